This design comes from an exercise in tuning for small area, a short achievable clock period and few clock cycles per item on the open sky130 flow, not from production work. At most, simulation tests tie the RTL to the original design; equivalence was not proved. Order is by start time. A run may have started before the one above it ended, and the first run may already hold edits. Some runs may be left out. An edit can pass the tests and still lose a function that they never use. Function not checked in runs 8 and 9: the RTL went through the layout flow alone. The clock cells of runs 16, 17 and 20 to 31 come from the design's own scripts or RTL, not from TritonCTS. The clock port is modelled as an ideal driver, which makes a skipped or thinned clock tree look cheaper than it is; a real chip needs a root buffer or a tree. Power figures rest on the tool's default switching activity, not on a simulated workload.

<file path="flow/constraint.sdc">
create_clock -name core_clock -period 10.0 [get_ports {clk}]
set_input_delay 2.0000 -clock core_clock [delete_from_list [all_inputs] [get_ports {clk}]]
set_output_delay 2.0000 -clock core_clock [all_outputs]
set_load 0.01 [all_outputs]
</file>
<file path="flow/design.v">
package desCtrlPkg;
   localparam int BlockW = 64;
   localparam int HalfW = 32;  
   localparam int KeyW = 64;  
   localparam int SubkeyW = 48;
   localparam int NumRounds = 16;
   localparam int RoundIdxW = 4;
   localparam int CdW = 56;  
   localparam int HalfCdW = 28;  
   typedef enum logic [2:0]
   {
      Idle,  
      Load,  
      Round,  
      Finish,  
      Done  
   } ctrlState;
endpackage
package desTablesPkg;
   localparam logic [447:0] ipTableV = {
      7'd58, 7'd50, 7'd42, 7'd34, 7'd26, 7'd18, 7'd10, 7'd2, 7'd60, 7'd52, 7'd44, 7'd36, 7'd28, 7'd20, 7'd12, 7'd4,
      7'd62, 7'd54, 7'd46, 7'd38, 7'd30, 7'd22, 7'd14, 7'd6, 7'd64, 7'd56, 7'd48, 7'd40, 7'd32, 7'd24, 7'd16, 7'd8,
      7'd57, 7'd49, 7'd41, 7'd33, 7'd25, 7'd17, 7'd9, 7'd1, 7'd59, 7'd51, 7'd43, 7'd35, 7'd27, 7'd19, 7'd11, 7'd3,
      7'd61, 7'd53, 7'd45, 7'd37, 7'd29, 7'd21, 7'd13, 7'd5, 7'd63, 7'd55, 7'd47, 7'd39, 7'd31, 7'd23, 7'd15, 7'd7};
   localparam logic [447:0] fpTableV = {
      7'd40, 7'd8, 7'd48, 7'd16, 7'd56, 7'd24, 7'd64, 7'd32, 7'd39, 7'd7, 7'd47, 7'd15, 7'd55, 7'd23, 7'd63, 7'd31,
      7'd38, 7'd6, 7'd46, 7'd14, 7'd54, 7'd22, 7'd62, 7'd30, 7'd37, 7'd5, 7'd45, 7'd13, 7'd53, 7'd21, 7'd61, 7'd29,
      7'd36, 7'd4, 7'd44, 7'd12, 7'd52, 7'd20, 7'd60, 7'd28, 7'd35, 7'd3, 7'd43, 7'd11, 7'd51, 7'd19, 7'd59, 7'd27,
      7'd34, 7'd2, 7'd42, 7'd10, 7'd50, 7'd18, 7'd58, 7'd26, 7'd33, 7'd1, 7'd41, 7'd9, 7'd49, 7'd17, 7'd57, 7'd25};
   localparam logic [335:0] eTableV = {
      7'd32, 7'd1, 7'd2, 7'd3, 7'd4, 7'd5, 7'd4, 7'd5, 7'd6, 7'd7, 7'd8, 7'd9, 7'd8, 7'd9, 7'd10, 7'd11,
      7'd12, 7'd13, 7'd12, 7'd13, 7'd14, 7'd15, 7'd16, 7'd17, 7'd16, 7'd17, 7'd18, 7'd19, 7'd20, 7'd21, 7'd20, 7'd21,
      7'd22, 7'd23, 7'd24, 7'd25, 7'd24, 7'd25, 7'd26, 7'd27, 7'd28, 7'd29, 7'd28, 7'd29, 7'd30, 7'd31, 7'd32, 7'd1};
   localparam logic [223:0] pTableV = {
      7'd16, 7'd7, 7'd20, 7'd21, 7'd29, 7'd12, 7'd28, 7'd17, 7'd1, 7'd15, 7'd23, 7'd26, 7'd5, 7'd18, 7'd31, 7'd10,
      7'd2, 7'd8, 7'd24, 7'd14, 7'd32, 7'd27, 7'd3, 7'd9, 7'd19, 7'd13, 7'd30, 7'd6, 7'd22, 7'd11, 7'd4, 7'd25};
   localparam logic [391:0] pc1TableV = {
      7'd57, 7'd49, 7'd41, 7'd33, 7'd25, 7'd17, 7'd9, 7'd1, 7'd58, 7'd50, 7'd42, 7'd34, 7'd26, 7'd18, 7'd10, 7'd2,
      7'd59, 7'd51, 7'd43, 7'd35, 7'd27, 7'd19, 7'd11, 7'd3, 7'd60, 7'd52, 7'd44, 7'd36, 7'd63, 7'd55, 7'd47, 7'd39,
      7'd31, 7'd23, 7'd15, 7'd7, 7'd62, 7'd54, 7'd46, 7'd38, 7'd30, 7'd22, 7'd14, 7'd6, 7'd61, 7'd53, 7'd45, 7'd37,
      7'd29, 7'd21, 7'd13, 7'd5, 7'd28, 7'd20, 7'd12, 7'd4};
   localparam logic [335:0] pc2TableV = {
      7'd14, 7'd17, 7'd11, 7'd24, 7'd1, 7'd5, 7'd3, 7'd28, 7'd15, 7'd6, 7'd21, 7'd10, 7'd23, 7'd19, 7'd12, 7'd4,
      7'd26, 7'd8, 7'd16, 7'd7, 7'd27, 7'd20, 7'd13, 7'd2, 7'd41, 7'd52, 7'd31, 7'd37, 7'd47, 7'd55, 7'd30, 7'd40,
      7'd51, 7'd45, 7'd33, 7'd48, 7'd44, 7'd49, 7'd39, 7'd56, 7'd34, 7'd53, 7'd46, 7'd42, 7'd50, 7'd36, 7'd29, 7'd32};
   localparam logic [111:0] shiftTableV = {
      7'd1, 7'd1, 7'd2, 7'd2, 7'd2, 7'd2, 7'd2, 7'd2, 7'd1, 7'd2, 7'd2, 7'd2, 7'd2, 7'd2, 7'd2, 7'd1};
   localparam logic [2047:0] sboxTableV = {
      4'd14, 4'd4, 4'd13, 4'd1, 4'd2, 4'd15, 4'd11, 4'd8, 4'd3, 4'd10, 4'd6, 4'd12, 4'd5, 4'd9, 4'd0, 4'd7,
      4'd0, 4'd15, 4'd7, 4'd4, 4'd14, 4'd2, 4'd13, 4'd1, 4'd10, 4'd6, 4'd12, 4'd11, 4'd9, 4'd5, 4'd3, 4'd8,
      4'd4, 4'd1, 4'd14, 4'd8, 4'd13, 4'd6, 4'd2, 4'd11, 4'd15, 4'd12, 4'd9, 4'd7, 4'd3, 4'd10, 4'd5, 4'd0,
      4'd15, 4'd12, 4'd8, 4'd2, 4'd4, 4'd9, 4'd1, 4'd7, 4'd5, 4'd11, 4'd3, 4'd14, 4'd10, 4'd0, 4'd6, 4'd13,
      4'd15, 4'd1, 4'd8, 4'd14, 4'd6, 4'd11, 4'd3, 4'd4, 4'd9, 4'd7, 4'd2, 4'd13, 4'd12, 4'd0, 4'd5, 4'd10,
      4'd3, 4'd13, 4'd4, 4'd7, 4'd15, 4'd2, 4'd8, 4'd14, 4'd12, 4'd0, 4'd1, 4'd10, 4'd6, 4'd9, 4'd11, 4'd5,
      4'd0, 4'd14, 4'd7, 4'd11, 4'd10, 4'd4, 4'd13, 4'd1, 4'd5, 4'd8, 4'd12, 4'd6, 4'd9, 4'd3, 4'd2, 4'd15,
      4'd13, 4'd8, 4'd10, 4'd1, 4'd3, 4'd15, 4'd4, 4'd2, 4'd11, 4'd6, 4'd7, 4'd12, 4'd0, 4'd5, 4'd14, 4'd9,
      4'd10, 4'd0, 4'd9, 4'd14, 4'd6, 4'd3, 4'd15, 4'd5, 4'd1, 4'd13, 4'd12, 4'd7, 4'd11, 4'd4, 4'd2, 4'd8,
      4'd13, 4'd7, 4'd0, 4'd9, 4'd3, 4'd4, 4'd6, 4'd10, 4'd2, 4'd8, 4'd5, 4'd14, 4'd12, 4'd11, 4'd15, 4'd1,
      4'd13, 4'd6, 4'd4, 4'd9, 4'd8, 4'd15, 4'd3, 4'd0, 4'd11, 4'd1, 4'd2, 4'd12, 4'd5, 4'd10, 4'd14, 4'd7,
      4'd1, 4'd10, 4'd13, 4'd0, 4'd6, 4'd9, 4'd8, 4'd7, 4'd4, 4'd15, 4'd14, 4'd3, 4'd11, 4'd5, 4'd2, 4'd12,
      4'd7, 4'd13, 4'd14, 4'd3, 4'd0, 4'd6, 4'd9, 4'd10, 4'd1, 4'd2, 4'd8, 4'd5, 4'd11, 4'd12, 4'd4, 4'd15,
      4'd13, 4'd8, 4'd11, 4'd5, 4'd6, 4'd15, 4'd0, 4'd3, 4'd4, 4'd7, 4'd2, 4'd12, 4'd1, 4'd10, 4'd14, 4'd9,
      4'd10, 4'd6, 4'd9, 4'd0, 4'd12, 4'd11, 4'd7, 4'd13, 4'd15, 4'd1, 4'd3, 4'd14, 4'd5, 4'd2, 4'd8, 4'd4,
      4'd3, 4'd15, 4'd0, 4'd6, 4'd10, 4'd1, 4'd13, 4'd8, 4'd9, 4'd4, 4'd5, 4'd11, 4'd12, 4'd7, 4'd2, 4'd14,
      4'd2, 4'd12, 4'd4, 4'd1, 4'd7, 4'd10, 4'd11, 4'd6, 4'd8, 4'd5, 4'd3, 4'd15, 4'd13, 4'd0, 4'd14, 4'd9,
      4'd14, 4'd11, 4'd2, 4'd12, 4'd4, 4'd7, 4'd13, 4'd1, 4'd5, 4'd0, 4'd15, 4'd10, 4'd3, 4'd9, 4'd8, 4'd6,
      4'd4, 4'd2, 4'd1, 4'd11, 4'd10, 4'd13, 4'd7, 4'd8, 4'd15, 4'd9, 4'd12, 4'd5, 4'd6, 4'd3, 4'd0, 4'd14,
      4'd11, 4'd8, 4'd12, 4'd7, 4'd1, 4'd14, 4'd2, 4'd13, 4'd6, 4'd15, 4'd0, 4'd9, 4'd10, 4'd4, 4'd5, 4'd3,
      4'd12, 4'd1, 4'd10, 4'd15, 4'd9, 4'd2, 4'd6, 4'd8, 4'd0, 4'd13, 4'd3, 4'd4, 4'd14, 4'd7, 4'd5, 4'd11,
      4'd10, 4'd15, 4'd4, 4'd2, 4'd7, 4'd12, 4'd9, 4'd5, 4'd6, 4'd1, 4'd13, 4'd14, 4'd0, 4'd11, 4'd3, 4'd8,
      4'd9, 4'd14, 4'd15, 4'd5, 4'd2, 4'd8, 4'd12, 4'd3, 4'd7, 4'd0, 4'd4, 4'd10, 4'd1, 4'd13, 4'd11, 4'd6,
      4'd4, 4'd3, 4'd2, 4'd12, 4'd9, 4'd5, 4'd15, 4'd10, 4'd11, 4'd14, 4'd1, 4'd7, 4'd6, 4'd0, 4'd8, 4'd13,
      4'd4, 4'd11, 4'd2, 4'd14, 4'd15, 4'd0, 4'd8, 4'd13, 4'd3, 4'd12, 4'd9, 4'd7, 4'd5, 4'd10, 4'd6, 4'd1,
      4'd13, 4'd0, 4'd11, 4'd7, 4'd4, 4'd9, 4'd1, 4'd10, 4'd14, 4'd3, 4'd5, 4'd12, 4'd2, 4'd15, 4'd8, 4'd6,
      4'd1, 4'd4, 4'd11, 4'd13, 4'd12, 4'd3, 4'd7, 4'd14, 4'd10, 4'd15, 4'd6, 4'd8, 4'd0, 4'd5, 4'd9, 4'd2,
      4'd6, 4'd11, 4'd13, 4'd8, 4'd1, 4'd4, 4'd10, 4'd7, 4'd9, 4'd5, 4'd0, 4'd15, 4'd14, 4'd2, 4'd3, 4'd12,
      4'd13, 4'd2, 4'd8, 4'd4, 4'd6, 4'd15, 4'd11, 4'd1, 4'd10, 4'd9, 4'd3, 4'd14, 4'd5, 4'd0, 4'd12, 4'd7,
      4'd1, 4'd15, 4'd13, 4'd8, 4'd10, 4'd3, 4'd7, 4'd4, 4'd12, 4'd5, 4'd6, 4'd11, 4'd0, 4'd14, 4'd9, 4'd2,
      4'd7, 4'd11, 4'd4, 4'd1, 4'd9, 4'd12, 4'd14, 4'd2, 4'd0, 4'd6, 4'd10, 4'd13, 4'd15, 4'd3, 4'd5, 4'd8,
      4'd2, 4'd1, 4'd14, 4'd7, 4'd4, 4'd10, 4'd8, 4'd13, 4'd15, 4'd12, 4'd9, 4'd0, 4'd3, 4'd5, 4'd6, 4'd11};
endpackage
module desSbox #(
   parameter int boxIdx = 0
) (
   input logic [5:0] sIn,
   output logic [3:0] sOut
);
   localparam logic [2047:0] sboxTableV = desTablesPkg::sboxTableV;
   logic [1:0] row;
   logic [3:0] col;
   if (boxIdx < 0 || boxIdx > 7)
   begin : gBadIdx
      $error("desSbox: boxIdx %0d out of range", boxIdx);
   end
   assign row = {sIn[5], sIn[0]};  
   assign col = sIn[4:1];  
   always_comb
   begin
      sOut = sboxTableV[4*(511 - (64*boxIdx + 32'({row, col}))) +: 4];
   end
endmodule
module desRoundFunction (
   input logic [desCtrlPkg::HalfW-1:0] rightHalf,
   input logic [desCtrlPkg::SubkeyW-1:0] subkey,
   output logic [desCtrlPkg::HalfW-1:0] fOut
);
   localparam int HalfW = desCtrlPkg::HalfW;
   localparam int SubkeyW = desCtrlPkg::SubkeyW;
   localparam logic [335:0] eTableV = desTablesPkg::eTableV;
   localparam logic [223:0] pTableV = desTablesPkg::pTableV;
   localparam int NumBoxes = 8;
   logic [SubkeyW-1:0] expanded;
   logic [SubkeyW-1:0] mixed;
   logic [HalfW-1:0] sCat;
   always_comb
   begin
      for (int i = 0; i < SubkeyW; i++)
      begin
         expanded[SubkeyW-1-i] = rightHalf[HalfW - eTableV[7*(47 - (i)) +: 7]];
      end
   end
   assign mixed = expanded ^ subkey;  
   for (genvar k = 0; k < NumBoxes; k++)
   begin : gBox
      desSbox #(
         .boxIdx(k)
      ) uSbox (
         .sIn(mixed[SubkeyW-1-6*k -: 6]),
         .sOut(sCat[HalfW-1-4*k -: 4])
      );
   end
   always_comb
   begin
      for (int i = 0; i < HalfW; i++)
      begin
         fOut[HalfW-1-i] = sCat[HalfW - pTableV[7*(31 - (i)) +: 7]];
      end
   end
endmodule
module desKeySchedule (
   input logic clk,
   input logic rstN,
   input logic load,
   input logic step,
   input logic decrypt,
   input logic [desCtrlPkg::RoundIdxW-1:0] roundIdx,
   input logic [desCtrlPkg::KeyW-1:0] key,
   output logic [desCtrlPkg::SubkeyW-1:0] subkey
);
   localparam int KeyW = desCtrlPkg::KeyW;
   localparam int SubkeyW = desCtrlPkg::SubkeyW;
   localparam int RoundIdxW = desCtrlPkg::RoundIdxW;
   localparam int CdW = desCtrlPkg::CdW;
   localparam int HalfCdW = desCtrlPkg::HalfCdW;
   localparam logic [391:0] pc1TableV = desTablesPkg::pc1TableV;
   localparam logic [335:0] pc2TableV = desTablesPkg::pc2TableV;
   localparam logic [111:0] shiftTableV = desTablesPkg::shiftTableV;
   logic [CdW-1:0] pc1Out;
   logic [CdW-1:0] cdCur;
   logic [HalfCdW-1:0] cReg, dReg;
   logic [HalfCdW-1:0] cCur, dCur;
   logic [RoundIdxW-1:0] decIdx;
   logic decryptQ;
   int encShift;
   int decShift;
   function automatic logic [HalfCdW-1:0] rotL(input logic [HalfCdW-1:0] x, input int n);
      rotL = (x << n) | (x >> (HalfCdW - n));
   endfunction
   function automatic logic [HalfCdW-1:0] rotR(input logic [HalfCdW-1:0] x, input int n);
      rotR = (x >> n) | (x << (HalfCdW - n));
   endfunction
   always_comb
   begin
      for (int i = 0; i < CdW; i++)
      begin
         pc1Out[CdW-1-i] = key[KeyW - pc1TableV[7*(55 - (i)) +: 7]];
      end
   end
   assign decIdx = '0 - roundIdx;  
   assign encShift = shiftTableV[7*(15 - (roundIdx)) +: 7];
   assign decShift = (roundIdx == '0) ? 0 : shiftTableV[7*(15 - (decIdx)) +: 7];
   assign cCur = decryptQ ? rotR(cReg, decShift) : rotL(cReg, encShift);
   assign dCur = decryptQ ? rotR(dReg, decShift) : rotL(dReg, encShift);
   assign cdCur = {cCur, dCur};
   always_comb
   begin
      for (int i = 0; i < SubkeyW; i++)
      begin
         subkey[SubkeyW-1-i] = cdCur[CdW - pc2TableV[7*(47 - (i)) +: 7]];
      end
   end
   always_ff @(posedge clk)
   begin
      if (!rstN)
         decryptQ <= 1'b0;
      else if (load)
         decryptQ <= decrypt;  
   end
   always_ff @(posedge clk)
   begin
      if (load)
      begin
         cReg <= pc1Out[CdW-1:HalfCdW];
         dReg <= pc1Out[HalfCdW-1:0];
      end
      else if (step)
      begin
         cReg <= cCur;  
         dReg <= dCur;
      end
   end
endmodule
module desDataPath (
   input logic clk,
   input logic rstN,
   input logic load,
   input logic step,
   input logic finish,
   input logic [desCtrlPkg::BlockW-1:0] block,
   input logic [desCtrlPkg::HalfW-1:0] fOut,
   output logic [desCtrlPkg::HalfW-1:0] rightHalf,
   output logic [desCtrlPkg::BlockW-1:0] result
);
   localparam int BlockW = desCtrlPkg::BlockW;
   localparam int HalfW = desCtrlPkg::HalfW;
   localparam logic [447:0] ipTableV = desTablesPkg::ipTableV;
   localparam logic [447:0] fpTableV = desTablesPkg::fpTableV;
   logic [BlockW-1:0] ipOut;
   logic [BlockW-1:0] fpIn;
   logic [BlockW-1:0] fpOut;
   logic [HalfW-1:0] lReg, rReg;
   always_comb
   begin
      for (int i = 0; i < BlockW; i++)
      begin
         ipOut[BlockW-1-i] = block[BlockW - ipTableV[7*(63 - (i)) +: 7]];
      end
   end
   assign fpIn = {rReg, lReg};  
   always_comb
   begin
      for (int i = 0; i < BlockW; i++)
      begin
         fpOut[BlockW-1-i] = fpIn[BlockW - fpTableV[7*(63 - (i)) +: 7]];
      end
   end
   always_ff @(posedge clk)
   begin
      if (load)
      begin
         lReg <= ipOut[BlockW-1:HalfW];
         rReg <= ipOut[HalfW-1:0];
      end
      else if (step)
      begin
         lReg <= rReg;
         rReg <= lReg ^ fOut;  
      end
   end
   always_ff @(posedge clk)
   begin
      if (!rstN)
         result <= '0;
      else if (finish)
         result <= fpOut;  
   end
   assign rightHalf = rReg;
endmodule
module desControl (
   input logic clk,
   input logic rstN,
   input logic req,
   output logic ack,
   output logic load,
   output logic step,
   output logic finish,
   output logic [desCtrlPkg::RoundIdxW-1:0] roundIdx
);
   localparam int NumRounds = desCtrlPkg::NumRounds;
   localparam int RoundIdxW = desCtrlPkg::RoundIdxW;
   desCtrlPkg::ctrlState state;
   logic ackQ;
   logic [RoundIdxW-1:0] roundCnt;
   always_ff @(posedge clk)
   begin
      if (!rstN)
      begin
         state <= desCtrlPkg::Idle;
         ackQ <= 1'b0;
         roundCnt <= '0;
      end
      else
      begin
         case (state)
            desCtrlPkg::Idle:
            begin
               if (req)
                  state <= desCtrlPkg::Load;
            end
            desCtrlPkg::Load:
            begin
               roundCnt <= '0;
               state <= desCtrlPkg::Round;
            end
            desCtrlPkg::Round:
            begin
               roundCnt <= roundCnt + 1'b1;  
               if (roundCnt == RoundIdxW'(NumRounds - 1))
                  state <= desCtrlPkg::Finish;
            end
            desCtrlPkg::Finish:
               state <= desCtrlPkg::Done;
            desCtrlPkg::Done:
            begin
               if (!ackQ)
                  ackQ <= 1'b1;
               else if (!req)
               begin
                  ackQ <= 1'b0;  
                  state <= desCtrlPkg::Idle;
               end
            end
            default:
               state <= desCtrlPkg::Idle;
         endcase
      end
   end
   assign load = (state == desCtrlPkg::Load);
   assign step = (state == desCtrlPkg::Round);
   assign finish = (state == desCtrlPkg::Finish);
   assign roundIdx = roundCnt;
   assign ack = ackQ;
endmodule
module desCore (
   input logic clk,
   input logic rstN,
   input logic req,
   output logic ack,
   input logic decrypt,
   input logic [desCtrlPkg::BlockW-1:0] block,
   input logic [desCtrlPkg::KeyW-1:0] key,
   output logic [desCtrlPkg::BlockW-1:0] result
);
   localparam int HalfW = desCtrlPkg::HalfW;
   localparam int SubkeyW = desCtrlPkg::SubkeyW;
   localparam int RoundIdxW = desCtrlPkg::RoundIdxW;
   logic load;
   logic step;
   logic finish;
   logic [RoundIdxW-1:0] roundIdx;
   logic [SubkeyW-1:0] subkey;
   logic [HalfW-1:0] rightHalf;
   logic [HalfW-1:0] fOut;
   desControl uControl (
      .clk(clk),
      .rstN(rstN),
      .req(req),
      .ack(ack),
      .load(load),
      .step(step),
      .finish(finish),
      .roundIdx(roundIdx)
   );
   desKeySchedule uKeySchedule (
      .clk(clk),
      .rstN(rstN),
      .load(load),
      .step(step),
      .decrypt(decrypt),
      .roundIdx(roundIdx),
      .key(key),
      .subkey(subkey)
   );
   desRoundFunction uRoundFunction (
      .rightHalf(rightHalf),
      .subkey(subkey),
      .fOut(fOut)
   );
   desDataPath uDataPath (
      .clk(clk),
      .rstN(rstN),
      .load(load),
      .step(step),
      .finish(finish),
      .block(block),
      .fOut(fOut),
      .rightHalf(rightHalf),
      .result(result)
   );
endmodule
</file>
<file path="flow/run.sh">
#!/bin/bash
# synth_recipe.tcl (not shown) runs the flow's synth.tcl, then flattens the netlist and writes it again
# the make line also repeats each setting of config.mk as NAME=value (left out here)
make -C /OpenROAD-flow-scripts/flow DESIGN_CONFIG=/design/flow/config.mk WORK_HOME=/design/flow/orfs CLKGATE_MAP_FILE= SYNTH_SCRIPT=/design/flow/synth_recipe.tcl finish
</file>
<file path="flow/config.mk">
export PLATFORM = sky130hd
export DESIGN_NAME = desCore
export DESIGN_NICKNAME = desCore
export VERILOG_FILES = /design/flow/design.v
export SDC_FILE = /design/flow/constraint.sdc
export NUM_CORES = 4
export LEC_CHECK = 0
export ABC_AREA = 1
export CAP_MARGIN = 20
export CORE_MARGIN = 2
export CORE_UTILIZATION = 40
export SLEW_MARGIN = 20
</file>
==> results.cfg, run 1 <==
[status]
status = timing/DRC/antenna clean

[finish]
final_nets = 5268
drive_above_1_share_pct = 5.365
final_util_pct = 44.06
area_growth_pct = 9.152
nFillCells = 8041

[grt]
antenna_found_initial = 6
grt_max_degree = 201
grt_pass1_vias = 32050
grt_util_all_layers_pct = 36.18
grt-ovfl-total = 0
grt_pass1_wl_um = 201400

[timing]
worst_pin_slew_ps = 1054
setup-tns-final_ps = 0
hold_violations = 0
finalCritPeriodShare_pct = 91.04
min_period_ps = 9104
setup_violations = 0
fmax_mhz = 109.8
clock_skew_ps = 23.80
rsz0062_at_grt = false
slew_headroom_pct = 29.73
drv_slew = 0
fin_hold_ws_ps = 519.1

[worst_setup_path]
r2r_cells = 49
r2r_start = uControl.roundCnt[2]
crit_buf_inv = 8
worstPathMaxFanout = 39
startpoint_type = flip-flop
crit_required_ps = 10260
path_common_cell = nand2_1
cp_slowest_cell = fa_2
slowest_delay_ps = 680
cp-end-kind = flip-flop
crit_type = reg -> reg
reg2reg_slack_ps = 900
cp.arrival_ps = 9360
rr_endpoint = uDataPath.rReg[25]
cp_top_family = simple AND/OR/NAND/NOR gates

[route]
avgRoutedWirePerCell_um = 22.76
drc = 0
drt-pass1-iter-count = 9
totalWireLength_um = 136900
ant_nets = 0
vias = 36020
first_iter_violations = 5078
viasPerCell = 5.988

[logic_synthesis]
synth.distinct_cells = 63
ys_async_sr_fraction_pct = 0
synth_cells = 5108
yosysTopAreaCellShare_pct = 24.82
synth-compound-area-share_pct = 15.29
yosys_most_used_dff = edfxtp_1
syn_avg_cell_area_um2 = 5.524
synthAdderAreaFrac_pct = 3.689
synth_nets = 5319
syn_area_um2 = 28220
synthMuxAreaShare_pct = 0.07094
ys_ff_latch = 193
synth.largest_area_cell = nand2_1
synth-simple-area-share_pct = 52.15
synth.area.top_cells = nand2_1, nand3_1, edfxtp_1
synth_comb_area_leader = simple AND/OR/NAND/NOR gates
synth_enable_flop_cells = 120
ys_seq_area_share_pct = 17.95
synth-xor-area-share_pct = 0.5099
yosys_warnings = 12

[clock_network]
clockBufferDepth = 2
clk_pin_slew_ps = 100
postCtsSetupRepairBufs = 0
cts-buffers-inserted = 17
clock_latency_ps = 510
htreeDepth = 4
cts_tree = done
cts_sinks = 193
root_buffer = clkbuf_16

[place]
dp_hpwl_um = 104500
port_buffers = 188
routabilityCongestion = 1.024

[hold_path]
hp-start = uControl.ackQ
min_to = uControl.ackQ
hold_path.class = reg -> reg
whs_path_depth = 2

[floorplan]
die_area_um2 = 72690
die_width_um = 269.6
die_h_um = 269.6
num_io_pins = 197
core_um2 = 69910
start_util_pct = 40.37
fp-row-count = 97

[power]
powerDensity_nw_per_um2 = 423.8
power.leakage_nw = 14.55
finalPower_mw = 13.05
vdd_ir_drop_max_v = 0.0002375

[run]
maxCapViolCount = 0
per-layer routing:
| layer | part of all wire (%) | track usage, % |
|---|---|---|
| met5 | 0.0095 | 0 |
| met4 | 5.4 | 16.77 |
| met3 | 11 | 7.463 |
| met2 | 42 | 54.12 |
| met1 | 42 | 49.67 |
power by group:
group,leakage (nW),switching [mW],internal (mW)
Sequential,1.72,0.364,1.21
Clock,0.279,0.412,0.333
Combinational,12.5,7.65,3.08
cell families (layout without fill, tap and decap cells):
| kind of cell | Yosys count | count (layout) |
|---|---|---|
| and+or+nand+nor | 3380 | 3380 |
| AOI/OAI and AO/OA | 782 | 782 |
| buffers and inverters | 662 | 624 |
| DFF | 193 | 193 |
| adders and majority gates | 79 | 79 |
| xor gates and xnor gates | 10 | 10 |
| muxes | 2 | 2 |
| other | 0 | 6 |
sequential cells by signal, indices dropped and copies added (netlist names):
name,count
uDataPath.result,64
uDataPath.lReg,32
uDataPath.rReg,32
uKeySchedule.cReg,28
uKeySchedule.dReg,28
uControl.roundCnt,4
uControl.state,3
uControl.ackQ,1
uKeySchedule.decryptQ,1
metrics by stage:
step | setup slack [ps] | instances | area, µm²
finish | 895.8 | 6016 | 30800
global route | 226.0 | 6014 | 30800
CTS | 688.7 | 6010 | 30780
detailed placement | 731.2 | 5978 | 30210
global placement | 849.1 | 5978 | 30210
floorplan | 2426 | 5108 | 28220
cell usage in the layout (no fill, tap or decap), types with 4 or more instances in the layout:
cell type	netlist	routed
a21oi_1	184	184
nand2_1	1866	1863
inv_2	41	42
clkbuf_16	0	17
clkdlybuf4s50_1	0	187
inv_1	298	297
o211ai_1	54	54
or2_2	12	12
nor2_2	19	19
nand2_2	38	39
o31ai_1	7	7
nor2_4	9	10
o221ai_1	8	8
a21oi_2	6	5
o21ai_1	40	40
o2111ai_1	7	7
inv_6	0	4
nand2_4	7	9
dfxtp_1	73	71
diode_2	0	6
nand3_1	1027	1025
o21a_1	7	7
o311ai_0	4	4
fa_1	7	6
nand4_1	77	77
o21ai_0	403	403
a31oi_1	27	27
buf_4	34	59
inv_4	4	6
nand3b_1	17	17
nor3_1	12	10
edfxtp_1	120	120
ha_1	72	72
nor2_1	262	261
o22ai_1	11	11
xor2_1	4	4
and2_1	9	9
nand3_2	17	18
a211oi_1	6	6
worst max path at each step:
stage                          from                 end  slack (ps)  depth (start not counted)
2_1_floorplan  uControl.roundCnt[1]  uDataPath.rReg[25]        2430                         57
3_3_place_gp   uControl.roundCnt[2]  uDataPath.rReg[25]         850                         49
3_5_place_dp   uControl.roundCnt[2]  uDataPath.rReg[25]         730                         49
4_1_cts        uControl.roundCnt[2]  uDataPath.rReg[25]         690                         49
5_1_grt        uControl.roundCnt[2]  uDataPath.rReg[25]         230                         49
6_report       uControl.roundCnt[2]  uDataPath.rReg[25]         900                         49
cell usage after synthesis, types with 27 or more instances:
| library cell | n |
|---|---|
| inv_1 | 298 |
| buf_1 | 33 |
| inv_2 | 41 |
| a21oi_1 | 184 |
| clkbuf_1 | 121 |
| ha_1 | 72 |
| nand2_2 | 38 |
| buf_4 | 34 |
| nand3_1 | 1027 |
| nand2_1 | 1866 |
| o211ai_1 | 54 |
| buf_2 | 110 |
| o21ai_1 | 40 |
| edfxtp_1 | 120 |
| a31oi_1 | 27 |
| nor2_1 | 262 |
| o21ai_0 | 403 |
| dfxtp_1 | 73 |
| nand4_1 | 77 |
worst min-delay path: stages (launching register included):
cell	delay (ps)
dfxtp_1	350
nand2_1	70
a21oi_1	60
what timing repair did:
action | 4_1_cts | 5_1_grt
setup endpoints to repair | 0 | 9
resized for setup | 0 | 4
hold buffers | 0 | 0
area by class of cell:
type | instances | area, µm² | share of cell area [%]
inverters | 343 | 1300 | 4.221
diodes | 6 | 15.01 | 0.04875
repair buffers | 249 | 2351 | 7.633
clock inverters | 14 | 141.4 | 0.4590
clock buffers | 18 | 429.2 | 1.393
flip-flops and latches | 193 | 5067 | 16.45
multi-input cells | 4253 | 20320 | 65.97
well taps | 940 | 1176 | 3.819
Testbench counts, summed over its fixed seeds: cycles 8,832, items 384.
==> run 2, diff against run 1 <==
--- a/flow/design.v
+++ b/flow/design.v
@@ -139,36 +139,24 @@
 endmodule
 module desKeySchedule (
    input logic clk,
-   input logic rstN,
    input logic load,
-   input logic step,
+   input logic shiftOne,
    input logic decrypt,
-   input logic [desCtrlPkg::RoundIdxW-1:0] roundIdx,
    input logic [desCtrlPkg::KeyW-1:0] key,
    output logic [desCtrlPkg::SubkeyW-1:0] subkey
 );
    localparam int KeyW = desCtrlPkg::KeyW;
    localparam int SubkeyW = desCtrlPkg::SubkeyW;
-   localparam int RoundIdxW = desCtrlPkg::RoundIdxW;
    localparam int CdW = desCtrlPkg::CdW;
    localparam int HalfCdW = desCtrlPkg::HalfCdW;
    localparam logic [391:0] pc1TableV = desTablesPkg::pc1TableV;
    localparam logic [335:0] pc2TableV = desTablesPkg::pc2TableV;
-   localparam logic [111:0] shiftTableV = desTablesPkg::shiftTableV;
    logic [CdW-1:0] pc1Out;
-   logic [CdW-1:0] cdCur;
+   logic [HalfCdW-1:0] c0, d0;
    logic [HalfCdW-1:0] cReg, dReg;
-   logic [HalfCdW-1:0] cCur, dCur;
-   logic [RoundIdxW-1:0] decIdx;
+   logic [HalfCdW-1:0] cLoad, dLoad, cNext, dNext;
+   logic [CdW-1:0] cdCur;
    logic decryptQ;
-   int encShift;
-   int decShift;
-   function automatic logic [HalfCdW-1:0] rotL(input logic [HalfCdW-1:0] x, input int n);
-      rotL = (x << n) | (x >> (HalfCdW - n));
-   endfunction
-   function automatic logic [HalfCdW-1:0] rotR(input logic [HalfCdW-1:0] x, input int n);
-      rotR = (x >> n) | (x << (HalfCdW - n));
-   endfunction
    always_comb
    begin
       for (int i = 0; i < CdW; i++)
@@ -176,46 +164,58 @@
          pc1Out[CdW-1-i] = key[KeyW - pc1TableV[7*(55 - (i)) +: 7]];
       end
    end
-   assign decIdx = '0 - roundIdx;  
-   assign encShift = shiftTableV[7*(15 - (roundIdx)) +: 7];
-   assign decShift = (roundIdx == '0) ? 0 : shiftTableV[7*(15 - (decIdx)) +: 7];
-   assign cCur = decryptQ ? rotR(cReg, decShift) : rotL(cReg, encShift);
-   assign dCur = decryptQ ? rotR(dReg, decShift) : rotL(dReg, encShift);
-   assign cdCur = {cCur, dCur};
+   assign c0 = pc1Out[CdW-1:HalfCdW];
+   assign d0 = pc1Out[HalfCdW-1:0];
+   assign cLoad = decrypt ? c0 : {c0[HalfCdW-2:0], c0[HalfCdW-1]};
+   assign dLoad = decrypt ? d0 : {d0[HalfCdW-2:0], d0[HalfCdW-1]};
    always_comb
    begin
-      for (int i = 0; i < SubkeyW; i++)
-      begin
-         subkey[SubkeyW-1-i] = cdCur[CdW - pc2TableV[7*(47 - (i)) +: 7]];
-      end
-   end
-   always_ff @(posedge clk)
-   begin
-      if (!rstN)
-         decryptQ <= 1'b0;
-      else if (load)
-         decryptQ <= decrypt;  
+      case ({decryptQ, shiftOne})
+         2'b00: begin
+            cNext = {cReg[HalfCdW-3:0], cReg[HalfCdW-1:HalfCdW-2]};
+            dNext = {dReg[HalfCdW-3:0], dReg[HalfCdW-1:HalfCdW-2]};
+         end
+         2'b01: begin
+            cNext = {cReg[HalfCdW-2:0], cReg[HalfCdW-1]};
+            dNext = {dReg[HalfCdW-2:0], dReg[HalfCdW-1]};
+         end
+         2'b10: begin
+            cNext = {cReg[1:0], cReg[HalfCdW-1:2]};
+            dNext = {dReg[1:0], dReg[HalfCdW-1:2]};
+         end
+         default: begin
+            cNext = {cReg[0], cReg[HalfCdW-1:1]};
+            dNext = {dReg[0], dReg[HalfCdW-1:1]};
+         end
+      endcase
    end
    always_ff @(posedge clk)
    begin
       if (load)
       begin
-         cReg <= pc1Out[CdW-1:HalfCdW];
-         dReg <= pc1Out[HalfCdW-1:0];
+         decryptQ <= decrypt;
+         cReg <= cLoad;
+         dReg <= dLoad;
       end
-      else if (step)
+      else
+      begin
+         cReg <= cNext;
+         dReg <= dNext;
+      end
+   end
+   assign cdCur = {cReg, dReg};
+   always_comb
+   begin
+      for (int i = 0; i < SubkeyW; i++)
       begin
-         cReg <= cCur;  
-         dReg <= dCur;
+         subkey[SubkeyW-1-i] = cdCur[CdW - pc2TableV[7*(47 - (i)) +: 7]];
       end
    end
 endmodule
 module desDataPath (
    input logic clk,
-   input logic rstN,
    input logic load,
    input logic step,
-   input logic finish,
    input logic [desCtrlPkg::BlockW-1:0] block,
    input logic [desCtrlPkg::HalfW-1:0] fOut,
    output logic [desCtrlPkg::HalfW-1:0] rightHalf,
@@ -227,7 +227,6 @@
    localparam logic [447:0] fpTableV = desTablesPkg::fpTableV;
    logic [BlockW-1:0] ipOut;
    logic [BlockW-1:0] fpIn;
-   logic [BlockW-1:0] fpOut;
    logic [HalfW-1:0] lReg, rReg;
    always_comb
    begin
@@ -236,14 +235,6 @@
          ipOut[BlockW-1-i] = block[BlockW - ipTableV[7*(63 - (i)) +: 7]];
       end
    end
-   assign fpIn = {rReg, lReg};  
-   always_comb
-   begin
-      for (int i = 0; i < BlockW; i++)
-      begin
-         fpOut[BlockW-1-i] = fpIn[BlockW - fpTableV[7*(63 - (i)) +: 7]];
-      end
-   end
    always_ff @(posedge clk)
    begin
       if (load)
@@ -257,12 +248,13 @@
          rReg <= lReg ^ fOut;  
       end
    end
-   always_ff @(posedge clk)
+   assign fpIn = {rReg, lReg};  
+   always_comb
    begin
-      if (!rstN)
-         result <= '0;
-      else if (finish)
-         result <= fpOut;  
+      for (int i = 0; i < BlockW; i++)
+      begin
+         result[BlockW-1-i] = fpIn[BlockW - fpTableV[7*(63 - (i)) +: 7]];
+      end
    end
    assign rightHalf = rReg;
 endmodule
@@ -273,62 +265,44 @@
    output logic ack,
    output logic load,
    output logic step,
-   output logic finish,
-   output logic [desCtrlPkg::RoundIdxW-1:0] roundIdx
+   output logic shiftOne
 );
-   localparam int NumRounds = desCtrlPkg::NumRounds;
-   localparam int RoundIdxW = desCtrlPkg::RoundIdxW;
-   desCtrlPkg::ctrlState state;
+   logic run;
    logic ackQ;
-   logic [RoundIdxW-1:0] roundCnt;
+   logic [3:0] roundCnt;
    always_ff @(posedge clk)
    begin
       if (!rstN)
       begin
-         state <= desCtrlPkg::Idle;
+         run <= 1'b0;
          ackQ <= 1'b0;
-         roundCnt <= '0;
       end
-      else
+      else if (!run && !ackQ)
       begin
-         case (state)
-            desCtrlPkg::Idle:
-            begin
-               if (req)
-                  state <= desCtrlPkg::Load;
-            end
-            desCtrlPkg::Load:
-            begin
-               roundCnt <= '0;
-               state <= desCtrlPkg::Round;
-            end
-            desCtrlPkg::Round:
-            begin
-               roundCnt <= roundCnt + 1'b1;  
-               if (roundCnt == RoundIdxW'(NumRounds - 1))
-                  state <= desCtrlPkg::Finish;
-            end
-            desCtrlPkg::Finish:
-               state <= desCtrlPkg::Done;
-            desCtrlPkg::Done:
-            begin
-               if (!ackQ)
-                  ackQ <= 1'b1;
-               else if (!req)
-               begin
-                  ackQ <= 1'b0;  
-                  state <= desCtrlPkg::Idle;
-               end
-            end
-            default:
-               state <= desCtrlPkg::Idle;
-         endcase
-      end
-   end
-   assign load = (state == desCtrlPkg::Load);
-   assign step = (state == desCtrlPkg::Round);
-   assign finish = (state == desCtrlPkg::Finish);
-   assign roundIdx = roundCnt;
+         if (req)
+            run <= 1'b1;
+      end
+      else if (run)
+      begin
+         if (roundCnt == 4'd15)
+         begin
+            run <= 1'b0;
+            ackQ <= 1'b1;
+         end
+      end
+      else if (!req)
+         ackQ <= 1'b0;  
+   end
+   always_ff @(posedge clk)
+   begin
+      if (!run)
+         roundCnt <= '0;
+      else
+         roundCnt <= roundCnt + 1'b1;
+   end
+   assign load = !run && !ackQ;
+   assign step = run;
+   assign shiftOne = (roundCnt == 4'd0) || (roundCnt == 4'd7) || (roundCnt == 4'd14);
    assign ack = ackQ;
 endmodule
 module desCore (
@@ -343,11 +317,9 @@
 );
    localparam int HalfW = desCtrlPkg::HalfW;
    localparam int SubkeyW = desCtrlPkg::SubkeyW;
-   localparam int RoundIdxW = desCtrlPkg::RoundIdxW;
    logic load;
    logic step;
-   logic finish;
-   logic [RoundIdxW-1:0] roundIdx;
+   logic shiftOne;
    logic [SubkeyW-1:0] subkey;
    logic [HalfW-1:0] rightHalf;
    logic [HalfW-1:0] fOut;
@@ -358,16 +330,13 @@
       .ack(ack),
       .load(load),
       .step(step),
-      .finish(finish),
-      .roundIdx(roundIdx)
+      .shiftOne(shiftOne)
    );
    desKeySchedule uKeySchedule (
       .clk(clk),
-      .rstN(rstN),
       .load(load),
-      .step(step),
+      .shiftOne(shiftOne),
       .decrypt(decrypt),
-      .roundIdx(roundIdx),
       .key(key),
       .subkey(subkey)
    );
@@ -378,10 +347,8 @@
    );
    desDataPath uDataPath (
       .clk(clk),
-      .rstN(rstN),
       .load(load),
       .step(step),
-      .finish(finish),
       .block(block),
       .fOut(fOut),
       .rightHalf(rightHalf),
==> run 2 against run 1 <==
Synthesized area shrank 56%. Critical path depth shrank 48. Largest power group unchanged. Worst hold slack lost 47 ps. Still clean. Clock-buffer cell count shrank 1. Final cell count shrank 56%.
==> results.cfg, run 2 <==
[clock_network]
ctsHoldBuffers = 0
cts-buffers-inserted = 17
htreeDepth = 4
cts_resized = 0
cts_tree = done
clk_pin_slew_ps = 70
clockBufferDepth = 2
clock_latency_ps = 450
cts_sinks = 127
root_buffer = clkbuf_16
postCtsSetupRepairBufs = 0

[grt]
grt_pass1_wl_um = 75530
grt_util_all_layers_pct = 29.40
grt-ovfl-total = 0
antenna_found_initial = 0
grt_max_degree = 81
grt_pass1_vias = 13240

[route]
ant_nets = 0
viasPerCell = 5.587
drt-pass1-iter-count = 6
drc = 0
first_iter_violations = 1736
vias = 14750
avgRoutedWirePerCell_um = 18.57
totalWireLength_um = 49030

[place]
dp_hpwl_um = 37110
routabilityCongestion = 0.9609
port_buffers = 188

[timing]
fmax_mhz = 259.0
hold_violations = 0
setup_violations = 0
worst_pin_slew_ps = 1036
drv_slew = 0
rsz0062_at_grt = false
finalCritPeriodShare_pct = 38.61
clock_skew_ps = 24.68
slew_headroom_pct = 30.46
setup-tns-final_ps = 0
min_period_ps = 3861

[logic_synthesis]
yosys_most_used_dff = edfxtp_1
synth_nets = 2300
synth_cells = 2104
synth.largest_area_cell = nand2_1
yosys_warnings = 12
synth.distinct_cells = 31
syn_area_um2 = 12480
synth_enable_flop_cells = 65
yosys.cell_count.top_type = nand2_1
ys_ff_latch = 127
syn_avg_cell_area_um2 = 5.932
synth.area.top_cells = nand2_1, edfxtp_1, nand3_1
ys_async_sr_fraction_pct = 0
ys_seq_area_share_pct = 25.58
synthTopCellsByCount = nand2_1, nand3_1, inv_1, o21ai_0, nor2_1
yosysTopAreaCellShare_pct = 23.22

[worst_setup_path]
crit_required_ps = 8000
cp_top_family = flip-flops
slowest_delay_ps = 760
cp-end-kind = output port
reg2reg_slack_ps = 6960
startpoint_type = flip-flop
worstPathCellList = clkdlybuf4s50_1
cp.arrival_ps = 1860
crit_buf_inv = 1
crit_type = reg -> out
worstPathMaxFanout = 5
cp_slowest_cell = edfxtp_1

[floorplan]
die_width_um = 180.6
core_um2 = 30670
fp-row-count = 64
die_area_um2 = 32630
die_h_um = 180.6
start_util_pct = 40.69
num_io_pins = 197

[power]
power.leakage_nw = 7.358
powerDensity_nw_per_um2 = 228.8
vdd_ir_drop_max_v = 0.0001429

[finish]
n_antenna_cell = 0
area_growth_pct = 21.12
layout_commonest_cell = nand2_1
drive_above_1_share_pct = 3.164
top_regs = uDataPath.lReg: 32 flops, uDataPath.rReg: 32 flops
final_nets = 2427
final_util_pct = 49.29
final_cell_mix = nand2_1, nand3_1, inv_1, clkdlybuf4s50_1, o21ai_0

[status]
status = timing/DRC/antenna clean

[run]
maxCapViolCount = 0

[hold_path]
hold_path.class = reg -> reg
## run 2: changes by cell type in the layout (fill, tap and decap cells not counted), moves of 18 or more
cell,change
inv_1,-88
inv_2,-27
nand3_2,-18
a31oi_1,-26
a21oi_1,-142
nor2_1,-185
nand3_1,-642
nand4_1,-76
nand2_2,-36
o21ai_0,-221
o211ai_1,-27
buf_4,-50
edfxtp_1,-55
nand2_1,-1093
## run 2: logic make-up (layout without fill, tap and decap cells)
logic type	Yosys count	count (layout)	synth area share (%)
xor+xnor	20	20	2.005
fa+ha+maj	64	64	6.416
compound gates	334	334	14.62
flops	127	127	25.58
buf+inv	316	456	9.955
simple gates	1243	1243	41.42
## run 2: power by group
| group | switching (mW) | internal (mW) | leakage [nW] | total, mW |
|---|---|---|---|---|
| Clock | 0.272 | 0.345 | 0.272 | 0.616 |
| Combinational | 1.33 | 0.700 | 5.86 | 2.03 |
| Sequential | 0.160 | 0.652 | 1.22 | 0.812 |
## run 2: layout make-up
cell class | count | area (µm²)
fillers | 3282 | 15550
clock inverters | 15 | 133.9
flip-flops and latches | 127 | 3193
inverters | 227 | 852.1
clock buffers | 17 | 425.4
well taps | 396 | 495.5
multi-input cells | 1661 | 8068
repair buffers | 197 | 1949
## run 2: per-layer routing
layer / share of wire, % / GRT usage, %
met1: 45 / 42.69
met2: 43 / 44.47
met3: 8.4 / 4.184
met4: 3.3 / 9.903
met5: 0 / 0
## run 2: worst paths after layout
check / startpoint / to / cells after the start
max: uDataPath.rReg[15] / result[2] / 1
min reg2reg: uControl.roundCnt[0] / uControl.roundCnt[0] / 1
min: uControl.roundCnt[0] / uControl.roundCnt[0] / 1
max reg2reg: uControl.run / uKeySchedule.cReg[4] / 7
## run 2: through the flow
stage | cells | area (µm²) | hold slack [ps] | setup slack (ps) | power, mW
floorplan | 2104 | 12480 | 429.6 | 7093 | 2.188
global route | 2640 | 15120 | 494.1 | 6075 | 3.759
global placement | 2608 | 14560 | 450.2 | 5872 | 2.808
detailed placement | 2608 | 14560 | 455.9 | 5829 | 2.814
CTS | 2640 | 15120 | 471.3 | 6119 | 3.434
finish | 2640 | 15120 | 472.6 | 6139 | 3.458
Testbench counts for the RTL of run 2, summed over its fixed seeds: cycles 7,680, items 384.
==> run 3, diff against run 2 <==
--- a/flow/design.v
+++ b/flow/design.v
@@ -85,18 +85,587 @@
    input logic [5:0] sIn,
    output logic [3:0] sOut
 );
-   localparam logic [2047:0] sboxTableV = desTablesPkg::sboxTableV;
-   logic [1:0] row;
-   logic [3:0] col;
-   if (boxIdx < 0 || boxIdx > 7)
-   begin : gBadIdx
-      $error("desSbox: boxIdx %0d out of range", boxIdx);
+   logic [3:0] s1;
+   logic [3:0] s2;
+   logic [3:0] s3;
+   logic [3:0] s4;
+   logic [3:0] s5;
+   logic [3:0] s6;
+   logic [3:0] s7;
+   logic [3:0] s8;
+   always_comb
+   begin
+      case (sIn)
+         6'd0: s1 = 4'd14;
+         6'd1: s1 = 4'd0;
+         6'd2: s1 = 4'd4;
+         6'd3: s1 = 4'd15;
+         6'd4: s1 = 4'd13;
+         6'd5: s1 = 4'd7;
+         6'd6: s1 = 4'd1;
+         6'd7: s1 = 4'd4;
+         6'd8: s1 = 4'd2;
+         6'd9: s1 = 4'd14;
+         6'd10: s1 = 4'd15;
+         6'd11: s1 = 4'd2;
+         6'd12: s1 = 4'd11;
+         6'd13: s1 = 4'd13;
+         6'd14: s1 = 4'd8;
+         6'd15: s1 = 4'd1;
+         6'd16: s1 = 4'd3;
+         6'd17: s1 = 4'd10;
+         6'd18: s1 = 4'd10;
+         6'd19: s1 = 4'd6;
+         6'd20: s1 = 4'd6;
+         6'd21: s1 = 4'd12;
+         6'd22: s1 = 4'd12;
+         6'd23: s1 = 4'd11;
+         6'd24: s1 = 4'd5;
+         6'd25: s1 = 4'd9;
+         6'd26: s1 = 4'd9;
+         6'd27: s1 = 4'd5;
+         6'd28: s1 = 4'd0;
+         6'd29: s1 = 4'd3;
+         6'd30: s1 = 4'd7;
+         6'd31: s1 = 4'd8;
+         6'd32: s1 = 4'd4;
+         6'd33: s1 = 4'd15;
+         6'd34: s1 = 4'd1;
+         6'd35: s1 = 4'd12;
+         6'd36: s1 = 4'd14;
+         6'd37: s1 = 4'd8;
+         6'd38: s1 = 4'd8;
+         6'd39: s1 = 4'd2;
+         6'd40: s1 = 4'd13;
+         6'd41: s1 = 4'd4;
+         6'd42: s1 = 4'd6;
+         6'd43: s1 = 4'd9;
+         6'd44: s1 = 4'd2;
+         6'd45: s1 = 4'd1;
+         6'd46: s1 = 4'd11;
+         6'd47: s1 = 4'd7;
+         6'd48: s1 = 4'd15;
+         6'd49: s1 = 4'd5;
+         6'd50: s1 = 4'd12;
+         6'd51: s1 = 4'd11;
+         6'd52: s1 = 4'd9;
+         6'd53: s1 = 4'd3;
+         6'd54: s1 = 4'd7;
+         6'd55: s1 = 4'd14;
+         6'd56: s1 = 4'd3;
+         6'd57: s1 = 4'd10;
+         6'd58: s1 = 4'd10;
+         6'd59: s1 = 4'd0;
+         6'd60: s1 = 4'd5;
+         6'd61: s1 = 4'd6;
+         6'd62: s1 = 4'd0;
+         6'd63: s1 = 4'd13;
+         default: s1 = 4'd0;
+      endcase
+   end
+   always_comb
+   begin
+      case (sIn)
+         6'd0: s2 = 4'd15;
+         6'd1: s2 = 4'd3;
+         6'd2: s2 = 4'd1;
+         6'd3: s2 = 4'd13;
+         6'd4: s2 = 4'd8;
+         6'd5: s2 = 4'd4;
+         6'd6: s2 = 4'd14;
+         6'd7: s2 = 4'd7;
+         6'd8: s2 = 4'd6;
+         6'd9: s2 = 4'd15;
+         6'd10: s2 = 4'd11;
+         6'd11: s2 = 4'd2;
+         6'd12: s2 = 4'd3;
+         6'd13: s2 = 4'd8;
+         6'd14: s2 = 4'd4;
+         6'd15: s2 = 4'd14;
+         6'd16: s2 = 4'd9;
+         6'd17: s2 = 4'd12;
+         6'd18: s2 = 4'd7;
+         6'd19: s2 = 4'd0;
+         6'd20: s2 = 4'd2;
+         6'd21: s2 = 4'd1;
+         6'd22: s2 = 4'd13;
+         6'd23: s2 = 4'd10;
+         6'd24: s2 = 4'd12;
+         6'd25: s2 = 4'd6;
+         6'd26: s2 = 4'd0;
+         6'd27: s2 = 4'd9;
+         6'd28: s2 = 4'd5;
+         6'd29: s2 = 4'd11;
+         6'd30: s2 = 4'd10;
+         6'd31: s2 = 4'd5;
+         6'd32: s2 = 4'd0;
+         6'd33: s2 = 4'd13;
+         6'd34: s2 = 4'd14;
+         6'd35: s2 = 4'd8;
+         6'd36: s2 = 4'd7;
+         6'd37: s2 = 4'd10;
+         6'd38: s2 = 4'd11;
+         6'd39: s2 = 4'd1;
+         6'd40: s2 = 4'd10;
+         6'd41: s2 = 4'd3;
+         6'd42: s2 = 4'd4;
+         6'd43: s2 = 4'd15;
+         6'd44: s2 = 4'd13;
+         6'd45: s2 = 4'd4;
+         6'd46: s2 = 4'd1;
+         6'd47: s2 = 4'd2;
+         6'd48: s2 = 4'd5;
+         6'd49: s2 = 4'd11;
+         6'd50: s2 = 4'd8;
+         6'd51: s2 = 4'd6;
+         6'd52: s2 = 4'd12;
+         6'd53: s2 = 4'd7;
+         6'd54: s2 = 4'd6;
+         6'd55: s2 = 4'd12;
+         6'd56: s2 = 4'd9;
+         6'd57: s2 = 4'd0;
+         6'd58: s2 = 4'd3;
+         6'd59: s2 = 4'd5;
+         6'd60: s2 = 4'd2;
+         6'd61: s2 = 4'd14;
+         6'd62: s2 = 4'd15;
+         6'd63: s2 = 4'd9;
+         default: s2 = 4'd0;
+      endcase
+   end
+   always_comb
+   begin
+      case (sIn)
+         6'd0: s3 = 4'd10;
+         6'd1: s3 = 4'd13;
+         6'd2: s3 = 4'd0;
+         6'd3: s3 = 4'd7;
+         6'd4: s3 = 4'd9;
+         6'd5: s3 = 4'd0;
+         6'd6: s3 = 4'd14;
+         6'd7: s3 = 4'd9;
+         6'd8: s3 = 4'd6;
+         6'd9: s3 = 4'd3;
+         6'd10: s3 = 4'd3;
+         6'd11: s3 = 4'd4;
+         6'd12: s3 = 4'd15;
+         6'd13: s3 = 4'd6;
+         6'd14: s3 = 4'd5;
+         6'd15: s3 = 4'd10;
+         6'd16: s3 = 4'd1;
+         6'd17: s3 = 4'd2;
+         6'd18: s3 = 4'd13;
+         6'd19: s3 = 4'd8;
+         6'd20: s3 = 4'd12;
+         6'd21: s3 = 4'd5;
+         6'd22: s3 = 4'd7;
+         6'd23: s3 = 4'd14;
+         6'd24: s3 = 4'd11;
+         6'd25: s3 = 4'd12;
+         6'd26: s3 = 4'd4;
+         6'd27: s3 = 4'd11;
+         6'd28: s3 = 4'd2;
+         6'd29: s3 = 4'd15;
+         6'd30: s3 = 4'd8;
+         6'd31: s3 = 4'd1;
+         6'd32: s3 = 4'd13;
+         6'd33: s3 = 4'd1;
+         6'd34: s3 = 4'd6;
+         6'd35: s3 = 4'd10;
+         6'd36: s3 = 4'd4;
+         6'd37: s3 = 4'd13;
+         6'd38: s3 = 4'd9;
+         6'd39: s3 = 4'd0;
+         6'd40: s3 = 4'd8;
+         6'd41: s3 = 4'd6;
+         6'd42: s3 = 4'd15;
+         6'd43: s3 = 4'd9;
+         6'd44: s3 = 4'd3;
+         6'd45: s3 = 4'd8;
+         6'd46: s3 = 4'd0;
+         6'd47: s3 = 4'd7;
+         6'd48: s3 = 4'd11;
+         6'd49: s3 = 4'd4;
+         6'd50: s3 = 4'd1;
+         6'd51: s3 = 4'd15;
+         6'd52: s3 = 4'd2;
+         6'd53: s3 = 4'd14;
+         6'd54: s3 = 4'd12;
+         6'd55: s3 = 4'd3;
+         6'd56: s3 = 4'd5;
+         6'd57: s3 = 4'd11;
+         6'd58: s3 = 4'd10;
+         6'd59: s3 = 4'd5;
+         6'd60: s3 = 4'd14;
+         6'd61: s3 = 4'd2;
+         6'd62: s3 = 4'd7;
+         6'd63: s3 = 4'd12;
+         default: s3 = 4'd0;
+      endcase
+   end
+   always_comb
+   begin
+      case (sIn)
+         6'd0: s4 = 4'd7;
+         6'd1: s4 = 4'd13;
+         6'd2: s4 = 4'd13;
+         6'd3: s4 = 4'd8;
+         6'd4: s4 = 4'd14;
+         6'd5: s4 = 4'd11;
+         6'd6: s4 = 4'd3;
+         6'd7: s4 = 4'd5;
+         6'd8: s4 = 4'd0;
+         6'd9: s4 = 4'd6;
+         6'd10: s4 = 4'd6;
+         6'd11: s4 = 4'd15;
+         6'd12: s4 = 4'd9;
+         6'd13: s4 = 4'd0;
+         6'd14: s4 = 4'd10;
+         6'd15: s4 = 4'd3;
+         6'd16: s4 = 4'd1;
+         6'd17: s4 = 4'd4;
+         6'd18: s4 = 4'd2;
+         6'd19: s4 = 4'd7;
+         6'd20: s4 = 4'd8;
+         6'd21: s4 = 4'd2;
+         6'd22: s4 = 4'd5;
+         6'd23: s4 = 4'd12;
+         6'd24: s4 = 4'd11;
+         6'd25: s4 = 4'd1;
+         6'd26: s4 = 4'd12;
+         6'd27: s4 = 4'd10;
+         6'd28: s4 = 4'd4;
+         6'd29: s4 = 4'd14;
+         6'd30: s4 = 4'd15;
+         6'd31: s4 = 4'd9;
+         6'd32: s4 = 4'd10;
+         6'd33: s4 = 4'd3;
+         6'd34: s4 = 4'd6;
+         6'd35: s4 = 4'd15;
+         6'd36: s4 = 4'd9;
+         6'd37: s4 = 4'd0;
+         6'd38: s4 = 4'd0;
+         6'd39: s4 = 4'd6;
+         6'd40: s4 = 4'd12;
+         6'd41: s4 = 4'd10;
+         6'd42: s4 = 4'd11;
+         6'd43: s4 = 4'd1;
+         6'd44: s4 = 4'd7;
+         6'd45: s4 = 4'd13;
+         6'd46: s4 = 4'd13;
+         6'd47: s4 = 4'd8;
+         6'd48: s4 = 4'd15;
+         6'd49: s4 = 4'd9;
+         6'd50: s4 = 4'd1;
+         6'd51: s4 = 4'd4;
+         6'd52: s4 = 4'd3;
+         6'd53: s4 = 4'd5;
+         6'd54: s4 = 4'd14;
+         6'd55: s4 = 4'd11;
+         6'd56: s4 = 4'd5;
+         6'd57: s4 = 4'd12;
+         6'd58: s4 = 4'd2;
+         6'd59: s4 = 4'd7;
+         6'd60: s4 = 4'd8;
+         6'd61: s4 = 4'd2;
+         6'd62: s4 = 4'd4;
+         6'd63: s4 = 4'd14;
+         default: s4 = 4'd0;
+      endcase
+   end
+   always_comb
+   begin
+      case (sIn)
+         6'd0: s5 = 4'd2;
+         6'd1: s5 = 4'd14;
+         6'd2: s5 = 4'd12;
+         6'd3: s5 = 4'd11;
+         6'd4: s5 = 4'd4;
+         6'd5: s5 = 4'd2;
+         6'd6: s5 = 4'd1;
+         6'd7: s5 = 4'd12;
+         6'd8: s5 = 4'd7;
+         6'd9: s5 = 4'd4;
+         6'd10: s5 = 4'd10;
+         6'd11: s5 = 4'd7;
+         6'd12: s5 = 4'd11;
+         6'd13: s5 = 4'd13;
+         6'd14: s5 = 4'd6;
+         6'd15: s5 = 4'd1;
+         6'd16: s5 = 4'd8;
+         6'd17: s5 = 4'd5;
+         6'd18: s5 = 4'd5;
+         6'd19: s5 = 4'd0;
+         6'd20: s5 = 4'd3;
+         6'd21: s5 = 4'd15;
+         6'd22: s5 = 4'd15;
+         6'd23: s5 = 4'd10;
+         6'd24: s5 = 4'd13;
+         6'd25: s5 = 4'd3;
+         6'd26: s5 = 4'd0;
+         6'd27: s5 = 4'd9;
+         6'd28: s5 = 4'd14;
+         6'd29: s5 = 4'd8;
+         6'd30: s5 = 4'd9;
+         6'd31: s5 = 4'd6;
+         6'd32: s5 = 4'd4;
+         6'd33: s5 = 4'd11;
+         6'd34: s5 = 4'd2;
+         6'd35: s5 = 4'd8;
+         6'd36: s5 = 4'd1;
+         6'd37: s5 = 4'd12;
+         6'd38: s5 = 4'd11;
+         6'd39: s5 = 4'd7;
+         6'd40: s5 = 4'd10;
+         6'd41: s5 = 4'd1;
+         6'd42: s5 = 4'd13;
+         6'd43: s5 = 4'd14;
+         6'd44: s5 = 4'd7;
+         6'd45: s5 = 4'd2;
+         6'd46: s5 = 4'd8;
+         6'd47: s5 = 4'd13;
+         6'd48: s5 = 4'd15;
+         6'd49: s5 = 4'd6;
+         6'd50: s5 = 4'd9;
+         6'd51: s5 = 4'd15;
+         6'd52: s5 = 4'd12;
+         6'd53: s5 = 4'd0;
+         6'd54: s5 = 4'd5;
+         6'd55: s5 = 4'd9;
+         6'd56: s5 = 4'd6;
+         6'd57: s5 = 4'd10;
+         6'd58: s5 = 4'd3;
+         6'd59: s5 = 4'd4;
+         6'd60: s5 = 4'd0;
+         6'd61: s5 = 4'd5;
+         6'd62: s5 = 4'd14;
+         6'd63: s5 = 4'd3;
+         default: s5 = 4'd0;
+      endcase
+   end
+   always_comb
+   begin
+      case (sIn)
+         6'd0: s6 = 4'd12;
+         6'd1: s6 = 4'd10;
+         6'd2: s6 = 4'd1;
+         6'd3: s6 = 4'd15;
+         6'd4: s6 = 4'd10;
+         6'd5: s6 = 4'd4;
+         6'd6: s6 = 4'd15;
+         6'd7: s6 = 4'd2;
+         6'd8: s6 = 4'd9;
+         6'd9: s6 = 4'd7;
+         6'd10: s6 = 4'd2;
+         6'd11: s6 = 4'd12;
+         6'd12: s6 = 4'd6;
+         6'd13: s6 = 4'd9;
+         6'd14: s6 = 4'd8;
+         6'd15: s6 = 4'd5;
+         6'd16: s6 = 4'd0;
+         6'd17: s6 = 4'd6;
+         6'd18: s6 = 4'd13;
+         6'd19: s6 = 4'd1;
+         6'd20: s6 = 4'd3;
+         6'd21: s6 = 4'd13;
+         6'd22: s6 = 4'd4;
+         6'd23: s6 = 4'd14;
+         6'd24: s6 = 4'd14;
+         6'd25: s6 = 4'd0;
+         6'd26: s6 = 4'd7;
+         6'd27: s6 = 4'd11;
+         6'd28: s6 = 4'd5;
+         6'd29: s6 = 4'd3;
+         6'd30: s6 = 4'd11;
+         6'd31: s6 = 4'd8;
+         6'd32: s6 = 4'd9;
+         6'd33: s6 = 4'd4;
+         6'd34: s6 = 4'd14;
+         6'd35: s6 = 4'd3;
+         6'd36: s6 = 4'd15;
+         6'd37: s6 = 4'd2;
+         6'd38: s6 = 4'd5;
+         6'd39: s6 = 4'd12;
+         6'd40: s6 = 4'd2;
+         6'd41: s6 = 4'd9;
+         6'd42: s6 = 4'd8;
+         6'd43: s6 = 4'd5;
+         6'd44: s6 = 4'd12;
+         6'd45: s6 = 4'd15;
+         6'd46: s6 = 4'd3;
+         6'd47: s6 = 4'd10;
+         6'd48: s6 = 4'd7;
+         6'd49: s6 = 4'd11;
+         6'd50: s6 = 4'd0;
+         6'd51: s6 = 4'd14;
+         6'd52: s6 = 4'd4;
+         6'd53: s6 = 4'd1;
+         6'd54: s6 = 4'd10;
+         6'd55: s6 = 4'd7;
+         6'd56: s6 = 4'd1;
+         6'd57: s6 = 4'd6;
+         6'd58: s6 = 4'd13;
+         6'd59: s6 = 4'd0;
+         6'd60: s6 = 4'd11;
+         6'd61: s6 = 4'd8;
+         6'd62: s6 = 4'd6;
+         6'd63: s6 = 4'd13;
+         default: s6 = 4'd0;
+      endcase
+   end
+   always_comb
+   begin
+      case (sIn)
+         6'd0: s7 = 4'd4;
+         6'd1: s7 = 4'd13;
+         6'd2: s7 = 4'd11;
+         6'd3: s7 = 4'd0;
+         6'd4: s7 = 4'd2;
+         6'd5: s7 = 4'd11;
+         6'd6: s7 = 4'd14;
+         6'd7: s7 = 4'd7;
+         6'd8: s7 = 4'd15;
+         6'd9: s7 = 4'd4;
+         6'd10: s7 = 4'd0;
+         6'd11: s7 = 4'd9;
+         6'd12: s7 = 4'd8;
+         6'd13: s7 = 4'd1;
+         6'd14: s7 = 4'd13;
+         6'd15: s7 = 4'd10;
+         6'd16: s7 = 4'd3;
+         6'd17: s7 = 4'd14;
+         6'd18: s7 = 4'd12;
+         6'd19: s7 = 4'd3;
+         6'd20: s7 = 4'd9;
+         6'd21: s7 = 4'd5;
+         6'd22: s7 = 4'd7;
+         6'd23: s7 = 4'd12;
+         6'd24: s7 = 4'd5;
+         6'd25: s7 = 4'd2;
+         6'd26: s7 = 4'd10;
+         6'd27: s7 = 4'd15;
+         6'd28: s7 = 4'd6;
+         6'd29: s7 = 4'd8;
+         6'd30: s7 = 4'd1;
+         6'd31: s7 = 4'd6;
+         6'd32: s7 = 4'd1;
+         6'd33: s7 = 4'd6;
+         6'd34: s7 = 4'd4;
+         6'd35: s7 = 4'd11;
+         6'd36: s7 = 4'd11;
+         6'd37: s7 = 4'd13;
+         6'd38: s7 = 4'd13;
+         6'd39: s7 = 4'd8;
+         6'd40: s7 = 4'd12;
+         6'd41: s7 = 4'd1;
+         6'd42: s7 = 4'd3;
+         6'd43: s7 = 4'd4;
+         6'd44: s7 = 4'd7;
+         6'd45: s7 = 4'd10;
+         6'd46: s7 = 4'd14;
+         6'd47: s7 = 4'd7;
+         6'd48: s7 = 4'd10;
+         6'd49: s7 = 4'd9;
+         6'd50: s7 = 4'd15;
+         6'd51: s7 = 4'd5;
+         6'd52: s7 = 4'd6;
+         6'd53: s7 = 4'd0;
+         6'd54: s7 = 4'd8;
+         6'd55: s7 = 4'd15;
+         6'd56: s7 = 4'd0;
+         6'd57: s7 = 4'd14;
+         6'd58: s7 = 4'd5;
+         6'd59: s7 = 4'd2;
+         6'd60: s7 = 4'd9;
+         6'd61: s7 = 4'd3;
+         6'd62: s7 = 4'd2;
+         6'd63: s7 = 4'd12;
+         default: s7 = 4'd0;
+      endcase
+   end
+   always_comb
+   begin
+      case (sIn)
+         6'd0: s8 = 4'd13;
+         6'd1: s8 = 4'd1;
+         6'd2: s8 = 4'd2;
+         6'd3: s8 = 4'd15;
+         6'd4: s8 = 4'd8;
+         6'd5: s8 = 4'd13;
+         6'd6: s8 = 4'd4;
+         6'd7: s8 = 4'd8;
+         6'd8: s8 = 4'd6;
+         6'd9: s8 = 4'd10;
+         6'd10: s8 = 4'd15;
+         6'd11: s8 = 4'd3;
+         6'd12: s8 = 4'd11;
+         6'd13: s8 = 4'd7;
+         6'd14: s8 = 4'd1;
+         6'd15: s8 = 4'd4;
+         6'd16: s8 = 4'd10;
+         6'd17: s8 = 4'd12;
+         6'd18: s8 = 4'd9;
+         6'd19: s8 = 4'd5;
+         6'd20: s8 = 4'd3;
+         6'd21: s8 = 4'd6;
+         6'd22: s8 = 4'd14;
+         6'd23: s8 = 4'd11;
+         6'd24: s8 = 4'd5;
+         6'd25: s8 = 4'd0;
+         6'd26: s8 = 4'd0;
+         6'd27: s8 = 4'd14;
+         6'd28: s8 = 4'd12;
+         6'd29: s8 = 4'd9;
+         6'd30: s8 = 4'd7;
+         6'd31: s8 = 4'd2;
+         6'd32: s8 = 4'd7;
+         6'd33: s8 = 4'd2;
+         6'd34: s8 = 4'd11;
+         6'd35: s8 = 4'd1;
+         6'd36: s8 = 4'd4;
+         6'd37: s8 = 4'd14;
+         6'd38: s8 = 4'd1;
+         6'd39: s8 = 4'd7;
+         6'd40: s8 = 4'd9;
+         6'd41: s8 = 4'd4;
+         6'd42: s8 = 4'd12;
+         6'd43: s8 = 4'd10;
+         6'd44: s8 = 4'd14;
+         6'd45: s8 = 4'd8;
+         6'd46: s8 = 4'd2;
+         6'd47: s8 = 4'd13;
+         6'd48: s8 = 4'd0;
+         6'd49: s8 = 4'd15;
+         6'd50: s8 = 4'd6;
+         6'd51: s8 = 4'd12;
+         6'd52: s8 = 4'd10;
+         6'd53: s8 = 4'd9;
+         6'd54: s8 = 4'd13;
+         6'd55: s8 = 4'd0;
+         6'd56: s8 = 4'd15;
+         6'd57: s8 = 4'd3;
+         6'd58: s8 = 4'd3;
+         6'd59: s8 = 4'd5;
+         6'd60: s8 = 4'd5;
+         6'd61: s8 = 4'd6;
+         6'd62: s8 = 4'd8;
+         6'd63: s8 = 4'd11;
+         default: s8 = 4'd0;
+      endcase
    end
-   assign row = {sIn[5], sIn[0]};  
-   assign col = sIn[4:1];  
    always_comb
    begin
-      sOut = sboxTableV[4*(511 - (64*boxIdx + 32'({row, col}))) +: 4];
+      case (boxIdx)
+         0: sOut = s1;
+         1: sOut = s2;
+         2: sOut = s3;
+         3: sOut = s4;
+         4: sOut = s5;
+         5: sOut = s6;
+         6: sOut = s7;
+         7: sOut = s8;
+         default: sOut = 4'd0;
+      endcase
    end
 endmodule
 module desRoundFunction (
==> flow/flow/run.sh (new file) <==
#!/bin/bash
# Standard ORFS layout, with plain buffers on the ports instead of the
# default delay-cell buffers. Each tool's output goes to a log file here.
cp standard.sh standard_sh.log
export BUFFER_PORTS_ARGS="-buffer_cell sky130_fd_sc_hd__buf_2"
bash standard.sh > standard.log 2>&1
==> flow/standard.sh (new file) <==
#!/bin/bash
# synth_recipe.tcl (not shown) runs the flow's synth.tcl, then flattens the netlist and writes it again
# the make line also repeats each setting of config.mk as NAME=value (left out here)
make -C /OpenROAD-flow-scripts/flow DESIGN_CONFIG=/design/flow/config.mk WORK_HOME=/design/flow/orfs CLKGATE_MAP_FILE= SYNTH_SCRIPT=/design/flow/synth_recipe.tcl "${@:-finish}"
removed: flow/run.sh
==> run 3 against run 2 <==
Wire length fell by 10%. Via count down 7.3%. Total power grew 4.8%. Largest cell class unchanged. Non-clock buffer count increased by 1. Largest power group unchanged. First-iteration DRC count down 4.7%. Final cell count is 5.2% lower.
==> results.cfg, run 3 <==
[route]
viasPerCell = 5.460
first_iter_violations = 1654
totalWireLength_um = 44070
vias = 13670
avgRoutedWirePerCell_um = 17.61
drc = 0
drt-pass1-iter-count = 6
ant_nets = 0

[clock_network]
cts-buffers-inserted = 17
cts_tree = done
root_buffer = clkbuf_16
clock_latency_ps = 430
cts_resized = 0
cts_sinks = 127
ctsHoldBuffers = 0
htreeDepth = 4
postCtsSetupRepairBufs = 0
clockBufferDepth = 2
clk_pin_slew_ps = 60

[finish]
top_regs = uDataPath.lReg: 32 flops, uDataPath.rReg: 32 flops
final_nets = 2287
drive_above_1_share_pct = 12.46
final_util_pct = 46.42
layout_commonest_cell = nand2_1
area_growth_pct = 13.65
final_cell_mix = nand2_1, nand3_1, buf_2, inv_1, o21ai_0
nFillCells = 3221

[logic_synthesis]
ys_ff_latch = 127
ys_async_sr_fraction_pct = 0
syn_avg_cell_area_um2 = 6.155
yosysTopAreaCellShare_pct = 22.27
synthTopCellsByCount = nand2_1, nand3_1, inv_1, o21ai_0, nor2_1
synth.area.top_cells = nand2_1, edfxtp_1, nand3_1
yosys_warnings = 12
synth.largest_area_cell = nand2_1
synth_enable_flop_cells = 65
yosys.cell_count.top_type = nand2_1
syn_area_um2 = 12170
ys_seq_area_share_pct = 26.24
yosys_most_used_dff = edfxtp_1
synth_nets = 2166
synth_cells = 1977
synth.distinct_cells = 37

[worst_setup_path]
worstPathCellList = buf_2
crit_required_ps = 8000
cp_top_family = flip-flops
cp_slowest_cell = edfxtp_1
reg2reg_slack_ps = 6980
cp.arrival_ps = 1390
worstPathMaxFanout = 5
cp-end-kind = output port
startpoint_type = flip-flop
crit_buf_inv = 1
slowest_delay_ps = 710
crit_type = reg -> out

[timing]
finalCritPeriodShare_pct = 33.86
min_period_ps = 3386
fmax_mhz = 295.4
worst_pin_slew_ps = 1027
hold_violations = 0
setup-tns-final_ps = 0
rsz0062_at_grt = false
setup_violations = 0
clock_skew_ps = 14.12
slew_headroom_pct = 31.53
drv_slew = 0

[hold_path]
hold_path.class = reg -> reg

[place]
routabilityCongestion = 0.9439
dp_hpwl_um = 31970
port_buffers = 188

[floorplan]
fp-row-count = 63
start_util_pct = 40.84
die_area_um2 = 31830
core_um2 = 29800
die_h_um = 178.4
num_io_pins = 197
die_width_um = 178.4

[grt]
grtUsageMet2_pct = 43.34
antenna_found_initial = 3
grt_util_all_layers_pct = 27.74
grt_max_degree = 91
top_usage_layer = met2
grt-ovfl-total = 0
grt_pass1_wl_um = 69390
met1_usage_pct = 39.74
grt_use_met3_pct = 4.028
grt_pass1_vias = 12490

[power]
power.leakage_nw = 6.984
powerDensity_nw_per_um2 = 262.1
vdd_ir_drop_max_v = 0.0001022

[run]
maxCapViolCount = 0

[status]
status = timing/DRC/antenna clean
## run 3: cell types whose count changed in the layout (fill, tap and decap cells not counted), moves of 27 or more
cell / delta
buf_2: +188
clkdlybuf4s50_1: -188
inv_1: -49
nand2_1: -48
nand3_1: -50
nor2_1: +33
o21ai_0: -28
o21ai_1: -43
o22ai_1: +27
## run 3: cells by family after synthesis
group,share of synthesized area (%)
xor gates and xnor gates,4.668
buffers and inverters,8.997
AOI/OAI and AO/OA,13.38
adders and majority gates,5.861
and+or+nand+nor,40.86
DFF,26.24
## run 3: through the flow
step	instances	hold WS, ps	setup slack, ps	instance area (µm²)	power [mW]
after floorplan	1977	429.6	7088	12170	2.415
after global placement	2469	451.5	6312	13230	2.961
after detailed placement	2469	450.4	6292	13230	2.961
after CTS	2501	473.1	6613	13820	3.604
after global routing	2502	508.5	6541	13830	3.980
final	2503	467.3	6614	13830	3.625
## run 3: layout make-up
cell class | instances | area (µm²) | area share (%)
Multi-Input combinational cell | 1585 | 7909 | 57.18
Sequential cell | 127 | 3193 | 23.09
Timing Repair Buffer | 198 | 1016 | 7.346
Inverter | 169 | 635.6 | 4.596
Tap cell | 390 | 488.0 | 3.528
Clock buffer | 20 | 479.2 | 3.465
Clock inverter | 12 | 105.1 | 0.7599
Antenna cell | 2 | 5.005 | 0.03619
## run 3: layer usage
metal | wire [µm] | vias up
li1 | - | 6794
met1 | 20690 | 6270
met2 | 19610 | 551
met3 | 2919 | 49
met4 | 837 | 2
met5 | 16 | -
## run 3: where the power goes
| part | total, mW | switching [mW] | internal (mW) |
|---|---|---|---|
| Clock | 0.633 | 0.261 | 0.372 |
| Combinational | 2.16 | 1.44 | 0.726 |
| Sequential | 0.829 | 0.172 | 0.657 |
## run 3: path summary, 6_finish.rpt
path                        startpoint                    to  cells after the start
setup / recovery     uDataPath.rReg[4]            result[24]                      1
setup reg to reg    uDataPath.rReg[11]    uDataPath.rReg[24]                     12
hold reg to reg   uControl.roundCnt[0]  uControl.roundCnt[0]                      1
hold / removal    uControl.roundCnt[0]  uControl.roundCnt[0]                      1
Testbench counts for the RTL of run 3, summed over its fixed seeds: cycles 7,680, items 384.
==> run 4, diff against run 3 <==
==> flow/flow/run.sh (replaced) <==
#!/bin/bash
# ORFS layout through standard.sh, with two changes:
#  - synthesis runs flow/synth.tcl (the standard flow's script with the ABC script of
#    flow/logic.abc, no adder extraction, no quick abc pass);
#  - plain buffers on the ports instead of the default delay-cell buffers.
# Each tool's output goes to a log file in this folder.
set -euo pipefail
here=$(pwd)
export MY_ABC_SCRIPT=$here/flow/logic.abc
export BUFFER_PORTS_ARGS="-buffer_cell sky130_fd_sc_hd__buf_2"
sed "s#SYNTH_SCRIPT=[^ ]*#SYNTH_SCRIPT=$here/flow/synth.tcl#" standard.sh > my_standard.sh
bash my_standard.sh > standard.log 2>&1
==> flow/flow/logic.abc (new file) <==
strash
dc2
dch -f
amap
topo
stime -c
==> flow/flow/synth.tcl (new file) <==
# The standard flow's synthesis (synth_recipe.tcl) with three changes: Yosys's quick
# abc pass inside synth is skipped, half/full adders are not extracted (so
# the final ABC run sees all the logic), and ABC runs the script named in
# MY_ABC_SCRIPT instead of ORFS's area script.
proc synth {args} { yosys synth -nofsm -noshare -noabc {*}$args }
proc extract_fa {args} { }
proc abc {args} {
  set i [lsearch -exact $args -script]
  if {$i >= 0} { lset args [expr {$i + 1}] $::env(MY_ABC_SCRIPT) }
  yosys abc {*}$args
}
source $::env(SCRIPTS_DIR)/synth.tcl
# left out here: clear keep_hierarchy, flatten, clean up, hide names made inside functions, write 1_2_yosys.v
==> run 4 against run 3 <==
Register-to-register slack worse by 840 ps. Worst setup slack worse by 480 ps. Wire length fell by 15%. Synthesized cell count decreased by 34%. Clock-buffer cell count is 2 higher. Die area is 21% lower. Sequential cell count is the same. Largest cell class unchanged.
==> results.cfg, run 4 <==
[status]
status = timing/DRC/antenna clean

[logic_synthesis]
synthMuxAreaShare_pct = 0
synth-compound-area-share_pct = 42.38
synth-xor-area-share_pct = 1.646
yosys.cell_count.top_type = nor2_1
ys_seq_area_share_pct = 33.34
synth_comb_area_leader = compound AO/OA/AOI/OAI gates
ys_ff_latch = 127
yosys_warnings = 12
synthAdderAreaFrac_pct = 0
synth_enable_flop_cells = 65
synth-simple-area-share_pct = 16.12
ys_async_sr_fraction_pct = 0
synth.distinct_cells = 42
synth_cells = 1313
synth.area.top_cells = edfxtp_1, dfxtp_1, nor2_1
yosysTopAreaCellShare_pct = 20.38
synthTopCellsByCount = nor2_1, clkinv_1, o21ai_0, o22ai_1
synth_nets = 1445
syn_area_um2 = 9577
synth.largest_area_cell = edfxtp_1
syn_avg_cell_area_um2 = 7.294
yosys_most_used_dff = edfxtp_1

[clock_network]
cts_sinks = 127
clk_pin_slew_ps = 60
cts-buffers-inserted = 17
htreeDepth = 4
cts_resized = 0
clock_latency_ps = 430
postCtsSetupRepairBufs = 0
ctsHoldBuffers = 0
cts_tree = done
root_buffer = clkbuf_16
clockBufferDepth = 2

[route]
drc = 0
vias = 11540
viasPerCell = 6.179
avgRoutedWirePerCell_um = 19.96
ant_nets = 0
drt-pass1-iter-count = 6
totalWireLength_um = 37260
first_iter_violations = 1279

[timing]
fin_hold_ws_ps = 474.3
min_period_ps = 3861
rsz0062_at_grt = false
drv_slew = 0
fmax_mhz = 259.0
finalCritPeriodShare_pct = 38.61
clock_skew_ps = 14.04
worst_pin_slew_ps = 1098
slew_headroom_pct = 26.83
setup-tns-final_ps = 0
setup_violations = 0
hold_violations = 0

[finish]
final_nets = 1665
layout_commonest_cell = nor2_1
drive_above_1_share_pct = 15.20
top_regs = uDataPath.lReg: 32 flops, uDataPath.rReg: 32 flops
register_area_um2 = 3193
area_growth_pct = 21.02
final_util_pct = 49.38
multi_input_area_um2 = 5776
nFillCells = 2397
final_cell_mix = nor2_1, buf_2, clkinv_1, o21ai_0, o22ai_1

[worst_setup_path]
r2r_start = uKeySchedule.cReg[1]
rr_endpoint = uDataPath.rReg[6]
cp.arrival_ps = 4050
startpoint_type = flip-flop
cp-end-kind = flip-flop
crit_required_ps = 10180
worstPathMaxFanout = 12
reg2reg_slack_ps = 6140
r2r_cells = 9
crit_type = reg -> reg

[grt]
grt_util_all_layers_pct = 28.61
met1_usage_pct = 39.31
grt-ovfl-total = 0
grt_use_met3_pct = 3.840
grt_pass1_vias = 10610
grt_max_degree = 74
grtUsageMet2_pct = 46.07
top_usage_layer = met2
antenna_found_initial = 2
grt_pass1_wl_um = 58370

[power]
intPower_mw = 1.512
comb_power_share_pct = 51.6
power_frac_clock_pct = 21.6
power.leakage_nw = 4.251
p_seq_share_pct = 26.8
p_switching_mw = 1.290
vdd_ir_drop_max_v = 0.0001280
swShare_pct = 46.05
powerDensity_nw_per_um2 = 241.7

[place]
dp_hpwl_um = 27030
port_buffers = 188
routabilityCongestion = 0.9742

[hold_path]
hold_path.class = reg -> reg
hp-start = uControl.roundCnt[0]
whs_path_depth = 1
min_to = uControl.roundCnt[0]

[floorplan]
die_width_um = 158.7
die_h_um = 158.7
die_area_um2 = 25200
num_io_pins = 197
fp-row-count = 56
start_util_pct = 40.80
core_um2 = 23470

[run]
maxCapViolCount = 0
[run 4: final cells by class]
class,instances,area share [%]
Clock buffer,22,4.286
Timing Repair Buffer,201,8.960
Tap cell,319,3.444
Antenna cell,2,0.04318
Inverter,166,5.398
Clock inverter,10,0.4858
Sequential cell,127,27.55
Multi-Input combinational cell,1020,49.83
[run 4: cell families (layout without fill, tap and decap cells)]
logic type,Yosys count,after routing
other,0,2
buffers and inverters,166,399
and+or+nand+nor,392,392
AOI/OAI and AO/OA,610,610
DFF,127,127
xor gates and xnor gates,18,18
[run 4: metrics by stage]
step,area [µm²],instances,setup WS [ps],power (mW)
after CTS,11580,1865,6316,2.775
final,11590,1867,6139,2.802
after floorplan,9577,1313,2333,1.742
after detailed placement,11030,1833,6092,2.169
after global routing,11590,1867,5926,2.986
after global placement,11030,1833,6110,2.167
[run 4: critical path, cell delays in order, from the launching register on]
cell and delay, ps:
dfxtp_1 420, clkinv_1 170, o22ai_1 830, clkinv_1 540
or2_0 390, o22ai_1 200, nor2_1 60, o32ai_1 670
a21oi_1 160, o22a_1 180
[run 4: worst max path at each step]
stage	from	to	slack (ps)	cells past startpoint
floorplan	uControl.ackQ	uDataPath.rReg[0]	2330	3
CTS	uKeySchedule.cReg[1]	uDataPath.rReg[6]	6320	9
finish	uKeySchedule.cReg[1]	uDataPath.rReg[6]	6140	9
global route	uKeySchedule.cReg[1]	uDataPath.rReg[6]	5930	9
global placement	decrypt	uKeySchedule.cReg[14]	6110	5
detailed placement	decrypt	uKeySchedule.cReg[15]	6090	5
[run 4: power groups by stage]
stage / Sequential [mW] / Clock (mW) / Combinational [mW]
3_3_place_gp: 0.758 / 0 / 1.41
3_5_place_dp: 0.758 / 0 / 1.41
2_1_floorplan: 0.749 / 0 / 0.993
6_report: 0.752 / 0.604 / 1.45
4_1_cts: 0.748 / 0.607 / 1.42
5_1_grt: 0.761 / 0.626 / 1.60
[run 4: routing by layer]
layer	wire length [µm]	up-vias
li1	-	5534
met1	16340	5365
met2	17070	569
met3	2741	69
met4	1101	0
met5	0	-
==> run 5, diff against run 4 <==
--- a/flow/design.v
+++ b/flow/design.v
@@ -723,7 +723,6 @@
    logic [CdW-1:0] pc1Out;
    logic [HalfCdW-1:0] c0, d0;
    logic [HalfCdW-1:0] cReg, dReg;
-   logic [HalfCdW-1:0] cLoad, dLoad, cNext, dNext;
    logic [CdW-1:0] cdCur;
    logic decryptQ;
    always_comb
@@ -735,42 +734,31 @@
    end
    assign c0 = pc1Out[CdW-1:HalfCdW];
    assign d0 = pc1Out[HalfCdW-1:0];
-   assign cLoad = decrypt ? c0 : {c0[HalfCdW-2:0], c0[HalfCdW-1]};
-   assign dLoad = decrypt ? d0 : {d0[HalfCdW-2:0], d0[HalfCdW-1]};
-   always_comb
+   logic selLoadDec, selLoadEnc, selL1, selL2, selR1, selR2;
+   assign selLoadDec = load & decrypt;
+   assign selLoadEnc = load & ~decrypt;
+   assign selL1 = ~load & ~decryptQ & shiftOne;
+   assign selL2 = ~load & ~decryptQ & ~shiftOne;
+   assign selR1 = ~load & decryptQ & shiftOne;
+   assign selR2 = ~load & decryptQ & ~shiftOne;
+   function automatic logic [HalfCdW-1:0] nextHalf(input logic [HalfCdW-1:0] x,
+      input logic [HalfCdW-1:0] y);
+      nextHalf = ({HalfCdW{selLoadDec}} & y)
+         | ({HalfCdW{selLoadEnc}} & {y[HalfCdW-2:0], y[HalfCdW-1]})
+         | ({HalfCdW{selL1}} & {x[HalfCdW-2:0], x[HalfCdW-1]})
+         | ({HalfCdW{selL2}} & {x[HalfCdW-3:0], x[HalfCdW-1:HalfCdW-2]})
+         | ({HalfCdW{selR1}} & {x[0], x[HalfCdW-1:1]})
+         | ({HalfCdW{selR2}} & {x[1:0], x[HalfCdW-1:2]});
+   endfunction
+   always_ff @(posedge clk)
    begin
-      case ({decryptQ, shiftOne})
-         2'b00: begin
-            cNext = {cReg[HalfCdW-3:0], cReg[HalfCdW-1:HalfCdW-2]};
-            dNext = {dReg[HalfCdW-3:0], dReg[HalfCdW-1:HalfCdW-2]};
-         end
-         2'b01: begin
-            cNext = {cReg[HalfCdW-2:0], cReg[HalfCdW-1]};
-            dNext = {dReg[HalfCdW-2:0], dReg[HalfCdW-1]};
-         end
-         2'b10: begin
-            cNext = {cReg[1:0], cReg[HalfCdW-1:2]};
-            dNext = {dReg[1:0], dReg[HalfCdW-1:2]};
-         end
-         default: begin
-            cNext = {cReg[0], cReg[HalfCdW-1:1]};
-            dNext = {dReg[0], dReg[HalfCdW-1:1]};
-         end
-      endcase
+      if (load)
+         decryptQ <= decrypt;  
    end
    always_ff @(posedge clk)
    begin
-      if (load)
-      begin
-         decryptQ <= decrypt;
-         cReg <= cLoad;
-         dReg <= dLoad;
-      end
-      else
-      begin
-         cReg <= cNext;
-         dReg <= dNext;
-      end
+      cReg <= nextHalf(cReg, c0);
+      dReg <= nextHalf(dReg, d0);
    end
    assign cdCur = {cReg, dReg};
    always_comb
@@ -785,6 +773,7 @@
    input logic clk,
    input logic load,
    input logic step,
+   input logic hold,
    input logic [desCtrlPkg::BlockW-1:0] block,
    input logic [desCtrlPkg::HalfW-1:0] fOut,
    output logic [desCtrlPkg::HalfW-1:0] rightHalf,
@@ -806,16 +795,12 @@
    end
    always_ff @(posedge clk)
    begin
-      if (load)
-      begin
-         lReg <= ipOut[BlockW-1:HalfW];
-         rReg <= ipOut[HalfW-1:0];
-      end
-      else if (step)
-      begin
-         lReg <= rReg;
-         rReg <= lReg ^ fOut;  
-      end
+      lReg <= ({HalfW{load}} & ipOut[BlockW-1:HalfW])
+         | ({HalfW{step}} & rReg)
+         | ({HalfW{hold}} & lReg);
+      rReg <= ({HalfW{load}} & ipOut[HalfW-1:0])
+         | ({HalfW{step}} & (lReg ^ fOut))  
+         | ({HalfW{hold}} & rReg);
    end
    assign fpIn = {rReg, lReg};  
    always_comb
@@ -834,45 +819,52 @@
    output logic ack,
    output logic load,
    output logic step,
+   output logic hold,
    output logic shiftOne
 );
-   logic run;
-   logic ackQ;
+   logic idleQ;
+   logic runQ;
+   logic doneQ;
    logic [3:0] roundCnt;
    always_ff @(posedge clk)
    begin
       if (!rstN)
       begin
-         run <= 1'b0;
-         ackQ <= 1'b0;
-      end
-      else if (!run && !ackQ)
-      begin
-         if (req)
-            run <= 1'b1;
+         idleQ <= 1'b1;
+         runQ <= 1'b0;
+         doneQ <= 1'b0;
       end
-      else if (run)
+      else
       begin
-         if (roundCnt == 4'd15)
+         if (idleQ && req)
+         begin
+            idleQ <= 1'b0;
+            runQ <= 1'b1;
+         end
+         if (runQ && roundCnt == 4'd15)
+         begin
+            runQ <= 1'b0;
+            doneQ <= 1'b1;
+         end
+         if (doneQ && !req)
          begin
-            run <= 1'b0;
-            ackQ <= 1'b1;
+            doneQ <= 1'b0;  
+            idleQ <= 1'b1;
          end
       end
-      else if (!req)
-         ackQ <= 1'b0;  
    end
    always_ff @(posedge clk)
    begin
-      if (!run)
+      if (!runQ)
          roundCnt <= '0;
       else
          roundCnt <= roundCnt + 1'b1;
    end
-   assign load = !run && !ackQ;
-   assign step = run;
+   assign load = idleQ;
+   assign step = runQ;
+   assign hold = doneQ;
    assign shiftOne = (roundCnt == 4'd0) || (roundCnt == 4'd7) || (roundCnt == 4'd14);
-   assign ack = ackQ;
+   assign ack = doneQ;
 endmodule
 module desCore (
    input logic clk,
@@ -888,6 +880,7 @@
    localparam int SubkeyW = desCtrlPkg::SubkeyW;
    logic load;
    logic step;
+   logic hold;
    logic shiftOne;
    logic [SubkeyW-1:0] subkey;
    logic [HalfW-1:0] rightHalf;
@@ -899,6 +892,7 @@
       .ack(ack),
       .load(load),
       .step(step),
+      .hold(hold),
       .shiftOne(shiftOne)
    );
    desKeySchedule uKeySchedule (
@@ -918,6 +912,7 @@
       .clk(clk),
       .load(load),
       .step(step),
+      .hold(hold),
       .block(block),
       .fOut(fOut),
       .rightHalf(rightHalf),
==> flow/flow/run.sh (replaced) <==
#!/bin/bash
# ORFS layout through standard.sh, with these changes:
#  - synthesis runs flow/synth.tcl (the standard flow's script with the ABC script of
#    flow/logic.abc, no adder extraction, no quick abc pass);
#  - plain buffers on the ports instead of the default delay-cell buffers;
#  - the make variables in flow/make_args (repair targets).
# Each tool's output goes to a log file in this folder.
set -euo pipefail
here=$(pwd)
export MY_ABC_SCRIPT=$here/flow/logic.abc
export BUFFER_PORTS_ARGS="-buffer_cell sky130_fd_sc_hd__buf_2"
sed "s#SYNTH_SCRIPT=[^ ]*#SYNTH_SCRIPT=$here/flow/synth.tcl#" standard.sh > my_standard.sh
bash my_standard.sh $(cat flow/make_args) finish > standard.log 2>&1
==> flow/flow/make_args (new file) <==
SETUP_SLACK_MARGIN=0
==> run 5 against run 4 <==
Largest power group unchanged. Worst hold slack worse by 31 ps. Total power shrank 10%. Clock power is 1% lower. Clock skew is 0.67 ps higher. Non-clock buffer count increased by 4. Critical endpoint is now uKeySchedule.dReg[15]. Final area is 3.6% lower. Synthesized cell count rose by 5.7%. Highest routed layer is now met5. Register-to-register slack barely moved.
==> results.cfg, run 5 <==
[clock_network]
clockBufferDepth = 2
cts_sinks = 128
clk_pin_slew_ps = 60
htreeDepth = 4
cts_tree = done
ctsHoldBuffers = 0
clock_latency_ps = 430
root_buffer = clkbuf_16
postCtsSetupRepairBufs = 0
cts-buffers-inserted = 17
cts_resized = 0

[logic_synthesis]
synth.area.top_cells = dfxtp_1, nor2_1, o22ai_1
yosys.cell_count.top_type = nor2_1
yosys_warnings = 12
synth.distinct_cells = 37
synth_cells = 1388
ys_ff_latch = 128
synth_enable_flop_cells = 1
yosys_most_used_dff = dfxtp_1
ys_async_sr_fraction_pct = 0
synthTopCellsByCount = nor2_1, clkinv_1, o22ai_1, dfxtp_1, o221ai_1
yosysTopAreaCellShare_pct = 27.74
syn_area_um2 = 9165
ys_seq_area_share_pct = 28.07
synth_nets = 1520
syn_avg_cell_area_um2 = 6.603
synth.largest_area_cell = dfxtp_1

[finish]
drive_above_1_share_pct = 14.95
register_area_um2 = 2574
nFillCells = 2393
n_antenna_cell = 0
layout_commonest_cell = nor2_1
multi_input_area_um2 = 5587
final_cell_mix = nor2_1, clkinv_1, buf_2, o22ai_1, dfxtp_1
top_regs = uDataPath.lReg: 32 flops, uDataPath.rReg: 32 flops
area_growth_pct = 21.88
final_nets = 1744

[hold_path]
hp-start = uControl.roundCnt[0]
min_to = uControl.roundCnt[0]
whs_path_depth = 1
hold_path.class = reg -> reg

[floorplan]
num_io_pins = 197
die_width_um = 155.4
fp-row-count = 55
core_um2 = 22570
die_area_um2 = 24140
die_h_um = 155.4
start_util_pct = 40.60

[grt]
grt_pass1_wl_um = 54850
grt_pass1_vias = 10200
grt_max_degree = 57
antenna_found_initial = 1
grt-ovfl-total = 0
grt_util_all_layers_pct = 28.48

[timing]
min_period_ps = 3862
setup-tns-final_ps = 0
rsz0062_at_grt = false
slew_headroom_pct = 34.17
setup_violations = 0
clock_skew_ps = 14.71
finalCritPeriodShare_pct = 38.62
drv_slew = 0
worst_pin_slew_ps = 987.4
fmax_mhz = 258.9
hold_violations = 0

[worst_setup_path]
startpoint_type = flip-flop
reg2reg_slack_ps = 6140
cp-end-kind = flip-flop
cp.arrival_ps = 4160
r2r_cells = 6
crit_type = reg -> reg
crit_required_ps = 10300
rr_endpoint = uKeySchedule.dReg[15]
worstPathMaxFanout = 56
r2r_start = uControl.idleQ

[route]
drc = 0
first_iter_violations = 1323
avgRoutedWirePerCell_um = 18.69
drt-pass1-iter-count = 6
viasPerCell = 6.159
ant_nets = 0
totalWireLength_um = 35690
vias = 11760

[run]
maxCapViolCount = 0

[place]
dp_hpwl_um = 25940
routabilityCongestion = 0.9593
port_buffers = 188

[power]
swShare_pct = 45.72
p_switching_mw = 1.149
intPower_mw = 1.364
powerDensity_nw_per_um2 = 225.0
comb_power_share_pct = 50.0
power_frac_clock_pct = 23.8
power.leakage_nw = 4.141
p_seq_share_pct = 26.2
finalPower_mw = 2.514
vdd_ir_drop_max_v = 0.0001004

[status]
status = timing/DRC/antenna clean
-- run 5: changes by cell type after synthesis, sizes merged, moves of 64 or more --
cell	change
o21ai	-65
o22ai	+64
dfxtp	+65
clkinv	+108
o221ai	+72
edfxtp	-64
-- run 5: kinds of logic after synthesis --
| kind of cell | Yosys count | share of synthesized area, % |
|---|---|---|
| compound gates | 556 | 41.88 |
| simple gates | 429 | 18.73 |
| buf+inv | 274 | 11.22 |
| flops | 128 | 28.07 |
| xor+xnor | 1 | 0.09558 |
-- run 5: how the worst max path moves through the flow --
stage	startpoint	endpoint	slack (ps)	cells after the start
floorplan	decrypt	uKeySchedule.cReg[4]	5790	3
global placement	uControl.idleQ	uKeySchedule.cReg[4]	6170	6
detailed placement	uControl.idleQ	uKeySchedule.dReg[15]	6160	6
CTS	uControl.idleQ	uKeySchedule.cReg[4]	6140	6
global route	uControl.idleQ	uKeySchedule.dReg[15]	5950	6
finish	uControl.idleQ	uKeySchedule.dReg[15]	6140	6
-- run 5: critical path, cell delays in order, from the launching register on --
cell	delay, ps
dfxtp_2	930
clkinv_1	950
buf_4	530
nand3_2	90
buf_4	520
o22ai_1	140
or4_1	510
-- run 5: power by group through the flow --
stage | combinational, mW | sequential, mW | clock (mW)
2_1_floorplan | 0.860 | 0.668 | 0
3_3_place_gp | 1.24 | 0.667 | 0
3_5_place_dp | 1.23 | 0.667 | 0
4_1_cts | 1.23 | 0.657 | 0.601
5_1_grt | 1.39 | 0.667 | 0.625
6_report | 1.26 | 0.658 | 0.598
-- run 5: metal layers --
| metal | routed length (µm) | share of wire [%] | track usage (%) | vias up |
|---|---|---|---|---|
| met2 | 15810 | 44 | 44.35 | 607 |
| met5 | 13 | 0.036 | 0 | - |
| met3 | 2919 | 8.2 | 4.485 | 61 |
| met4 | 747 | 2.1 | 8.694 | 2 |
| met1 | 16200 | 45 | 40.48 | 5423 |
| li1 | - | - | - | 5670 |
-- run 5: layout make-up --
cell class / instances / area share (%)
inverter: 274 / 9.207
clock inverter: 13 / 1.019
tap: 285 / 3.192
sequential: 128 / 23.04
clock buffer: 19 / 3.965
timing repair buffer: 205 / 9.565
multi-input combinational: 986 / 50.01
-- run 5: stage by stage --
step           util (%)  cells  cell area [µm²]  hold WS (ps)  setup slack [ps]
2_1_floorplan         -   1388             9165         407.1              5793
3_3_place_gp      47.02   1878            10610         422.5              6170
3_5_place_dp      47.02   1878            10610         429.2              6156
4_1_cts           49.49   1910            11170         443.4              6140
5_1_grt           49.49   1910            11170         492.8              5947
6_report          49.49   1910            11170         443.5              6138
Testbench counts for the RTL of run 5, summed over its fixed seeds: cycles 7,680, items 384.
==> run 6, diff against run 5 <==
==> flow/flow/make_args (replaced) <==
SETUP_SLACK_MARGIN=7.4
==> run 6 against run 5 <==
Sequential cell count is the same. Clock-buffer cell count is 3 higher. Sequential power up 2%. Worst hold slack improved by 5.7 ps. Clock skew is 4.1 ps lower. Non-clock buffer count grew 191. First-iteration DRC count is 15% higher. Combinational power rose by 54%. Critical endpoint is now result[4]. Highest routed layer is now met4.
==> results.cfg, run 6 <==
[route]
vias = 13170
drt-pass1-iter-count = 6
totalWireLength_um = 43600
drc = 0
first_iter_violations = 1517
avgRoutedWirePerCell_um = 20.68
viasPerCell = 6.247
ant_nets = 0

[logic_synthesis]
yosys_warnings = 12
syn_area_um2 = 9165
syn_avg_cell_area_um2 = 6.603
synth.area.top_cells = dfxtp_1, nor2_1, o22ai_1
synthTopCellsByCount = nor2_1, clkinv_1, o22ai_1, dfxtp_1, o221ai_1
synth_nets = 1520
synth_enable_flop_cells = 1
ys_ff_latch = 128
yosysTopAreaCellShare_pct = 27.74
synth.largest_area_cell = dfxtp_1
ys_seq_area_share_pct = 28.07
synth_cells = 1388
yosys.cell_count.top_type = nor2_1
synth.distinct_cells = 37
ys_async_sr_fraction_pct = 0
yosys_most_used_dff = dfxtp_1

[place]
port_buffers = 188
routabilityCongestion = 0.9360
pre_cts_slack_ps = 6361
dp_hpwl_um = 25940

[worst_setup_path]
r2r_start = uDataPath.rReg[3]
reg2reg_slack_ps = 7240
cp_slowest_cell = dfxtp_4
cp_top_family = flip-flops
startpoint_type = flip-flop
worstPathMaxFanout = 2
r2r_cells = 15
cp.arrival_ps = 910
crit_required_ps = 8000
rr_endpoint = uDataPath.rReg[0]
cp-end-kind = output port
worstPathCellList = buf_6
slowest_delay_ps = 360
crit_type = reg -> out
crit_buf_inv = 1

[timing]
worst_slack_ps = 7086
clock_skew_ps = 10.58
rsz0062_at_grt = true
finalCritPeriodShare_pct = 29.14
drv_slew = 0
hold_violations = 0
min_period_ps = 2914
fin_hold_ws_ps = 449.2
setup-tns-final_ps = 0
fmax_mhz = 343.1
slew_headroom_pct = 33.70
worst_pin_slew_ps = 994.6
setup_violations = 0

[hold_path]
whs_path_depth = 1
hold_path.class = reg -> reg
min_to = uControl.roundCnt[0]
hp-start = uControl.roundCnt[0]

[finish]
final_util_pct = 65.78
multi_input_area_um2 = 6922
layout_commonest_cell = nor2_1
register_area_um2 = 2715
area_growth_pct = 62.01
n_antenna_cell = 0
final_nets = 1944
nFillCells = 1965
drive_above_1_share_pct = 41.45
top_regs = uDataPath.lReg: 32 flops, uDataPath.rReg: 32 flops
final_cell_mix = nor2_1, clkinv_1, buf_4, buf_2, o22ai_1

[power]
powerDensity_nw_per_um2 = 221.2
power.leakage_nw = 5.653
vdd_ir_drop_max_v = 0.0001099

[status]
status = timing/DRC/antenna clean

[grt]
grt-ovfl-total = 0
grt_max_degree = 57
grt_pass1_wl_um = 61960
grt_util_all_layers_pct = 32.50
antenna_found_initial = 0
grt_pass1_vias = 11260

[clock_network]
cts_tree = done
htreeDepth = 4
clock_latency_ps = 430
clk_pin_slew_ps = 60
cts-buffers-inserted = 17
cts_sinks = 128
ctsHoldBuffers = 0
root_buffer = clkbuf_16
clockBufferDepth = 2

[run]
maxCapViolCount = 0

[floorplan]
die_area_um2 = 24140
start_util_pct = 40.60
core_um2 = 22570
num_io_pins = 197
die_h_um = 155.4
fp-row-count = 55
die_width_um = 155.4
run 6: worst reg2reg max path: stages, from the launching register on:
cell and delay [ps]:
dfxtp_4 360, buf_4 110, clkinv_1 250, o22ai_4 330, nor2_4 80, clkinv_1 90, o21ai_4 90, nor2_1 190
nor2_1 60, nor2_1 150, a211oi_1 70, nor3_1 280, a31oi_2 110, buf_4 170, o211ai_1 140, o221ai_1 120
run 6: cell type report:
type / instances / area share [%]
Inverter: 274 / 7.972
Tap cell: 285 / 2.402
Timing Repair inverter: 1 / 0.03371
Clock inverter: 9 / 0.8764
Timing Repair Buffer: 396 / 20.55
Sequential cell: 128 / 18.29
Multi-Input combinational cell: 994 / 46.62
Clock buffer: 22 / 3.261
run 6: worst max-delay path by stage:
stage / start / to / slack, ps / cells past startpoint
after CTS: uDataPath.rReg[21] / result[20] / 7080 / 1
after floorplan: decrypt / uKeySchedule.cReg[4] / 6970 / 3
after detailed placement: uControl.idleQ / uKeySchedule.dReg[15] / 6360 / 5
after global routing: uDataPath.rReg[7] / uDataPath.rReg[21] / 7050 / 13
after global placement: uControl.idleQ / uKeySchedule.dReg[15] / 6400 / 5
final: uDataPath.rReg[23] / result[4] / 7090 / 1
run 6: through the flow:
step | cell area [µm²] | total power, mW | cells
2_1_floorplan | 9238 | 1.533 | 1388
3_3_place_gp | 10630 | 1.916 | 1874
3_5_place_dp | 10630 | 1.907 | 1874
4_1_cts | 13060 | 2.841 | 1999
5_1_grt | 14850 | 3.444 | 2109
6_report | 14850 | 3.284 | 2109
run 6: power by group:
| part | leakage (nW) | switching, mW | internal, mW |
|---|---|---|---|
| sequential | 1.09 | 0.0737 | 0.599 |
| combinational | 4.26 | 1.13 | 0.808 |
| clock | 0.299 | 0.251 | 0.417 |
run 6: repair_timing:
item	CTS	global route
gates cloned	5	4
gates resized for setup	279	264
setup buffers	89	106
pin swaps	11	90
endpoints found under the setup margin	153	153
run 6: cells by family (layout without fill, tap and decap cells):
family	count (synthesis)	count (layout)	share of synthesized area, %
and+or+nand+nor	429	437	18.73
buffers and inverters	274	702	11.22
xor gates and xnor gates	1	1	0.09558
DFF	128	128	28.07
AOI/OAI and AO/OA	556	556	41.88
run 6: routing by layer:
layer / track usage [%] / routed length [µm]
met3: 4.735 / 3913
met1: 45.14 / 18150
met5: 0 / 0
met4: 10.97 / 1533
met2: 51.66 / 20000
==> run 7, diff against run 6 <==
==> flow/flow/make_args (replaced) <==
SETUP_SLACK_MARGIN=7.8
==> run 7 against run 6 <==
Still clean. Non-clock buffer count up 60. Critical path depth stayed put. Clock skew is 4.0 ps higher. Sequential cell count unchanged. Via count rose by 4.1%. Die area unchanged. Worst setup slack worse by 11 ps. Utilization rose by 12 points. Final area increased by 18%. Highest routed layer unchanged.
==> results.cfg, run 7 <==
[worst_setup_path]
startpoint_type = flip-flop
cp-end-kind = output port
r2r_cells = 17
cp.arrival_ps = 930
cp.depth = 1
cp_slowest_cell = dfxtp_4
cp-startpoint = uDataPath.rReg[8]
slowest_delay_ps = 390
crit_buf_inv = 1
crit_required_ps = 8000
worstPathMaxFanout = 3
worstPathCellList = buf_6
cp_top_family = flip-flops
r2r_start = uDataPath.rReg[15]
crit_type = reg -> out

[floorplan]
fp-row-count = 55
die_h_um = 155.4
die_area_um2 = 24140
num_io_pins = 197
die_width_um = 155.4
start_util_pct = 40.60
core_um2 = 22570

[logic_synthesis]
synth_cells = 1388
synth.largest_area_cell = dfxtp_1
synth.area.top_cells = dfxtp_1, nor2_1, o22ai_1
yosys.cell_count.top_type = nor2_1
yosysTopAreaCellShare_pct = 27.74
yosys_most_used_dff = dfxtp_1
synth.distinct_cells = 37
yosys_warnings = 12
synth_nets = 1520
ys_async_sr_fraction_pct = 0
synthTopCellsByCount = nor2_1, clkinv_1, o22ai_1, dfxtp_1, o221ai_1
ys_ff_latch = 128
syn_avg_cell_area_um2 = 6.603
ys_seq_area_share_pct = 28.07
syn_area_um2 = 9165
synth_enable_flop_cells = 1

[timing]
worst_slack_ps = 7075
min_period_ps = 2925
fin_hold_ws_ps = 445.3
setup-tns-final_ps = 0
hold_violations = 0
clock_skew_ps = 14.57
worst_pin_slew_ps = 834.3
fmax_mhz = 341.9
finalCritPeriodShare_pct = 29.25
drv_slew = 0
rsz0062_at_grt = true
setup_violations = 0
slew_headroom_pct = 44.38

[grt]
antenna_found_initial = 0
grt_util_all_layers_pct = 36.16
grt_pass1_wl_um = 69010
grt_max_degree = 57
grt_pass1_vias = 12780
grt-ovfl-total = 0

[finish]
drive_above_1_share_pct = 56.76
final_nets = 2006
top_regs = uDataPath.lReg: 32 flops, uDataPath.rReg: 32 flops
multi_input_area_um2 = 8210
stdcell_area_um2 = 17480
final_cell_mix = nor2_1, buf_4, buf_6, buf_2, clkinv_1
layout_commonest_cell = nor2_1
register_area_um2 = 2739
layout.cells.non_filler = 2172
final_util_pct = 77.44
n_antenna_cell = 0
nFillCells = 1586
area_growth_pct = 90.72

[clock_network]
root_buffer = clkbuf_16
cts_sinks = 128
ctsHoldBuffers = 0
cts_tree = done
clk_pin_slew_ps = 60
clock_latency_ps = 440
clockBufferDepth = 2
cts-buffers-inserted = 17
htreeDepth = 4

[hold_path]
whs_path_depth = 1
hp-start = uControl.roundCnt[0]
hold_path.class = reg -> reg

[route]
viasPerCell = 6.315
ant_nets = 0
vias = 13720
first_iter_violations = 1290
drt-pass1-iter-count = 5
totalWireLength_um = 47660
avgRoutedWirePerCell_um = 21.94
drc = 0

[place]
pre_cts_slack_ps = 6537
port_buffers = 188
placed_cells = 1870
post_dp_cell_area_um2 = 11930
routabilityCongestion = 0.9950
dp_hpwl_um = 26940

[status]
status = timing/DRC/antenna clean

[power]
power.leakage_nw = 6.608
vdd_ir_drop_max_v = 0.0001283
powerDensity_nw_per_um2 = 210.8
finalPower_mw = 3.685

[run]
maxCapViolCount = 0
==> run 7: routing by layer <==
metal	vias to the layer above	track usage, %	part of all wire (%)
li1	6201	-	-
met1	6469	44.43	38
met2	869	60.47	47
met3	177	6.908	9.1
met4	0	18.22	5.2
met5	-	0	0
==> run 7: power breakdown <==
part | switching (mW) | internal, mW
logic | 1.36 | 1.04
clock network | 0.252 | 0.355
registers | 0.0762 | 0.601
total | 1.69 | 2.00
==> run 7: final cells by class <==
| cell class | count | area share, % |
|---|---|---|
| clock buffers | 23 | 2.677 |
| repair buffers | 456 | 21.93 |
| multi-input cells | 997 | 46.97 |
| inverters | 274 | 10.23 |
| well taps | 285 | 2.040 |
| clock inverters | 9 | 0.4796 |
| flip-flops and latches | 128 | 15.67 |
==> run 7: worst register-to-register path: stages, from the launching register on <==
cell and delay [ps]:
dfxtp_4 350, buf_6 110, buf_8 130, buf_6 120, o22ai_4 220, inv_4 80
buf_6 130, nor2_4 150, a21oi_4 70, inv_4 80, nor2_4 40, clkinv_2 50
o21ai_2 50, a221o_1 330, a32oi_2 340, nand2_1 90, o211ai_1 110, o221ai_2 110
==> run 7: cell families (layout without fill, tap and decap cells) <==
kind of cell    Yosys count  after routing  synth area share [%]
compound gates          556            556                 41.88
simple gates            429            440                 18.73
buf+inv                 274            762                 11.22
flops                   128            128                 28.07
xor+xnor                  1              1               0.09558
==> run 7: path summary, 6_finish.rpt <==
kind                           to  slack (ps)
min reg2reg  uControl.roundCnt[0]         450
max reg2reg    uDataPath.rReg[12]        7300
min          uControl.roundCnt[0]         450
max                    result[58]        7070
==> run 7: repair_timing <==
| item | 4_1_cts | 5_1_grt |
|---|---|---|
| cloned | 11 | 1 |
| pin swaps | 139 | 169 |
| setup endpoints to repair | 153 | 153 |
| setup buffers | 181 | 77 |
| gates resized for setup | 441 | 239 |
| hold endpoints to repair | 0 | 0 |
==> run 8, diff against run 7 <==
==> flow/design.v (replaced) <==
package desCtrlPkg;
   localparam int BlockW = 64;
   localparam int HalfW = 32;  
   localparam int KeyW = 64;  
   localparam int SubkeyW = 48;
   localparam int NumRounds = 16;
   localparam int RoundIdxW = 4;
   localparam int CdW = 56;  
   localparam int HalfCdW = 28;  
   typedef enum logic [2:0]
   {
      Idle,  
      Load,  
      Round,  
      Finish,  
      Done  
   } ctrlState;
endpackage
package desTablesPkg;
   localparam logic [447:0] ipTableV = {
      7'd58, 7'd50, 7'd42, 7'd34, 7'd26, 7'd18, 7'd10, 7'd2, 7'd60, 7'd52, 7'd44, 7'd36, 7'd28, 7'd20, 7'd12, 7'd4,
      7'd62, 7'd54, 7'd46, 7'd38, 7'd30, 7'd22, 7'd14, 7'd6, 7'd64, 7'd56, 7'd48, 7'd40, 7'd32, 7'd24, 7'd16, 7'd8,
      7'd57, 7'd49, 7'd41, 7'd33, 7'd25, 7'd17, 7'd9, 7'd1, 7'd59, 7'd51, 7'd43, 7'd35, 7'd27, 7'd19, 7'd11, 7'd3,
      7'd61, 7'd53, 7'd45, 7'd37, 7'd29, 7'd21, 7'd13, 7'd5, 7'd63, 7'd55, 7'd47, 7'd39, 7'd31, 7'd23, 7'd15, 7'd7};
   localparam logic [447:0] fpTableV = {
      7'd40, 7'd8, 7'd48, 7'd16, 7'd56, 7'd24, 7'd64, 7'd32, 7'd39, 7'd7, 7'd47, 7'd15, 7'd55, 7'd23, 7'd63, 7'd31,
      7'd38, 7'd6, 7'd46, 7'd14, 7'd54, 7'd22, 7'd62, 7'd30, 7'd37, 7'd5, 7'd45, 7'd13, 7'd53, 7'd21, 7'd61, 7'd29,
      7'd36, 7'd4, 7'd44, 7'd12, 7'd52, 7'd20, 7'd60, 7'd28, 7'd35, 7'd3, 7'd43, 7'd11, 7'd51, 7'd19, 7'd59, 7'd27,
      7'd34, 7'd2, 7'd42, 7'd10, 7'd50, 7'd18, 7'd58, 7'd26, 7'd33, 7'd1, 7'd41, 7'd9, 7'd49, 7'd17, 7'd57, 7'd25};
   localparam logic [335:0] eTableV = {
      7'd32, 7'd1, 7'd2, 7'd3, 7'd4, 7'd5, 7'd4, 7'd5, 7'd6, 7'd7, 7'd8, 7'd9, 7'd8, 7'd9, 7'd10, 7'd11,
      7'd12, 7'd13, 7'd12, 7'd13, 7'd14, 7'd15, 7'd16, 7'd17, 7'd16, 7'd17, 7'd18, 7'd19, 7'd20, 7'd21, 7'd20, 7'd21,
      7'd22, 7'd23, 7'd24, 7'd25, 7'd24, 7'd25, 7'd26, 7'd27, 7'd28, 7'd29, 7'd28, 7'd29, 7'd30, 7'd31, 7'd32, 7'd1};
   localparam logic [223:0] pTableV = {
      7'd16, 7'd7, 7'd20, 7'd21, 7'd29, 7'd12, 7'd28, 7'd17, 7'd1, 7'd15, 7'd23, 7'd26, 7'd5, 7'd18, 7'd31, 7'd10,
      7'd2, 7'd8, 7'd24, 7'd14, 7'd32, 7'd27, 7'd3, 7'd9, 7'd19, 7'd13, 7'd30, 7'd6, 7'd22, 7'd11, 7'd4, 7'd25};
   localparam logic [391:0] pc1TableV = {
      7'd57, 7'd49, 7'd41, 7'd33, 7'd25, 7'd17, 7'd9, 7'd1, 7'd58, 7'd50, 7'd42, 7'd34, 7'd26, 7'd18, 7'd10, 7'd2,
      7'd59, 7'd51, 7'd43, 7'd35, 7'd27, 7'd19, 7'd11, 7'd3, 7'd60, 7'd52, 7'd44, 7'd36, 7'd63, 7'd55, 7'd47, 7'd39,
      7'd31, 7'd23, 7'd15, 7'd7, 7'd62, 7'd54, 7'd46, 7'd38, 7'd30, 7'd22, 7'd14, 7'd6, 7'd61, 7'd53, 7'd45, 7'd37,
      7'd29, 7'd21, 7'd13, 7'd5, 7'd28, 7'd20, 7'd12, 7'd4};
   localparam logic [335:0] pc2TableV = {
      7'd14, 7'd17, 7'd11, 7'd24, 7'd1, 7'd5, 7'd3, 7'd28, 7'd15, 7'd6, 7'd21, 7'd10, 7'd23, 7'd19, 7'd12, 7'd4,
      7'd26, 7'd8, 7'd16, 7'd7, 7'd27, 7'd20, 7'd13, 7'd2, 7'd41, 7'd52, 7'd31, 7'd37, 7'd47, 7'd55, 7'd30, 7'd40,
      7'd51, 7'd45, 7'd33, 7'd48, 7'd44, 7'd49, 7'd39, 7'd56, 7'd34, 7'd53, 7'd46, 7'd42, 7'd50, 7'd36, 7'd29, 7'd32};
   localparam logic [111:0] shiftTableV = {
      7'd1, 7'd1, 7'd2, 7'd2, 7'd2, 7'd2, 7'd2, 7'd2, 7'd1, 7'd2, 7'd2, 7'd2, 7'd2, 7'd2, 7'd2, 7'd1};
   localparam logic [2047:0] sboxTableV = {
      4'd14, 4'd4, 4'd13, 4'd1, 4'd2, 4'd15, 4'd11, 4'd8, 4'd3, 4'd10, 4'd6, 4'd12, 4'd5, 4'd9, 4'd0, 4'd7,
      4'd0, 4'd15, 4'd7, 4'd4, 4'd14, 4'd2, 4'd13, 4'd1, 4'd10, 4'd6, 4'd12, 4'd11, 4'd9, 4'd5, 4'd3, 4'd8,
      4'd4, 4'd1, 4'd14, 4'd8, 4'd13, 4'd6, 4'd2, 4'd11, 4'd15, 4'd12, 4'd9, 4'd7, 4'd3, 4'd10, 4'd5, 4'd0,
      4'd15, 4'd12, 4'd8, 4'd2, 4'd4, 4'd9, 4'd1, 4'd7, 4'd5, 4'd11, 4'd3, 4'd14, 4'd10, 4'd0, 4'd6, 4'd13,
      4'd15, 4'd1, 4'd8, 4'd14, 4'd6, 4'd11, 4'd3, 4'd4, 4'd9, 4'd7, 4'd2, 4'd13, 4'd12, 4'd0, 4'd5, 4'd10,
      4'd3, 4'd13, 4'd4, 4'd7, 4'd15, 4'd2, 4'd8, 4'd14, 4'd12, 4'd0, 4'd1, 4'd10, 4'd6, 4'd9, 4'd11, 4'd5,
      4'd0, 4'd14, 4'd7, 4'd11, 4'd10, 4'd4, 4'd13, 4'd1, 4'd5, 4'd8, 4'd12, 4'd6, 4'd9, 4'd3, 4'd2, 4'd15,
      4'd13, 4'd8, 4'd10, 4'd1, 4'd3, 4'd15, 4'd4, 4'd2, 4'd11, 4'd6, 4'd7, 4'd12, 4'd0, 4'd5, 4'd14, 4'd9,
      4'd10, 4'd0, 4'd9, 4'd14, 4'd6, 4'd3, 4'd15, 4'd5, 4'd1, 4'd13, 4'd12, 4'd7, 4'd11, 4'd4, 4'd2, 4'd8,
      4'd13, 4'd7, 4'd0, 4'd9, 4'd3, 4'd4, 4'd6, 4'd10, 4'd2, 4'd8, 4'd5, 4'd14, 4'd12, 4'd11, 4'd15, 4'd1,
      4'd13, 4'd6, 4'd4, 4'd9, 4'd8, 4'd15, 4'd3, 4'd0, 4'd11, 4'd1, 4'd2, 4'd12, 4'd5, 4'd10, 4'd14, 4'd7,
      4'd1, 4'd10, 4'd13, 4'd0, 4'd6, 4'd9, 4'd8, 4'd7, 4'd4, 4'd15, 4'd14, 4'd3, 4'd11, 4'd5, 4'd2, 4'd12,
      4'd7, 4'd13, 4'd14, 4'd3, 4'd0, 4'd6, 4'd9, 4'd10, 4'd1, 4'd2, 4'd8, 4'd5, 4'd11, 4'd12, 4'd4, 4'd15,
      4'd13, 4'd8, 4'd11, 4'd5, 4'd6, 4'd15, 4'd0, 4'd3, 4'd4, 4'd7, 4'd2, 4'd12, 4'd1, 4'd10, 4'd14, 4'd9,
      4'd10, 4'd6, 4'd9, 4'd0, 4'd12, 4'd11, 4'd7, 4'd13, 4'd15, 4'd1, 4'd3, 4'd14, 4'd5, 4'd2, 4'd8, 4'd4,
      4'd3, 4'd15, 4'd0, 4'd6, 4'd10, 4'd1, 4'd13, 4'd8, 4'd9, 4'd4, 4'd5, 4'd11, 4'd12, 4'd7, 4'd2, 4'd14,
      4'd2, 4'd12, 4'd4, 4'd1, 4'd7, 4'd10, 4'd11, 4'd6, 4'd8, 4'd5, 4'd3, 4'd15, 4'd13, 4'd0, 4'd14, 4'd9,
      4'd14, 4'd11, 4'd2, 4'd12, 4'd4, 4'd7, 4'd13, 4'd1, 4'd5, 4'd0, 4'd15, 4'd10, 4'd3, 4'd9, 4'd8, 4'd6,
      4'd4, 4'd2, 4'd1, 4'd11, 4'd10, 4'd13, 4'd7, 4'd8, 4'd15, 4'd9, 4'd12, 4'd5, 4'd6, 4'd3, 4'd0, 4'd14,
      4'd11, 4'd8, 4'd12, 4'd7, 4'd1, 4'd14, 4'd2, 4'd13, 4'd6, 4'd15, 4'd0, 4'd9, 4'd10, 4'd4, 4'd5, 4'd3,
      4'd12, 4'd1, 4'd10, 4'd15, 4'd9, 4'd2, 4'd6, 4'd8, 4'd0, 4'd13, 4'd3, 4'd4, 4'd14, 4'd7, 4'd5, 4'd11,
      4'd10, 4'd15, 4'd4, 4'd2, 4'd7, 4'd12, 4'd9, 4'd5, 4'd6, 4'd1, 4'd13, 4'd14, 4'd0, 4'd11, 4'd3, 4'd8,
      4'd9, 4'd14, 4'd15, 4'd5, 4'd2, 4'd8, 4'd12, 4'd3, 4'd7, 4'd0, 4'd4, 4'd10, 4'd1, 4'd13, 4'd11, 4'd6,
      4'd4, 4'd3, 4'd2, 4'd12, 4'd9, 4'd5, 4'd15, 4'd10, 4'd11, 4'd14, 4'd1, 4'd7, 4'd6, 4'd0, 4'd8, 4'd13,
      4'd4, 4'd11, 4'd2, 4'd14, 4'd15, 4'd0, 4'd8, 4'd13, 4'd3, 4'd12, 4'd9, 4'd7, 4'd5, 4'd10, 4'd6, 4'd1,
      4'd13, 4'd0, 4'd11, 4'd7, 4'd4, 4'd9, 4'd1, 4'd10, 4'd14, 4'd3, 4'd5, 4'd12, 4'd2, 4'd15, 4'd8, 4'd6,
      4'd1, 4'd4, 4'd11, 4'd13, 4'd12, 4'd3, 4'd7, 4'd14, 4'd10, 4'd15, 4'd6, 4'd8, 4'd0, 4'd5, 4'd9, 4'd2,
      4'd6, 4'd11, 4'd13, 4'd8, 4'd1, 4'd4, 4'd10, 4'd7, 4'd9, 4'd5, 4'd0, 4'd15, 4'd14, 4'd2, 4'd3, 4'd12,
      4'd13, 4'd2, 4'd8, 4'd4, 4'd6, 4'd15, 4'd11, 4'd1, 4'd10, 4'd9, 4'd3, 4'd14, 4'd5, 4'd0, 4'd12, 4'd7,
      4'd1, 4'd15, 4'd13, 4'd8, 4'd10, 4'd3, 4'd7, 4'd4, 4'd12, 4'd5, 4'd6, 4'd11, 4'd0, 4'd14, 4'd9, 4'd2,
      4'd7, 4'd11, 4'd4, 4'd1, 4'd9, 4'd12, 4'd14, 4'd2, 4'd0, 4'd6, 4'd10, 4'd13, 4'd15, 4'd3, 4'd5, 4'd8,
      4'd2, 4'd1, 4'd14, 4'd7, 4'd4, 4'd10, 4'd8, 4'd13, 4'd15, 4'd12, 4'd9, 4'd0, 4'd3, 4'd5, 4'd6, 4'd11};
endpackage
module desSbox #(
   parameter int boxIdx = 0
) (
   input logic [5:0] sIn,
   output logic [3:0] sOut
);
   if (boxIdx == 0)
   begin : gBox0
      logic o0, o1, o2, o3;
      logic b0_n11, b0_n12, b0_n13, b0_n14, b0_n15, b0_n16, b0_n17, b0_n18, b0_n19, b0_n20;
      logic b0_n21, b0_n22, b0_n23, b0_n24, b0_n25, b0_n26, b0_n27, b0_n28, b0_n29, b0_n30;
      logic b0_n31, b0_n32, b0_n33, b0_n34, b0_n35, b0_n36, b0_n37, b0_n38, b0_n39, b0_n40;
      logic b0_n41, b0_n42, b0_n43, b0_n44, b0_n45, b0_n46, b0_n47, b0_n48, b0_n49, b0_n50;
      logic b0_n51, b0_n52, b0_n53, b0_n54, b0_n55, b0_n56, b0_n57, b0_n59, b0_n60, b0_n61;
      logic b0_n62, b0_n63, b0_n64, b0_n65, b0_n66, b0_n67, b0_n68, b0_n69, b0_n70, b0_n71;
      logic b0_n72, b0_n73, b0_n74, b0_n75, b0_n76, b0_n77, b0_n78, b0_n80, b0_n81, b0_n82;
      logic b0_n83, b0_n84, b0_n85, b0_n86, b0_n87, b0_n88, b0_n89, b0_n90, b0_n91, b0_n92;
      logic b0_n93, b0_n94, b0_n95, b0_n97, b0_n98, b0_n99, b0_n100, b0_n101, b0_n102, b0_n103;
      logic b0_n104, b0_n105, b0_n106, b0_n107, b0_n108, b0_n109, b0_n110;
      assign b0_n11 = ~sIn[0] & sIn[1];
      assign b0_n12 = sIn[2] & ~b0_n11;
      assign b0_n13 = sIn[0] & ~sIn[1];
      assign b0_n14 = b0_n12 & ~b0_n13;
      assign b0_n15 = sIn[3] & ~b0_n14;
      assign b0_n16 = ~sIn[0] & ~sIn[1];
      assign b0_n17 = sIn[0] & sIn[1];
      assign b0_n18 = ~b0_n16 & ~b0_n17;
      assign b0_n19 = ~sIn[2] & b0_n18;
      assign b0_n20 = ~sIn[3] & ~b0_n17;
      assign b0_n21 = b0_n12 & ~b0_n20;
      assign b0_n22 = ~sIn[0] & ~sIn[2];
      assign b0_n23 = ~sIn[3] & ~b0_n22;
      assign b0_n24 = ~b0_n21 & b0_n23;
      assign b0_n25 = ~b0_n19 & b0_n24;
      assign b0_n26 = sIn[3] & ~b0_n13;
      assign b0_n27 = ~b0_n22 & b0_n26;
      assign b0_n28 = sIn[3] & b0_n16;
      assign b0_n29 = ~b0_n27 & ~b0_n28;
      assign b0_n30 = b0_n15 & ~b0_n29;
      assign b0_n31 = ~b0_n25 & ~b0_n30;
      assign b0_n32 = sIn[4] & ~b0_n31;
      assign b0_n33 = sIn[2] & b0_n16;
      assign b0_n34 = ~b0_n19 & ~b0_n33;
      assign b0_n35 = ~sIn[3] & ~b0_n34;
      assign b0_n36 = ~b0_n27 & ~b0_n35;
      assign b0_n37 = sIn[4] & ~b0_n36;
      assign b0_n38 = ~b0_n32 & ~b0_n37;
      assign b0_n39 = ~b0_n15 & ~b0_n38;
      assign b0_n40 = ~sIn[2] & ~b0_n11;
      assign b0_n41 = sIn[3] & ~b0_n40;
      assign b0_n42 = ~b0_n30 & b0_n41;
      assign b0_n43 = ~sIn[4] & ~b0_n25;
      assign b0_n44 = ~b0_n42 & b0_n43;
      assign b0_n45 = ~sIn[5] & ~b0_n44;
      assign b0_n46 = ~b0_n39 & b0_n45;
      assign b0_n47 = ~sIn[3] & ~b0_n16;
      assign b0_n48 = ~b0_n24 & b0_n47;
      assign b0_n49 = b0_n15 & ~b0_n16;
      assign b0_n50 = ~b0_n48 & ~b0_n49;
      assign b0_n51 = sIn[4] & ~b0_n50;
      assign b0_n52 = sIn[3] & b0_n34;
      assign b0_n53 = ~sIn[3] & b0_n19;
      assign b0_n54 = ~sIn[4] & ~b0_n53;
      assign b0_n55 = ~b0_n52 & b0_n54;
      assign b0_n56 = sIn[5] & ~b0_n55;
      assign b0_n57 = ~b0_n51 & b0_n56;
      assign o0 = b0_n46 | b0_n57;
      assign b0_n59 = sIn[2] & b0_n18;
      assign b0_n60 = sIn[3] & b0_n59;
      assign b0_n61 = ~sIn[3] & ~b0_n59;
      assign b0_n62 = sIn[4] & ~b0_n61;
      assign b0_n63 = ~b0_n60 & b0_n62;
      assign b0_n64 = ~sIn[3] & b0_n13;
      assign b0_n65 = sIn[2] & ~b0_n64;
      assign b0_n66 = ~b0_n53 & ~b0_n65;
      assign b0_n67 = ~sIn[4] & ~b0_n28;
      assign b0_n68 = ~b0_n66 & b0_n67;
      assign b0_n69 = ~b0_n63 & ~b0_n68;
      assign b0_n70 = ~sIn[5] & ~b0_n69;
      assign b0_n71 = ~sIn[2] & b0_n17;
      assign b0_n72 = b0_n23 & ~b0_n71;
      assign b0_n73 = ~b0_n59 & b0_n72;
      assign b0_n74 = b0_n26 & ~b0_n40;
      assign b0_n75 = ~sIn[4] & ~b0_n74;
      assign b0_n76 = ~b0_n73 & b0_n75;
      assign b0_n77 = ~b0_n37 & ~b0_n76;
      assign b0_n78 = sIn[5] & ~b0_n77;
      assign o1 = ~b0_n70 & ~b0_n78;
      assign b0_n80 = ~b0_n12 & b0_n72;
      assign b0_n81 = ~sIn[4] & b0_n29;
      assign b0_n82 = ~b0_n80 & b0_n81;
      assign b0_n83 = ~b0_n32 & ~b0_n82;
      assign b0_n84 = ~sIn[5] & ~b0_n83;
      assign b0_n85 = ~b0_n48 & b0_n61;
      assign b0_n86 = sIn[2] & ~b0_n17;
      assign b0_n87 = sIn[3] & ~b0_n86;
      assign b0_n88 = ~b0_n71 & b0_n87;
      assign b0_n89 = ~sIn[4] & ~b0_n88;
      assign b0_n90 = ~b0_n85 & b0_n89;
      assign b0_n91 = ~b0_n12 & b0_n20;
      assign b0_n92 = sIn[4] & ~b0_n21;
      assign b0_n93 = ~b0_n91 & b0_n92;
      assign b0_n94 = sIn[5] & ~b0_n93;
      assign b0_n95 = ~b0_n90 & b0_n94;
      assign o2 = b0_n84 | b0_n95;
      assign b0_n97 = ~b0_n24 & ~b0_n30;
      assign b0_n98 = sIn[5] & ~b0_n97;
      assign b0_n99 = b0_n18 & b0_n98;
      assign b0_n100 = b0_n47 & ~b0_n71;
      assign b0_n101 = ~sIn[5] & ~b0_n100;
      assign b0_n102 = ~sIn[3] & ~b0_n101;
      assign b0_n103 = ~b0_n99 & b0_n102;
      assign b0_n104 = ~b0_n30 & b0_n87;
      assign b0_n105 = sIn[4] & ~b0_n104;
      assign b0_n106 = ~b0_n103 & b0_n105;
      assign b0_n107 = ~b0_n19 & b0_n87;
      assign b0_n108 = b0_n101 & ~b0_n107;
      assign b0_n109 = ~sIn[4] & ~b0_n108;
      assign b0_n110 = ~b0_n98 & b0_n109;
      assign o3 = ~b0_n106 & ~b0_n110;
      assign sOut = {o3, o2, o1, o0};
   end
   if (boxIdx == 1)
   begin : gBox1
      logic o0, o1, o2, o3;
      logic b1_n11, b1_n12, b1_n13, b1_n14, b1_n15, b1_n16, b1_n17, b1_n18, b1_n19, b1_n20;
      logic b1_n21, b1_n22, b1_n23, b1_n24, b1_n25, b1_n26, b1_n27, b1_n28, b1_n29, b1_n30;
      logic b1_n31, b1_n32, b1_n33, b1_n34, b1_n35, b1_n36, b1_n37, b1_n38, b1_n39, b1_n40;
      logic b1_n41, b1_n42, b1_n43, b1_n44, b1_n45, b1_n46, b1_n47, b1_n48, b1_n49, b1_n50;
      logic b1_n51, b1_n53, b1_n54, b1_n55, b1_n56, b1_n57, b1_n58, b1_n59, b1_n60, b1_n61;
      logic b1_n62, b1_n63, b1_n64, b1_n65, b1_n66, b1_n67, b1_n68, b1_n69, b1_n70, b1_n71;
      logic b1_n72, b1_n73, b1_n74, b1_n76, b1_n77, b1_n78, b1_n79, b1_n80, b1_n81, b1_n82;
      logic b1_n83, b1_n84, b1_n85, b1_n86, b1_n87, b1_n88, b1_n89, b1_n90, b1_n91, b1_n92;
      logic b1_n93, b1_n94, b1_n95, b1_n97, b1_n98, b1_n99, b1_n100, b1_n101, b1_n102, b1_n103;
      logic b1_n104, b1_n105, b1_n106, b1_n107, b1_n108, b1_n109, b1_n110, b1_n111;
      assign b1_n11 = ~sIn[1] & sIn[2];
      assign b1_n12 = ~sIn[3] & ~b1_n11;
      assign b1_n13 = ~sIn[0] & ~sIn[1];
      assign b1_n14 = sIn[0] & sIn[1];
      assign b1_n15 = ~b1_n13 & ~b1_n14;
      assign b1_n16 = sIn[2] & b1_n15;
      assign b1_n17 = b1_n12 & ~b1_n16;
      assign b1_n18 = ~sIn[4] & ~b1_n17;
      assign b1_n19 = sIn[2] & ~b1_n13;
      assign b1_n20 = sIn[3] & ~b1_n19;
      assign b1_n21 = sIn[2] & ~b1_n15;
      assign b1_n22 = ~sIn[2] & b1_n15;
      assign b1_n23 = ~b1_n21 & ~b1_n22;
      assign b1_n24 = b1_n20 & ~b1_n23;
      assign b1_n25 = b1_n18 & ~b1_n24;
      assign b1_n26 = sIn[0] & ~sIn[2];
      assign b1_n27 = ~sIn[3] & ~b1_n26;
      assign b1_n28 = ~b1_n21 & b1_n27;
      assign b1_n29 = ~sIn[1] & ~sIn[2];
      assign b1_n30 = sIn[0] & sIn[3];
      assign b1_n31 = ~sIn[1] & sIn[3];
      assign b1_n32 = ~b1_n30 & ~b1_n31;
      assign b1_n33 = ~b1_n29 & ~b1_n32;
      assign b1_n34 = sIn[4] & ~b1_n33;
      assign b1_n35 = ~b1_n28 & b1_n34;
      assign b1_n36 = ~b1_n25 & ~b1_n35;
      assign b1_n37 = ~sIn[5] & ~b1_n36;
      assign b1_n38 = sIn[0] & ~sIn[1];
      assign b1_n39 = ~b1_n30 & ~b1_n38;
      assign b1_n40 = ~sIn[2] & b1_n39;
      assign b1_n41 = sIn[2] & ~b1_n39;
      assign b1_n42 = ~sIn[4] & ~b1_n41;
      assign b1_n43 = ~b1_n40 & b1_n42;
      assign b1_n44 = ~sIn[3] & ~b1_n29;
      assign b1_n45 = ~b1_n38 & b1_n44;
      assign b1_n46 = ~sIn[0] & b1_n29;
      assign b1_n47 = b1_n31 & ~b1_n46;
      assign b1_n48 = sIn[4] & ~b1_n47;
      assign b1_n49 = ~b1_n45 & b1_n48;
      assign b1_n50 = sIn[5] & ~b1_n49;
      assign b1_n51 = ~b1_n43 & b1_n50;
      assign o0 = ~b1_n37 & ~b1_n51;
      assign b1_n53 = ~b1_n14 & b1_n44;
      assign b1_n54 = ~b1_n11 & ~b1_n32;
      assign b1_n55 = sIn[5] & ~b1_n54;
      assign b1_n56 = ~b1_n53 & b1_n55;
      assign b1_n57 = sIn[3] & ~b1_n16;
      assign b1_n58 = sIn[1] & ~sIn[2];
      assign b1_n59 = ~b1_n11 & ~b1_n58;
      assign b1_n60 = ~sIn[3] & b1_n59;
      assign b1_n61 = ~sIn[5] & ~b1_n60;
      assign b1_n62 = ~b1_n57 & b1_n61;
      assign b1_n63 = ~b1_n56 & ~b1_n62;
      assign b1_n64 = ~sIn[4] & ~b1_n63;
      assign b1_n65 = ~b1_n38 & b1_n57;
      assign b1_n66 = ~sIn[3] & ~b1_n21;
      assign b1_n67 = ~sIn[0] & b1_n58;
      assign b1_n68 = b1_n66 & ~b1_n67;
      assign b1_n69 = ~sIn[5] & ~b1_n68;
      assign b1_n70 = ~b1_n65 & b1_n69;
      assign b1_n71 = ~b1_n16 & b1_n27;
      assign b1_n72 = b1_n55 & ~b1_n71;
      assign b1_n73 = sIn[4] & ~b1_n72;
      assign b1_n74 = ~b1_n70 & b1_n73;
      assign o1 = ~b1_n64 & ~b1_n74;
      assign b1_n76 = ~b1_n46 & b1_n66;
      assign b1_n77 = sIn[0] & ~b1_n58;
      assign b1_n78 = ~b1_n32 & ~b1_n77;
      assign b1_n79 = ~b1_n76 & ~b1_n78;
      assign b1_n80 = ~sIn[4] & ~b1_n79;
      assign b1_n81 = ~b1_n18 & ~b1_n80;
      assign b1_n82 = ~sIn[3] & b1_n23;
      assign b1_n83 = sIn[3] & b1_n59;
      assign b1_n84 = ~b1_n82 & ~b1_n83;
      assign b1_n85 = ~b1_n81 & b1_n84;
      assign b1_n86 = b1_n57 & ~b1_n58;
      assign b1_n87 = b1_n12 & b1_n15;
      assign b1_n88 = sIn[4] & ~b1_n87;
      assign b1_n89 = ~b1_n86 & b1_n88;
      assign b1_n90 = ~b1_n85 & ~b1_n89;
      assign b1_n91 = ~sIn[5] & ~b1_n90;
      assign b1_n92 = sIn[4] & ~b1_n22;
      assign b1_n93 = ~b1_n86 & b1_n92;
      assign b1_n94 = sIn[5] & ~b1_n93;
      assign b1_n95 = ~b1_n85 & b1_n94;
      assign o2 = ~b1_n91 & ~b1_n95;
      assign b1_n97 = sIn[3] & b1_n23;
      assign b1_n98 = ~b1_n60 & ~b1_n97;
      assign b1_n99 = sIn[4] & ~b1_n98;
      assign b1_n100 = ~b1_n67 & ~b1_n77;
      assign b1_n101 = sIn[3] & b1_n100;
      assign b1_n102 = ~sIn[3] & ~b1_n100;
      assign b1_n103 = ~sIn[4] & ~b1_n102;
      assign b1_n104 = ~b1_n101 & b1_n103;
      assign b1_n105 = ~sIn[5] & ~b1_n104;
      assign b1_n106 = ~b1_n99 & b1_n105;
      assign b1_n107 = b1_n20 & ~b1_n46;
      assign b1_n108 = sIn[4] & ~b1_n107;
      assign b1_n109 = ~b1_n82 & b1_n108;
      assign b1_n110 = sIn[5] & ~b1_n109;
      assign b1_n111 = ~b1_n80 & b1_n110;
      assign o3 = ~b1_n106 & ~b1_n111;
      assign sOut = {o3, o2, o1, o0};
   end
   if (boxIdx == 2)
   begin : gBox2
      logic o0, o1, o2, o3;
      logic b2_n11, b2_n12, b2_n13, b2_n14, b2_n15, b2_n16, b2_n17, b2_n18, b2_n19, b2_n20;
      logic b2_n21, b2_n22, b2_n23, b2_n24, b2_n25, b2_n26, b2_n27, b2_n28, b2_n29, b2_n30;
      logic b2_n31, b2_n32, b2_n33, b2_n34, b2_n35, b2_n36, b2_n37, b2_n38, b2_n39, b2_n40;
      logic b2_n41, b2_n42, b2_n43, b2_n44, b2_n45, b2_n47, b2_n48, b2_n49, b2_n50, b2_n51;
      logic b2_n52, b2_n53, b2_n54, b2_n55, b2_n56, b2_n57, b2_n58, b2_n59, b2_n60, b2_n61;
      logic b2_n62, b2_n63, b2_n64, b2_n65, b2_n66, b2_n67, b2_n68, b2_n69, b2_n70, b2_n71;
      logic b2_n72, b2_n73, b2_n75, b2_n76, b2_n77, b2_n78, b2_n79, b2_n80, b2_n81, b2_n82;
      logic b2_n83, b2_n84, b2_n85, b2_n86, b2_n87, b2_n88, b2_n89, b2_n90, b2_n91, b2_n92;
      logic b2_n93, b2_n95, b2_n96, b2_n97, b2_n98, b2_n99, b2_n100, b2_n101, b2_n102, b2_n103;
      logic b2_n104, b2_n105, b2_n106, b2_n107, b2_n108, b2_n109, b2_n110;
      assign b2_n11 = ~sIn[1] & sIn[2];
      assign b2_n12 = sIn[1] & sIn[3];
      assign b2_n13 = ~b2_n11 & ~b2_n12;
      assign b2_n14 = ~sIn[0] & ~sIn[4];
      assign b2_n15 = sIn[0] & sIn[4];
      assign b2_n16 = ~b2_n14 & ~b2_n15;
      assign b2_n17 = b2_n13 & b2_n16;
      assign b2_n18 = ~b2_n13 & ~b2_n16;
      assign b2_n19 = ~sIn[5] & ~b2_n18;
      assign b2_n20 = ~b2_n17 & b2_n19;
      assign b2_n21 = ~sIn[0] & sIn[1];
      assign b2_n22 = sIn[0] & ~sIn[1];
      assign b2_n23 = ~b2_n21 & ~b2_n22;
      assign b2_n24 = sIn[2] & b2_n23;
      assign b2_n25 = sIn[1] & ~sIn[2];
      assign b2_n26 = ~sIn[3] & ~b2_n25;
      assign b2_n27 = ~b2_n24 & b2_n26;
      assign b2_n28 = ~sIn[4] & b2_n27;
      assign b2_n29 = sIn[5] & ~b2_n28;
      assign b2_n30 = ~b2_n24 & ~b2_n25;
      assign b2_n31 = sIn[3] & ~sIn[4];
      assign b2_n32 = ~b2_n30 & b2_n31;
      assign b2_n33 = sIn[1] & sIn[2];
      assign b2_n34 = ~sIn[0] & b2_n33;
      assign b2_n35 = ~sIn[2] & ~b2_n21;
      assign b2_n36 = sIn[3] & ~b2_n35;
      assign b2_n37 = ~b2_n34 & b2_n36;
      assign b2_n38 = sIn[0] & sIn[1];
      assign b2_n39 = ~sIn[0] & ~sIn[2];
      assign b2_n40 = ~sIn[3] & ~b2_n39;
      assign b2_n41 = ~b2_n38 & b2_n40;
      assign b2_n42 = sIn[4] & ~b2_n41;
      assign b2_n43 = ~b2_n37 & b2_n42;
      assign b2_n44 = ~b2_n32 & ~b2_n43;
      assign b2_n45 = b2_n29 & b2_n44;
      assign o0 = ~b2_n20 & ~b2_n45;
      assign b2_n47 = sIn[2] & ~b2_n38;
      assign b2_n48 = ~sIn[2] & ~b2_n23;
      assign b2_n49 = sIn[3] & ~b2_n48;
      assign b2_n50 = ~b2_n47 & b2_n49;
      assign b2_n51 = ~sIn[3] & ~b2_n11;
      assign b2_n52 = ~b2_n23 & b2_n51;
      assign b2_n53 = sIn[4] & ~b2_n52;
      assign b2_n54 = ~b2_n50 & b2_n53;
      assign b2_n55 = ~b2_n24 & ~b2_n48;
      assign b2_n56 = sIn[3] & b2_n55;
      assign b2_n57 = ~sIn[4] & ~b2_n26;
      assign b2_n58 = ~b2_n56 & b2_n57;
      assign b2_n59 = ~b2_n54 & ~b2_n58;
      assign b2_n60 = sIn[5] & ~b2_n59;
      assign b2_n61 = ~b2_n33 & b2_n49;
      assign b2_n62 = ~b2_n25 & ~b2_n39;
      assign b2_n63 = b2_n51 & b2_n62;
      assign b2_n64 = ~b2_n61 & ~b2_n63;
      assign b2_n65 = sIn[4] & ~b2_n64;
      assign b2_n66 = sIn[1] & b2_n56;
      assign b2_n67 = ~sIn[2] & b2_n23;
      assign b2_n68 = ~sIn[3] & ~b2_n34;
      assign b2_n69 = ~b2_n67 & b2_n68;
      assign b2_n70 = ~sIn[4] & ~b2_n69;
      assign b2_n71 = ~b2_n66 & b2_n70;
      assign b2_n72 = ~b2_n65 & ~b2_n71;
      assign b2_n73 = ~sIn[5] & ~b2_n72;
      assign o1 = b2_n60 | b2_n73;
      assign b2_n75 = sIn[0] & b2_n11;
      assign b2_n76 = b2_n49 & ~b2_n75;
      assign b2_n77 = sIn[4] & ~b2_n76;
      assign b2_n78 = ~sIn[3] & b2_n35;
      assign b2_n79 = b2_n77 & ~b2_n78;
      assign b2_n80 = ~b2_n24 & b2_n40;
      assign b2_n81 = ~sIn[3] & ~b2_n80;
      assign b2_n82 = sIn[3] & ~b2_n47;
      assign b2_n83 = ~b2_n67 & b2_n82;
      assign b2_n84 = ~b2_n11 & ~b2_n39;
      assign b2_n85 = ~sIn[3] & ~b2_n84;
      assign b2_n86 = ~sIn[4] & ~b2_n85;
      assign b2_n87 = ~b2_n83 & b2_n86;
      assign b2_n88 = ~b2_n81 & b2_n87;
      assign b2_n89 = ~b2_n79 & ~b2_n88;
      assign b2_n90 = ~sIn[5] & ~b2_n89;
      assign b2_n91 = b2_n77 & ~b2_n80;
      assign b2_n92 = sIn[5] & ~b2_n87;
      assign b2_n93 = ~b2_n91 & b2_n92;
      assign o2 = b2_n90 | b2_n93;
      assign b2_n95 = ~b2_n30 & b2_n36;
      assign b2_n96 = sIn[4] & ~b2_n27;
      assign b2_n97 = ~b2_n95 & b2_n96;
      assign b2_n98 = ~sIn[4] & b2_n26;
      assign b2_n99 = ~b2_n75 & b2_n98;
      assign b2_n100 = b2_n24 & b2_n31;
      assign b2_n101 = ~sIn[5] & ~b2_n100;
      assign b2_n102 = ~b2_n99 & b2_n101;
      assign b2_n103 = ~b2_n97 & b2_n102;
      assign b2_n104 = sIn[3] & sIn[4];
      assign b2_n105 = ~b2_n55 & ~b2_n104;
      assign b2_n106 = ~b2_n56 & ~b2_n105;
      assign b2_n107 = b2_n62 & ~b2_n75;
      assign b2_n108 = b2_n31 & ~b2_n107;
      assign b2_n109 = sIn[5] & ~b2_n108;
      assign b2_n110 = ~b2_n106 & b2_n109;
      assign o3 = ~b2_n103 & ~b2_n110;
      assign sOut = {o3, o2, o1, o0};
   end
   if (boxIdx == 3)
   begin : gBox3
      logic o0, o1, o2, o3;
      logic b3_n11, b3_n12, b3_n13, b3_n14, b3_n15, b3_n16, b3_n17, b3_n18, b3_n19, b3_n20;
      logic b3_n21, b3_n22, b3_n23, b3_n24, b3_n25, b3_n26, b3_n27, b3_n28, b3_n29, b3_n30;
      logic b3_n31, b3_n32, b3_n33, b3_n34, b3_n35, b3_n36, b3_n37, b3_n38, b3_n39, b3_n40;
      logic b3_n41, b3_n42, b3_n43, b3_n44, b3_n45, b3_n46, b3_n47, b3_n48, b3_n49, b3_n50;
      logic b3_n51, b3_n52, b3_n53, b3_n54, b3_n55, b3_n56, b3_n57, b3_n58, b3_n59, b3_n60;
      logic b3_n62, b3_n63, b3_n64, b3_n65, b3_n66, b3_n67, b3_n68, b3_n69, b3_n70, b3_n71;
      logic b3_n72, b3_n73, b3_n74, b3_n75, b3_n76, b3_n77, b3_n78, b3_n79, b3_n80, b3_n81;
      logic b3_n82, b3_n83, b3_n85, b3_n86, b3_n87, b3_n88, b3_n89, b3_n90, b3_n91, b3_n92;
      logic b3_n93, b3_n94, b3_n95, b3_n97, b3_n98, b3_n99, b3_n100, b3_n101, b3_n102, b3_n103;
      logic b3_n104, b3_n105, b3_n106, b3_n107, b3_n108, b3_n109, b3_n110, b3_n111, b3_n112, b3_n113;
      logic b3_n114;
      assign b3_n11 = sIn[0] & ~sIn[2];
      assign b3_n12 = ~sIn[0] & ~sIn[1];
      assign b3_n13 = sIn[0] & sIn[1];
      assign b3_n14 = ~b3_n12 & ~b3_n13;
      assign b3_n15 = sIn[2] & ~b3_n14;
      assign b3_n16 = ~sIn[1] & b3_n11;
      assign b3_n17 = ~b3_n15 & ~b3_n16;
      assign b3_n18 = sIn[3] & ~b3_n17;
      assign b3_n19 = b3_n11 & ~b3_n18;
      assign b3_n20 = ~sIn[0] & sIn[2];
      assign b3_n21 = ~sIn[1] & b3_n20;
      assign b3_n22 = ~b3_n19 & ~b3_n21;
      assign b3_n23 = ~sIn[1] & ~sIn[2];
      assign b3_n24 = sIn[3] & ~b3_n23;
      assign b3_n25 = ~b3_n13 & b3_n24;
      assign b3_n26 = ~sIn[4] & ~b3_n25;
      assign b3_n27 = b3_n22 & b3_n26;
      assign b3_n28 = ~sIn[2] & b3_n13;
      assign b3_n29 = ~sIn[3] & ~b3_n28;
      assign b3_n30 = sIn[1] & sIn[2];
      assign b3_n31 = ~sIn[0] & b3_n30;
      assign b3_n32 = b3_n29 & ~b3_n31;
      assign b3_n33 = ~sIn[2] & sIn[3];
      assign b3_n34 = ~b3_n14 & b3_n33;
      assign b3_n35 = sIn[4] & ~b3_n34;
      assign b3_n36 = ~b3_n32 & b3_n35;
      assign b3_n37 = sIn[5] & ~b3_n36;
      assign b3_n38 = ~b3_n27 & b3_n37;
      assign b3_n39 = ~sIn[2] & b3_n14;
      assign b3_n40 = ~b3_n15 & ~b3_n39;
      assign b3_n41 = ~sIn[3] & ~b3_n40;
      assign b3_n42 = b3_n25 & ~b3_n30;
      assign b3_n43 = ~b3_n41 & ~b3_n42;
      assign b3_n44 = sIn[4] & ~b3_n43;
      assign b3_n45 = ~b3_n23 & ~b3_n30;
      assign b3_n46 = ~b3_n11 & ~b3_n30;
      assign b3_n47 = ~sIn[3] & ~b3_n46;
      assign b3_n48 = sIn[4] & ~b3_n25;
      assign b3_n49 = ~b3_n47 & b3_n48;
      assign b3_n50 = b3_n45 & b3_n49;
      assign b3_n51 = ~sIn[3] & ~b3_n11;
      assign b3_n52 = ~b3_n45 & b3_n51;
      assign b3_n53 = ~b3_n24 & ~b3_n52;
      assign b3_n54 = ~b3_n14 & ~b3_n53;
      assign b3_n55 = ~b3_n12 & b3_n29;
      assign b3_n56 = ~sIn[4] & ~b3_n55;
      assign b3_n57 = ~b3_n54 & b3_n56;
      assign b3_n58 = ~sIn[5] & ~b3_n57;
      assign b3_n59 = ~b3_n50 & b3_n58;
      assign b3_n60 = ~b3_n44 & b3_n59;
      assign o0 = b3_n38 | b3_n60;
      assign b3_n62 = ~b3_n12 & b3_n33;
      assign b3_n63 = ~sIn[4] & ~b3_n62;
      assign b3_n64 = sIn[1] & ~b3_n20;
      assign b3_n65 = ~sIn[3] & b3_n64;
      assign b3_n66 = ~sIn[1] & ~b3_n51;
      assign b3_n67 = ~b3_n65 & ~b3_n66;
      assign b3_n68 = b3_n63 & ~b3_n67;
      assign b3_n69 = ~b3_n20 & b3_n53;
      assign b3_n70 = ~b3_n23 & b3_n69;
      assign b3_n71 = sIn[3] & b3_n40;
      assign b3_n72 = sIn[4] & ~b3_n71;
      assign b3_n73 = ~b3_n70 & b3_n72;
      assign b3_n74 = ~b3_n68 & ~b3_n73;
      assign b3_n75 = ~sIn[5] & ~b3_n74;
      assign b3_n76 = sIn[2] & b3_n67;
      assign b3_n77 = ~sIn[4] & ~b3_n71;
      assign b3_n78 = ~b3_n76 & b3_n77;
      assign b3_n79 = sIn[3] & b3_n20;
      assign b3_n80 = sIn[4] & ~b3_n79;
      assign b3_n81 = ~b3_n69 & b3_n80;
      assign b3_n82 = sIn[5] & ~b3_n81;
      assign b3_n83 = ~b3_n78 & b3_n82;
      assign o1 = ~b3_n75 & ~b3_n83;
      assign b3_n85 = sIn[3] & ~b3_n11;
      assign b3_n86 = ~b3_n64 & b3_n85;
      assign b3_n87 = ~sIn[4] & ~b3_n65;
      assign b3_n88 = ~b3_n86 & b3_n87;
      assign b3_n89 = sIn[5] & ~b3_n88;
      assign b3_n90 = ~b3_n44 & b3_n89;
      assign b3_n91 = sIn[2] & b3_n14;
      assign b3_n92 = b3_n29 & ~b3_n91;
      assign b3_n93 = b3_n63 & ~b3_n92;
      assign b3_n94 = ~sIn[5] & ~b3_n49;
      assign b3_n95 = ~b3_n93 & b3_n94;
      assign o2 = b3_n90 | b3_n95;
      assign b3_n97 = sIn[3] & ~b3_n22;
      assign b3_n98 = ~b3_n55 & ~b3_n97;
      assign b3_n99 = ~sIn[4] & ~b3_n98;
      assign b3_n100 = ~sIn[3] & ~b3_n45;
      assign b3_n101 = sIn[4] & ~b3_n100;
      assign b3_n102 = ~b3_n18 & b3_n101;
      assign b3_n103 = sIn[5] & ~b3_n102;
      assign b3_n104 = ~b3_n99 & b3_n103;
      assign b3_n105 = ~sIn[3] & ~b3_n15;
      assign b3_n106 = ~sIn[1] & b3_n18;
      assign b3_n107 = ~b3_n105 & ~b3_n106;
      assign b3_n108 = sIn[4] & ~b3_n107;
      assign b3_n109 = sIn[3] & ~b3_n20;
      assign b3_n110 = ~b3_n52 & ~b3_n109;
      assign b3_n111 = ~sIn[4] & ~b3_n28;
      assign b3_n112 = ~b3_n110 & b3_n111;
      assign b3_n113 = ~sIn[5] & ~b3_n112;
      assign b3_n114 = ~b3_n108 & b3_n113;
      assign o3 = b3_n104 | b3_n114;
      assign sOut = {o3, o2, o1, o0};
   end
   if (boxIdx == 4)
   begin : gBox4
      logic o0, o1, o2, o3;
      logic b4_n11, b4_n12, b4_n13, b4_n14, b4_n15, b4_n16, b4_n17, b4_n18, b4_n19, b4_n20;
      logic b4_n21, b4_n22, b4_n23, b4_n24, b4_n25, b4_n26, b4_n27, b4_n28, b4_n29, b4_n30;
      logic b4_n31, b4_n32, b4_n33, b4_n34, b4_n35, b4_n36, b4_n37, b4_n38, b4_n39, b4_n40;
      logic b4_n41, b4_n42, b4_n43, b4_n44, b4_n45, b4_n46, b4_n47, b4_n48, b4_n49, b4_n50;
      logic b4_n51, b4_n52, b4_n53, b4_n54, b4_n56, b4_n57, b4_n58, b4_n59, b4_n60, b4_n61;
      logic b4_n62, b4_n63, b4_n64, b4_n65, b4_n66, b4_n67, b4_n68, b4_n69, b4_n70, b4_n71;
      logic b4_n72, b4_n73, b4_n74, b4_n75, b4_n77, b4_n78, b4_n79, b4_n80, b4_n81, b4_n82;
      logic b4_n83, b4_n84, b4_n85, b4_n86, b4_n87, b4_n88, b4_n89, b4_n90, b4_n91, b4_n92;
      logic b4_n93, b4_n94, b4_n95, b4_n96, b4_n98, b4_n99, b4_n100, b4_n101, b4_n102, b4_n103;
      logic b4_n104, b4_n105, b4_n106, b4_n107, b4_n108, b4_n109, b4_n110, b4_n111, b4_n112, b4_n113;
      logic b4_n114, b4_n115, b4_n116, b4_n117;
      assign b4_n11 = ~sIn[0] & sIn[1];
      assign b4_n12 = ~sIn[2] & ~b4_n11;
      assign b4_n13 = sIn[1] & ~sIn[2];
      assign b4_n14 = sIn[0] & ~sIn[1];
      assign b4_n15 = ~b4_n11 & ~b4_n14;
      assign b4_n16 = sIn[2] & b4_n15;
      assign b4_n17 = ~b4_n13 & ~b4_n16;
      assign b4_n18 = sIn[3] & ~b4_n17;
      assign b4_n19 = ~b4_n12 & b4_n18;
      assign b4_n20 = ~sIn[0] & sIn[2];
      assign b4_n21 = sIn[3] & ~b4_n20;
      assign b4_n22 = ~b4_n12 & b4_n21;
      assign b4_n23 = ~b4_n19 & ~b4_n22;
      assign b4_n24 = b4_n16 & b4_n21;
      assign b4_n25 = ~b4_n23 & ~b4_n24;
      assign b4_n26 = ~sIn[5] & ~b4_n25;
      assign b4_n27 = ~sIn[1] & sIn[2];
      assign b4_n28 = ~b4_n14 & ~b4_n27;
      assign b4_n29 = ~sIn[3] & b4_n28;
      assign b4_n30 = ~b4_n22 & ~b4_n29;
      assign b4_n31 = ~b4_n11 & ~b4_n30;
      assign b4_n32 = b4_n26 & ~b4_n31;
      assign b4_n33 = sIn[5] & ~b4_n30;
      assign b4_n34 = ~b4_n32 & ~b4_n33;
      assign b4_n35 = sIn[4] & ~b4_n34;
      assign b4_n36 = ~sIn[2] & ~b4_n15;
      assign b4_n37 = ~b4_n16 & ~b4_n36;
      assign b4_n38 = sIn[3] & ~b4_n37;
      assign b4_n39 = sIn[0] & ~sIn[2];
      assign b4_n40 = ~sIn[3] & b4_n39;
      assign b4_n41 = ~sIn[1] & b4_n40;
      assign b4_n42 = sIn[2] & ~sIn[3];
      assign b4_n43 = ~b4_n14 & b4_n42;
      assign b4_n44 = sIn[5] & ~b4_n43;
      assign b4_n45 = ~b4_n41 & b4_n44;
      assign b4_n46 = ~b4_n38 & b4_n45;
      assign b4_n47 = b4_n11 & ~b4_n42;
      assign b4_n48 = sIn[3] & ~b4_n39;
      assign b4_n49 = ~b4_n11 & ~b4_n13;
      assign b4_n50 = ~b4_n48 & b4_n49;
      assign b4_n51 = ~b4_n47 & ~b4_n50;
      assign b4_n52 = ~sIn[5] & ~b4_n51;
      assign b4_n53 = ~sIn[4] & ~b4_n52;
      assign b4_n54 = ~b4_n46 & b4_n53;
      assign o0 = b4_n35 | b4_n54;
      assign b4_n56 = sIn[0] & ~b4_n13;
      assign b4_n57 = sIn[3] & ~b4_n56;
      assign b4_n58 = ~sIn[3] & ~b4_n11;
      assign b4_n59 = ~b4_n43 & b4_n58;
      assign b4_n60 = ~sIn[5] & ~b4_n59;
      assign b4_n61 = ~b4_n57 & b4_n60;
      assign b4_n62 = ~b4_n40 & ~b4_n48;
      assign b4_n63 = sIn[1] & b4_n62;
      assign b4_n64 = ~sIn[1] & ~b4_n62;
      assign b4_n65 = sIn[5] & ~b4_n64;
      assign b4_n66 = ~b4_n63 & b4_n65;
      assign b4_n67 = ~b4_n61 & ~b4_n66;
      assign b4_n68 = ~sIn[4] & ~b4_n67;
      assign b4_n69 = ~b4_n27 & ~b4_n63;
      assign b4_n70 = sIn[5] & ~b4_n69;
      assign b4_n71 = ~b4_n11 & b4_n38;
      assign b4_n72 = ~sIn[5] & ~b4_n42;
      assign b4_n73 = ~b4_n71 & b4_n72;
      assign b4_n74 = ~b4_n70 & ~b4_n73;
      assign b4_n75 = sIn[4] & ~b4_n74;
      assign o1 = ~b4_n68 & ~b4_n75;
      assign b4_n77 = ~sIn[3] & b4_n37;
      assign b4_n78 = ~sIn[4] & ~b4_n77;
      assign b4_n79 = ~b4_n19 & b4_n78;
      assign b4_n80 = b4_n15 & ~b4_n48;
      assign b4_n81 = sIn[3] & ~b4_n15;
      assign b4_n82 = sIn[4] & ~b4_n81;
      assign b4_n83 = ~b4_n80 & b4_n82;
      assign b4_n84 = ~sIn[5] & ~b4_n83;
      assign b4_n85 = ~b4_n79 & b4_n84;
      assign b4_n86 = ~sIn[1] & ~b4_n37;
      assign b4_n87 = ~b4_n13 & ~b4_n86;
      assign b4_n88 = b4_n58 & b4_n87;
      assign b4_n89 = ~b4_n18 & ~b4_n88;
      assign b4_n90 = ~sIn[4] & ~b4_n89;
      assign b4_n91 = ~sIn[3] & ~b4_n20;
      assign b4_n92 = ~b4_n12 & b4_n91;
      assign b4_n93 = sIn[4] & ~b4_n92;
      assign b4_n94 = ~b4_n38 & b4_n93;
      assign b4_n95 = sIn[5] & ~b4_n94;
      assign b4_n96 = ~b4_n90 & b4_n95;
      assign o2 = ~b4_n85 & ~b4_n96;
      assign b4_n98 = ~sIn[3] & ~b4_n87;
      assign b4_n99 = ~b4_n24 & ~b4_n36;
      assign b4_n100 = ~b4_n98 & b4_n99;
      assign b4_n101 = ~sIn[5] & ~b4_n100;
      assign b4_n102 = ~b4_n13 & ~b4_n15;
      assign b4_n103 = ~sIn[3] & ~b4_n102;
      assign b4_n104 = ~b4_n22 & b4_n81;
      assign b4_n105 = sIn[5] & ~b4_n104;
      assign b4_n106 = ~b4_n103 & b4_n105;
      assign b4_n107 = sIn[4] & ~b4_n106;
      assign b4_n108 = ~b4_n101 & b4_n107;
      assign b4_n109 = ~sIn[1] & ~b4_n39;
      assign b4_n110 = b4_n91 & ~b4_n109;
      assign b4_n111 = b4_n26 & ~b4_n110;
      assign b4_n112 = sIn[3] & ~b4_n28;
      assign b4_n113 = ~b4_n39 & b4_n103;
      assign b4_n114 = ~b4_n112 & ~b4_n113;
      assign b4_n115 = sIn[5] & ~b4_n114;
      assign b4_n116 = ~sIn[4] & ~b4_n115;
      assign b4_n117 = ~b4_n111 & b4_n116;
      assign o3 = b4_n108 | b4_n117;
      assign sOut = {o3, o2, o1, o0};
   end
   if (boxIdx == 5)
   begin : gBox5
      logic o0, o1, o2, o3;
      logic b5_n11, b5_n12, b5_n13, b5_n14, b5_n15, b5_n16, b5_n17, b5_n18, b5_n19, b5_n20;
      logic b5_n21, b5_n22, b5_n23, b5_n24, b5_n25, b5_n26, b5_n27, b5_n28, b5_n29, b5_n30;
      logic b5_n31, b5_n32, b5_n33, b5_n34, b5_n35, b5_n36, b5_n37, b5_n38, b5_n39, b5_n40;
      logic b5_n41, b5_n42, b5_n43, b5_n44, b5_n45, b5_n46, b5_n47, b5_n49, b5_n50, b5_n51;
      logic b5_n52, b5_n53, b5_n54, b5_n55, b5_n56, b5_n57, b5_n58, b5_n59, b5_n60, b5_n61;
      logic b5_n62, b5_n63, b5_n64, b5_n65, b5_n66, b5_n67, b5_n68, b5_n69, b5_n70, b5_n71;
      logic b5_n72, b5_n73, b5_n75, b5_n76, b5_n77, b5_n78, b5_n79, b5_n80, b5_n81, b5_n82;
      logic b5_n83, b5_n84, b5_n85, b5_n86, b5_n87, b5_n88, b5_n89, b5_n90, b5_n91, b5_n92;
      logic b5_n93, b5_n94, b5_n95, b5_n96, b5_n97, b5_n98, b5_n99, b5_n100, b5_n101, b5_n102;
      logic b5_n103, b5_n104, b5_n105, b5_n106, b5_n107, b5_n108, b5_n110, b5_n111, b5_n112, b5_n113;
      logic b5_n114, b5_n115, b5_n116;
      assign b5_n11 = ~sIn[0] & sIn[3];
      assign b5_n12 = sIn[1] & ~b5_n11;
      assign b5_n13 = ~sIn[5] & ~b5_n12;
      assign b5_n14 = ~sIn[0] & ~b5_n13;
      assign b5_n15 = ~sIn[2] & ~sIn[5];
      assign b5_n16 = sIn[1] & sIn[3];
      assign b5_n17 = b5_n15 & b5_n16;
      assign b5_n18 = sIn[0] & sIn[3];
      assign b5_n19 = ~sIn[1] & ~sIn[3];
      assign b5_n20 = ~sIn[2] & ~b5_n19;
      assign b5_n21 = ~b5_n18 & ~b5_n20;
      assign b5_n22 = ~b5_n17 & ~b5_n21;
      assign b5_n23 = ~sIn[4] & ~b5_n22;
      assign b5_n24 = ~b5_n14 & b5_n23;
      assign b5_n25 = sIn[0] & sIn[2];
      assign b5_n26 = sIn[5] & b5_n25;
      assign b5_n27 = sIn[2] & sIn[5];
      assign b5_n28 = ~b5_n15 & ~b5_n27;
      assign b5_n29 = ~sIn[0] & b5_n28;
      assign b5_n30 = ~b5_n26 & ~b5_n29;
      assign b5_n31 = sIn[1] & ~b5_n30;
      assign b5_n32 = ~sIn[4] & sIn[5];
      assign b5_n33 = b5_n31 & b5_n32;
      assign b5_n34 = ~b5_n12 & b5_n28;
      assign b5_n35 = sIn[4] & ~b5_n26;
      assign b5_n36 = sIn[1] & b5_n15;
      assign b5_n37 = ~sIn[1] & sIn[5];
      assign b5_n38 = sIn[3] & b5_n37;
      assign b5_n39 = ~b5_n36 & ~b5_n38;
      assign b5_n40 = b5_n35 & b5_n39;
      assign b5_n41 = ~b5_n34 & b5_n40;
      assign b5_n42 = ~sIn[0] & ~sIn[4];
      assign b5_n43 = sIn[0] & sIn[4];
      assign b5_n44 = ~b5_n42 & ~b5_n43;
      assign b5_n45 = b5_n38 & ~b5_n44;
      assign b5_n46 = ~b5_n41 & ~b5_n45;
      assign b5_n47 = ~b5_n33 & b5_n46;
      assign o0 = ~b5_n24 & b5_n47;
      assign b5_n49 = sIn[4] & ~sIn[5];
      assign b5_n50 = b5_n18 & ~b5_n49;
      assign b5_n51 = ~b5_n19 & ~b5_n50;
      assign b5_n52 = sIn[2] & b5_n32;
      assign b5_n53 = ~b5_n25 & ~b5_n32;
      assign b5_n54 = ~b5_n27 & b5_n53;
      assign b5_n55 = ~b5_n52 & ~b5_n54;
      assign b5_n56 = ~b5_n51 & b5_n55;
      assign b5_n57 = ~sIn[0] & ~sIn[2];
      assign b5_n58 = ~b5_n49 & b5_n57;
      assign b5_n59 = b5_n49 & ~b5_n57;
      assign b5_n60 = ~b5_n58 & ~b5_n59;
      assign b5_n61 = b5_n53 & ~b5_n60;
      assign b5_n62 = ~b5_n52 & ~b5_n61;
      assign b5_n63 = ~b5_n16 & b5_n51;
      assign b5_n64 = ~b5_n62 & b5_n63;
      assign b5_n65 = ~sIn[3] & b5_n57;
      assign b5_n66 = b5_n16 & ~b5_n57;
      assign b5_n67 = ~sIn[4] & b5_n66;
      assign b5_n68 = ~b5_n65 & ~b5_n67;
      assign b5_n69 = ~sIn[5] & ~b5_n68;
      assign b5_n70 = b5_n16 & b5_n28;
      assign b5_n71 = ~b5_n13 & b5_n70;
      assign b5_n72 = ~b5_n69 & ~b5_n71;
      assign b5_n73 = ~b5_n64 & b5_n72;
      assign o1 = ~b5_n56 & b5_n73;
      assign b5_n75 = ~b5_n25 & ~b5_n43;
      assign b5_n76 = ~b5_n57 & b5_n75;
      assign b5_n77 = b5_n37 & b5_n76;
      assign b5_n78 = sIn[1] & ~sIn[5];
      assign b5_n79 = b5_n25 & ~b5_n49;
      assign b5_n80 = ~b5_n37 & b5_n57;
      assign b5_n81 = ~b5_n79 & ~b5_n80;
      assign b5_n82 = ~b5_n78 & ~b5_n81;
      assign b5_n83 = ~b5_n77 & ~b5_n82;
      assign b5_n84 = ~b5_n28 & b5_n83;
      assign b5_n85 = b5_n44 & ~b5_n84;
      assign b5_n86 = ~b5_n44 & b5_n84;
      assign b5_n87 = ~sIn[3] & ~b5_n86;
      assign b5_n88 = ~b5_n85 & b5_n87;
      assign b5_n89 = ~b5_n16 & ~b5_n19;
      assign b5_n90 = b5_n55 & b5_n89;
      assign b5_n91 = ~b5_n88 & b5_n90;
      assign b5_n92 = b5_n43 & ~b5_n73;
      assign b5_n93 = ~sIn[5] & ~b5_n76;
      assign b5_n94 = sIn[5] & b5_n75;
      assign b5_n95 = b5_n19 & ~b5_n94;
      assign b5_n96 = ~b5_n93 & b5_n95;
      assign b5_n97 = ~sIn[3] & ~b5_n37;
      assign b5_n98 = ~b5_n78 & b5_n97;
      assign b5_n99 = ~b5_n60 & ~b5_n98;
      assign b5_n100 = ~b5_n40 & b5_n99;
      assign b5_n101 = ~b5_n96 & ~b5_n100;
      assign b5_n102 = ~b5_n15 & b5_n66;
      assign b5_n103 = ~b5_n55 & b5_n102;
      assign b5_n104 = ~sIn[0] & b5_n98;
      assign b5_n105 = b5_n40 & b5_n104;
      assign b5_n106 = ~b5_n103 & ~b5_n105;
      assign b5_n107 = b5_n101 & b5_n106;
      assign b5_n108 = ~b5_n92 & b5_n107;
      assign o2 = ~b5_n91 & b5_n108;
      assign b5_n110 = ~b5_n26 & b5_n88;
      assign b5_n111 = sIn[3] & ~b5_n83;
      assign b5_n112 = ~sIn[4] & b5_n31;
      assign b5_n113 = ~b5_n15 & ~b5_n49;
      assign b5_n114 = b5_n66 & ~b5_n113;
      assign b5_n115 = ~b5_n112 & ~b5_n114;
      assign b5_n116 = ~b5_n111 & b5_n115;
      assign o3 = b5_n110 | ~b5_n116;
      assign sOut = {o3, o2, o1, o0};
   end
   if (boxIdx == 6)
   begin : gBox6
      logic o0, o1, o2, o3;
      logic b6_n11, b6_n12, b6_n13, b6_n14, b6_n15, b6_n16, b6_n17, b6_n18, b6_n19, b6_n20;
      logic b6_n21, b6_n22, b6_n23, b6_n24, b6_n25, b6_n26, b6_n27, b6_n28, b6_n29, b6_n30;
      logic b6_n31, b6_n32, b6_n33, b6_n34, b6_n35, b6_n36, b6_n37, b6_n38, b6_n39, b6_n40;
      logic b6_n41, b6_n42, b6_n44, b6_n45, b6_n46, b6_n47, b6_n48, b6_n49, b6_n50, b6_n51;
      logic b6_n52, b6_n53, b6_n54, b6_n55, b6_n56, b6_n57, b6_n58, b6_n59, b6_n60, b6_n61;
      logic b6_n62, b6_n63, b6_n64, b6_n65, b6_n66, b6_n67, b6_n68, b6_n69, b6_n70, b6_n72;
      logic b6_n73, b6_n74, b6_n75, b6_n76, b6_n77, b6_n78, b6_n79, b6_n80, b6_n81, b6_n82;
      logic b6_n83, b6_n84, b6_n85, b6_n86, b6_n87, b6_n88, b6_n89, b6_n90, b6_n91, b6_n92;
      logic b6_n94, b6_n95, b6_n96, b6_n97, b6_n98, b6_n99, b6_n100, b6_n101, b6_n102, b6_n103;
      logic b6_n104, b6_n105, b6_n106, b6_n107, b6_n108;
      assign b6_n11 = sIn[0] & sIn[1];
      assign b6_n12 = ~sIn[0] & ~sIn[1];
      assign b6_n13 = ~sIn[2] & ~b6_n12;
      assign b6_n14 = ~b6_n11 & b6_n13;
      assign b6_n15 = ~b6_n11 & ~b6_n12;
      assign b6_n16 = sIn[2] & ~b6_n15;
      assign b6_n17 = ~b6_n14 & ~b6_n16;
      assign b6_n18 = ~sIn[3] & b6_n17;
      assign b6_n19 = sIn[3] & ~b6_n17;
      assign b6_n20 = sIn[0] & sIn[2];
      assign b6_n21 = ~sIn[3] & ~b6_n20;
      assign b6_n22 = ~b6_n14 & b6_n21;
      assign b6_n23 = ~sIn[4] & ~b6_n22;
      assign b6_n24 = ~b6_n19 & b6_n23;
      assign b6_n25 = ~b6_n18 & b6_n24;
      assign b6_n26 = ~sIn[1] & sIn[2];
      assign b6_n27 = sIn[1] & ~sIn[2];
      assign b6_n28 = ~b6_n26 & ~b6_n27;
      assign b6_n29 = sIn[3] & ~b6_n11;
      assign b6_n30 = ~b6_n28 & b6_n29;
      assign b6_n31 = sIn[2] & ~b6_n11;
      assign b6_n32 = ~sIn[3] & ~b6_n12;
      assign b6_n33 = ~b6_n31 & b6_n32;
      assign b6_n34 = sIn[4] & ~b6_n33;
      assign b6_n35 = ~b6_n30 & b6_n34;
      assign b6_n36 = sIn[5] & ~b6_n35;
      assign b6_n37 = ~b6_n25 & b6_n36;
      assign b6_n38 = ~b6_n12 & ~b6_n17;
      assign b6_n39 = sIn[4] & ~b6_n30;
      assign b6_n40 = ~b6_n38 & b6_n39;
      assign b6_n41 = ~b6_n24 & ~b6_n40;
      assign b6_n42 = ~sIn[5] & ~b6_n41;
      assign o0 = b6_n37 | b6_n42;
      assign b6_n44 = sIn[3] & ~b6_n13;
      assign b6_n45 = ~b6_n16 & b6_n44;
      assign b6_n46 = sIn[1] & sIn[2];
      assign b6_n47 = sIn[0] & ~sIn[3];
      assign b6_n48 = ~sIn[0] & sIn[3];
      assign b6_n49 = ~b6_n47 & ~b6_n48;
      assign b6_n50 = b6_n46 & b6_n49;
      assign b6_n51 = ~sIn[0] & sIn[1];
      assign b6_n52 = ~sIn[2] & ~b6_n51;
      assign b6_n53 = ~sIn[3] & ~b6_n52;
      assign b6_n54 = ~b6_n50 & b6_n53;
      assign b6_n55 = ~b6_n45 & ~b6_n54;
      assign b6_n56 = sIn[4] & ~b6_n55;
      assign b6_n57 = ~b6_n31 & b6_n44;
      assign b6_n58 = ~sIn[4] & ~b6_n53;
      assign b6_n59 = ~b6_n57 & b6_n58;
      assign b6_n60 = ~b6_n56 & ~b6_n59;
      assign b6_n61 = ~sIn[5] & ~b6_n60;
      assign b6_n62 = b6_n32 & ~b6_n52;
      assign b6_n63 = ~b6_n32 & b6_n52;
      assign b6_n64 = ~sIn[4] & ~b6_n63;
      assign b6_n65 = ~b6_n62 & b6_n64;
      assign b6_n66 = ~b6_n46 & ~b6_n49;
      assign b6_n67 = sIn[4] & ~b6_n50;
      assign b6_n68 = ~b6_n66 & b6_n67;
      assign b6_n69 = sIn[5] & ~b6_n68;
      assign b6_n70 = ~b6_n65 & b6_n69;
      assign o1 = ~b6_n61 & ~b6_n70;
      assign b6_n72 = ~b6_n11 & b6_n32;
      assign b6_n73 = ~b6_n15 & ~b6_n21;
      assign b6_n74 = ~b6_n72 & ~b6_n73;
      assign b6_n75 = sIn[4] & ~b6_n74;
      assign b6_n76 = sIn[3] & b6_n20;
      assign b6_n77 = ~sIn[4] & b6_n28;
      assign b6_n78 = ~b6_n76 & b6_n77;
      assign b6_n79 = ~sIn[5] & ~b6_n78;
      assign b6_n80 = ~b6_n75 & b6_n79;
      assign b6_n81 = sIn[3] & ~b6_n38;
      assign b6_n82 = ~sIn[3] & ~b6_n27;
      assign b6_n83 = ~b6_n16 & b6_n82;
      assign b6_n84 = sIn[4] & ~b6_n83;
      assign b6_n85 = ~b6_n81 & b6_n84;
      assign b6_n86 = sIn[0] & b6_n26;
      assign b6_n87 = sIn[3] & ~b6_n86;
      assign b6_n88 = ~b6_n14 & b6_n87;
      assign b6_n89 = ~b6_n72 & ~b6_n88;
      assign b6_n90 = ~sIn[4] & ~b6_n89;
      assign b6_n91 = sIn[5] & ~b6_n90;
      assign b6_n92 = ~b6_n85 & b6_n91;
      assign o2 = ~b6_n80 & ~b6_n92;
      assign b6_n94 = ~b6_n32 & b6_n55;
      assign b6_n95 = ~sIn[4] & ~b6_n14;
      assign b6_n96 = ~b6_n94 & b6_n95;
      assign b6_n97 = ~b6_n48 & ~b6_n51;
      assign b6_n98 = ~b6_n28 & b6_n97;
      assign b6_n99 = ~b6_n26 & b6_n48;
      assign b6_n100 = sIn[4] & ~b6_n99;
      assign b6_n101 = ~b6_n98 & b6_n100;
      assign b6_n102 = sIn[5] & ~b6_n101;
      assign b6_n103 = ~b6_n96 & b6_n102;
      assign b6_n104 = ~b6_n27 & b6_n87;
      assign b6_n105 = sIn[4] & ~b6_n104;
      assign b6_n106 = ~b6_n18 & b6_n105;
      assign b6_n107 = ~sIn[5] & ~b6_n90;
      assign b6_n108 = ~b6_n106 & b6_n107;
      assign o3 = ~b6_n103 & ~b6_n108;
      assign sOut = {o3, o2, o1, o0};
   end
   if (boxIdx == 7)
   begin : gBox7
      logic o0, o1, o2, o3;
      logic b7_n11, b7_n12, b7_n13, b7_n14, b7_n15, b7_n16, b7_n17, b7_n18, b7_n19, b7_n20;
      logic b7_n21, b7_n22, b7_n23, b7_n24, b7_n25, b7_n26, b7_n27, b7_n28, b7_n29, b7_n30;
      logic b7_n31, b7_n32, b7_n33, b7_n34, b7_n35, b7_n36, b7_n37, b7_n38, b7_n39, b7_n40;
      logic b7_n41, b7_n42, b7_n43, b7_n44, b7_n45, b7_n46, b7_n47, b7_n48, b7_n49, b7_n50;
      logic b7_n51, b7_n52, b7_n53, b7_n54, b7_n55, b7_n56, b7_n57, b7_n58, b7_n59, b7_n60;
      logic b7_n61, b7_n62, b7_n63, b7_n65, b7_n66, b7_n67, b7_n68, b7_n69, b7_n70, b7_n71;
      logic b7_n72, b7_n73, b7_n74, b7_n75, b7_n76, b7_n78, b7_n79, b7_n80, b7_n81, b7_n82;
      logic b7_n83, b7_n84, b7_n85, b7_n86, b7_n87, b7_n88, b7_n89, b7_n90, b7_n91, b7_n92;
      logic b7_n93, b7_n94, b7_n95, b7_n96, b7_n97, b7_n98, b7_n99, b7_n101, b7_n102, b7_n103;
      logic b7_n104, b7_n105, b7_n106, b7_n107, b7_n108, b7_n109, b7_n110, b7_n111, b7_n112, b7_n113;
      logic b7_n114, b7_n115, b7_n116;
      assign b7_n11 = sIn[2] & ~sIn[3];
      assign b7_n12 = ~sIn[2] & sIn[3];
      assign b7_n13 = ~b7_n11 & ~b7_n12;
      assign b7_n14 = ~sIn[1] & ~sIn[2];
      assign b7_n15 = sIn[0] & ~b7_n14;
      assign b7_n16 = b7_n13 & ~b7_n15;
      assign b7_n17 = ~b7_n13 & b7_n15;
      assign b7_n18 = ~b7_n16 & ~b7_n17;
      assign b7_n19 = sIn[1] & sIn[2];
      assign b7_n20 = ~sIn[1] & ~sIn[3];
      assign b7_n21 = ~b7_n19 & ~b7_n20;
      assign b7_n22 = b7_n18 & ~b7_n21;
      assign b7_n23 = sIn[1] & b7_n13;
      assign b7_n24 = ~b7_n22 & b7_n23;
      assign b7_n25 = sIn[1] & ~sIn[3];
      assign b7_n26 = ~sIn[0] & b7_n14;
      assign b7_n27 = ~b7_n25 & ~b7_n26;
      assign b7_n28 = ~b7_n18 & ~b7_n27;
      assign b7_n29 = ~b7_n24 & ~b7_n28;
      assign b7_n30 = sIn[4] & ~b7_n29;
      assign b7_n31 = ~sIn[1] & ~b7_n13;
      assign b7_n32 = ~sIn[0] & b7_n31;
      assign b7_n33 = ~sIn[1] & sIn[3];
      assign b7_n34 = ~b7_n25 & ~b7_n33;
      assign b7_n35 = b7_n15 & ~b7_n34;
      assign b7_n36 = sIn[4] & ~b7_n35;
      assign b7_n37 = ~b7_n32 & b7_n36;
      assign b7_n38 = ~b7_n24 & b7_n37;
      assign b7_n39 = sIn[0] & b7_n19;
      assign b7_n40 = b7_n27 & ~b7_n39;
      assign b7_n41 = ~b7_n38 & b7_n40;
      assign b7_n42 = sIn[5] & ~b7_n41;
      assign b7_n43 = ~b7_n30 & b7_n42;
      assign b7_n44 = sIn[0] & ~sIn[1];
      assign b7_n45 = ~sIn[0] & sIn[1];
      assign b7_n46 = ~b7_n44 & ~b7_n45;
      assign b7_n47 = sIn[0] & ~sIn[2];
      assign b7_n48 = ~b7_n45 & ~b7_n47;
      assign b7_n49 = ~sIn[3] & ~b7_n48;
      assign b7_n50 = ~b7_n46 & b7_n49;
      assign b7_n51 = sIn[1] & ~b7_n17;
      assign b7_n52 = ~b7_n50 & b7_n51;
      assign b7_n53 = ~b7_n19 & ~b7_n26;
      assign b7_n54 = ~b7_n15 & b7_n53;
      assign b7_n55 = ~b7_n18 & ~b7_n54;
      assign b7_n56 = ~b7_n33 & ~b7_n47;
      assign b7_n57 = ~b7_n31 & ~b7_n56;
      assign b7_n58 = ~b7_n55 & ~b7_n57;
      assign b7_n59 = ~b7_n52 & b7_n58;
      assign b7_n60 = ~b7_n39 & ~b7_n59;
      assign b7_n61 = ~sIn[4] & ~b7_n60;
      assign b7_n62 = ~sIn[5] & ~b7_n38;
      assign b7_n63 = ~b7_n61 & b7_n62;
      assign o0 = b7_n43 | b7_n63;
      assign b7_n65 = sIn[4] & ~b7_n22;
      assign b7_n66 = ~b7_n55 & b7_n65;
      assign b7_n67 = ~sIn[4] & ~b7_n21;
      assign b7_n68 = ~sIn[5] & ~b7_n67;
      assign b7_n69 = ~b7_n66 & b7_n68;
      assign b7_n70 = sIn[3] & ~b7_n18;
      assign b7_n71 = ~sIn[3] & ~b7_n54;
      assign b7_n72 = ~b7_n70 & ~b7_n71;
      assign b7_n73 = sIn[4] & ~b7_n72;
      assign b7_n74 = ~sIn[4] & b7_n18;
      assign b7_n75 = sIn[5] & ~b7_n74;
      assign b7_n76 = ~b7_n73 & b7_n75;
      assign o1 = b7_n69 | b7_n76;
      assign b7_n78 = ~b7_n39 & ~b7_n54;
      assign b7_n79 = ~sIn[3] & ~b7_n78;
      assign b7_n80 = ~sIn[0] & sIn[2];
      assign b7_n81 = ~b7_n47 & ~b7_n80;
      assign b7_n82 = sIn[3] & ~b7_n81;
      assign b7_n83 = ~sIn[4] & ~b7_n82;
      assign b7_n84 = ~b7_n79 & b7_n83;
      assign b7_n85 = ~b7_n19 & ~b7_n33;
      assign b7_n86 = sIn[0] & ~b7_n85;
      assign b7_n87 = ~sIn[0] & b7_n85;
      assign b7_n88 = sIn[4] & ~b7_n87;
      assign b7_n89 = ~b7_n86 & b7_n88;
      assign b7_n90 = ~sIn[5] & ~b7_n89;
      assign b7_n91 = ~b7_n84 & b7_n90;
      assign b7_n92 = sIn[3] & b7_n78;
      assign b7_n93 = ~sIn[4] & ~b7_n49;
      assign b7_n94 = ~b7_n92 & b7_n93;
      assign b7_n95 = ~sIn[0] & ~b7_n34;
      assign b7_n96 = ~b7_n57 & ~b7_n95;
      assign b7_n97 = sIn[4] & ~b7_n96;
      assign b7_n98 = sIn[5] & ~b7_n97;
      assign b7_n99 = ~b7_n94 & b7_n98;
      assign o2 = ~b7_n91 & ~b7_n99;
      assign b7_n101 = ~sIn[3] & b7_n46;
      assign b7_n102 = ~b7_n46 & ~b7_n81;
      assign b7_n103 = sIn[5] & ~b7_n102;
      assign b7_n104 = ~b7_n101 & b7_n103;
      assign b7_n105 = sIn[3] & ~b7_n54;
      assign b7_n106 = ~sIn[5] & ~b7_n50;
      assign b7_n107 = ~b7_n105 & b7_n106;
      assign b7_n108 = ~b7_n104 & ~b7_n107;
      assign b7_n109 = ~sIn[4] & ~b7_n108;
      assign b7_n110 = sIn[3] & b7_n53;
      assign b7_n111 = sIn[5] & ~b7_n110;
      assign b7_n112 = ~b7_n28 & b7_n111;
      assign b7_n113 = ~sIn[5] & ~b7_n31;
      assign b7_n114 = ~b7_n52 & b7_n113;
      assign b7_n115 = ~b7_n112 & ~b7_n114;
      assign b7_n116 = sIn[4] & ~b7_n115;
      assign o3 = b7_n109 | b7_n116;
      assign sOut = {o3, o2, o1, o0};
   end
endmodule
module desRoundFunction (
   input logic [desCtrlPkg::HalfW-1:0] rightHalf,
   input logic [desCtrlPkg::SubkeyW-1:0] subkey,
   output logic [desCtrlPkg::HalfW-1:0] fOut
);
   localparam int HalfW = desCtrlPkg::HalfW;
   localparam int SubkeyW = desCtrlPkg::SubkeyW;
   localparam logic [335:0] eTableV = desTablesPkg::eTableV;
   localparam logic [223:0] pTableV = desTablesPkg::pTableV;
   localparam int NumBoxes = 8;
   logic [SubkeyW-1:0] expanded;
   logic [SubkeyW-1:0] mixed;
   logic [HalfW-1:0] sCat;
   always_comb
   begin
      for (int i = 0; i < SubkeyW; i++)
      begin
         expanded[SubkeyW-1-i] = rightHalf[HalfW - eTableV[7*(47 - (i)) +: 7]];
      end
   end
   assign mixed = expanded ^ subkey;  
   for (genvar k = 0; k < NumBoxes; k++)
   begin : gBox
      desSbox #(
         .boxIdx(k)
      ) uSbox (
         .sIn(mixed[SubkeyW-1-6*k -: 6]),
         .sOut(sCat[HalfW-1-4*k -: 4])
      );
   end
   always_comb
   begin
      for (int i = 0; i < HalfW; i++)
      begin
         fOut[HalfW-1-i] = sCat[HalfW - pTableV[7*(31 - (i)) +: 7]];
      end
   end
endmodule
module desKeySchedule (
   input logic clk,
   input logic load,
   input logic shiftOne,
   input logic decrypt,
   input logic [desCtrlPkg::KeyW-1:0] key,
   output logic [desCtrlPkg::SubkeyW-1:0] subkey
);
   localparam int KeyW = desCtrlPkg::KeyW;
   localparam int SubkeyW = desCtrlPkg::SubkeyW;
   localparam int CdW = desCtrlPkg::CdW;
   localparam int HalfCdW = desCtrlPkg::HalfCdW;
   localparam logic [391:0] pc1TableV = desTablesPkg::pc1TableV;
   localparam logic [335:0] pc2TableV = desTablesPkg::pc2TableV;
   logic [CdW-1:0] pc1Out;
   logic [HalfCdW-1:0] c0, d0;
   logic [HalfCdW-1:0] cReg, dReg;
   logic [CdW-1:0] cdCur;
   logic decryptQ;
   always_comb
   begin
      for (int i = 0; i < CdW; i++)
      begin
         pc1Out[CdW-1-i] = key[KeyW - pc1TableV[7*(55 - (i)) +: 7]];
      end
   end
   assign c0 = pc1Out[CdW-1:HalfCdW];
   assign d0 = pc1Out[HalfCdW-1:0];
   logic selLoadDec, selLoadEnc, selL1, selL2, selR1, selR2;
   assign selLoadDec = load & decrypt;
   assign selLoadEnc = load & ~decrypt;
   assign selL1 = ~load & ~decryptQ & shiftOne;
   assign selL2 = ~load & ~decryptQ & ~shiftOne;
   assign selR1 = ~load & decryptQ & shiftOne;
   assign selR2 = ~load & decryptQ & ~shiftOne;
   function automatic logic [HalfCdW-1:0] nextHalf(input logic [HalfCdW-1:0] x,
      input logic [HalfCdW-1:0] y);
      nextHalf = ({HalfCdW{selLoadDec}} & y)
         | ({HalfCdW{selLoadEnc}} & {y[HalfCdW-2:0], y[HalfCdW-1]})
         | ({HalfCdW{selL1}} & {x[HalfCdW-2:0], x[HalfCdW-1]})
         | ({HalfCdW{selL2}} & {x[HalfCdW-3:0], x[HalfCdW-1:HalfCdW-2]})
         | ({HalfCdW{selR1}} & {x[0], x[HalfCdW-1:1]})
         | ({HalfCdW{selR2}} & {x[1:0], x[HalfCdW-1:2]});
   endfunction
   always_ff @(posedge clk)
   begin
      if (load)
         decryptQ <= decrypt;  
   end
   always_ff @(posedge clk)
   begin
      cReg <= nextHalf(cReg, c0);
      dReg <= nextHalf(dReg, d0);
   end
   assign cdCur = {cReg, dReg};
   always_comb
   begin
      for (int i = 0; i < SubkeyW; i++)
      begin
         subkey[SubkeyW-1-i] = cdCur[CdW - pc2TableV[7*(47 - (i)) +: 7]];
      end
   end
endmodule
module desDataPath (
   input logic clk,
   input logic load,
   input logic step,
   input logic hold,
   input logic [desCtrlPkg::BlockW-1:0] block,
   input logic [desCtrlPkg::HalfW-1:0] fOut,
   output logic [desCtrlPkg::HalfW-1:0] rightHalf,
   output logic [desCtrlPkg::BlockW-1:0] result
);
   localparam int BlockW = desCtrlPkg::BlockW;
   localparam int HalfW = desCtrlPkg::HalfW;
   localparam logic [447:0] ipTableV = desTablesPkg::ipTableV;
   localparam logic [447:0] fpTableV = desTablesPkg::fpTableV;
   logic [BlockW-1:0] ipOut;
   logic [BlockW-1:0] fpIn;
   logic [HalfW-1:0] lReg, rReg;
   always_comb
   begin
      for (int i = 0; i < BlockW; i++)
      begin
         ipOut[BlockW-1-i] = block[BlockW - ipTableV[7*(63 - (i)) +: 7]];
      end
   end
   always_ff @(posedge clk)
   begin
      lReg <= ({HalfW{load}} & ipOut[BlockW-1:HalfW])
         | ({HalfW{step}} & rReg)
         | ({HalfW{hold}} & lReg);
      rReg <= ({HalfW{load}} & ipOut[HalfW-1:0])
         | ({HalfW{step}} & (lReg ^ fOut))  
         | ({HalfW{hold}} & rReg);
   end
   assign fpIn = {rReg, lReg};  
   always_comb
   begin
      for (int i = 0; i < BlockW; i++)
      begin
         result[BlockW-1-i] = fpIn[BlockW - fpTableV[7*(63 - (i)) +: 7]];
      end
   end
   assign rightHalf = rReg;
endmodule
module desControl (
   input logic clk,
   input logic rstN,
   input logic req,
   output logic ack,
   output logic load,
   output logic step,
   output logic hold,
   output logic shiftOne
);
   logic idleQ;
   logic runQ;
   logic doneQ;
   logic [3:0] roundCnt;
   always_ff @(posedge clk)
   begin
      if (!rstN)
      begin
         idleQ <= 1'b1;
         runQ <= 1'b0;
         doneQ <= 1'b0;
      end
      else
      begin
         if (idleQ && req)
         begin
            idleQ <= 1'b0;
            runQ <= 1'b1;
         end
         if (runQ && roundCnt == 4'd15)
         begin
            runQ <= 1'b0;
            doneQ <= 1'b1;
         end
         if (doneQ && !req)
         begin
            doneQ <= 1'b0;  
            idleQ <= 1'b1;
         end
      end
   end
   always_ff @(posedge clk)
   begin
      if (!runQ)
         roundCnt <= '0;
      else
         roundCnt <= roundCnt + 1'b1;
   end
   assign load = idleQ;
   assign step = runQ;
   assign hold = doneQ;
   assign shiftOne = (roundCnt == 4'd0) || (roundCnt == 4'd7) || (roundCnt == 4'd14);
   assign ack = doneQ;
endmodule
module desCore (
   input logic clk,
   input logic rstN,
   input logic req,
   output logic ack,
   input logic decrypt,
   input logic [desCtrlPkg::BlockW-1:0] block,
   input logic [desCtrlPkg::KeyW-1:0] key,
   output logic [desCtrlPkg::BlockW-1:0] result
);
   localparam int HalfW = desCtrlPkg::HalfW;
   localparam int SubkeyW = desCtrlPkg::SubkeyW;
   logic load;
   logic step;
   logic hold;
   logic shiftOne;
   logic [SubkeyW-1:0] subkey;
   logic [HalfW-1:0] rightHalf;
   logic [HalfW-1:0] fOut;
   desControl uControl (
      .clk(clk),
      .rstN(rstN),
      .req(req),
      .ack(ack),
      .load(load),
      .step(step),
      .hold(hold),
      .shiftOne(shiftOne)
   );
   desKeySchedule uKeySchedule (
      .clk(clk),
      .load(load),
      .shiftOne(shiftOne),
      .decrypt(decrypt),
      .key(key),
      .subkey(subkey)
   );
   desRoundFunction uRoundFunction (
      .rightHalf(rightHalf),
      .subkey(subkey),
      .fOut(fOut)
   );
   desDataPath uDataPath (
      .clk(clk),
      .load(load),
      .step(step),
      .hold(hold),
      .block(block),
      .fOut(fOut),
      .rightHalf(rightHalf),
      .result(result)
   );
endmodule
==> flow/flow/make_args (replaced) <==
SETUP_SLACK_MARGIN=7
==> run 8 against run 7 <==
Wire length fell by 21%. Final cell count decreased by 13%. Synthesized area is 2.5% lower. Non-clock buffer count fell by 219. Register-to-register slack worse by 200 ps. Worst hold slack lost 2.4 ps. Clock skew shrank 0.96 ps. Critical path type unchanged.
==> results.cfg, run 8 <==
[place]
dp_hpwl_um = 25900
routabilityCongestion = 0.9047
port_buffers = 188
post_dp_cell_area_um2 = 10350

[floorplan]
die_area_um2 = 23560
die_width_um = 153.5
start_util_pct = 40.84
core_um2 = 21890
num_io_pins = 197
die_h_um = 153.5
fp-row-count = 54

[timing]
rsz0062_at_grt = true
min_period_ps = 3058
setup_violations = 0
setup-tns-final_ps = 0
fin_hold_ws_ps = 443.0
finalCritPeriodShare_pct = 30.58
worst_pin_slew_ps = 956.7
slew_headroom_pct = 36.22
fmax_mhz = 327.0
drv_slew = 0
clock_skew_ps = 13.61
hold_violations = 0

[grt]
grt_util_all_layers_pct = 29.96
grt_pass1_wl_um = 56620
grt_pass1_vias = 10410
grt-ovfl-total = 0
grt_max_degree = 57
antenna_found_initial = 0

[worst_setup_path]
cp_top_family = flip-flops
reg2reg_slack_ps = 7100
worstPathCellList = buf_2
startpoint_type = flip-flop
crit_required_ps = 8000
worstPathMaxFanout = 4
r2r_start = uDataPath.rReg[14]
r2r_cells = 12
crit_buf_inv = 1
cp-end-kind = output port
slowest_delay_ps = 440
rr_endpoint = uDataPath.rReg[7]
cp.arrival_ps = 1060
cp_slowest_cell = dfxtp_1
crit_type = reg -> out

[hold_path]
hold_path.class = reg -> reg
whs_path_depth = 1
min_to = uControl.roundCnt[0]
hp-start = uControl.roundCnt[0]

[route]
drc = 0
viasPerCell = 6.168
vias = 11670
avgRoutedWirePerCell_um = 19.98
first_iter_violations = 1008
ant_nets = 0
drt-pass1-iter-count = 9
totalWireLength_um = 37810

[finish]
final_nets = 1731
final_cell_mix = clkinv_1, nor2_1, buf_2, o22ai_1, o221ai_1
top_regs = uDataPath.lReg: 32 flops, uDataPath.rReg: 32 flops
area_growth_pct = 35.30
stdcell_area_um2 = 12100
layout_commonest_cell = clkinv_1
n_antenna_cell = 0
drive_above_1_share_pct = 27.36

[logic_synthesis]
synth.area.top_cells = dfxtp_1, clkinv_1, o22ai_1
synth_cells = 1341
synth.largest_area_cell = dfxtp_1
synthTopCellsByCount = clkinv_1, nor2_1, o22ai_1, dfxtp_1, o221ai_1
syn_avg_cell_area_um2 = 6.667
yosysTopAreaCellShare_pct = 28.44
ys_async_sr_fraction_pct = 0
yosys_warnings = 4
synth_enable_flop_cells = 1
ys_seq_area_share_pct = 28.78
yosys_most_used_dff = dfxtp_1
ys_ff_latch = 128
synth.distinct_cells = 39
synth_nets = 1473
yosys.cell_count.top_type = clkinv_1
syn_area_um2 = 8940

[clock_network]
cts-buffers-inserted = 17
clockBufferDepth = 2
clock_latency_ps = 440
cts_tree = done
htreeDepth = 4
cts_sinks = 128
root_buffer = clkbuf_16
clk_pin_slew_ps = 70

[power]
vdd_ir_drop_max_v = 0.0001120
power.leakage_nw = 4.486
powerDensity_nw_per_um2 = 231.0
finalPower_mw = 2.794

[run]
maxCapViolCount = 0

[status]
status = timing/DRC/antenna clean
[run 8: cell count changes after synthesis, moves of 5 or more]
cell      previous run  this run
nor2_1             286       243
a21oi_1             36        52
o32a_1              14         2
o22ai_1            167       158
a211oi_1            14         7
o221ai_1            99       106
or3_1                8         1
o22a_1               3         9
clkinv_1           274       279
nand2_1             74        69
o32ai_1             15        10
[run 8: kinds of logic (layout without fill, tap and decap cells)]
kind of cell    count (synthesis)  in the layout  share of synthesized area [%]
compound gates                552            552                          42.27
simple gates                  382            384                          17.24
buf+inv                       279            548                          11.71
flops                         128            128                          28.78
[run 8: final cells by class]
type / count / area, µm²
Fill cell: 2193 / 9796
Multi-Input combinational cell: 936 / 6047
Sequential cell: 128 / 2643
Timing Repair Buffer: 237 / 1381
Inverter: 279 / 1102
Clock buffer: 18 / 429.2
Tap cell: 280 / 350.3
Clock inverter: 14 / 142.6
[run 8: report_power, final]
group / switching [mW] / internal [mW]
logic: 0.947 / 0.542
registers: 0.0849 / 0.596
clock network: 0.258 / 0.366
total: 1.29 / 1.50
[run 8: what timing repair did]
action                                  CTS  global route
gates resized for setup                 104           128
setup buffers                            11            26
pin swaps                                 6            17
endpoints found under the setup margin   46            55
endpoints found under the hold margin     0             0
cloned                                    2             1
hold buffers                              0             0
[run 8: routing by layer]
layer / part of all wire [%] / GRT usage (%) / up-vias
li1: - / - / 5552
met1: 42 / 40.05 / 5422
met2: 47 / 49.08 / 628
met3: 8.1 / 5.637 / 68
met4: 2.7 / 9.305 / 0
met5: 0 / 0 / -
[run 8: per-stage QoR]
| stage | setup slack [ps] | std cells | utilization (%) |
|---|---|---|---|
| finish | 6942 | 1892 | 55.25 |
| global route | 6918 | 1892 | 55.25 |
| CTS | 6945 | 1865 | 52.48 |
| detailed placement | 6068 | 1820 | 47.26 |
| global placement | 5978 | 1820 | 47.26 |
| floorplan | 6971 | 1341 | - |
[run 8: worst max-delay path by stage]
stage | start | end | slack (ps) | depth (start not counted)
6_report | uDataPath.rReg[27] | result[38] | 6940 | 1
5_1_grt | uDataPath.rReg[27] | result[38] | 6920 | 1
4_1_cts | uDataPath.rReg[7] | uDataPath.rReg[28] | 6940 | 15
3_5_place_dp | uDataPath.rReg[12] | uDataPath.rReg[28] | 6070 | 15
3_3_place_gp | uDataPath.rReg[12] | uDataPath.rReg[28] | 5980 | 15
2_1_floorplan | decrypt | uKeySchedule.cReg[10] | 6970 | 3
==> run 9, diff against run 8 <==
--- a/flow/flow/run.sh
+++ b/flow/flow/run.sh
@@ -8,6 +8,6 @@
 set -euo pipefail
 here=$(pwd)
 export MY_ABC_SCRIPT=$here/flow/logic.abc
-export BUFFER_PORTS_ARGS="-buffer_cell sky130_fd_sc_hd__buf_2"
+export BUFFER_PORTS_ARGS="-buffer_cell sky130_fd_sc_hd__buf_1"
 sed "s#SYNTH_SCRIPT=[^ ]*#SYNTH_SCRIPT=$here/flow/synth.tcl#" standard.sh > my_standard.sh
 bash my_standard.sh $(cat flow/make_args) finish > standard.log 2>&1
--- a/flow/config.mk
+++ b/flow/config.mk
@@ -9,4 +9,5 @@
 export CAP_MARGIN = 20
 export CORE_MARGIN = 2
 export CORE_UTILIZATION = 40
+export CTS_BUF_LIST = sky130_fd_sc_hd__clkbuf_8
 export SLEW_MARGIN = 20
==> run 9 against run 8 <==
Final cell count rose by 1.9%. Die area did not move. Fmax fell by 0.51%. Wire length rose by 0.65%. First-iteration DRC count rose by 5.5%. Worst hold slack improved by 13 ps. Total power fell by 2.9%. Clock skew rose by 1.8 ps. Sequential cell count did not move. Final area rose by 0.37%. Critical path type unchanged. Critical endpoint is now ack. Largest cell class unchanged. Highest routed layer unchanged.
==> results.cfg, run 9 <==
[status]
status = timing/DRC/antenna clean

[place]
placed_cells = 1822
dp_hpwl_um = 25790
routabilityCongestion = 0.9530
port_buffers = 188

[finish]
area_growth_pct = 35.80
layout_commonest_cell = clkinv_1
layout.cells.non_filler = 1928
nFillCells = 2211
drive_above_1_share_pct = 22.82
multi_input_area_um2 = 6046
n_antenna_cell = 0
final_nets = 1767
top_regs = uDataPath.lReg: 32 flops, uDataPath.rReg: 32 flops
final_cell_mix = clkinv_1, nor2_1, buf_1, o22ai_1, o221ai_1
register_area_um2 = 2710

[route]
vias = 11850
totalWireLength_um = 38060
avgRoutedWirePerCell_um = 19.74
first_iter_violations = 1063
drt-pass1-iter-count = 6
drc = 0
viasPerCell = 6.148
ant_nets = 0

[timing]
fmax_mhz = 325.4
finalCritPeriodShare_pct = 30.73
rsz0062_at_grt = true
clock_skew_ps = 15.45
slew_headroom_pct = 36.13
setup-tns-final_ps = 0
hold_violations = 0
drv_slew = 0
setup_violations = 0
min_period_ps = 3073
worst_pin_slew_ps = 958.0

[clock_network]
root_buffer = clkbuf_8
clk_pin_slew_ps = 90
cts-buffers-inserted = 17
ctsHoldBuffers = 0
clockBufferDepth = 2
cts_tree = done
htreeDepth = 4
cts_sinks = 128
clock_latency_ps = 470

[hold_path]
hp-start = uControl.roundCnt[0]
min_to = uControl.roundCnt[0]
whs_path_depth = 1
hold_path.class = reg -> reg

[worst_setup_path]
cp-end-kind = output port
slowest_delay_ps = 350
cp.arrival_ps = 1070
worstPathMaxFanout = 2
path_common_cell = buf_6
reg2reg_slack_ps = 7130
startpoint_type = flip-flop
r2r_cells = 16
rr_endpoint = uDataPath.rReg[28]
worstPathCellList = buf_6 -> buf_6
cp_slowest_cell = dfxtp_2
crit_buf_inv = 2
r2r_start = uDataPath.rReg[12]
crit_required_ps = 8000
cp_top_family = flip-flops
crit_type = reg -> out

[power]
power.leakage_nw = 4.234
powerDensity_nw_per_um2 = 223.5
vdd_ir_drop_max_v = 0.00009897

[grt]
grt_pass1_vias = 10470
grt_max_degree = 57
grt_pass1_wl_um = 56190
antenna_found_initial = 0
grt-ovfl-total = 0
grt_util_all_layers_pct = 29.70

[logic_synthesis]
synth_cells = 1341
syn_area_um2 = 8940
ys_async_sr_fraction_pct = 0
synth_nets = 1473
yosys_most_used_dff = dfxtp_1
synth_enable_flop_cells = 1
ys_ff_latch = 128
synthTopCellsByCount = clkinv_1, nor2_1, o22ai_1, dfxtp_1, o221ai_1
synth.area.top_cells = dfxtp_1, clkinv_1, o22ai_1
synth.largest_area_cell = dfxtp_1
ys_seq_area_share_pct = 28.78
syn_avg_cell_area_um2 = 6.667
yosys_warnings = 4
synth.distinct_cells = 39
yosysTopAreaCellShare_pct = 28.44
yosys.cell_count.top_type = clkinv_1

[floorplan]
die_area_um2 = 23560
die_width_um = 153.5
die_h_um = 153.5
fp-row-count = 54
start_util_pct = 40.84
core_um2 = 21890
num_io_pins = 197

[run]
maxCapViolCount = 0
run 9: cell type report:
| type | instances | share of cell area [%] |
|---|---|---|
| Clock buffer | 17 | 1.927 |
| Clock inverter | 15 | 1.515 |
| Inverter | 279 | 9.111 |
| Multi-Input combinational cell | 936 | 49.80 |
| Sequential cell | 128 | 22.32 |
| Tap cell | 280 | 2.886 |
| Timing Repair Buffer | 273 | 12.44 |
run 9: how the worst max path moves through the flow:
stage	from	endpoint	slack, ps	cells after the start
finish	uControl.doneQ	ack	6930	2
detailed placement	uDataPath.rReg[11]	uDataPath.rReg[28]	6320	15
floorplan	decrypt	uKeySchedule.cReg[10]	6970	3
global placement	uDataPath.rReg[11]	uDataPath.rReg[28]	6290	15
global route	uKeySchedule.dReg[23]	uDataPath.rReg[28]	6840	13
CTS	uControl.doneQ	ack	6900	2
run 9: power by group:
| part | internal, mW | switching (mW) | total (mW) |
|---|---|---|---|
| Combinational | 0.571 | 0.970 | 1.54 |
| Clock | 0.250 | 0.245 | 0.495 |
| Sequential | 0.601 | 0.0769 | 0.678 |
run 9: cells by family (layout without fill, tap and decap cells):
kind of cell           after synthesis  after routing  share of synthesized area, %
AO/OA/AOI/OAI                      552            552                         42.27
buffers and inverters              279            584                         11.71
flip-flops                         128            128                         28.78
AND/OR/NAND/NOR                    382            384                         17.24
run 9: stage by stage:
step / hold slack (ps) / area, µm² / setup WS [ps] / power (mW) / util (%)
after CTS: 453.6 / 11240 / 6897 / 2.479 / 51.36
after global routing: 478.6 / 12140 / 6835 / 2.880 / 55.46
after floorplan: 410.5 / 8971 / 6971 / 1.507 / -
final: 455.6 / 12140 / 6927 / 2.714 / 55.46
after detailed placement: 435.1 / 10130 / 6317 / 1.856 / 46.26
after global placement: 427.0 / 10130 / 6289 / 1.869 / 46.26
run 9: timing repair:
action | 4_1_cts | 5_1_grt
cloned | 1 | 1
setup endpoints to repair | 88 | 80
pin swaps | 2 | 19
hold endpoints to repair | 0 | 0
setup buffers | 16 | 56
gates resized for setup | 199 | 140
run 9: metal layers:
layer,global-route usage (%),up-vias,wire (µm)
met5,0,-,0
met2,47.64,704,17560
li1,-,5624,-
met4,12.28,0,1450
met1,38.31,5421,15550
met3,7.187,105,3499
==> run 10, diff against run 9 <==
==> flow/design.v: back to that of run 5 <==
--- a/flow/flow/run.sh
+++ b/flow/flow/run.sh
@@ -8,6 +8,6 @@
 set -euo pipefail
 here=$(pwd)
 export MY_ABC_SCRIPT=$here/flow/logic.abc
-export BUFFER_PORTS_ARGS="-buffer_cell sky130_fd_sc_hd__buf_1"
+export BUFFER_PORTS_ARGS="-buffer_cell sky130_fd_sc_hd__buf_2"
 sed "s#SYNTH_SCRIPT=[^ ]*#SYNTH_SCRIPT=$here/flow/synth.tcl#" standard.sh > my_standard.sh
 bash my_standard.sh $(cat flow/make_args) finish > standard.log 2>&1
--- a/flow/config.mk
+++ b/flow/config.mk
@@ -9,5 +9,4 @@
 export CAP_MARGIN = 20
 export CORE_MARGIN = 2
 export CORE_UTILIZATION = 40
-export CTS_BUF_LIST = sky130_fd_sc_hd__clkbuf_8
 export SLEW_MARGIN = 20
==> run 10 against run 9 <==
Fmax grew 2.2%. Combinational power shrank 7%. Clock skew rose by 2.1 ps. Critical path depth decreased by 1. Synthesized cell count is 3.5% higher. Global-route usage rose by 0.91 points. Critical path type unchanged. Critical endpoint is now result[60]. Largest cell class unchanged. Highest routed layer unchanged.
==> results.cfg, run 10 <==
[finish]
drive_above_1_share_pct = 24.97
final_cell_mix = nor2_1, clkinv_1, buf_2, o22ai_1, o221ai_1
final_util_pct = 53.97
final_nets = 1769
layout_commonest_cell = nor2_1
area_growth_pct = 32.91
top_regs = uDataPath.lReg: 32 flops, uDataPath.rReg: 32 flops
multi_input_area_um2 = 6166
nFillCells = 2314
register_area_um2 = 2644

[clock_network]
clockBufferDepth = 2
root_buffer = clkbuf_16
clock_latency_ps = 440
cts-buffers-inserted = 17
cts_tree = done
clk_pin_slew_ps = 60
ctsHoldBuffers = 0
cts_sinks = 128
htreeDepth = 4

[route]
totalWireLength_um = 38380
first_iter_violations = 1234
viasPerCell = 6.184
avgRoutedWirePerCell_um = 19.82
drt-pass1-iter-count = 7
drc = 0
ant_nets = 0
vias = 11970

[worst_setup_path]
crit_buf_inv = 1
cp.arrival_ps = 1010
cp-end-kind = output port
worstPathCellList = buf_2
crit_type = reg -> out
crit_required_ps = 8000
startpoint_type = flip-flop
worstPathMaxFanout = 4
cp_slowest_cell = dfxtp_4
cp_top_family = flip-flops
slowest_delay_ps = 420
reg2reg_slack_ps = 7130

[timing]
setup-tns-final_ps = 0
drv_slew = 0
hold_violations = 0
fmax_mhz = 332.7
slew_headroom_pct = 37.34
rsz0062_at_grt = true
finalCritPeriodShare_pct = 30.06
setup_violations = 0
worst_pin_slew_ps = 934.2
clock_skew_ps = 17.54
min_period_ps = 3006

[logic_synthesis]
yosys_warnings = 12
ys_async_sr_fraction_pct = 0
synth_enable_flop_cells = 1
yosys_most_used_dff = dfxtp_1
synth_cells = 1388
ys_ff_latch = 128
ys_seq_area_share_pct = 28.07
synth_nets = 1520
synth.largest_area_cell = dfxtp_1
yosysTopAreaCellShare_pct = 27.74
yosys.cell_count.top_type = nor2_1
synth.area.top_cells = dfxtp_1, nor2_1, o22ai_1
synthTopCellsByCount = nor2_1, clkinv_1, o22ai_1, dfxtp_1, o221ai_1
synth.distinct_cells = 37
syn_area_um2 = 9165
syn_avg_cell_area_um2 = 6.603

[place]
dp_hpwl_um = 26510
port_buffers = 188
routabilityCongestion = 0.9569

[hold_path]
hold_path.class = reg -> reg

[grt]
grt_pass1_vias = 10280
antenna_found_initial = 1
grt_util_all_layers_pct = 30.61
grt_max_degree = 57
grt-ovfl-total = 0
grt_pass1_wl_um = 58340

[floorplan]
die_width_um = 155.4
start_util_pct = 40.60
core_um2 = 22570
die_h_um = 155.4
num_io_pins = 197
die_area_um2 = 24140
fp-row-count = 55

[power]
vdd_ir_drop_max_v = 0.0001052
comb_power_share_pct = 50.6
powerDensity_nw_per_um2 = 232.0
power_frac_clock_pct = 25.0
swShare_pct = 44.65
p_switching_mw = 1.262
power.leakage_nw = 4.444
intPower_mw = 1.564
p_seq_share_pct = 24.4

[run]
maxCapViolCount = 0

[status]
status = timing/DRC/antenna clean
[run 10: path summary, 6_finish.rpt]
kind	startpoint	end	cells past startpoint
worst max-delay path	uDataPath.rReg[16]	result[60]	1
worst min-delay path	uControl.roundCnt[0]	uControl.roundCnt[0]	1
worst max register to register	uDataPath.rReg[24]	uDataPath.rReg[4]	13
worst min register to register	uControl.roundCnt[0]	uControl.roundCnt[0]	1
[run 10: repair_timing]
| item | 4_1_cts | 5_1_grt |
|---|---|---|
| cloned | 1 | 0 |
| gates resized for setup | 77 | 115 |
| setup buffers | 0 | 28 |
| pin swaps | 0 | 14 |
| setup endpoints to repair | 105 | 62 |
[run 10: cells by family (layout without fill, tap and decap cells)]
| kind of cell | Yosys count | after routing | share of synthesized area (%) |
|---|---|---|---|
| compound gates | 556 | 556 | 41.88 |
| simple gates | 429 | 430 | 18.73 |
| buf+inv | 274 | 535 | 11.22 |
| flops | 128 | 128 | 28.07 |
| xor+xnor | 1 | 1 | 0.09558 |
| other cells | 0 | 1 | 0 |
[run 10: final cells by class]
cell class	count	share of cell area, %
antenna	1	0.02054
timing repair buffer	229	10.32
tap	285	2.927
clock inverter	13	1.715
inverter	274	9.059
multi-input combinational	987	50.62
clock buffer	19	3.636
sequential	128	21.70
[run 10: stage by stage]
stage	cell area, µm²	hold slack, ps	power [mW]	instances	worst slack (ps)
2_1_floorplan	9205	407.1	1.529	1388	6971
3_3_place_gp	10600	425.1	1.919	1874	6401
6_report	12180	449.4	2.826	1936	6994
4_1_cts	11570	447.9	2.676	1907	6863
3_5_place_dp	10600	435.9	1.910	1874	6396
5_1_grt	12180	485.9	2.999	1935	6948
[run 10: layer usage]
layer  wire length [µm]  up-vias  track usage (%)
met2              16940      592            46.38
met3               3051       42            4.206
met4                498        0            7.907
li1                   -     5711                -
met1              17890     5628            45.48
met5                  0        -                0
[run 10: power groups by stage]
stage / Clock, mW / Sequential (mW) / Combinational (mW)
2_1_floorplan: 0 / 0.668 / 0.860
3_3_place_gp: 0 / 0.669 / 1.25
3_5_place_dp: 0 / 0.669 / 1.24
4_1_cts: 0.712 / 0.672 / 1.29
5_1_grt: 0.734 / 0.699 / 1.57
6_report: 0.707 / 0.690 / 1.43
Testbench counts for the RTL of run 10, summed over its fixed seeds: cycles 7,680, items 384.
==> run 11, diff against run 10 <==
--- a/flow/config.mk
+++ b/flow/config.mk
@@ -8,5 +8,6 @@
 export ABC_AREA = 1
 export CAP_MARGIN = 20
 export CORE_MARGIN = 2
-export CORE_UTILIZATION = 40
+export CORE_UTILIZATION = 75
+export PLACE_DENSITY = 0.85
 export SLEW_MARGIN = 20
==> run 11 against run 10 <==
Synthesized cell count unchanged. Synthesized area stayed put. The run now fails in global placement (3_3_place_gp).
==> results.cfg, run 11 <==
[logic_synthesis]
ys_ff_latch = 128
yosys_warnings = 12
ys_seq_area_share_pct = 28.07
syn_area_um2 = 9165
synth.largest_area_cell = dfxtp_1
synth-compound-area-share_pct = 41.88
synth_cells = 1388
synthTopCellsByCount = nor2_1, clkinv_1, o22ai_1, dfxtp_1, o221ai_1
syn_avg_cell_area_um2 = 6.603
synthMuxAreaShare_pct = 0
yosys.cell_count.top_type = nor2_1
synth-simple-area-share_pct = 18.73
yosysTopAreaCellShare_pct = 27.74
synth.distinct_cells = 37
synth_enable_flop_cells = 1
ys_async_sr_fraction_pct = 0
synth_nets = 1520
synth.area.top_cells = dfxtp_1, nor2_1, o22ai_1
synth_comb_area_leader = compound AO/OA/AOI/OAI gates
yosys_most_used_dff = dfxtp_1
synthAdderAreaFrac_pct = 0
synth-xor-area-share_pct = 0.09556

[status]
tool.error = [ERROR GPL-0301] Utilization 100.845 % exceeds 100%.
status = did not finish
stop_stage = global placement (3_3_place_gp)

[floorplan]
die_width_um = 114.5
die_h_um = 114.5
fp-row-count = 40
start_util_pct = 76.62
num_io_pins = 197

[place]
port_buffers = 188
-- run 11: cell counts after synthesis --
No cell type changed its count.
-- run 11: logic make-up after synthesis --
family | Yosys count
DFF | 128
buffers and inverters | 274
AOI/OAI and AO/OA | 556
and+or+nand+nor | 429
xor gates and xnor gates | 1
==> run 12, diff against run 11 <==
--- a/flow/config.mk
+++ b/flow/config.mk
@@ -8,6 +8,5 @@
 export ABC_AREA = 1
 export CAP_MARGIN = 20
 export CORE_MARGIN = 2
-export CORE_UTILIZATION = 75
-export PLACE_DENSITY = 0.85
+export CORE_UTILIZATION = 60
 export SLEW_MARGIN = 20
==> run 12 against run 11 <==
Synthesized area did not move. Synthesized cell count did not move. Now clean on timing, DRC and antenna.
==> results.cfg, run 12 <==
[timing]
finalCritPeriodShare_pct = 30.27
clock_skew_ps = 8.276
worst_pin_slew_ps = 883.1
rsz0062_at_grt = true
slew_headroom_pct = 41.13
setup-tns-final_ps = 0
fmax_mhz = 330.3
min_period_ps = 3027
setup_violations = 0
hold_violations = 0
drv_slew = 0

[logic_synthesis]
syn_area_um2 = 9165
ys_seq_area_share_pct = 28.07
syn_avg_cell_area_um2 = 6.603
synthMuxAreaShare_pct = 0
synth-xor-area-share_pct = 0.09556
synth_enable_flop_cells = 1
ys_ff_latch = 128
yosys_most_used_dff = dfxtp_1
yosys.cell_count.top_type = nor2_1
synth.area.top_cells = dfxtp_1, nor2_1, o22ai_1
synth-compound-area-share_pct = 41.88
synth_comb_area_leader = compound AO/OA/AOI/OAI gates
synth.distinct_cells = 37
synthTopCellsByCount = nor2_1, clkinv_1, o22ai_1, dfxtp_1, o221ai_1
synthAdderAreaFrac_pct = 0
synth-simple-area-share_pct = 18.73
yosys_warnings = 12
synth_nets = 1520
synth_cells = 1388
synth.largest_area_cell = dfxtp_1
yosysTopAreaCellShare_pct = 27.74
ys_async_sr_fraction_pct = 0

[floorplan]
die_area_um2 = 16280
fp-row-count = 45
core_um2 = 15090
start_util_pct = 60.74
die_width_um = 127.6
num_io_pins = 197
die_h_um = 127.6

[grt]
grt-ovfl-total = 0
antenna_found_initial = 0
grt_util_all_layers_pct = 40.86
grt_pass1_vias = 10450
grt_max_degree = 57
grt_pass1_wl_um = 53430

[worst_setup_path]
cp-end-kind = output port
worstPathCellList = buf_2
startpoint_type = flip-flop
cp_top_family = flip-flops
crit_type = reg -> out
crit_required_ps = 8000
slowest_delay_ps = 420
crit_buf_inv = 1
cp.arrival_ps = 1030
cp_slowest_cell = dfxtp_2
worstPathMaxFanout = 4

[finish]
layout_commonest_cell = nor2_1
top_regs = uDataPath.lReg: 32 flops, uDataPath.rReg: 32 flops
n_antenna_cell = 0
final_cell_mix = nor2_1, clkinv_1, buf_2, o22ai_1, o221ai_1
drive_above_1_share_pct = 22.55
layout.cells.non_filler = 1829
area_growth_pct = 29.26
final_nets = 1760

[place]
placed_cells = 1778
routabilityCongestion = 0.9772
port_buffers = 188
dp_hpwl_um = 23470

[clock_network]
htreeDepth = 4
cts_tree = done
clk_pin_slew_ps = 60
clockBufferDepth = 2
clock_latency_ps = 440
cts_sinks = 128
root_buffer = clkbuf_16
cts-buffers-inserted = 17

[power]
finalPower_mw = 2.775
powerDensity_nw_per_um2 = 234.3
vdd_ir_drop_max_v = 0.0001262
power.leakage_nw = 4.373

[route]
viasPerCell = 6.845
ant_nets = 0
avgRoutedWirePerCell_um = 19.53
drc = 0
first_iter_violations = 1777
vias = 12520
totalWireLength_um = 35720
drt-pass1-iter-count = 6

[hold_path]
hold_path.class = reg -> reg

[status]
status = timing/DRC/antenna clean

[run]
maxCapViolCount = 0
## run 12: timing repair
item                       in CTS  in global routing
cloned                          1                  1
hold buffers                    0                  0
pin swaps                       0                  6
setup endpoints to repair     102                 50
resized for setup              54                 94
setup buffers                   0                 17
## run 12: worst paths after layout
kind | cells past startpoint | end | from | slack (ps)
min | 1 | uControl.roundCnt[0] | uControl.roundCnt[0] | 430
max | 1 | result[4] | uDataPath.rReg[23] | 6970
max reg2reg | 12 | uDataPath.rReg[30] | uDataPath.rReg[23] | 7030
min reg2reg | 1 | uControl.roundCnt[0] | uControl.roundCnt[0] | 430
## run 12: metal layers
| metal | vias up | track usage [%] | part of all wire [%] | wire (µm) |
|---|---|---|---|---|
| met1 | 5562 | 55.79 | 39 | 13850 |
| met3 | 185 | 10.09 | 14 | 4853 |
| li1 | 5705 | - | - | - |
| met4 | 0 | 19.20 | 4.3 | 1549 |
| met5 | - | 0 | 0 | 0 |
| met2 | 1067 | 60.65 | 43 | 15480 |
## run 12: power by group
part           switching [mW]  leakage (nW)  internal (mW)
clock network           0.245         0.320          0.442
registers              0.0932          1.08          0.594
logic                   0.901          2.97          0.500
total                    1.24          4.37           1.54
## run 12: layout make-up
| cell class | instances | area, µm² |
|---|---|---|
| multi-input combinational | 988 | 6107 |
| fill | 1132 | 3243 |
| sequential | 128 | 2623 |
| timing repair buffer | 219 | 1174 |
| inverter | 274 | 1069 |
| clock buffer | 22 | 484.2 |
| tap | 188 | 235.2 |
| clock inverter | 10 | 155.1 |
## run 12: metrics by stage
stage | utilization [%] | area [µm²] | hold WS [ps] | setup WS [ps]
4_1_cts | 75.24 | 11350 | 440.1 | 6983
3_3_place_gp | 69.50 | 10490 | 422.4 | 6525
6_report | 78.51 | 11850 | 434.5 | 6973
2_1_floorplan | - | 9205 | 407.1 | 6971
3_5_place_dp | 69.50 | 10490 | 427.0 | 6491
5_1_grt | 78.51 | 11850 | 453.9 | 6872
## run 12: cell families after synthesis
group | Yosys count
simple gates | 429
flops | 128
buf+inv | 274
xor+xnor | 1
compound gates | 556
==> run 13, diff against run 12 <==
--- a/flow/config.mk
+++ b/flow/config.mk
@@ -9,4 +9,6 @@
 export CAP_MARGIN = 20
 export CORE_MARGIN = 2
 export CORE_UTILIZATION = 60
+export CTS_CLUSTER_DIAMETER = 500
+export CTS_CLUSTER_SIZE = 32
 export SLEW_MARGIN = 20
==> run 13 against run 12 <==
Final cell count did not move. Clock skew did not move. Clock power barely moved. Sequential power barely moved. First-iteration DRC count did not move. Largest cell class unchanged. Die area did not move. Highest routed layer unchanged. Critical endpoint unchanged. Worst hold slack did not move. Fmax did not move. Wire length did not move. Clock-buffer cell count did not move.
==> results.cfg, run 13 <==
[status]
status = timing/DRC/antenna clean

[timing]
finalCritPeriodShare_pct = 30.27
setup-tns-final_ps = 0
min_period_ps = 3027
worst_slack_ps = 6973
fmax_mhz = 330.3
hold_violations = 0
rsz0062_at_grt = true
worst_pin_slew_ps = 883.1
drv_slew = 0
slew_headroom_pct = 41.13
setup_violations = 0
clock_skew_ps = 8.276

[grt]
grt_pass1_vias = 10450
grt_util_all_layers_pct = 40.86
grt_pass1_wl_um = 53430
grt_max_degree = 57
antenna_found_initial = 0
grt-ovfl-total = 0

[logic_synthesis]
synth_enable_flop_cells = 1
yosys.cell_count.top_type = nor2_1
synthTopCellsByCount = nor2_1, clkinv_1, o22ai_1, dfxtp_1, o221ai_1
synth.distinct_cells = 37
synth.largest_area_cell = dfxtp_1
synth_cells = 1388
syn_avg_cell_area_um2 = 6.603
yosys_warnings = 12
ys_async_sr_fraction_pct = 0
synth.area.top_cells = dfxtp_1, nor2_1, o22ai_1
ys_ff_latch = 128
syn_area_um2 = 9165
synth_nets = 1520
yosysTopAreaCellShare_pct = 27.74
yosys_most_used_dff = dfxtp_1
ys_seq_area_share_pct = 28.07

[route]
avgRoutedWirePerCell_um = 19.53
ant_nets = 0
drt-pass1-iter-count = 6
viasPerCell = 6.845
drc = 0
first_iter_violations = 1777
totalWireLength_um = 35720
vias = 12520

[finish]
final_nets = 1760
top_regs = uDataPath.lReg: 32 flops, uDataPath.rReg: 32 flops
final_cell_mix = nor2_1, clkinv_1, buf_2, o22ai_1, o221ai_1
area_growth_pct = 29.26
n_antenna_cell = 0
nFillCells = 1132
drive_above_1_share_pct = 22.55
layout_commonest_cell = nor2_1
register_area_um2 = 2623
multi_input_area_um2 = 6107

[place]
dp_hpwl_um = 23470
port_buffers = 188
routabilityCongestion = 0.9772
pre_cts_slack_ps = 6491

[floorplan]
die_area_um2 = 16280
start_util_pct = 60.74
core_um2 = 15090
die_h_um = 127.6
die_width_um = 127.6
num_io_pins = 197
fp-row-count = 45

[worst_setup_path]
crit_required_ps = 8000
slowest_delay_ps = 420
cp_top_family = flip-flops
cp.arrival_ps = 1030
crit_type = reg -> out
startpoint_type = flip-flop
worstPathCellList = buf_2
cp-end-kind = output port
cp.depth = 1
cp_slowest_cell = dfxtp_2
crit_buf_inv = 1
worstPathMaxFanout = 4
r2r_cells = 12

[clock_network]
cts_sinks = 128
htreeDepth = 4
cts_tree = done
clk_pin_slew_ps = 60
cts-buffers-inserted = 17
clockBufferDepth = 2
clock_latency_ps = 440
root_buffer = clkbuf_16

[power]
vdd_ir_drop_max_v = 0.0001262
powerDensity_nw_per_um2 = 234.3
power.leakage_nw = 4.373

[run]
maxCapViolCount = 0

[hold_path]
hold_path.class = reg -> reg
whs_path_depth = 1
run 13: cell type report:
cell class	instances	area share [%]
clock inverters	10	1.310
inverters	274	9.020
flip-flops and latches	128	22.14
multi-input cells	988	51.55
well taps	188	1.986
clock buffers	22	4.087
repair buffers	219	9.907
run 13: path summary, 6_finish.rpt:
path                             start                    to  slack [ps]
setup / recovery    uDataPath.rReg[23]             result[4]        6970
setup reg to reg    uDataPath.rReg[23]    uDataPath.rReg[30]        7030
hold / removal    uControl.roundCnt[0]  uControl.roundCnt[0]         430
hold reg to reg   uControl.roundCnt[0]  uControl.roundCnt[0]         430
run 13: cell families after synthesis:
group | synth area share [%]
AOI/OAI and AO/OA | 41.88
and+or+nand+nor | 18.73
buffers and inverters | 11.22
DFF | 28.07
xor gates and xnor gates | 0.09558
run 13: metal layers:
layer | routed length, µm | track usage, %
met4 | 1549 | 19.20
met1 | 13850 | 55.79
met2 | 15480 | 60.65
met3 | 4853 | 10.09
met5 | 0 | 0
run 13: power breakdown:
group	leakage (nW)	switching, mW	total (mW)	internal (mW)
combinational	2.97	0.901	1.40	0.500
sequential	1.08	0.0932	0.687	0.594
clock	0.320	0.245	0.687	0.442
run 13: metrics by stage:
stage / cells / hold WS [ps] / total power, mW / utilization, % / instance area [µm²]
6_report: 1829 / 434.5 / 2.775 / 78.51 / 11850
5_1_grt: 1829 / 453.9 / 2.919 / 78.51 / 11850
4_1_cts: 1811 / 440.1 / 2.591 / 75.24 / 11350
3_5_place_dp: 1778 / 427.0 / 1.875 / 69.50 / 10490
3_3_place_gp: 1778 / 422.4 / 1.868 / 69.50 / 10490
2_1_floorplan: 1388 / 407.1 / 1.529 / - / 9205
run 13: what timing repair did:
action,CTS,global route
setup buffers,0,17
hold buffers,0,0
resized for setup,54,94
setup endpoints to repair,102,50
cloned,1,1
hold endpoints to repair,0,0
pin swaps,0,6
run 13: worst reg2reg max path: stages (launching register included):
cell      delay [ps]
dfxtp_2          420
clkinv_1         270
o22ai_4          290
clkinv_1         210
nor2_1           230
nor2_2           110
nor2_1           200
nor2_1            80
or3_1            350
a31oi_1          170
a31oi_1          120
o211ai_1         230
o221ai_1         140
==> run 14, diff against run 13 <==
==> flow/flow/run.sh (replaced) <==
#!/bin/bash
# ORFS layout through standard.sh, with these changes:
#  - synthesis runs flow/synth.tcl (the standard flow's script with the ABC script of
#    flow/logic.abc, no adder extraction, no quick abc pass);
#  - plain buffers on the ports instead of the default delay-cell buffers;
#  - the make variables in flow/make_args (repair targets);
#  - a two-level balanced clock tree (flow/tree_cts.tcl, run as the PRE_CTS hook) in
#    place of TritonCTS's H-tree.
# Each tool's output goes to a log file in this folder.
set -euo pipefail
here=$(pwd)
export MY_ABC_SCRIPT=$here/flow/logic.abc
export PRE_CTS_TCL=$here/flow/tree_cts.tcl
export BUFFER_PORTS_ARGS="-buffer_cell sky130_fd_sc_hd__buf_2"
sed "s#SYNTH_SCRIPT=[^ ]*#SYNTH_SCRIPT=$here/flow/synth.tcl#" standard.sh > my_standard.sh
bash my_standard.sh $(cat flow/make_args) finish > standard.log 2>&1
==> flow/flow/make_args (replaced) <==
SETUP_SLACK_MARGIN=7.2
==> flow/flow/tree_cts.tcl (new file) <==
set block [ord::get_db_block]
set db [ord::get_db]
set master [$db findMaster sky130_fd_sc_hd__clkbuf_16]
set clk_net [$block findNet clk]
set sinks {}
foreach it [$clk_net getITerms] {
  set bb [[$it getInst] getBBox]
  lappend sinks [list $it [expr {([$bb xMin] + [$bb xMax]) / 2}] [expr {([$bb yMin] + [$bb yMax]) / 2}]]
}
puts "tree_cts: [llength $sinks] clock sinks"

proc bisect {items depth axis} {
  if {$depth == 0} { return [list $items] }
  set sorted [lsort -integer -index $axis $items]
  set h [expr {[llength $sorted] / 2}]
  set next [expr {$axis == 1 ? 2 : 1}]
  return [concat [bisect [lrange $sorted 0 [expr {$h - 1}]] [expr {$depth - 1}] $next] \
                 [bisect [lrange $sorted $h end] [expr {$depth - 1}] $next]]
}

proc centre {pts} {
  set sx 0; set sy 0
  foreach p $pts { incr sx [lindex $p 1]; incr sy [lindex $p 2] }
  return [list [expr {$sx / [llength $pts]}] [expr {$sy / [llength $pts]}]]
}

proc add_buf {name in_net x y} {
  global block master
  set net [odb::dbNet_create $block ${name}_net]
  $net setSigType CLOCK
  set buf [odb::dbInst_create $block $master $name]
  [$buf findITerm A] connect $in_net
  [$buf findITerm X] connect $net
  $buf setLocation $x $y
  $buf setPlacementStatus PLACED
  return $net
}

set leaves [bisect $sinks 3 1]
for {set r 0} {$r < 4} {incr r} {
  set ga [lindex $leaves [expr {2 * $r}]]
  set gb [lindex $leaves [expr {2 * $r + 1}]]
  lassign [centre [concat $ga $gb]] rx ry
  set root_net [add_buf clkbuf_root_$r $clk_net $rx $ry]
  foreach g [list $ga $gb] k {0 1} {
    lassign [centre $g] lx ly
    set leaf_net [add_buf clkbuf_leaf_${r}_$k $root_net $lx $ly]
    foreach s $g {
      set it [lindex $s 0]
      $it disconnect
      $it connect $leaf_net
    }
    puts "tree_cts: leaf ${r}_$k drives [llength $g] sinks"
  }
}
$clk_net setSigType CLOCK
global_connect
rename clock_tree_synthesis ""
proc clock_tree_synthesis {args} {
  puts "tree_cts: clock_tree_synthesis skipped (tree built in the PRE_CTS hook)"
  set_propagated_clock [all_clocks]
}
--- a/flow/config.mk
+++ b/flow/config.mk
@@ -9,6 +9,4 @@
 export CAP_MARGIN = 20
 export CORE_MARGIN = 2
 export CORE_UTILIZATION = 60
-export CTS_CLUSTER_DIAMETER = 500
-export CTS_CLUSTER_SIZE = 32
 export SLEW_MARGIN = 20
==> run 14 against run 13 <==
Synthesized area is the same. The flow now stops in clock tree synthesis (4_1_cts). Synthesized cell count is the same.
==> results.cfg, run 14 <==
[logic_synthesis]
ys_async_sr_fraction_pct = 0
synth.area.top_cells = dfxtp_1, nor2_1, o22ai_1
syn_avg_cell_area_um2 = 6.603
yosys_most_used_dff = dfxtp_1
synth.largest_area_cell = dfxtp_1
yosys_warnings = 12
syn_area_um2 = 9165
synth_cells = 1388
synthTopCellsByCount = nor2_1, clkinv_1, o22ai_1, dfxtp_1, o221ai_1
synth_nets = 1520
ys_ff_latch = 128
yosysTopAreaCellShare_pct = 27.74
ys_seq_area_share_pct = 28.07
yosys.cell_count.top_type = nor2_1
synth.distinct_cells = 37
synth_enable_flop_cells = 1

[floorplan]
die_width_um = 127.6
fp-row-count = 45
die_h_um = 127.6
num_io_pins = 197
start_util_pct = 60.74

[place]
port_buffers = 188
post_dp_cell_area_um2 = 10480
dp_hpwl_um = 23810
routabilityCongestion = 0.9788

[status]
status = did not finish
stop_stage = clock tree synthesis (4_1_cts)
tool.error = Error: cts.tcl, 6 can't read "block": no such variable
run 14: cell counts after synthesis:
Identical to the previous run, type by type.
run 14: cell families after synthesis:
kind of cell / share of synthesized area (%)
simple gates: 18.73
flops: 28.07
xor+xnor: 0.09558
buf+inv: 11.22
compound gates: 41.88
run 14: how the worst max path moves through the flow:
stage                            endpoint                  start  depth (start not counted)
floorplan            uKeySchedule.cReg[4]         uControl.idleQ                          4
global placement       uDataPath.rReg[18]  uKeySchedule.dReg[25]                         10
detailed placement  uKeySchedule.dReg[15]                decrypt                          4
run 14: through the flow:
| stage | hold slack (ps) | util [%] | std cells | setup slack [ps] |
|---|---|---|---|---|
| 2_1_floorplan | 407.1 | - | 1388 | 6972 |
| 3_3_place_gp | 420.9 | 69.45 | 1777 | 6534 |
| 3_5_place_dp | 429.9 | 69.45 | 1777 | 6526 |
run 14: power groups by stage:
| stage | sequential (mW) | clock (mW) | combinational (mW) |
|---|---|---|---|
| 3_5_place_dp | 0.665 | 0 | 1.22 |
| 2_1_floorplan | 0.668 | 0 | 0.860 |
| 3_3_place_gp | 0.663 | 0 | 1.21 |
==> run 15, diff against run 14 <==
==> flow/flow/make_args (replaced) <==
SETUP_SLACK_MARGIN=7
==> run 15 against run 14 <==
The flow again stops in clock tree synthesis (4_1_cts). Synthesized cell count is the same. Synthesized area is the same.
==> results.cfg, run 15 <==
[logic_synthesis]
yosysTopAreaCellShare_pct = 27.74
synth.largest_area_cell = dfxtp_1
synth_enable_flop_cells = 1
ys_async_sr_fraction_pct = 0
ys_seq_area_share_pct = 28.07
synth.distinct_cells = 37
syn_avg_cell_area_um2 = 6.603
synth_cells = 1388
ys_ff_latch = 128
syn_area_um2 = 9165
yosys_warnings = 12
synth_nets = 1520
synthTopCellsByCount = nor2_1, clkinv_1, o22ai_1, dfxtp_1, o221ai_1
yosys_most_used_dff = dfxtp_1
synth.area.top_cells = dfxtp_1, nor2_1, o22ai_1
yosys.cell_count.top_type = nor2_1

[place]
port_buffers = 188
placed_cells = 1778
dp_hpwl_um = 23470
routabilityCongestion = 0.9772
pre_cts_slack_ps = 6491

[status]
tool.error = Error: cts.tcl, 6 can't read "block": no such variable
status = did not finish
stop_stage = clock tree synthesis (4_1_cts)

[floorplan]
start_util_pct = 60.74
die_width_um = 127.6
fp-row-count = 45
die_h_um = 127.6
num_io_pins = 197
-- run 15: cell counts after synthesis --
No cell type changed its count.
-- run 15: power groups by stage --
stage | registers (mW) | logic [mW] | clock network, mW
detailed placement | 0.667 | 1.21 | 0
global placement | 0.665 | 1.20 | 0
floorplan | 0.668 | 0.860 | 0
-- run 15: logic make-up after synthesis --
| group | synth area share, % |
|---|---|
| compound gates | 41.88 |
| xor+xnor | 0.09558 |
| buf+inv | 11.22 |
| flops | 28.07 |
| simple gates | 18.73 |
-- run 15: through the flow --
stage                     util, %  area [µm²]
after floorplan                 -        9205
after global placement      69.50       10490
after detailed placement    69.50       10490
-- run 15: worst min-delay path by stage --
stage / slack (ps) / endpoint
detailed placement: 430 / uControl.roundCnt[0]
global placement: 420 / uControl.roundCnt[0]
floorplan: 410 / uControl.roundCnt[0]
==> run 16, diff against run 15 <==
--- a/flow/flow/tree_cts.tcl
+++ b/flow/flow/tree_cts.tcl
@@ -24,8 +24,7 @@
   return [list [expr {$sx / [llength $pts]}] [expr {$sy / [llength $pts]}]]
 }
 
-proc add_buf {name in_net x y} {
-  global block master
+proc add_buf {block master name in_net x y} {
   set net [odb::dbNet_create $block ${name}_net]
   $net setSigType CLOCK
   set buf [odb::dbInst_create $block $master $name]
@@ -41,10 +40,10 @@
   set ga [lindex $leaves [expr {2 * $r}]]
   set gb [lindex $leaves [expr {2 * $r + 1}]]
   lassign [centre [concat $ga $gb]] rx ry
-  set root_net [add_buf clkbuf_root_$r $clk_net $rx $ry]
+  set root_net [add_buf $block $master clkbuf_root_$r $clk_net $rx $ry]
   foreach g [list $ga $gb] k {0 1} {
     lassign [centre $g] lx ly
-    set leaf_net [add_buf clkbuf_leaf_${r}_$k $root_net $lx $ly]
+    set leaf_net [add_buf $block $master clkbuf_leaf_${r}_$k $root_net $lx $ly]
     foreach s $g {
       set it [lindex $s 0]
       $it disconnect
==> run 16 against run 15 <==
Now clean on timing, DRC and antenna. Synthesized cell count unchanged. Synthesized area unchanged.
==> results.cfg, run 16 <==
[status]
status = timing/DRC/antenna clean

[clock_network]
ctsHoldBuffers = 0
clock_latency_ps = 280
clk_pin_slew_ps = 70

[grt]
grt_pass1_wl_um = 53320
antenna_found_initial = 0
grt_max_degree = 57
grt_pass1_vias = 10370
grt-ovfl-total = 0
grt_util_all_layers_pct = 39.71

[logic_synthesis]
yosys_most_used_dff = dfxtp_1
synth.area.top_cells = dfxtp_1, nor2_1, o22ai_1
synth_enable_flop_cells = 1
synth_nets = 1520
ys_seq_area_share_pct = 28.07
synth.largest_area_cell = dfxtp_1
synth_cells = 1388
syn_avg_cell_area_um2 = 6.603
ys_async_sr_fraction_pct = 0
yosys.cell_count.top_type = nor2_1
synth.distinct_cells = 37
syn_area_um2 = 9165
yosys_warnings = 12
yosysTopAreaCellShare_pct = 27.74
ys_ff_latch = 128
synthTopCellsByCount = nor2_1, clkinv_1, o22ai_1, dfxtp_1, o221ai_1

[worst_setup_path]
cp.depth = 8
cp_slowest_cell = o22ai_1
startpoint_type = flip-flop
worstPathCellList = clkinvlp_4 -> o22ai_1 -> clkinv_1 -> or3_1 -> a31oi_1 -> o22ai_1 -> o211ai_1 -> o221ai_1
r2r_start = uDataPath.rReg[16]
cp-startpoint = uDataPath.rReg[16]
r2r_cells = 8
crit_buf_inv = 2
crit_type = reg -> reg
worstPathMaxFanout = 9
cp-end-kind = flip-flop
path_common_cell = o22ai_1
cp_top_family = compound AO/OA/AOI/OAI gates
cp.arrival_ps = 3170
crit_required_ps = 10120
slowest_delay_ps = 740

[finish]
nFillCells = 1181
final_nets = 1765
layout_commonest_cell = nor2_1
n_antenna_cell = 0
drive_above_1_share_pct = 21.58
area_growth_pct = 26.32
top_regs = uDataPath.lReg: 32 flops, uDataPath.rReg: 32 flops
final_cell_mix = nor2_1, clkinv_1, buf_2, o22ai_1, dfxtp_1

[hold_path]
hold_path.class = reg -> reg
whs_path_depth = 1
hp-start = uControl.roundCnt[0]

[floorplan]
start_util_pct = 60.74
die_area_um2 = 16280
core_um2 = 15090
num_io_pins = 197
fp-row-count = 45
die_width_um = 127.6
die_h_um = 127.6

[power]
vdd_ir_drop_max_v = 0.0001484
powerDensity_nw_per_um2 = 214.4
p_switching_mw = 1.171
power_frac_clock_pct = 15.5
swShare_pct = 47.17
comb_power_share_pct = 56.9
intPower_mw = 1.312
power.leakage_nw = 4.276
p_seq_share_pct = 27.6

[timing]
clock_skew_ps = 10.02
fmax_mhz = 328.6
rsz0062_at_grt = true
drv_slew = 0
min_period_ps = 3043
setup-tns-final_ps = 0
worst_pin_slew_ps = 928.2
fin_hold_ws_ps = 439.9
finalCritPeriodShare_pct = 30.43
slew_headroom_pct = 38.12
setup_violations = 0
hold_violations = 0

[place]
port_buffers = 188
dp_hpwl_um = 23470
routabilityCongestion = 0.9772

[route]
avgRoutedWirePerCell_um = 19.54
drt-pass1-iter-count = 8
drc = 0
ant_nets = 0
totalWireLength_um = 35540
viasPerCell = 6.848
vias = 12460
first_iter_violations = 1917

[run]
maxCapViolCount = 0
run 16: cell counts after synthesis:
Identical to the previous run, type by type.
run 16: final cells by class:
cell class,count,area [µm²],share of cell area [%]
Buffer,12,300.3,2.594
Inverter,274,1080,9.327
Multi-Input combinational cell,990,6143,53.06
Sequential cell,128,2582,22.31
Tap cell,188,235.2,2.032
Timing Repair Buffer,227,1236,10.68
run 16: final timing paths:
path                                             end  slack [ps]
worst min register to register  uControl.roundCnt[0]         440
worst max register to register    uDataPath.rReg[24]        6960
worst min-delay path            uControl.roundCnt[0]         440
worst max-delay path              uDataPath.rReg[24]        6960
run 16: metal layers:
layer  track usage (%)  routed length (µm)  vias up
li1                  -                   -     5692
met1             56.23               13850     5587
met2             61.37               15580     1010
met3             5.863                4597      167
met4             14.74                1506        0
met5                 0                   0        -
run 16: kinds of logic (layout without fill, tap and decap cells):
| group | after synthesis | after routing | share of synthesized area, % |
|---|---|---|---|
| AO/OA/AOI/OAI | 556 | 556 | 41.88 |
| buffers and inverters | 274 | 513 | 11.22 |
| XOR/XNOR | 1 | 1 | 0.09558 |
| flip-flops | 128 | 128 | 28.07 |
| AND/OR/NAND/NOR | 429 | 433 | 18.73 |
run 16: through the flow:
stage | cells | setup WS (ps) | utilization [%] | power (mW) | instance area, µm²
6_report | 1819 | 6957 | 76.72 | 2.483 | 11580
5_1_grt | 1819 | 6917 | 76.72 | 2.624 | 11580
3_5_place_dp | 1778 | 6491 | 69.50 | 1.875 | 10490
4_1_cts | 1793 | 6978 | 72.95 | 2.289 | 11010
2_1_floorplan | 1388 | 6971 | - | 1.529 | 9205
3_3_place_gp | 1778 | 6525 | 69.50 | 1.868 | 10490
run 16: power by group through the flow:
stage	Clock, mW	Sequential (mW)	Combinational, mW
after CTS	0.381	0.662	1.25
after detailed placement	0	0.667	1.21
after global routing	0.403	0.689	1.53
final	0.384	0.684	1.41
after floorplan	0	0.668	0.860
after global placement	0	0.665	1.20
run 16: timing repair:
| action | in CTS | in global routing |
|---|---|---|
| resized for setup | 39 | 99 |
| gates cloned | 3 | 1 |
| endpoints found under the setup margin | 87 | 44 |
| pin swaps | 0 | 8 |
| setup buffers | 0 | 25 |
==> run 17, diff against run 16 <==
==> flow/flow/make_args (replaced) <==
SETUP_SLACK_MARGIN=7.2
==> run 17 against run 16 <==
Final cell count rose by 3.0%. Worst hold slack improved by 7.5 ps. Still clean. Total power rose by 7.3%. Utilization rose by 5.4 points. Critical endpoint is now uDataPath.rReg[27]. Fmax rose by 2.1%.
==> results.cfg, run 17 <==
[logic_synthesis]
synth.area.top_cells = dfxtp_1, nor2_1, o22ai_1
ys_async_sr_fraction_pct = 0
synth_enable_flop_cells = 1
syn_area_um2 = 9165
synth.distinct_cells = 37
synth_nets = 1520
yosys_most_used_dff = dfxtp_1
yosysTopAreaCellShare_pct = 27.74
ys_ff_latch = 128
syn_avg_cell_area_um2 = 6.603
ys_seq_area_share_pct = 28.07
yosys_warnings = 12
synth.largest_area_cell = dfxtp_1
synth_cells = 1388
synthTopCellsByCount = nor2_1, clkinv_1, o22ai_1, dfxtp_1, o221ai_1
yosys.cell_count.top_type = nor2_1

[power]
swShare_pct = 47.34
power_frac_clock_pct = 14.5
vdd_ir_drop_max_v = 0.0001898
comb_power_share_pct = 59.7
p_seq_share_pct = 25.8
intPower_mw = 1.403
powerDensity_nw_per_um2 = 214.9
power.leakage_nw = 4.651
p_switching_mw = 1.261

[place]
port_buffers = 188
placed_cells = 1777
dp_hpwl_um = 23810
routabilityCongestion = 0.9788

[route]
drt-pass1-iter-count = 6
viasPerCell = 7.033
ant_nets = 0
totalWireLength_um = 39210
avgRoutedWirePerCell_um = 20.94
vias = 13170
first_iter_violations = 1632
drc = 0

[timing]
drv_slew = 0
slew_headroom_pct = 35.14
clock_skew_ps = 8.655
min_period_ps = 2981
setup-tns-final_ps = 0
finalCritPeriodShare_pct = 29.81
hold_violations = 0
worst_pin_slew_ps = 972.9
rsz0062_at_grt = true
fmax_mhz = 335.4
setup_violations = 0

[floorplan]
num_io_pins = 197
die_width_um = 127.6
die_area_um2 = 16280
fp-row-count = 45
die_h_um = 127.6
core_um2 = 15090
start_util_pct = 60.74

[clock_network]
clock_latency_ps = 270
ctsHoldBuffers = 0
clk_pin_slew_ps = 80

[worst_setup_path]
crit_required_ps = 10130
cp-end-kind = flip-flop
worstPathMaxFanout = 8
crit_type = reg -> reg
startpoint_type = flip-flop
cp.arrival_ps = 3110

[finish]
layout_commonest_cell = nor2_1
top_regs = uDataPath.lReg: 32 flops, uDataPath.rReg: 32 flops
drive_above_1_share_pct = 29.91
area_growth_pct = 35.26
final_util_pct = 82.16
n_antenna_cell = 0
final_nets = 1819
layout.cells.non_filler = 1873
nFillCells = 987
final_cell_mix = nor2_1, clkinv_1, buf_2, o22ai_1, o221ai_1

[grt]
grt_pass1_vias = 11090
antenna_found_initial = 0
grt_util_all_layers_pct = 41.86
grt_max_degree = 57
grt_pass1_wl_um = 55900
grt-ovfl-total = 0

[hold_path]
hold_path.class = reg -> reg

[status]
status = timing/DRC/antenna clean

[run]
maxCapViolCount = 0
run 17: changes by cell type in the layout (fill, tap and decap cells not counted), sizes merged:
cell      previous run  this run
inv                 24        29
clkinvlp            12        15
nand2               75        76
clkbuf              13        12
buf                226       280
clkinv             238       230
run 17: path summary, 6_finish.rpt:
kind                         from  cells past startpoint  slack [ps]              endpoint
max reg2reg  uKeySchedule.dReg[6]                      8        7020    uDataPath.rReg[27]
max          uKeySchedule.dReg[6]                      8        7020    uDataPath.rReg[27]
min reg2reg  uControl.roundCnt[0]                      1         450  uControl.roundCnt[0]
min          uControl.roundCnt[0]                      1         450  uControl.roundCnt[0]
run 17: timing repair:
item | in CTS | in global routing
setup buffers | 8 | 71
setup endpoints to repair | 118 | 98
resized for setup | 146 | 141
gates cloned | 4 | 1
pin swaps | 6 | 25
run 17: kinds of logic after synthesis:
group | share of synthesized area [%]
AOI/OAI and AO/OA | 41.88
and+or+nand+nor | 18.73
buffers and inverters | 11.22
DFF | 28.07
xor gates and xnor gates | 0.09558
run 17: through the flow:
stage	worst slack [ps]	hold WS [ps]	cell area, µm²	power (mW)
3_3_place_gp	6534	420.9	10480	1.869
6_report	7019	447.5	12400	2.665
5_1_grt	6935	467.7	12400	2.785
4_1_cts	7150	444.3	11440	2.382
2_1_floorplan	6972	407.1	9205	1.529
3_5_place_dp	6526	429.9	10480	1.880
run 17: power groups by stage:
stage          Clock, mW  Sequential (mW)  Combinational, mW
2_1_floorplan          0            0.668              0.860
6_report           0.387            0.686               1.59
4_1_cts            0.383            0.674               1.33
3_3_place_gp           0            0.663               1.21
5_1_grt            0.403            0.693               1.69
3_5_place_dp           0            0.665               1.22
run 17: cell type report:
type | count | area, µm² | area share [%]
Sequential cell | 128 | 2715 | 21.90
Timing Repair Buffer | 280 | 1694 | 13.67
Buffer | 12 | 300.3 | 2.422
Tap cell | 188 | 235.2 | 1.897
Multi-Input combinational cell | 991 | 6339 | 51.13
Inverter | 274 | 1114 | 8.983
run 17: routing by layer:
layer | track usage (%) | vias up | part of all wire, %
met3 | 7.496 | 260 | 15
met1 | 56.20 | 5891 | 36
met2 | 66.40 | 1228 | 44
li1 | - | 5793 | -
met5 | 0 | - | 0
met4 | 17.71 | 0 | 5.9
run 17: worst max-delay path, cell delays in order (launching register included):
cell,delay (ps)
dfxtp_1,520
clkinvlp_4,290
o22ai_4,320
clkinv_1,270
o32ai_1,500
nor2_1,110
o32a_1,470
o211ai_1,230
o221ai_1,140
==> run 18, diff against run 17 <==
--- a/flow/design.v
+++ b/flow/design.v
@@ -793,14 +793,16 @@
          ipOut[BlockW-1-i] = block[BlockW - ipTableV[7*(63 - (i)) +: 7]];
       end
    end
+   logic [HalfW-1:0] rBase;
+   assign rBase = ({HalfW{load}} & ipOut[HalfW-1:0])
+      | ({HalfW{step}} & lReg)
+      | ({HalfW{hold}} & rReg);
    always_ff @(posedge clk)
    begin
       lReg <= ({HalfW{load}} & ipOut[BlockW-1:HalfW])
          | ({HalfW{step}} & rReg)
          | ({HalfW{hold}} & lReg);
-      rReg <= ({HalfW{load}} & ipOut[HalfW-1:0])
-         | ({HalfW{step}} & (lReg ^ fOut))  
-         | ({HalfW{hold}} & rReg);
+      rReg <= rBase ^ ({HalfW{step}} & fOut);  
    end
    assign fpIn = {rReg, lReg};  
    always_comb
==> flow/flow/run.sh (replaced) <==
#!/bin/bash
# ORFS layout through standard.sh, with these changes:
#  - synthesis runs flow/synth.tcl (the standard flow's script with the ABC script of
#    flow/logic.abc, no adder extraction, no quick abc pass);
#  - plain buffers on the ports instead of the default delay-cell buffers;
#  - the make variables in flow/make_args (repair targets).
# Each tool's output goes to a log file in this folder.
set -euo pipefail
here=$(pwd)
export MY_ABC_SCRIPT=$here/flow/logic.abc
export BUFFER_PORTS_ARGS="-buffer_cell sky130_fd_sc_hd__buf_2"
sed "s#SYNTH_SCRIPT=[^ ]*#SYNTH_SCRIPT=$here/flow/synth.tcl#" standard.sh > my_standard.sh
bash my_standard.sh $(cat flow/make_args) finish > standard.log 2>&1
==> flow/flow/make_args (replaced) <==
SETUP_SLACK_MARGIN=7
removed: flow/flow/tree_cts.tcl
==> run 18 against run 17 <==
Largest power group unchanged. Highest routed layer unchanged. Still clean on timing, DRC and antenna. Sequential share of layout area up 1.2 points. Utilization down 4.0 points. Sequential cell count unchanged. Global-route usage down 3.4 points. Synthesized cell count down 2.2%. First-iteration DRC count up 35%. Clock power up 72%. Via count down 7.9%. Sequential power up 6.0%. Critical path type is now reg -> out.
==> results.cfg, run 18 <==
[grt]
grt-ovfl-total = 0
grtUsageMet2_pct = 61.92
grt_max_degree = 76
antenna_found_initial = 0
top_usage_layer = met2
met1_usage_pct = 51.53
grt_util_all_layers_pct = 38.49
grt_use_met3_pct = 7.328
grt_pass1_wl_um = 51120
grt_pass1_vias = 10420

[floorplan]
start_util_pct = 61.96
fp-row-count = 44
core_um2 = 14640
num_io_pins = 197
die_width_um = 127.0
die_h_um = 127.0
die_area_um2 = 16120

[timing]
slew_headroom_pct = 38.91
setup-tns-final_ps = 0
finalCritPeriodShare_pct = 30.20
drv_slew = 0
worst_pin_slew_ps = 916.3
fmax_mhz = 331.2
worst_slack_ps = 6980
clock_skew_ps = 8.419
min_period_ps = 3020
rsz0062_at_grt = true
hold_violations = 0
setup_violations = 0

[logic_synthesis]
yosys_warnings = 12
synth.area.top_cells = dfxtp_1, nor2_1, o22ai_1
ys_ff_latch = 128
yosys.cell_count.top_type = nor2_1
synth_nets = 1490
yosysTopAreaCellShare_pct = 28.02
synth_cells = 1358
ys_seq_area_share_pct = 28.35
syn_area_um2 = 9074
synth.largest_area_cell = dfxtp_1
synth.distinct_cells = 37
synth_enable_flop_cells = 1
syn_avg_cell_area_um2 = 6.682
ys_async_sr_fraction_pct = 0
yosys_most_used_dff = dfxtp_1
synthTopCellsByCount = nor2_1, clkinv_1, o22ai_1, o21ai_0, dfxtp_1

[clock_network]
ctsHoldBuffers = 0
clockBufferDepth = 2
clock_latency_ps = 430
cts-buffers-inserted = 17
cts_tree = done
clk_pin_slew_ps = 60
root_buffer = clkbuf_16
cts_sinks = 128
htreeDepth = 4

[status]
status = timing/DRC/antenna clean

[worst_setup_path]
crit_buf_inv = 2
crit_type = reg -> out
cp-end-kind = output port
cp.arrival_ps = 1020
worstPathCellList = buf_12 -> buf_6
worstPathMaxFanout = 5
slowest_delay_ps = 350
crit_required_ps = 8000
cp_slowest_cell = dfxtp_4
cp_top_family = flip-flops
startpoint_type = flip-flop
r2r_cells = 14
cp.depth = 2

[finish]
drive_above_1_share_pct = 19.74
final_util_pct = 78.16
multi_input_area_um2 = 5937
n_antenna_cell = 0
final_cell_mix = nor2_1, clkinv_1, buf_2, o22ai_1, o21ai_0
register_area_um2 = 2641
top_regs = uDataPath.lReg: 32 flops, uDataPath.rReg: 32 flops
final_nets = 1720
nFillCells = 1090
layout_commonest_cell = nor2_1
area_growth_pct = 26.14

[route]
avgRoutedWirePerCell_um = 18.73
viasPerCell = 6.797
first_iter_violations = 2205
vias = 12130
totalWireLength_um = 33440
ant_nets = 0
drt-pass1-iter-count = 14
drc = 0

[place]
routabilityCongestion = 1.011
dp_hpwl_um = 21880
pre_cts_slack_ps = 6515
port_buffers = 188

[hold_path]
whs_path_depth = 1
hold_path.class = reg -> reg

[run]
maxCapViolCount = 0

[power]
vdd_ir_drop_max_v = 0.0001542
powerDensity_nw_per_um2 = 253.8
power.leakage_nw = 4.381
==> run 18: cell count changes after synthesis, sizes merged, moves of 11 or more <==
cell	delta
o211ai	-32
o221ai	-42
o32ai	-11
nand2	-14
o21ai	+35
clkinv	-51
a222oi	+48
o22ai	-26
a21oi	+42
==> run 18: what timing repair did <==
item,CTS,global route
setup buffers,0,5
cloned,1,2
endpoints found under the setup margin,55,53
pin swaps,0,2
resized for setup,56,47
==> run 18: layout make-up <==
| cell class | count | area share, % |
|---|---|---|
| inverters | 223 | 7.368 |
| flip-flops and latches | 128 | 23.08 |
| clock inverters | 9 | 1.126 |
| clock buffers | 23 | 4.351 |
| well taps | 184 | 2.011 |
| multi-input cells | 1008 | 51.87 |
| repair buffers | 210 | 10.20 |
==> run 18: worst paths after layout <==
check,slack (ps),startpoint,to
max reg2reg,7150,uDataPath.rReg[20],uDataPath.rReg[2]
min reg2reg,450,uControl.roundCnt[0],uControl.roundCnt[0]
min,450,uControl.roundCnt[0],uControl.roundCnt[0]
max,6980,uControl.doneQ,ack
==> run 18: per-stage QoR <==
step / hold WS (ps) / cell area, µm² / total power [mW] / std cells
6_report: 449.1 / 11450 / 2.905 / 1785
5_1_grt: 489.4 / 11450 / 3.093 / 1785
4_1_cts: 446.8 / 11190 / 2.804 / 1778
3_5_place_dp: 432.2 / 10400 / 2.108 / 1745
3_3_place_gp: 422.0 / 10400 / 2.105 / 1745
2_1_floorplan: 407.1 / 9100 / 1.718 / 1358
==> run 18: kinds of logic (layout without fill, tap and decap cells) <==
family / after synthesis / in the layout / share of synthesized area [%]
xor gates and xnor gates: 5 / 5 / 0.4826
AOI/OAI and AO/OA: 562 / 562 / 42.13
DFF: 128 / 128 / 28.35
buffers and inverters: 223 / 465 / 9.225
and+or+nand+nor: 440 / 441 / 19.82
==> run 18: worst register-to-register path, stage by stage (launching register included) <==
cell and delay, ps:
dfxtp_4 400, clkinv_2 120, o22ai_2 270, clkinv_1 270, nor2_4 200, clkinv_1 120, nand2_1 100, nor2_1 70
or3_1 350, o221a_1 220, a21oi_1 110, nor2_1 50, o21ai_0 290, nor2_1 80, a21oi_1 120
==> run 18: report_power, final <==
| group | switching (mW) | internal, mW | leakage [nW] |
|---|---|---|---|
| combinational | 0.978 | 0.534 | 2.99 |
| sequential | 0.109 | 0.617 | 1.08 |
| clock | 0.242 | 0.424 | 0.305 |
| total | 1.33 | 1.58 | 4.38 |
==> run 18: routing by layer <==
metal  vias up  share of wire (%)  wire length (µm)
li1       5641                  -                 -
met1      5402                 37             12440
met2       936                 45             14990
met3       154                 14              4642
met4         0                4.1              1364
met5         -                  0                 0
Testbench counts for the RTL of run 18, summed over its fixed seeds: cycles 7,680, items 384.
==> run 19, diff against run 18 <==
==> flow/design.v (replaced) <==
package desCtrlPkg;
   localparam int BlockW = 64;
   localparam int HalfW = 32;  
   localparam int KeyW = 64;  
   localparam int SubkeyW = 48;
   localparam int NumRounds = 16;
   localparam int RoundIdxW = 4;
   localparam int CdW = 56;  
   localparam int HalfCdW = 28;  
   typedef enum logic [2:0]
   {
      Idle,  
      Load,  
      Round,  
      Finish,  
      Done  
   } ctrlState;
endpackage
package desTablesPkg;
   localparam logic [447:0] ipTableV = {
      7'd58, 7'd50, 7'd42, 7'd34, 7'd26, 7'd18, 7'd10, 7'd2, 7'd60, 7'd52, 7'd44, 7'd36, 7'd28, 7'd20, 7'd12, 7'd4,
      7'd62, 7'd54, 7'd46, 7'd38, 7'd30, 7'd22, 7'd14, 7'd6, 7'd64, 7'd56, 7'd48, 7'd40, 7'd32, 7'd24, 7'd16, 7'd8,
      7'd57, 7'd49, 7'd41, 7'd33, 7'd25, 7'd17, 7'd9, 7'd1, 7'd59, 7'd51, 7'd43, 7'd35, 7'd27, 7'd19, 7'd11, 7'd3,
      7'd61, 7'd53, 7'd45, 7'd37, 7'd29, 7'd21, 7'd13, 7'd5, 7'd63, 7'd55, 7'd47, 7'd39, 7'd31, 7'd23, 7'd15, 7'd7};
   localparam logic [447:0] fpTableV = {
      7'd40, 7'd8, 7'd48, 7'd16, 7'd56, 7'd24, 7'd64, 7'd32, 7'd39, 7'd7, 7'd47, 7'd15, 7'd55, 7'd23, 7'd63, 7'd31,
      7'd38, 7'd6, 7'd46, 7'd14, 7'd54, 7'd22, 7'd62, 7'd30, 7'd37, 7'd5, 7'd45, 7'd13, 7'd53, 7'd21, 7'd61, 7'd29,
      7'd36, 7'd4, 7'd44, 7'd12, 7'd52, 7'd20, 7'd60, 7'd28, 7'd35, 7'd3, 7'd43, 7'd11, 7'd51, 7'd19, 7'd59, 7'd27,
      7'd34, 7'd2, 7'd42, 7'd10, 7'd50, 7'd18, 7'd58, 7'd26, 7'd33, 7'd1, 7'd41, 7'd9, 7'd49, 7'd17, 7'd57, 7'd25};
   localparam logic [335:0] eTableV = {
      7'd32, 7'd1, 7'd2, 7'd3, 7'd4, 7'd5, 7'd4, 7'd5, 7'd6, 7'd7, 7'd8, 7'd9, 7'd8, 7'd9, 7'd10, 7'd11,
      7'd12, 7'd13, 7'd12, 7'd13, 7'd14, 7'd15, 7'd16, 7'd17, 7'd16, 7'd17, 7'd18, 7'd19, 7'd20, 7'd21, 7'd20, 7'd21,
      7'd22, 7'd23, 7'd24, 7'd25, 7'd24, 7'd25, 7'd26, 7'd27, 7'd28, 7'd29, 7'd28, 7'd29, 7'd30, 7'd31, 7'd32, 7'd1};
   localparam logic [223:0] pTableV = {
      7'd16, 7'd7, 7'd20, 7'd21, 7'd29, 7'd12, 7'd28, 7'd17, 7'd1, 7'd15, 7'd23, 7'd26, 7'd5, 7'd18, 7'd31, 7'd10,
      7'd2, 7'd8, 7'd24, 7'd14, 7'd32, 7'd27, 7'd3, 7'd9, 7'd19, 7'd13, 7'd30, 7'd6, 7'd22, 7'd11, 7'd4, 7'd25};
   localparam logic [391:0] pc1TableV = {
      7'd57, 7'd49, 7'd41, 7'd33, 7'd25, 7'd17, 7'd9, 7'd1, 7'd58, 7'd50, 7'd42, 7'd34, 7'd26, 7'd18, 7'd10, 7'd2,
      7'd59, 7'd51, 7'd43, 7'd35, 7'd27, 7'd19, 7'd11, 7'd3, 7'd60, 7'd52, 7'd44, 7'd36, 7'd63, 7'd55, 7'd47, 7'd39,
      7'd31, 7'd23, 7'd15, 7'd7, 7'd62, 7'd54, 7'd46, 7'd38, 7'd30, 7'd22, 7'd14, 7'd6, 7'd61, 7'd53, 7'd45, 7'd37,
      7'd29, 7'd21, 7'd13, 7'd5, 7'd28, 7'd20, 7'd12, 7'd4};
   localparam logic [335:0] pc2TableV = {
      7'd14, 7'd17, 7'd11, 7'd24, 7'd1, 7'd5, 7'd3, 7'd28, 7'd15, 7'd6, 7'd21, 7'd10, 7'd23, 7'd19, 7'd12, 7'd4,
      7'd26, 7'd8, 7'd16, 7'd7, 7'd27, 7'd20, 7'd13, 7'd2, 7'd41, 7'd52, 7'd31, 7'd37, 7'd47, 7'd55, 7'd30, 7'd40,
      7'd51, 7'd45, 7'd33, 7'd48, 7'd44, 7'd49, 7'd39, 7'd56, 7'd34, 7'd53, 7'd46, 7'd42, 7'd50, 7'd36, 7'd29, 7'd32};
   localparam logic [111:0] shiftTableV = {
      7'd1, 7'd1, 7'd2, 7'd2, 7'd2, 7'd2, 7'd2, 7'd2, 7'd1, 7'd2, 7'd2, 7'd2, 7'd2, 7'd2, 7'd2, 7'd1};
   localparam logic [2047:0] sboxTableV = {
      4'd14, 4'd4, 4'd13, 4'd1, 4'd2, 4'd15, 4'd11, 4'd8, 4'd3, 4'd10, 4'd6, 4'd12, 4'd5, 4'd9, 4'd0, 4'd7,
      4'd0, 4'd15, 4'd7, 4'd4, 4'd14, 4'd2, 4'd13, 4'd1, 4'd10, 4'd6, 4'd12, 4'd11, 4'd9, 4'd5, 4'd3, 4'd8,
      4'd4, 4'd1, 4'd14, 4'd8, 4'd13, 4'd6, 4'd2, 4'd11, 4'd15, 4'd12, 4'd9, 4'd7, 4'd3, 4'd10, 4'd5, 4'd0,
      4'd15, 4'd12, 4'd8, 4'd2, 4'd4, 4'd9, 4'd1, 4'd7, 4'd5, 4'd11, 4'd3, 4'd14, 4'd10, 4'd0, 4'd6, 4'd13,
      4'd15, 4'd1, 4'd8, 4'd14, 4'd6, 4'd11, 4'd3, 4'd4, 4'd9, 4'd7, 4'd2, 4'd13, 4'd12, 4'd0, 4'd5, 4'd10,
      4'd3, 4'd13, 4'd4, 4'd7, 4'd15, 4'd2, 4'd8, 4'd14, 4'd12, 4'd0, 4'd1, 4'd10, 4'd6, 4'd9, 4'd11, 4'd5,
      4'd0, 4'd14, 4'd7, 4'd11, 4'd10, 4'd4, 4'd13, 4'd1, 4'd5, 4'd8, 4'd12, 4'd6, 4'd9, 4'd3, 4'd2, 4'd15,
      4'd13, 4'd8, 4'd10, 4'd1, 4'd3, 4'd15, 4'd4, 4'd2, 4'd11, 4'd6, 4'd7, 4'd12, 4'd0, 4'd5, 4'd14, 4'd9,
      4'd10, 4'd0, 4'd9, 4'd14, 4'd6, 4'd3, 4'd15, 4'd5, 4'd1, 4'd13, 4'd12, 4'd7, 4'd11, 4'd4, 4'd2, 4'd8,
      4'd13, 4'd7, 4'd0, 4'd9, 4'd3, 4'd4, 4'd6, 4'd10, 4'd2, 4'd8, 4'd5, 4'd14, 4'd12, 4'd11, 4'd15, 4'd1,
      4'd13, 4'd6, 4'd4, 4'd9, 4'd8, 4'd15, 4'd3, 4'd0, 4'd11, 4'd1, 4'd2, 4'd12, 4'd5, 4'd10, 4'd14, 4'd7,
      4'd1, 4'd10, 4'd13, 4'd0, 4'd6, 4'd9, 4'd8, 4'd7, 4'd4, 4'd15, 4'd14, 4'd3, 4'd11, 4'd5, 4'd2, 4'd12,
      4'd7, 4'd13, 4'd14, 4'd3, 4'd0, 4'd6, 4'd9, 4'd10, 4'd1, 4'd2, 4'd8, 4'd5, 4'd11, 4'd12, 4'd4, 4'd15,
      4'd13, 4'd8, 4'd11, 4'd5, 4'd6, 4'd15, 4'd0, 4'd3, 4'd4, 4'd7, 4'd2, 4'd12, 4'd1, 4'd10, 4'd14, 4'd9,
      4'd10, 4'd6, 4'd9, 4'd0, 4'd12, 4'd11, 4'd7, 4'd13, 4'd15, 4'd1, 4'd3, 4'd14, 4'd5, 4'd2, 4'd8, 4'd4,
      4'd3, 4'd15, 4'd0, 4'd6, 4'd10, 4'd1, 4'd13, 4'd8, 4'd9, 4'd4, 4'd5, 4'd11, 4'd12, 4'd7, 4'd2, 4'd14,
      4'd2, 4'd12, 4'd4, 4'd1, 4'd7, 4'd10, 4'd11, 4'd6, 4'd8, 4'd5, 4'd3, 4'd15, 4'd13, 4'd0, 4'd14, 4'd9,
      4'd14, 4'd11, 4'd2, 4'd12, 4'd4, 4'd7, 4'd13, 4'd1, 4'd5, 4'd0, 4'd15, 4'd10, 4'd3, 4'd9, 4'd8, 4'd6,
      4'd4, 4'd2, 4'd1, 4'd11, 4'd10, 4'd13, 4'd7, 4'd8, 4'd15, 4'd9, 4'd12, 4'd5, 4'd6, 4'd3, 4'd0, 4'd14,
      4'd11, 4'd8, 4'd12, 4'd7, 4'd1, 4'd14, 4'd2, 4'd13, 4'd6, 4'd15, 4'd0, 4'd9, 4'd10, 4'd4, 4'd5, 4'd3,
      4'd12, 4'd1, 4'd10, 4'd15, 4'd9, 4'd2, 4'd6, 4'd8, 4'd0, 4'd13, 4'd3, 4'd4, 4'd14, 4'd7, 4'd5, 4'd11,
      4'd10, 4'd15, 4'd4, 4'd2, 4'd7, 4'd12, 4'd9, 4'd5, 4'd6, 4'd1, 4'd13, 4'd14, 4'd0, 4'd11, 4'd3, 4'd8,
      4'd9, 4'd14, 4'd15, 4'd5, 4'd2, 4'd8, 4'd12, 4'd3, 4'd7, 4'd0, 4'd4, 4'd10, 4'd1, 4'd13, 4'd11, 4'd6,
      4'd4, 4'd3, 4'd2, 4'd12, 4'd9, 4'd5, 4'd15, 4'd10, 4'd11, 4'd14, 4'd1, 4'd7, 4'd6, 4'd0, 4'd8, 4'd13,
      4'd4, 4'd11, 4'd2, 4'd14, 4'd15, 4'd0, 4'd8, 4'd13, 4'd3, 4'd12, 4'd9, 4'd7, 4'd5, 4'd10, 4'd6, 4'd1,
      4'd13, 4'd0, 4'd11, 4'd7, 4'd4, 4'd9, 4'd1, 4'd10, 4'd14, 4'd3, 4'd5, 4'd12, 4'd2, 4'd15, 4'd8, 4'd6,
      4'd1, 4'd4, 4'd11, 4'd13, 4'd12, 4'd3, 4'd7, 4'd14, 4'd10, 4'd15, 4'd6, 4'd8, 4'd0, 4'd5, 4'd9, 4'd2,
      4'd6, 4'd11, 4'd13, 4'd8, 4'd1, 4'd4, 4'd10, 4'd7, 4'd9, 4'd5, 4'd0, 4'd15, 4'd14, 4'd2, 4'd3, 4'd12,
      4'd13, 4'd2, 4'd8, 4'd4, 4'd6, 4'd15, 4'd11, 4'd1, 4'd10, 4'd9, 4'd3, 4'd14, 4'd5, 4'd0, 4'd12, 4'd7,
      4'd1, 4'd15, 4'd13, 4'd8, 4'd10, 4'd3, 4'd7, 4'd4, 4'd12, 4'd5, 4'd6, 4'd11, 4'd0, 4'd14, 4'd9, 4'd2,
      4'd7, 4'd11, 4'd4, 4'd1, 4'd9, 4'd12, 4'd14, 4'd2, 4'd0, 4'd6, 4'd10, 4'd13, 4'd15, 4'd3, 4'd5, 4'd8,
      4'd2, 4'd1, 4'd14, 4'd7, 4'd4, 4'd10, 4'd8, 4'd13, 4'd15, 4'd12, 4'd9, 4'd0, 4'd3, 4'd5, 4'd6, 4'd11};
endpackage
module desSbox #(
   parameter int boxIdx = 0
) (
   input logic [5:0] sIn,
   output logic [3:0] sOut
);
   if (boxIdx == 0)
   begin : gBox0
      logic o0, o1, o2, o3;
      logic b0_n11, b0_n12, b0_n13, b0_n14, b0_n15, b0_n16, b0_n17, b0_n18, b0_n19, b0_n20;
      logic b0_n21, b0_n22, b0_n23, b0_n24, b0_n25, b0_n26, b0_n27, b0_n28, b0_n29, b0_n30;
      logic b0_n31, b0_n32, b0_n33, b0_n34, b0_n35, b0_n36, b0_n37, b0_n38, b0_n39, b0_n40;
      logic b0_n41, b0_n42, b0_n43, b0_n44, b0_n45, b0_n46, b0_n47, b0_n48, b0_n49, b0_n50;
      logic b0_n51, b0_n52, b0_n53, b0_n54, b0_n55, b0_n56, b0_n57, b0_n59, b0_n60, b0_n61;
      logic b0_n62, b0_n63, b0_n64, b0_n65, b0_n66, b0_n67, b0_n68, b0_n69, b0_n70, b0_n71;
      logic b0_n72, b0_n73, b0_n74, b0_n75, b0_n77, b0_n78, b0_n79, b0_n80, b0_n81, b0_n82;
      logic b0_n83, b0_n84, b0_n85, b0_n86, b0_n87, b0_n88, b0_n90, b0_n91, b0_n92, b0_n93;
      logic b0_n94, b0_n95, b0_n96, b0_n97, b0_n98, b0_n99, b0_n100, b0_n101;
      assign b0_n11 = ~sIn[0] & ~sIn[1];
      assign b0_n12 = sIn[0] & sIn[1];
      assign b0_n13 = ~b0_n11 & ~b0_n12;
      assign b0_n14 = sIn[3] & ~b0_n13;
      assign b0_n15 = ~sIn[0] & sIn[1];
      assign b0_n16 = sIn[2] & b0_n15;
      assign b0_n17 = ~b0_n14 & ~b0_n16;
      assign b0_n18 = ~sIn[1] & ~sIn[3];
      assign b0_n19 = ~b0_n15 & ~b0_n18;
      assign b0_n20 = sIn[2] & sIn[3];
      assign b0_n21 = ~sIn[2] & ~sIn[3];
      assign b0_n22 = ~b0_n20 & ~b0_n21;
      assign b0_n23 = ~b0_n19 & ~b0_n22;
      assign b0_n24 = b0_n19 & b0_n22;
      assign b0_n25 = ~b0_n23 & ~b0_n24;
      assign b0_n26 = ~b0_n17 & ~b0_n25;
      assign b0_n27 = b0_n13 & b0_n21;
      assign b0_n28 = ~b0_n11 & b0_n20;
      assign b0_n29 = ~sIn[4] & ~b0_n28;
      assign b0_n30 = ~b0_n27 & b0_n29;
      assign b0_n31 = ~b0_n26 & b0_n30;
      assign b0_n32 = sIn[2] & b0_n12;
      assign b0_n33 = ~sIn[0] & ~sIn[2];
      assign b0_n34 = ~sIn[3] & ~b0_n33;
      assign b0_n35 = ~b0_n32 & b0_n34;
      assign b0_n36 = b0_n12 & b0_n20;
      assign b0_n37 = sIn[4] & ~b0_n36;
      assign b0_n38 = ~b0_n11 & b0_n37;
      assign b0_n39 = ~b0_n35 & b0_n38;
      assign b0_n40 = ~b0_n31 & ~b0_n39;
      assign b0_n41 = sIn[5] & ~b0_n40;
      assign b0_n42 = sIn[1] & ~sIn[3];
      assign b0_n43 = ~b0_n21 & ~b0_n42;
      assign b0_n44 = ~b0_n12 & ~b0_n43;
      assign b0_n45 = sIn[2] & b0_n19;
      assign b0_n46 = sIn[4] & ~b0_n45;
      assign b0_n47 = ~b0_n44 & b0_n46;
      assign b0_n48 = sIn[4] & ~b0_n27;
      assign b0_n49 = sIn[0] & ~sIn[1];
      assign b0_n50 = ~b0_n33 & ~b0_n42;
      assign b0_n51 = ~b0_n49 & b0_n50;
      assign b0_n52 = b0_n48 & ~b0_n51;
      assign b0_n53 = ~b0_n47 & ~b0_n52;
      assign b0_n54 = ~b0_n35 & ~b0_n53;
      assign b0_n55 = ~sIn[4] & b0_n25;
      assign b0_n56 = ~sIn[5] & ~b0_n55;
      assign b0_n57 = ~b0_n54 & b0_n56;
      assign o0 = ~b0_n41 & ~b0_n57;
      assign b0_n59 = ~b0_n21 & ~b0_n49;
      assign b0_n60 = b0_n34 & b0_n59;
      assign b0_n61 = b0_n30 & ~b0_n60;
      assign b0_n62 = b0_n13 & b0_n22;
      assign b0_n63 = sIn[4] & ~b0_n14;
      assign b0_n64 = ~b0_n62 & b0_n63;
      assign b0_n65 = ~b0_n61 & ~b0_n64;
      assign b0_n66 = ~sIn[5] & ~b0_n65;
      assign b0_n67 = sIn[0] & b0_n21;
      assign b0_n68 = ~sIn[4] & ~b0_n67;
      assign b0_n69 = ~b0_n30 & ~b0_n68;
      assign b0_n70 = ~b0_n59 & ~b0_n69;
      assign b0_n71 = ~b0_n17 & ~b0_n20;
      assign b0_n72 = ~sIn[4] & ~b0_n71;
      assign b0_n73 = ~b0_n70 & b0_n72;
      assign b0_n74 = ~b0_n52 & ~b0_n73;
      assign b0_n75 = sIn[5] & ~b0_n74;
      assign o1 = b0_n66 | b0_n75;
      assign b0_n77 = ~sIn[3] & b0_n13;
      assign b0_n78 = ~b0_n12 & ~b0_n20;
      assign b0_n79 = ~b0_n36 & ~b0_n78;
      assign b0_n80 = ~b0_n77 & ~b0_n79;
      assign b0_n81 = b0_n68 & ~b0_n80;
      assign b0_n82 = ~b0_n47 & ~b0_n81;
      assign b0_n83 = sIn[5] & ~b0_n82;
      assign b0_n84 = ~b0_n26 & ~b0_n35;
      assign b0_n85 = b0_n48 & ~b0_n84;
      assign b0_n86 = b0_n17 & ~b0_n69;
      assign b0_n87 = ~sIn[5] & ~b0_n86;
      assign b0_n88 = ~b0_n85 & b0_n87;
      assign o2 = ~b0_n83 & ~b0_n88;
      assign b0_n90 = sIn[5] & ~b0_n84;
      assign b0_n91 = b0_n13 & b0_n90;
      assign b0_n92 = ~sIn[5] & ~b0_n32;
      assign b0_n93 = ~b0_n77 & b0_n92;
      assign b0_n94 = ~b0_n71 & b0_n93;
      assign b0_n95 = ~sIn[3] & ~b0_n94;
      assign b0_n96 = ~b0_n91 & b0_n95;
      assign b0_n97 = sIn[3] & b0_n62;
      assign b0_n98 = b0_n37 & ~b0_n97;
      assign b0_n99 = ~b0_n96 & b0_n98;
      assign b0_n100 = ~sIn[4] & ~b0_n94;
      assign b0_n101 = ~b0_n90 & b0_n100;
      assign o3 = ~b0_n99 & ~b0_n101;
      assign sOut = {o3, o2, o1, o0};
   end
   if (boxIdx == 1)
   begin : gBox1
      logic o0, o1, o2, o3;
      logic b1_n11, b1_n12, b1_n13, b1_n14, b1_n15, b1_n16, b1_n17, b1_n18, b1_n19, b1_n20;
      logic b1_n21, b1_n22, b1_n23, b1_n24, b1_n25, b1_n26, b1_n27, b1_n28, b1_n29, b1_n30;
      logic b1_n31, b1_n32, b1_n33, b1_n34, b1_n35, b1_n36, b1_n37, b1_n38, b1_n39, b1_n40;
      logic b1_n41, b1_n42, b1_n43, b1_n44, b1_n45, b1_n46, b1_n47, b1_n49, b1_n50, b1_n51;
      logic b1_n52, b1_n53, b1_n54, b1_n55, b1_n56, b1_n57, b1_n58, b1_n59, b1_n60, b1_n61;
      logic b1_n62, b1_n63, b1_n64, b1_n65, b1_n66, b1_n67, b1_n68, b1_n70, b1_n71, b1_n72;
      logic b1_n73, b1_n74, b1_n75, b1_n76, b1_n77, b1_n78, b1_n79, b1_n80, b1_n81, b1_n82;
      logic b1_n83, b1_n84, b1_n85, b1_n86, b1_n88, b1_n89, b1_n90, b1_n91, b1_n92, b1_n93;
      logic b1_n94, b1_n95, b1_n96, b1_n97, b1_n98, b1_n99, b1_n100, b1_n101, b1_n102, b1_n103;
      logic b1_n104, b1_n105, b1_n106, b1_n107, b1_n108, b1_n109, b1_n110, b1_n111;
      assign b1_n11 = sIn[0] & sIn[3];
      assign b1_n12 = ~sIn[0] & sIn[2];
      assign b1_n13 = ~b1_n11 & ~b1_n12;
      assign b1_n14 = ~sIn[1] & ~b1_n13;
      assign b1_n15 = sIn[1] & ~sIn[3];
      assign b1_n16 = ~b1_n14 & ~b1_n15;
      assign b1_n17 = sIn[4] & ~b1_n16;
      assign b1_n18 = sIn[0] & ~sIn[1];
      assign b1_n19 = sIn[2] & ~b1_n11;
      assign b1_n20 = ~b1_n18 & b1_n19;
      assign b1_n21 = sIn[0] & ~sIn[2];
      assign b1_n22 = ~b1_n15 & b1_n21;
      assign b1_n23 = ~sIn[4] & ~b1_n22;
      assign b1_n24 = ~b1_n20 & b1_n23;
      assign b1_n25 = ~b1_n17 & ~b1_n24;
      assign b1_n26 = sIn[5] & ~b1_n25;
      assign b1_n27 = ~sIn[0] & sIn[1];
      assign b1_n28 = ~b1_n18 & ~b1_n27;
      assign b1_n29 = sIn[2] & ~b1_n28;
      assign b1_n30 = ~sIn[1] & sIn[2];
      assign b1_n31 = ~b1_n27 & ~b1_n30;
      assign b1_n32 = ~sIn[3] & ~b1_n31;
      assign b1_n33 = sIn[3] & ~b1_n27;
      assign b1_n34 = ~b1_n30 & b1_n33;
      assign b1_n35 = ~b1_n32 & ~b1_n34;
      assign b1_n36 = b1_n28 & ~b1_n35;
      assign b1_n37 = ~b1_n29 & ~b1_n36;
      assign b1_n38 = ~sIn[4] & ~b1_n37;
      assign b1_n39 = ~sIn[3] & ~b1_n21;
      assign b1_n40 = sIn[2] & b1_n28;
      assign b1_n41 = b1_n39 & ~b1_n40;
      assign b1_n42 = ~sIn[1] & ~sIn[2];
      assign b1_n43 = b1_n33 & ~b1_n42;
      assign b1_n44 = sIn[4] & ~b1_n43;
      assign b1_n45 = ~b1_n41 & b1_n44;
      assign b1_n46 = ~b1_n38 & ~b1_n45;
      assign b1_n47 = ~sIn[5] & ~b1_n46;
      assign o0 = ~b1_n26 & ~b1_n47;
      assign b1_n49 = sIn[5] & b1_n35;
      assign b1_n50 = sIn[3] & ~b1_n29;
      assign b1_n51 = sIn[1] & ~sIn[2];
      assign b1_n52 = ~b1_n30 & ~b1_n51;
      assign b1_n53 = ~sIn[3] & b1_n52;
      assign b1_n54 = ~sIn[5] & ~b1_n53;
      assign b1_n55 = ~b1_n50 & b1_n54;
      assign b1_n56 = ~b1_n49 & ~b1_n55;
      assign b1_n57 = ~sIn[4] & ~b1_n56;
      assign b1_n58 = ~b1_n18 & b1_n50;
      assign b1_n59 = ~sIn[0] & b1_n51;
      assign b1_n60 = ~sIn[3] & ~b1_n59;
      assign b1_n61 = ~b1_n40 & b1_n60;
      assign b1_n62 = ~sIn[5] & ~b1_n61;
      assign b1_n63 = ~b1_n58 & b1_n62;
      assign b1_n64 = ~b1_n29 & b1_n39;
      assign b1_n65 = sIn[5] & ~b1_n34;
      assign b1_n66 = ~b1_n64 & b1_n65;
      assign b1_n67 = sIn[4] & ~b1_n66;
      assign b1_n68 = ~b1_n63 & b1_n67;
      assign o1 = ~b1_n57 & ~b1_n68;
      assign b1_n70 = ~sIn[2] & ~b1_n28;
      assign b1_n71 = ~sIn[3] & ~b1_n70;
      assign b1_n72 = ~b1_n36 & b1_n71;
      assign b1_n73 = sIn[3] & b1_n52;
      assign b1_n74 = ~sIn[4] & ~b1_n73;
      assign b1_n75 = ~b1_n72 & b1_n74;
      assign b1_n76 = b1_n50 & ~b1_n51;
      assign b1_n77 = ~sIn[3] & ~b1_n30;
      assign b1_n78 = ~b1_n28 & b1_n77;
      assign b1_n79 = sIn[4] & ~b1_n78;
      assign b1_n80 = ~b1_n76 & b1_n79;
      assign b1_n81 = ~b1_n75 & ~b1_n80;
      assign b1_n82 = ~sIn[5] & ~b1_n81;
      assign b1_n83 = sIn[4] & ~b1_n70;
      assign b1_n84 = ~b1_n76 & b1_n83;
      assign b1_n85 = sIn[5] & ~b1_n84;
      assign b1_n86 = ~b1_n75 & b1_n85;
      assign o2 = ~b1_n82 & ~b1_n86;
      assign b1_n88 = sIn[0] & ~b1_n51;
      assign b1_n89 = b1_n33 & ~b1_n88;
      assign b1_n90 = ~b1_n21 & b1_n28;
      assign b1_n91 = ~sIn[3] & ~b1_n90;
      assign b1_n92 = ~b1_n89 & ~b1_n91;
      assign b1_n93 = ~sIn[4] & ~b1_n92;
      assign b1_n94 = ~b1_n21 & b1_n52;
      assign b1_n95 = b1_n50 & ~b1_n94;
      assign b1_n96 = ~b1_n40 & b1_n71;
      assign b1_n97 = sIn[4] & ~b1_n96;
      assign b1_n98 = ~b1_n95 & b1_n97;
      assign b1_n99 = ~b1_n93 & ~b1_n98;
      assign b1_n100 = sIn[5] & ~b1_n99;
      assign b1_n101 = ~b1_n59 & ~b1_n88;
      assign b1_n102 = ~sIn[3] & b1_n101;
      assign b1_n103 = sIn[3] & ~b1_n101;
      assign b1_n104 = ~sIn[4] & ~b1_n103;
      assign b1_n105 = ~b1_n102 & b1_n104;
      assign b1_n106 = sIn[3] & ~b1_n40;
      assign b1_n107 = ~b1_n70 & b1_n106;
      assign b1_n108 = sIn[4] & ~b1_n53;
      assign b1_n109 = ~b1_n107 & b1_n108;
      assign b1_n110 = ~sIn[5] & ~b1_n109;
      assign b1_n111 = ~b1_n105 & b1_n110;
      assign o3 = b1_n100 | b1_n111;
      assign sOut = {o3, o2, o1, o0};
   end
   if (boxIdx == 2)
   begin : gBox2
      logic o0, o1, o2, o3;
      logic b2_n11, b2_n12, b2_n13, b2_n14, b2_n15, b2_n16, b2_n17, b2_n18, b2_n19, b2_n20;
      logic b2_n21, b2_n22, b2_n23, b2_n24, b2_n25, b2_n26, b2_n27, b2_n28, b2_n29, b2_n30;
      logic b2_n31, b2_n32, b2_n33, b2_n34, b2_n35, b2_n36, b2_n37, b2_n38, b2_n39, b2_n40;
      logic b2_n41, b2_n42, b2_n43, b2_n44, b2_n46, b2_n47, b2_n48, b2_n49, b2_n50, b2_n51;
      logic b2_n52, b2_n53, b2_n54, b2_n55, b2_n56, b2_n57, b2_n58, b2_n59, b2_n60, b2_n61;
      logic b2_n62, b2_n63, b2_n64, b2_n65, b2_n66, b2_n67, b2_n69, b2_n70, b2_n71, b2_n72;
      logic b2_n73, b2_n74, b2_n75, b2_n76, b2_n77, b2_n78, b2_n79, b2_n80, b2_n81, b2_n82;
      logic b2_n83, b2_n84, b2_n85, b2_n86, b2_n88, b2_n89, b2_n90, b2_n91, b2_n92, b2_n93;
      logic b2_n94, b2_n95, b2_n96, b2_n97, b2_n98, b2_n99, b2_n100, b2_n101, b2_n102;
      assign b2_n11 = ~sIn[0] & ~sIn[2];
      assign b2_n12 = sIn[0] & sIn[2];
      assign b2_n13 = ~b2_n11 & ~b2_n12;
      assign b2_n14 = ~sIn[1] & ~b2_n13;
      assign b2_n15 = ~sIn[0] & sIn[3];
      assign b2_n16 = sIn[0] & ~sIn[3];
      assign b2_n17 = ~b2_n15 & ~b2_n16;
      assign b2_n18 = sIn[1] & b2_n17;
      assign b2_n19 = ~b2_n14 & ~b2_n18;
      assign b2_n20 = sIn[4] & ~b2_n19;
      assign b2_n21 = ~sIn[1] & sIn[4];
      assign b2_n22 = sIn[3] & b2_n21;
      assign b2_n23 = ~b2_n20 & ~b2_n22;
      assign b2_n24 = ~sIn[2] & ~b2_n23;
      assign b2_n25 = ~sIn[0] & sIn[2];
      assign b2_n26 = sIn[1] & sIn[3];
      assign b2_n27 = ~sIn[1] & ~sIn[3];
      assign b2_n28 = ~b2_n26 & ~b2_n27;
      assign b2_n29 = b2_n25 & ~b2_n28;
      assign b2_n30 = ~b2_n25 & ~b2_n27;
      assign b2_n31 = ~b2_n29 & ~b2_n30;
      assign b2_n32 = ~b2_n13 & b2_n26;
      assign b2_n33 = sIn[4] & ~b2_n32;
      assign b2_n34 = ~b2_n31 & b2_n33;
      assign b2_n35 = sIn[1] & b2_n34;
      assign b2_n36 = ~b2_n25 & b2_n28;
      assign b2_n37 = ~sIn[4] & ~b2_n29;
      assign b2_n38 = ~b2_n36 & b2_n37;
      assign b2_n39 = sIn[5] & ~b2_n38;
      assign b2_n40 = ~b2_n35 & b2_n39;
      assign b2_n41 = ~b2_n24 & b2_n40;
      assign b2_n42 = ~sIn[4] & b2_n19;
      assign b2_n43 = ~sIn[5] & ~b2_n20;
      assign b2_n44 = ~b2_n42 & b2_n43;
      assign o0 = ~b2_n41 & ~b2_n44;
      assign b2_n46 = b2_n13 & b2_n28;
      assign b2_n47 = ~b2_n13 & ~b2_n28;
      assign b2_n48 = ~b2_n46 & ~b2_n47;
      assign b2_n49 = ~sIn[2] & b2_n48;
      assign b2_n50 = ~b2_n18 & ~b2_n49;
      assign b2_n51 = sIn[5] & ~b2_n50;
      assign b2_n52 = sIn[4] & ~b2_n51;
      assign b2_n53 = sIn[2] & ~sIn[3];
      assign b2_n54 = ~b2_n14 & ~b2_n53;
      assign b2_n55 = sIn[5] & ~b2_n54;
      assign b2_n56 = ~b2_n13 & ~b2_n16;
      assign b2_n57 = ~b2_n46 & ~b2_n56;
      assign b2_n58 = ~sIn[4] & ~b2_n57;
      assign b2_n59 = ~b2_n55 & b2_n58;
      assign b2_n60 = ~b2_n52 & ~b2_n59;
      assign b2_n61 = ~b2_n49 & b2_n59;
      assign b2_n62 = ~sIn[2] & ~b2_n15;
      assign b2_n63 = b2_n28 & ~b2_n62;
      assign b2_n64 = sIn[0] & b2_n49;
      assign b2_n65 = ~b2_n63 & ~b2_n64;
      assign b2_n66 = ~sIn[5] & b2_n65;
      assign b2_n67 = ~b2_n61 & b2_n66;
      assign o1 = ~b2_n60 & ~b2_n67;
      assign b2_n69 = sIn[0] & b2_n22;
      assign b2_n70 = sIn[1] & ~sIn[4];
      assign b2_n71 = b2_n13 & b2_n70;
      assign b2_n72 = ~b2_n69 & ~b2_n71;
      assign b2_n73 = b2_n65 & b2_n72;
      assign b2_n74 = ~sIn[4] & ~b2_n73;
      assign b2_n75 = ~sIn[1] & b2_n74;
      assign b2_n76 = sIn[1] & b2_n11;
      assign b2_n77 = ~b2_n53 & ~b2_n76;
      assign b2_n78 = sIn[4] & ~b2_n77;
      assign b2_n79 = b2_n72 & ~b2_n78;
      assign b2_n80 = ~b2_n75 & b2_n79;
      assign b2_n81 = ~sIn[5] & ~b2_n80;
      assign b2_n82 = b2_n30 & b2_n78;
      assign b2_n83 = b2_n17 & b2_n21;
      assign b2_n84 = sIn[5] & ~b2_n83;
      assign b2_n85 = ~b2_n82 & b2_n84;
      assign b2_n86 = ~b2_n74 & b2_n85;
      assign o2 = b2_n81 | b2_n86;
      assign b2_n88 = ~sIn[2] & b2_n26;
      assign b2_n89 = ~b2_n14 & ~b2_n88;
      assign b2_n90 = ~sIn[4] & ~b2_n89;
      assign b2_n91 = sIn[3] & ~sIn[4];
      assign b2_n92 = ~b2_n48 & ~b2_n91;
      assign b2_n93 = sIn[5] & ~b2_n92;
      assign b2_n94 = ~b2_n90 & b2_n93;
      assign b2_n95 = ~sIn[0] & b2_n26;
      assign b2_n96 = ~sIn[4] & ~b2_n95;
      assign b2_n97 = ~sIn[2] & ~b2_n27;
      assign b2_n98 = ~sIn[1] & b2_n12;
      assign b2_n99 = ~b2_n97 & ~b2_n98;
      assign b2_n100 = b2_n96 & b2_n99;
      assign b2_n101 = ~sIn[5] & ~b2_n100;
      assign b2_n102 = ~b2_n34 & b2_n101;
      assign o3 = ~b2_n94 & ~b2_n102;
      assign sOut = {o3, o2, o1, o0};
   end
   if (boxIdx == 3)
   begin : gBox3
      logic o0, o1, o2, o3;
      logic b3_n11, b3_n12, b3_n13, b3_n14, b3_n15, b3_n16, b3_n17, b3_n18, b3_n19, b3_n20;
      logic b3_n21, b3_n22, b3_n23, b3_n24, b3_n25, b3_n26, b3_n27, b3_n28, b3_n29, b3_n30;
      logic b3_n31, b3_n32, b3_n33, b3_n34, b3_n35, b3_n36, b3_n37, b3_n38, b3_n39, b3_n40;
      logic b3_n41, b3_n42, b3_n43, b3_n44, b3_n45, b3_n46, b3_n47, b3_n48, b3_n49, b3_n50;
      logic b3_n51, b3_n52, b3_n53, b3_n54, b3_n55, b3_n56, b3_n57, b3_n58, b3_n60, b3_n61;
      logic b3_n62, b3_n63, b3_n64, b3_n65, b3_n66, b3_n67, b3_n68, b3_n69, b3_n70, b3_n71;
      logic b3_n72, b3_n73, b3_n74, b3_n75, b3_n76, b3_n77, b3_n78, b3_n79, b3_n80, b3_n81;
      logic b3_n82, b3_n83, b3_n84, b3_n85, b3_n87, b3_n88, b3_n89, b3_n90, b3_n91, b3_n92;
      logic b3_n93, b3_n94, b3_n95, b3_n96, b3_n98, b3_n99, b3_n100, b3_n101, b3_n102, b3_n103;
      logic b3_n104, b3_n105, b3_n106, b3_n107;
      assign b3_n11 = sIn[0] & ~sIn[2];
      assign b3_n12 = sIn[1] & b3_n11;
      assign b3_n13 = ~sIn[3] & ~b3_n12;
      assign b3_n14 = sIn[1] & sIn[2];
      assign b3_n15 = ~sIn[0] & b3_n14;
      assign b3_n16 = b3_n13 & ~b3_n15;
      assign b3_n17 = ~sIn[0] & ~sIn[1];
      assign b3_n18 = sIn[0] & sIn[1];
      assign b3_n19 = ~b3_n17 & ~b3_n18;
      assign b3_n20 = sIn[3] & ~b3_n19;
      assign b3_n21 = ~sIn[2] & b3_n20;
      assign b3_n22 = sIn[4] & ~b3_n21;
      assign b3_n23 = ~b3_n16 & b3_n22;
      assign b3_n24 = sIn[2] & b3_n17;
      assign b3_n25 = ~b3_n11 & ~b3_n24;
      assign b3_n26 = ~sIn[1] & ~sIn[2];
      assign b3_n27 = sIn[3] & ~b3_n26;
      assign b3_n28 = ~b3_n25 & b3_n27;
      assign b3_n29 = ~sIn[4] & ~b3_n28;
      assign b3_n30 = ~b3_n18 & b3_n27;
      assign b3_n31 = ~sIn[3] & ~b3_n25;
      assign b3_n32 = ~b3_n30 & ~b3_n31;
      assign b3_n33 = b3_n29 & b3_n32;
      assign b3_n34 = ~b3_n23 & ~b3_n33;
      assign b3_n35 = sIn[5] & ~b3_n34;
      assign b3_n36 = sIn[2] & b3_n19;
      assign b3_n37 = ~sIn[2] & ~b3_n19;
      assign b3_n38 = ~b3_n36 & ~b3_n37;
      assign b3_n39 = sIn[3] & ~b3_n38;
      assign b3_n40 = ~b3_n14 & ~b3_n26;
      assign b3_n41 = ~b3_n20 & b3_n40;
      assign b3_n42 = ~b3_n39 & ~b3_n41;
      assign b3_n43 = ~b3_n11 & b3_n42;
      assign b3_n44 = b3_n13 & ~b3_n17;
      assign b3_n45 = b3_n29 & ~b3_n44;
      assign b3_n46 = ~b3_n43 & b3_n45;
      assign b3_n47 = ~b3_n11 & ~b3_n14;
      assign b3_n48 = ~sIn[3] & ~b3_n47;
      assign b3_n49 = sIn[4] & ~b3_n30;
      assign b3_n50 = ~b3_n48 & b3_n49;
      assign b3_n51 = b3_n40 & b3_n50;
      assign b3_n52 = ~sIn[3] & ~b3_n38;
      assign b3_n53 = sIn[3] & ~b3_n40;
      assign b3_n54 = b3_n22 & ~b3_n53;
      assign b3_n55 = ~b3_n52 & b3_n54;
      assign b3_n56 = ~b3_n51 & ~b3_n55;
      assign b3_n57 = ~b3_n46 & b3_n56;
      assign b3_n58 = ~sIn[5] & ~b3_n57;
      assign o0 = ~b3_n35 & ~b3_n58;
      assign b3_n60 = ~sIn[0] & sIn[2];
      assign b3_n61 = sIn[1] & ~b3_n60;
      assign b3_n62 = ~b3_n11 & ~b3_n61;
      assign b3_n63 = ~sIn[3] & ~b3_n62;
      assign b3_n64 = sIn[3] & b3_n62;
      assign b3_n65 = ~b3_n15 & b3_n64;
      assign b3_n66 = ~b3_n63 & ~b3_n65;
      assign b3_n67 = sIn[2] & b3_n66;
      assign b3_n68 = ~b3_n39 & ~b3_n67;
      assign b3_n69 = ~sIn[4] & ~b3_n68;
      assign b3_n70 = ~sIn[3] & b3_n43;
      assign b3_n71 = b3_n13 & ~b3_n36;
      assign b3_n72 = sIn[2] & b3_n71;
      assign b3_n73 = b3_n27 & ~b3_n60;
      assign b3_n74 = sIn[4] & ~b3_n73;
      assign b3_n75 = ~b3_n72 & b3_n74;
      assign b3_n76 = ~b3_n70 & b3_n75;
      assign b3_n77 = ~b3_n69 & ~b3_n76;
      assign b3_n78 = sIn[5] & ~b3_n77;
      assign b3_n79 = ~sIn[4] & b3_n66;
      assign b3_n80 = ~sIn[3] & ~b3_n17;
      assign b3_n81 = b3_n40 & b3_n80;
      assign b3_n82 = ~b3_n39 & ~b3_n81;
      assign b3_n83 = sIn[4] & ~b3_n82;
      assign b3_n84 = ~sIn[5] & ~b3_n83;
      assign b3_n85 = ~b3_n79 & b3_n84;
      assign o1 = ~b3_n78 & ~b3_n85;
      assign b3_n87 = ~sIn[3] & b3_n61;
      assign b3_n88 = ~sIn[4] & ~b3_n87;
      assign b3_n89 = ~b3_n64 & b3_n88;
      assign b3_n90 = ~b3_n55 & ~b3_n89;
      assign b3_n91 = sIn[5] & ~b3_n90;
      assign b3_n92 = ~sIn[2] & b3_n66;
      assign b3_n93 = ~sIn[4] & ~b3_n71;
      assign b3_n94 = ~b3_n92 & b3_n93;
      assign b3_n95 = ~b3_n50 & ~b3_n94;
      assign b3_n96 = ~sIn[5] & ~b3_n95;
      assign o2 = ~b3_n91 & ~b3_n96;
      assign b3_n98 = sIn[4] & b3_n42;
      assign b3_n99 = ~b3_n45 & ~b3_n98;
      assign b3_n100 = sIn[5] & ~b3_n99;
      assign b3_n101 = sIn[3] & ~b3_n60;
      assign b3_n102 = ~b3_n70 & ~b3_n101;
      assign b3_n103 = ~sIn[4] & ~b3_n12;
      assign b3_n104 = ~b3_n102 & b3_n103;
      assign b3_n105 = ~b3_n39 & b3_n75;
      assign b3_n106 = ~sIn[5] & ~b3_n105;
      assign b3_n107 = ~b3_n104 & b3_n106;
      assign o3 = b3_n100 | b3_n107;
      assign sOut = {o3, o2, o1, o0};
   end
   if (boxIdx == 4)
   begin : gBox4
      logic o0, o1, o2, o3;
      logic b4_n11, b4_n12, b4_n13, b4_n14, b4_n15, b4_n16, b4_n17, b4_n18, b4_n19, b4_n20;
      logic b4_n21, b4_n22, b4_n23, b4_n24, b4_n25, b4_n26, b4_n27, b4_n28, b4_n29, b4_n30;
      logic b4_n31, b4_n32, b4_n33, b4_n34, b4_n35, b4_n36, b4_n37, b4_n38, b4_n39, b4_n40;
      logic b4_n41, b4_n42, b4_n43, b4_n44, b4_n45, b4_n46, b4_n47, b4_n48, b4_n49, b4_n50;
      logic b4_n51, b4_n52, b4_n53, b4_n54, b4_n56, b4_n57, b4_n58, b4_n59, b4_n60, b4_n61;
      logic b4_n62, b4_n63, b4_n64, b4_n65, b4_n66, b4_n67, b4_n68, b4_n69, b4_n70, b4_n71;
      logic b4_n72, b4_n73, b4_n74, b4_n75, b4_n77, b4_n78, b4_n79, b4_n80, b4_n81, b4_n82;
      logic b4_n83, b4_n84, b4_n85, b4_n86, b4_n87, b4_n88, b4_n89, b4_n90, b4_n91, b4_n92;
      logic b4_n93, b4_n94, b4_n95, b4_n96, b4_n97, b4_n99, b4_n100, b4_n101, b4_n102, b4_n103;
      logic b4_n104, b4_n105, b4_n106, b4_n107, b4_n108, b4_n109, b4_n110, b4_n111, b4_n112, b4_n113;
      logic b4_n114, b4_n115, b4_n116, b4_n117;
      assign b4_n11 = ~sIn[0] & sIn[1];
      assign b4_n12 = ~sIn[2] & ~b4_n11;
      assign b4_n13 = ~sIn[0] & sIn[2];
      assign b4_n14 = sIn[3] & ~b4_n13;
      assign b4_n15 = ~b4_n12 & b4_n14;
      assign b4_n16 = sIn[1] & ~sIn[2];
      assign b4_n17 = sIn[0] & ~sIn[1];
      assign b4_n18 = ~b4_n11 & ~b4_n17;
      assign b4_n19 = sIn[2] & b4_n18;
      assign b4_n20 = ~b4_n16 & ~b4_n19;
      assign b4_n21 = sIn[3] & ~b4_n20;
      assign b4_n22 = ~b4_n12 & b4_n21;
      assign b4_n23 = ~b4_n15 & ~b4_n22;
      assign b4_n24 = b4_n14 & b4_n19;
      assign b4_n25 = ~b4_n23 & ~b4_n24;
      assign b4_n26 = ~sIn[5] & ~b4_n25;
      assign b4_n27 = ~sIn[1] & sIn[2];
      assign b4_n28 = ~b4_n17 & ~b4_n27;
      assign b4_n29 = ~sIn[3] & b4_n28;
      assign b4_n30 = ~b4_n15 & ~b4_n29;
      assign b4_n31 = ~b4_n11 & ~b4_n30;
      assign b4_n32 = b4_n26 & ~b4_n31;
      assign b4_n33 = sIn[5] & ~b4_n30;
      assign b4_n34 = sIn[4] & ~b4_n33;
      assign b4_n35 = ~b4_n32 & b4_n34;
      assign b4_n36 = ~sIn[2] & ~b4_n18;
      assign b4_n37 = ~b4_n19 & ~b4_n36;
      assign b4_n38 = sIn[3] & ~b4_n37;
      assign b4_n39 = sIn[0] & ~sIn[2];
      assign b4_n40 = ~sIn[3] & b4_n39;
      assign b4_n41 = ~sIn[1] & b4_n40;
      assign b4_n42 = sIn[2] & ~sIn[3];
      assign b4_n43 = ~b4_n17 & b4_n42;
      assign b4_n44 = ~b4_n41 & ~b4_n43;
      assign b4_n45 = ~b4_n38 & b4_n44;
      assign b4_n46 = sIn[5] & ~b4_n45;
      assign b4_n47 = sIn[3] & ~b4_n39;
      assign b4_n48 = ~b4_n16 & ~b4_n47;
      assign b4_n49 = b4_n11 & b4_n48;
      assign b4_n50 = ~b4_n11 & ~b4_n48;
      assign b4_n51 = ~b4_n49 & ~b4_n50;
      assign b4_n52 = ~sIn[5] & ~b4_n51;
      assign b4_n53 = ~sIn[4] & ~b4_n52;
      assign b4_n54 = ~b4_n46 & b4_n53;
      assign o0 = ~b4_n35 & ~b4_n54;
      assign b4_n56 = ~b4_n40 & ~b4_n47;
      assign b4_n57 = sIn[1] & b4_n56;
      assign b4_n58 = ~b4_n27 & ~b4_n57;
      assign b4_n59 = sIn[4] & ~b4_n58;
      assign b4_n60 = ~sIn[1] & ~b4_n56;
      assign b4_n61 = ~sIn[4] & ~b4_n57;
      assign b4_n62 = ~b4_n60 & b4_n61;
      assign b4_n63 = sIn[5] & ~b4_n62;
      assign b4_n64 = ~b4_n59 & b4_n63;
      assign b4_n65 = ~b4_n11 & b4_n38;
      assign b4_n66 = sIn[4] & ~b4_n42;
      assign b4_n67 = ~b4_n65 & b4_n66;
      assign b4_n68 = ~sIn[3] & ~b4_n11;
      assign b4_n69 = ~b4_n43 & b4_n68;
      assign b4_n70 = sIn[0] & ~b4_n16;
      assign b4_n71 = sIn[3] & ~b4_n70;
      assign b4_n72 = ~sIn[4] & ~b4_n71;
      assign b4_n73 = ~b4_n69 & b4_n72;
      assign b4_n74 = ~sIn[5] & ~b4_n73;
      assign b4_n75 = ~b4_n67 & b4_n74;
      assign o1 = b4_n64 | b4_n75;
      assign b4_n77 = ~sIn[1] & ~b4_n37;
      assign b4_n78 = ~b4_n16 & ~b4_n77;
      assign b4_n79 = ~sIn[3] & ~b4_n78;
      assign b4_n80 = ~b4_n21 & ~b4_n68;
      assign b4_n81 = ~sIn[4] & ~b4_n80;
      assign b4_n82 = ~b4_n79 & b4_n81;
      assign b4_n83 = ~sIn[3] & ~b4_n13;
      assign b4_n84 = ~b4_n12 & b4_n83;
      assign b4_n85 = sIn[4] & ~b4_n84;
      assign b4_n86 = ~b4_n38 & b4_n85;
      assign b4_n87 = sIn[5] & ~b4_n86;
      assign b4_n88 = ~b4_n82 & b4_n87;
      assign b4_n89 = ~sIn[3] & b4_n37;
      assign b4_n90 = ~sIn[4] & ~b4_n89;
      assign b4_n91 = ~b4_n22 & b4_n90;
      assign b4_n92 = b4_n18 & ~b4_n47;
      assign b4_n93 = sIn[3] & ~b4_n18;
      assign b4_n94 = sIn[4] & ~b4_n93;
      assign b4_n95 = ~b4_n92 & b4_n94;
      assign b4_n96 = ~sIn[5] & ~b4_n95;
      assign b4_n97 = ~b4_n91 & b4_n96;
      assign o2 = ~b4_n88 & ~b4_n97;
      assign b4_n99 = ~b4_n24 & ~b4_n36;
      assign b4_n100 = ~b4_n79 & b4_n99;
      assign b4_n101 = ~sIn[5] & ~b4_n100;
      assign b4_n102 = ~b4_n16 & ~b4_n18;
      assign b4_n103 = ~sIn[3] & ~b4_n102;
      assign b4_n104 = ~b4_n15 & b4_n93;
      assign b4_n105 = sIn[5] & ~b4_n104;
      assign b4_n106 = ~b4_n103 & b4_n105;
      assign b4_n107 = sIn[4] & ~b4_n106;
      assign b4_n108 = ~b4_n101 & b4_n107;
      assign b4_n109 = ~sIn[1] & ~b4_n39;
      assign b4_n110 = b4_n83 & ~b4_n109;
      assign b4_n111 = b4_n26 & ~b4_n110;
      assign b4_n112 = sIn[3] & ~b4_n28;
      assign b4_n113 = ~b4_n39 & b4_n103;
      assign b4_n114 = ~b4_n112 & ~b4_n113;
      assign b4_n115 = sIn[5] & ~b4_n114;
      assign b4_n116 = ~sIn[4] & ~b4_n115;
      assign b4_n117 = ~b4_n111 & b4_n116;
      assign o3 = b4_n108 | b4_n117;
      assign sOut = {o3, o2, o1, o0};
   end
   if (boxIdx == 5)
   begin : gBox5
      logic o0, o1, o2, o3;
      logic b5_n11, b5_n12, b5_n13, b5_n14, b5_n15, b5_n16, b5_n17, b5_n18, b5_n19, b5_n20;
      logic b5_n21, b5_n22, b5_n23, b5_n24, b5_n25, b5_n26, b5_n27, b5_n28, b5_n29, b5_n30;
      logic b5_n31, b5_n32, b5_n33, b5_n34, b5_n35, b5_n36, b5_n37, b5_n38, b5_n39, b5_n40;
      logic b5_n41, b5_n42, b5_n43, b5_n44, b5_n45, b5_n46, b5_n47, b5_n48, b5_n49, b5_n50;
      logic b5_n51, b5_n52, b5_n53, b5_n54, b5_n56, b5_n57, b5_n58, b5_n59, b5_n60, b5_n61;
      logic b5_n62, b5_n63, b5_n64, b5_n65, b5_n66, b5_n67, b5_n68, b5_n69, b5_n70, b5_n71;
      logic b5_n72, b5_n73, b5_n74, b5_n75, b5_n76, b5_n77, b5_n78, b5_n79, b5_n81, b5_n82;
      logic b5_n83, b5_n84, b5_n85, b5_n86, b5_n87, b5_n88, b5_n89, b5_n90, b5_n91, b5_n92;
      logic b5_n93, b5_n94, b5_n95, b5_n96, b5_n97, b5_n99, b5_n100, b5_n101, b5_n102, b5_n103;
      logic b5_n104, b5_n105, b5_n106, b5_n107, b5_n108, b5_n109, b5_n110, b5_n111, b5_n112, b5_n113;
      assign b5_n11 = ~sIn[0] & sIn[2];
      assign b5_n12 = sIn[1] & ~sIn[2];
      assign b5_n13 = ~b5_n11 & ~b5_n12;
      assign b5_n14 = sIn[0] & ~sIn[1];
      assign b5_n15 = ~sIn[0] & sIn[1];
      assign b5_n16 = ~b5_n14 & ~b5_n15;
      assign b5_n17 = sIn[2] & b5_n16;
      assign b5_n18 = ~sIn[2] & ~b5_n16;
      assign b5_n19 = ~b5_n17 & ~b5_n18;
      assign b5_n20 = sIn[3] & ~b5_n19;
      assign b5_n21 = sIn[1] & sIn[2];
      assign b5_n22 = sIn[3] & ~b5_n18;
      assign b5_n23 = ~b5_n21 & b5_n22;
      assign b5_n24 = ~b5_n20 & ~b5_n23;
      assign b5_n25 = ~sIn[0] & ~sIn[2];
      assign b5_n26 = ~b5_n19 & ~b5_n25;
      assign b5_n27 = ~sIn[3] & ~b5_n26;
      assign b5_n28 = sIn[1] & b5_n27;
      assign b5_n29 = sIn[3] & b5_n13;
      assign b5_n30 = ~b5_n28 & ~b5_n29;
      assign b5_n31 = b5_n24 & b5_n30;
      assign b5_n32 = ~sIn[0] & ~b5_n31;
      assign b5_n33 = ~sIn[2] & ~b5_n15;
      assign b5_n34 = ~b5_n14 & b5_n33;
      assign b5_n35 = ~sIn[3] & ~b5_n11;
      assign b5_n36 = ~b5_n34 & b5_n35;
      assign b5_n37 = sIn[4] & ~b5_n36;
      assign b5_n38 = ~b5_n32 & b5_n37;
      assign b5_n39 = ~b5_n13 & b5_n38;
      assign b5_n40 = ~sIn[4] & ~b5_n30;
      assign b5_n41 = sIn[4] & ~b5_n21;
      assign b5_n42 = ~b5_n33 & b5_n41;
      assign b5_n43 = ~b5_n40 & ~b5_n42;
      assign b5_n44 = ~b5_n39 & b5_n43;
      assign b5_n45 = ~sIn[5] & ~b5_n44;
      assign b5_n46 = ~b5_n17 & ~b5_n25;
      assign b5_n47 = sIn[3] & ~b5_n46;
      assign b5_n48 = ~b5_n36 & ~b5_n47;
      assign b5_n49 = ~sIn[4] & ~b5_n48;
      assign b5_n50 = ~sIn[3] & b5_n13;
      assign b5_n51 = sIn[4] & ~b5_n50;
      assign b5_n52 = ~b5_n47 & b5_n51;
      assign b5_n53 = sIn[5] & ~b5_n52;
      assign b5_n54 = ~b5_n49 & b5_n53;
      assign o0 = b5_n45 | b5_n54;
      assign b5_n56 = sIn[0] & ~sIn[2];
      assign b5_n57 = ~b5_n11 & ~b5_n56;
      assign b5_n58 = ~b5_n21 & b5_n57;
      assign b5_n59 = ~b5_n20 & b5_n58;
      assign b5_n60 = ~sIn[1] & sIn[2];
      assign b5_n61 = b5_n22 & ~b5_n60;
      assign b5_n62 = ~sIn[4] & ~b5_n61;
      assign b5_n63 = ~b5_n59 & b5_n62;
      assign b5_n64 = ~sIn[4] & ~b5_n63;
      assign b5_n65 = sIn[4] & ~b5_n57;
      assign b5_n66 = ~b5_n64 & ~b5_n65;
      assign b5_n67 = sIn[3] & ~b5_n12;
      assign b5_n68 = ~b5_n66 & b5_n67;
      assign b5_n69 = ~sIn[4] & ~b5_n12;
      assign b5_n70 = ~b5_n60 & b5_n69;
      assign b5_n71 = ~sIn[3] & ~b5_n42;
      assign b5_n72 = ~b5_n70 & b5_n71;
      assign b5_n73 = sIn[5] & ~b5_n72;
      assign b5_n74 = ~b5_n68 & b5_n73;
      assign b5_n75 = b5_n20 & ~b5_n25;
      assign b5_n76 = sIn[4] & ~b5_n27;
      assign b5_n77 = ~b5_n75 & b5_n76;
      assign b5_n78 = ~sIn[5] & ~b5_n63;
      assign b5_n79 = ~b5_n77 & b5_n78;
      assign o1 = ~b5_n74 & ~b5_n79;
      assign b5_n81 = ~sIn[3] & ~b5_n16;
      assign b5_n82 = ~b5_n23 & ~b5_n81;
      assign b5_n83 = sIn[4] & ~b5_n82;
      assign b5_n84 = ~sIn[3] & b5_n14;
      assign b5_n85 = sIn[1] & sIn[3];
      assign b5_n86 = ~b5_n84 & ~b5_n85;
      assign b5_n87 = ~b5_n33 & b5_n86;
      assign b5_n88 = b5_n33 & ~b5_n86;
      assign b5_n89 = ~sIn[4] & ~b5_n88;
      assign b5_n90 = ~b5_n87 & b5_n89;
      assign b5_n91 = sIn[5] & ~b5_n90;
      assign b5_n92 = ~b5_n83 & b5_n91;
      assign b5_n93 = b5_n19 & ~b5_n67;
      assign b5_n94 = ~sIn[4] & ~b5_n93;
      assign b5_n95 = ~b5_n75 & b5_n94;
      assign b5_n96 = ~sIn[5] & ~b5_n95;
      assign b5_n97 = ~b5_n38 & b5_n96;
      assign o2 = b5_n92 | b5_n97;
      assign b5_n99 = ~b5_n33 & b5_n35;
      assign b5_n100 = ~b5_n61 & ~b5_n99;
      assign b5_n101 = sIn[4] & ~b5_n100;
      assign b5_n102 = ~sIn[4] & ~b5_n99;
      assign b5_n103 = ~b5_n20 & b5_n102;
      assign b5_n104 = ~b5_n101 & ~b5_n103;
      assign b5_n105 = ~sIn[5] & ~b5_n104;
      assign b5_n106 = ~sIn[4] & ~b5_n46;
      assign b5_n107 = ~b5_n17 & b5_n65;
      assign b5_n108 = ~b5_n106 & ~b5_n107;
      assign b5_n109 = ~sIn[3] & ~b5_n108;
      assign b5_n110 = ~b5_n34 & ~b5_n107;
      assign b5_n111 = ~b5_n24 & b5_n110;
      assign b5_n112 = ~b5_n109 & ~b5_n111;
      assign b5_n113 = sIn[5] & ~b5_n112;
      assign o3 = b5_n105 | b5_n113;
      assign sOut = {o3, o2, o1, o0};
   end
   if (boxIdx == 6)
   begin : gBox6
      logic o0, o1, o2, o3;
      logic b6_n11, b6_n12, b6_n13, b6_n14, b6_n15, b6_n16, b6_n17, b6_n18, b6_n19, b6_n20;
      logic b6_n21, b6_n22, b6_n23, b6_n24, b6_n25, b6_n26, b6_n27, b6_n28, b6_n29, b6_n30;
      logic b6_n31, b6_n32, b6_n33, b6_n34, b6_n35, b6_n36, b6_n37, b6_n38, b6_n39, b6_n40;
      logic b6_n41, b6_n42, b6_n43, b6_n45, b6_n46, b6_n47, b6_n48, b6_n49, b6_n50, b6_n51;
      logic b6_n52, b6_n53, b6_n54, b6_n55, b6_n56, b6_n57, b6_n58, b6_n59, b6_n60, b6_n61;
      logic b6_n62, b6_n63, b6_n64, b6_n65, b6_n66, b6_n67, b6_n68, b6_n69, b6_n70, b6_n72;
      logic b6_n73, b6_n74, b6_n75, b6_n76, b6_n77, b6_n78, b6_n79, b6_n80, b6_n81, b6_n82;
      logic b6_n83, b6_n84, b6_n85, b6_n86, b6_n87, b6_n88, b6_n89, b6_n91, b6_n92, b6_n93;
      logic b6_n94, b6_n95, b6_n96, b6_n97, b6_n98, b6_n99, b6_n100, b6_n101, b6_n102, b6_n103;
      assign b6_n11 = ~sIn[0] & ~sIn[1];
      assign b6_n12 = sIn[0] & sIn[1];
      assign b6_n13 = ~b6_n11 & ~b6_n12;
      assign b6_n14 = ~sIn[2] & ~b6_n13;
      assign b6_n15 = sIn[2] & b6_n13;
      assign b6_n16 = ~b6_n14 & ~b6_n15;
      assign b6_n17 = ~b6_n11 & b6_n16;
      assign b6_n18 = sIn[2] & ~sIn[3];
      assign b6_n19 = sIn[1] & sIn[2];
      assign b6_n20 = ~sIn[1] & ~sIn[2];
      assign b6_n21 = ~b6_n19 & ~b6_n20;
      assign b6_n22 = ~b6_n18 & b6_n21;
      assign b6_n23 = ~sIn[1] & sIn[2];
      assign b6_n24 = ~sIn[0] & sIn[3];
      assign b6_n25 = ~b6_n23 & ~b6_n24;
      assign b6_n26 = b6_n22 & ~b6_n25;
      assign b6_n27 = sIn[4] & ~b6_n26;
      assign b6_n28 = ~b6_n17 & b6_n27;
      assign b6_n29 = sIn[0] & ~sIn[3];
      assign b6_n30 = ~b6_n24 & ~b6_n29;
      assign b6_n31 = b6_n22 & ~b6_n30;
      assign b6_n32 = ~b6_n22 & b6_n30;
      assign b6_n33 = ~sIn[4] & ~b6_n32;
      assign b6_n34 = ~b6_n31 & b6_n33;
      assign b6_n35 = ~b6_n28 & ~b6_n34;
      assign b6_n36 = ~sIn[5] & ~b6_n35;
      assign b6_n37 = ~sIn[3] & ~b6_n16;
      assign b6_n38 = b6_n34 & ~b6_n37;
      assign b6_n39 = ~sIn[3] & ~b6_n11;
      assign b6_n40 = ~b6_n15 & b6_n39;
      assign b6_n41 = b6_n27 & ~b6_n40;
      assign b6_n42 = sIn[5] & ~b6_n41;
      assign b6_n43 = ~b6_n38 & b6_n42;
      assign o0 = b6_n36 | b6_n43;
      assign b6_n45 = sIn[0] & b6_n14;
      assign b6_n46 = b6_n25 & ~b6_n45;
      assign b6_n47 = sIn[1] & b6_n46;
      assign b6_n48 = b6_n20 & b6_n24;
      assign b6_n49 = ~sIn[4] & ~b6_n18;
      assign b6_n50 = ~b6_n48 & b6_n49;
      assign b6_n51 = ~b6_n47 & b6_n50;
      assign b6_n52 = sIn[1] & b6_n16;
      assign b6_n53 = b6_n25 & ~b6_n52;
      assign b6_n54 = ~b6_n15 & ~b6_n20;
      assign b6_n55 = sIn[3] & b6_n54;
      assign b6_n56 = sIn[4] & ~b6_n55;
      assign b6_n57 = ~b6_n53 & b6_n56;
      assign b6_n58 = ~b6_n51 & ~b6_n57;
      assign b6_n59 = ~sIn[5] & ~b6_n58;
      assign b6_n60 = ~b6_n20 & ~b6_n45;
      assign b6_n61 = b6_n39 & ~b6_n60;
      assign b6_n62 = ~b6_n39 & b6_n60;
      assign b6_n63 = ~b6_n61 & ~b6_n62;
      assign b6_n64 = ~sIn[4] & ~b6_n63;
      assign b6_n65 = b6_n19 & ~b6_n30;
      assign b6_n66 = ~b6_n19 & b6_n30;
      assign b6_n67 = ~b6_n65 & ~b6_n66;
      assign b6_n68 = sIn[4] & ~b6_n67;
      assign b6_n69 = sIn[5] & ~b6_n68;
      assign b6_n70 = ~b6_n64 & b6_n69;
      assign o1 = ~b6_n59 & ~b6_n70;
      assign b6_n72 = ~sIn[4] & ~b6_n21;
      assign b6_n73 = ~b6_n55 & b6_n72;
      assign b6_n74 = ~sIn[3] & ~b6_n13;
      assign b6_n75 = ~b6_n19 & b6_n74;
      assign b6_n76 = sIn[3] & b6_n13;
      assign b6_n77 = sIn[4] & ~b6_n76;
      assign b6_n78 = ~b6_n75 & b6_n77;
      assign b6_n79 = ~sIn[5] & ~b6_n78;
      assign b6_n80 = ~b6_n73 & b6_n79;
      assign b6_n81 = sIn[3] & ~b6_n17;
      assign b6_n82 = ~sIn[3] & ~b6_n54;
      assign b6_n83 = sIn[4] & ~b6_n82;
      assign b6_n84 = ~b6_n81 & b6_n83;
      assign b6_n85 = ~b6_n19 & b6_n76;
      assign b6_n86 = ~sIn[4] & ~b6_n74;
      assign b6_n87 = ~b6_n85 & b6_n86;
      assign b6_n88 = sIn[5] & ~b6_n87;
      assign b6_n89 = ~b6_n84 & b6_n88;
      assign o2 = ~b6_n80 & ~b6_n89;
      assign b6_n91 = ~b6_n11 & b6_n21;
      assign b6_n92 = sIn[3] & ~b6_n91;
      assign b6_n93 = sIn[4] & ~b6_n92;
      assign b6_n94 = ~b6_n41 & ~b6_n93;
      assign b6_n95 = ~b6_n46 & ~b6_n94;
      assign b6_n96 = sIn[1] & b6_n29;
      assign b6_n97 = ~b6_n15 & ~b6_n96;
      assign b6_n98 = b6_n50 & b6_n97;
      assign b6_n99 = ~b6_n95 & ~b6_n98;
      assign b6_n100 = sIn[5] & ~b6_n99;
      assign b6_n101 = ~b6_n37 & b6_n93;
      assign b6_n102 = ~sIn[5] & ~b6_n87;
      assign b6_n103 = ~b6_n101 & b6_n102;
      assign o3 = ~b6_n100 & ~b6_n103;
      assign sOut = {o3, o2, o1, o0};
   end
   if (boxIdx == 7)
   begin : gBox7
      logic o0, o1, o2, o3;
      logic b7_n11, b7_n12, b7_n13, b7_n14, b7_n15, b7_n16, b7_n17, b7_n18, b7_n19, b7_n20;
      logic b7_n21, b7_n22, b7_n23, b7_n24, b7_n25, b7_n26, b7_n27, b7_n28, b7_n29, b7_n30;
      logic b7_n31, b7_n32, b7_n33, b7_n34, b7_n35, b7_n36, b7_n37, b7_n38, b7_n39, b7_n40;
      logic b7_n41, b7_n43, b7_n44, b7_n45, b7_n46, b7_n47, b7_n48, b7_n49, b7_n50, b7_n51;
      logic b7_n52, b7_n53, b7_n54, b7_n55, b7_n56, b7_n57, b7_n58, b7_n59, b7_n60, b7_n61;
      logic b7_n62, b7_n63, b7_n64, b7_n65, b7_n66, b7_n67, b7_n68, b7_n69, b7_n71, b7_n72;
      logic b7_n73, b7_n74, b7_n75, b7_n76, b7_n77, b7_n78, b7_n79, b7_n80, b7_n81, b7_n82;
      logic b7_n83, b7_n84, b7_n85, b7_n86, b7_n87, b7_n88, b7_n89, b7_n90, b7_n91, b7_n93;
      logic b7_n94, b7_n95, b7_n96, b7_n97, b7_n98, b7_n99, b7_n100, b7_n101, b7_n102, b7_n103;
      logic b7_n104, b7_n105, b7_n106, b7_n107, b7_n108, b7_n109, b7_n110;
      assign b7_n11 = ~sIn[1] & ~sIn[2];
      assign b7_n12 = ~sIn[0] & b7_n11;
      assign b7_n13 = sIn[5] & ~b7_n12;
      assign b7_n14 = ~sIn[0] & sIn[2];
      assign b7_n15 = sIn[1] & ~b7_n14;
      assign b7_n16 = ~sIn[1] & b7_n14;
      assign b7_n17 = ~b7_n15 & ~b7_n16;
      assign b7_n18 = sIn[0] & ~sIn[2];
      assign b7_n19 = b7_n17 & ~b7_n18;
      assign b7_n20 = sIn[3] & ~b7_n19;
      assign b7_n21 = ~sIn[3] & b7_n17;
      assign b7_n22 = sIn[4] & ~b7_n21;
      assign b7_n23 = ~b7_n20 & b7_n22;
      assign b7_n24 = sIn[1] & sIn[2];
      assign b7_n25 = sIn[0] & b7_n24;
      assign b7_n26 = sIn[1] & ~sIn[3];
      assign b7_n27 = ~sIn[4] & ~b7_n26;
      assign b7_n28 = ~b7_n25 & b7_n27;
      assign b7_n29 = ~b7_n23 & ~b7_n28;
      assign b7_n30 = b7_n13 & ~b7_n29;
      assign b7_n31 = sIn[4] & ~b7_n13;
      assign b7_n32 = ~sIn[1] & ~sIn[3];
      assign b7_n33 = ~b7_n24 & ~b7_n32;
      assign b7_n34 = ~b7_n17 & ~b7_n33;
      assign b7_n35 = sIn[3] & b7_n11;
      assign b7_n36 = ~sIn[0] & b7_n26;
      assign b7_n37 = ~b7_n35 & ~b7_n36;
      assign b7_n38 = ~b7_n34 & b7_n37;
      assign b7_n39 = ~sIn[5] & ~b7_n38;
      assign b7_n40 = ~b7_n31 & ~b7_n39;
      assign b7_n41 = ~b7_n23 & ~b7_n40;
      assign o0 = ~b7_n30 & ~b7_n41;
      assign b7_n43 = ~b7_n14 & ~b7_n18;
      assign b7_n44 = sIn[3] & ~b7_n43;
      assign b7_n45 = ~b7_n11 & b7_n44;
      assign b7_n46 = sIn[1] & b7_n18;
      assign b7_n47 = ~b7_n19 & ~b7_n46;
      assign b7_n48 = ~b7_n25 & b7_n47;
      assign b7_n49 = ~sIn[3] & ~b7_n48;
      assign b7_n50 = ~b7_n45 & ~b7_n49;
      assign b7_n51 = sIn[4] & ~b7_n50;
      assign b7_n52 = ~sIn[3] & ~b7_n14;
      assign b7_n53 = ~b7_n46 & b7_n52;
      assign b7_n54 = ~sIn[4] & ~b7_n53;
      assign b7_n55 = ~b7_n45 & b7_n54;
      assign b7_n56 = sIn[5] & ~b7_n55;
      assign b7_n57 = ~b7_n51 & b7_n56;
      assign b7_n58 = sIn[4] & ~b7_n18;
      assign b7_n59 = ~sIn[1] & sIn[2];
      assign b7_n60 = ~b7_n46 & ~b7_n59;
      assign b7_n61 = ~sIn[3] & b7_n60;
      assign b7_n62 = sIn[3] & ~b7_n60;
      assign b7_n63 = sIn[4] & ~b7_n62;
      assign b7_n64 = ~b7_n61 & b7_n63;
      assign b7_n65 = b7_n33 & ~b7_n64;
      assign b7_n66 = ~b7_n58 & ~b7_n65;
      assign b7_n67 = b7_n33 & b7_n58;
      assign b7_n68 = ~sIn[5] & ~b7_n67;
      assign b7_n69 = ~b7_n66 & b7_n68;
      assign o1 = b7_n57 | b7_n69;
      assign b7_n71 = sIn[3] & ~b7_n47;
      assign b7_n72 = ~b7_n18 & ~b7_n36;
      assign b7_n73 = ~sIn[3] & ~b7_n72;
      assign b7_n74 = ~sIn[4] & ~b7_n73;
      assign b7_n75 = ~b7_n71 & b7_n74;
      assign b7_n76 = ~sIn[1] & sIn[3];
      assign b7_n77 = ~b7_n24 & ~b7_n76;
      assign b7_n78 = sIn[0] & ~b7_n77;
      assign b7_n79 = ~sIn[0] & b7_n77;
      assign b7_n80 = sIn[4] & ~b7_n79;
      assign b7_n81 = ~b7_n78 & b7_n80;
      assign b7_n82 = ~b7_n58 & ~b7_n81;
      assign b7_n83 = b7_n72 & ~b7_n76;
      assign b7_n84 = ~b7_n82 & ~b7_n83;
      assign b7_n85 = sIn[5] & ~b7_n84;
      assign b7_n86 = ~b7_n75 & b7_n85;
      assign b7_n87 = ~sIn[3] & b7_n47;
      assign b7_n88 = ~sIn[4] & ~b7_n44;
      assign b7_n89 = ~b7_n87 & b7_n88;
      assign b7_n90 = ~sIn[5] & ~b7_n81;
      assign b7_n91 = ~b7_n89 & b7_n90;
      assign o2 = ~b7_n86 & ~b7_n91;
      assign b7_n93 = sIn[0] & ~b7_n26;
      assign b7_n94 = b7_n53 & ~b7_n93;
      assign b7_n95 = sIn[3] & ~b7_n24;
      assign b7_n96 = ~b7_n12 & b7_n95;
      assign b7_n97 = ~b7_n94 & ~b7_n96;
      assign b7_n98 = sIn[4] & ~b7_n97;
      assign b7_n99 = ~sIn[0] & b7_n33;
      assign b7_n100 = ~b7_n11 & b7_n93;
      assign b7_n101 = ~sIn[4] & ~b7_n100;
      assign b7_n102 = ~b7_n99 & b7_n101;
      assign b7_n103 = sIn[5] & ~b7_n102;
      assign b7_n104 = ~b7_n98 & b7_n103;
      assign b7_n105 = b7_n48 & ~b7_n52;
      assign b7_n106 = ~b7_n48 & b7_n52;
      assign b7_n107 = ~sIn[4] & ~b7_n106;
      assign b7_n108 = ~b7_n105 & b7_n107;
      assign b7_n109 = ~sIn[5] & ~b7_n64;
      assign b7_n110 = ~b7_n108 & b7_n109;
      assign o3 = b7_n104 | b7_n110;
      assign sOut = {o3, o2, o1, o0};
   end
endmodule
module desRoundFunction (
   input logic [desCtrlPkg::HalfW-1:0] rightHalf,
   input logic [desCtrlPkg::SubkeyW-1:0] subkey,
   output logic [desCtrlPkg::HalfW-1:0] fOut
);
   localparam int HalfW = desCtrlPkg::HalfW;
   localparam int SubkeyW = desCtrlPkg::SubkeyW;
   localparam logic [335:0] eTableV = desTablesPkg::eTableV;
   localparam logic [223:0] pTableV = desTablesPkg::pTableV;
   localparam int NumBoxes = 8;
   logic [SubkeyW-1:0] expanded;
   logic [SubkeyW-1:0] mixed;
   logic [HalfW-1:0] sCat;
   always_comb
   begin
      for (int i = 0; i < SubkeyW; i++)
      begin
         expanded[SubkeyW-1-i] = rightHalf[HalfW - eTableV[7*(47 - (i)) +: 7]];
      end
   end
   assign mixed = expanded ^ subkey;  
   for (genvar k = 0; k < NumBoxes; k++)
   begin : gBox
      desSbox #(
         .boxIdx(k)
      ) uSbox (
         .sIn(mixed[SubkeyW-1-6*k -: 6]),
         .sOut(sCat[HalfW-1-4*k -: 4])
      );
   end
   always_comb
   begin
      for (int i = 0; i < HalfW; i++)
      begin
         fOut[HalfW-1-i] = sCat[HalfW - pTableV[7*(31 - (i)) +: 7]];
      end
   end
endmodule
module desKeySchedule (
   input logic clk,
   input logic load,
   input logic shiftOne,
   input logic decrypt,
   input logic [desCtrlPkg::KeyW-1:0] key,
   output logic [desCtrlPkg::SubkeyW-1:0] subkey
);
   localparam int KeyW = desCtrlPkg::KeyW;
   localparam int SubkeyW = desCtrlPkg::SubkeyW;
   localparam int CdW = desCtrlPkg::CdW;
   localparam int HalfCdW = desCtrlPkg::HalfCdW;
   localparam logic [391:0] pc1TableV = desTablesPkg::pc1TableV;
   localparam logic [335:0] pc2TableV = desTablesPkg::pc2TableV;
   logic [CdW-1:0] pc1Out;
   logic [HalfCdW-1:0] c0, d0;
   logic [HalfCdW-1:0] cReg, dReg;
   logic [CdW-1:0] cdCur;
   logic decryptQ;
   always_comb
   begin
      for (int i = 0; i < CdW; i++)
      begin
         pc1Out[CdW-1-i] = key[KeyW - pc1TableV[7*(55 - (i)) +: 7]];
      end
   end
   assign c0 = pc1Out[CdW-1:HalfCdW];
   assign d0 = pc1Out[HalfCdW-1:0];
   logic selLoadDec, selLoadEnc, selL1, selL2, selR1, selR2;
   assign selLoadDec = load & decrypt;
   assign selLoadEnc = load & ~decrypt;
   assign selL1 = ~load & ~decryptQ & shiftOne;
   assign selL2 = ~load & ~decryptQ & ~shiftOne;
   assign selR1 = ~load & decryptQ & shiftOne;
   assign selR2 = ~load & decryptQ & ~shiftOne;
   function automatic logic [HalfCdW-1:0] nextHalf(input logic [HalfCdW-1:0] x,
      input logic [HalfCdW-1:0] y);
      nextHalf = ({HalfCdW{selLoadDec}} & y)
         | ({HalfCdW{selLoadEnc}} & {y[HalfCdW-2:0], y[HalfCdW-1]})
         | ({HalfCdW{selL1}} & {x[HalfCdW-2:0], x[HalfCdW-1]})
         | ({HalfCdW{selL2}} & {x[HalfCdW-3:0], x[HalfCdW-1:HalfCdW-2]})
         | ({HalfCdW{selR1}} & {x[0], x[HalfCdW-1:1]})
         | ({HalfCdW{selR2}} & {x[1:0], x[HalfCdW-1:2]});
   endfunction
   always_ff @(posedge clk)
   begin
      if (load)
         decryptQ <= decrypt;  
   end
   always_ff @(posedge clk)
   begin
      cReg <= nextHalf(cReg, c0);
      dReg <= nextHalf(dReg, d0);
   end
   assign cdCur = {cReg, dReg};
   always_comb
   begin
      for (int i = 0; i < SubkeyW; i++)
      begin
         subkey[SubkeyW-1-i] = cdCur[CdW - pc2TableV[7*(47 - (i)) +: 7]];
      end
   end
endmodule
module desDataPath (
   input logic clk,
   input logic load,
   input logic step,
   input logic hold,
   input logic [desCtrlPkg::BlockW-1:0] block,
   input logic [desCtrlPkg::HalfW-1:0] fOut,
   output logic [desCtrlPkg::HalfW-1:0] rightHalf,
   output logic [desCtrlPkg::BlockW-1:0] result
);
   localparam int BlockW = desCtrlPkg::BlockW;
   localparam int HalfW = desCtrlPkg::HalfW;
   localparam logic [447:0] ipTableV = desTablesPkg::ipTableV;
   localparam logic [447:0] fpTableV = desTablesPkg::fpTableV;
   logic [BlockW-1:0] ipOut;
   logic [BlockW-1:0] fpIn;
   logic [HalfW-1:0] lReg, rReg;
   always_comb
   begin
      for (int i = 0; i < BlockW; i++)
      begin
         ipOut[BlockW-1-i] = block[BlockW - ipTableV[7*(63 - (i)) +: 7]];
      end
   end
   logic [HalfW-1:0] rBase;
   assign rBase = ({HalfW{load}} & ipOut[HalfW-1:0])
      | ({HalfW{step}} & lReg)
      | ({HalfW{hold}} & rReg);
   always_ff @(posedge clk)
   begin
      lReg <= ({HalfW{load}} & ipOut[BlockW-1:HalfW])
         | ({HalfW{step}} & rReg)
         | ({HalfW{hold}} & lReg);
      rReg <= rBase ^ ({HalfW{step}} & fOut);  
   end
   assign fpIn = {rReg, lReg};  
   always_comb
   begin
      for (int i = 0; i < BlockW; i++)
      begin
         result[BlockW-1-i] = fpIn[BlockW - fpTableV[7*(63 - (i)) +: 7]];
      end
   end
   assign rightHalf = rReg;
endmodule
module desControl (
   input logic clk,
   input logic rstN,
   input logic req,
   output logic ack,
   output logic load,
   output logic step,
   output logic hold,
   output logic shiftOne
);
   logic idleQ;
   logic runQ;
   logic doneQ;
   logic [3:0] roundCnt;
   always_ff @(posedge clk)
   begin
      if (!rstN)
      begin
         idleQ <= 1'b1;
         runQ <= 1'b0;
         doneQ <= 1'b0;
      end
      else
      begin
         if (idleQ && req)
         begin
            idleQ <= 1'b0;
            runQ <= 1'b1;
         end
         if (runQ && roundCnt == 4'd15)
         begin
            runQ <= 1'b0;
            doneQ <= 1'b1;
         end
         if (doneQ && !req)
         begin
            doneQ <= 1'b0;  
            idleQ <= 1'b1;
         end
      end
   end
   always_ff @(posedge clk)
   begin
      if (!runQ)
         roundCnt <= '0;
      else
         roundCnt <= roundCnt + 1'b1;
   end
   assign load = idleQ;
   assign step = runQ;
   assign hold = doneQ;
   assign shiftOne = (roundCnt == 4'd0) || (roundCnt == 4'd7) || (roundCnt == 4'd14);
   assign ack = doneQ;
endmodule
module desCore (
   input logic clk,
   input logic rstN,
   input logic req,
   output logic ack,
   input logic decrypt,
   input logic [desCtrlPkg::BlockW-1:0] block,
   input logic [desCtrlPkg::KeyW-1:0] key,
   output logic [desCtrlPkg::BlockW-1:0] result
);
   localparam int HalfW = desCtrlPkg::HalfW;
   localparam int SubkeyW = desCtrlPkg::SubkeyW;
   logic load;
   logic step;
   logic hold;
   logic shiftOne;
   logic [SubkeyW-1:0] subkey;
   logic [HalfW-1:0] rightHalf;
   logic [HalfW-1:0] fOut;
   desControl uControl (
      .clk(clk),
      .rstN(rstN),
      .req(req),
      .ack(ack),
      .load(load),
      .step(step),
      .hold(hold),
      .shiftOne(shiftOne)
   );
   desKeySchedule uKeySchedule (
      .clk(clk),
      .load(load),
      .shiftOne(shiftOne),
      .decrypt(decrypt),
      .key(key),
      .subkey(subkey)
   );
   desRoundFunction uRoundFunction (
      .rightHalf(rightHalf),
      .subkey(subkey),
      .fOut(fOut)
   );
   desDataPath uDataPath (
      .clk(clk),
      .load(load),
      .step(step),
      .hold(hold),
      .block(block),
      .fOut(fOut),
      .rightHalf(rightHalf),
      .result(result)
   );
endmodule
==> run 19 against run 18 <==
Global-route usage rose by 2.8 points. Utilization rose by 1.8 points. Synthesized cell count fell by 5.7%. Critical endpoint is now result[24]. Wire length rose by 2.3%. Clock power fell by 2%.
==> results.cfg, run 19 <==
[timing]
setup-tns-final_ps = 0
clock_skew_ps = 10.52
fin_hold_ws_ps = 460.1
min_period_ps = 3029
setup_violations = 0
rsz0062_at_grt = true
fmax_mhz = 330.1
hold_violations = 0
drv_slew = 0
worst_pin_slew_ps = 1033
finalCritPeriodShare_pct = 30.29
slew_headroom_pct = 31.12

[clock_network]
htreeDepth = 4
cts-buffers-inserted = 17
clockBufferDepth = 2
root_buffer = clkbuf_16
clock_latency_ps = 430
cts_tree = done
clk_pin_slew_ps = 60
cts_sinks = 128

[logic_synthesis]
ys_seq_area_share_pct = 29.47
synth_nets = 1412
synth_cells = 1280
yosys_warnings = 4
yosys.cell_count.top_type = nor2_1
synth.area.top_cells = dfxtp_1, o22ai_1, nor2_1
ys_ff_latch = 128
syn_area_um2 = 8728
syn_avg_cell_area_um2 = 6.819
synth.distinct_cells = 40
synth_enable_flop_cells = 1
yosysTopAreaCellShare_pct = 29.13
yosys_most_used_dff = dfxtp_1
synth.largest_area_cell = dfxtp_1
ys_async_sr_fraction_pct = 0
synthTopCellsByCount = nor2_1, clkinv_1, o22ai_1, dfxtp_1, o21ai_0

[grt]
grt_pass1_vias = 10420
grt-ovfl-total = 0
grt_use_met3_pct = 9.064
met1_usage_pct = 55.11
grtUsageMet2_pct = 64.35
top_usage_layer = met2
grt_util_all_layers_pct = 41.32
grt_max_degree = 69
grt_pass1_wl_um = 52700
antenna_found_initial = 0

[worst_setup_path]
crit_buf_inv = 1
cp_slowest_cell = dfxtp_2
worstPathMaxFanout = 5
crit_required_ps = 8000
crit_type = reg -> out
r2r_start = uControl.runQ
cp-end-kind = output port
startpoint_type = flip-flop
worstPathCellList = buf_2
cp_top_family = flip-flops
slowest_delay_ps = 430
cp-startpoint = uDataPath.rReg[4]
cp.arrival_ps = 1030

[power]
swShare_pct = 46.86
powerDensity_nw_per_um2 = 269.5
p_seq_share_pct = 24.3
comb_power_share_pct = 54.5
power.leakage_nw = 4.349
intPower_mw = 1.645
p_switching_mw = 1.450
vdd_ir_drop_max_v = 0.0001600
power_frac_clock_pct = 21.1

[floorplan]
num_io_pins = 197
die_h_um = 124.6
die_width_um = 124.6
start_util_pct = 60.75
core_um2 = 14370
fp-row-count = 44
die_area_um2 = 15530

[place]
port_buffers = 188
routabilityCongestion = 1.019
post_dp_cell_area_um2 = 9998
dp_hpwl_um = 22240

[finish]
final_cell_mix = nor2_1, clkinv_1, buf_2, o22ai_1, o21ai_0
final_nets = 1652
top_regs = uDataPath.lReg: 32 flops, uDataPath.rReg: 32 flops
drive_above_1_share_pct = 25.24
nFillCells = 1063
stdcell_area_um2 = 11480
layout_commonest_cell = nor2_1
n_antenna_cell = 0
area_growth_pct = 31.58

[route]
drc = 0
ant_nets = 0
vias = 11870
avgRoutedWirePerCell_um = 19.93
totalWireLength_um = 34210
viasPerCell = 6.916
drt-pass1-iter-count = 9
first_iter_violations = 2116

[run]
maxCapViolCount = 0

[hold_path]
hp-start = uControl.roundCnt[0]
hold_path.class = reg -> reg

[status]
status = timing/DRC/antenna clean
[run 19: cell count changes after synthesis, sizes merged, moves of 5 or more]
cell	previous run	this run
a211oi	6	12
a21oi	78	57
a222oi	48	33
a22oi	19	37
a31oi	18	11
nand2	60	41
nor2	296	265
o21ai	128	99
o22ai	141	162
or4	9	4
xnor2	5	11
[run 19: layer usage]
layer	up-vias	share of wire, %
li1	5359	-
met1	5388	38
met2	962	44
met3	165	13
met4	0	4.7
met5	-	0
[run 19: final timing paths]
path                           to  slack [ps]  cells past startpoint
max                    result[24]        6970                      1
max reg2reg    uDataPath.rReg[20]        6970                      6
min          uControl.roundCnt[0]         460                      1
min reg2reg  uControl.roundCnt[0]         460                      1
[run 19: power groups by stage]
stage	Combinational [mW]	Clock [mW]	Sequential [mW]
2_1_floorplan	1.02	0	0.726
3_3_place_gp	1.42	0	0.717
3_5_place_dp	1.43	0	0.720
4_1_cts	1.49	0.650	0.727
5_1_grt	1.84	0.675	0.763
6_report	1.69	0.654	0.753
[run 19: layout make-up]
cell class | instances | area, µm² | share of cell area (%)
multi-input combinational | 927 | 5862 | 51.04
inverter | 226 | 872.1 | 7.593
timing repair buffer | 220 | 1266 | 11.03
tap | 184 | 230.2 | 2.005
clock inverter | 10 | 131.4 | 1.144
sequential | 128 | 2638 | 22.97
clock buffer | 22 | 485.5 | 4.227
[run 19: cells by family (layout without fill, tap and decap cells)]
group	Yosys count	in the layout	share of synthesized area, %
xor gates and xnor gates	11	11	1.104
AOI/OAI and AO/OA	534	534	41.92
buffers and inverters	226	478	9.719
and+or+nand+nor	381	382	17.79
DFF	128	128	29.47
[run 19: what timing repair did]
action | 4_1_cts | 5_1_grt
hold buffers | 0 | 0
setup buffers | 5 | 18
setup endpoints to repair | 54 | 50
cloned | 2 | 1
pin swaps | 4 | 13
gates resized for setup | 68 | 106
[run 19: through the flow]
| stage | worst slack, ps | std cells | utilization, % | power [mW] |
|---|---|---|---|---|
| 6_report | 6971 | 1717 | 79.93 | 3.095 |
| 5_1_grt | 6845 | 1717 | 79.93 | 3.280 |
| 4_1_cts | 6944 | 1698 | 76.44 | 2.865 |
| 3_5_place_dp | 6229 | 1659 | 69.58 | 2.147 |
| 3_3_place_gp | 6218 | 1658 | 69.44 | 2.136 |
| 2_1_floorplan | 6944 | 1280 | - | 1.750 |
Testbench counts for the RTL of run 19, summed over its fixed seeds: cycles 7,680, items 384.
==> run 20, diff against run 19 <==
==> flow/flow/run.sh (replaced) <==
#!/bin/bash
# ORFS layout through standard.sh, with these changes:
#  - synthesis runs flow/synth.tcl (the standard flow's script with the ABC script of
#    flow/logic.abc, no adder extraction, no quick abc pass);
#  - plain buffers on the ports instead of the default delay-cell buffers;
#  - the make variables in flow/make_args (repair targets);
#  - a two-level balanced clock tree (flow/tree_cts.tcl, run as the PRE_CTS hook) in
#    place of TritonCTS's H-tree.
# Each tool's output goes to a log file in this folder.
set -euo pipefail
here=$(pwd)
export MY_ABC_SCRIPT=$here/flow/logic.abc
export PRE_CTS_TCL=$here/flow/tree_cts.tcl
export BUFFER_PORTS_ARGS="-buffer_cell sky130_fd_sc_hd__buf_2"
sed "s#SYNTH_SCRIPT=[^ ]*#SYNTH_SCRIPT=$here/flow/synth.tcl#" standard.sh > my_standard.sh
bash my_standard.sh $(cat flow/make_args) finish > standard.log 2>&1
==> flow/flow/tree_cts.tcl (new file) <==
set block [ord::get_db_block]
set db [ord::get_db]
set master [$db findMaster sky130_fd_sc_hd__clkbuf_16]
set clk_net [$block findNet clk]
set sinks {}
foreach it [$clk_net getITerms] {
  set bb [[$it getInst] getBBox]
  lappend sinks [list $it [expr {([$bb xMin] + [$bb xMax]) / 2}] [expr {([$bb yMin] + [$bb yMax]) / 2}]]
}
puts "tree_cts: [llength $sinks] clock sinks"

proc bisect {items depth axis} {
  if {$depth == 0} { return [list $items] }
  set sorted [lsort -integer -index $axis $items]
  set h [expr {[llength $sorted] / 2}]
  set next [expr {$axis == 1 ? 2 : 1}]
  return [concat [bisect [lrange $sorted 0 [expr {$h - 1}]] [expr {$depth - 1}] $next] \
                 [bisect [lrange $sorted $h end] [expr {$depth - 1}] $next]]
}

proc centre {pts} {
  set sx 0; set sy 0
  foreach p $pts { incr sx [lindex $p 1]; incr sy [lindex $p 2] }
  return [list [expr {$sx / [llength $pts]}] [expr {$sy / [llength $pts]}]]
}

proc add_buf {block master name in_net x y} {
  set net [odb::dbNet_create $block ${name}_net]
  $net setSigType CLOCK
  set buf [odb::dbInst_create $block $master $name]
  [$buf findITerm A] connect $in_net
  [$buf findITerm X] connect $net
  $buf setLocation $x $y
  $buf setPlacementStatus PLACED
  return $net
}

set leaves [bisect $sinks 3 1]
for {set r 0} {$r < 4} {incr r} {
  set ga [lindex $leaves [expr {2 * $r}]]
  set gb [lindex $leaves [expr {2 * $r + 1}]]
  lassign [centre [concat $ga $gb]] rx ry
  set root_net [add_buf $block $master clkbuf_root_$r $clk_net $rx $ry]
  foreach g [list $ga $gb] k {0 1} {
    lassign [centre $g] lx ly
    set leaf_net [add_buf $block $master clkbuf_leaf_${r}_$k $root_net $lx $ly]
    foreach s $g {
      set it [lindex $s 0]
      $it disconnect
      $it connect $leaf_net
    }
    puts "tree_cts: leaf ${r}_$k drives [llength $g] sinks"
  }
}
$clk_net setSigType CLOCK
global_connect
rename clock_tree_synthesis ""
proc clock_tree_synthesis {args} {
  puts "tree_cts: clock_tree_synthesis skipped (tree built in the PRE_CTS hook)"
  set_propagated_clock [all_clocks]
}
==> run 20 against run 19 <==
Still clean on timing, DRC and antenna. Total power shrank 9.7%. Sequential power decreased by 0.9%. Global-route usage fell by 1.6 points. Synthesized area unchanged. First-iteration DRC count decreased by 3.3%. Critical path type unchanged.
==> results.cfg, run 20 <==
[logic_synthesis]
synth.distinct_cells = 40
synth_enable_flop_cells = 1
synth.area.top_cells = dfxtp_1, o22ai_1, nor2_1
yosysTopAreaCellShare_pct = 29.13
synth.largest_area_cell = dfxtp_1
ys_ff_latch = 128
synth_cells = 1280
synth_nets = 1412
yosys_warnings = 4
yosys_most_used_dff = dfxtp_1
ys_async_sr_fraction_pct = 0
synthTopCellsByCount = nor2_1, clkinv_1, o22ai_1, dfxtp_1, o21ai_0
syn_avg_cell_area_um2 = 6.819
ys_seq_area_share_pct = 29.47
yosys.cell_count.top_type = nor2_1
syn_area_um2 = 8728

[clock_network]
clk_pin_slew_ps = 80
clock_latency_ps = 280
ctsHoldBuffers = 0

[worst_setup_path]
worstPathMaxFanout = 4
crit_required_ps = 8000
slowest_delay_ps = 550
crit_type = reg -> out
cp_top_family = flip-flops
crit_buf_inv = 1
cp.arrival_ps = 1030
cp-end-kind = output port
startpoint_type = flip-flop
worstPathCellList = buf_2
cp_slowest_cell = dfxtp_1

[floorplan]
die_width_um = 124.6
die_area_um2 = 15530
die_h_um = 124.6
num_io_pins = 197
start_util_pct = 60.75
fp-row-count = 44
core_um2 = 14370

[hold_path]
hold_path.class = reg -> reg

[timing]
worst_pin_slew_ps = 1046
rsz0062_at_grt = true
clock_skew_ps = 15.46
fmax_mhz = 329.5
setup_violations = 0
min_period_ps = 3035
drv_slew = 0
worst_slack_ps = 6965
slew_headroom_pct = 30.23
setup-tns-final_ps = 0
finalCritPeriodShare_pct = 30.35
hold_violations = 0

[route]
drt-pass1-iter-count = 8
ant_nets = 0
drc = 0
first_iter_violations = 2046
viasPerCell = 6.941
vias = 11750
avgRoutedWirePerCell_um = 19.88
totalWireLength_um = 33660

[finish]
final_cell_mix = nor2_1, clkinv_1, buf_2, o22ai_1, dfxtp_1
final_nets = 1643
top_regs = uDataPath.lReg: 32 flops, uDataPath.rReg: 32 flops
drive_above_1_share_pct = 22.73
final_util_pct = 77.26
n_antenna_cell = 0
layout_commonest_cell = nor2_1
area_growth_pct = 27.19

[status]
status = timing/DRC/antenna clean

[place]
port_buffers = 188
routabilityCongestion = 1.019
pre_cts_slack_ps = 6229
dp_hpwl_um = 22240

[grt]
antenna_found_initial = 0
grt_max_degree = 69
grt_pass1_vias = 10440
grt_pass1_wl_um = 52170
grt-ovfl-total = 0
grt_util_all_layers_pct = 39.69

[run]
maxCapViolCount = 0

[power]
powerDensity_nw_per_um2 = 251.6
vdd_ir_drop_max_v = 0.0001491
power.leakage_nw = 4.163
finalPower_mw = 2.794
-- run 20: cell counts after synthesis --
No cell type changed its count.
-- run 20: per-stage QoR --
step / cells / hold WS, ps / instance area (µm²)
after floorplan: 1280 / 410.5 / 8741
after global placement: 1658 / 423.7 / 9978
after detailed placement: 1659 / 441.7 / 9998
after CTS: 1678 / 458.9 / 10670
after global routing: 1693 / 492.2 / 11100
final: 1693 / 456.8 / 11100
-- run 20: worst reg2reg max path, cell delays in order (launching register included) --
cell and delay [ps]:
dfxtp_1 490, clkinv_1 250, o22ai_4 310, clkinv_1 210, nor2_4 190, nor2_1 80, a21oi_2 160, nor2_1 100
nor3_2 250, o21ai_0 140, o311a_1 120, nor3_1 240, o21ai_0 150, nor2_1 140, a21oi_1 60
-- run 20: cell type report --
type | count | area, µm²
Buffer | 12 | 300.3
Tap cell | 184 | 230.2
Timing Repair Buffer | 214 | 1227
Inverter | 226 | 875.8
Sequential cell | 128 | 2601
Multi-Input combinational cell | 929 | 5867
Fill cell | 1133 | 3267
-- run 20: layer usage --
| layer | part of all wire [%] | routed length (µm) | track usage (%) |
|---|---|---|---|
| met1 | 38 | 12760 | 54.58 |
| met2 | 44 | 14880 | 64.61 |
| met3 | 14 | 4646 | 5.971 |
| met4 | 4.1 | 1374 | 11.83 |
| met5 | 0 | 0 | 0 |
-- run 20: cells by family after synthesis --
logic type,share of synthesized area [%]
AOI/OAI and AO/OA,41.92
and+or+nand+nor,17.79
buffers and inverters,9.719
DFF,29.47
xor gates and xnor gates,1.104
-- run 20: timing repair --
item                                    in CTS  in global routing
endpoints found under the setup margin      41                 38
resized for setup                           54                 92
pin swaps                                    4                  8
setup buffers                                4                 13
gates cloned                                 3                  2
-- run 20: path summary, 6_finish.rpt --
check	start	slack, ps	cells past startpoint	end
min reg2reg	uControl.roundCnt[0]	460	1	uControl.roundCnt[0]
max	uDataPath.rReg[2]	6970	1	result[40]
max reg2reg	uDataPath.rReg[1]	6970	14	uDataPath.rReg[27]
min	uControl.roundCnt[0]	460	1	uControl.roundCnt[0]
-- run 20: where the power goes --
part           internal (mW)  total (mW)  switching [mW]  leakage, nW
clock                  0.213       0.384           0.171        0.148
combinational          0.590        1.66            1.07         2.93
sequential             0.615       0.746           0.131         1.08
==> run 21, diff against run 20 <==
==> flow/design.v: back to that of run 18 <==
==> run 21 against run 20 <==
Still clean on timing, DRC and antenna. Clock skew shrank 3.7 ps. Die area grew 3.8%. Wire length grew 1.2%. Sequential power shrank 3.8%. Critical path depth is the same. Global-route usage shrank 3.3 points. Utilization shrank 1.0 points. Via count grew 4.6%. Critical path type unchanged. Critical endpoint is now result[60]. Largest cell class unchanged.
==> results.cfg, run 21 <==
[route]
highest_layer = met4
m1WireLength_um = 12550
wl_met2_um = 14950
vias = 12290
drc = 0
avgRoutedWirePerCell_um = 19.20
first_iter_violations = 2242
viasPerCell = 6.931
totalWireLength_um = 34050
wl_met3_um = 4939
ant_nets = 0
drt-pass1-iter-count = 10

[finish]
final_nets = 1723
multi_input_area_um2 = 6018
top_regs = uDataPath.lReg: 32 flops, uDataPath.rReg: 32 flops
layout_commonest_cell = nor2_1
final_cell_mix = nor2_1, clkinv_1, buf_2, o22ai_1, dfxtp_1
nFillCells = 1119
register_area_um2 = 2585
n_antenna_cell = 0
drive_above_1_share_pct = 18.06
area_growth_pct = 23.06

[status]
status = timing/DRC/antenna clean

[logic_synthesis]
ys_seq_area_share_pct = 28.35
synth.distinct_cells = 37
synth_comb_area_leader = compound AO/OA/AOI/OAI gates
synth-xor-area-share_pct = 0.4826
yosys.cell_count.top_type = nor2_1
yosys_most_used_dff = dfxtp_1
synthMuxAreaShare_pct = 0
synth.largest_area_cell = dfxtp_1
synth.area.top_cells = dfxtp_1, nor2_1, o22ai_1
synth-compound-area-share_pct = 42.13
synth-simple-area-share_pct = 19.82
ys_ff_latch = 128
yosys_warnings = 12
ys_async_sr_fraction_pct = 0
syn_avg_cell_area_um2 = 6.682
syn_area_um2 = 9074
synthTopCellsByCount = nor2_1, clkinv_1, o22ai_1, o21ai_0, dfxtp_1
yosysTopAreaCellShare_pct = 28.02
synth_cells = 1358
synthAdderAreaFrac_pct = 0
synth_enable_flop_cells = 1
synth_nets = 1490

[clock_network]
clock_latency_ps = 270
ctsHoldBuffers = 0
clk_pin_slew_ps = 80

[timing]
setup-tns-final_ps = 0
slew_headroom_pct = 31.73
worst_pin_slew_ps = 1013
setup_violations = 0
hold_violations = 0
drv_slew = 0
finalCritPeriodShare_pct = 30.51
rsz0062_at_grt = true
fmax_mhz = 327.7
worst_slack_ps = 6949
clock_skew_ps = 11.72
min_period_ps = 3051

[place]
pre_cts_slack_ps = 6515
routabilityCongestion = 1.011
port_buffers = 188
dp_hpwl_um = 21880

[floorplan]
fp-row-count = 44
core_um2 = 14640
num_io_pins = 197
start_util_pct = 61.96
die_h_um = 127.0
die_area_um2 = 16120
die_width_um = 127.0

[worst_setup_path]
worstPathCellList = buf_2
cp_top_family = flip-flops
reg2reg_slack_ps = 7120
slowest_delay_ps = 570
startpoint_type = flip-flop
crit_type = reg -> out
crit_required_ps = 8000
cp_slowest_cell = dfxtp_1
worstPathMaxFanout = 5
r2r_cells = 11
cp-end-kind = output port
crit_buf_inv = 1
cp.arrival_ps = 1050
cp.depth = 1

[power]
p_switching_mw = 1.276
p_seq_share_pct = 27.2
swShare_pct = 48.34
intPower_mw = 1.363
comb_power_share_pct = 58.2
vdd_ir_drop_max_v = 0.0001718
powerDensity_nw_per_um2 = 236.4
power_frac_clock_pct = 14.6
power.leakage_nw = 4.269

[grt]
grt_pass1_vias = 10260
grt_max_degree = 76
antenna_found_initial = 0
grt_util_all_layers_pct = 36.44
grt_pass1_wl_um = 49690
grt-ovfl-total = 0

[run]
maxCapViolCount = 0

[hold_path]
whs_path_depth = 1
hold_path.class = reg -> reg
==> run 21: repair_timing <==
| item | in CTS | in global routing |
|---|---|---|
| pin swaps | 0 | 5 |
| gates cloned | 2 | 5 |
| endpoints found under the setup margin | 45 | 54 |
| gates resized for setup | 26 | 52 |
| setup buffers | 0 | 9 |
==> run 21: power by group through the flow <==
| stage | registers, mW | clock network, mW | logic (mW) |
|---|---|---|---|
| finish | 0.718 | 0.385 | 1.54 |
| global placement | 0.705 | 0 | 1.40 |
| detailed placement | 0.708 | 0 | 1.40 |
| floorplan | 0.712 | 0 | 1.01 |
| global route | 0.726 | 0.403 | 1.69 |
| CTS | 0.702 | 0.384 | 1.43 |
==> run 21: metrics by stage <==
step           total power [mW]  utilization (%)  cells  cell area [µm²]  hold WS, ps
2_1_floorplan             1.718                -   1358             9100        407.1
3_3_place_gp              2.105            71.02   1745            10400        422.0
3_5_place_dp              2.108            71.02   1745            10400        432.2
4_1_cts                   2.513            73.91   1759            10820        449.2
5_1_grt                   2.817            76.25   1773            11170        488.6
6_report                  2.639            76.25   1773            11170        447.5
==> run 21: worst paths after layout <==
check,startpoint,end
worst max-delay path,uDataPath.rReg[16],result[60]
worst min-delay path,uControl.roundCnt[0],uControl.roundCnt[0]
worst max register to register,uDataPath.rReg[0],uDataPath.rReg[27]
worst min register to register,uControl.roundCnt[0],uControl.roundCnt[0]
==> run 21: kinds of logic after synthesis <==
group	count (synthesis)
xor gates and xnor gates	5
DFF	128
and+or+nand+nor	440
AOI/OAI and AO/OA	562
buffers and inverters	223
==> run 21: layout make-up <==
| cell class | count | share of cell area (%) |
|---|---|---|
| Sequential cell | 128 | 23.15 |
| Inverter | 223 | 7.530 |
| Timing Repair Buffer | 214 | 10.67 |
| Multi-Input combinational cell | 1012 | 53.90 |
| Buffer | 12 | 2.689 |
| Tap cell | 184 | 2.062 |
==> run 21: layer usage <==
layer / track usage [%] / up-vias
met3: 4.313 / 178
met5: 0 / -
li1: - / 5620
met4: 10.47 / 0
met2: 60.85 / 1042
met1: 49.88 / 5449
Testbench counts for the RTL of run 21, summed over its fixed seeds: cycles 7,680, items 384.
==> run 22, diff against run 21 <==
==> flow/design.v: back to that of run 19 <==
==> flow/flow/make_args (replaced) <==
SETUP_SLACK_MARGIN=7.15
==> run 22 against run 21 <==
Sequential cell count did not move. Worst hold slack improved by 17 ps. Clock power barely moved. Sequential power rose by 5.8%. First-iteration DRC count fell by 17%. Global-route usage rose by 3.4 points. Die area fell by 3.7%. Final area rose by 1.3%. Critical path depth rose by 8. Synthesized area fell by 3.8%.
==> results.cfg, run 22 <==
[finish]
layout_commonest_cell = nor2_1
final_nets = 1653
n_antenna_cell = 0
top_regs = uDataPath.lReg: 32 flops, uDataPath.rReg: 32 flops
drive_above_1_share_pct = 26.46
final_cell_mix = nor2_1, buf_2, clkinv_1, o22ai_1, dfxtp_1
final_util_pct = 78.75
stdcell_area_um2 = 11320
layout.cells.non_filler = 1703
area_growth_pct = 29.65

[timing]
fmax_mhz = 339.3
setup_violations = 0
min_period_ps = 2947
fin_hold_ws_ps = 464.6
slew_headroom_pct = 37.72
drv_slew = 0
clock_skew_ps = 10.91
finalCritPeriodShare_pct = 29.47
worst_pin_slew_ps = 934.2
worst_slack_ps = 7053
setup-tns-final_ps = 0
rsz0062_at_grt = true
hold_violations = 0

[worst_setup_path]
cp-end-kind = flip-flop
worstPathMaxFanout = 10
r2r_start = uDataPath.rReg[11]
crit_required_ps = 10140
reg2reg_slack_ps = 7050
crit_type = reg -> reg
startpoint_type = flip-flop
r2r_cells = 9
cp.arrival_ps = 3090
rr_endpoint = uDataPath.rReg[21]

[run]
maxCapViolCount = 0

[grt]
grt_pass1_vias = 10300
grt_max_degree = 68
grt-ovfl-total = 0
grt_pass1_wl_um = 52150
antenna_found_initial = 0
grt_util_all_layers_pct = 39.79

[logic_synthesis]
yosys_warnings = 4
synth_cells = 1280
yosys_most_used_dff = dfxtp_1
yosys.cell_count.top_type = nor2_1
synth_enable_flop_cells = 1
syn_area_um2 = 8728
yosysTopAreaCellShare_pct = 29.13
synth_nets = 1412
ys_ff_latch = 128
synth.largest_area_cell = dfxtp_1
syn_avg_cell_area_um2 = 6.819
ys_seq_area_share_pct = 29.47
synth.distinct_cells = 40
synthTopCellsByCount = nor2_1, clkinv_1, o22ai_1, dfxtp_1, o21ai_0
synth.area.top_cells = dfxtp_1, o22ai_1, nor2_1
ys_async_sr_fraction_pct = 0

[floorplan]
die_area_um2 = 15530
num_io_pins = 197
start_util_pct = 60.75
die_h_um = 124.6
core_um2 = 14370
die_width_um = 124.6
fp-row-count = 44

[clock_network]
ctsHoldBuffers = 0
clk_pin_slew_ps = 70
clock_latency_ps = 280

[route]
avgRoutedWirePerCell_um = 20.44
drc = 0
viasPerCell = 6.942
first_iter_violations = 1869
drt-pass1-iter-count = 9
ant_nets = 0
totalWireLength_um = 34820
vias = 11820

[hold_path]
hold_path.class = reg -> reg
hp-start = uControl.roundCnt[0]
whs_path_depth = 1
min_to = uControl.roundCnt[0]

[place]
pre_cts_slack_ps = 6573
port_buffers = 188
routabilityCongestion = 1.021
dp_hpwl_um = 22050
placed_cells = 1659
post_dp_cell_area_um2 = 9995

[power]
finalPower_mw = 2.891
power.leakage_nw = 4.230
powerDensity_nw_per_um2 = 255.5
vdd_ir_drop_max_v = 0.0001746

[status]
status = timing/DRC/antenna clean
run 22: layout make-up:
cell class              instances  area, µm²
multi-input cells             931       5993
fillers                      1091       3053
flip-flops and latches        128       2648
repair buffers                222       1244
inverters                     226      900.9
plain buffers                  12      300.3
well taps                     184      230.2
run 22: worst max path at each step:
stage	from	endpoint	slack (ps)	depth (start not counted)
6_report	uDataPath.rReg[11]	uDataPath.rReg[21]	7050	9
5_1_grt	uDataPath.rReg[11]	uDataPath.rReg[3]	7000	9
4_1_cts	decrypt	uKeySchedule.cReg[27]	7030	4
3_5_place_dp	uDataPath.rReg[12]	uDataPath.rReg[24]	6570	14
3_3_place_gp	uDataPath.rReg[12]	uDataPath.rReg[24]	6610	14
2_1_floorplan	decrypt	uKeySchedule.dReg[7]	6940	3
run 22: logic make-up after synthesis:
group	count (synthesis)	synth area share [%]
XOR/XNOR	11	1.104
flip-flops	128	29.47
AND/OR/NAND/NOR	381	17.79
AO/OA/AOI/OAI	534	41.92
buffers and inverters	226	9.719
run 22: routing by layer:
| metal | part of all wire (%) | global-route usage [%] | wire (µm) |
|---|---|---|---|
| met2 | 44 | 64.03 | 15300 |
| met1 | 38 | 55.28 | 13140 |
| met5 | 0 | 0 | 0 |
| met4 | 5.0 | 13.88 | 1726 |
| met3 | 13 | 4.768 | 4645 |
run 22: critical path, cell delays in order (launching register included):
cell        delay, ps
dfxtp_4           420
clkinvlp_4        170
o22ai_1           750
clkinv_1          470
nor3_1            450
nor3_1            100
nor3_1            190
nor3_2             80
nand2_1            90
o21ai_0            80
run 22: repair_timing:
action | CTS | global route
setup buffers | 11 | 16
pin swaps | 4 | 17
gates resized for setup | 87 | 128
cloned | 2 | 3
setup endpoints to repair | 96 | 71
run 22: power by group:
part           internal (mW)  leakage, nW  switching (mW)
clock network          0.214        0.148           0.174
logic                  0.627         3.00            1.12
registers              0.625         1.09           0.135
Testbench counts for the RTL of run 22, summed over its fixed seeds: cycles 7,680, items 384.
==> run 23, diff against run 22 <==
==> flow/design.v: back to that of run 18 <==
--- a/flow/flow/run.sh
+++ b/flow/flow/run.sh
@@ -11,6 +11,6 @@
 here=$(pwd)
 export MY_ABC_SCRIPT=$here/flow/logic.abc
 export PRE_CTS_TCL=$here/flow/tree_cts.tcl
-export BUFFER_PORTS_ARGS="-buffer_cell sky130_fd_sc_hd__buf_2"
+export BUFFER_PORTS_ARGS="-buffer_cell sky130_fd_sc_hd__buf_1"
 sed "s#SYNTH_SCRIPT=[^ ]*#SYNTH_SCRIPT=$here/flow/synth.tcl#" standard.sh > my_standard.sh
 bash my_standard.sh $(cat flow/make_args) finish > standard.log 2>&1
==> flow/flow/make_args (replaced) <==
SETUP_SLACK_MARGIN=7
--- a/flow/flow/tree_cts.tcl
+++ b/flow/flow/tree_cts.tcl
@@ -1,6 +1,7 @@
 set block [ord::get_db_block]
 set db [ord::get_db]
-set master [$db findMaster sky130_fd_sc_hd__clkbuf_16]
+set root_master [$db findMaster sky130_fd_sc_hd__clkbuf_4]
+set leaf_master [$db findMaster sky130_fd_sc_hd__clkbuf_16]
 set clk_net [$block findNet clk]
 set sinks {}
 foreach it [$clk_net getITerms] {
@@ -40,10 +41,10 @@
   set ga [lindex $leaves [expr {2 * $r}]]
   set gb [lindex $leaves [expr {2 * $r + 1}]]
   lassign [centre [concat $ga $gb]] rx ry
-  set root_net [add_buf $block $master clkbuf_root_$r $clk_net $rx $ry]
+  set root_net [add_buf $block $root_master clkbuf_root_$r $clk_net $rx $ry]
   foreach g [list $ga $gb] k {0 1} {
     lassign [centre $g] lx ly
-    set leaf_net [add_buf $block $master clkbuf_leaf_${r}_$k $root_net $lx $ly]
+    set leaf_net [add_buf $block $leaf_master clkbuf_leaf_${r}_$k $root_net $lx $ly]
     foreach s $g {
       set it [lindex $s 0]
       $it disconnect
==> run 23 against run 22 <==
Still clean. Clock skew grew 5.5 ps. Combinational power down 13%. Synthesized cell count increased by 6.1%. Wire length is 5.9% lower. Synthesized area rose by 4.0%. Die area is 3.8% higher. Fmax is 2.1% lower. Final area is 4.9% lower. Worst hold slack got worse by 2.1 ps. First-iteration DRC count up 3.3%. Register-to-register slack gained 90 ps. Critical path type is now reg -> out. Critical endpoint is now result[34]. Highest routed layer unchanged.
==> results.cfg, run 23 <==
[grt]
grt_pass1_vias = 10300
grt-ovfl-total = 0
antenna_found_initial = 0
grt_util_all_layers_pct = 37.48
grt_pass1_wl_um = 50880
grt_max_degree = 76

[worst_setup_path]
worstPathMaxFanout = 5
startpoint_type = flip-flop
crit_required_ps = 8000
crit_type = reg -> out
crit_buf_inv = 1
worstPathCellList = buf_1
cp_top_family = flip-flops
cp_slowest_cell = dfxtp_1
cp-end-kind = output port
slowest_delay_ps = 500
cp.arrival_ps = 1010

[logic_synthesis]
yosysTopAreaCellShare_pct = 28.02
synthTopCellsByCount = nor2_1, clkinv_1, o22ai_1, o21ai_0, dfxtp_1
synth_nets = 1490
yosys.cell_count.top_type = nor2_1
synth_enable_flop_cells = 1
yosys_most_used_dff = dfxtp_1
syn_area_um2 = 9074
ys_ff_latch = 128
yosys_warnings = 12
ys_seq_area_share_pct = 28.35
ys_async_sr_fraction_pct = 0
synth.largest_area_cell = dfxtp_1
synth.area.top_cells = dfxtp_1, nor2_1, o22ai_1
synth.distinct_cells = 37
synth_cells = 1358
syn_avg_cell_area_um2 = 6.682

[finish]
final_nets = 1716
area_growth_pct = 18.64
drive_above_1_share_pct = 6.574
top_regs = uDataPath.lReg: 32 flops, uDataPath.rReg: 32 flops
nFillCells = 1253
n_antenna_cell = 0
layout.cells.non_filler = 1766
final_cell_mix = nor2_1, clkinv_1, buf_1, o22ai_1, o21ai_0
layout_commonest_cell = nor2_1
final_util_pct = 73.51
stdcell_area_um2 = 10770

[run]
maxCapViolCount = 0

[power]
p_switching_mw = 1.270
comb_power_share_pct = 59.0
p_seq_share_pct = 28.1
swShare_pct = 49.51
vdd_ir_drop_max_v = 0.0001630
power.leakage_nw = 3.649
intPower_mw = 1.295
power_frac_clock_pct = 12.9
powerDensity_nw_per_um2 = 238.2
finalPower_mw = 2.564

[place]
port_buffers = 188
placed_cells = 1750
post_dp_cell_area_um2 = 10200
pre_cts_slack_ps = 6336
dp_hpwl_um = 22410
routabilityCongestion = 1.008

[floorplan]
start_util_pct = 61.96
die_width_um = 127.0
core_um2 = 14640
fp-row-count = 44
die_h_um = 127.0
die_area_um2 = 16120
num_io_pins = 197

[timing]
hold_violations = 0
clock_skew_ps = 16.45
rsz0062_at_grt = true
setup_violations = 0
slew_headroom_pct = 37.12
worst_slack_ps = 6989
worst_pin_slew_ps = 933.4
fin_hold_ws_ps = 462.5
finalCritPeriodShare_pct = 30.11
setup-tns-final_ps = 0
fmax_mhz = 332.1
min_period_ps = 3011
drv_slew = 0

[clock_network]
clock_latency_ps = 320
clk_pin_slew_ps = 70

[hold_path]
hold_path.class = reg -> reg

[route]
drc = 0
first_iter_violations = 1931
vias = 11970
avgRoutedWirePerCell_um = 18.56
ant_nets = 0
drt-pass1-iter-count = 19
totalWireLength_um = 32770
viasPerCell = 6.780

[status]
status = timing/DRC/antenna clean
## run 23: cell type report
class	instances	area, µm²	area share [%]
Multi-Input combinational cell	1010	5986	55.60
Sequential cell	128	2592	24.08
Timing Repair Buffer	209	873.3	8.113
Inverter	223	853.3	7.927
Buffer	12	230.2	2.139
Tap cell	184	230.2	2.139
## run 23: final timing paths
check / start / to / slack (ps) / cells after the start
worst max-delay path: uDataPath.rReg[11] / result[34] / 6990 / 1
worst min-delay path: uControl.roundCnt[0] / uControl.roundCnt[0] / 460 / 1
worst max register to register: uDataPath.rReg[8] / uDataPath.rReg[28] / 7140 / 15
worst min register to register: uControl.roundCnt[0] / uControl.roundCnt[0] / 460 / 1
## run 23: power groups by stage
stage / Clock, mW / Sequential, mW / Combinational [mW]
4_1_cts: 0.330 / 0.701 / 1.42
3_5_place_dp: 0 / 0.709 / 1.40
6_report: 0.331 / 0.720 / 1.51
2_1_floorplan: 0 / 0.712 / 1.01
5_1_grt: 0.350 / 0.731 / 1.67
3_3_place_gp: 0 / 0.705 / 1.39
## run 23: worst register-to-register path, stage by stage, from the launching register on
cell and delay, ps:
dfxtp_2 470, clkinvlp_4 240, o22ai_4 360, clkinv_1 240, nor2_1 250, nor2_1 90, clkinv_1 80, nor2_1 80
nor2_1 140, nor2_1 50, nor2_1 80, nor2_1 40, nor3_1 240, o21ai_2 140, nor2_1 160, a21oi_1 60
## run 23: logic make-up after synthesis
| kind of cell | Yosys count | synth area share (%) |
|---|---|---|
| AND/OR/NAND/NOR | 440 | 19.82 |
| buffers and inverters | 223 | 9.225 |
| flip-flops | 128 | 28.35 |
| AO/OA/AOI/OAI | 562 | 42.13 |
| XOR/XNOR | 5 | 0.4826 |
## run 23: layer usage
metal / GRT usage [%] / routed length (µm) / vias to the layer above
li1: - / - / 5600
met1: 52.64 / 13320 / 5390
met2: 60.75 / 14430 / 845
met3: 3.350 / 3623 / 139
met4: 12.93 / 1403 / 0
met5: 0 / 0 / -
## run 23: repair_timing
| item | in CTS | in global routing |
|---|---|---|
| hold buffers | 0 | 0 |
| hold endpoints to repair | 0 | 0 |
| pin swaps | 1 | 4 |
| resized for setup | 22 | 59 |
| setup endpoints to repair | 58 | 55 |
| setup buffers | 0 | 1 |
| gates cloned | 2 | 1 |
Testbench counts for the RTL of run 23, summed over its fixed seeds: cycles 7,680, items 384.
==> run 24, diff against run 23 <==
==> flow/design.v: back to that of run 19 <==
--- a/flow/flow/tree_cts.tcl
+++ b/flow/flow/tree_cts.tcl
@@ -1,7 +1,7 @@
 set block [ord::get_db_block]
 set db [ord::get_db]
 set root_master [$db findMaster sky130_fd_sc_hd__clkbuf_4]
-set leaf_master [$db findMaster sky130_fd_sc_hd__clkbuf_16]
+set leaf_master [$db findMaster sky130_fd_sc_hd__clkbuf_8]
 set clk_net [$block findNet clk]
 set sinks {}
 foreach it [$clk_net getITerms] {
==> run 24 against run 23 <==
Wire length up 0.92%. Largest power group unchanged. Clock skew is 0.98 ps higher. Largest cell class unchanged. Clock power fell by 24%. Worst hold slack worse by 3.3 ps. Synthesized cell count decreased by 5.7%. Total power grew 2.7%. Final cell count shrank 4.2%. Sequential share of layout area increased by 0.37 points. First-iteration DRC count rose by 10%.
==> results.cfg, run 24 <==
[finish]
nFillCells = 1206
final_nets = 1641
top_regs = uDataPath.lReg: 32 flops, uDataPath.rReg: 32 flops
final_cell_mix = nor2_1, clkinv_1, buf_1, o22ai_1, dfxtp_1
layout_commonest_cell = nor2_1
drive_above_1_share_pct = 10.35
multi_input_area_um2 = 5851
register_area_um2 = 2610
area_growth_pct = 22.30

[logic_synthesis]
synth_cells = 1280
synth.distinct_cells = 40
yosys.cell_count.top_type = nor2_1
ys_ff_latch = 128
synth_nets = 1412
ys_seq_area_share_pct = 29.47
ys_async_sr_fraction_pct = 0
yosys_most_used_dff = dfxtp_1
syn_area_um2 = 8728
syn_avg_cell_area_um2 = 6.819
synth.area.top_cells = dfxtp_1, o22ai_1, nor2_1
synth.largest_area_cell = dfxtp_1
yosysTopAreaCellShare_pct = 29.13
synth_enable_flop_cells = 1
yosys_warnings = 4
synthTopCellsByCount = nor2_1, clkinv_1, o22ai_1, dfxtp_1, o21ai_0

[route]
drt-pass1-iter-count = 9
m1WireLength_um = 12960
viasPerCell = 6.824
vias = 11550
highest_layer = met4
drc = 0
totalWireLength_um = 33070
wl_met3_um = 4345
first_iter_violations = 2126
wl_met2_um = 14630
ant_nets = 0
avgRoutedWirePerCell_um = 19.55

[timing]
drv_slew = 0
clock_skew_ps = 17.42
setup_violations = 0
min_period_ps = 2981
hold_violations = 0
slew_headroom_pct = 33.19
worst_slack_ps = 7019
worst_pin_slew_ps = 1002
setup-tns-final_ps = 0
fmax_mhz = 335.5
rsz0062_at_grt = true
finalCritPeriodShare_pct = 29.81

[grt]
grt_pass1_wl_um = 50610
antenna_found_initial = 0
grt_max_degree = 69
grt_pass1_vias = 9978
grt_util_all_layers_pct = 38.74
grt-ovfl-total = 0

[worst_setup_path]
cp_top_family = flip-flops
cp_slowest_cell = dfxtp_1
cp-startpoint = uDataPath.rReg[22]
cp.arrival_ps = 980
r2r_cells = 13
reg2reg_slack_ps = 7090
crit_required_ps = 8000
slowest_delay_ps = 480
crit_type = reg -> out
critPathCapture = result[12]
rr_endpoint = uDataPath.rReg[23]
r2r_start = uDataPath.rReg[29]
startpoint_type = flip-flop
worstPathMaxFanout = 4
worstPathCellList = buf_1
cp.depth = 1
crit_buf_inv = 1
cp-end-kind = output port

[floorplan]
num_io_pins = 197
fp-row-count = 44
die_area_um2 = 15530
core_um2 = 14370
die_width_um = 124.6
start_util_pct = 60.75
die_h_um = 124.6

[power]
powerDensity_nw_per_um2 = 246.7
swShare_pct = 51.49
power_frac_clock_pct = 9.6
comb_power_share_pct = 62.1
p_switching_mw = 1.356
power.leakage_nw = 3.548
p_seq_share_pct = 28.3
vdd_ir_drop_max_v = 0.0001457
intPower_mw = 1.278

[status]
status = timing/DRC/antenna clean

[clock_network]
clock_latency_ps = 320
clk_pin_slew_ps = 100

[place]
pre_cts_slack_ps = 6278
routabilityCongestion = 1.005
dp_hpwl_um = 21400
port_buffers = 188

[run]
maxCapViolCount = 0

[hold_path]
hold_path.class = reg -> reg
-- run 24: cell count changes after synthesis, moves of 7 or more --
cell and delta:
nor2_1 -31, o21ai_0 -29, a21oi_1 -21, o22ai_1 +21, nand2_1 -19, a22oi_1 +18, a222oi_1 -15, a31oi_1 -7
-- run 24: power by group through the flow --
stage,Sequential (mW),Combinational [mW],Clock [mW]
final,0.746,1.64,0.252
after CTS,0.716,1.45,0.249
after floorplan,0.726,1.02,0
after global placement,0.717,1.39,0
after detailed placement,0.719,1.40,0
after global routing,0.758,1.80,0.270
-- run 24: stage by stage --
| step | util (%) | power [mW] | area [µm²] | hold WS, ps | cells |
|---|---|---|---|---|---|
| 2_1_floorplan | - | 1.750 | 8741 | 410.5 | 1280 |
| 3_3_place_gp | 67.76 | 2.112 | 9736 | 426.3 | 1657 |
| 3_5_place_dp | 67.76 | 2.119 | 9736 | 434.5 | 1657 |
| 4_1_cts | 70.95 | 2.415 | 10190 | 458.2 | 1675 |
| 5_1_grt | 74.28 | 2.823 | 10670 | 476.3 | 1691 |
| 6_report | 74.29 | 2.634 | 10680 | 459.2 | 1692 |
-- run 24: kinds of logic after synthesis --
family,count (synthesis),synth area share (%)
AO/OA/AOI/OAI,534,41.92
flip-flops,128,29.47
AND/OR/NAND/NOR,381,17.79
XOR/XNOR,11,1.104
buffers and inverters,226,9.719
-- run 24: worst min-delay path by stage --
| stage | from | slack [ps] | end | cells after the start |
|---|---|---|---|---|
| CTS | uControl.roundCnt[0] | 460 | uControl.roundCnt[0] | 1 |
| finish | uControl.roundCnt[0] | 460 | uControl.roundCnt[0] | 1 |
| detailed placement | uControl.roundCnt[0] | 430 | uControl.roundCnt[0] | 1 |
| floorplan | uControl.roundCnt[0] | 410 | uControl.roundCnt[0] | 1 |
| global route | uControl.roundCnt[0] | 480 | uControl.roundCnt[0] | 1 |
| global placement | uControl.roundCnt[0] | 430 | uControl.roundCnt[0] | 1 |
-- run 24: per-layer routing --
metal	global-route usage [%]	vias up
li1	-	5318
met1	55.17	5219
met4	11.70	0
met3	5.284	120
met2	61.17	890
met5	0	-
-- run 24: layout make-up --
type	instances	area share (%)
antenna	1	0.02344
buffer	12	1.313
inverter	226	8.310
multi-input combinational	929	54.81
sequential	128	24.45
tap	184	2.157
timing repair buffer	212	8.943
-- run 24: what timing repair did --
action | 4_1_cts | 5_1_grt
setup buffers | 2 | 15
resized for setup | 50 | 101
pin swaps | 3 | 6
hold buffers | 0 | 0
cloned | 4 | 1
setup endpoints to repair | 38 | 36
Testbench counts for the RTL of run 24, summed over its fixed seeds: cycles 7,680, items 384.
==> run 25, diff against run 24 <==
==> flow/design.v: back to that of run 18 <==
==> run 25 against run 24 <==
Fmax decreased by 0.15%. Final area about the same. Still clean on timing, DRC and antenna. First-iteration DRC count decreased by 5.3%. Synthesized cell count increased by 6.1%. Sequential share of layout area decreased by 0.083 points. Register-to-register slack improved by 70 ps. Largest cell class unchanged. Synthesized area increased by 4.0%.
==> results.cfg, run 25 <==
[grt]
grt_pass1_vias = 10220
grt_util_all_layers_pct = 37.05
grt-ovfl-total = 0
grt_pass1_wl_um = 50180
grt_max_degree = 76
antenna_found_initial = 0

[logic_synthesis]
synth.distinct_cells = 37
syn_avg_cell_area_um2 = 6.682
yosys_warnings = 12
yosys_most_used_dff = dfxtp_1
ys_seq_area_share_pct = 28.35
syn_area_um2 = 9074
synth_nets = 1490
synth_enable_flop_cells = 1
ys_ff_latch = 128
yosysTopAreaCellShare_pct = 28.02
yosys.cell_count.top_type = nor2_1
synth.area.top_cells = dfxtp_1, nor2_1, o22ai_1
synth.largest_area_cell = dfxtp_1
synth_cells = 1358
synthTopCellsByCount = nor2_1, clkinv_1, o22ai_1, o21ai_0, dfxtp_1
ys_async_sr_fraction_pct = 0

[worst_setup_path]
crit_required_ps = 8000
reg2reg_slack_ps = 7160
r2r_cells = 6
cp-end-kind = output port
rr_endpoint = uDataPath.rReg[5]
crit_buf_inv = 1
cp-startpoint = uDataPath.rReg[22]
cp_top_family = flip-flops
worstPathCellList = buf_1
cp.arrival_ps = 990
r2r_start = uDataPath.rReg[3]
startpoint_type = flip-flop
worstPathMaxFanout = 5
crit_type = reg -> out
slowest_delay_ps = 500
cp_slowest_cell = dfxtp_1

[floorplan]
fp-row-count = 44
die_width_um = 127.0
die_h_um = 127.0
num_io_pins = 197
core_um2 = 14640
start_util_pct = 61.96
die_area_um2 = 16120

[timing]
worst_pin_slew_ps = 880.5
drv_slew = 0
worst_slack_ps = 7015
slew_headroom_pct = 41.30
setup_violations = 0
rsz0062_at_grt = true
fmax_mhz = 335.0
min_period_ps = 2985
hold_violations = 0
finalCritPeriodShare_pct = 29.85
clock_skew_ps = 22.74
setup-tns-final_ps = 0

[run]
maxCapViolCount = 0

[finish]
layout_commonest_cell = nor2_1
register_area_um2 = 2599
layout.cells.non_filler = 1766
n_antenna_cell = 0
top_regs = uDataPath.lReg: 32 flops, uDataPath.rReg: 32 flops
final_cell_mix = nor2_1, clkinv_1, buf_1, o22ai_1, o21ai_0
area_growth_pct = 17.54
nFillCells = 1269
multi_input_area_um2 = 5984
drive_above_1_share_pct = 6.637
final_nets = 1716

[hold_path]
hold_path.class = reg -> reg
min_to = uControl.roundCnt[0]
hp-start = uControl.roundCnt[0]
whs_path_depth = 1

[place]
port_buffers = 188
pre_cts_slack_ps = 6336
placed_cells = 1750
routabilityCongestion = 1.008
dp_hpwl_um = 22410

[clock_network]
postCtsSetupRepairBufs = 0
clk_pin_slew_ps = 100
clock_latency_ps = 320
ctsHoldBuffers = 0

[route]
drt-pass1-iter-count = 10
first_iter_violations = 2014
drc = 0
viasPerCell = 6.784
avgRoutedWirePerCell_um = 18.53
totalWireLength_um = 32730
vias = 11980
ant_nets = 0

[power]
powerDensity_nw_per_um2 = 232.2
vdd_ir_drop_max_v = 0.0001421
finalPower_mw = 2.477
power.leakage_nw = 3.605

[status]
status = timing/DRC/antenna clean
==> run 25: cell count changes in the layout (fill, tap and decap cells not counted), sizes merged, moves of 7 or more <==
cell,before,now
a22oi,37,19
o22ai,162,141
nand2,42,60
nor2,265,296
o21ai,99,128
a31oi,11,18
clkinv,197,216
clkinvlp,10,2
a21oi,57,78
a222oi,33,48
inv,19,5
==> run 25: area by class of cell <==
| class | count | share of cell area, % |
|---|---|---|
| timing repair buffer | 208 | 8.118 |
| buffer | 12 | 1.314 |
| sequential | 128 | 24.37 |
| tap | 184 | 2.159 |
| inverter | 223 | 7.931 |
| multi-input combinational | 1011 | 56.11 |
==> run 25: how the worst max path moves through the flow <==
stage | end | slack (ps) | depth (start not counted)
floorplan | uKeySchedule.cReg[7] | 6880 | 3
detailed placement | uKeySchedule.cReg[7] | 6340 | 4
CTS | uDataPath.rReg[0] | 6900 | 15
global route | uDataPath.rReg[28] | 6900 | 14
finish | result[12] | 7010 | 1
global placement | uKeySchedule.cReg[7] | 6380 | 4
==> run 25: through the flow <==
step | hold WS (ps) | util, % | area [µm²]
4_1_cts | 472.4 | 71.36 | 10450
6_report | 487.8 | 72.83 | 10670
3_5_place_dp | 447.1 | 69.67 | 10200
2_1_floorplan | 407.1 | - | 9100
5_1_grt | 536.1 | 72.83 | 10670
3_3_place_gp | 422.3 | 69.67 | 10200
==> run 25: layer usage <==
metal,vias to the layer above,global-route usage [%],share of wire [%]
met5,-,0,0
met4,0,12.67,3.6
met3,112,4.648,12
met2,890,59.46,45
met1,5373,51.75,39
li1,5606,-,-
==> run 25: repair_timing <==
| item | CTS | global route |
|---|---|---|
| cloned | 2 | 2 |
| pin swaps | 1 | 3 |
| endpoints found under the setup margin | 57 | 56 |
| resized for setup | 22 | 60 |
==> run 25: logic make-up (layout without fill, tap and decap cells) <==
kind of cell / after synthesis / in the layout / synth area share [%]
compound gates: 562 / 562 / 42.13
simple gates: 440 / 444 / 19.82
buf+inv: 223 / 443 / 9.225
flops: 128 / 128 / 28.35
xor+xnor: 5 / 5 / 0.4826
==> run 25: power breakdown <==
part / internal [mW] / switching [mW] / total [mW] / leakage, nW
clock: 0.0924 / 0.162 / 0.254 / 0.0759
sequential: 0.609 / 0.111 / 0.720 / 1.08
combinational: 0.522 / 0.980 / 1.50 / 2.45
Testbench counts for the RTL of run 25, summed over its fixed seeds: cycles 7,680, items 384.
==> run 26, diff against run 25 <==
==> flow/flow/make_args (replaced) <==
SETUP_SLACK_MARGIN=7.15
==> run 26 against run 25 <==
Still clean. Synthesized area unchanged. First-iteration DRC count increased by 3.0%. Utilization increased by 5.6 points. Final cell count increased by 2.9%. Clock power increased by 3%. Combinational power increased by 15%. Final area increased by 7.7%. Synthesized cell count unchanged. Critical path depth unchanged. Register-to-register slack improved by 60 ps. Global-route usage increased by 3.3 points. Largest cell class unchanged.
==> results.cfg, run 26 <==
[status]
status = timing/DRC/antenna clean

[worst_setup_path]
slowest_delay_ps = 390
cp_slowest_cell = dfxtp_1
crit_type = reg -> out
startpoint_type = flip-flop
worstPathCellList = clkbuf_2
cp.arrival_ps = 870
crit_buf_inv = 1
reg2reg_slack_ps = 7220
worstPathMaxFanout = 3
cp-end-kind = output port
crit_required_ps = 8000
cp_top_family = flip-flops

[finish]
layout.cells.non_filler = 1818
drive_above_1_share_pct = 17.32
area_growth_pct = 26.59
n_antenna_cell = 0
final_util_pct = 78.43
layout_commonest_cell = nor2_1
final_cell_mix = nor2_1, clkinv_1, o22ai_1, buf_1, o21ai_0
nFillCells = 1134
final_nets = 1768
top_regs = uDataPath.lReg: 32 flops, uDataPath.rReg: 32 flops

[grt]
grt_util_all_layers_pct = 40.37
grt_pass1_vias = 10730
grt_pass1_wl_um = 54370
grt_max_degree = 76
antenna_found_initial = 1
grt-ovfl-total = 0

[route]
totalWireLength_um = 36900
first_iter_violations = 2074
avgRoutedWirePerCell_um = 20.30
wl_met2_um = 16190
wl_met3_um = 5096
m1WireLength_um = 13540
drt-pass1-iter-count = 11
drc = 0
ant_nets = 0
highest_layer = met5
viasPerCell = 6.986
vias = 12700

[logic_synthesis]
synth_nets = 1490
synth.area.top_cells = dfxtp_1, nor2_1, o22ai_1
yosys.cell_count.top_type = nor2_1
synth.distinct_cells = 37
synth.largest_area_cell = dfxtp_1
synth_cells = 1358
synth_enable_flop_cells = 1
ys_async_sr_fraction_pct = 0
yosysTopAreaCellShare_pct = 28.02
ys_seq_area_share_pct = 28.35
syn_area_um2 = 9074
syn_avg_cell_area_um2 = 6.682
yosys_warnings = 12
yosys_most_used_dff = dfxtp_1
ys_ff_latch = 128
synthTopCellsByCount = nor2_1, clkinv_1, o22ai_1, o21ai_0, dfxtp_1

[floorplan]
core_um2 = 14640
die_area_um2 = 16120
die_h_um = 127.0
start_util_pct = 61.96
num_io_pins = 197
fp-row-count = 44
die_width_um = 127.0

[timing]
setup-tns-final_ps = 0
hold_violations = 0
drv_slew = 0
worst_pin_slew_ps = 1012
fin_hold_ws_ps = 468.1
finalCritPeriodShare_pct = 28.69
rsz0062_at_grt = true
min_period_ps = 2869
clock_skew_ps = 20.83
fmax_mhz = 348.6
slew_headroom_pct = 32.53
setup_violations = 0

[clock_network]
clock_latency_ps = 330
ctsHoldBuffers = 0
clk_pin_slew_ps = 100

[power]
vdd_ir_drop_max_v = 0.0001340
powerDensity_nw_per_um2 = 235.0
finalPower_mw = 2.699
power.leakage_nw = 4.127

[hold_path]
hold_path.class = reg -> reg

[place]
dp_hpwl_um = 22240
routabilityCongestion = 0.9845
port_buffers = 188
placed_cells = 1748

[run]
maxCapViolCount = 0
## run 26: cell counts after synthesis
No cell type changed its count.
## run 26: timing repair
| item | 4_1_cts | 5_1_grt |
|---|---|---|
| pin swaps | 1 | 9 |
| setup buffers | 23 | 29 |
| gates cloned | 4 | 2 |
| setup endpoints to repair | 138 | 95 |
| gates resized for setup | 144 | 121 |
## run 26: worst paths after layout
path / endpoint / start / cells after the start
worst max-delay path: result[43] / uDataPath.lReg[10] / 1
worst min register to register: uControl.roundCnt[0] / uControl.roundCnt[0] / 1
worst max register to register: uKeySchedule.dReg[3] / uControl.idleQ / 6
worst min-delay path: uControl.roundCnt[0] / uControl.roundCnt[0] / 1
## run 26: kinds of logic after synthesis
family	synth area share [%]
buffers and inverters	9.225
DFF	28.35
AOI/OAI and AO/OA	42.13
xor gates and xnor gates	0.4826
and+or+nand+nor	19.82
## run 26: power by group
| group | switching (mW) | internal [mW] |
|---|---|---|
| clock | 0.168 | 0.0925 |
| combinational | 1.10 | 0.631 |
| sequential | 0.0828 | 0.626 |
## run 26: metal layers
metal  GRT usage, %  vias to the layer above
met3          7.705                      217
li1               -                     5720
met1          54.65                     5645
met2          63.98                     1117
met4          15.77                        2
met5              0                        -
## run 26: through the flow
step	cell area [µm²]	worst slack [ps]
after floorplan	9119	6883
after global placement	10180	6314
after detailed placement	10200	6323
after CTS	10900	7041
after global routing	11490	7064
final	11490	7131
## run 26: final cells by class
cell class	count	area, µm²	area share, %
multi-input combinational	1013	6098	53.09
sequential	128	2735	23.81
timing repair buffer	258	1430	12.45
inverter	223	852.1	7.418
tap	184	230.2	2.004
buffer	12	140.1	1.220
==> run 27, diff against run 26 <==
==> flow/flow/logic.abc (replaced) <==
strash
&get -n
&dc2
&dc2
&dch -f
&nf -a -R 1000 -F 8 -A 8 -C 32
&put
==> flow/flow/make_args (replaced) <==
SETUP_SLACK_MARGIN=7
==> run 27 against run 26 <==
Still clean on timing, DRC and antenna. Die area shrank 4.9%. Utilization shrank 7.2 points. Wire length shrank 21%. Critical endpoint is now uKeySchedule.cReg[11].
==> results.cfg, run 27 <==
[status]
status = timing/DRC/antenna clean

[grt]
grt_util_all_layers_pct = 35.00
grt-ovfl-total = 0
met1_usage_pct = 48.32
top_usage_layer = met2
grt_max_degree = 87
grt_use_met3_pct = 3.984
antenna_found_initial = 0
grt_pass1_vias = 8721
grtUsageMet2_pct = 58.10
grt_pass1_wl_um = 43810

[logic_synthesis]
ys_seq_area_share_pct = 29.86
yosys.cell_count.top_type = a222oi_1
synth_comb_area_leader = compound AO/OA/AOI/OAI gates
yosys_most_used_dff = dfxtp_1
synthAdderAreaFrac_pct = 0
synth.distinct_cells = 45
ys_async_sr_fraction_pct = 0
synthTopCellsByCount = a222oi_1, nand2_1, dfxtp_1, a21oi_1, o21ai_0
syn_avg_cell_area_um2 = 8.007
ys_ff_latch = 128
synth_cells = 1076
synth_nets = 1208
syn_area_um2 = 8616
synth.largest_area_cell = dfxtp_1
synth.area.top_cells = dfxtp_1, a222oi_1, xor2_1
synthMuxAreaShare_pct = 0.1162
yosys_warnings = 12
synth-compound-area-share_pct = 39.79
synth_enable_flop_cells = 1
yosysTopAreaCellShare_pct = 29.51
synth-simple-area-share_pct = 16.12
synth-xor-area-share_pct = 12.50

[worst_setup_path]
cp_slowest_cell = nor2b_2
r2r_cells = 7
slowest_delay_ps = 710
startpoint_type = input port
cp.arrival_ps = 3270
reg2reg_slack_ps = 7190
r2r_start = uDataPath.rReg[7]
rr_endpoint = uDataPath.rReg[25]
cp-end-kind = flip-flop
worstPathMaxFanout = 14
worstPathCellList = clkbuf_2 -> nor2b_2 -> a222oi_1 -> nand2_1
crit_type = in -> reg
crit_required_ps = 10270

[timing]
min_period_ps = 2999
worst_pin_slew_ps = 1066
slew_headroom_pct = 28.39
worst_slack_ps = 7001
rsz0062_at_grt = true
setup_violations = 0
drv_slew = 0
finalCritPeriodShare_pct = 29.99
fmax_mhz = 333.4
hold_violations = 0
clock_skew_ps = 13.16
setup-tns-final_ps = 0

[route]
drt-pass1-iter-count = 13
viasPerCell = 7.065
ant_nets = 0
avgRoutedWirePerCell_um = 19.85
first_iter_violations = 2578
totalWireLength_um = 29180
vias = 10390
drc = 0

[power]
powerDensity_nw_per_um2 = 354.1
power.leakage_nw = 3.542
vdd_ir_drop_max_v = 0.0002283
finalPower_mw = 3.515

[finish]
layout_commonest_cell = buf_1
stdcell_area_um2 = 9926
final_nets = 1424
area_growth_pct = 15.20
multi_input_area_um2 = 5997
register_area_um2 = 2615
top_regs = uDataPath.lReg: 32 flops, uDataPath.rReg: 32 flops
n_antenna_cell = 0
nFillCells = 1247
drive_above_1_share_pct = 5.039
final_cell_mix = buf_1, a222oi_1, nand2_1, a21oi_1, o21ai_0

[place]
dp_hpwl_um = 19590
post_dp_cell_area_um2 = 9702
port_buffers = 188
routabilityCongestion = 0.9948
pre_cts_slack_ps = 6492

[run]
maxCapViolCount = 0

[clock_network]
clock_latency_ps = 320
ctsHoldBuffers = 0
clk_pin_slew_ps = 110

[floorplan]
start_util_pct = 61.83
die_h_um = 123.8
die_width_um = 123.8
fp-row-count = 43
die_area_um2 = 15330
core_um2 = 13930
num_io_pins = 197

[hold_path]
whs_path_depth = 2
hp-start = uDataPath.lReg[21]
min_to = uDataPath.lReg[21]
hold_path.class = reg -> reg
-- run 27: how the worst max path moves through the flow --
| stage | start | endpoint | slack (ps) |
|---|---|---|---|
| floorplan | uControl.idleQ | uKeySchedule.cReg[0] | 6890 |
| global placement | decrypt | uKeySchedule.dReg[15] | 6520 |
| detailed placement | decrypt | uKeySchedule.cReg[12] | 6490 |
| CTS | uDataPath.rReg[7] | result[0] | 7000 |
| global route | uDataPath.rReg[1] | result[48] | 6980 |
| finish | decrypt | uKeySchedule.cReg[11] | 7000 |
-- run 27: cell type report --
cell class	count	share of cell area (%)
flip-flops and latches	128	26.35
multi-input cells	914	60.42
well taps	180	2.269
inverters	37	1.399
plain buffers	12	1.412
repair buffers	199	8.156
-- run 27: routing by layer --
metal	vias up	wire length, µm
met5	-	0
met4	0	902
met3	62	3790
met2	775	13200
met1	4722	11280
li1	4827	-
-- run 27: logic make-up after synthesis --
family / count (synthesis)
XOR/XNOR: 123
AND/OR/NAND/NOR: 325
flip-flops: 128
AO/OA/AOI/OAI: 462
multiplexers: 1
buffers and inverters: 37
-- run 27: critical path, delay by kind of cell --
family | cells | cell delay, ps
AND/OR/NAND/NOR | 2 | 810
AO/OA/AOI/OAI | 1 | 270
buffers and inverters | 1 | 190
-- run 27: where the power goes --
group	internal [mW]	switching (mW)
combinational	0.854	1.49
clock	0.0923	0.157
sequential	0.657	0.262
-- run 27: through the flow --
step | utilization [%] | hold WS (ps) | cells
final | 71.23 | 512.8 | 1470
after global routing | 71.23 | 547.1 | 1470
after CTS | 70.89 | 512.4 | 1468
after detailed placement | 69.62 | 487.0 | 1455
after global placement | 69.43 | 479.4 | 1454
after floorplan | - | 471.3 | 1076
-- run 27: what timing repair did --
action	CTS	global route
endpoints found under the setup margin	73	63
cloned	1	2
pin swaps	0	0
setup buffers	0	0
resized for setup	19	14
==> run 28, diff against run 27 <==
==> flow/design.v: back to that of run 19 <==
==> run 28 against run 27 <==
Still clean on timing, DRC and antenna. Utilization up 1.7 points. Worst setup slack worse by 91 ps. Final area down 1.5%. Sequential cell count unchanged. Via count down 2.6%. Clock skew up 14 ps. Register-to-register slack better by 30 ps. Total power up 0.65%. Synthesized area down 3.7%. Fmax down 2.9%. Clock power about the same. Critical path type is now reg -> out.
==> results.cfg, run 28 <==
[status]
status = timing/DRC/antenna clean

[grt]
grt_pass1_vias = 8553
grt_util_all_layers_pct = 35.09
grt-ovfl-total = 0
antenna_found_initial = 1
grt_pass1_wl_um = 42820
grt_max_degree = 78

[timing]
rsz0062_at_grt = true
fmax_mhz = 323.7
drv_slew = 0
worst_pin_slew_ps = 1033
setup_violations = 0
finalCritPeriodShare_pct = 30.90
hold_violations = 0
min_period_ps = 3090
slew_headroom_pct = 30.64
setup-tns-final_ps = 0
clock_skew_ps = 26.99

[route]
vias = 10110
totalWireLength_um = 28810
drt-pass1-iter-count = 15
drc = 0
viasPerCell = 7.233
first_iter_violations = 2309
ant_nets = 0
avgRoutedWirePerCell_um = 20.61

[finish]
nFillCells = 1145
final_cell_mix = buf_1, a222oi_1, nand2_1, dfxtp_1, nor2_1
area_growth_pct = 17.79
final_nets = 1356
layout_commonest_cell = buf_1
top_regs = uDataPath.lReg: 32 flops, uDataPath.rReg: 32 flops
n_antenna_cell = 0
drive_above_1_share_pct = 6.056
register_area_um2 = 2626
multi_input_area_um2 = 5761

[worst_setup_path]
crit_type = reg -> out
r2r_cells = 9
cp.arrival_ps = 1090
slowest_delay_ps = 430
startpoint_type = flip-flop
worstPathCellList = buf_12 -> clkbuf_2
rr_endpoint = uDataPath.rReg[23]
r2r_start = uKeySchedule.cReg[17]
cp_slowest_cell = dfxtp_4
cp-end-kind = output port
reg2reg_slack_ps = 7220
worstPathMaxFanout = 17
cp_top_family = flip-flops
crit_buf_inv = 2
crit_required_ps = 8000

[logic_synthesis]
synth.largest_area_cell = dfxtp_1
ys_async_sr_fraction_pct = 0
synthAdderAreaFrac_pct = 0
synth_nets = 1142
yosysTopAreaCellShare_pct = 30.64
yosys.cell_count.top_type = a222oi_1
synth.distinct_cells = 45
yosys_most_used_dff = dfxtp_1
synthTopCellsByCount = a222oi_1, nand2_1, dfxtp_1, nor2_1, o21ai_0
yosys_warnings = 4
synth-simple-area-share_pct = 15.30
synth_enable_flop_cells = 1
synth-xor-area-share_pct = 13.19
synthMuxAreaShare_pct = 0.1206
syn_area_um2 = 8298
synth_comb_area_leader = compound AO/OA/AOI/OAI gates
syn_avg_cell_area_um2 = 8.216
ys_ff_latch = 128
synth-compound-area-share_pct = 38.30
synth_cells = 1010
ys_seq_area_share_pct = 31.00
synth.area.top_cells = dfxtp_1, a222oi_1, xor2_1

[floorplan]
die_h_um = 121.6
core_um2 = 13400
die_width_um = 121.6
start_util_pct = 61.92
num_io_pins = 197
die_area_um2 = 14790
fp-row-count = 42

[power]
vdd_ir_drop_max_v = 0.0002248
finalPower_mw = 3.538
powerDensity_nw_per_um2 = 361.9
power.leakage_nw = 3.485

[place]
dp_hpwl_um = 18830
routabilityCongestion = 0.9759
port_buffers = 188

[hold_path]
hold_path.class = reg -> reg
min_to = uControl.roundCnt[0]
hp-start = uControl.roundCnt[0]
whs_path_depth = 1

[run]
maxCapViolCount = 0

[clock_network]
postCtsSetupRepairBufs = 0
ctsHoldBuffers = 0
clock_latency_ps = 320
clk_pin_slew_ps = 110
## run 28: cell count changes in the layout (fill, tap and decap cells not counted), moves of 5 or more
cell	previous run	this run
a21oi_1	103	67
o21ai_0	100	75
xor2_2	0	10
clkinv_1	37	46
dfxtp_2	28	19
nand2_1	147	139
dfxtp_4	2	8
nand2b_1	11	5
o221ai_1	8	2
xor2_1	64	58
buf_4	10	5
xnor2_1	57	52
## run 28: cell families after synthesis
group,Yosys count
compound gates,408
simple gates,302
flops,128
xor+xnor,125
buf+inv,46
mux,1
## run 28: metal layers
layer  share of wire [%]  up-vias  wire length (µm)  GRT usage (%)
met3                  14       78              3923          6.133
met2                  45      752             13080          57.23
met1                  38     4718             10970          48.25
li1                    -     4562                 -              -
met4                 2.9        2               822          9.124
met5               0.035        -                10              0
## run 28: timing repair
item,CTS,global route
cloned,1,3
endpoints found under the setup margin,81,85
gates resized for setup,25,33
## run 28: final cells by class
class                   count  area share [%]
multi-input cells         838           58.93
flip-flops and latches    128           26.87
repair buffers            198           8.743
well taps                 176           2.253
inverters                  46           1.767
plain buffers              12           1.434
## run 28: how the worst max path moves through the flow
stage                   startpoint                     to  slack, ps  cells past startpoint
floorplan                  decrypt  uKeySchedule.cReg[16]       7010                      3
global placement           decrypt   uKeySchedule.cReg[9]       6530                      4
detailed placement         decrypt   uKeySchedule.dReg[5]       6500                      4
CTS                 uControl.doneQ                    ack       6740                      2
global route        uControl.doneQ                    ack       6890                      2
finish              uControl.doneQ                    ack       6910                      2
## run 28: stage by stage
| step | hold slack [ps] | cell area (µm²) | worst slack [ps] | instances | util, % |
|---|---|---|---|---|---|
| floorplan | 461.6 | 8330 | 7007 | 1010 | - |
| global placement | 488.1 | 9321 | 6526 | 1380 | 69.56 |
| detailed placement | 494.9 | 9361 | 6499 | 1382 | 69.86 |
| CTS | 521.1 | 9580 | 6737 | 1395 | 71.49 |
| global route | 539.3 | 9774 | 6885 | 1398 | 72.94 |
| finish | 518.9 | 9774 | 6910 | 1398 | 72.94 |
## run 28: power breakdown
| part | leakage [nW] | internal (mW) | total (mW) | switching, mW |
|---|---|---|---|---|
| clock | 0.0759 | 0.0922 | 0.249 | 0.156 |
| combinational | 2.33 | 0.861 | 2.35 | 1.49 |
| sequential | 1.08 | 0.661 | 0.941 | 0.280 |
| total | 3.48 | 1.61 | 3.54 | 1.92 |
Testbench counts for the RTL of run 28, summed over its fixed seeds: cycles 7,680, items 384.
==> run 29, diff against run 28 <==
--- a/flow/design.v
+++ b/flow/design.v
@@ -1155,6 +1155,7 @@
    logic idleQ;
    logic runQ;
    logic doneQ;
+   logic ackQ;  
    logic [3:0] roundCnt;
    always_ff @(posedge clk)
    begin
@@ -1185,6 +1186,15 @@
    end
    always_ff @(posedge clk)
    begin
+      if (!rstN)
+         ackQ <= 1'b0;
+      else if (runQ && roundCnt == 4'd15)
+         ackQ <= 1'b1;
+      else if (ackQ && !req)
+         ackQ <= 1'b0;
+   end
+   always_ff @(posedge clk)
+   begin
       if (!runQ)
          roundCnt <= '0;
       else
@@ -1194,7 +1204,7 @@
    assign step = runQ;
    assign hold = doneQ;
    assign shiftOne = (roundCnt == 4'd0) || (roundCnt == 4'd7) || (roundCnt == 4'd14);
-   assign ack = doneQ;
+   assign ack = ackQ;
 endmodule
 module desCore (
    input logic clk,
==> run 29 against run 28 <==
Sequential power fell by 2%. Clock skew fell by 1.7 ps. Wire length fell by 2.6%. Register-to-register slack got worse by 20 ps. Die area rose by 0.29%. Worst hold slack got worse by 41 ps. Worst setup slack improved by 90 ps. Sequential share of layout area rose by 0.34 points. Critical path depth fell by 1. Critical path type unchanged. Highest routed layer is now met4.
==> results.cfg, run 29 <==
[timing]
drv_slew = 0
setup-tns-final_ps = 0
worst_pin_slew_ps = 1091
clock_skew_ps = 25.25
finalCritPeriodShare_pct = 29.99
rsz0062_at_grt = true
fmax_mhz = 333.4
min_period_ps = 2999
fin_hold_ws_ps = 478.2
slew_headroom_pct = 27.02
hold_violations = 0
setup_violations = 0

[logic_synthesis]
syn_area_um2 = 8323
synth_enable_flop_cells = 1
synth_comb_area_leader = compound AO/OA/AOI/OAI gates
synth-xor-area-share_pct = 12.94
synth_cells = 1018
synthTopCellsByCount = a222oi_1, nand2_1, dfxtp_1, nor2_1, o21ai_0
synth.largest_area_cell = dfxtp_1
synth.area.top_cells = dfxtp_1, a222oi_1, xor2_1
synth.distinct_cells = 44
synthMuxAreaShare_pct = 0.1203
yosys_warnings = 4
ys_seq_area_share_pct = 31.15
ys_async_sr_fraction_pct = 0
yosys_most_used_dff = dfxtp_1
synth_nets = 1150
synth-simple-area-share_pct = 15.62
ys_ff_latch = 129
synthAdderAreaFrac_pct = 0
syn_avg_cell_area_um2 = 8.176
synth-compound-area-share_pct = 38.05
yosysTopAreaCellShare_pct = 30.79
yosys.cell_count.top_type = a222oi_1

[finish]
final_cell_mix = buf_1, a222oi_1, nand2_1, dfxtp_1, nor2_1
final_nets = 1363
nFillCells = 1192
final_util_pct = 70.53
drive_above_1_share_pct = 5.858
top_regs = uDataPath.lReg: 32 flops, uDataPath.rReg: 32 flops
area_growth_pct = 16.27
layout_commonest_cell = buf_1

[grt]
grt_pass1_vias = 8394
antenna_found_initial = 1
grt_pass1_wl_um = 42680
grt_max_degree = 75
grt-ovfl-total = 0
grt_util_all_layers_pct = 34.60

[worst_setup_path]
cp-end-kind = output port
startpoint_type = flip-flop
reg2reg_slack_ps = 7200
worstPathCellList = buf_1
slowest_delay_ps = 500
crit_type = reg -> out
crit_required_ps = 8000
worstPathMaxFanout = 5
cp_top_family = flip-flops
cp.arrival_ps = 1000
cp_slowest_cell = dfxtp_1
crit_buf_inv = 1

[floorplan]
die_area_um2 = 14830
fp-row-count = 43
die_h_um = 121.8
num_io_pins = 197
core_um2 = 13720
start_util_pct = 60.67
die_width_um = 121.8

[route]
totalWireLength_um = 28050
first_iter_violations = 1867
ant_nets = 0
viasPerCell = 7.056
vias = 9949
drt-pass1-iter-count = 14
drc = 0
avgRoutedWirePerCell_um = 19.89

[clock_network]
postCtsSetupRepairBufs = 0
clk_pin_slew_ps = 100
clock_latency_ps = 320
ctsHoldBuffers = 0

[power]
powerDensity_nw_per_um2 = 357.9
vdd_ir_drop_max_v = 0.0002719
finalPower_mw = 3.464
power.leakage_nw = 3.430

[status]
status = timing/DRC/antenna clean

[place]
dp_hpwl_um = 18480
routabilityCongestion = 1.051
port_buffers = 188

[hold_path]
hold_path.class = reg -> reg

[run]
maxCapViolCount = 0
[run 29: changes by cell type in the layout (fill, tap and decap cells not counted), moves of 4 or more]
cell,before,now
a31oi_1,15,10
dfxtp_4,8,2
o311ai_0,9,13
a21oi_1,67,71
nand2_1,139,148
dfxtp_2,19,26
or2_0,4,8
[run 29: final timing paths]
kind | end | from | depth (start not counted)
setup reg to reg | uDataPath.rReg[9] | uKeySchedule.cReg[23] | 8
setup / recovery | result[58] | uDataPath.rReg[8] | 1
hold reg to reg | uControl.ackQ | uControl.ackQ | 2
hold / removal | uControl.ackQ | uControl.ackQ | 2
[run 29: routing by layer]
| metal | part of all wire [%] | track usage (%) |
|---|---|---|
| met1 | 39 | 48.50 |
| met2 | 45 | 54.89 |
| met3 | 12 | 4.494 |
| met4 | 3.1 | 11.93 |
| met5 | 0 | 0 |
[run 29: cells by family (layout without fill, tap and decap cells)]
logic type | count (synthesis) | in the layout
AO/OA/AOI/OAI | 409 | 409
XOR/XNOR | 123 | 123
buffers and inverters | 47 | 254
flip-flops | 129 | 129
multiplexers | 1 | 1
other | 0 | 1
AND/OR/NAND/NOR | 309 | 313
[run 29: layout make-up]
cell class / instances / area (µm²) / area share [%]
inverter: 47 / 176.4 / 1.823
sequential: 129 / 2633 / 27.20
antenna: 1 / 2.502 / 0.02586
timing repair buffer: 195 / 759.5 / 7.848
tap: 180 / 225.2 / 2.327
multi-input combinational: 846 / 5741 / 59.32
buffer: 12 / 140.1 / 1.448
[run 29: where the power goes]
part | switching (mW) | internal (mW)
logic | 1.45 | 0.839
clock network | 0.158 | 0.0923
registers | 0.263 | 0.660
[run 29: per-stage QoR]
| stage | instances | instance area (µm²) | setup WS (ps) |
|---|---|---|---|
| final | 1410 | 9677 | 7001 |
| after detailed placement | 1393 | 9359 | 6490 |
| after global routing | 1409 | 9674 | 6923 |
| after floorplan | 1018 | 8354 | 7009 |
| after global placement | 1393 | 9359 | 6540 |
| after CTS | 1407 | 9545 | 7005 |
[run 29: repair_timing]
| action | in CTS | in global routing |
|---|---|---|
| endpoints found under the hold margin | 0 | 0 |
| gates resized for setup | 21 | 22 |
| endpoints found under the setup margin | 74 | 41 |
| pin swaps | 0 | 0 |
| cloned | 2 | 2 |
Testbench counts for the RTL of run 29, summed over its fixed seeds: cycles 7,680, items 384.
==> run 30, diff against run 29 <==
==> flow/flow/make_args (replaced) <==
SETUP_SLACK_MARGIN=6.9
==> run 30 against run 29 <==
Die area unchanged. Sequential power is 2% lower. First-iteration DRC count grew 3.6%. Still clean. Worst hold slack hardly changed. Highest routed layer unchanged. Register-to-register slack got worse by 110 ps. Clock skew decreased by 3.8 ps. Combinational power about the same. Final area down 0.53%. Critical path type unchanged. Wire length decreased by 2.4%. Fmax shrank 3.8%. Worst setup slack got worse by 120 ps.
==> results.cfg, run 30 <==
[power]
swShare_pct = 54.09
p_switching_mw = 1.862
intPower_mw = 1.580
vdd_ir_drop_max_v = 0.0002769
p_seq_share_pct = 26.4
finalPower_mw = 3.442
powerDensity_nw_per_um2 = 357.6
power_frac_clock_pct = 7.2
comb_power_share_pct = 66.4
power.leakage_nw = 3.418

[status]
status = timing/DRC/antenna clean

[logic_synthesis]
syn_area_um2 = 8323
synth_enable_flop_cells = 1
ys_async_sr_fraction_pct = 0
ys_seq_area_share_pct = 31.15
yosys_most_used_dff = dfxtp_1
synthTopCellsByCount = a222oi_1, nand2_1, dfxtp_1, nor2_1, o21ai_0
synth_cells = 1018
synth.area.top_cells = dfxtp_1, a222oi_1, xor2_1
synth_nets = 1150
yosys_warnings = 4
syn_avg_cell_area_um2 = 8.176
synth.distinct_cells = 44
yosysTopAreaCellShare_pct = 30.79
ys_ff_latch = 129
yosys.cell_count.top_type = a222oi_1
synth.largest_area_cell = dfxtp_1

[worst_setup_path]
crit_type = reg -> out
slowest_delay_ps = 590
crit_buf_inv = 1
r2r_start = uDataPath.rReg[17]
crit_required_ps = 8000
worstPathCellList = buf_1
cp_slowest_cell = dfxtp_1
r2r_cells = 8
reg2reg_slack_ps = 7090
cp.arrival_ps = 1120
cp-end-kind = output port
cp_top_family = flip-flops
worstPathMaxFanout = 6
rr_endpoint = uDataPath.rReg[31]
startpoint_type = flip-flop

[route]
avgRoutedWirePerCell_um = 19.45
first_iter_violations = 1934
totalWireLength_um = 27380
viasPerCell = 7.056
vias = 9935
drt-pass1-iter-count = 15
drc = 0
ant_nets = 0

[floorplan]
fp-row-count = 43
die_width_um = 121.8
start_util_pct = 60.67
die_h_um = 121.8
core_um2 = 13720
num_io_pins = 197
die_area_um2 = 14830

[clock_network]
clock_latency_ps = 320
ctsHoldBuffers = 0
clk_pin_slew_ps = 110

[grt]
antenna_found_initial = 1
grt_pass1_vias = 8317
grt-ovfl-total = 0
grt_max_degree = 74
grt_pass1_wl_um = 42340
grt_util_all_layers_pct = 34.29

[hold_path]
whs_path_depth = 2
hold_path.class = reg -> reg
hp-start = uControl.ackQ
min_to = uControl.ackQ

[finish]
final_cell_mix = buf_1, a222oi_1, nand2_1, dfxtp_1, nor2_1
top_regs = uDataPath.lReg: 32 flops, uDataPath.rReg: 32 flops
final_util_pct = 70.16
nFillCells = 1205
layout_commonest_cell = buf_1
drive_above_1_share_pct = 3.993
area_growth_pct = 15.65
layout.cells.non_filler = 1408
final_nets = 1361

[place]
placed_cells = 1393
port_buffers = 188
pre_cts_slack_ps = 6490
routabilityCongestion = 1.051
dp_hpwl_um = 18480

[timing]
worst_slack_ps = 6883
drv_slew = 0
rsz0062_at_grt = true
slew_headroom_pct = 28.69
hold_violations = 0
min_period_ps = 3117
fmax_mhz = 320.8
finalCritPeriodShare_pct = 31.17
setup_violations = 0
setup-tns-final_ps = 0
clock_skew_ps = 21.41
worst_pin_slew_ps = 1066

[run]
maxCapViolCount = 0
run 30: layout make-up:
type	instances	area [µm²]	area share (%)
Antenna cell	1	2.502	0.02600
Multi-Input combinational cell	844	5717	59.39
Tap cell	180	225.2	2.340
Buffer	12	140.1	1.456
Inverter	47	176.4	1.833
Timing Repair Buffer	195	758.2	7.877
Sequential cell	129	2606	27.08
run 30: power by group through the flow:
stage          combinational [mW]  clock (mW)  sequential [mW]
2_1_floorplan                1.68           0            0.863
3_3_place_gp                 2.18           0            0.896
3_5_place_dp                 2.19           0            0.898
4_1_cts                      2.20       0.252            0.887
5_1_grt                      2.56       0.272            0.923
6_report                     2.28       0.249            0.908
run 30: how the worst max path moves through the flow:
stage,from,endpoint,cells past startpoint
2_1_floorplan,decrypt,uKeySchedule.cReg[16],3
3_3_place_gp,decrypt,uKeySchedule.dReg[9],4
3_5_place_dp,decrypt,uKeySchedule.dReg[20],4
4_1_cts,uDataPath.rReg[11],result[34],1
5_1_grt,uDataPath.rReg[31],result[6],1
6_report,uDataPath.rReg[3],result[32],1
run 30: routing by layer:
metal | track usage, % | up-vias | share of wire [%]
li1 | - | 4580 | -
met1 | 48.46 | 4560 | 39
met2 | 54.61 | 717 | 45
met3 | 3.699 | 78 | 12
met4 | 11.57 | 0 | 3.8
met5 | 0 | - | 0
run 30: cells by family (layout without fill, tap and decap cells):
kind of cell | count (synthesis) | after routing | synth area share [%]
simple gates | 309 | 311 | 15.62
compound gates | 409 | 409 | 38.05
mux | 1 | 1 | 0.1203
other cells | 0 | 1 | 0
xor+xnor | 123 | 123 | 12.94
flops | 129 | 129 | 31.15
buf+inv | 47 | 254 | 2.120
run 30: what timing repair did:
action,CTS,global route
gates resized for setup,2,19
setup endpoints to repair,56,65
setup buffers,0,0
gates cloned,1,1
run 30: per-stage QoR:
stage	instance area [µm²]	hold slack, ps
2_1_floorplan	8354	461.6
4_1_cts	9514	483.0
6_report	9625	478.2
5_1_grt	9623	506.9
3_3_place_gp	9359	448.2
3_5_place_dp	9359	469.8
run 30: worst min-delay path: stages, from the launching register on:
cell	delay (ps)
dfxtp_1	320
nand2_1	50
a21boi_0	70
==> run 31, diff against run 30 <==
==> flow/flow/make_args (replaced) <==
SETUP_SLACK_MARGIN=7
--- a/flow/config.mk
+++ b/flow/config.mk
@@ -8,5 +8,5 @@
 export ABC_AREA = 1
 export CAP_MARGIN = 20
 export CORE_MARGIN = 2
-export CORE_UTILIZATION = 60
+export CORE_UTILIZATION = 50
 export SLEW_MARGIN = 20
==> run 31 against run 30 <==
Still clean. Sequential cell count is the same. Die area grew 19%. Utilization shrank 11 points. Clock power grew 3%. Sequential share of layout area grew 0.089 points. Critical path depth is the same.
==> results.cfg, run 31 <==
[worst_setup_path]
worstPathMaxFanout = 5
slowest_delay_ps = 460
startpoint_type = flip-flop
r2r_start = uKeySchedule.dReg[9]
cp-startpoint = uDataPath.rReg[14]
crit_buf_inv = 1
worstPathCellList = buf_1
cp.arrival_ps = 960
cp-end-kind = output port
cp_top_family = flip-flops
cp_slowest_cell = dfxtp_2
crit_required_ps = 8000
crit_type = reg -> out

[logic_synthesis]
synthTopCellsByCount = a222oi_1, nand2_1, dfxtp_1, nor2_1, o21ai_0
yosys_warnings = 4
syn_area_um2 = 8323
syn_avg_cell_area_um2 = 8.176
ys_async_sr_fraction_pct = 0
ys_ff_latch = 129
yosys_most_used_dff = dfxtp_1
synth_enable_flop_cells = 1
synth_nets = 1150
synth.area.top_cells = dfxtp_1, a222oi_1, xor2_1
synth_cells = 1018
ys_seq_area_share_pct = 31.15
yosysTopAreaCellShare_pct = 30.79
synth.distinct_cells = 44
synth.largest_area_cell = dfxtp_1
yosys.cell_count.top_type = a222oi_1

[route]
viasPerCell = 6.753
first_iter_violations = 1911
ant_nets = 0
drc = 0
totalWireLength_um = 28190
drt-pass1-iter-count = 14
avgRoutedWirePerCell_um = 19.47
vias = 9778

[floorplan]
start_util_pct = 50.73
num_io_pins = 197
die_area_um2 = 17690
fp-row-count = 47
core_um2 = 16410
die_width_um = 133.0
die_h_um = 133.0

[grt]
grt_util_all_layers_pct = 29.90
antenna_found_initial = 2
grt-ovfl-total = 0
grt_max_degree = 69
grt_pass1_vias = 8540
grt_pass1_wl_um = 44550

[timing]
setup_violations = 0
drv_slew = 0
setup-tns-final_ps = 0
slew_headroom_pct = 32.53
hold_violations = 0
min_period_ps = 2958
worst_pin_slew_ps = 1005
rsz0062_at_grt = true
clock_skew_ps = 11.06
fmax_mhz = 338.0
finalCritPeriodShare_pct = 29.58

[finish]
layout_commonest_cell = buf_1
final_cell_mix = buf_1, a222oi_1, nand2_1, dfxtp_1, nor2_1
drive_above_1_share_pct = 6.031
final_nets = 1361
top_regs = uDataPath.lReg: 32 flops, uDataPath.rReg: 32 flops
final_util_pct = 59.35
area_growth_pct = 16.99

[clock_network]
clock_latency_ps = 320
postCtsSetupRepairBufs = 0
clk_pin_slew_ps = 110

[place]
port_buffers = 188
routabilityCongestion = 0.9348
dp_hpwl_um = 19750

[hold_path]
hp-start = uControl.ackQ
hold_path.class = reg -> reg

[power]
power.leakage_nw = 3.426
powerDensity_nw_per_um2 = 356.5
vdd_ir_drop_max_v = 0.0002091

[status]
status = timing/DRC/antenna clean

[run]
maxCapViolCount = 0
## run 31: cell counts after synthesis
Identical to the previous run, type by type.
## run 31: kinds of logic (layout without fill, tap and decap cells)
kind of cell	Yosys count	in the layout	synth area share, %
AOI/OAI and AO/OA	409	409	38.05
muxes	1	1	0.1203
buffers and inverters	47	256	2.120
xor gates and xnor gates	123	123	12.94
other	0	1	0
DFF	129	129	31.15
and+or+nand+nor	309	309	15.62
## run 31: metrics by stage
step                hold slack (ps)  setup WS (ps)  std cells  area [µm²]  power (mW)
floorplan                     461.6           7009       1018        8354       2.544
global placement              454.1           6509       1435        9424       3.121
detailed placement            459.2           6494       1435        9424       3.112
CTS                           473.2           7002       1447        9590       3.387
global route                  517.1           6948       1448        9737       3.803
finish                        466.4           7042       1448        9737       3.471
## run 31: report_power, final
group          total, mW  internal (mW)  switching (mW)
clock network      0.256         0.0925           0.164
logic               2.28          0.847            1.44
registers          0.933          0.665           0.267
total               3.47           1.60            1.87
## run 31: final timing paths
check | end | slack (ps) | depth (start not counted)
max reg2reg | uDataPath.rReg[24] | 7160 | 12
max | result[10] | 7040 | 1
min | uControl.ackQ | 470 | 2
min reg2reg | uControl.ackQ | 470 | 2
## run 31: area by class of cell
cell class	instances	area [µm²]
fill	1578	6670
multi-input combinational	842	5724
sequential	129	2645
timing repair buffer	197	773.2
tap	220	275.3
inverter	47	176.4
buffer	12	140.1
antenna	1	2.502
## run 31: repair_timing
action / in CTS / in global routing
hold buffers: 0 / 0
setup endpoints to repair: 78 / 28
gates resized for setup: 21 / 27
gates cloned: 0 / 0
endpoints found under the hold margin: 0 / 0
## run 31: metal layers
| metal | vias to the layer above | GRT usage, % | wire, µm |
|---|---|---|---|
| li1 | 4573 | - | - |
| met1 | 4560 | 42.73 | 11930 |
| met2 | 585 | 47.47 | 12790 |
| met3 | 58 | 3.333 | 2592 |
| met4 | 2 | 8.961 | 867 |
| met5 | - | 0 | 13 |

## port drivers added, routing unchanged
How much do the figures lean on ideal ports? The routed layouts below were timed once more, with nothing changed but the port constraints. Step 1, drivers: a clkbuf_16 drives clk and a buf_2 each remaining input, both assumed. Step 2, shift: input delay + t, output delay - t, t = (earliest + latest rising clock arrival at the registers) / 2. This alone moves slack from input paths to output paths. Three values: ideal ports, drivers, drivers and shift; two values: the first two.
run	t, ns	slack for setup (ns)	worst setup path after step 2	worst data-port slew with drivers (ns)
run 1	0.562	0.896 / 0.896 / 0.896	register to register	0.14
run 2	0.485	6.139 / 6.088 / 5.788	input to register	0.07
run 3	0.478	6.614 / 6.563 / 6.233	input to register	0.08
run 4	0.472	6.139 / 6.139 / 6.026	input to register	0.06
run 5	0.463	6.138 / 6.138 / 6.138	register to register	0.04
run 6	0.470	7.086 / 7.041 / 6.913	input to register	0.06
run 7	0.480	7.075 / 7.025 / 6.822	input to register	0.18
run 8	0.477	6.942 / 6.892 / 6.551	input to register	0.04
run 9	0.509	6.927 / 6.880 / 6.670	input to register	0.04
run 10	0.472	6.994 / 6.948 / 6.574	input to register	0.06
run 12	0.476	6.973 / 6.930 / 6.608	input to register	0.06
run 13	0.476	6.973 / 6.930 / 6.608	input to register	0.06
run 16	0.370	6.957 / 6.911 / 6.733	input to register	0.06
run 17	0.378	7.019 / 7.018 / 6.866	input to register	0.06
run 18	0.470	6.980 / 6.936 / 6.602	input to register	0.04
run 19	0.472	6.971 / 6.925 / 6.660	input to register	0.04
run 20	0.363	6.965 / 6.872 / 6.709	input to register	0.04
run 21	0.363	6.949 / 6.854 / 6.669	input to register	0.05
run 22	0.371	7.053 / 7.035 / 6.790	input to register	0.05
run 23	0.388	6.989 / 6.916 / 6.668	input to register	0.04
run 24	0.387	7.019 / 6.946 / 6.701	input to register	0.04
run 25	0.385	7.015 / 6.941 / 6.694	input to register	0.04
run 26	0.398	7.131 / 7.053 / 6.796	input to register	0.06
run 27	0.386	7.001 / 6.931 / 6.646	input to register	0.05
run 28	0.388	6.910 / 6.834 / 6.691	input to register	0.04
run 29	0.380	7.001 / 6.928 / 6.685	input to register	0.05
run 30	0.378	6.883 / 6.811 / 6.661	input to register	0.05
run 31	0.387	7.042 / 6.969 / 6.774	input to register	0.09
After both steps setup and hold are still met in every run listed. For run 10, which loses most, drivers alone change the setup slack by -0.046 ns; drivers and shift together by -0.420 ns.
